This is an optimization exercise on Yosys and OpenROAD, whose aim is small area and a short achievable clock period, not a production implementation. At most, simulation tests tie the RTL to the original design; equivalence was not proved. The runs stand in the order in which they began. Some may have run side by side, so a run need not build on the results above it, and the first need not be the original design. The series may have gaps, and a smaller design here may also do less where the tests do not look. The RTL of runs 3 to 5, 7, 17, 19, 29 and 32 was laid out without a check of its function. The clock input has no modelled driver; a real chip could not lean on it and would need a root buffer or a full tree. Power is estimated from default activity; no workload was simulated.

==> design.v <==
package accel_pkg;
    localparam int cfg_w = 10;
    localparam int pe_count = 4;
    localparam int window_cols = pe_count + 2;
    localparam int ifmap_buf_depth = 192;
    localparam int filter_buf_depth = 128;
    localparam int ifmap_buf_aw = $clog2(ifmap_buf_depth);
    localparam int filter_buf_aw = $clog2(filter_buf_depth);
    localparam int result_count = 16;
    localparam int result_sel_w = $clog2(result_count);
    localparam int max_ci = ifmap_buf_depth / window_cols;
endpackage
`timescale 1ns/10ps
module layer_config_loader (
    input  logic                        clk,
    input  logic                        rst,
    input  logic                        start,
    input  logic [accel_pkg::cfg_w-1:0] confi,
    output logic [accel_pkg::cfg_w-1:0] cfg_h,
    output logic [accel_pkg::cfg_w-1:0] cfg_w,
    output logic [accel_pkg::cfg_w-1:0] cfg_ci,
    output logic [accel_pkg::cfg_w-1:0] cfg_co,
    output logic                        cfg_loaded,
    input  logic                        layer_busy
);
    logic       capturing;
    logic [1:0] word_idx;
    always_ff @(posedge clk or posedge rst)
    begin
        if (rst)
        begin
            capturing <= 1'b0;
            word_idx <= 2'd0;
        end
        else if (!capturing)
        begin
            capturing <= start && !layer_busy;
            word_idx <= 2'd0;
        end
        else
        begin
            word_idx <= word_idx + 2'd1;
            if (word_idx == 2'd3)
            begin
                capturing <= 1'b0;
            end
        end
    end
    always_ff @(posedge clk or posedge rst)
    begin
        if (rst)
        begin
            cfg_h <= '0;
            cfg_w <= '0;
            cfg_ci <= '0;
            cfg_co <= '0;
        end
        else if (capturing)
        begin
            case (word_idx)
                2'd0: cfg_h <= confi;
                2'd1: cfg_w <= confi;
                2'd2: cfg_ci <= confi;
                default: cfg_co <= confi;
            endcase
        end
    end
    assign cfg_loaded = capturing && (word_idx == 2'd3);
endmodule
`timescale 1ns/10ps
module tile_sequencer (
    input  logic     clk,
    input  logic     rst,
    input  logic [accel_pkg::cfg_w-1:0] cfg_h,
    input  logic [accel_pkg::cfg_w-1:0] cfg_w,
    input  logic [accel_pkg::cfg_w-1:0] cfg_ci,
    input  logic [accel_pkg::cfg_w-1:0] cfg_co,
    input  logic     cfg_loaded,
    output logic     fill_start,
    input  logic     fill_done,
    output logic [accel_pkg::cfg_w-1:0] tile_row,
    output logic [accel_pkg::cfg_w-1:0] tile_col,
    output logic [accel_pkg::cfg_w-1:0] tile_group,
    output logic     compute_start,
    input  logic     compute_done,
    output logic     drain_start,
    input  logic     drain_done,
    output logic     layer_busy
);
    localparam int ext_w = accel_pkg::cfg_w + 1;
    localparam logic [1:0] st_idle = 2'd0;
    localparam logic [1:0] st_fill = 2'd1;
    localparam logic [1:0] st_compute = 2'd2;
    localparam logic [1:0] st_drain = 2'd3;
    logic [1:0] state;
    logic       col_last;
    logic       row_last;
    logic       group_last;
    logic       last_tile;
    assign col_last = ext_w'(tile_col) + ext_w'(accel_pkg::pe_count + accel_pkg::window_cols)
                      > ext_w'(cfg_w);
    assign row_last = tile_row == cfg_h - 1'b1;
    assign group_last = tile_group + 1'b1 == (cfg_co >> $clog2(accel_pkg::pe_count));
    assign last_tile = col_last && row_last && group_last;
    always_ff @(posedge clk or posedge rst)
    begin
        if (rst)
        begin
            state <= st_idle;
            tile_row <= '0;
            tile_col <= '0;
            tile_group <= '0;
        end
        else
        begin
            case (state)
                st_idle:
                begin
                    if (cfg_loaded)
                    begin
                        state <= st_fill;
                    end
                end
                st_fill:
                begin
                    if (fill_done)
                    begin
                        state <= st_compute;
                    end
                end
                st_compute:
                begin
                    if (compute_done)
                    begin
                        state <= st_drain;
                    end
                end
                default:
                begin
                    if (drain_done)
                    begin
                        state <= last_tile ? st_idle : st_fill;
                        if (!col_last)
                        begin
                            tile_col <= tile_col + accel_pkg::cfg_w'(accel_pkg::pe_count);
                        end
                        else
                        begin
                            tile_col <= '0;
                            if (!row_last)
                            begin
                                tile_row <= tile_row + 1'b1;
                            end
                            else
                            begin
                                tile_row <= '0;
                                tile_group <= last_tile ? '0 : tile_group + 1'b1;
                            end
                        end
                    end
                end
            endcase
        end
    end
    assign fill_start = (state == st_idle && cfg_loaded)
                             || (state == st_drain && drain_done && !last_tile);
    assign compute_start = (state == st_fill) && fill_done;
    assign drain_start = (state == st_compute) && compute_done;
    assign layer_busy = state != st_idle;
endmodule
`timescale 1ns/10ps
module buffer_fill #(
    parameter int SRAM_ADDR_W = 17
) (
    input  logic                                  clk,
    input  logic                                  rst,
    input  logic [accel_pkg::cfg_w-1:0] cfg_h,
    input  logic [accel_pkg::cfg_w-1:0] cfg_w,
    input  logic [accel_pkg::cfg_w-1:0] cfg_ci,
    input  logic [accel_pkg::cfg_w-1:0] cfg_co,
    input  logic                                  fill_start,
    output logic                                  fill_done,
    input  logic [accel_pkg::cfg_w-1:0]           tile_row,
    input  logic [accel_pkg::cfg_w-1:0]           tile_col,
    input  logic [accel_pkg::cfg_w-1:0]           tile_group,
    output logic [SRAM_ADDR_W-1:0]                ifmap_sram_addr,
    output logic [SRAM_ADDR_W-1:0]                filter_sram_addr,
    output logic                                  ifmap_sram_ren,
    output logic                                  filter_sram_ren,
    output logic [accel_pkg::ifmap_buf_aw-1:0]    ifmap_buffer_waddr,
    output logic                                  ifmap_buffer_wen,
    output logic [accel_pkg::filter_buf_aw-1:0]   filter_buffer_waddr,
    output logic                                  filter_buffer_wen
);
    localparam int ch_w = $clog2(accel_pkg::max_ci) + 1;
    localparam int ik_w = $clog2(accel_pkg::window_cols);
    localparam int fk_w = $clog2(accel_pkg::pe_count);
    logic [ik_w-1:0]        i_k;
    logic [ch_w-1:0]        i_ch;
    logic [fk_w-1:0]        f_k;
    logic [ch_w-1:0]        f_ch;
    logic [ch_w-1:0]        last_ch;
    logic [SRAM_ADDR_W-1:0] chan_off;
    logic [SRAM_ADDR_W-1:0] plane_size;
    assign last_ch = ch_w'(cfg_ci - 1'b1);
    assign plane_size = SRAM_ADDR_W'(cfg_h) * SRAM_ADDR_W'(cfg_w);
    always_ff @(posedge clk or posedge rst)
    begin
        if (rst)
        begin
            ifmap_sram_ren <= 1'b0;
            i_k <= '0;
            i_ch <= '0;
            chan_off <= '0;
        end
        else if (fill_start)
        begin
            ifmap_sram_ren <= 1'b1;
            i_k <= '0;
            i_ch <= '0;
            chan_off <= '0;
        end
        else if (ifmap_sram_ren)
        begin
            if (i_k == ik_w'(accel_pkg::window_cols - 1))
            begin
                i_k <= '0;
                i_ch <= i_ch + 1'b1;
                chan_off <= chan_off + plane_size;
                if (i_ch == last_ch)
                begin
                    ifmap_sram_ren <= 1'b0;
                end
            end
            else
            begin
                i_k <= i_k + 1'b1;
            end
        end
    end
    always_ff @(posedge clk or posedge rst)
    begin
        if (rst)
        begin
            filter_sram_ren <= 1'b0;
            f_k <= '0;
            f_ch <= '0;
        end
        else if (fill_start)
        begin
            filter_sram_ren <= 1'b1;
            f_k <= '0;
            f_ch <= '0;
        end
        else if (filter_sram_ren)
        begin
            f_k <= f_k + 1'b1;
            if (f_k == fk_w'(accel_pkg::pe_count - 1))
            begin
                f_ch <= f_ch + 1'b1;
                if (f_ch == last_ch)
                begin
                    filter_sram_ren <= 1'b0;
                end
            end
        end
    end
    assign ifmap_sram_addr = SRAM_ADDR_W'(cfg_w) * SRAM_ADDR_W'(tile_row)
                             + SRAM_ADDR_W'(tile_col) + chan_off + SRAM_ADDR_W'(i_k);
    assign filter_sram_addr = (SRAM_ADDR_W'(tile_group) * SRAM_ADDR_W'(accel_pkg::pe_count)
                               + SRAM_ADDR_W'(f_k)) * SRAM_ADDR_W'(cfg_ci) + SRAM_ADDR_W'(f_ch);
    always_ff @(posedge clk or posedge rst)
    begin
        if (rst)
        begin
            ifmap_buffer_wen <= 1'b0;
            filter_buffer_wen <= 1'b0;
            ifmap_buffer_waddr <= '0;
            filter_buffer_waddr <= '0;
        end
        else
        begin
            ifmap_buffer_wen <= ifmap_sram_ren;
            filter_buffer_wen <= filter_sram_ren;
            if (fill_start)
            begin
                ifmap_buffer_waddr <= '0;
                filter_buffer_waddr <= '0;
            end
            else
            begin
                ifmap_buffer_waddr <= ifmap_buffer_waddr + ifmap_buffer_wen;
                filter_buffer_waddr <= filter_buffer_waddr + filter_buffer_wen;
            end
        end
    end
    assign fill_done = ifmap_buffer_wen && !ifmap_sram_ren;
endmodule
`timescale 1ns/10ps
module pe_dispatch (
    input  logic     clk,
    input  logic     rst,
    input  logic [accel_pkg::cfg_w-1:0] cfg_ci,
    input  logic     compute_start,
    output logic     compute_done,
    output logic [accel_pkg::pe_count-1:0][accel_pkg::ifmap_buf_aw-1:0]  ifmap_raddr,
    output logic [accel_pkg::pe_count-1:0]                               ifmap_ren,
    output logic [accel_pkg::pe_count-1:0][accel_pkg::filter_buf_aw-1:0] filter_raddr,
    output logic [accel_pkg::pe_count-1:0]                               filter_ren
);
    localparam int ch_w = $clog2(accel_pkg::max_ci) + 1;
    localparam int stg_w = $clog2(accel_pkg::pe_count);
    logic             running;
    logic [stg_w-1:0] stagger;
    logic [ch_w-1:0]  ch [accel_pkg::pe_count];
    always_ff @(posedge clk or posedge rst)
    begin
        if (rst)
        begin
            running <= 1'b0;
            stagger <= '0;
        end
        else if (compute_start)
        begin
            running <= 1'b1;
            stagger <= '0;
        end
        else if (running)
        begin
            if (stagger != stg_w'(accel_pkg::pe_count - 1))
            begin
                stagger <= stagger + 1'b1;
            end
            if (compute_done)
            begin
                running <= 1'b0;
            end
        end
    end
    always_comb
    begin
        for (int p = 0; p < accel_pkg::pe_count; p++)
        begin
            ifmap_ren[p] = running && (stagger >= stg_w'(p)) && (ch[p] != cfg_ci[ch_w-1:0]);
        end
    end
    assign filter_ren = ifmap_ren;
    assign compute_done = ifmap_ren[accel_pkg::pe_count-1]
                          && (ch[accel_pkg::pe_count-1] == ch_w'(cfg_ci - 1'b1));
    always_ff @(posedge clk or posedge rst)
    begin
        if (rst)
        begin
            for (int p = 0; p < accel_pkg::pe_count; p++)
            begin
                ch[p] <= '0;
                ifmap_raddr[p] <= '0;
                filter_raddr[p] <= '0;
            end
        end
        else
        begin
            for (int p = 0; p < accel_pkg::pe_count; p++)
            begin
                if (compute_start)
                begin
                    ch[p] <= '0;
                    ifmap_raddr[p] <= accel_pkg::ifmap_buf_aw'(p);
                    filter_raddr[p] <= accel_pkg::filter_buf_aw'(p);
                end
                else if (ifmap_ren[p])
                begin
                    ch[p] <= ch[p] + 1'b1;
                    ifmap_raddr[p] <= ifmap_raddr[p]
                                      + accel_pkg::ifmap_buf_aw'(accel_pkg::window_cols);
                    filter_raddr[p] <= filter_raddr[p]
                                       + accel_pkg::filter_buf_aw'(accel_pkg::pe_count);
                end
            end
        end
    end
endmodule
`timescale 1ns/10ps
module result_drain (
    input  logic                               clk,
    input  logic                               rst,
    input  logic                               drain_start,
    output logic                               drain_done,
    output logic [accel_pkg::result_sel_w-1:0] result_sel,
    output logic                               post_unit_wen
);
    always_ff @(posedge clk or posedge rst)
    begin
        if (rst)
        begin
            post_unit_wen <= 1'b0;
            result_sel <= '0;
        end
        else if (drain_start)
        begin
            post_unit_wen <= 1'b1;
            result_sel <= '0;
        end
        else if (post_unit_wen)
        begin
            result_sel <= result_sel + 1'b1;
            if (drain_done)
            begin
                post_unit_wen <= 1'b0;
            end
        end
    end
    assign drain_done = post_unit_wen
                        && (result_sel == accel_pkg::result_sel_w'(accel_pkg::result_count - 1));
endmodule
`timescale 1ns/10ps
module accel_controller #(
    parameter int SRAM_ADDR_W = 17
) (
    input  logic                                  clk,
    input  logic                                  rst,
    input  logic                                  start,
    input  logic [accel_pkg::cfg_w-1:0]           confi,
    output logic [SRAM_ADDR_W-1:0]                ifmap_sram_addr,
    output logic [SRAM_ADDR_W-1:0]                filter_sram_addr,
    output logic                                  ifmap_sram_ren,
    output logic                                  filter_sram_ren,
    output logic [accel_pkg::ifmap_buf_aw-1:0]    ifmap_buffer_waddr,
    output logic                                  ifmap_buffer_wen,
    output logic [accel_pkg::filter_buf_aw-1:0]   filter_buffer_waddr,
    output logic                                  filter_buffer_wen,
    output logic [accel_pkg::pe_count-1:0][accel_pkg::ifmap_buf_aw-1:0]  ifmap_raddr,
    output logic [accel_pkg::pe_count-1:0]                               ifmap_ren,
    output logic [accel_pkg::pe_count-1:0][accel_pkg::filter_buf_aw-1:0] filter_raddr,
    output logic [accel_pkg::pe_count-1:0]                               filter_ren,
    output logic [accel_pkg::result_sel_w-1:0]    result_sel,
    output logic                                  post_unit_wen
);
    logic cfg_loaded;
    logic layer_busy;
    logic compute_start;
    logic compute_done;
    logic drain_start;
    logic drain_done;
    logic [accel_pkg::cfg_w-1:0] cfg_h;
    logic [accel_pkg::cfg_w-1:0] cfg_w;
    logic [accel_pkg::cfg_w-1:0] cfg_ci;
    logic [accel_pkg::cfg_w-1:0] cfg_co;
    logic                        fill_start;
    logic                        fill_done;
    logic [accel_pkg::cfg_w-1:0] tile_row;
    logic [accel_pkg::cfg_w-1:0] tile_col;
    logic [accel_pkg::cfg_w-1:0] tile_group;
    layer_config_loader u_loader (
        .clk        (clk),
        .rst        (rst),
        .start      (start),
        .confi      (confi),
        .cfg_h         (cfg_h),
        .cfg_w         (cfg_w),
        .cfg_ci        (cfg_ci),
        .cfg_co        (cfg_co),
        .cfg_loaded (cfg_loaded),
        .layer_busy (layer_busy)
    );
    tile_sequencer u_sequencer (
        .clk           (clk),
        .rst           (rst),
        .cfg_h         (cfg_h),
        .cfg_w         (cfg_w),
        .cfg_ci        (cfg_ci),
        .cfg_co        (cfg_co),
        .cfg_loaded    (cfg_loaded),
        .fill_start    (fill_start),
        .fill_done     (fill_done),
        .tile_row      (tile_row),
        .tile_col      (tile_col),
        .tile_group    (tile_group),
        .compute_start (compute_start),
        .compute_done  (compute_done),
        .drain_start   (drain_start),
        .drain_done    (drain_done),
        .layer_busy    (layer_busy)
    );
    buffer_fill #(
        .SRAM_ADDR_W (SRAM_ADDR_W)
    ) u_fill (
        .clk                 (clk),
        .rst                 (rst),
        .cfg_h         (cfg_h),
        .cfg_w         (cfg_w),
        .cfg_ci        (cfg_ci),
        .cfg_co        (cfg_co),
        .fill_start    (fill_start),
        .fill_done     (fill_done),
        .tile_row      (tile_row),
        .tile_col      (tile_col),
        .tile_group    (tile_group),
        .ifmap_sram_addr     (ifmap_sram_addr),
        .filter_sram_addr    (filter_sram_addr),
        .ifmap_sram_ren      (ifmap_sram_ren),
        .filter_sram_ren     (filter_sram_ren),
        .ifmap_buffer_waddr  (ifmap_buffer_waddr),
        .ifmap_buffer_wen    (ifmap_buffer_wen),
        .filter_buffer_waddr (filter_buffer_waddr),
        .filter_buffer_wen   (filter_buffer_wen)
    );
    pe_dispatch u_dispatch (
        .clk           (clk),
        .rst           (rst),
        .cfg_ci        (cfg_ci),
        .compute_start (compute_start),
        .compute_done  (compute_done),
        .ifmap_raddr   (ifmap_raddr),
        .ifmap_ren     (ifmap_ren),
        .filter_raddr  (filter_raddr),
        .filter_ren    (filter_ren)
    );
    result_drain u_drain (
        .clk           (clk),
        .rst           (rst),
        .drain_start   (drain_start),
        .drain_done    (drain_done),
        .result_sel    (result_sel),
        .post_unit_wen (post_unit_wen)
    );
endmodule
==> run.sh <==
#!/bin/bash
# synth_recipe.tcl (not shown) runs the flow's synth.tcl, then flattens the netlist and writes it again
# the make line also repeats each setting of config.mk as NAME=value (left out here)
make -C /OpenROAD-flow-scripts/flow DESIGN_CONFIG=/design/flow/config.mk WORK_HOME=/design/flow/orfs CLKGATE_MAP_FILE= SYNTH_SCRIPT=/design/flow/synth_recipe.tcl finish
==> config.mk <==
export PLATFORM = sky130hd
export DESIGN_NAME = accel_controller
export DESIGN_NICKNAME = accel_controller
export VERILOG_FILES = /design/flow/design.v
export SDC_FILE = /design/flow/constraint.sdc
export NUM_CORES = 4
export LEC_CHECK = 0
export CAP_MARGIN = 20
export CORE_MARGIN = 2
export CORE_UTILIZATION = 40
export SLEW_MARGIN = 20
==> constraint.sdc <==
create_clock -name core_clock -period 7.5 [get_ports {clk}]
set_input_delay 1.5000 -clock core_clock [delete_from_list [all_inputs] [get_ports {clk}]]
set_output_delay 1.5000 -clock core_clock [all_outputs]
set_load 0.01 [all_outputs]
==> results of run 1 <==
[cells in the mapped netlist, drive strengths merged (3+ instances only)]
| master | count |
|---|---|
| inv | 397 |
| fa | 242 |
| nand2 | 224 |
| dfrtp | 206 |
| ha | 173 |
| nor2 | 152 |
| and2 | 126 |
| xnor2 | 109 |
| xor2 | 98 |
| clkbuf | 83 |
| nor3 | 64 |
| o21ai | 54 |
| mux2 | 40 |
| a21oi | 39 |
| buf | 38 |
| nand4 | 36 |
| nand3 | 33 |
| mux2i | 26 |
| a211oi | 21 |
| nor2b | 20 |
| and3 | 19 |
| or3 | 18 |
| nand2b | 11 |
| nor4 | 11 |
| o21a | 10 |
| a21o | 9 |
| o22ai | 9 |
| a31oi | 8 |
| o31ai | 8 |
| a22o | 7 |
| nor3b | 7 |
| o211ai | 6 |
| nor4b | 5 |
| or2 | 5 |
| and4 | 4 |
| nand4b | 4 |
| o21bai | 4 |
| o41a | 4 |
| and3b | 3 |
| o311ai | 3 |
| o41ai | 3 |
[worst register-to-register path, stage by stage (launching register included)]
cell	delay (ns)
dfrtp_1	0.71
nand2_1	0.18
fa_1	0.58
inv_1	0.06
fa_1	0.49
inv_1	0.05
fa_1	0.47
inv_1	0.06
fa_1	0.52
inv_1	0.05
fa_1	0.53
inv_1	0.05
ha_1	0.24
or3_1	0.43
o21bai_1	0.24
a211oi_1	0.41
o21ai_0	0.23
xnor2_1	0.17
mux2i_1	0.17
nor3_2	0.05
[cell usage in the layout, fill, tap and decap left out, types with 18 or more instances in the layout]
cell | Yosys | final
buf_4 | 14 | 76
inv_1 | 397 | 394
nor2_1 | 152 | 152
and3_1 | 19 | 18
mux2i_1 | 26 | 26
ha_1 | 173 | 172
clkbuf_16 | 0 | 25
fa_1 | 242 | 242
xnor2_1 | 109 | 109
nor3_1 | 23 | 23
o21ai_0 | 52 | 51
nand4_1 | 36 | 36
clkdlybuf4s50_1 | 0 | 124
or3_1 | 18 | 18
nand3_1 | 33 | 33
and2_1 | 126 | 126
a211oi_1 | 21 | 21
mux2_2 | 40 | 40
xor2_1 | 98 | 98
nor3_2 | 41 | 41
a21oi_1 | 39 | 38
nand2_1 | 224 | 224
nor2b_1 | 20 | 20
dfrtp_1 | 206 | 178
dfrtp_2 | 0 | 28
[cell families (layout without fill, tap and decap cells)]
group	Yosys count	after routing	share of synthesized area, %
flip-flops	206	206	23.4
AND/OR/NAND/NOR	745	745	17.6
other	1	6	0.0170
AO/OA/AOI/OAI	203	203	6.09
multiplexers	66	66	3.23
buffers and inverters	520	660	9.43
XOR/XNOR	208	208	8.35
adder cells (fa/ha/maj)	415	415	31.9
[worst max path at each step]
| stage | startpoint | to | slack (ns) |
|---|---|---|---|
| floorplan | rst | u_dispatch.ch[0][0]$_DFFE_PP0P_ | 0.38 |
| global placement | u_loader.cfg_ci[3]$_DFFE_PP0P_ | filter_sram_addr[16] | 0.19 |
| detailed placement | u_loader.cfg_ci[3]$_DFFE_PP0P_ | filter_sram_addr[16] | 0.1 |
| CTS | u_sequencer.tile_row[1]$_DFFE_PP0P_ | ifmap_sram_addr[16] | 0.07 |
| global route | u_loader.cfg_ci[1]$_DFFE_PP0P_ | filter_sram_addr[10] | -0.02 |
| finish | u_loader.cfg_ci[6]$_DFFE_PP0P_ | filter_sram_addr[15] | 0.25 |
[sequential cells by signal (all words and copies together), names as in the netlist, 2 cells and up]
signal	count
u_dispatch.filter_raddr	22
u_dispatch.ifmap_raddr	28
u_sequencer.state	2
u_fill.chan_off	17
u_fill.i_ch	6
u_sequencer.tile_group	10
u_loader.word_idx	2
u_dispatch.stagger	2
u_fill.f_ch	6
u_loader.cfg_h	10
u_fill.ifmap_buffer_waddr	8
u_fill.filter_buffer_waddr	7
u_sequencer.tile_row	10
u_loader.cfg_co	8
u_drain.result_sel	4
u_fill.f_k	2
u_dispatch.ch	24
u_sequencer.tile_col	8
u_loader.cfg_ci	10
u_fill.i_k	3
u_loader.cfg_w	10
[through the flow]
step	worst slack, ns	utilization, %	area [µm²]	cells	setup TNS [ns]
floorplan	0.376	-	22000	2369	0
global placement	0.190	44.4	24000	3127	0
detailed placement	0.0956	44.4	24000	3127	0
CTS	0.0719	46.2	25000	3184	0
global route	-0.0160	46.6	25200	3205	-0.0234
finish	0.253	46.6	25200	3205	0
[repair_timing]
item,in CTS,in global routing
cloned,0,0
setup endpoints to repair,7,10
endpoints found under the hold margin,0,0
resized for setup,32,27
pin swaps,2,4
setup buffers,11,21
[area by class of cell]
type / count / area [µm²] / share of cell area [%]
multi-input combinational: 1643 / 14900 / 58.8
sequential: 206 / 5190 / 20.6
timing repair buffer: 215 / 1960 / 7.78
inverter: 399 / 1510 / 5.99
tap: 696 / 871 / 3.45
clock buffer: 29 / 671 / 2.66
clock inverter: 17 / 180 / 0.714
[routing by layer]
metal	GRT usage, %	vias to the layer above	part of all wire [%]
met5	0	-	0
met4	3.69	0	1.9
met3	1.74	51	3.5
met2	34.8	292	50
met1	27.3	8300	45
li1	-	7714	-
==> reports/qor.txt, run 1 <==
Nets - 2918
CP top delay family - adder cells
Total GRT Usage - 19.9%
Root Buffer Master - clkbuf_16
Startpoint types - flop
Worst path required time - 6.00 ns
Ratio of cells with drive above 1 in the final layout - 10.4%
Gr ovfl total - 0
Post-layout minimum cycle time - 7.25 ns
Synth warn - 6
Post-synth EDFFs - 0
Final Max Slew Viols - 0
Antenna violations before repair - 0
Sequential area share after synthesis - 23.4%
Critical path type - flop to output pin
Post-DR wirelength/cell - 17.0 µm
TritonCTS clock tree - done
Ys flop type - dfrtp_1
Worst path max stage delay - 0.55 ns
Fmax - 138 MHz
Vias in the first global route - 17400
Most used cell, CP - fa_1
CP max FO - 8
Height of the chip - 238 µm
Reg2Reg Capture Point - u_fill.chan_off[16]$_DFFE_PP0P_
Area Growth Syn to Fin - 14.8%
CTS max path bufs - 3
Flop and latch count out of synthesis - 206
DR vias/cell - 5.10
# diodes - 0
First-pass GRT wire length - 91800 µm
DPL Wire Length - 42500 µm
CP Depth - 17
Synth Cell Area - 0.0220 mm²
Hold Vio Cnt, Final - 0
Hold Path Class - flop to flop
Worst-skew pair later-pin latency - 0.56 ns
WP data arrival - 5.75 ns
Clk sinks - 206
Largest net degree at the start of global routing - 75
H-Tree Level Count - 1
GPL Wtd Cong - 0.896
Post-synthesis area per instance - 9.30 µm²
Die Wd - 238 µm
Via Count - 16400
Post-cts hold buffer count - 0
Max-cap viol count - 0
I/O Buffers - 132
TritonRoute pass-1 iters - 5
Worst-path clk slew - 0.06 ns
Crit share post-route - 96.6%
DR iter-0 viols - 777
Reg-to-reg critical path startpoint - u_loader.cfg_h[5]$_DFFE_PP0P_
Cell taking the most area after synthesis - dfrtp_1
WP buf/inv - 5
WHS Path Cells - 1
ANT nets after route - 0
Outcome - finished clean
Cts bufs inserted - 25
Wirelength, routed - 54500 µm
Largest cells by area after synthesis - dfrtp_1, fa_1, ha_1
Slowest-stage cell, CP - fa_1
Post-synth cell types - 66
Die ar. - 0.0569 mm²
Slew HR - 34.3%
Final setup vio count - 0
Core Area - 0.0541 mm²
Share of the synthesized area in the top cell type - 23.4%
Hold Path Origin - u_loader.word_idx[0]$_DFF_PP0_
Reg2Reg Depth - 19
CP Capture Type - output pin
Synth Instances - 2364
WHS - 0.500 ns
Least-Margin Pin Slew - 0.983 ns
I/O pin cnt - 139
Initial Util - 40.6%
Hold Crit Endpoint - u_loader.word_idx[0]$_DFF_PP0_
# rows - 85
Flop-to-flop setup slack - 1.67 ns
Setup Skew - 0.0181 ns
Worst-path cell chain - and2_1, fa_1, inv_1, fa_1, inv_1, fa_1, fa_1, inv_1, fa_1, inv_1, ha_1, nand2_1, o31ai_1, o41a_1, nor4b_2, a311o_1, dlygate4sd2_1
FILL cells - 5170
Residual DRC count - 0
Post-synth ARST share - 100%
Power of run 1 is not shown: default switching activity piles up to over one toggle a cycle in this logic, so the estimate is an artifact.
==> run 2: changes to the inputs <==
==> design.v (replaced) <==
package accel_pkg;
    localparam int cfg_w = 10;
    localparam int pe_count = 4;
    localparam int window_cols = pe_count + 2;
    localparam int ifmap_buf_depth = 192;
    localparam int filter_buf_depth = 128;
    localparam int ifmap_buf_aw = $clog2(ifmap_buf_depth);
    localparam int filter_buf_aw = $clog2(filter_buf_depth);
    localparam int result_count = 16;
    localparam int result_sel_w = $clog2(result_count);
    localparam int max_ci = ifmap_buf_depth / window_cols;
endpackage
`timescale 1ns/10ps
module accel_controller #(
    parameter int SRAM_ADDR_W = 17
) (
    input  logic                                  clk,
    input  logic                                  rst,
    input  logic                                  start,
    input  logic [accel_pkg::cfg_w-1:0]           confi,
    output logic [SRAM_ADDR_W-1:0]                ifmap_sram_addr,
    output logic [SRAM_ADDR_W-1:0]                filter_sram_addr,
    output logic                                  ifmap_sram_ren,
    output logic                                  filter_sram_ren,
    output logic [accel_pkg::ifmap_buf_aw-1:0]    ifmap_buffer_waddr,
    output logic                                  ifmap_buffer_wen,
    output logic [accel_pkg::filter_buf_aw-1:0]   filter_buffer_waddr,
    output logic                                  filter_buffer_wen,
    output logic [accel_pkg::pe_count-1:0][accel_pkg::ifmap_buf_aw-1:0]  ifmap_raddr,
    output logic [accel_pkg::pe_count-1:0]                               ifmap_ren,
    output logic [accel_pkg::pe_count-1:0][accel_pkg::filter_buf_aw-1:0] filter_raddr,
    output logic [accel_pkg::pe_count-1:0]                               filter_ren,
    output logic [accel_pkg::result_sel_w-1:0]    result_sel,
    output logic                                  post_unit_wen
);
    logic [3:0] cs;          
    logic       r_i, r_f;    
    logic       w_i, w_f;    
    logic [3:0] pen;         
    logic       q;           
    logic [7:0]  pc;         
    logic        nc0;        
    logic [9:0]  h_r;
    logic [9:0]  w_r;        
    logic [5:0]  ci_r;
    logic [6:0]  e_r;        
    logic [7:0]  cc;         
    logic [9:0]  rr;         
    logic [7:0]  gg;         
    logic [16:0] hw5;        
    logic [16:0] tb;         
    logic [16:0] a_r;        
    logic [2:0]  ik;
    logic [4:0]  ich;
    logic [14:0] g_r;        
    logic [14:0] f_r;        
    logic [5:0]  y0h, y1h, y2h, y3h;
    logic [3:0]  x1h, x2h, x3h;
    logic busy, accept, ts, ds, qend, col_last, row_last, gchg;
    logic [4:0] cim1;
    logic iend, fend, sel_d;
    logic pc_clr;
    assign busy = r_i | w_i | (|pen) | q;
    assign accept = start && (cs == 4'd0) && !busy;
    assign cim1 = 5'(ci_r - 6'd1);
    assign qend = q && (pc[3:0] == 4'd15);
    assign ts = (cs == 4'd4) || (qend && (gg != 8'd0));
    assign ds = pen[3] && !pen[2];
    assign col_last = (cc == w_r[9:2]);
    assign row_last = (rr == h_r);
    assign gchg = ds && col_last && row_last;
    assign iend = (ik == 3'd5) && (ich == cim1);
    assign sel_d = w_f && (pc[1:0] == 2'd2);
    assign fend = sel_d && (pc[6:2] == cim1);
    assign pc_clr = (r_i ^ w_i) || ds;
    always_ff @(posedge clk or posedge rst)
    begin
        if (rst)
        begin
            cs <= 4'd0;
            r_i <= 1'b0;
            r_f <= 1'b0;
            w_i <= 1'b0;
            w_f <= 1'b0;
            pen <= 4'd0;
            q <= 1'b0;
        end
        else
        begin
            if (cs == 4'd0)
                cs <= {3'd0, accept};
            else if (cs == 4'd8)
                cs <= 4'd0;
            else
                cs <= cs + 4'd1;
            if (ts)
                r_i <= 1'b1;
            else if (r_i && iend)
                r_i <= 1'b0;
            if (ts)
                r_f <= 1'b1;
            else if (r_f && fend)
                r_f <= 1'b0;
            w_i <= r_i;
            w_f <= r_f;
            if (w_i && !r_i)
                pen[0] <= 1'b1;
            else if (pc[4:0] == cim1)
                pen[0] <= 1'b0;
            pen[3:1] <= pen[2:0];
            if (ds)
                q <= 1'b1;
            else if (pc[3:0] == 4'd15)
                q <= 1'b0;
        end
    end
    logic        b2, b1, b0, bone, btwo;
    logic [16:0] bmag, badd;
    logic [17:0] bsum;
    assign b2 = w_r[9];
    assign b1 = w_r[8];
    assign b0 = w_r[7] && (cs != 4'd7);
    assign bone = b1 ^ b0;
    assign btwo = (b2 && !b1 && !b0) || (!b2 && b1 && b0);
    assign bmag = bone ? {7'd0, h_r} : (btwo ? {6'd0, h_r, 1'b0} : 17'd0);
    assign badd = b2 ? ~bmag : bmag;
    assign bsum = {hw5[14:0], 2'b00, 1'b1} + {badd, b2};
    always_ff @(posedge clk)
    begin
        if (cs == 4'd1)
            h_r <= confi;
        if (cs == 4'd2)
            w_r <= confi;
        else if (cs >= 4'd3 && cs <= 4'd7)
            w_r <= {w_r[7:0], w_r[9:8]};
        if (cs == 4'd3)
            ci_r <= confi[5:0];
        if (cs == 4'd4)
            e_r <= 7'(7'd1 - 7'(3 * ci_r));
        if (cs == 4'd2)
            hw5 <= confi[9] ? {7'd0, h_r} : 17'd0;
        else if (cs >= 4'd3 && cs <= 4'd7)
            hw5 <= bsum[17:1];
        else if (cs == 4'd8)
            hw5 <= hw5 - 17'd5;
    end
    always_ff @(posedge clk)
    begin
        if (cs == 4'd3)
            cc <= w_r[1] ? 8'd1 : 8'd2;
        else if (ds)
            cc <= col_last ? (w_r[1] ? 8'd1 : 8'd2) : cc + 8'd1;
        if (cs == 4'd1)
            rr <= 10'd1;
        else if (ds && col_last)
            rr <= row_last ? 10'd1 : rr + 10'd1;
        if (cs == 4'd4)
            gg <= confi[9:2];
        else if (gchg)
            gg <= gg - 8'd1;
        if (cs == 4'd1)
            tb <= 17'd0;
        else if (ds)
        begin
            if (!col_last)
                tb <= tb + 17'd4;
            else if (!row_last)
                tb <= tb + 17'(4'd6 + {~w_r[1], w_r[0]});
            else
                tb <= 17'd0;
        end
    end
    always_ff @(posedge clk)
    begin
        if (ts)
        begin
            a_r <= tb;
            ik <= 3'd0;
            ich <= 5'd0;
        end
        else if (r_i)
        begin
            if (ik == 3'd5)
            begin
                a_r <= a_r + hw5;
                ik <= 3'd0;
                ich <= ich + 5'd1;
            end
            else
            begin
                a_r <= a_r + 17'd1;
                ik <= ik + 3'd1;
            end
        end
    end
    logic [14:0] fadd, fsum;
    assign fadd = sel_d ? {8'hff, e_r} : (r_f ? {9'd0, ci_r} : 15'd1);
    assign fsum = f_r + fadd;
    always_ff @(posedge clk)
    begin
        if (ts)
            f_r <= g_r;
        else if (r_f && !fend)
            f_r <= fsum;
        if (cs == 4'd1)
            g_r <= 15'd0;
        else if (gchg)
            g_r <= fsum;
    end
    always_ff @(posedge clk)
    begin
        pc <= pc_clr ? 8'd0 : pc + 8'd1;
        nc0 <= pc_clr ? 1'b1 : pc[0];
        y0h <= pc_clr ? 6'd0 : 6'(({y0h, pc[0]} + 7'd3) >> 1);
        y1h <= y0h;
        y2h <= y1h + {5'd0, nc0};
        y3h <= y2h;
        x1h <= pc[4:1];
        x2h <= x1h;
        x3h <= x2h;
    end
    assign ifmap_sram_ren = r_i;
    assign filter_sram_ren = r_f;
    assign ifmap_buffer_wen = w_i;
    assign filter_buffer_wen = w_f;
    assign ifmap_sram_addr = a_r;
    assign filter_sram_addr = {2'b00, f_r};
    assign ifmap_buffer_waddr = pc;
    assign filter_buffer_waddr = pc[6:0];
    assign result_sel = pc[3:0];
    assign post_unit_wen = q;
    assign ifmap_ren = pen;
    assign filter_ren = pen;
    assign filter_raddr[0] = {pc[4:0], 2'd0};
    assign filter_raddr[1] = {x1h, nc0, 2'd1};
    assign filter_raddr[2] = {x2h, pc[0], 2'd2};
    assign filter_raddr[3] = {x3h, nc0, 2'd3};
    assign ifmap_raddr[0] = {y0h, pc[0], 1'b0};
    assign ifmap_raddr[1] = {y1h, nc0, 1'b1};
    assign ifmap_raddr[2] = {y2h, nc0, 1'b0};
    assign ifmap_raddr[3] = {y3h, pc[0], 1'b1};
endmodule
==> reports/qor.txt, run 2 <==
Outcome - finished clean (unchanged)
Residual DRC count - 0 (unchanged)
Cts bufs inserted - 25 (unchanged)
Max-cap viol count - 0 (unchanged)
Vias in the first global route - 9023 (was 17400)
Antenna violations before repair - 0 (unchanged)
Reg2Reg Capture Point - hw5[9]$_DFFE_PP_ (was u_fill.chan_off[16]$_DFFE_PP0P_)
Worst-skew pair later-pin latency - 0.52 ns (was 0.56 ns)
Die ar. - 0.0326 mm² (was 0.0569 mm²)
Sequential area share after synthesis - 41.5% (was 23.4%)
First-pass GRT wire length - 48700 µm (was 91800 µm)
Worst setup path endpoint - hw5[9]$_DFFE_PP_ (was filter_sram_addr[15])
I/O pin cnt - 139 (unchanged)
Via Count - 9893 (was 16400)
Post-synth cell types - 76 (was 66)
Startpoint types - flop (unchanged)
CTS max path bufs - 3 (unchanged)
Post-synth EDFFs - 98 (was 0)
Nets - 1516 (was 2918)
Flop and latch count out of synthesis - 206 (unchanged)
H-Tree Level Count - 1 (unchanged)
DPL Wire Length - 22900 µm (was 42500 µm)
Setup TNS - 0 ns (unchanged)
Crit share post-route - 60.3% (was 96.6%)
Hold Vio Cnt, Final - 0 (unchanged)
Commonest non-fill, non-tap cell in the layout - nand2_1 (was inv_1)
Most frequent cells after synthesis - nand2_1, nor2_1, edfxtp_1 (was inv_1, fa_1, nand2_1)
Commonest non-fill, non-tap cells in the layout - nand2_1, nor2_1, clkdlybuf4s50_1 (was inv_1, fa_1, nand2_1)
Initial Util - 40.6% (about the same)
TritonRoute pass-1 iters - 5 (unchanged)
DR iter-0 viols - 792 (was 777)
Post-synthesis area per instance - 9.24 µm² (was 9.30 µm²)
# diodes - 0 (unchanged)
Slew HR - 35.2% (was 34.3%)
Area Growth Syn to Fin - 16.4% (was 14.8%)
Final Max Slew Viols - 0 (unchanged)
CP max FO - 20 (was 8)
Count leader, synth - nand2_1 (was inv_1)
FILL cells - 2895 (was 5170)
Total GRT Usage - 18.1% (was 19.9%)
Synth warn - 1 (was 6)
Setup Skew - 0.0116 ns (was 0.0181 ns)
I/O Buffers - 124 (was 132)
Synth Instances - 1348 (was 2364)
Root Buffer Master - clkbuf_16 (unchanged)
Largest cells by area after synthesis - edfxtp_1, dfxtp_1, ha_1 (was dfrtp_1, fa_1, ha_1)
Critical path type - flop to flop (was flop to output pin)
Post-synth ARST share - 6.31% (was 100%)
RSZ-0062 raised after global routing - false
# rows - 64 (was 85)
WP data arrival - 4.80 ns (was 5.75 ns)
Core Area - 0.0307 mm² (was 0.0541 mm²)
Gr ovfl total - 0 (unchanged)
Reg-to-reg critical path startpoint - cs[0]$_DFF_PP0_ (was u_loader.cfg_h[5]$_DFFE_PP0P_)
Largest regs - a_r x17, hw5 x17, tb x17 (was u_dispatch.ifmap_raddr x28, u_dispatch.ch x24, u_dispatch.filter_raddr x22)
Post-cts hold buffer count - 0 (unchanged)
Reg2Reg Depth - 14 (was 19)
Wirelength, routed - 31000 µm (was 54500 µm)
DR vias/cell - 5.39 (was 5.10)
Worst path required time - 7.77 ns (was 6.00 ns)
Worst-path clk slew - 0.06 ns (about the same)
Setup Buffers After CTS - 0 (was 11)
Sequential cell area - 0.00517 mm² (was 0.00519 mm²)
Largest net degree at the start of global routing - 59 (was 75)
Ys flop type - edfxtp_1 (was dfrtp_1)
Die Wd - 181 µm (was 238 µm)
Flop-to-flop setup slack - 2.98 ns (was 1.67 ns)
Hold Path Class - flop to flop (unchanged)
Cell taking the most area after synthesis - edfxtp_1 (was dfrtp_1)
Synth Cell Area - 0.0125 mm² (was 0.0220 mm²)
Post-layout minimum cycle time - 4.52 ns (was 7.25 ns)
GPL Wtd Cong - 0.892 (was 0.896)
Worst setup startpoint - cs[0]$_DFF_PP0_ (was u_loader.cfg_ci[6]$_DFFE_PP0P_)
Least-Margin Pin Slew - 0.970 ns (was 0.983 ns)
Final setup vio count - 0 (unchanged)
Post-DR wirelength/cell - 16.9 µm (was 17.0 µm)
TritonCTS clock tree - done (unchanged)
CP Capture Type - flop (was output pin)
Fmax - 221 MHz (was 138 MHz)
Ratio of cells with drive above 1 in the final layout - 4.79% (was 10.4%)
ANT nets after route - 0 (unchanged)
Clk sinks - 206 (unchanged)
Share of the synthesized area in the top cell type - 23.6% (was 23.4%)
Height of the chip - 181 µm (was 238 µm)
Gates resized, CTS repair - 0 (was 32)
Multi-input logic area - 0.00664 mm² (was 0.0149 mm²)
## run 2: changes by cell type in the layout (fill, tap and decap cells not counted), moves of 71 or more
| cell | before | now |
|---|---|---|
| and2_1 | 126 | 19 |
| buf_4 | 76 | 5 |
| dfrtp_1 | 178 | 13 |
| dfxtp_1 | 0 | 95 |
| edfxtp_1 | 0 | 98 |
| fa_1 | 242 | 4 |
| ha_1 | 172 | 78 |
| inv_1 | 394 | 45 |
| nand2_1 | 224 | 148 |
## run 2: area by class of cell
cell class	count	share of cell area, %
Clock buffer	34	4.76
Clock inverter	12	0.457
Inverter	46	1.19
Multi-Input combinational cell	1013	45.7
Sequential cell	206	35.6
Tap cell	396	3.41
Timing Repair Buffer	129	8.81
## run 2: worst min-delay path by stage
stage | to | slack, ns | startpoint | cells past startpoint
after floorplan | x2h[0]$_DFF_P_ | 0.38 | x1h[0]$_DFF_P_ | 0
after global placement | x2h[1]$_DFF_P_ | 0.33 | x1h[1]$_DFF_P_ | 0
after detailed placement | x3h[1]$_DFF_P_ | 0.33 | x2h[1]$_DFF_P_ | 0
after CTS | y3h[1]$_DFF_P_ | 0.35 | y2h[1]$_DFF_P_ | 0
after global routing | y3h[1]$_DFF_P_ | 0.35 | y2h[1]$_DFF_P_ | 0
final | y3h[1]$_DFF_P_ | 0.35 | y2h[1]$_DFF_P_ | 0
## run 2: stage by stage
stage	hold slack (ns)	area, µm²	utilization (%)	worst slack (ns)	cells
floorplan	0.382	12500	-	3.40	1360
global placement	0.335	13800	44.8	2.81	1790
detailed placement	0.335	13800	44.8	2.68	1790
CTS	0.348	14500	47.3	2.66	1836
global route	0.351	14500	47.3	2.61	1836
finish	0.346	14500	47.3	2.98	1836
## run 2: logic make-up (layout without fill, tap and decap cells)
kind of cell | Yosys count | in the layout | synth area share (%)
buf+inv | 141 | 221 | 5.69
fa+ha+maj | 82 | 82 | 8.47
simple gates | 474 | 474 | 18.5
mux | 26 | 26 | 2.19
xor+xnor | 139 | 139 | 9.77
flops | 206 | 206 | 41.5
compound gates | 278 | 278 | 13.8
other cells | 2 | 14 | 0.0603
## run 2: critical path, cell delays in order, from the launching register on
cell and delay (ns):
dfrtp_1 0.42, ha_1 0.28, and3b_1 0.28, nor2_2 0.57
xnor2_1 0.17, and2_1 0.27, a221oi_1 0.34, ha_1 0.35
a21oi_1 0.32, a21oi_1 0.14, a21oi_1 0.25, nor2b_1 0.07
a2bb2oi_1 0.14, or4_1 0.40, a32o_1 0.26
## run 2: per-layer routing
layer,track usage [%],wire [µm],vias up
met1,26.7,15000,4725
met3,2.41,1670,26
met4,3.06,409,0
li1,-,-,4873
met5,0,0,-
met2,28.9,13900,269
Power of run 2 is not shown: the default activity estimate is doubtful for this run.
==> run 3: changes to the inputs <==
--- a/design.v
+++ b/design.v
@@ -40,2 +40,3 @@
     logic       q;           
+    logic       ts_r;        
     logic [7:0]  pc;         
@@ -43,3 +44,3 @@
     logic [9:0]  h_r;
-    logic [9:0]  w_r;        
+    logic [11:0] wr;         
     logic [5:0]  ci_r;
@@ -49,2 +50,4 @@
     logic [7:0]  gg;         
+    logic        cl_r, rl_r;
+    logic        ds_r;       
     logic [16:0] hw5;        
@@ -53,2 +56,3 @@
     logic [2:0]  ik;
+    logic        k5;
     logic [4:0]  ich;
@@ -56,8 +60,9 @@
     logic [14:0] f_r;        
+    logic        sd_r, fe_r;
     logic [5:0]  y0h, y1h, y2h, y3h;
     logic [3:0]  x1h, x2h, x3h;
-    logic busy, accept, ts, ds, qend, col_last, row_last, gchg;
+    logic [9:0] w_r;
+    logic busy, accept, ds, pc_clr, iend;
     logic [4:0] cim1;
-    logic iend, fend, sel_d;
-    logic pc_clr;
+    assign w_r = wr[9:0];
     assign busy = r_i | w_i | (|pen) | q;
@@ -65,12 +70,5 @@
     assign cim1 = 5'(ci_r - 6'd1);
-    assign qend = q && (pc[3:0] == 4'd15);
-    assign ts = (cs == 4'd4) || (qend && (gg != 8'd0));
     assign ds = pen[3] && !pen[2];
-    assign col_last = (cc == w_r[9:2]);
-    assign row_last = (rr == h_r);
-    assign gchg = ds && col_last && row_last;
-    assign iend = (ik == 3'd5) && (ich == cim1);
-    assign sel_d = w_f && (pc[1:0] == 2'd2);
-    assign fend = sel_d && (pc[6:2] == cim1);
-    assign pc_clr = (r_i ^ w_i) || ds;
+    assign pc_clr = (r_i ^ w_i) || ds_r;
+    assign iend = k5 && (ich == cim1);
     always_ff @(posedge clk or posedge rst)
@@ -86,2 +84,3 @@
             q <= 1'b0;
+            ts_r <= 1'b0;
         end
@@ -95,9 +94,10 @@
                 cs <= cs + 4'd1;
-            if (ts)
+            ts_r <= (cs == 4'd3) || (q && (pc[3:0] == 4'd14) && (gg != 8'd0));
+            if (ts_r)
                 r_i <= 1'b1;
-            else if (r_i && iend)
+            else if (iend)
                 r_i <= 1'b0;
-            if (ts)
+            if (ts_r)
                 r_f <= 1'b1;
-            else if (r_f && fend)
+            else if (fe_r)
                 r_f <= 1'b0;
@@ -119,5 +119,5 @@
     logic [17:0] bsum;
-    assign b2 = w_r[9];
-    assign b1 = w_r[8];
-    assign b0 = w_r[7] && (cs != 4'd7);
+    assign b2 = wr[11];
+    assign b1 = wr[10];
+    assign b0 = wr[9];
     assign bone = b1 ^ b0;
@@ -126,3 +126,3 @@
     assign badd = b2 ? ~bmag : bmag;
-    assign bsum = {hw5[14:0], 2'b00, 1'b1} + {badd, b2};
+    assign bsum = {hw5[14:0], 1'b1, (cs != 4'd7), 1'b1} + {badd, b2};
     always_ff @(posedge clk)
@@ -132,5 +132,5 @@
         if (cs == 4'd2)
-            w_r <= confi;
-        else if (cs >= 4'd3 && cs <= 4'd7)
-            w_r <= {w_r[7:0], w_r[9:8]};
+            wr <= {2'b00, confi};
+        else if (cs >= 4'd3 && cs <= 4'd8)
+            wr <= {wr[9:0], wr[11:10]};
         if (cs == 4'd3)
@@ -140,21 +140,25 @@
         if (cs == 4'd2)
-            hw5 <= confi[9] ? {7'd0, h_r} : 17'd0;
-        else if (cs >= 4'd3 && cs <= 4'd7)
+            hw5 <= 17'd31;
+        else if (cs >= 4'd3 && cs <= 4'd8)
             hw5 <= bsum[17:1];
-        else if (cs == 4'd8)
-            hw5 <= hw5 - 17'd5;
-    end
-    always_ff @(posedge clk)
-    begin
+    end
+    always_ff @(posedge clk)
+    begin
+        ds_r <= pen[2] && !pen[1];
+        if (cs == 4'd3)
+            cl_r <= (w_r[9:2] == (w_r[1] ? 8'd1 : 8'd2));
+        else if (cs < 4'd4 || cs > 4'd8)
+            cl_r <= (cc == w_r[9:2]);
+        rl_r <= (rr == h_r);
         if (cs == 4'd3)
             cc <= w_r[1] ? 8'd1 : 8'd2;
-        else if (ds)
-            cc <= col_last ? (w_r[1] ? 8'd1 : 8'd2) : cc + 8'd1;
+        else if (ds_r)
+            cc <= cl_r ? (w_r[1] ? 8'd1 : 8'd2) : cc + 8'd1;
         if (cs == 4'd1)
             rr <= 10'd1;
-        else if (ds && col_last)
-            rr <= row_last ? 10'd1 : rr + 10'd1;
+        else if (ds_r && cl_r)
+            rr <= rl_r ? 10'd1 : rr + 10'd1;
         if (cs == 4'd4)
             gg <= confi[9:2];
-        else if (gchg)
+        else if (ds_r && cl_r && rl_r)
             gg <= gg - 8'd1;
@@ -162,7 +166,7 @@
             tb <= 17'd0;
-        else if (ds)
+        else if (ds_r)
         begin
-            if (!col_last)
+            if (!cl_r)
                 tb <= tb + 17'd4;
-            else if (!row_last)
+            else if (!rl_r)
                 tb <= tb + 17'(4'd6 + {~w_r[1], w_r[0]});
@@ -174,25 +178,9 @@
     begin
-        if (ts)
-        begin
-            a_r <= tb;
-            ik <= 3'd0;
-            ich <= 5'd0;
-        end
-        else if (r_i)
-        begin
-            if (ik == 3'd5)
-            begin
-                a_r <= a_r + hw5;
-                ik <= 3'd0;
-                ich <= ich + 5'd1;
-            end
-            else
-            begin
-                a_r <= a_r + 17'd1;
-                ik <= ik + 3'd1;
-            end
-        end
+        a_r <= ts_r ? tb : a_r + (k5 ? hw5 : 17'd1);
+        ik <= (ts_r || k5) ? 3'd0 : ik + 3'd1;
+        k5 <= !ts_r && !k5 && (ik == 3'd4);
+        ich <= ts_r ? 5'd0 : ich + {4'd0, k5};
     end
     logic [14:0] fadd, fsum;
-    assign fadd = sel_d ? {8'hff, e_r} : (r_f ? {9'd0, ci_r} : 15'd1);
+    assign fadd = fe_r ? 15'd1 : (sd_r ? {8'hff, e_r} : {9'd0, ci_r});
     assign fsum = f_r + fadd;
@@ -200,9 +188,8 @@
     begin
-        if (ts)
-            f_r <= g_r;
-        else if (r_f && !fend)
-            f_r <= fsum;
+        sd_r <= r_f && w_i && (pc[1:0] == 2'd1);
+        fe_r <= r_f && w_i && (pc[1:0] == 2'd1) && (pc[6:2] == cim1);
+        f_r <= ts_r ? g_r : fsum;
         if (cs == 4'd1)
             g_r <= 15'd0;
-        else if (gchg)
+        else if (fe_r && cl_r && rl_r)
             g_r <= fsum;
==> reports/qor.txt, run 3 <==
DPL Wire Length - 21200 µm (was 22900 µm)
Ratio of cells with drive above 1 in the final layout - 5.23% (was 4.79%)
Worst-path clk slew - 0.06 ns (about the same)
Mux cell area share after synthesis - 1.73% (was 2.19%)
Post-synth EDFFs - 50 (was 98)
Flop-to-flop setup slack - 4.03 ns (was 2.98 ns)
GPL Wtd Cong - 0.856 (was 0.892)
Worst setup startpoint - k5$_DFF_P_ (was cs[0]$_DFF_PP0_)
Setup Skew - 0.0110 ns (was 0.0116 ns)
Pwr dens - 489 mW/mm²
Least-Margin Pin Slew - 0.978 ns (was 0.970 ns)
Nets - 1515 (was 1516)
Post-synthesis simple-gate area fraction - 17.9% (was 18.5%)
CTS max path bufs - 3 (unchanged)
Synth Instances - 1349 (was 1348)
Worst-skew pair later-pin latency - 0.53 ns (was 0.52 ns)
FILL cells - 2863 (was 2895)
Clk sinks - 215 (was 206)
Hold Vio Cnt, Final - 0 (unchanged)
Setup TNS - 0 ns (unchanged)
CP Capture Type - flop (unchanged)
Area Growth Syn to Fin - 17.4% (was 16.4%)
Sequential area share after synthesis - 40.5% (was 41.5%)
Reg-to-reg critical path startpoint - k5$_DFF_P_ (was cs[0]$_DFF_PP0_)
Compound-gate portion of the synthesized area - 15.0% (was 13.8%)
First-pass GRT wire length - 45600 µm (was 48700 µm)
Fmax - 289 MHz (was 221 MHz)
WHS - 0.347 ns (was 0.346 ns)
Residual DRC count - 0 (unchanged)
Final Max Slew Viols - 0 (unchanged)
Most frequent cells after synthesis - dfxtp_1, nand2_1, nor2_1 (was nand2_1, nor2_1, edfxtp_1)
Vias in the first global route - 8755 (was 9023)
Post-cts hold buffer count - 0 (unchanged)
Total GRT Usage - 18.0% (was 18.1%)
Adder-Cell Fraction of Synth Area - 10.0% (was 8.47%)
I/O pin cnt - 139 (unchanged)
H-Tree Level Count - 1 (unchanged)
# diodes - 0 (unchanged)
Post-synth cell types - 78 (was 76)
Largest cells by area after synthesis - dfxtp_1, edfxtp_1, ha_1 (was edfxtp_1, dfxtp_1, ha_1)
Post-route cell area - 0.0141 mm² (was 0.0145 mm²)
Slew HR - 34.8% (was 35.2%)
Post-layout minimum cycle time - 3.47 ns (was 4.52 ns)
Xor-xnor portion of the synthesized cell area - 8.51% (was 9.77%)
Post-synth ARST share - 6.51% (was 6.31%)
Via Count - 9484 (was 9893)
Commonest non-fill, non-tap cell in the layout - dfxtp_1 (was nand2_1)
Cts bufs inserted - 25 (unchanged)
Root Buffer Master - clkbuf_16 (unchanged)
Hold Path Class - flop to flop (unchanged)
Initial Util - 40.6% (about the same)
Setup Buffers After CTS - 0 (unchanged)
CP max FO - 23 (was 20)
Crit share post-route - 46.2% (was 60.3%)
Post-DR wirelength/cell - 15.8 µm (was 16.9 µm)
WP data arrival - 3.92 ns (was 4.80 ns)
Synth Cell Area - 0.0120 mm² (was 0.0125 mm²)
Gates resized, CTS repair - 0 (unchanged)
Max-cap viol count - 0 (unchanged)
DR iter-0 viols - 718 (was 792)
Largest net degree at the start of global routing - 69 (was 59)
Leakage power - 5.73 nW
Wirelength, routed - 28900 µm (was 31000 µm)
TritonRoute pass-1 iters - 6 (was 5)
Flop and latch count out of synthesis - 215 (was 206)
Area after DPL - 0.0133 mm² (was 0.0138 mm²)
Gr ovfl total - 0 (unchanged)
Post-synthesis area per instance - 8.93 µm² (was 9.24 µm²)
Final setup vio count - 0 (unchanged)
ANT nets after route - 0 (unchanged)
Startpoint types - flop (unchanged)
Core Area - 0.0296 mm² (was 0.0307 mm²)
Ys flop type - dfxtp_1 (was edfxtp_1)
Antenna violations before repair - 0 (unchanged)
Commonest non-fill, non-tap cells in the layout - dfxtp_1, nand2_1, clkdlybuf4s50_1 (was nand2_1, nor2_1, clkdlybuf4s50_1)
Largest family of logic cells by synthesized area - simple AND/OR/NAND/NOR gates (unchanged)
Share of the synthesized area in the top cell type - 25.1% (was 23.6%)
Largest regs - a_r x17, hw5 x17, tb x17 (unchanged)
Hold Path Origin - x2h[1]$_DFF_P_ (was y2h[1]$_DFF_P_)
Die ar. - 0.0315 mm² (was 0.0326 mm²)
Critical path type - flop to flop (unchanged)
Die Wd - 178 µm (was 181 µm)
Synth warn - 1 (unchanged)
Cell taking the most area after synthesis - dfxtp_1 (was edfxtp_1)
TritonCTS clock tree - done (unchanged)
Worst path required time - 7.95 ns (was 7.77 ns)
DR vias/cell - 5.20 (was 5.39)
RSZ-0062 raised after global routing - false (unchanged)
Max VDD drop - 0.251 mV
Outcome - finished clean (unchanged)
Count leader, synth - dfxtp_1 (was nand2_1)
# rows - 63 (was 64)
Height of the chip - 178 µm (was 181 µm)
I/O Buffers - 124 (unchanged)
## run 3: cell types whose count changed after synthesis, sizes merged, moves of 10 or more
cell / before / now
edfxtp: 98 / 50
xor2: 72 / 59
maj3: 0 / 10
nor2b: 10 / 22
dfxtp: 95 / 151
clkbuf: 39 / 49
nor2: 130 / 120
a21oi: 79 / 97
## run 3: kinds of logic (layout without fill, tap and decap cells)
group / after synthesis / after routing
xor+xnor: 117 / 117
mux: 20 / 20
buf+inv: 157 / 231
flops: 215 / 215
fa+ha+maj: 96 / 96
compound gates: 287 / 287
other cells: 2 / 14
simple gates: 455 / 455
## run 3: stage by stage
stage	utilization (%)	cells	total power, mW	setup slack [ns]
2_1_floorplan	-	1361	4.68	4.40
4_1_cts	47.7	1825	6.99	4.02
5_1_grt	47.7	1825	7.51	3.78
6_report	47.7	1825	6.92	4.03
3_5_place_dp	45.0	1779	5.74	4.07
3_3_place_gp	45.0	1779	5.68	4.17
## run 3: layout make-up
cell class              count  area (µm²)  share of cell area, %
clock buffers              37         711                   5.03
inverters                  53         199                   1.41
clock inverters             9         109                  0.770
flip-flops and latches    215        4880                   34.5
multi-input cells         989        6460                   45.7
well taps                 390         488                   3.45
repair buffers            132        1300                   9.20
## run 3: report_power, final
group	total [mW]	switching (mW)	internal, mW
logic	3.58	1.90	1.68
clock network	1.21	0.486	0.727
registers	2.13	0.448	1.68
## run 3: critical path, cell delays in order, from the launching register on
cell and delay [ns]:
dfxtp_1 0.81, nand2b_1 0.12, ha_1 0.24, fa_1 0.42
a21o_1 0.21, a21oi_2 0.16, o21bai_1 0.10, a211oi_2 0.26
o21ai_1 0.16, a311o_1 0.30, a21o_1 0.20, a21oi_1 0.19
mux2i_1 0.20
## run 3: path summary, 6_finish.rpt
kind	to	depth (start not counted)
max in group asynchronous	ts_r$_DFF_PP0_	2
worst max-delay path	a_r[16]$_DFF_P_	12
min in group asynchronous	cs[2]$_DFF_PP0_	2
worst min-delay path	x3h[1]$_DFF_P_	0
worst min register to register	x3h[1]$_DFF_P_	0
worst max register to register	a_r[16]$_DFF_P_	12
## run 3: routing by layer
metal / GRT usage, % / vias to the layer above / share of wire (%)
li1: - / 4774 / -
met1: 25.5 / 4451 / 48
met2: 29.3 / 222 / 45
met3: 2.36 / 37 / 5.1
met4: 3.62 / 0 / 1.8
met5: 0 / - / 0
==> run 4: changes to the inputs <==
--- a/config.mk
+++ b/config.mk
@@ -10,2 +10,3 @@
 export CORE_UTILIZATION = 40
+export SETUP_SLACK_MARGIN = 5.0
 export SLEW_MARGIN = 20
==> reports/qor.txt, run 4 <==
Sequential area share after synthesis - 40.5% (unchanged)
Ys flop type - dfxtp_1 (unchanged)
Wirelength, routed - 32600 µm (was 28900 µm)
Ratio of cells with drive above 1 in the final layout - 32.0% (was 5.23%)
Flop and latch count out of synthesis - 215 (unchanged)
Most frequent cells after synthesis - dfxtp_1, nand2_1, nor2_1 (unchanged)
Antenna violations before repair - 0 (unchanged)
WP buf/inv - 1 (was 0)
H-Tree Level Count - 1 (unchanged)
Root Buffer Master - clkbuf_16 (unchanged)
Worst-skew pair later-pin latency - 0.53 ns (about the same)
Flop-to-flop setup slack - 4.48 ns (was 4.03 ns)
Gr ovfl total - 0 (unchanged)
Final setup margin - 4.48 ns (was 4.03 ns)
Post-synthesis area per instance - 8.93 µm² (unchanged)
Worst path max stage delay - 0.50 ns (was 0.81 ns)
ANT nets after route - 0 (unchanged)
Post-layout minimum cycle time - 3.02 ns (was 3.47 ns)
# rows - 63 (unchanged)
Post-cts hold buffer count - 0 (unchanged)
CP top delay family - compound AO/OA/AOI/OAI gates (unchanged)
GPL Wtd Cong - 0.840 (was 0.856)
Clk sinks - 215 (unchanged)
Final Max Slew Viols - 0 (unchanged)
Height of the chip - 178 µm (unchanged)
Worst-path cell chain - buf_12, and2_4, a21oi_2, o22ai_1, a21oi_1, ha_2, o21a_1, o21a_1, o211a_1, o21ai_2, nand3_2, o2111ai_2, a21o_1, and3_4, nor4_2 (was nand2b_1, ha_1, fa_1, a21o_1, a21oi_2, o21bai_1, a211oi_2, o21ai_1, a311o_1, a21o_1, a21oi_1, mux2i_1)
WP data arrival - 3.39 ns (was 3.92 ns)
Post-Place Worst Slack - 4.12 ns (was 4.07 ns)
Slowest-stage cell, CP - edfxtp_1 (was dfxtp_1)
Area Growth Syn to Fin - 32.4% (was 17.4%)
# diodes - 0 (unchanged)
Largest regs - a_r x17, hw5 x17, tb x17 (unchanged)
Nets - 1627 (was 1515)
Post-synth cell types - 78 (unchanged)
Synth warn - 1 (unchanged)
DR iter-0 viols - 624 (was 718)
Fmax - 331 MHz (was 289 MHz)
Post-DR wirelength/cell - 16.8 µm (was 15.8 µm)
CTS max path bufs - 3 (unchanged)
DPL Wire Length - 21600 µm (was 21200 µm)
FILL cells - 2691 (was 2863)
Residual DRC count - 0 (unchanged)
RSZ-0062 raised after global routing - true (was false)
Commonest non-fill, non-tap cell in the layout - nand2_1 (was dfxtp_1)
I/O Buffers - 124 (unchanged)
TritonRoute pass-1 iters - 5 (was 6)
Worst-path clk slew - 0.06 ns (about the same)
TritonCTS clock tree - done (unchanged)
Share of the synthesized area in the top cell type - 25.1% (unchanged)
Post-synth EDFFs - 50 (unchanged)
Total GRT Usage - 19.9% (was 18.0%)
Least-Margin Pin Slew - 1.02 ns (was 0.978 ns)
CP max FO - 7 (was 23)
Vias in the first global route - 9727 (was 8755)
Critical path type - flop to flop (unchanged)
Core Area - 0.0296 mm² (unchanged)
Synth Cell Area - 0.0120 mm² (unchanged)
Die Wd - 178 µm (unchanged)
Most used cell, CP - o21a_1 (was a21o_1)
I/O pin cnt - 139 (unchanged)
Hold Vio Cnt, Final - 0 (unchanged)
Setup Skew - 0.0166 ns (was 0.0110 ns)
Via Count - 10100 (was 9484)
Die ar. - 0.0315 mm² (unchanged)
Count leader, synth - dfxtp_1 (unchanged)
Startpoint types - flop (unchanged)
Synth Instances - 1349 (unchanged)
Cell taking the most area after synthesis - dfxtp_1 (unchanged)
Final setup vio count - 0 (unchanged)
Largest net degree at the start of global routing - 69 (unchanged)
Slew HR - 32.1% (was 34.8%)
First-pass GRT wire length - 50300 µm (was 45600 µm)
Post-synth ARST share - 6.51% (unchanged)
Setup TNS - 0 ns (unchanged)
Crit share post-route - 40.3% (was 46.2%)
Initial Util - 40.6% (unchanged)
Commonest non-fill, non-tap cells in the layout - nand2_1, buf_6, nor2_1 (was dfxtp_1, nand2_1, clkdlybuf4s50_1)
Hold Path Class - flop to flop (unchanged)
Cts bufs inserted - 25 (unchanged)
Max-cap viol count - 0 (unchanged)
DR vias/cell - 5.24 (was 5.20)
Outcome - finished clean (unchanged)
Worst path required time - 7.86 ns (was 7.95 ns)
Largest cells by area after synthesis - dfxtp_1, edfxtp_1, ha_1 (unchanged)
CP Capture Type - flop (unchanged)
run 4: routing by layer:
| metal | share of wire (%) | GRT usage (%) |
|---|---|---|
| met5 | 0 | 0 |
| met4 | 2.6 | 6.42 |
| met3 | 4.3 | 3.00 |
| met2 | 49 | 34.1 |
| met1 | 44 | 25.5 |
run 4: cells by family after synthesis:
kind of cell	synth area share, %
simple gates	17.9
compound gates	15.0
flops	40.5
buf+inv	6.34
xor+xnor	8.51
fa+ha+maj	10.0
mux	1.73
other cells	0.0623
run 4: layout make-up:
class                           count  area (µm²)  area share [%]
Clock buffer                       38         754            4.73
Clock inverter                      7        41.3           0.259
Inverter                           53         203            1.27
Multi-Input combinational cell    989        7090            44.5
Sequential cell                   215        5020            31.5
Tap cell                          390         488            3.06
Timing Repair Buffer              244        2350            14.8
run 4: final timing paths:
kind	startpoint	end	depth (start not counted)
min reg2reg	y2h[5]$_DFF_P_	y3h[5]$_DFF_P_	0
min	y2h[5]$_DFF_P_	y3h[5]$_DFF_P_	0
min in group asynchronous	rst	r_i$_DFFE_PP0P_	2
max reg2reg	wr[9]$_DFFE_PP_	hw5[16]$_SDFFE_PP0P_	15
max in group asynchronous	rst	pen[2]$_DFF_PP0_	2
max	wr[9]$_DFFE_PP_	hw5[16]$_SDFFE_PP0P_	15
run 4: worst reg2reg max path: cells and delay by family, from the launching register on:
family	cells	cell delay, ns
flops	1	0.50
fa+ha+maj	1	0.32
compound gates	9	1.29
simple gates	4	0.54
buf+inv	1	0.19
run 4: timing repair:
| action | 4_1_cts | 5_1_grt |
|---|---|---|
| gates cloned | 3 | 0 |
| pin swaps | 63 | 64 |
| setup buffers | 85 | 25 |
| setup endpoints to repair | 160 | 149 |
| gates resized for setup | 650 | 152 |
run 4: stage by stage:
stage               hold WS, ns  instance area, µm²  util, %  cells
detailed placement        0.338               13400     45.2   1778
floorplan                 0.382               12200        -   1361
global placement          0.333               13400     45.2   1778
finish                    0.345               15900     53.8   1936
global route              0.350               15900     53.8   1936
CTS                       0.349               15100     51.0   1911
Power of run 4 is not shown: the default activity estimate is doubtful for this run.
==> run 5: changes to the inputs <==
--- a/design.v
+++ b/design.v
@@ -57,2 +57,3 @@
     logic        k5;
+    logic        fl_r, tbs_r;    
     logic [4:0]  ich;
@@ -60,3 +61,3 @@
     logic [14:0] f_r;        
-    logic        sd_r, fe_r;
+    logic        fe_r;
     logic [5:0]  y0h, y1h, y2h, y3h;
@@ -72,3 +73,3 @@
     assign pc_clr = (r_i ^ w_i) || ds_r;
-    assign iend = k5 && (ich == cim1);
+    assign iend = k5 && (ich == 5'd0);
     always_ff @(posedge clk or posedge rst)
@@ -116,13 +117,19 @@
     end
-    logic        b2, b1, b0, bone, btwo;
-    logic [16:0] bmag, badd;
+    logic [11:0] bd_r;       
+    logic        bn_r;       
+    logic [11:0] bmag;
+    logic        bo, bt;
+    logic [16:0] badd;
     logic [17:0] bsum;
-    assign b2 = wr[11];
-    assign b1 = wr[10];
-    assign b0 = wr[9];
-    assign bone = b1 ^ b0;
-    assign btwo = (b2 && !b1 && !b0) || (!b2 && b1 && b0);
-    assign bmag = bone ? {7'd0, h_r} : (btwo ? {6'd0, h_r, 1'b0} : 17'd0);
-    assign badd = b2 ? ~bmag : bmag;
-    assign bsum = {hw5[14:0], 1'b1, (cs != 4'd7), 1'b1} + {badd, b2};
+    logic [14:0] bacc;
+    logic        x2, x1, x0;
+    assign x2 = (cs == 4'd2) ? 1'b0 : wr[9];
+    assign x1 = (cs == 4'd2) ? 1'b0 : wr[8];
+    assign x0 = (cs == 4'd2) ? confi[9] : wr[7];
+    assign bo = x1 ^ x0;
+    assign bt = (x2 && !x1 && !x0) || (!x2 && x1 && x0);
+    assign bmag = bo ? {2'd0, h_r} : (bt ? {1'd0, h_r, 1'b0} : 12'd0);
+    assign badd = {{5{bn_r}}, bd_r};
+    assign bacc = (cs == 4'd3) ? 15'd31 : hw5[14:0];
+    assign bsum = {bacc, 1'b1, (cs != 4'd7), 1'b1} + {badd, bn_r};
     always_ff @(posedge clk)
@@ -135,2 +142,4 @@
             wr <= {wr[9:0], wr[11:10]};
+        bd_r <= x2 ? ~bmag : bmag;
+        bn_r <= x2;
         if (cs == 4'd3)
@@ -139,5 +148,3 @@
             e_r <= 7'(7'd1 - 7'(3 * ci_r));
-        if (cs == 4'd2)
-            hw5 <= 17'd31;
-        else if (cs >= 4'd3 && cs <= 4'd8)
+        if (cs >= 4'd3 && cs <= 4'd8)
             hw5 <= bsum[17:1];
@@ -148,14 +155,14 @@
         if (cs == 4'd3)
-            cl_r <= (w_r[9:2] == (w_r[1] ? 8'd1 : 8'd2));
+            cl_r <= (w_r[9:2] == {6'd0, ~w_r[1], w_r[1]});
         else if (cs < 4'd4 || cs > 4'd8)
-            cl_r <= (cc == w_r[9:2]);
-        rl_r <= (rr == h_r);
-        if (cs == 4'd3)
-            cc <= w_r[1] ? 8'd1 : 8'd2;
+            cl_r <= (cc == {6'd0, ~w_r[1], w_r[1]});
+        rl_r <= (rr == 10'd1);
+        if (cs == 4'd3 || (ds_r && cl_r))
+            cc <= w_r[9:2];
         else if (ds_r)
-            cc <= cl_r ? (w_r[1] ? 8'd1 : 8'd2) : cc + 8'd1;
-        if (cs == 4'd1)
-            rr <= 10'd1;
+            cc <= cc - 8'd1;
+        if (cs == 4'd2 || (ds_r && cl_r && rl_r))
+            rr <= h_r;
         else if (ds_r && cl_r)
-            rr <= rl_r ? 10'd1 : rr + 10'd1;
+            rr <= rr - 10'd1;
         if (cs == 4'd4)
@@ -164,28 +171,30 @@
             gg <= gg - 8'd1;
-        if (cs == 4'd1)
+        if (cs == 4'd1 || (tbs_r && cl_r && rl_r))
             tb <= 17'd0;
-        else if (ds_r)
-        begin
-            if (!cl_r)
-                tb <= tb + 17'd4;
-            else if (!rl_r)
-                tb <= tb + 17'(4'd6 + {~w_r[1], w_r[0]});
-            else
-                tb <= 17'd0;
-        end
-    end
-    always_ff @(posedge clk)
-    begin
-        a_r <= ts_r ? tb : a_r + (k5 ? hw5 : 17'd1);
+        else if (tbs_r)
+            tb <= asum;
+    end
+    logic [16:0] asum;
+    logic [3:0]  astep;
+    assign asum = a_r + (k5 ? hw5 : {13'd0, astep});
+    always_ff @(posedge clk)
+    begin
+        fl_r <= r_i && iend;
+        tbs_r <= fl_r;
+        astep <= fl_r ? (cl_r ? 4'(4'd6 + {~w_r[1], w_r[0]}) : 4'd4) : 4'd1;
+        a_r <= (ts_r || fl_r) ? tb : asum;
         ik <= (ts_r || k5) ? 3'd0 : ik + 3'd1;
         k5 <= !ts_r && !k5 && (ik == 3'd4);
-        ich <= ts_r ? 5'd0 : ich + {4'd0, k5};
-    end
-    logic [14:0] fadd, fsum;
-    assign fadd = fe_r ? 15'd1 : (sd_r ? {8'hff, e_r} : {9'd0, ci_r});
-    assign fsum = f_r + fadd;
-    always_ff @(posedge clk)
-    begin
-        sd_r <= r_f && w_i && (pc[1:0] == 2'd1);
-        fe_r <= r_f && w_i && (pc[1:0] == 2'd1) && (pc[6:2] == cim1);
+        ich <= ts_r ? cim1 : ich - {4'd0, k5};
+    end
+    logic [14:0] fsum;
+    logic        sd_n, fe_n;
+    logic [7:0]  fa_r;       
+    assign sd_n = r_f && w_i && (pc[1:0] == 2'd1);
+    assign fe_n = sd_n && (pc[6:2] == cim1);
+    assign fsum = f_r + {{8{fa_r[7]}}, fa_r[6:0]};
+    always_ff @(posedge clk)
+    begin
+        fe_r <= fe_n;
+        fa_r <= fe_n ? 8'd1 : (sd_n ? {1'b1, e_r} : {2'd0, ci_r});
         f_r <= ts_r ? g_r : fsum;
==> flow/run.sh (new file) <==
#!/bin/bash
# Standard layout with two changes: the port buffers are buf_2 cells, and after CTS the
# clock tree's middle level and its dummy loads are taken out, so the root buffer at the
# clock port drives the leaf buffers directly.
set -euo pipefail
export BUFFER_PORTS_ARGS="-buffer_cell sky130_fd_sc_hd__buf_2"
bash standard.sh cts > standard_cts.log 2>&1
R=$PWD/orfs/results/sky130hd/accel_controller/base
cp $R/4_cts.odb $R/4_cts_orig.odb
CTS_ODB=$R/4_cts_orig.odb CTS_ODB_OUT=$R/4_cts.odb openroad -no_init -exit flow/clk_flatten.tcl > clk_flatten.log 2>&1
bash standard.sh finish > standard_finish.log 2>&1
==> flow/clk_flatten.tcl (new file) <==
# Take the clock tree's middle level out: the root buffer at the clock port then drives the
# leaf buffers directly. Also drop the dummy loads CTS adds for balancing.
read_db $::env(CTS_ODB)
set block [ord::get_db_block]
set clk_net [$block findNet clk]
set root ""
foreach it [$clk_net getITerms] {
  if {[[$it getMTerm] getIoType] == "INPUT"} { set root [$it getInst] }
}
puts "root buffer: [$root getName] ([[$root getMaster] getName])"
set root_out [[$root findITerm X] getNet]
set removed 0
foreach it [$root_out getITerms] {
  set inst [$it getInst]
  if {$inst == $root} { continue }
  set master [[$inst getMaster] getName]
  if {![string match "*clkbuf*" $master]} { continue }
  set xo [$inst findITerm X]
  if {$xo == "NULL" || [$xo getNet] == "NULL"} { continue }
  set onet [$xo getNet]
  # only bypass buffers that drive buffers, not flops
  set loads {}
  set ok 1
  foreach lt [$onet getITerms] {
    if {[$lt getInst] == $inst} { continue }
    set lm [[$lt getInst] getMaster]
    if {![string match "*clkbuf*" [$lm getName]] && ![string match "clkload*" [[$lt getInst] getName]]} { set ok 0 }
    lappend loads $lt
  }
  if {!$ok} { continue }
  foreach lt $loads { $lt disconnect; $lt connect $root_out }
  $it disconnect
  $xo disconnect
  puts "bypassed [$inst getName] ($master), [llength $loads] loads moved"
  odb::dbInst_destroy $inst
  odb::dbNet_destroy $onet
  incr removed
}
# dummy loads: clock cells whose output drives nothing
foreach inst [$block getInsts] {
  if {[string match "clkload*" [$inst getName]]} {
    puts "removed dummy load [$inst getName] ([[$inst getMaster] getName])"
    foreach it [$inst getITerms] { if {[$it getNet] != "NULL"} { $it disconnect } }
    odb::dbInst_destroy $inst
  }
}
puts "bypassed $removed buffers"
write_db $::env(CTS_ODB_OUT)
==> standard.sh (new file) <==
#!/bin/bash
# synth_recipe.tcl (not shown) runs the flow's synth.tcl, then flattens the netlist and writes it again
# the make line also repeats each setting of config.mk as NAME=value (left out here)
make -C /OpenROAD-flow-scripts/flow DESIGN_CONFIG=/design/flow/config.mk WORK_HOME=/design/flow/orfs CLKGATE_MAP_FILE= SYNTH_SCRIPT=/design/flow/synth_recipe.tcl "${@:-finish}"
--- a/config.mk
+++ b/config.mk
@@ -10,3 +10,6 @@
 export CORE_UTILIZATION = 40
-export SETUP_SLACK_MARGIN = 5.0
+export CTS_BUF_LIST = sky130_fd_sc_hd__clkbuf_16
+export CTS_CLUSTER_DIAMETER = 120
+export CTS_CLUSTER_SIZE = 24
+export SETUP_SLACK_MARGIN = 4.8
 export SLEW_MARGIN = 20
removed: run.sh
==> reports/qor.txt, run 5 <==
Outcome - finished clean (unchanged)
Startpoint types - flop (unchanged)
I/O pin cnt - 139 (unchanged)
Die ar. - 0.0306 mm² (was 0.0315 mm²)
Die Wd - 175 µm (was 178 µm)
Vias in the first global route - 7883 (was 9727)
Share of the synthesized area in the top cell type - 25.7% (was 25.1%)
Post-layout minimum cycle time - 2.70 ns (was 3.02 ns)
Height of the chip - 175 µm (was 178 µm)
Largest net degree at the start of global routing - 43 (was 69)
Total GRT Usage - 16.8% (was 19.9%)
Most frequent cells after synthesis - dfxtp_1, nand2_1, nor2_1 (unchanged)
Least-Margin Pin Slew - 0.907 ns (was 1.02 ns)
Max-cap viol count - 0 (unchanged)
Antenna violations before repair - 0 (unchanged)
Flop and latch count out of synthesis - 241 (was 215)
Area Growth Syn to Fin - 11.8% (was 32.4%)
Post-synth ARST share - 5.81% (was 6.51%)
Post-route cell area - 0.0131 mm² (was 0.0159 mm²)
WHS - 0.341 ns (was 0.345 ns)
Final setup vio count - 0 (unchanged)
Sequential cell area - 0.00568 mm² (was 0.00502 mm²)
Synth Cell Area - 0.0117 mm² (was 0.0120 mm²)
Hold Vio Cnt, Final - 0 (unchanged)
Slew HR - 39.4% (was 32.1%)
Post-DR wirelength/cell - 15.2 µm (was 16.8 µm)
Worst-path clk slew - 0.10 ns (was 0.06 ns)
Post-synth EDFFs - 77 (was 50)
Ys flop type - dfxtp_1 (unchanged)
Crit share post-route - 36.0% (was 40.3%)
Nets - 1370 (was 1627)
Post-synthesis area per instance - 9.94 µm² (was 8.93 µm²)
Commonest non-fill, non-tap cell in the layout - dfxtp_1 (was nand2_1)
ANT nets after route - 0 (unchanged)
Wirelength, routed - 25200 µm (was 32600 µm)
DR iter-0 viols - 463 (was 624)
Initial Util - 40.7% (was 40.6%)
Via Count - 8202 (was 10100)
Hold Path Class - flop to flop (unchanged)
Synth Instances - 1175 (was 1349)
Post-synth cell types - 61 (was 78)
Largest regs - a_r x17, hw5 x17, tb x17 (unchanged)
Setup TNS - 0 ns (unchanged)
Clk sinks - 241 (was 215)
TritonRoute pass-1 iters - 5 (unchanged)
Cell taking the most area after synthesis - dfxtp_1 (unchanged)
Critical path type - flop to flop (unchanged)
# diodes - 0 (unchanged)
Gr ovfl total - 0 (unchanged)
Largest cells by area after synthesis - dfxtp_1, edfxtp_1, ha_1 (unchanged)
CP Capture Type - flop (unchanged)
Area after DPL - 0.0125 mm² (was 0.0134 mm²)
Final Max Slew Viols - 0 (unchanged)
Worst-skew pair later-pin latency - 0.43 ns (was 0.53 ns)
DR vias/cell - 4.95 (was 5.24)
# rows - 62 (was 63)
Core Area - 0.0287 mm² (was 0.0296 mm²)
I/O Buffers - 124 (unchanged)
Commonest non-fill, non-tap cells in the layout - dfxtp_1, buf_2, nand2_1 (was nand2_1, buf_6, nor2_1)
Ratio of cells with drive above 1 in the final layout - 17.6% (was 32.0%)
DPL Wire Length - 18200 µm (was 21600 µm)
Setup Skew - 0.0404 ns (was 0.0166 ns)
Multi-input logic area - 0.00562 mm² (was 0.00709 mm²)
Fmax - 370 MHz (was 331 MHz)
Count leader, synth - dfxtp_1 (unchanged)
CP max FO - 10 (was 7)
RSZ-0062 raised after global routing - true (unchanged)
Sequential area share after synthesis - 48.5% (was 40.5%)
GPL Wtd Cong - 0.841 (was 0.840)
Worst path required time - 7.70 ns (was 7.86 ns)
FILL cells - 2789 (was 2691)
First-pass GRT wire length - 40800 µm (was 50300 µm)
WP data arrival - 2.90 ns (was 3.39 ns)
Synth warn - 1 (unchanged)
Residual DRC count - 0 (unchanged)
-- run 5: cell count changes in the layout (fill, tap and decap cells not counted), sizes merged, moves of 20 or more --
| cell | delta |
|---|---|
| nand2 | -20 |
| edfxtp | +27 |
| clkbuf | -28 |
| a21oi | -34 |
| buf | -82 |
| xor2 | -20 |
-- run 5: repair_timing --
action | 4_1_cts | 5_1_grt
gates resized for setup | 19 | 13
hold buffers | 0 | 0
pin swaps | 6 | 9
setup buffers | 16 | 3
setup endpoints to repair | 50 | 13
gates cloned | 1 | 0
-- run 5: metrics by stage --
stage          instances  setup slack, ns  utilization [%]
4_1_cts             1666             4.79             45.7
3_3_place_gp        1625             4.19             43.5
2_1_floorplan       1187             4.72                -
5_1_grt             1657             4.66             45.5
3_5_place_dp        1625             4.14             43.5
6_report            1657             4.80             45.5
-- run 5: cell type report --
| cell class | instances | share of cell area, % |
|---|---|---|
| Sequential cell | 241 | 43.5 |
| Multi-Input combinational cell | 824 | 43.0 |
| Timing Repair Buffer | 147 | 6.07 |
| Tap cell | 384 | 3.68 |
| Clock buffer | 12 | 2.30 |
| Inverter | 49 | 1.41 |
-- run 5: kinds of logic after synthesis --
group	after synthesis	synth area share, %
DFF	241	48.5
muxes	33	3.04
and+or+nand+nor	368	14.5
buffers and inverters	123	5.29
other	2	0.0643
AOI/OAI and AO/OA	221	11.6
xor gates and xnor gates	105	7.87
adders and majority gates	82	9.04
-- run 5: per-layer routing --
layer	GRT usage (%)	part of all wire [%]	wire (µm)	up-vias
li1	-	-	-	4181
met1	22.6	49	12200	3873
met2	27.5	46	11700	125
met3	3.29	3.5	882	23
met4	5.17	1.6	404	0
met5	0	0	0	-
-- run 5: path summary, 6_finish.rpt --
kind	from	endpoint	slack (ns)	depth (start not counted)
hold / removal	x1h[3]$_DFF_P_	x2h[3]$_DFF_P_	0.34	0
setup reg to reg	cs[0]$_DFF_PP0_	hw5[14]$_DFFE_PP_	4.80	11
hold reg to reg	x1h[3]$_DFF_P_	x2h[3]$_DFF_P_	0.34	0
setup / recovery	cs[0]$_DFF_PP0_	hw5[14]$_DFFE_PP_	4.80	11
max in group asynchronous	rst	cs[2]$_DFF_PP0_	5.98	2
min in group asynchronous	rst	w_f$_DFF_PP0_	1.10	2
-- run 5: critical path, stage by stage, from the launching register on --
cell and delay (ns):
dfrtp_2 0.43, ha_4 0.19, nand2_8 0.10, nand2b_4 0.06, ha_4 0.23, a21o_1 0.20, nand3_1 0.10, o21ai_2 0.08
o21a_1 0.20, a221o_1 0.38, and4_4 0.20, or3_1 0.30
Power of run 5 is not shown: the default activity estimate is doubtful for this run.
==> run 6: changes to the inputs <==
--- a/design.v
+++ b/design.v
@@ -57,3 +57,3 @@
     logic        k5;
-    logic        fl_r, tbs_r;    
+    logic        fl_r, tbs_r, tbc_r;    
     logic [4:0]  ich;
@@ -119,2 +119,3 @@
     logic        bn_r;       
+    logic        bf_r, be_r;   
     logic [11:0] bmag;
@@ -132,4 +133,4 @@
     assign badd = {{5{bn_r}}, bd_r};
-    assign bacc = (cs == 4'd3) ? 15'd31 : hw5[14:0];
-    assign bsum = {bacc, 1'b1, (cs != 4'd7), 1'b1} + {badd, bn_r};
+    assign bacc = bf_r ? 15'd31 : hw5[14:0];
+    assign bsum = {bacc, 1'b1, be_r, 1'b1} + {badd, bn_r};
     always_ff @(posedge clk)
@@ -143,2 +144,4 @@
         bd_r <= x2 ? ~bmag : bmag;
+        bf_r <= (cs == 4'd2);
+        be_r <= (cs != 4'd6);
         bn_r <= x2;
@@ -171,6 +174,6 @@
             gg <= gg - 8'd1;
-        if (cs == 4'd1 || (tbs_r && cl_r && rl_r))
+        if (cs == 4'd1 || (tbc_r && cl_r && rl_r))
             tb <= 17'd0;
-        else if (tbs_r)
-            tb <= asum;
+        else if (tbc_r)
+            tb <= a_r;
     end
@@ -178,3 +181,5 @@
     logic [3:0]  astep;
-    assign asum = a_r + (k5 ? hw5 : {13'd0, astep});
+    logic        k5_n;
+    assign k5_n = !ts_r && !k5 && (ik == 3'd4);
+    assign asum = a_r + {(k5 ? hw5[16:4] : 13'd0), astep};
     always_ff @(posedge clk)
@@ -183,6 +188,7 @@
         tbs_r <= fl_r;
-        astep <= fl_r ? (cl_r ? 4'(4'd6 + {~w_r[1], w_r[0]}) : 4'd4) : 4'd1;
+        tbc_r <= tbs_r;
+        astep <= k5_n ? hw5[3:0] : (fl_r ? (cl_r ? 4'(4'd6 + {~w_r[1], w_r[0]}) : 4'd4) : 4'd1);
         a_r <= (ts_r || fl_r) ? tb : asum;
         ik <= (ts_r || k5) ? 3'd0 : ik + 3'd1;
-        k5 <= !ts_r && !k5 && (ik == 3'd4);
+        k5 <= k5_n;
         ich <= ts_r ? cim1 : ich - {4'd0, k5};
==> reports/qor.txt, run 6 <==
First-pass GRT wire length - 41100 µm (was 40800 µm)
Crit share post-route - 34.6% (was 36.0%)
Compound-gate portion of the synthesized area - 12.6% (was 11.6%)
Antenna violations before repair - 0 (unchanged)
DR vias/cell - 5.01 (was 4.95)
Flop and latch count out of synthesis - 244 (was 241)
Largest regs - a_r x17, hw5 x17, tb x17 (unchanged)
Residual DRC count - 0 (unchanged)
Initial Util - 40.5% (was 40.7%)
Post-cts hold buffer count - 0 (unchanged)
Wirelength, routed - 24900 µm (was 25200 µm)
Count leader, synth - nand2_1 (was dfxtp_1)
DPL Wire Length - 18400 µm (was 18200 µm)
Area Growth Syn to Fin - 8.97% (was 11.8%)
Post-synthesis area per instance - 9.78 µm² (was 9.94 µm²)
Core Area - 0.0296 mm² (was 0.0287 mm²)
Post-synth ARST share - 5.74% (was 5.81%)
Share of the synthesized area in the top cell type - 25.6% (was 25.7%)
WP buf/inv - 1 (was 0)
Least-Margin Pin Slew - 1.07 ns (was 0.907 ns)
I/O pin cnt - 139 (unchanged)
WHS - 0.334 ns (was 0.341 ns)
Slew HR - 28.7% (was 39.4%)
Sequential area share after synthesis - 47.9% (was 48.5%)
I/O Buffers - 124 (unchanged)
Worst path max stage delay - 0.48 ns (was 0.43 ns)
Reg2Reg Capture Point - hw5[15]$_DFFE_PP_ (was hw5[14]$_DFFE_PP_)
Via Count - 8446 (was 8202)
Slowest-stage cell, CP - dfxtp_1 (was dfrtp_2)
Hold Vio Cnt, Final - 0 (unchanged)
Ratio of cells with drive above 1 in the final layout - 14.0% (was 17.6%)
Adder-Cell Fraction of Synth Area - 8.83% (was 9.04%)
GPL Wtd Cong - 0.881 (was 0.841)
Gr ovfl total - 0 (unchanged)
Synth Instances - 1223 (was 1175)
Setup TNS - 0 ns (unchanged)
Post-synth EDFFs - 77 (unchanged)
RSZ-0062 raised after global routing - false (was true)
Worst-skew pair later-pin latency - 0.43 ns (about the same)
Worst setup startpoint - pc[5]$_SDFF_PP0_ (was cs[0]$_DFF_PP0_)
Vias in the first global route - 8144 (was 7883)
Post-synthesis simple-gate area fraction - 15.2% (was 14.5%)
Setup Skew - 0.0535 ns (was 0.0404 ns)
Final Max Slew Viols - 0 (unchanged)
Synth warn - 1 (unchanged)
Hold Path Origin - tbs_r$_DFF_P_ (was x1h[3]$_DFF_P_)
Hold Path Class - flop to flop (unchanged)
Clk sinks - 244 (was 241)
# rows - 63 (was 62)
Largest net degree at the start of global routing - 36 (was 43)
Largest cells by area after synthesis - dfxtp_1, edfxtp_1, ha_1 (unchanged)
Cells after DPL - 1673 (was 1625)
Xor-xnor portion of the synthesized cell area - 7.32% (was 7.87%)
Post-route core utilization - 44.1% (was 45.5%)
Fmax - 385 MHz (was 370 MHz)
Total GRT Usage - 16.6% (was 16.8%)
# diodes - 0 (unchanged)
CP top delay family - flip-flops (was compound AO/OA/AOI/OAI gates)
Cell taking the most area after synthesis - dfxtp_1 (unchanged)
Commonest non-fill, non-tap cells in the layout - nand2_1, dfxtp_1, buf_2 (was dfxtp_1, buf_2, nand2_1)
Post-DR wirelength/cell - 14.7 µm (was 15.2 µm)
ANT nets after route - 0 (unchanged)
WP data arrival - 1.09 ns (was 2.90 ns)
Critical path type - flop to output pin (was flop to flop)
TritonRoute pass-1 iters - 5 (unchanged)
Largest family of logic cells by synthesized area - simple AND/OR/NAND/NOR gates (unchanged)
Post-layout minimum cycle time - 2.59 ns (was 2.70 ns)
WHS Path Cells - 0 (unchanged)
Die Wd - 177 µm (was 175 µm)
Reg-to-reg critical path startpoint - bf_r$_DFF_P_ (was cs[0]$_DFF_PP0_)
Height of the chip - 177 µm (was 175 µm)
Final setup vio count - 0 (unchanged)
Startpoint types - flop (unchanged)
Nets - 1394 (was 1370)
Worst-path cell chain - buf_2 (was ha_4, nand2_8, nand2b_4, ha_4, a21o_1, nand3_1, o21ai_2, o21a_1, a221o_1, and4_4, or3_1)
CP Capture Type - output pin (was flop)
Worst path required time - 6.00 ns (was 7.70 ns)
CP max FO - 6 (was 10)
Flop-to-flop setup slack - 4.96 ns (was 4.80 ns)
Fin cells - 1687 (was 1657)
Die ar. - 0.0313 mm² (was 0.0306 mm²)
Mux cell area share after synthesis - 2.68% (was 3.04%)
Synth Cell Area - 0.0120 mm² (was 0.0117 mm²)
Outcome - finished clean (unchanged)
Commonest non-fill, non-tap cell in the layout - nand2_1 (was dfxtp_1)
Ys flop type - dfxtp_1 (unchanged)
Post-synth cell types - 73 (was 61)
DR iter-0 viols - 483 (was 463)
Max-cap viol count - 0 (unchanged)
Hold Crit Endpoint - tbc_r$_DFF_P_ (was x2h[3]$_DFF_P_)
Most frequent cells after synthesis - nand2_1, dfxtp_1, nor2_1 (was dfxtp_1, nand2_1, nor2_1)
Worst-path clk slew - 0.09 ns (was 0.10 ns)
Reg2Reg Depth - 8 (was 11)
[run 6: changes by cell type in the layout (fill, tap and decap cells not counted), moves of 8 or more]
cell and change:
o21ai_0 +9, mux2i_1 +10, buf_4 -19, nand2_1 +32
a211oi_1 +8, mux2_2 -11, or2_2 +8, nor2_1 -12
[run 6: worst max-delay path by stage]
stage / end / cells after the start
2_1_floorplan: hw5[15]$_DFFE_PP_ / 8
3_3_place_gp: hw5[15]$_DFFE_PP_ / 8
5_1_grt: a_r[14]$_DFF_P_ / 9
3_5_place_dp: hw5[15]$_DFFE_PP_ / 8
4_1_cts: hw5[15]$_DFFE_PP_ / 8
6_report: filter_buffer_waddr[5] / 1
[run 6: what timing repair did]
item / CTS / global route
setup buffers: 0 / 2
setup endpoints to repair: 22 / 19
pin swaps: 0 / 1
gates resized for setup: 6 / 8
cloned: 0 / 0
[run 6: logic make-up (layout without fill, tap and decap cells)]
logic type	after synthesis	after routing
XOR/XNOR	100	100
multiplexers	31	31
adder cells (fa/ha/maj)	82	82
other	2	14
AO/OA/AOI/OAI	237	237
AND/OR/NAND/NOR	397	397
buffers and inverters	130	192
flip-flops	244	244
[run 6: final cells by class]
| class | instances | area [µm²] |
|---|---|---|
| Fill cell | 2865 | 16500 |
| Tap cell | 390 | 488 |
| Clock buffer | 12 | 300 |
| Timing Repair Buffer | 128 | 651 |
| Inverter | 52 | 199 |
| Multi-Input combinational cell | 861 | 5660 |
| Sequential cell | 244 | 5740 |
[run 6: per-layer routing]
layer | share of wire (%) | vias to the layer above | track usage, %
met5 | 0 | - | 0
met4 | 2.0 | 0 | 5.96
met3 | 3.6 | 30 | 3.14
met2 | 46 | 129 | 26.0
met1 | 48 | 3952 | 22.8
li1 | - | 4335 | -
[run 6: worst register-to-register path, delay by kind of cell (launching register included)]
| family | cells | cell delay [ns] |
|---|---|---|
| AO/OA/AOI/OAI | 4 | 0.50 |
| AND/OR/NAND/NOR | 3 | 0.99 |
| adder cells (fa/ha/maj) | 1 | 0.38 |
| flip-flops | 1 | 0.52 |
[run 6: metrics by stage]
step / worst slack (ns) / instance area [µm²]
finish: 4.91 / 13000
CTS: 4.81 / 13100
global route: 4.77 / 13000
floorplan: 5.04 / 12000
detailed placement: 4.81 / 12700
global placement: 4.87 / 12700
Power of run 6 is not shown: the default activity estimate is doubtful for this run.
==> run 7: changes to the inputs <==
--- a/design.v
+++ b/design.v
@@ -46,3 +46,3 @@
     logic [5:0]  ci_r;
-    logic [6:0]  e_r;        
+    logic [6:0]  e_c;        
     logic [7:0]  cc;         
@@ -59,3 +59,2 @@
     logic [4:0]  ich;
-    logic [14:0] g_r;        
     logic [14:0] f_r;        
@@ -149,4 +148,2 @@
             ci_r <= confi[5:0];
-        if (cs == 4'd4)
-            e_r <= 7'(7'd1 - 7'(3 * ci_r));
         if (cs >= 4'd3 && cs <= 4'd8)
@@ -196,6 +193,9 @@
     logic [14:0] fsum;
-    logic        sd_n, fe_n;
+    logic        sd_n, fe_n, fph_n, gl;
     logic [7:0]  fa_r;       
+    assign e_c = 7'(7'd1 - 7'(3 * ci_r));
     assign sd_n = r_f && w_i && (pc[1:0] == 2'd1);
     assign fe_n = sd_n && (pc[6:2] == cim1);
+    assign fph_n = ts_r || (r_f && !fe_r);
+    assign gl = cl_r && rl_r;
     assign fsum = f_r + {{8{fa_r[7]}}, fa_r[6:0]};
@@ -204,8 +204,11 @@
         fe_r <= fe_n;
-        fa_r <= fe_n ? 8'd1 : (sd_n ? {1'b1, e_r} : {2'd0, ci_r});
-        f_r <= ts_r ? g_r : fsum;
-        if (cs == 4'd1)
-            g_r <= 15'd0;
-        else if (fe_r && cl_r && rl_r)
-            g_r <= fsum;
+        if (fe_n)
+            fa_r <= gl ? 8'd1 : {1'b1, e_c};
+        else if (fe_r)
+            fa_r <= gl ? 8'd0 : 8'(-{2'd0, ci_r});
+        else if (fph_n)
+            fa_r <= sd_n ? {1'b1, e_c} : {2'd0, ci_r};
+        else
+            fa_r <= 8'd0;
+        f_r <= (cs == 4'd1) ? 15'd0 : fsum;
     end
==> reports/qor.txt, run 7 <==
Outcome - finished clean (unchanged)
I/O pin cnt - 139 (unchanged)
GPL Wtd Cong - 0.864 (was 0.881)
Commonest non-fill, non-tap cells in the layout - nand2_1, dfxtp_1, buf_2 (unchanged)
ANT nets after route - 0 (unchanged)
Least-Margin Pin Slew - 1.05 ns (was 1.07 ns)
Max-cap viol count - 0 (unchanged)
DR iter-0 viols - 432 (was 483)
Worst-path cell chain - buf_2 (unchanged)
Post-layout minimum cycle time - 2.62 ns (was 2.59 ns)
Worst-skew pair later-pin latency - 0.41 ns (was 0.43 ns)
Height of the chip - 172 µm (was 177 µm)
Slowest-stage cell, CP - dfxtp_2 (was dfxtp_1)
Residual DRC count - 0 (unchanged)
Gr ovfl total - 0 (unchanged)
CP max FO - 15 (was 6)
Setup TNS - 0 ns (unchanged)
# rows - 61 (was 63)
CP top delay family - flip-flops (unchanged)
# diodes - 0 (unchanged)
WP data arrival - 1.12 ns (was 1.09 ns)
Critical path type - flop to output pin (unchanged)
Sequential cell area - 0.00523 mm² (was 0.00574 mm²)
Post-synth ARST share - 6.31% (was 5.74%)
Multi-input logic area - 0.00554 mm² (was 0.00566 mm²)
Die Wd - 172 µm (was 177 µm)
Flop and latch count out of synthesis - 222 (was 244)
Area after DPL - 0.0120 mm² (was 0.0127 mm²)
Setup Skew - 0.0330 ns (was 0.0535 ns)
Worst path max stage delay - 0.51 ns (was 0.48 ns)
Post-cts hold buffer count - 0 (unchanged)
Final setup vio count - 0 (unchanged)
Slew HR - 29.6% (was 28.7%)
Crit share post-route - 34.9% (was 34.6%)
Worst path required time - 6.00 ns (about the same)
WP buf/inv - 1 (unchanged)
CP Capture Type - output pin (unchanged)
Worst-path clk slew - 0.10 ns (was 0.09 ns)
Hold Path Class - flop to flop (unchanged)
DPL Wire Length - 17500 µm (was 18400 µm)
Commonest non-fill, non-tap cell in the layout - nand2_1 (unchanged)
Final Max Slew Viols - 0 (unchanged)
Cell taking the most area after synthesis - dfxtp_1 (unchanged)
Antenna violations before repair - 0 (unchanged)
Post-synth EDFFs - 70 (was 77)
Largest net degree at the start of global routing - 30 (was 36)
FILL cells - 2677 (was 2865)
First-pass GRT wire length - 37400 µm (was 41100 µm)
DR vias/cell - 4.97 (was 5.01)
Post-synthesis area per instance - 9.71 µm² (was 9.78 µm²)
Post-route cell area - 0.0124 mm² (was 0.0130 mm²)
Total GRT Usage - 16.0% (was 16.6%)
Fmax - 382 MHz (was 385 MHz)
Synth warn - 1 (unchanged)
Synth Instances - 1166 (was 1223)
Core Area - 0.0279 mm² (was 0.0296 mm²)
Startpoint types - flop (unchanged)
Sequential area share after synthesis - 46.1% (was 47.9%)
Via Count - 8074 (was 8446)
Synth Cell Area - 0.0113 mm² (was 0.0120 mm²)
Wirelength, routed - 23300 µm (was 24900 µm)
Post-synth cell types - 72 (was 73)
Die ar. - 0.0297 mm² (was 0.0313 mm²)
Clk sinks - 222 (was 244)
Hold Vio Cnt, Final - 0 (unchanged)
TritonRoute pass-1 iters - 5 (unchanged)
I/O Buffers - 124 (unchanged)
Most frequent cells after synthesis - dfxtp_1, nand2_1, nor2_1 (was nand2_1, dfxtp_1, nor2_1)
Largest regs - a_r x17, hw5 x17, tb x17 (unchanged)
Area Growth Syn to Fin - 9.33% (was 8.97%)
Initial Util - 40.6% (was 40.5%)
Ratio of cells with drive above 1 in the final layout - 14.1% (was 14.0%)
Ys flop type - dfxtp_1 (unchanged)
Vias in the first global route - 7479 (was 8144)
Nets - 1343 (was 1394)
RSZ-0062 raised after global routing - false (unchanged)
Post-DR wirelength/cell - 14.4 µm (was 14.7 µm)
Largest cells by area after synthesis - dfxtp_1, edfxtp_1, ha_1 (unchanged)
Count leader, synth - dfxtp_1 (was nand2_1)
Share of the synthesized area in the top cell type - 24.4% (was 25.6%)
run 7: cell count changes after synthesis, moves of 7 or more:
| cell | previous run | this run |
|---|---|---|
| edfxtp_1 | 77 | 70 |
| nand2_1 | 154 | 135 |
| dfxtp_1 | 153 | 138 |
| clkbuf_1 | 32 | 23 |
| a211oi_1 | 17 | 3 |
| a21o_1 | 13 | 22 |
run 7: kinds of logic (layout without fill, tap and decap cells):
logic type / after synthesis / in the layout / synth area share (%)
muxes: 26 / 26 / 2.33
other: 2 / 14 / 0.0663
AOI/OAI and AO/OA: 225 / 225 / 12.6
DFF: 222 / 222 / 46.1
adders and majority gates: 83 / 83 / 9.44
and+or+nand+nor: 382 / 382 / 15.7
xor gates and xnor gates: 102 / 102 / 8.14
buffers and inverters: 124 / 191 / 5.66
run 7: area by class of cell:
type | count | area share, %
clock buffers | 11 | 2.22
inverters | 47 | 1.46
multi-input cells | 832 | 44.7
flip-flops and latches | 222 | 42.2
well taps | 378 | 3.82
repair buffers | 133 | 5.56
run 7: path summary, 6_finish.rpt:
path,from,to,slack (ns),depth (start not counted)
worst max-delay path,pc[0]$_SDFF_PP0_,filter_raddr[16],4.88,1
worst min-delay path,tbs_r$_DFF_P_,tbc_r$_DFF_P_,0.34,0
worst max register to register,bf_r$_DFF_P_,hw5[15]$_DFFE_PP_,4.97,8
worst min register to register,tbs_r$_DFF_P_,tbc_r$_DFF_P_,0.34,0
max in group asynchronous,rst,pen[3]$_DFF_PP0_,6.02,2
min in group asynchronous,rst,w_f$_DFF_PP0_,1.11,2
run 7: stage by stage:
step                worst slack [ns]  hold slack (ns)  util, %  cells
finish                          4.88            0.335     44.4   1623
floorplan                       5.01            0.310        -   1178
global placement                4.87            0.310     43.1   1604
detailed placement              4.77            0.312     43.1   1604
CTS                             4.80            0.337     44.5   1625
global route                    4.80            0.346     44.4   1623
run 7: what timing repair did:
item | CTS | global route
cloned | 0 | 0
pin swaps | 0 | 2
gates resized for setup | 6 | 6
endpoints found under the setup margin | 24 | 21
hold endpoints to repair | 0 | 0
setup buffers | 0 | 8
run 7: per-layer routing:
metal	GRT usage [%]	routed length, µm
met4	5.55	376
met5	0	0
met2	25.6	10700
met3	2.84	845
met1	21.9	11400
Power of run 7 is not shown: the default activity estimate is doubtful for this run.
==> run 8: changes to the inputs <==
--- a/design.v
+++ b/design.v
@@ -53,3 +53,2 @@
     logic [16:0] hw5;        
-    logic [16:0] tb;         
     logic [16:0] a_r;        
@@ -57,3 +56,3 @@
     logic        k5;
-    logic        fl_r, tbs_r, tbc_r;    
+    logic        xs_r, xf_r;    
     logic [4:0]  ich;
@@ -64,3 +63,3 @@
     logic [9:0] w_r;
-    logic busy, accept, ds, pc_clr, iend;
+    logic busy, accept, ds, pc_clr, iend, gl;
     logic [4:0] cim1;
@@ -73,2 +72,3 @@
     assign iend = k5 && (ich == 5'd0);
+    assign gl = cl_r && rl_r;
     always_ff @(posedge clk or posedge rst)
@@ -85,2 +85,4 @@
             ts_r <= 1'b0;
+            xs_r <= 1'b0;
+            xf_r <= 1'b0;
         end
@@ -94,2 +96,4 @@
                 cs <= cs + 4'd1;
+            xs_r <= xs_n;
+            xf_r <= xf_n;
             ts_r <= (cs == 4'd3) || (q && (pc[3:0] == 4'd14) && (gg != 8'd0));
@@ -171,25 +175,32 @@
             gg <= gg - 8'd1;
-        if (cs == 4'd1 || (tbc_r && cl_r && rl_r))
-            tb <= 17'd0;
-        else if (tbc_r)
-            tb <= a_r;
     end
     logic [16:0] asum;
-    logic [3:0]  astep;
-    logic        k5_n;
-    assign k5_n = !ts_r && !k5 && (ik == 3'd4);
-    assign asum = a_r + {(k5 ? hw5[16:4] : 13'd0), astep};
-    always_ff @(posedge clk)
-    begin
-        fl_r <= r_i && iend;
-        tbs_r <= fl_r;
-        tbc_r <= tbs_r;
-        astep <= k5_n ? hw5[3:0] : (fl_r ? (cl_r ? 4'(4'd6 + {~w_r[1], w_r[0]}) : 4'd4) : 4'd1);
-        a_r <= (ts_r || fl_r) ? tb : asum;
+    logic [7:0]  astep;      
+    logic        xn_r;       
+    logic        k5_n, fil_n, xs_n, xf_n;
+    logic [7:0]  dm;
+    assign fil_n = ts_r || (r_i && !iend);
+    assign k5_n = !ts_r && !k5 && (ik == 3'd4) && fil_n;
+    assign xs_n = (r_i && iend) || (xs_r && (ich != 5'd0));
+    assign xf_n = xs_r && (ich == 5'd0);
+    assign dm = 8'((cl_r ? 8'(4'd6 + {~w_r[1], w_r[0]}) : 8'd4) - {ci_r, 2'b00});
+    assign asum = a_r + {(k5 ? hw5[16:8] : (xs_r ? ~hw5[16:8] : {9{xn_r}})), astep};
+    always_ff @(posedge clk)
+    begin
+        if (k5_n)
+            astep <= hw5[7:0];
+        else if (xs_n)
+            astep <= ~hw5[7:0];
+        else if (xf_n)
+            astep <= dm;
+        else
+            astep <= {7'd0, fil_n};
+        xn_r <= xf_n && dm[7];
+        a_r <= (cs == 4'd1 || (xf_r && gl)) ? 17'd0 : asum;
         ik <= (ts_r || k5) ? 3'd0 : ik + 3'd1;
         k5 <= k5_n;
-        ich <= ts_r ? cim1 : ich - {4'd0, k5};
+        ich <= (ts_r || (r_i && iend)) ? cim1 : ich - {4'd0, k5 | xs_r};
     end
     logic [14:0] fsum;
-    logic        sd_n, fe_n, fph_n, gl;
+    logic        sd_n, fe_n, fph_n;
     logic [7:0]  fa_r;       
@@ -199,3 +210,2 @@
     assign fph_n = ts_r || (r_f && !fe_r);
-    assign gl = cl_r && rl_r;
     assign fsum = f_r + {{8{fa_r[7]}}, fa_r[6:0]};
==> reports/qor.txt, run 8 <==
Worst path required time - 6.00 ns (about the same)
Startpoint types - flop (unchanged)
Most frequent cells after synthesis - dfxtp_1, nand2_1, ha_1, nor2_1, edfxtp_1 (was dfxtp_1, nand2_1, nor2_1)
WP buf/inv - 1 (unchanged)
Core Area - 0.0270 mm² (was 0.0279 mm²)
Fin cells - 1532 (was 1623)
Final setup margin - 4.92 ns (was 4.88 ns)
ANT nets after route - 0 (unchanged)
Worst-path cell chain - buf_2 (unchanged)
Post-synth cell types - 73 (was 72)
# rows - 60 (was 61)
Synth Instances - 1099 (was 1166)
CP Capture Type - output pin (unchanged)
TritonRoute pass-1 iters - 5 (unchanged)
First-pass GRT wire length - 37400 µm (about the same)
Initial Util - 40.7% (was 40.6%)
Worst path max stage delay - 0.49 ns (was 0.51 ns)
Flop and latch count out of synthesis - 209 (was 222)
Cells after DPL - 1510 (was 1604)
Least-Margin Pin Slew - 0.823 ns (was 1.05 ns)
Cell taking the most area after synthesis - dfxtp_1 (unchanged)
Ys flop type - dfxtp_1 (unchanged)
Nets - 1292 (was 1343)
Final setup vio count - 0 (unchanged)
Slowest-stage cell, CP - dfxtp_2 (unchanged)
Antenna violations before repair - 0 (unchanged)
Commonest non-fill, non-tap cell in the layout - buf_2 (was nand2_1)
Gr ovfl total - 0 (unchanged)
Worst-skew pair later-pin latency - 0.41 ns (about the same)
Hold Path Class - flop to flop (unchanged)
Post-cts hold buffer count - 0 (unchanged)
Fmax - 387 MHz (was 382 MHz)
DPL Wire Length - 17400 µm (was 17500 µm)
Ratio of cells with drive above 1 in the final layout - 15.9% (was 14.1%)
Post-Place Worst Slack - 4.62 ns (was 4.77 ns)
Final Max Slew Viols - 0 (unchanged)
GPL Wtd Cong - 0.832 (was 0.864)
Commonest non-fill, non-tap cells in the layout - buf_2, dfxtp_1, nand2_1 (was nand2_1, dfxtp_1, buf_2)
Adder-Cell Fraction of Synth Area - 10.1% (was 9.44%)
Hold Vio Cnt, Final - 0 (unchanged)
Synth Cell Area - 0.0110 mm² (was 0.0113 mm²)
Xor-xnor portion of the synthesized cell area - 8.72% (was 8.14%)
Wirelength, routed - 23300 µm (about the same)
Post-synthesis area per instance - 9.99 µm² (was 9.71 µm²)
Mux cell area share after synthesis - 1.38% (was 2.33%)
Die ar. - 0.0288 mm² (was 0.0297 mm²)
Max-cap viol count - 0 (unchanged)
Share of the synthesized area in the top cell type - 22.4% (was 24.4%)
Clk sinks - 209 (was 222)
Post-layout minimum cycle time - 2.58 ns (was 2.62 ns)
WP data arrival - 1.08 ns (was 1.12 ns)
Crit share post-route - 34.5% (was 34.9%)
RSZ-0062 raised after global routing - false (unchanged)
Largest cells by area after synthesis - dfxtp_1, edfxtp_1, ha_1 (unchanged)
CP top delay family - flip-flops (unchanged)
Slew HR - 44.4% (was 29.6%)
DR iter-0 viols - 504 (was 432)
Residual DRC count - 0 (unchanged)
Post-synth ARST share - 7.66% (was 6.31%)
Sequential area share after synthesis - 45.2% (was 46.1%)
Post-synthesis simple-gate area fraction - 13.9% (was 15.7%)
DR vias/cell - 5.14 (was 4.97)
Via Count - 7873 (was 8074)
Worst-path clk slew - 0.09 ns (was 0.10 ns)
I/O pin cnt - 139 (unchanged)
Post-synth EDFFs - 70 (unchanged)
Largest family of logic cells by synthesized area - compound AO/OA/AOI/OAI gates (was simple AND/OR/NAND/NOR gates)
Height of the chip - 170 µm (was 172 µm)
Largest net degree at the start of global routing - 25 (was 30)
Post-DR wirelength/cell - 15.2 µm (was 14.4 µm)
Total GRT Usage - 16.4% (was 16.0%)
Count leader, synth - dfxtp_1 (unchanged)
Largest regs - a_r x17, hw5 x17, f_r x15 (was a_r x17, hw5 x17, tb x17)
CP max FO - 15 (unchanged)
Critical path type - flop to output pin (unchanged)
I/O Buffers - 124 (unchanged)
Die Wd - 170 µm (was 172 µm)
Compound-gate portion of the synthesized area - 15.1% (was 12.6%)
# diodes - 0 (unchanged)
Vias in the first global route - 7283 (was 7479)
Synth warn - 1 (unchanged)
Outcome - finished clean (unchanged)
Setup TNS - 0 ns (unchanged)
Area Growth Syn to Fin - 9.57% (was 9.33%)
Post-route core utilization - 44.6% (was 44.4%)
Setup Skew - 0.0141 ns (was 0.0330 ns)
==> run 8: changes by cell type in the layout (fill, tap and decap cells not counted), sizes merged, moves of 7 or more <==
| cell | before | now |
|---|---|---|
| a211oi | 3 | 23 |
| a21o | 22 | 30 |
| and2 | 16 | 9 |
| dfxtp | 138 | 123 |
| mux2i | 23 | 11 |
| nand2 | 135 | 100 |
| nor2 | 102 | 82 |
| o21a | 5 | 15 |
| o21ai | 68 | 55 |
==> run 8: layout make-up <==
| type | instances | area, µm² |
|---|---|---|
| Clock buffer | 10 | 250 |
| Inverter | 50 | 191 |
| Multi-Input combinational cell | 785 | 5470 |
| Tap cell | 341 | 427 |
| Sequential cell | 209 | 4970 |
| Fill cell | 2612 | 14900 |
| Timing Repair Buffer | 137 | 718 |
==> run 8: timing repair <==
item,4_1_cts,5_1_grt
setup buffers,0,12
pin swaps,0,1
resized for setup,8,6
setup endpoints to repair,38,30
==> run 8: per-stage QoR <==
| stage | hold slack (ns) | cell area [µm²] |
|---|---|---|
| floorplan | 0.382 | 11000 |
| global placement | 0.329 | 11700 |
| detailed placement | 0.332 | 11700 |
| CTS | 0.350 | 12000 |
| global route | 0.362 | 12000 |
| finish | 0.347 | 12000 |
==> run 8: worst paths after layout <==
check,cells past startpoint,startpoint,slack (ns),to
setup reg to reg,8,hw5[1]$_DFFE_PP_,4.98,hw5[14]$_DFFE_PP_
setup / recovery,1,pc[0]$_SDFF_PP0_,4.92,ifmap_buffer_waddr[0]
hold / removal,0,y2h[4]$_DFF_P_,0.35,y3h[4]$_DFF_P_
hold reg to reg,0,y2h[4]$_DFF_P_,0.35,y3h[4]$_DFF_P_
max in group asynchronous,2,rst,5.84,xs_r$_DFF_PP0_
min in group asynchronous,2,rst,1.18,pen[1]$_DFF_PP0_
==> run 8: cells by family after synthesis <==
| group | after synthesis |
|---|---|
| flops | 209 |
| buf+inv | 117 |
| mux | 14 |
| fa+ha+maj | 86 |
| compound gates | 250 |
| simple gates | 315 |
| xor+xnor | 106 |
| other cells | 2 |
==> run 8: per-layer routing <==
layer	vias to the layer above	GRT usage (%)	wire [µm]
met5	-	0	0
met2	144	26.2	10500
met1	3705	22.5	11700
li1	4010	-	-
met4	0	3.83	237
met3	14	3.82	874
Power of run 8 is not shown: the default activity estimate is doubtful for this run.
==> run 9: changes to the inputs <==
--- a/flow/run.sh
+++ b/flow/run.sh
@@ -1,5 +1,2 @@
 #!/bin/bash
-# Standard layout with two changes: the port buffers are buf_2 cells, and after CTS the
-# clock tree's middle level and its dummy loads are taken out, so the root buffer at the
-# clock port drives the leaf buffers directly.
 set -euo pipefail
==> flow/clk_flatten.tcl (replaced) <==
# Clock tree rework after CTS, before routing:
#  1. take the tree's middle level out, so one buffer fans out to all the leaf buffers;
#  3. drop the dummy loads CTS adds for balancing.
# Every register still gets its clock through two buffers: a root and a leaf.
read_db $::env(CTS_ODB)
set block [ord::get_db_block]
set clk_net [$block findNet clk]
set nroots [expr {[info exists ::env(CLK_ROOTS)] ? $::env(CLK_ROOTS) : 4}]
set root ""
foreach it [$clk_net getITerms] {
  if {[[$it getMTerm] getIoType] == "INPUT"} { set root [$it getInst] }
}
set root_master [$root getMaster]
puts "root buffer: [$root getName] ([$root_master getName])"
set root_out [[$root findITerm X] getNet]
# 1. bypass buffers that only drive buffers
set changed 1
while {$changed} {
  set changed 0
  foreach it [$root_out getITerms] {
    set inst [$it getInst]
    if {$inst == $root} { continue }
    if {![string match "*clkbuf*" [[$inst getMaster] getName]]} { continue }
    set xo [$inst findITerm X]
    set onet [$xo getNet]
    if {$onet == "NULL"} { continue }
    set loads {}
    set ok 1
    foreach lt [$onet getITerms] {
      if {[$lt getInst] == $inst} { continue }
      if {![string match "*clkbuf*" [[[$lt getInst] getMaster] getName]] && ![string match "clkload*" [[$lt getInst] getName]]} { set ok 0 }
      lappend loads $lt
    }
    if {!$ok} { continue }
    foreach lt $loads { $lt disconnect; $lt connect $root_out }
    $it disconnect
    $xo disconnect
    puts "bypassed [$inst getName], [llength $loads] loads moved"
    odb::dbInst_destroy $inst
    odb::dbNet_destroy $onet
    set changed 1
    break
  }
}
# 3. dummy loads
foreach inst [$block getInsts] {
  if {[string match "clkload*" [$inst getName]]} {
    puts "removed dummy load [$inst getName] ([[$inst getMaster] getName])"
    foreach it [$inst getITerms] { if {[$it getNet] != "NULL"} { $it disconnect } }
    odb::dbInst_destroy $inst
  }
}
# 2. split the root
set leaves {}
foreach it [$root_out getITerms] {
  if {[$it getInst] == $root} { continue }
  set b [[$it getInst] getBBox]
  lappend leaves [list $it [expr {([$b xMin] + [$b xMax]) / 2}] [expr {([$b yMin] + [$b yMax]) / 2}]]
}
set n [llength $leaves]
if {$nroots > 1 && $n > 1} {
  if {$nroots > $n} { set nroots $n }
  # k-means on the leaf positions, seeded along the x-sorted order
  set sorted [lsort -integer -index 1 $leaves]
  set cents {}
  for {set k 0} {$k < $nroots} {incr k} {
    set l [lindex $sorted [expr {int(($k + 0.5) * $n / $nroots)}]]
    lappend cents [list [lindex $l 1] [lindex $l 2]]
  }
  for {set iter 0} {$iter < 30} {incr iter} {
    set sx [lrepeat $nroots 0]; set sy [lrepeat $nroots 0]; set sc [lrepeat $nroots 0]
    set assign {}
    foreach l $leaves {
      set best 0; set bd -1
      for {set k 0} {$k < $nroots} {incr k} {
        set c [lindex $cents $k]
        set d [expr {abs([lindex $l 1] - [lindex $c 0]) + abs([lindex $l 2] - [lindex $c 1])}]
        if {$bd < 0 || $d < $bd} { set bd $d; set best $k }
      }
      lappend assign $best
      lset sx $best [expr {[lindex $sx $best] + [lindex $l 1]}]
      lset sy $best [expr {[lindex $sy $best] + [lindex $l 2]}]
      lset sc $best [expr {[lindex $sc $best] + 1}]
    }
    for {set k 0} {$k < $nroots} {incr k} {
      if {[lindex $sc $k] > 0} {
        lset cents $k [list [expr {[lindex $sx $k] / [lindex $sc $k]}] [expr {[lindex $sy $k] / [lindex $sc $k]}]]
      }
    }
  }
  set rb [$root getBBox]
  set rw [expr {[$rb xMax] - [$rb xMin]}]
  for {set k 0} {$k < $nroots} {incr k} {
    if {[lindex $sc $k] == 0} { continue }
    set net [odb::dbNet_create $block "clknet_root_$k"]
    $net setSigType CLOCK
    set inst [odb::dbInst_create $block $root_master "clkbuf_root_$k"]
    set c [lindex $cents $k]
    $inst setLocation [expr {[lindex $c 0] - $rw / 2}] [lindex $c 1]
    $inst setPlacementStatus PLACED
    [$inst findITerm A] connect $clk_net
    [$inst findITerm X] connect $net
    foreach it [$inst getITerms] {
      set m [$it getMTerm]
      if {[$m getSigType] == "POWER"} { $it connect [$block findNet VDD] }
      if {[$m getSigType] == "GROUND"} { $it connect [$block findNet VSS] }
    }
    set cnt 0
    foreach l $leaves a $assign {
      if {$a == $k} { set lt [lindex $l 0]; $lt disconnect; $lt connect $net; incr cnt }
    }
    puts "root $k at ([lindex $c 0], [lindex $c 1]) drives $cnt leaf buffers"
  }
  foreach it [$root getITerms] { if {[$it getNet] != "NULL"} { $it disconnect } }
  odb::dbInst_destroy $root
  odb::dbNet_destroy $root_out
  detailed_placement
  check_placement -verbose
}
write_db $::env(CTS_ODB_OUT)
--- a/config.mk
+++ b/config.mk
@@ -13,3 +13,3 @@
 export CTS_CLUSTER_SIZE = 24
-export SETUP_SLACK_MARGIN = 4.8
+export SETUP_SLACK_MARGIN = 5.0
 export SLEW_MARGIN = 20
==> reports/qor.txt, run 9 <==
Post-synthesis area per instance - 9.99 µm² (unchanged)
# diodes - 0 (unchanged)
Largest regs - a_r x17, hw5 x17, f_r x15 (unchanged)
Residual DRC count - 0 (unchanged)
Antenna violations before repair - 0 (unchanged)
Largest cells by area after synthesis - dfxtp_1, edfxtp_1, ha_1 (unchanged)
Flop-to-flop setup slack - 5.05 ns (was 4.98 ns)
Adder-Cell Fraction of Synth Area - 10.1% (unchanged)
Die ar. - 0.0288 mm² (unchanged)
Hold Path Class - flop to flop (unchanged)
# rows - 60 (unchanged)
Largest net degree at the start of global routing - 25 (unchanged)
Commonest non-fill, non-tap cells in the layout - buf_2, nand2_1, dfxtp_1 (was buf_2, dfxtp_1, nand2_1)
Worst path required time - 7.54 ns (was 6.00 ns)
Count leader, synth - dfxtp_1 (unchanged)
Reg-to-reg critical path startpoint - hw5[1]$_DFFE_PP_ (unchanged)
Area Growth Syn to Fin - 13.7% (was 9.57%)
Sequential area share after synthesis - 45.2% (unchanged)
Setup TNS - 0 ns (unchanged)
Xor-xnor portion of the synthesized cell area - 8.72% (unchanged)
Ratio of cells with drive above 1 in the final layout - 20.8% (was 15.9%)
Slowest-stage cell, CP - edfxtp_1 (was dfxtp_2)
Clk sinks - 209 (unchanged)
Worst-path clk slew - 0.09 ns (about the same)
Post-DR wirelength/cell - 15.3 µm (was 15.2 µm)
Height of the chip - 170 µm (unchanged)
Commonest non-fill, non-tap cell in the layout - buf_2 (unchanged)
Worst-path cell chain - or2_4, ha_4, a21o_1, a211o_1, o2111ai_1, nand2_1, o41ai_2, xnor2_1 (was buf_2)
Slew HR - 44.0% (was 44.4%)
DR iter-0 viols - 495 (was 504)
Cell taking the most area after synthesis - dfxtp_1 (unchanged)
Die Wd - 170 µm (unchanged)
Wirelength, routed - 23800 µm (was 23300 µm)
Via Count - 7955 (was 7873)
Gr ovfl total - 0 (unchanged)
Initial Util - 40.7% (unchanged)
Share of the synthesized area in the top cell type - 22.4% (unchanged)
RSZ-0062 raised after global routing - true (was false)
I/O Buffers - 124 (unchanged)
Final setup vio count - 0 (unchanged)
Post-layout minimum cycle time - 2.45 ns (was 2.58 ns)
Total GRT Usage - 16.3% (was 16.4%)
Area after DPL - 0.0117 mm² (unchanged)
Setup Skew - 0.0303 ns (was 0.0141 ns)
Flop and latch count out of synthesis - 209 (unchanged)
Post-synth EDFFs - 70 (unchanged)
First-pass GRT wire length - 38100 µm (was 37400 µm)
I/O pin cnt - 139 (unchanged)
Most frequent cells after synthesis - dfxtp_1, nand2_1, ha_1, nor2_1, edfxtp_1 (unchanged)
Least-Margin Pin Slew - 0.829 ns (was 0.823 ns)
Outcome - finished clean (unchanged)
Compound-gate portion of the synthesized area - 15.1% (unchanged)
CP Capture Type - flop (was output pin)
Mux cell area share after synthesis - 1.38% (unchanged)
GPL Wtd Cong - 0.832 (unchanged)
Nets - 1315 (was 1292)
Startpoint types - flop (unchanged)
Largest family of logic cells by synthesized area - compound AO/OA/AOI/OAI gates (unchanged)
WP data arrival - 2.48 ns (was 1.08 ns)
Crit share post-route - 32.6% (was 34.5%)
Max-cap viol count - 0 (unchanged)
Post-synthesis simple-gate area fraction - 13.9% (unchanged)
Fmax - 409 MHz (was 387 MHz)
CP max FO - 5 (was 15)
Ys flop type - dfxtp_1 (unchanged)
Post-route cell area - 0.0125 mm² (was 0.0120 mm²)
Synth Cell Area - 0.0110 mm² (unchanged)
Worst-skew pair later-pin latency - 0.31 ns (was 0.41 ns)
Post-synth ARST share - 7.66% (unchanged)
Worst path max stage delay - 0.43 ns (was 0.49 ns)
Hold Vio Cnt, Final - 0 (unchanged)
Vias in the first global route - 7454 (was 7283)
Core Area - 0.0270 mm² (unchanged)
Synth Instances - 1099 (unchanged)
DPL Wire Length - 17400 µm (unchanged)
Synth warn - 1 (unchanged)
Post-synth cell types - 73 (unchanged)
ANT nets after route - 0 (unchanged)
Final Max Slew Viols - 0 (unchanged)
Hold Path Origin - y2h[4]$_DFF_P_ (unchanged)
DR vias/cell - 5.12 (was 5.14)
Post-route core utilization - 46.3% (was 44.6%)
Critical path type - flop to flop (was flop to output pin)
Worst setup startpoint - hw5[1]$_DFFE_PP_ (was pc[0]$_SDFF_PP0_)
WHS - 0.347 ns (about the same)
TritonRoute pass-1 iters - 5 (unchanged)
run 9: cell counts after synthesis:
No cell type changed its count.
run 9: final cells by class:
cell class              count  area, µm²
plain buffers               4        100
clock buffers               9        225
fillers                  2568      14500
inverters                  50        189
multi-input cells         785       5570
flip-flops and latches    209       5030
well taps                 341        427
repair buffers            157        943
run 9: what timing repair did:
action / in CTS / in global routing
hold buffers: 0 / 0
setup buffers: 19 / 13
pin swaps: 0 / 11
gates resized for setup: 59 / 24
gates cloned: 0 / 0
endpoints found under the setup margin: 91 / 40
run 9: cell families after synthesis:
| family | Yosys count |
|---|---|
| AOI/OAI and AO/OA | 250 |
| xor gates and xnor gates | 106 |
| adders and majority gates | 86 |
| buffers and inverters | 117 |
| DFF | 209 |
| muxes | 14 |
| other | 2 |
| and+or+nand+nor | 315 |
run 9: per-stage QoR:
stage,std cells,setup WS (ns)
floorplan,1111,5.05
CTS,1548,4.87
detailed placement,1510,4.62
global placement,1510,4.70
finish,1555,5.05
global route,1555,4.93
run 9: final timing paths:
| path | cells past startpoint | endpoint |
|---|---|---|
| max in group asynchronous | 2 | xs_r$_DFF_PP0_ |
| min in group asynchronous | 2 | pen[1]$_DFF_PP0_ |
| worst min-delay path | 0 | y3h[4]$_DFF_P_ |
| worst max register to register | 8 | hw5[14]$_DFFE_PP_ |
| worst max-delay path | 8 | hw5[14]$_DFFE_PP_ |
| worst min register to register | 0 | y3h[4]$_DFF_P_ |
run 9: layer usage:
layer  vias up  global-route usage, %  part of all wire (%)
met2       151                   27.0                    46
met3        20                   2.38                   3.9
met5         -                      0                     0
li1       4057                      -                     -
met1      3727                   22.6                    49
met4         0                   3.64                   1.2
run 9: critical path: cells and delay by family, from the launching register on:
kind,cells,cell delay [ns]
compound gates,4,1.03
xor+xnor,1,0.10
fa+ha+maj,1,0.24
flops,1,0.43
simple gates,2,0.40
Power of run 9 is not shown: the default activity estimate is doubtful for this run.
==> run 10: changes to the inputs <==
--- a/config.mk
+++ b/config.mk
@@ -13,3 +13,3 @@
 export CTS_CLUSTER_SIZE = 24
-export SETUP_SLACK_MARGIN = 5.0
+export SETUP_SLACK_MARGIN = 4.8
 export SLEW_MARGIN = 20
==> reports/qor.txt, run 10 <==
Outcome - finished clean (unchanged)
Die Wd - 170 µm (unchanged)
Post-layout minimum cycle time - 2.52 ns (was 2.45 ns)
Compound-gate portion of the synthesized area - 15.1% (unchanged)
Height of the chip - 170 µm (unchanged)
RSZ-0062 raised after global routing - false (was true)
Largest family of logic cells by synthesized area - compound AO/OA/AOI/OAI gates (unchanged)
Hold Vio Cnt, Final - 0 (unchanged)
Largest regs - a_r x17, hw5 x17, f_r x15 (unchanged)
WP data arrival - 2.56 ns (was 2.48 ns)
Post-synth ARST share - 7.66% (unchanged)
Gr ovfl total - 0 (unchanged)
Xor-xnor portion of the synthesized cell area - 8.72% (unchanged)
Post-DR wirelength/cell - 15.2 µm (was 15.3 µm)
GRT Max-Usage Layer - met2 (unchanged)
Ys flop type - dfxtp_1 (unchanged)
Area after DPL - 0.0117 mm² (unchanged)
Post-synth EDFFs - 70 (unchanged)
DPL Wire Length - 17400 µm (unchanged)
Setup TNS - 0 ns (unchanged)
GR Util met1 - 22.3% (was 22.6%)
Flop and latch count out of synthesis - 209 (unchanged)
ANT nets after route - 0 (unchanged)
Flop-to-flop setup slack - 4.98 ns (was 5.05 ns)
GPL Wtd Cong - 0.832 (unchanged)
Total GRT Usage - 16.0% (was 16.3%)
Setup Skew - 0.0279 ns (was 0.0303 ns)
Via Count - 7891 (was 7955)
# rows - 60 (unchanged)
Worst path max stage delay - 0.44 ns (was 0.43 ns)
Adder-Cell Fraction of Synth Area - 10.1% (unchanged)
CP Capture Type - flop (unchanged)
Worst-path clk slew - 0.09 ns (about the same)
Largest net degree at the start of global routing - 25 (unchanged)
Max-cap viol count - 0 (unchanged)
Residual DRC count - 0 (unchanged)
Nets - 1295 (was 1315)
Synth warn - 1 (unchanged)
Least-Margin Pin Slew - 0.834 ns (was 0.829 ns)
Hold Path Class - flop to flop (unchanged)
FILL cells - 2605 (was 2568)
Reg2Reg Depth - 8 (unchanged)
Post-route core utilization - 44.9% (was 46.3%)
Crit share post-route - 33.6% (was 32.6%)
Fmax - 397 MHz (was 409 MHz)
Initial Util - 40.7% (unchanged)
Final setup vio count - 0 (unchanged)
Synth Instances - 1099 (unchanged)
Antenna violations before repair - 0 (unchanged)
Met3 layer usage reported by global route - 2.33% (was 2.38%)
Post-synthesis simple-gate area fraction - 13.9% (unchanged)
Die ar. - 0.0288 mm² (unchanged)
Commonest non-fill, non-tap cells in the layout - buf_2, dfxtp_1, nand2_1 (was buf_2, nand2_1, dfxtp_1)
Worst path required time - 7.54 ns (about the same)
WHS Path Cells - 0 (unchanged)
Post-route cell area - 0.0121 mm² (was 0.0125 mm²)
Area Growth Syn to Fin - 10.3% (was 13.7%)
DR vias/cell - 5.14 (was 5.12)
Slowest-stage cell, CP - edfxtp_1 (unchanged)
M2 GR Usage - 26.3% (was 27.0%)
Vias in the first global route - 7317 (was 7454)
Ratio of cells with drive above 1 in the final layout - 16.1% (was 20.8%)
Most frequent cells after synthesis - dfxtp_1, nand2_1, ha_1, nor2_1, edfxtp_1 (unchanged)
# diodes - 0 (unchanged)
Slew HR - 43.6% (was 44.0%)
Count leader, synth - dfxtp_1 (unchanged)
TritonRoute pass-1 iters - 5 (unchanged)
Final Max Slew Viols - 0 (unchanged)
Synth Cell Area - 0.0110 mm² (unchanged)
Largest cells by area after synthesis - dfxtp_1, edfxtp_1, ha_1 (unchanged)
Post-synthesis area per instance - 9.99 µm² (unchanged)
Sequential area share after synthesis - 45.2% (unchanged)
Wirelength, routed - 23300 µm (was 23800 µm)
Worst-skew pair later-pin latency - 0.31 ns (about the same)
I/O pin cnt - 139 (unchanged)
Post-synth cell types - 73 (unchanged)
First-pass GRT wire length - 37500 µm (was 38100 µm)
Startpoint types - flop (unchanged)
Cell taking the most area after synthesis - dfxtp_1 (unchanged)
Critical path type - flop to flop (unchanged)
Reg-to-reg critical path startpoint - hw5[1]$_DFFE_PP_ (unchanged)
Mux cell area share after synthesis - 1.38% (unchanged)
DR iter-0 viols - 575 (was 495)
CP max FO - 5 (unchanged)
Share of the synthesized area in the top cell type - 22.4% (unchanged)
Reg2Reg Capture Point - hw5[14]$_DFFE_PP_ (unchanged)
Hold Crit Endpoint - y3h[4]$_DFF_P_ (unchanged)
Worst-path cell chain - or2_2, ha_1, a21o_1, a211o_1, o2111ai_1, nand2_1, o41ai_2, xnor2_1 (was or2_4, ha_4, a21o_1, a211o_1, o2111ai_1, nand2_1, o41ai_2, xnor2_1)
Commonest non-fill, non-tap cell in the layout - buf_2 (unchanged)
Hold Path Origin - y2h[4]$_DFF_P_ (unchanged)
I/O Buffers - 124 (unchanged)
Core Area - 0.0270 mm² (unchanged)
Clk sinks - 209 (unchanged)
==> run 10: cell counts after synthesis <==
No cell type changed its count.
==> run 10: worst max-delay path by stage <==
stage	cells past startpoint	startpoint	end
after global placement	10	xs_r$_DFF_PP0_	a_r[13]$_SDFF_PP0_
after global routing	8	a_r[0]$_SDFF_PP0_	a_r[12]$_SDFF_PP0_
after CTS	1	pen[1]$_DFF_PP0_	ifmap_ren[1]
final	8	hw5[1]$_DFFE_PP_	hw5[14]$_DFFE_PP_
after detailed placement	10	xs_r$_DFF_PP0_	a_r[13]$_SDFF_PP0_
after floorplan	9	bf_r$_DFF_P_	hw5[14]$_DFFE_PP_
==> run 10: layout make-up <==
class                           instances  area [µm²]  share of cell area, %
Tap cell                              341         427                   3.52
Multi-Input combinational cell        785        5470                   45.2
Timing Repair Buffer                  137         718                   5.93
Buffer                                  4         100                  0.827
Inverter                               50         191                   1.58
Clock buffer                            9         225                   1.86
Sequential cell                       209        4970                   41.1
==> run 10: cells by family after synthesis <==
| kind of cell | count (synthesis) |
|---|---|
| simple gates | 315 |
| compound gates | 250 |
| flops | 209 |
| buf+inv | 117 |
| xor+xnor | 106 |
| fa+ha+maj | 86 |
| mux | 14 |
| other cells | 2 |
==> run 10: critical path: cells and delay by family (launching register included) <==
| family | cells | cell delay [ns] |
|---|---|---|
| and+or+nand+nor | 2 | 0.44 |
| xor gates and xnor gates | 1 | 0.09 |
| DFF | 1 | 0.44 |
| adders and majority gates | 1 | 0.35 |
| AOI/OAI and AO/OA | 4 | 0.96 |
==> run 10: timing repair <==
item / CTS / global route
endpoints found under the setup margin: 38 / 31
resized for setup: 8 / 6
pin swaps: 0 / 1
setup buffers: 0 / 12
hold buffers: 0 / 0
gates cloned: 0 / 0
==> run 10: per-layer routing <==
metal	wire, µm	vias to the layer above
met5	0	-
li1	-	4016
met2	10500	157
met1	11500	3698
met4	284	0
met3	967	20
==> run 10: metrics by stage <==
step           std cells  setup slack [ns]  hold WS [ns]
3_5_place_dp        1510              4.62         0.332
2_1_floorplan       1111              5.05         0.382
4_1_cts             1529              4.81         0.350
3_3_place_gp        1510              4.70         0.329
6_report            1535              4.98         0.346
5_1_grt             1535              4.81         0.362
Power of run 10 is not shown: the default activity estimate is doubtful for this run.
==> run 11: changes to the inputs <==
--- a/config.mk
+++ b/config.mk
@@ -9,3 +9,3 @@
 export CORE_MARGIN = 2
-export CORE_UTILIZATION = 40
+export CORE_UTILIZATION = 65
 export CTS_BUF_LIST = sky130_fd_sc_hd__clkbuf_16
@@ -13,2 +13,3 @@
 export CTS_CLUSTER_SIZE = 24
+export PLACE_DENSITY = 0.75
 export SETUP_SLACK_MARGIN = 4.8
==> reports/qor.txt, run 11 <==
Largest net degree at the start of global routing - 29 (was 25)
# rows - 47 (was 60)
Ys flop type - dfxtp_1 (unchanged)
Commonest non-fill, non-tap cell in the layout - buf_2 (unchanged)
Core Area - 0.0165 mm² (was 0.0270 mm²)
Cell taking the most area after synthesis - dfxtp_1 (unchanged)
Least-Margin Pin Slew - 0.691 ns (was 0.834 ns)
Post-synth cell types - 73 (unchanged)
Outcome - finished clean (unchanged)
Post-synth ARST share - 7.66% (unchanged)
Wirelength, routed - 21700 µm (was 23300 µm)
I/O pin cnt - 139 (unchanged)
Most frequent cells after synthesis - dfxtp_1, nand2_1, ha_1, nor2_1, edfxtp_1 (unchanged)
Startpoint types - flop (unchanged)
Sequential area share after synthesis - 45.2% (unchanged)
CP Capture Type - flop (unchanged)
Area Growth Syn to Fin - 8.40% (was 10.3%)
Antenna violations before repair - 0 (unchanged)
WHS - 0.343 ns (was 0.346 ns)
FILL cells - 1266 (was 2605)
Clk sinks - 209 (unchanged)
Final setup vio count - 0 (unchanged)
Post-synth EDFFs - 70 (unchanged)
Worst-skew pair later-pin latency - 0.31 ns (about the same)
First-pass GRT wire length - 35600 µm (was 37500 µm)
Vias in the first global route - 7356 (was 7317)
Post-DR wirelength/cell - 15.4 µm (was 15.2 µm)
Ratio of cells with drive above 1 in the final layout - 15.6% (was 16.1%)
CP max FO - 15 (was 5)
Post-synthesis area per instance - 9.99 µm² (unchanged)
Nets - 1287 (was 1295)
DR vias/cell - 5.62 (was 5.14)
RSZ-0062 raised after global routing - true (was false)
Crit share post-route - 33.7% (was 33.6%)
Share of the synthesized area in the top cell type - 22.4% (unchanged)
Die ar. - 0.0179 mm² (was 0.0288 mm²)
Fmax - 395 MHz (was 397 MHz)
DPL Wire Length - 16200 µm (was 17400 µm)
Initial Util - 66.4% (was 40.7%)
Residual DRC count - 0 (unchanged)
Largest cells by area after synthesis - dfxtp_1, edfxtp_1, ha_1 (unchanged)
Largest regs - a_r x17, hw5 x17, f_r x15 (unchanged)
Post-layout minimum cycle time - 2.53 ns (was 2.52 ns)
Commonest non-fill, non-tap cells in the layout - buf_2, dfxtp_1, nand2_1 (unchanged)
# diodes - 0 (unchanged)
Final Max Slew Viols - 0 (unchanged)
TritonRoute pass-1 iters - 4 (was 5)
Synth Instances - 1099 (unchanged)
DR iter-0 viols - 473 (was 575)
Hold Path Class - flop to flop (unchanged)
I/O Buffers - 124 (unchanged)
Worst-path clk slew - 0.10 ns (was 0.09 ns)
Total GRT Usage - 24.2% (was 16.0%)
Max-cap viol count - 0 (unchanged)
Gr ovfl total - 0 (unchanged)
ANT nets after route - 0 (unchanged)
Setup TNS - 0 ns (unchanged)
Synth warn - 1 (unchanged)
Worst path required time - 7.75 ns (was 7.54 ns)
Critical path type - flop to flop (unchanged)
Flop and latch count out of synthesis - 209 (unchanged)
GPL Wtd Cong - 0.900 (was 0.832)
Hold Vio Cnt, Final - 0 (unchanged)
Multi-input logic area - 0.00548 mm² (was 0.00547 mm²)
Sequential cell area - 0.00497 mm² (unchanged)
Via Count - 7908 (was 7891)
Die Wd - 134 µm (was 170 µm)
Count leader, synth - dfxtp_1 (unchanged)
WP data arrival - 2.78 ns (was 2.56 ns)
Synth Cell Area - 0.0110 mm² (unchanged)
Slew HR - 53.9% (was 43.6%)
Height of the chip - 134 µm (was 170 µm)
Setup Skew - 0.0518 ns (was 0.0279 ns)
[run 11: cell count changes in the layout (fill, tap and decap cells not counted)]
| cell | change |
|---|---|
| buf_4 | -8 |
| a21oi_1 | -1 |
| a21oi_2 | +1 |
| a31oi_1 | -1 |
| a31oi_2 | +1 |
| nand2b_1 | +1 |
| nand2b_2 | -1 |
[run 11: timing repair]
item,CTS,global route
gates cloned,0,0
gates resized for setup,8,7
endpoints found under the hold margin,0,0
hold buffers,0,0
setup buffers,0,4
endpoints found under the setup margin,37,20
[run 11: worst paths after layout]
| kind | startpoint | to | slack (ns) | cells after the start |
|---|---|---|---|---|
| worst max-delay path | xs_r$_DFF_PP0_ | a_r[13]$_SDFF_PP0_ | 4.97 | 10 |
| worst min-delay path | x1h[3]$_DFF_P_ | x2h[3]$_DFF_P_ | 0.34 | 0 |
| worst max register to register | xs_r$_DFF_PP0_ | a_r[13]$_SDFF_PP0_ | 4.97 | 10 |
| worst min register to register | x1h[3]$_DFF_P_ | x2h[3]$_DFF_P_ | 0.34 | 0 |
| max in group asynchronous | rst | xs_r$_DFF_PP0_ | 5.74 | 2 |
| min in group asynchronous | rst | r_f$_DFFE_PP0P_ | 1.28 | 2 |
[run 11: cells by family (layout without fill, tap and decap cells)]
family          Yosys count  in the layout  share of synthesized area [%]
buf+inv                 117            192                           5.52
flops                   209            209                           45.2
simple gates            315            315                           13.9
xor+xnor                106            106                           8.72
other cells               2             14                         0.0684
fa+ha+maj                86             86                           10.1
compound gates          250            250                           15.1
mux                      14             14                           1.38
[run 11: cell type report]
| class | instances | area share (%) |
|---|---|---|
| Inverter | 50 | 1.61 |
| Tap cell | 220 | 2.31 |
| Clock buffer | 9 | 1.89 |
| Buffer | 4 | 0.841 |
| Sequential cell | 209 | 41.8 |
| Timing Repair Buffer | 129 | 5.53 |
| Multi-Input combinational cell | 785 | 46.0 |
[run 11: critical path, cell delays in order, from the launching register on]
cell and delay, ns:
dfrtp_2 0.53, nor2_4 0.23, a211oi_1 0.08, a21o_1 0.17
ha_1 0.37, a21oi_2 0.22, nand3_1 0.09, a21oi_1 0.12
a211oi_1 0.09, a221oi_1 0.36, mux2i_1 0.21
[run 11: layer usage]
layer	vias up	wire length (µm)	part of all wire [%]	track usage, %
met1	3694	10200	47	33.9
met2	192	10300	47	41.3
met5	-	0	0	0
met3	17	1040	4.8	2.87
met4	0	228	1.1	4.31
li1	4005	-	-	-
[run 11: per-stage QoR]
| step | util (%) | setup slack [ns] | cells | instance area, µm² |
|---|---|---|---|---|
| 2_1_floorplan | - | 5.05 | 1111 | 11000 |
| 3_3_place_gp | 69.6 | 4.69 | 1389 | 11500 |
| 3_5_place_dp | 69.6 | 4.60 | 1389 | 11500 |
| 4_1_cts | 71.9 | 4.81 | 1408 | 11900 |
| 5_1_grt | 72.0 | 4.74 | 1406 | 11900 |
| 6_report | 72.0 | 4.97 | 1406 | 11900 |
Power of run 11 is not shown: the default activity estimate is doubtful for this run.
==> run 12: changes to the inputs <==
==> flow/run.sh (replaced) <==
#!/bin/bash
set -euo pipefail
export BUFFER_PORTS_ARGS="-buffer_cell sky130_fd_sc_hd__buf_2"
ARGS=()
if [[ -f flow/make_args ]]; then read -r -a ARGS < flow/make_args; fi
bash standard.sh "${ARGS[@]}" cts > standard_cts.log 2>&1
R=$PWD/orfs/results/sky130hd/accel_controller/base
cp $R/4_cts.odb $R/4_cts_orig.odb
CTS_ODB=$R/4_cts_orig.odb CTS_ODB_OUT=$R/4_cts.odb openroad -no_init -exit flow/clk_flatten.tcl > clk_flatten.log 2>&1
bash standard.sh "${ARGS[@]}" finish > standard_finish.log 2>&1
==> flow/make_args (new file) <==
SETUP_SLACK_MARGIN=5.2
--- a/config.mk
+++ b/config.mk
@@ -9,3 +9,3 @@
 export CORE_MARGIN = 2
-export CORE_UTILIZATION = 65
+export CORE_UTILIZATION = 40
 export CTS_BUF_LIST = sky130_fd_sc_hd__clkbuf_16
@@ -13,4 +13,3 @@
 export CTS_CLUSTER_SIZE = 24
-export PLACE_DENSITY = 0.75
-export SETUP_SLACK_MARGIN = 4.8
+export SETUP_SLACK_MARGIN = 5.0
 export SLEW_MARGIN = 20
==> reports/qor.txt, run 12 <==
Multi-input logic area - 0.00594 mm² (was 0.00548 mm²)
Cells after DPL - 1510 (was 1389)
Height of the chip - 170 µm (was 134 µm)
Nets - 1383 (was 1287)
CP max FO - 3 (was 15)
M2 GR Usage - 27.5% (was 41.3%)
Cell taking the most area after synthesis - dfxtp_1 (unchanged)
Ys flop type - dfxtp_1 (unchanged)
Largest cells by area after synthesis - dfxtp_1, edfxtp_1, ha_1 (unchanged)
Setup Skew - 0.0624 ns (was 0.0518 ns)
Flop-to-flop setup slack - 5.15 ns (was 4.97 ns)
Area Growth Syn to Fin - 27.2% (was 8.40%)
DR vias/cell - 5.13 (was 5.62)
GPL Wtd Cong - 0.840 (was 0.900)
Sequential cell area - 0.00509 mm² (was 0.00497 mm²)
Clk sinks - 209 (unchanged)
Critical path type - flop to output pin (was flop to flop)
GR Util met1 - 24.0% (was 33.9%)
WP data arrival - 0.94 ns (was 2.78 ns)
Least-Margin Pin Slew - 0.716 ns (was 0.691 ns)
Post-synthesis area per instance - 9.99 µm² (unchanged)
Slowest-stage cell, CP - dfrtp_2 (unchanged)
Wirelength, routed - 25500 µm (was 21700 µm)
Post-DR wirelength/cell - 15.7 µm (was 15.4 µm)
Max-cap viol count - 0 (unchanged)
Share of the synthesized area in the top cell type - 22.4% (unchanged)
CP top delay family - flip-flops (was compound AO/OA/AOI/OAI gates)
Largest regs - a_r x17, hw5 x17, f_r x15 (unchanged)
Startpoint types - flop (unchanged)
Total GRT Usage - 17.1% (was 24.2%)
DPL Wire Length - 17300 µm (was 16200 µm)
Hold Vio Cnt, Final - 0 (unchanged)
Die ar. - 0.0288 mm² (was 0.0179 mm²)
Residual DRC count - 0 (unchanged)
ANT nets after route - 0 (unchanged)
# rows - 60 (was 47)
Synth warn - 1 (unchanged)
Post-route core utilization - 51.8% (was 72.0%)
Post-Place Worst Slack - 4.87 ns (was 4.60 ns)
Worst-path clk slew - 0.09 ns (was 0.10 ns)
Met3 layer usage reported by global route - 3.08% (was 2.87%)
Final Max Slew Viols - 0 (unchanged)
Outcome - finished clean (unchanged)
Worst-skew pair later-pin latency - 0.33 ns (was 0.31 ns)
Core Area - 0.0270 mm² (was 0.0165 mm²)
Gr ovfl total - 0 (unchanged)
Largest net degree at the start of global routing - 25 (was 29)
Hold Path Class - flop to flop (unchanged)
Via Count - 8325 (was 7908)
Commonest non-fill, non-tap cell in the layout - buf_6 (was buf_2)
WP buf/inv - 1 (was 0)
Vias in the first global route - 7708 (was 7356)
Slew HR - 52.2% (was 53.9%)
# diodes - 0 (unchanged)
Most frequent cells after synthesis - dfxtp_1, nand2_1, ha_1, nor2_1, edfxtp_1 (unchanged)
TritonRoute pass-1 iters - 6 (was 4)
First-pass GRT wire length - 39800 µm (was 35600 µm)
Initial Util - 40.7% (was 66.4%)
Sequential area share after synthesis - 45.2% (unchanged)
Commonest non-fill, non-tap cells in the layout - buf_6, nand2_1, buf_4 (was buf_2, dfxtp_1, nand2_1)
Worst-path cell chain - buf_6 (was nor2_4, a211oi_1, a21o_1, ha_1, a21oi_2, nand3_1, a21oi_1, a211oi_1, a221oi_1, mux2i_1)
GRT Max-Usage Layer - met2 (unchanged)
Final setup vio count - 0 (unchanged)
I/O pin cnt - 139 (unchanged)
Worst path max stage delay - 0.47 ns (was 0.53 ns)
Antenna violations before repair - 0 (unchanged)
Count leader, synth - dfxtp_1 (unchanged)
Die Wd - 170 µm (was 134 µm)
Synth Instances - 1099 (unchanged)
CP Capture Type - output pin (was flop)
Post-synth cell types - 73 (unchanged)
Flop and latch count out of synthesis - 209 (unchanged)
Ratio of cells with drive above 1 in the final layout - 31.9% (was 15.6%)
Post-synth EDFFs - 70 (unchanged)
Setup TNS - 0 ns (unchanged)
Crit share post-route - 32.5% (was 33.7%)
Post-cts hold buffer count - 0 (unchanged)
FILL cells - 2346 (was 1266)
Worst path required time - 6.00 ns (was 7.75 ns)
I/O Buffers - 124 (unchanged)
Synth Cell Area - 0.0110 mm² (unchanged)
Fin cells - 1623 (was 1406)
RSZ-0062 raised after global routing - true (unchanged)
DR iter-0 viols - 520 (was 473)
Post-layout minimum cycle time - 2.44 ns (was 2.53 ns)
Final setup margin - 5.06 ns (was 4.97 ns)
Post-synth ARST share - 7.66% (unchanged)
Fmax - 411 MHz (was 395 MHz)
==> run 12: cells by family after synthesis <==
group | count (synthesis) | synth area share (%)
compound gates | 250 | 15.1
xor+xnor | 106 | 8.72
fa+ha+maj | 86 | 10.1
buf+inv | 117 | 5.52
flops | 209 | 45.2
mux | 14 | 1.38
other cells | 2 | 0.0684
simple gates | 315 | 13.9
==> run 12: final cells by class <==
| class | count | area share, % |
|---|---|---|
| Buffer | 4 | 0.717 |
| Clock buffer | 9 | 1.61 |
| Inverter | 50 | 1.38 |
| Multi-Input combinational cell | 785 | 42.5 |
| Sequential cell | 209 | 36.5 |
| Tap cell | 341 | 3.05 |
| Timing Repair Buffer | 225 | 14.3 |
==> run 12: layer usage <==
layer | vias to the layer above | wire length (µm)
li1 | 4196 | -
met1 | 3917 | 12300
met2 | 183 | 11700
met3 | 29 | 1020
met4 | 0 | 442
met5 | - | 0
==> run 12: worst paths after layout <==
check | startpoint | endpoint | cells past startpoint
worst max-delay path | pen[1]$_DFF_PP0_ | filter_ren[1] | 1
worst max register to register | xs_r$_DFF_PP0_ | a_r[16]$_SDFF_PP0_ | 11
max in group asynchronous | rst | r_i$_DFFE_PP0P_ | 2
min in group asynchronous | rst | cs[3]$_DFF_PP0_ | 2
worst min-delay path | y2h[3]$_DFF_P_ | y3h[3]$_DFF_P_ | 0
worst min register to register | y2h[3]$_DFF_P_ | y3h[3]$_DFF_P_ | 0
==> run 12: repair_timing <==
action                                  in CTS  in global routing
pin swaps                                   11                 41
setup buffers                               65                 35
endpoints found under the setup margin     155                103
gates resized for setup                    201                 82
==> run 12: metrics by stage <==
step	hold WS (ns)	instance area [µm²]
global placement	0.329	11700
global route	0.364	14000
floorplan	0.382	11100
CTS	0.352	13400
detailed placement	0.332	11700
finish	0.349	14000
Power of run 12 is not shown: the default activity estimate is doubtful for this run.
==> run 13: changes to the inputs <==
--- a/config.mk
+++ b/config.mk
@@ -9,6 +9,7 @@
 export CORE_MARGIN = 2
-export CORE_UTILIZATION = 40
+export CORE_UTILIZATION = 65
 export CTS_BUF_LIST = sky130_fd_sc_hd__clkbuf_16
-export CTS_CLUSTER_DIAMETER = 120
-export CTS_CLUSTER_SIZE = 24
+export CTS_CLUSTER_DIAMETER = 100
+export CTS_CLUSTER_SIZE = 30
+export PLACE_DENSITY = 0.75
 export SETUP_SLACK_MARGIN = 5.0
removed: flow/make_args
==> reports/qor.txt, run 13 <==
Startpoint types - flop (unchanged)
WHS - 0.323 ns (was 0.349 ns)
Hold Crit Endpoint - x2h[0]$_DFF_P_ (was y3h[3]$_DFF_P_)
Critical path type - flop to output pin (unchanged)
FILL cells - 1220 (was 2346)
Final Max Slew Viols - 0 (unchanged)
Xor-xnor portion of the synthesized cell area - 8.72% (unchanged)
Outcome - finished clean (unchanged)
Flop-to-flop setup slack - 5.08 ns (was 5.15 ns)
I/O Buffers - 124 (unchanged)
I/O pin cnt - 139 (unchanged)
Worst-path cell chain - buf_4, buf_2 (was buf_6)
CP Capture Type - output pin (unchanged)
Met1 WL - 10600 µm (was 12300 µm)
Post-synthesis simple-gate area fraction - 13.9% (unchanged)
CP max FO - 5 (was 3)
Reg2Reg Depth - 8 (was 11)
Gr ovfl total - 0 (unchanged)
Post-synthesis area per instance - 9.99 µm² (unchanged)
Fmax - 406 MHz (was 411 MHz)
Final setup vio count - 0 (unchanged)
Hold Path Origin - x1h[0]$_DFF_P_ (was y2h[3]$_DFF_P_)
Max-cap viol count - 0 (unchanged)
Via Count - 8122 (was 8325)
Post-synth cell types - 73 (unchanged)
RSZ-0062 raised after global routing - true (unchanged)
Crit share post-route - 32.8% (was 32.5%)
Post-synth EDFFs - 70 (unchanged)
Compound-gate portion of the synthesized area - 15.1% (unchanged)
Setup Skew - 0.0482 ns (was 0.0624 ns)
Worst-path clk slew - 0.11 ns (was 0.09 ns)
Slew HR - 54.1% (was 52.2%)
Hold Path Class - flop to flop (unchanged)
Synth Instances - 1099 (unchanged)
Cell taking the most area after synthesis - dfxtp_1 (unchanged)
# diodes - 0 (unchanged)
Total GRT Usage - 25.4% (was 17.1%)
Antenna violations before repair - 0 (unchanged)
Synth Cell Area - 0.0110 mm² (unchanged)
ANT nets after route - 0 (unchanged)
Post-layout minimum cycle time - 2.46 ns (was 2.44 ns)
WHS Path Cells - 0 (unchanged)
Post-cts hold buffer count - 0 (unchanged)
Worst path required time - 6.00 ns (about the same)
Share of the synthesized area in the top cell type - 22.4% (unchanged)
Hold Vio Cnt, Final - 0 (unchanged)
Adder-Cell Fraction of Synth Area - 10.1% (unchanged)
DPL Wire Length - 16200 µm (was 17300 µm)
WL met2 - 11000 µm (was 11700 µm)
Reg2Reg Capture Point - a_r[10]$_SDFF_PP0_ (was a_r[16]$_SDFF_PP0_)
Largest family of logic cells by synthesized area - compound AO/OA/AOI/OAI gates (unchanged)
Largest net degree at the start of global routing - 31 (was 25)
Worst path max stage delay - 0.37 ns (was 0.47 ns)
Ys flop type - dfxtp_1 (unchanged)
First-pass GRT wire length - 37000 µm (was 39800 µm)
Setup TNS - 0 ns (unchanged)
Post-DR wirelength/cell - 16.0 µm (was 15.7 µm)
Area Growth Syn to Fin - 12.2% (was 27.2%)
Die Wd - 134 µm (was 170 µm)
Largest regs - a_r x17, hw5 x17, f_r x15 (unchanged)
GPL Wtd Cong - 0.900 (was 0.840)
Least-Margin Pin Slew - 0.687 ns (was 0.716 ns)
Wirelength, routed - 22900 µm (was 25500 µm)
Residual DRC count - 0 (unchanged)
WP data arrival - 0.96 ns (was 0.94 ns)
Synth warn - 1 (unchanged)
# rows - 47 (was 60)
Flop and latch count out of synthesis - 209 (unchanged)
Ratio of cells with drive above 1 in the final layout - 20.7% (was 31.9%)
Core Area - 0.0165 mm² (was 0.0270 mm²)
Clk sinks - 209 (unchanged)
Die ar. - 0.0179 mm² (was 0.0288 mm²)
Worst-skew pair later-pin latency - 0.32 ns (was 0.33 ns)
TritonRoute pass-1 iters - 5 (was 6)
Vias in the first global route - 7575 (was 7708)
Largest cells by area after synthesis - dfxtp_1, edfxtp_1, ha_1 (unchanged)
Post-synth ARST share - 7.66% (unchanged)
DR WL met3 - 918 µm (was 1020 µm)
DR iter-0 viols - 423 (was 520)
DR top layer - met4 (unchanged)
Mux cell area share after synthesis - 1.38% (unchanged)
Most frequent cells after synthesis - dfxtp_1, nand2_1, ha_1, nor2_1, edfxtp_1 (unchanged)
Commonest non-fill, non-tap cells in the layout - buf_2, dfxtp_1, nand2_1 (was buf_6, nand2_1, buf_4)
Height of the chip - 134 µm (was 170 µm)
Slowest-stage cell, CP - dfxtp_4 (was dfrtp_2)
DR vias/cell - 5.66 (was 5.13)
Count leader, synth - dfxtp_1 (unchanged)
Initial Util - 66.4% (was 40.7%)
Commonest non-fill, non-tap cell in the layout - buf_2 (was buf_6)
Sequential area share after synthesis - 45.2% (unchanged)
Nets - 1316 (was 1383)
Reg-to-reg critical path startpoint - a_r[0]$_SDFF_PP0_ (was xs_r$_DFF_PP0_)
-- run 13: cell counts after synthesis --
Identical to the previous run, type by type.
-- run 13: layout make-up --
| class | count | area, µm² | area share, % |
|---|---|---|---|
| tap | 220 | 275 | 2.23 |
| clock buffer | 8 | 200 | 1.63 |
| inverter | 50 | 189 | 1.53 |
| buffer | 4 | 100 | 0.813 |
| timing repair buffer | 159 | 912 | 7.41 |
| multi-input combinational | 785 | 5630 | 45.7 |
| sequential | 209 | 5010 | 40.7 |
-- run 13: critical path, delay by kind of cell, from the launching register on --
family,cells,cell delay [ns]
buf+inv,2,0.27
flops,1,0.37
-- run 13: cell families after synthesis --
family / count (synthesis)
XOR/XNOR: 106
AO/OA/AOI/OAI: 250
multiplexers: 14
other: 2
AND/OR/NAND/NOR: 315
buffers and inverters: 117
flip-flops: 209
adder cells (fa/ha/maj): 86
-- run 13: metal layers --
| metal | global-route usage [%] | up-vias |
|---|---|---|
| li1 | - | 4059 |
| met1 | 34.8 | 3860 |
| met2 | 43.5 | 181 |
| met3 | 3.40 | 22 |
| met4 | 4.85 | 0 |
| met5 | 0 | - |
-- run 13: timing repair --
item                                    in CTS  in global routing
setup buffers                               22                 12
pin swaps                                    0                 10
endpoints found under the setup margin      84                 39
resized for setup                           47                 31
-- run 13: through the flow --
stage	setup WS (ns)	area [µm²]	std cells	utilization [%]
after floorplan	5.05	11000	1111	-
after global placement	4.69	11500	1389	69.6
after detailed placement	4.60	11500	1389	69.6
after CTS	4.89	12100	1428	73.3
after global routing	4.90	12300	1435	74.5
final	5.04	12300	1435	74.5
-- run 13: how the worst max path moves through the flow --
stage / to / startpoint / slack [ns]
after detailed placement: a_r[13]$_SDFF_PP0_ / xs_r$_DFF_PP0_ / 4.60
final: result_sel[0] / pc[0]$_SDFF_PP0_ / 5.04
after CTS: result_sel[0] / pc[0]$_SDFF_PP0_ / 4.89
after floorplan: hw5[14]$_DFFE_PP_ / bf_r$_DFF_P_ / 5.05
after global placement: a_r[13]$_SDFF_PP0_ / xs_r$_DFF_PP0_ / 4.69
after global routing: a_r[13]$_SDFF_PP0_ / xs_r$_DFF_PP0_ / 4.90
Power of run 13 is not shown: the default activity estimate is doubtful for this run.
==> run 14: changes to the inputs <==
--- a/config.mk
+++ b/config.mk
@@ -9,3 +9,3 @@
 export CORE_MARGIN = 2
-export CORE_UTILIZATION = 65
+export CORE_UTILIZATION = 75
 export CTS_BUF_LIST = sky130_fd_sc_hd__clkbuf_16
@@ -13,3 +13,3 @@
 export CTS_CLUSTER_SIZE = 30
-export PLACE_DENSITY = 0.75
+export PLACE_DENSITY = 0.85
 export SETUP_SLACK_MARGIN = 5.0
==> reports/qor.txt, run 14 <==
Outcome - finished clean (unchanged)
Post-cts hold buffer count - 0 (unchanged)
Core Area - 0.0144 mm² (was 0.0165 mm²)
DR iter-0 viols - 597 (was 423)
Ratio of cells with drive above 1 in the final layout - 18.9% (was 20.7%)
Synth Cell Area - 0.0110 mm² (unchanged)
TritonRoute pass-1 iters - 5 (unchanged)
Max-cap viol count - 0 (unchanged)
GPL Wtd Cong - 0.883 (was 0.900)
# diodes - 0 (unchanged)
Hold Vio Cnt, Final - 0 (unchanged)
Slew HR - 50.1% (was 54.1%)
Worst-path clk slew - 0.11 ns (about the same)
Antenna violations before repair - 0 (unchanged)
Commonest non-fill, non-tap cell in the layout - buf_2 (unchanged)
Residual DRC count - 0 (unchanged)
Vias in the first global route - 8015 (was 7575)
Critical path type - flop to flop (was flop to output pin)
Clk sinks - 209 (unchanged)
RSZ-0062 raised after global routing - true (unchanged)
Synth warn - 1 (unchanged)
Largest cells by area after synthesis - dfxtp_1, edfxtp_1, ha_1 (unchanged)
Worst path required time - 7.55 ns (was 6.00 ns)
Wirelength, routed - 23700 µm (was 22900 µm)
I/O Buffers - 124 (unchanged)
Reg2Reg Depth - 7 (was 8)
Total GRT Usage - 29.8% (was 25.4%)
ANT nets after route - 0 (unchanged)
Post-synth ARST share - 7.66% (unchanged)
Largest net degree at the start of global routing - 31 (unchanged)
Share of the synthesized area in the top cell type - 22.4% (unchanged)
Post-DR wirelength/cell - 17.1 µm (was 16.0 µm)
DPL Wire Length - 16600 µm (was 16200 µm)
Via Count - 8406 (was 8122)
Final Max Slew Viols - 0 (unchanged)
Setup TNS - 0 ns (unchanged)
Fmax - 402 MHz (was 406 MHz)
Post-synth cell types - 73 (unchanged)
Post-synthesis area per instance - 9.99 µm² (unchanged)
Count leader, synth - dfxtp_1 (unchanged)
Least-Margin Pin Slew - 0.747 ns (was 0.687 ns)
Area Growth Syn to Fin - 10.3% (was 12.2%)
Most frequent cells after synthesis - dfxtp_1, nand2_1, ha_1, nor2_1, edfxtp_1 (unchanged)
Nets - 1305 (was 1316)
Cell taking the most area after synthesis - dfxtp_1 (unchanged)
CP Capture Type - flop (was output pin)
WHS Path Cells - 0 (unchanged)
Sequential area share after synthesis - 45.2% (unchanged)
Post-layout minimum cycle time - 2.49 ns (was 2.46 ns)
Ys flop type - dfxtp_1 (unchanged)
Gr ovfl total - 0 (unchanged)
Flop and latch count out of synthesis - 209 (unchanged)
Commonest non-fill, non-tap cells in the layout - buf_2, dfxtp_1, nand2_1 (unchanged)
Crit share post-route - 33.2% (was 32.8%)
Height of the chip - 125 µm (was 134 µm)
DR vias/cell - 6.06 (was 5.66)
Hold Path Class - flop to flop (unchanged)
Initial Util - 76.1% (was 66.4%)
I/O pin cnt - 139 (unchanged)
Synth Instances - 1099 (unchanged)
Final setup vio count - 0 (unchanged)
Die ar. - 0.0156 mm² (was 0.0179 mm²)
# rows - 44 (was 47)
Die Wd - 125 µm (was 134 µm)
Worst-skew pair later-pin latency - 0.30 ns (was 0.32 ns)
Post-synth EDFFs - 70 (unchanged)
WP data arrival - 2.54 ns (was 0.96 ns)
Largest regs - a_r x17, hw5 x17, f_r x15 (unchanged)
Setup Skew - 0.0349 ns (was 0.0482 ns)
First-pass GRT wire length - 38300 µm (was 37000 µm)
Startpoint types - flop (unchanged)
CP max FO - 5 (unchanged)
## run 14: worst max-delay path, stage by stage, from the launching register on
cell,delay [ns]
edfxtp_1,0.43
nor2b_1,0.16
ha_1,0.35
a21oi_1,0.20
nor3b_1,0.48
a211oi_1,0.19
a211oi_1,0.32
xnor2_1,0.11
## run 14: per-layer routing
layer,vias up,GRT usage [%],share of wire [%]
li1,4060,-,-
met4,0,8.89,2.1
met1,3977,39.3,41
met5,-,0,0
met3,45,4.28,6.5
met2,324,51.4,50
## run 14: final timing paths
path | from | end | slack (ns)
worst min register to register | y2h[5]$_DFF_P_ | y3h[5]$_DFF_P_ | 0.33
min in group asynchronous | rst | cs[2]$_DFF_PP0_ | 1.31
worst min-delay path | y2h[5]$_DFF_P_ | y3h[5]$_DFF_P_ | 0.33
worst max register to register | hw5[6]$_DFFE_PP_ | hw5[15]$_DFFE_PP_ | 5.01
max in group asynchronous | rst | r_i$_DFFE_PP0P_ | 5.64
worst max-delay path | hw5[6]$_DFFE_PP_ | hw5[15]$_DFFE_PP_ | 5.01
## run 14: cell families (layout without fill, tap and decap cells)
family          count (synthesis)  after routing  share of synthesized area (%)
simple gates                  315            315                           13.9
compound gates                250            250                           15.1
flops                         209            209                           45.2
buf+inv                       117            210                           5.52
xor+xnor                      106            106                           8.72
fa+ha+maj                      86             86                           10.1
mux                            14             14                           1.38
other cells                     2             14                         0.0684
## run 14: area by class of cell
cell class	instances	area, µm²
multi-input combinational	785	5560
sequential	209	5020
fill	851	2310
timing repair buffer	148	820
tap	184	230
clock buffer	8	200
inverter	50	189
buffer	4	100
## run 14: metrics by stage
| stage | std cells | util (%) | hold WS, ns | area, µm² | worst slack, ns |
|---|---|---|---|---|---|
| CTS | 1386 | 83.5 | 0.346 | 12000 | 4.92 |
| detailed placement | 1353 | 79.5 | 0.332 | 11500 | 4.65 |
| global placement | 1353 | 79.5 | 0.329 | 11500 | 4.72 |
| floorplan | 1111 | - | 0.382 | 11000 | 5.05 |
| finish | 1388 | 84.0 | 0.332 | 12100 | 5.01 |
| global route | 1388 | 84.0 | 0.340 | 12100 | 4.90 |
## run 14: what timing repair did
| item | 4_1_cts | 5_1_grt |
|---|---|---|
| pin swaps | 0 | 4 |
| gates resized for setup | 44 | 15 |
| endpoints found under the setup margin | 85 | 36 |
| setup buffers | 16 | 7 |
| endpoints found under the hold margin | 0 | 0 |
Power of run 14 is not shown: the default activity estimate is doubtful for this run.
==> run 15: changes to the inputs <==
--- a/config.mk
+++ b/config.mk
@@ -9,3 +9,3 @@
 export CORE_MARGIN = 2
-export CORE_UTILIZATION = 75
+export CORE_UTILIZATION = 65
 export CTS_BUF_LIST = sky130_fd_sc_hd__clkbuf_16
@@ -13,4 +13,4 @@
 export CTS_CLUSTER_SIZE = 30
-export PLACE_DENSITY = 0.85
-export SETUP_SLACK_MARGIN = 5.0
+export PLACE_DENSITY = 0.75
+export SETUP_SLACK_MARGIN = 4.9
 export SLEW_MARGIN = 20
==> reports/qor.txt, run 15 <==
Hold Path Origin - y2h[5]$_DFF_P_ (unchanged)
Synth Instances - 1099 (unchanged)
Post-synth EDFFs - 70 (unchanged)
I/O pin cnt - 139 (unchanged)
Hold Path Class - flop to flop (unchanged)
# diodes - 0 (unchanged)
DPL Wire Length - 16200 µm (was 16600 µm)
Nets - 1295 (was 1305)
Commonest non-fill, non-tap cell in the layout - buf_2 (unchanged)
CP Depth - 8 (was 7)
Flop-to-flop setup slack - 5.01 ns (about the same)
Total GRT Usage - 24.2% (was 29.8%)
Max-cap viol count - 0 (unchanged)
CP Capture Type - flop (unchanged)
Slew HR - 54.4% (was 50.1%)
Ratio of cells with drive above 1 in the final layout - 17.4% (was 18.9%)
CP top delay family - compound AO/OA/AOI/OAI gates (unchanged)
Startpoint types - flop (unchanged)
Fmax - 402 MHz (about the same)
Worst path max stage delay - 0.41 ns (was 0.48 ns)
Post-synth cell types - 73 (unchanged)
Via Count - 7948 (was 8406)
Worst-path clk slew - 0.11 ns (about the same)
Wirelength, routed - 21900 µm (was 23700 µm)
Flop and latch count out of synthesis - 209 (unchanged)
Final setup margin - 5.01 ns (about the same)
Setup TNS - 0 ns (unchanged)
Area Growth Syn to Fin - 9.33% (was 10.3%)
Gr ovfl total - 0 (unchanged)
Post-DR wirelength/cell - 15.5 µm (was 17.1 µm)
Synth Cell Area - 0.0110 mm² (unchanged)
Crit share post-route - 33.2% (about the same)
GPL Wtd Cong - 0.900 (was 0.883)
RSZ-0062 raised after global routing - true (unchanged)
Commonest non-fill, non-tap cells in the layout - buf_2, dfxtp_1, nand2_1 (unchanged)
WP data arrival - 2.51 ns (was 2.54 ns)
Outcome - finished clean (unchanged)
Critical path type - flop to flop (unchanged)
Worst-path cell chain - or2_2, ha_4, a21o_1, a211o_1, o2111ai_2, nand2_2, o41ai_2, xnor2_1 (was nor2b_1, ha_1, a21oi_1, nor3b_1, a211oi_1, a211oi_1, xnor2_1)
Clk sinks - 209 (unchanged)
Hold Vio Cnt, Final - 0 (unchanged)
Ys flop type - dfxtp_1 (unchanged)
Reg2Reg Depth - 8 (was 7)
Setup Skew - 0.0490 ns (was 0.0349 ns)
ANT nets after route - 0 (unchanged)
Initial Util - 66.4% (was 76.1%)
I/O Buffers - 124 (unchanged)
CP max FO - 5 (unchanged)
Post-synth ARST share - 7.66% (unchanged)
Post-layout minimum cycle time - 2.49 ns (about the same)
Post-Place Worst Slack - 4.60 ns (was 4.65 ns)
FILL cells - 1251 (was 851)
Final Max Slew Viols - 0 (unchanged)
Least-Margin Pin Slew - 0.683 ns (was 0.747 ns)
Share of the synthesized area in the top cell type - 22.4% (unchanged)
Sequential area share after synthesis - 45.2% (unchanged)
# rows - 47 (was 44)
Worst path required time - 7.52 ns (was 7.55 ns)
Height of the chip - 134 µm (was 125 µm)
Synth warn - 1 (unchanged)
Cell taking the most area after synthesis - dfxtp_1 (unchanged)
Worst setup startpoint - hw5[1]$_DFFE_PP_ (was hw5[6]$_DFFE_PP_)
WP buf/inv - 0 (unchanged)
Post-synthesis area per instance - 9.99 µm² (unchanged)
WHS Path Cells - 0 (unchanged)
Core Area - 0.0165 mm² (was 0.0144 mm²)
Die Wd - 134 µm (was 125 µm)
DR vias/cell - 5.62 (was 6.06)
Hold Crit Endpoint - y3h[5]$_DFF_P_ (unchanged)
First-pass GRT wire length - 35500 µm (was 38300 µm)
Reg2Reg Capture Point - hw5[14]$_DFFE_PP_ (was hw5[15]$_DFFE_PP_)
Post-route cell area - 0.0120 mm² (was 0.0121 mm²)
Reg-to-reg critical path startpoint - hw5[1]$_DFFE_PP_ (was hw5[6]$_DFFE_PP_)
Most frequent cells after synthesis - dfxtp_1, nand2_1, ha_1, nor2_1, edfxtp_1 (unchanged)
TritonRoute pass-1 iters - 5 (unchanged)
Largest regs - a_r x17, hw5 x17, f_r x15 (unchanged)
Residual DRC count - 0 (unchanged)
Fin cells - 1414 (was 1388)
Antenna violations before repair - 0 (unchanged)
Vias in the first global route - 7351 (was 8015)
Die ar. - 0.0179 mm² (was 0.0156 mm²)
Slowest-stage cell, CP - edfxtp_1 (was nor3b_1)
Area after DPL - 0.0115 mm² (about the same)
Final setup vio count - 0 (unchanged)
Largest net degree at the start of global routing - 31 (unchanged)
Largest cells by area after synthesis - dfxtp_1, edfxtp_1, ha_1 (unchanged)
Worst-skew pair later-pin latency - 0.32 ns (was 0.30 ns)
Cells after DPL - 1389 (was 1353)
DR iter-0 viols - 449 (was 597)
Count leader, synth - dfxtp_1 (unchanged)
==> run 15: cell counts after synthesis <==
Identical to the previous run, type by type.
==> run 15: cell type report <==
type                            instances  area (µm²)  share of cell area [%]
Buffer                                  4         100                   0.834
Clock buffer                            8         200                    1.67
Inverter                               50         191                    1.59
Multi-Input combinational cell        785        5520                    46.0
Sequential cell                       209        4990                    41.6
Tap cell                              220         275                    2.29
Timing Repair Buffer                  138         726                    6.05
==> run 15: worst register-to-register path: stages, from the launching register on <==
cell	delay [ns]
edfxtp_1	0.41
or2_2	0.31
ha_4	0.25
a21o_1	0.21
a211o_1	0.32
o2111ai_2	0.18
nand2_2	0.09
o41ai_2	0.33
xnor2_1	0.10
==> run 15: how the worst max path moves through the flow <==
stage,end,slack (ns)
2_1_floorplan,hw5[14]$_DFFE_PP_,5.05
3_3_place_gp,a_r[13]$_SDFF_PP0_,4.69
3_5_place_dp,a_r[13]$_SDFF_PP0_,4.60
4_1_cts,filter_buffer_waddr[4],4.90
5_1_grt,a_r[14]$_SDFF_PP0_,4.86
6_report,hw5[14]$_DFFE_PP_,5.01
==> run 15: kinds of logic (layout without fill, tap and decap cells) <==
family / Yosys count / count (layout) / share of synthesized area [%]
flops: 209 / 209 / 45.2
other cells: 2 / 14 / 0.0684
compound gates: 250 / 250 / 15.1
mux: 14 / 14 / 1.38
buf+inv: 117 / 200 / 5.52
simple gates: 315 / 315 / 13.9
xor+xnor: 106 / 106 / 8.72
fa+ha+maj: 86 / 86 / 10.1
==> run 15: metrics by stage <==
stage | hold WS, ns | util, %
after floorplan | 0.382 | -
after global placement | 0.329 | 69.6
after detailed placement | 0.331 | 69.6
after CTS | 0.337 | 71.9
after global routing | 0.324 | 72.6
final | 0.314 | 72.6
==> run 15: timing repair <==
action                     CTS  global route
resized for setup           18            17
gates cloned                 0             0
setup buffers                2            11
pin swaps                    0             3
hold buffers                 0             0
setup endpoints to repair   48            37
==> run 15: per-layer routing <==
metal / part of all wire, % / track usage, %
met1: 47 / 33.7
met5: 0 / 0
met2: 48 / 40.9
met4: 1.2 / 4.43
met3: 3.8 / 3.48
Power of run 15 is not shown: the default activity estimate is doubtful for this run.
==> run 16: changes to the inputs <==
--- a/config.mk
+++ b/config.mk
@@ -7,3 +7,3 @@
 export LEC_CHECK = 0
-export CAP_MARGIN = 20
+export CAP_MARGIN = 0
 export CORE_MARGIN = 2
@@ -15,2 +15,2 @@
 export SETUP_SLACK_MARGIN = 4.9
-export SLEW_MARGIN = 20
+export SLEW_MARGIN = 0
==> reports/qor.txt, run 16 <==
Outcome - finished clean (unchanged)
Post-synth ARST share - 7.66% (unchanged)
Count leader, synth - dfxtp_1 (unchanged)
Flop-to-flop setup slack - 5.01 ns (about the same)
Post-Place Worst Slack - 4.60 ns (unchanged)
Synth Cell Area - 0.0110 mm² (unchanged)
Setup TNS - 0 ns (unchanged)
FILL cells - 1251 (unchanged)
Via Count - 7948 (unchanged)
Final setup margin - 5.01 ns (unchanged)
Die ar. - 0.0179 mm² (unchanged)
RSZ-0062 raised after global routing - true (unchanged)
# diodes - 0 (unchanged)
Post-synth EDFFs - 70 (unchanged)
# rows - 47 (unchanged)
CP max FO - 5 (unchanged)
Setup Skew - 0.0490 ns (unchanged)
Commonest non-fill, non-tap cell in the layout - buf_2 (unchanged)
Vias in the first global route - 7351 (unchanged)
I/O pin cnt - 139 (unchanged)
Area after DPL - 0.0115 mm² (unchanged)
Startpoint types - flop (unchanged)
Synth Instances - 1099 (unchanged)
Area Growth Syn to Fin - 9.33% (unchanged)
Worst-path cell chain - or2_2, ha_4, a21o_1, a211o_1, o2111ai_2, nand2_2, o41ai_2, xnor2_1 (unchanged)
Ys flop type - dfxtp_1 (unchanged)
WP data arrival - 2.51 ns (about the same)
Worst path max stage delay - 0.41 ns (about the same)
Post-cts hold buffer count - 0 (unchanged)
Commonest non-fill, non-tap cells in the layout - buf_2, dfxtp_1, nand2_1 (unchanged)
Least-Margin Pin Slew - 0.683 ns (unchanged)
Hold Vio Cnt, Final - 0 (unchanged)
Core Area - 0.0165 mm² (unchanged)
Antenna violations before repair - 0 (unchanged)
Crit share post-route - 33.2% (unchanged)
GPL Wtd Cong - 0.900 (unchanged)
Slowest-stage cell, CP - edfxtp_1 (unchanged)
Post-synth cell types - 73 (unchanged)
Nets - 1295 (unchanged)
Post-synthesis area per instance - 9.99 µm² (unchanged)
Most frequent cells after synthesis - dfxtp_1, nand2_1, ha_1, nor2_1, edfxtp_1 (unchanged)
Largest regs - a_r x17, hw5 x17, f_r x15 (unchanged)
Sequential area share after synthesis - 45.2% (unchanged)
Multi-input logic area - 0.00552 mm² (unchanged)
Critical path type - flop to flop (unchanged)
Largest cells by area after synthesis - dfxtp_1, edfxtp_1, ha_1 (unchanged)
Flop and latch count out of synthesis - 209 (unchanged)
Hold Path Class - flop to flop (unchanged)
Share of the synthesized area in the top cell type - 22.4% (unchanged)
WP buf/inv - 0 (unchanged)
Cell taking the most area after synthesis - dfxtp_1 (unchanged)
Total GRT Usage - 24.2% (unchanged)
Post-layout minimum cycle time - 2.49 ns (unchanged)
Wirelength, routed - 21900 µm (unchanged)
Worst-path clk slew - 0.11 ns (about the same)
Residual DRC count - 0 (unchanged)
Ratio of cells with drive above 1 in the final layout - 17.4% (unchanged)
Clk sinks - 209 (unchanged)
Final Max Slew Viols - 0 (unchanged)
First-pass GRT wire length - 35500 µm (unchanged)
CP Capture Type - flop (unchanged)
Die Wd - 134 µm (unchanged)
Height of the chip - 134 µm (unchanged)
DPL Wire Length - 16200 µm (unchanged)
DR iter-0 viols - 449 (unchanged)
ANT nets after route - 0 (unchanged)
Initial Util - 66.4% (unchanged)
Post-route core utilization - 72.6% (unchanged)
Worst path required time - 7.52 ns (about the same)
Final setup vio count - 0 (unchanged)
TritonRoute pass-1 iters - 5 (unchanged)
Worst-skew pair later-pin latency - 0.32 ns (about the same)
CP top delay family - compound AO/OA/AOI/OAI gates (unchanged)
Post-route cell area - 0.0120 mm² (unchanged)
Post-DR wirelength/cell - 15.5 µm (unchanged)
Gr ovfl total - 0 (unchanged)
Synth warn - 1 (unchanged)
Largest net degree at the start of global routing - 31 (unchanged)
Fmax - 402 MHz (unchanged)
Max-cap viol count - 0 (unchanged)
DR vias/cell - 5.62 (unchanged)
Sequential cell area - 0.00499 mm² (unchanged)
Slew HR - 54.4% (unchanged)
I/O Buffers - 124 (unchanged)
-- run 16: area by class of cell --
cell class | instances | area share, %
buffer | 4 | 0.834
clock buffer | 8 | 1.67
inverter | 50 | 1.59
multi-input combinational | 785 | 46.0
sequential | 209 | 41.6
tap | 220 | 2.29
timing repair buffer | 138 | 6.05
-- run 16: worst register-to-register path, delay by kind of cell (launching register included) --
family | cells | cell delay [ns]
xor gates and xnor gates | 1 | 0.10
adders and majority gates | 1 | 0.25
AOI/OAI and AO/OA | 4 | 1.04
and+or+nand+nor | 2 | 0.40
DFF | 1 | 0.41
-- run 16: final timing paths --
check | cells after the start | start | to
max | 8 | hw5[1]$_DFFE_PP_ | hw5[14]$_DFFE_PP_
min | 0 | y2h[5]$_DFF_P_ | y3h[5]$_DFF_P_
max reg2reg | 8 | hw5[1]$_DFFE_PP_ | hw5[14]$_DFFE_PP_
min reg2reg | 0 | y2h[5]$_DFF_P_ | y3h[5]$_DFF_P_
max in group asynchronous | 2 | rst | xs_r$_DFF_PP0_
min in group asynchronous | 2 | rst | cs[2]$_DFF_PP0_
-- run 16: routing by layer --
layer / vias up / global-route usage [%] / routed length [µm]
li1: 4027 / - / -
met1: 3747 / 33.7 / 10300
met2: 154 / 40.9 / 10400
met3: 20 / 3.48 / 837
met4: 0 / 4.43 / 268
met5: - / 0 / 0
-- run 16: through the flow --
stage	hold WS [ns]	cells
after CTS	0.337	1408
final	0.314	1414
after detailed placement	0.331	1389
after floorplan	0.382	1111
after global routing	0.324	1414
after global placement	0.329	1389
-- run 16: logic make-up (layout without fill, tap and decap cells) --
family	count (synthesis)	after routing	share of synthesized area, %
AND/OR/NAND/NOR	315	315	13.9
AO/OA/AOI/OAI	250	250	15.1
flip-flops	209	209	45.2
buffers and inverters	117	200	5.52
XOR/XNOR	106	106	8.72
adder cells (fa/ha/maj)	86	86	10.1
multiplexers	14	14	1.38
other	2	14	0.0684
-- run 16: repair_timing --
action / CTS / global route
gates resized for setup: 18 / 17
endpoints found under the setup margin: 48 / 37
setup buffers: 2 / 11
pin swaps: 0 / 3
Power of run 16 is not shown: the default activity estimate is doubtful for this run.
==> run 17: changes to the inputs <==
--- a/design.v
+++ b/design.v
@@ -185,3 +185,3 @@
     assign xf_n = xs_r && (ich == 5'd0);
-    assign dm = 8'((cl_r ? 8'(4'd6 + {~w_r[1], w_r[0]}) : 8'd4) - {ci_r, 2'b00});
+    assign dm = 8'((cl_r ? 8'(4'd6 + {~w_r[1], w_r[0]}) : 8'd4) + {1'b1, ~cim1, 2'b00});
     assign asum = a_r + {(k5 ? hw5[16:8] : (xs_r ? ~hw5[16:8] : {9{xn_r}})), astep};
@@ -215,5 +215,3 @@
         if (fe_n)
-            fa_r <= gl ? 8'd1 : {1'b1, e_c};
-        else if (fe_r)
-            fa_r <= gl ? 8'd0 : 8'(-{2'd0, ci_r});
+            fa_r <= gl ? 8'd1 : {1'b1, ~cim1, 2'b01};
         else if (fph_n)
--- a/config.mk
+++ b/config.mk
@@ -7,3 +7,3 @@
 export LEC_CHECK = 0
-export CAP_MARGIN = 0
+export CAP_MARGIN = 20
 export CORE_MARGIN = 2
@@ -15,2 +15,2 @@
 export SETUP_SLACK_MARGIN = 4.9
-export SLEW_MARGIN = 0
+export SLEW_MARGIN = 20
==> reports/qor.txt, run 17 <==
Hold Path Class - flop to flop (unchanged)
Via Count - 7750 (was 7948)
DR vias/cell - 5.57 (was 5.62)
Worst-path clk slew - 0.12 ns (was 0.11 ns)
Post-synth EDFFs - 70 (unchanged)
Post-DR wirelength/cell - 15.4 µm (was 15.5 µm)
ANT nets after route - 0 (unchanged)
Commonest non-fill, non-tap cell in the layout - buf_2 (unchanged)
Vias in the first global route - 6982 (was 7351)
Fmax - 402 MHz (about the same)
Outcome - finished clean (unchanged)
DPL Wire Length - 15700 µm (was 16200 µm)
Commonest non-fill, non-tap cells in the layout - buf_2, nand2_1, dfxtp_1 (was buf_2, dfxtp_1, nand2_1)
Post-synth ARST share - 7.66% (unchanged)
Largest cells by area after synthesis - dfxtp_1, edfxtp_1, ha_1 (unchanged)
Post-synthesis area per instance - 9.91 µm² (was 9.99 µm²)
GPL Wtd Cong - 0.886 (was 0.900)
WHS Path Cells - 0 (unchanged)
Area Growth Syn to Fin - 9.49% (was 9.33%)
Share of the synthesized area in the top cell type - 23.0% (was 22.4%)
Synth Cell Area - 0.0107 mm² (was 0.0110 mm²)
# rows - 46 (was 47)
Initial Util - 67.0% (was 66.4%)
TritonRoute pass-1 iters - 5 (unchanged)
Hold Path Origin - y2h[1]$_DFF_P_ (was y2h[5]$_DFF_P_)
Slowest-stage cell, CP - dfrtp_2 (was edfxtp_1)
Nets - 1275 (was 1295)
FILL cells - 1227 (was 1251)
Worst-path cell chain - nor2_4, buf_4, a211oi_1, a21o_1, ha_1, a21o_1, a21oi_1, o21ai_0, a21oi_1, nand3_1, nor3b_1 (was or2_2, ha_4, a21o_1, a211o_1, o2111ai_2, nand2_2, o41ai_2, xnor2_1)
Core Area - 0.0160 mm² (was 0.0165 mm²)
Setup Skew - 0.0372 ns (was 0.0490 ns)
Compound-gate portion of the synthesized area - 13.5% (was 15.1%)
Flop and latch count out of synthesis - 209 (unchanged)
Synth Instances - 1082 (was 1099)
Worst path max stage delay - 0.49 ns (was 0.41 ns)
Crit share post-route - 33.2% (about the same)
Clk sinks - 209 (unchanged)
I/O pin cnt - 139 (unchanged)
Die ar. - 0.0175 mm² (was 0.0179 mm²)
Reg-to-reg critical path startpoint - xs_r$_DFF_PP0_ (was hw5[1]$_DFFE_PP_)
CP max FO - 10 (was 5)
Reg2Reg Capture Point - a_r[16]$_SDFF_PP0_ (was hw5[14]$_DFFE_PP_)
Largest family of logic cells by synthesized area - simple AND/OR/NAND/NOR gates (was compound AO/OA/AOI/OAI gates)
Hold Vio Cnt, Final - 0 (unchanged)
Hold Crit Endpoint - y3h[1]$_DFF_P_ (was y3h[5]$_DFF_P_)
Count leader, synth - dfxtp_1 (unchanged)
Post-synth cell types - 72 (was 73)
Height of the chip - 132 µm (was 134 µm)
Worst-skew pair later-pin latency - 0.31 ns (was 0.32 ns)
Sequential area share after synthesis - 46.3% (was 45.2%)
Largest net degree at the start of global routing - 31 (unchanged)
Xor-xnor portion of the synthesized cell area - 8.66% (was 8.72%)
Least-Margin Pin Slew - 0.787 ns (was 0.683 ns)
Synth warn - 1 (unchanged)
Final Max Slew Viols - 0 (unchanged)
Reg2Reg Depth - 11 (was 8)
Cell taking the most area after synthesis - dfxtp_1 (unchanged)
Largest regs - a_r x17, hw5 x17, f_r x15 (unchanged)
Die Wd - 132 µm (was 134 µm)
Mux cell area share after synthesis - 0.933% (was 1.38%)
Critical path type - flop to flop (unchanged)
Worst path required time - 7.66 ns (was 7.52 ns)
WHS - 0.351 ns (was 0.314 ns)
Residual DRC count - 0 (unchanged)
Gr ovfl total - 0 (unchanged)
CP Capture Type - flop (unchanged)
Adder-Cell Fraction of Synth Area - 10.2% (was 10.1%)
Antenna violations before repair - 0 (unchanged)
Startpoint types - flop (unchanged)
Wirelength, routed - 21400 µm (was 21900 µm)
DR iter-0 viols - 353 (was 449)
Total GRT Usage - 23.7% (was 24.2%)
Setup TNS - 0 ns (unchanged)
# diodes - 0 (unchanged)
Post-synthesis simple-gate area fraction - 14.6% (was 13.9%)
Most frequent cells after synthesis - dfxtp_1, nand2_1, nor2_1 (was dfxtp_1, nand2_1, ha_1, nor2_1, edfxtp_1)
WP data arrival - 2.65 ns (was 2.51 ns)
Final setup vio count - 0 (unchanged)
I/O Buffers - 124 (unchanged)
RSZ-0062 raised after global routing - true (unchanged)
Max-cap viol count - 0 (unchanged)
Flop-to-flop setup slack - 5.01 ns (about the same)
First-pass GRT wire length - 34000 µm (was 35500 µm)
Slew HR - 47.5% (was 54.4%)
Ys flop type - dfxtp_1 (unchanged)
Ratio of cells with drive above 1 in the final layout - 17.4% (about the same)
Post-layout minimum cycle time - 2.49 ns (about the same)
-- run 17: changes by cell type in the layout (fill, tap and decap cells not counted), sizes merged, moves of 4 or more --
cell / change
a21oi: -6
xnor2: -10
nor2b: -4
and2: -4
or2: +6
a211oi: -9
o2111ai: -4
inv: +5
xor2: +8
nand2: +20
-- run 17: cell type report --
class	count	area, µm²	area share [%]
Timing Repair Buffer	138	726	6.18
Inverter	55	208	1.77
Clock buffer	7	175	1.49
Tap cell	216	270	2.30
Buffer	4	100	0.853
Multi-Input combinational cell	763	5270	44.9
Sequential cell	209	4990	42.5
-- run 17: worst max-delay path, delay by kind of cell, from the launching register on --
family / cells / cell delay, ns
adder cells (fa/ha/maj): 1 / 0.36
AO/OA/AOI/OAI: 6 / 0.94
AND/OR/NAND/NOR: 3 / 0.41
buffers and inverters: 1 / 0.14
flip-flops: 1 / 0.49
-- run 17: cells by family (layout without fill, tap and decap cells) --
kind of cell | count (synthesis) | in the layout
AO/OA/AOI/OAI | 220 | 220
XOR/XNOR | 103 | 103
adder cells (fa/ha/maj) | 84 | 84
buffers and inverters | 122 | 204
flip-flops | 209 | 209
multiplexers | 10 | 10
other | 2 | 14
AND/OR/NAND/NOR | 332 | 332
-- run 17: how the worst max path moves through the flow --
stage	to	cells after the start	start	slack, ns
5_1_grt	a_r[12]$_SDFF_PP0_	10	xs_r$_DFF_PP0_	4.88
6_report	a_r[16]$_SDFF_PP0_	11	xs_r$_DFF_PP0_	5.01
2_1_floorplan	a_r[14]$_SDFF_PP0_	11	k5$_DFF_P_	4.98
3_3_place_gp	fa_r[4]$_DFF_P_	7	ci_r[0]$_DFFE_PP_	4.68
4_1_cts	fa_r[4]$_DFF_P_	7	ci_r[0]$_DFFE_PP_	4.89
3_5_place_dp	fa_r[4]$_DFF_P_	7	ci_r[0]$_DFFE_PP_	4.62
-- run 17: per-layer routing --
layer / up-vias / wire length (µm) / GRT usage (%)
met5: - / 0 / 0
met4: 0 / 246 / 5.02
met3: 19 / 922 / 2.61
met2: 175 / 10300 / 40.3
met1: 3648 / 9960 / 33.0
li1: 3908 / - / -
-- run 17: timing repair --
| item | 4_1_cts | 5_1_grt |
|---|---|---|
| setup buffers | 2 | 11 |
| pin swaps | 0 | 4 |
| setup endpoints to repair | 62 | 27 |
| hold buffers | 0 | 0 |
| gates resized for setup | 22 | 13 |
-- run 17: metrics by stage --
| stage | worst slack [ns] | cells | util, % | area, µm² |
|---|---|---|---|---|
| 2_1_floorplan | 4.98 | 1094 | - | 10800 |
| 3_3_place_gp | 4.68 | 1368 | 70.3 | 11300 |
| 3_5_place_dp | 4.62 | 1368 | 70.3 | 11300 |
| 4_1_cts | 4.89 | 1386 | 72.6 | 11600 |
| 5_1_grt | 4.88 | 1392 | 73.4 | 11700 |
| 6_report | 5.01 | 1392 | 73.4 | 11700 |
Power of run 17 is not shown: the default activity estimate is doubtful for this run.
==> run 18: changes to the inputs <==
--- a/design.v
+++ b/design.v
@@ -185,3 +185,3 @@
     assign xf_n = xs_r && (ich == 5'd0);
-    assign dm = 8'((cl_r ? 8'(4'd6 + {~w_r[1], w_r[0]}) : 8'd4) + {1'b1, ~cim1, 2'b00});
+    assign dm = 8'((cl_r ? 8'(4'd6 + {~w_r[1], w_r[0]}) : 8'd4) - {ci_r, 2'b00});
     assign asum = a_r + {(k5 ? hw5[16:8] : (xs_r ? ~hw5[16:8] : {9{xn_r}})), astep};
@@ -215,3 +215,5 @@
         if (fe_n)
-            fa_r <= gl ? 8'd1 : {1'b1, ~cim1, 2'b01};
+            fa_r <= gl ? 8'd1 : {1'b1, e_c};
+        else if (fe_r)
+            fa_r <= gl ? 8'd0 : 8'(-{2'd0, ci_r});
         else if (fph_n)
--- a/config.mk
+++ b/config.mk
@@ -16 +16,2 @@
 export SLEW_MARGIN = 20
+export TNS_END_PERCENT = 20
==> reports/qor.txt, run 18 <==
Wirelength, routed - 21700 µm (was 21400 µm)
Adder-Cell Fraction of Synth Area - 10.1% (was 10.2%)
Mux cell area share after synthesis - 1.38% (was 0.933%)
Final Max Slew Viols - 0 (unchanged)
Critical path type - flop to output pin (was flop to flop)
RSZ-0062 raised after global routing - true (unchanged)
DR iter-0 viols - 430 (was 353)
Slew HR - 53.9% (was 47.5%)
WHS - 0.316 ns (was 0.351 ns)
Largest cells by area after synthesis - dfxtp_1, edfxtp_1, ha_1 (unchanged)
Via Count - 7892 (was 7750)
Core Area - 0.0165 mm² (was 0.0160 mm²)
Flop-to-flop setup slack - 4.98 ns (was 5.01 ns)
WP data arrival - 1.10 ns (was 2.65 ns)
Final setup vio count - 0 (unchanged)
Multi-input logic area - 0.00550 mm² (was 0.00527 mm²)
CP Capture Type - output pin (was flop)
I/O Buffers - 124 (unchanged)
Post-synth cell types - 73 (was 72)
Synth warn - 1 (unchanged)
Worst-skew pair later-pin latency - 0.32 ns (was 0.31 ns)
I/O pin cnt - 139 (unchanged)
Outcome - finished clean (unchanged)
Die ar. - 0.0179 mm² (was 0.0175 mm²)
Post-DR wirelength/cell - 15.4 µm (about the same)
Initial Util - 66.4% (was 67.0%)
Most frequent cells after synthesis - dfxtp_1, nand2_1, ha_1, nor2_1, edfxtp_1 (was dfxtp_1, nand2_1, nor2_1)
Synth Cell Area - 0.0110 mm² (was 0.0107 mm²)
Flop and latch count out of synthesis - 209 (unchanged)
Clk sinks - 209 (unchanged)
Vias in the first global route - 7346 (was 6982)
Post-synth ARST share - 7.66% (unchanged)
Cell taking the most area after synthesis - dfxtp_1 (unchanged)
Sequential cell area - 0.00498 mm² (was 0.00499 mm²)
Gr ovfl total - 0 (unchanged)
Max-cap viol count - 0 (unchanged)
Commonest non-fill, non-tap cell in the layout - buf_2 (unchanged)
Worst-path clk slew - 0.11 ns (was 0.12 ns)
Ys flop type - dfxtp_1 (unchanged)
Largest family of logic cells by synthesized area - compound AO/OA/AOI/OAI gates (was simple AND/OR/NAND/NOR gates)
Post-synth EDFFs - 70 (unchanged)
Post-route cell area - 0.0120 mm² (was 0.0117 mm²)
Height of the chip - 134 µm (was 132 µm)
ANT nets after route - 0 (unchanged)
WP buf/inv - 1 (unchanged)
Nets - 1294 (was 1275)
First-pass GRT wire length - 35400 µm (was 34000 µm)
Total GRT Usage - 24.1% (was 23.7%)
Slowest-stage cell, CP - dfxtp_1 (was dfrtp_2)
Area after DPL - 0.0115 mm² (was 0.0113 mm²)
Ratio of cells with drive above 1 in the final layout - 16.3% (was 17.4%)
Count leader, synth - dfxtp_1 (unchanged)
Worst path required time - 6.00 ns (was 7.66 ns)
Crit share post-route - 34.7% (was 33.2%)
Commonest non-fill, non-tap cells in the layout - buf_2, dfxtp_1, nand2_1 (was buf_2, nand2_1, dfxtp_1)
Post-route core utilization - 72.4% (was 73.4%)
Fmax - 384 MHz (was 402 MHz)
Least-Margin Pin Slew - 0.691 ns (was 0.787 ns)
DPL Wire Length - 16200 µm (was 15700 µm)
# rows - 47 (was 46)
DR vias/cell - 5.59 (was 5.57)
Setup Skew - 0.0463 ns (was 0.0372 ns)
Die Wd - 134 µm (was 132 µm)
Largest net degree at the start of global routing - 31 (unchanged)
Post-layout minimum cycle time - 2.60 ns (was 2.49 ns)
Worst path max stage delay - 0.59 ns (was 0.49 ns)
TritonRoute pass-1 iters - 5 (unchanged)
FILL cells - 1257 (was 1227)
CP max FO - 11 (was 10)
Area Growth Syn to Fin - 8.94% (was 9.49%)
Antenna violations before repair - 0 (unchanged)
Hold Path Class - flop to flop (unchanged)
Compound-gate portion of the synthesized area - 15.1% (was 13.5%)
Sequential area share after synthesis - 45.2% (was 46.3%)
Largest regs - a_r x17, hw5 x17, f_r x15 (unchanged)
Setup TNS - 0 ns (unchanged)
CP top delay family - flip-flops (was compound AO/OA/AOI/OAI gates)
Xor-xnor portion of the synthesized cell area - 8.72% (was 8.66%)
Share of the synthesized area in the top cell type - 22.4% (was 23.0%)
Post-synthesis area per instance - 9.99 µm² (was 9.91 µm²)
Residual DRC count - 0 (unchanged)
Hold Vio Cnt, Final - 0 (unchanged)
# diodes - 0 (unchanged)
Post-synthesis simple-gate area fraction - 13.9% (was 14.6%)
Worst-path cell chain - buf_2 (was nor2_4, buf_4, a211oi_1, a21o_1, ha_1, a21o_1, a21oi_1, o21ai_0, a21oi_1, nand3_1, nor3b_1)
Synth Instances - 1099 (was 1082)
Startpoint types - flop (unchanged)
GPL Wtd Cong - 0.900 (was 0.886)
-- run 18: per-stage QoR --
stage,worst slack [ns],std cells
finish,4.90,1413
global route,4.83,1413
CTS,4.73,1406
global placement,4.69,1389
detailed placement,4.60,1389
floorplan,5.05,1111
-- run 18: what timing repair did --
item	CTS	global route
pin swaps	0	3
hold buffers	0	0
setup buffers	0	12
setup endpoints to repair	48	47
resized for setup	8	12
-- run 18: path summary, 6_finish.rpt --
check	start	to	depth (start not counted)
min	y2h[5]$_DFF_P_	y3h[5]$_DFF_P_	0
min reg2reg	y2h[5]$_DFF_P_	y3h[5]$_DFF_P_	0
min in group asynchronous	rst	cs[2]$_DFF_PP0_	2
max reg2reg	hw5[0]$_DFFE_PP_	hw5[13]$_DFFE_PP_	8
max	pc[3]$_SDFF_PP0_	ifmap_buffer_waddr[3]	1
max in group asynchronous	rst	xs_r$_DFF_PP0_	2
-- run 18: area by class of cell --
| cell class | instances | area share, % |
|---|---|---|
| Buffer | 4 | 0.837 |
| Clock buffer | 8 | 1.67 |
| Inverter | 50 | 1.60 |
| Multi-Input combinational cell | 785 | 46.0 |
| Sequential cell | 209 | 41.6 |
| Tap cell | 220 | 2.30 |
| Timing Repair Buffer | 137 | 6.01 |
-- run 18: logic make-up (layout without fill, tap and decap cells) --
| family | Yosys count | in the layout |
|---|---|---|
| AO/OA/AOI/OAI | 250 | 250 |
| AND/OR/NAND/NOR | 315 | 315 |
| buffers and inverters | 117 | 199 |
| adder cells (fa/ha/maj) | 86 | 86 |
| other | 2 | 14 |
| XOR/XNOR | 106 | 106 |
| multiplexers | 14 | 14 |
| flip-flops | 209 | 209 |
-- run 18: metal layers --
layer  vias up  wire length [µm]  global-route usage, %
li1       4013                 -                      -
met4         0               300                   4.31
met1      3693             10100                   33.5
met2       164             10300                   40.8
met5         -                 0                      0
met3        22               953                   3.59
Power of run 18 is not shown: the default activity estimate is doubtful for this run.
==> run 19: changes to the inputs <==
--- a/design.v
+++ b/design.v
@@ -122,3 +122,3 @@
     logic        bn_r;       
-    logic        bf_r, be_r;   
+    logic        be_r;       
     logic [11:0] bmag;
@@ -127,3 +127,2 @@
     logic [17:0] bsum;
-    logic [14:0] bacc;
     logic        x2, x1, x0;
@@ -136,4 +135,3 @@
     assign badd = {{5{bn_r}}, bd_r};
-    assign bacc = bf_r ? 15'd31 : hw5[14:0];
-    assign bsum = {bacc, 1'b1, be_r, 1'b1} + {badd, bn_r};
+    assign bsum = {hw5[14:0], 1'b1, be_r, 1'b1} + {badd, bn_r};
     always_ff @(posedge clk)
@@ -147,3 +145,2 @@
         bd_r <= x2 ? ~bmag : bmag;
-        bf_r <= (cs == 4'd2);
         be_r <= (cs != 4'd6);
@@ -154,2 +151,4 @@
             hw5 <= bsum[17:1];
+        else if (cs == 4'd2)
+            hw5 <= 17'd31;
     end
@@ -178,3 +177,4 @@
     logic [7:0]  astep;      
-    logic        xn_r;       
+    logic [8:0]  xu_r;       
+    logic        ac_r;       
     logic        k5_n, fil_n, xs_n, xf_n;
@@ -185,4 +185,4 @@
     assign xf_n = xs_r && (ich == 5'd0);
-    assign dm = 8'((cl_r ? 8'(4'd6 + {~w_r[1], w_r[0]}) : 8'd4) - {ci_r, 2'b00});
-    assign asum = a_r + {(k5 ? hw5[16:8] : (xs_r ? ~hw5[16:8] : {9{xn_r}})), astep};
+    assign dm = 8'((cl_r ? 8'(4'd6 + {~w_r[1], w_r[0]}) : 8'd4) + {1'b1, ~cim1, 2'b00});
+    assign asum = a_r + {xu_r, astep};
     always_ff @(posedge clk)
@@ -197,4 +197,10 @@
             astep <= {7'd0, fil_n};
-        xn_r <= xf_n && dm[7];
-        a_r <= (cs == 4'd1 || (xf_r && gl)) ? 17'd0 : asum;
+        if (k5_n)
+            xu_r <= hw5[16:8];
+        else if (xs_n)
+            xu_r <= ~hw5[16:8];
+        else
+            xu_r <= {9{xf_n && dm[7]}};
+        ac_r <= accept || (xf_n && gl);
+        a_r <= ac_r ? 17'd0 : asum;
         ik <= (ts_r || k5) ? 3'd0 : ik + 3'd1;
@@ -215,5 +221,3 @@
         if (fe_n)
-            fa_r <= gl ? 8'd1 : {1'b1, e_c};
-        else if (fe_r)
-            fa_r <= gl ? 8'd0 : 8'(-{2'd0, ci_r});
+            fa_r <= gl ? 8'd1 : {1'b1, ~cim1, 2'b01};
         else if (fph_n)
--- a/config.mk
+++ b/config.mk
@@ -16,2 +16 @@
 export SLEW_MARGIN = 20
-export TNS_END_PERCENT = 20
==> reports/qor.txt, run 19 <==
Least-Margin Pin Slew - 0.788 ns (was 0.691 ns)
Hold Crit Endpoint - y3h[2]$_DFF_P_ (was y3h[5]$_DFF_P_)
Flop-to-flop setup slack - 5.07 ns (was 4.98 ns)
Reg2Reg Depth - 7 (was 8)
Outcome - finished clean (unchanged)
DR iter-0 viols - 437 (was 430)
CP Capture Type - flop (was output pin)
Cell taking the most area after synthesis - dfxtp_1 (unchanged)
Gr ovfl total - 0 (unchanged)
Post-synth EDFFs - 70 (unchanged)
Synth Cell Area - 0.0110 mm² (about the same)
Nets - 1318 (was 1294)
Hold Path Origin - y2h[2]$_DFF_P_ (was y2h[5]$_DFF_P_)
Share of the synthesized area in the top cell type - 23.8% (was 22.4%)
Post-synth ARST share - 6.94% (was 7.66%)
Crit share post-route - 32.4% (was 34.7%)
Startpoint types - flop (unchanged)
Synth Instances - 1132 (was 1099)
Worst setup startpoint - bn_r$_DFF_P_ (was pc[3]$_SDFF_PP0_)
Worst path max stage delay - 0.49 ns (was 0.59 ns)
GPL Wtd Cong - 0.843 (was 0.900)
Largest cells by area after synthesis - dfxtp_1, edfxtp_1, ha_1 (unchanged)
Commonest non-fill, non-tap cell in the layout - dfxtp_1 (was buf_2)
I/O pin cnt - 139 (unchanged)
Residual DRC count - 0 (unchanged)
Post-cts hold buffer count - 0 (unchanged)
Largest regs - a_r x17, hw5 x17, f_r x15 (unchanged)
Worst path required time - 7.59 ns (was 6.00 ns)
WP buf/inv - 0 (was 1)
FILL cells - 1301 (was 1257)
Max-cap viol count - 0 (unchanged)
Vias in the first global route - 7565 (was 7346)
GR Util met1 - 34.2% (was 33.5%)
WHS - 0.352 ns (was 0.316 ns)
GRT Max-Usage Layer - met2 (unchanged)
Die Wd - 134 µm (about the same)
Post-DR wirelength/cell - 15.5 µm (was 15.4 µm)
Post-layout minimum cycle time - 2.43 ns (was 2.60 ns)
Hold Vio Cnt, Final - 0 (unchanged)
Antenna violations before repair - 0 (unchanged)
Setup Skew - 0.0613 ns (was 0.0463 ns)
Worst-skew pair later-pin latency - 0.32 ns (about the same)
Reg2Reg Capture Point - hw5[15]$_SDFFCE_PN0P_ (was hw5[13]$_DFFE_PP_)
DPL Wire Length - 16500 µm (was 16200 µm)
Total GRT Usage - 24.8% (was 24.1%)
Via Count - 8160 (was 7892)
Largest net degree at the start of global routing - 31 (unchanged)
Post-synthesis area per instance - 9.74 µm² (was 9.99 µm²)
ANT nets after route - 0 (unchanged)
Area Growth Syn to Fin - 8.38% (was 8.94%)
I/O Buffers - 124 (unchanged)
Fmax - 411 MHz (was 384 MHz)
Flop and latch count out of synthesis - 216 (was 209)
Worst-path clk slew - 0.12 ns (was 0.11 ns)
Final setup vio count - 0 (unchanged)
Count leader, synth - dfxtp_1 (unchanged)
TritonRoute pass-1 iters - 5 (unchanged)
# rows - 47 (unchanged)
Final Max Slew Viols - 0 (unchanged)
M2 GR Usage - 41.4% (was 40.8%)
RSZ-0062 raised after global routing - false (was true)
Post-Place Worst Slack - 4.83 ns (was 4.60 ns)
Die ar. - 0.0180 mm² (was 0.0179 mm²)
Worst-path cell chain - fa_1, o21a_1, o211ai_1, a31oi_2, a221oi_1, xor2_1, nor2_1 (was buf_2)
Sequential area share after synthesis - 46.2% (was 45.2%)
Commonest non-fill, non-tap cells in the layout - dfxtp_1, buf_2, nand2_1 (was buf_2, dfxtp_1, nand2_1)
Most frequent cells after synthesis - dfxtp_1, nand2_1, nor2_1 (was dfxtp_1, nand2_1, ha_1, nor2_1, edfxtp_1)
CP max FO - 7 (was 11)
Clk sinks - 216 (was 209)
# diodes - 0 (unchanged)
Setup TNS - 0 ns (unchanged)
Critical path type - flop to flop (was flop to output pin)
Wirelength, routed - 22300 µm (was 21700 µm)
Height of the chip - 134 µm (about the same)
Initial Util - 66.5% (was 66.4%)
Slew HR - 47.4% (was 53.9%)
Synth warn - 1 (unchanged)
Ratio of cells with drive above 1 in the final layout - 14.7% (was 16.3%)
CP top delay family - compound AO/OA/AOI/OAI gates (was flip-flops)
Hold Path Class - flop to flop (unchanged)
Post-route core utilization - 72.1% (was 72.4%)
WHS Path Cells - 0 (unchanged)
WP data arrival - 2.52 ns (was 1.10 ns)
Reg-to-reg critical path startpoint - bn_r$_DFF_P_ (was hw5[0]$_DFFE_PP_)
DR vias/cell - 5.67 (was 5.59)
First-pass GRT wire length - 36400 µm (was 35400 µm)
Post-synth cell types - 71 (was 73)
Ys flop type - dfxtp_1 (unchanged)
Slowest-stage cell, CP - fa_1 (was dfxtp_1)
Final setup margin - 5.07 ns (was 4.90 ns)
Core Area - 0.0166 mm² (was 0.0165 mm²)
Met3 layer usage reported by global route - 4.08% (was 3.59%)
run 19: how the worst max path moves through the flow:
stage,end,slack (ns),depth (start not counted)
4_1_cts,ifmap_raddr[3],4.90,1
5_1_grt,hw5[16]$_SDFFCE_PN0P_,4.91,7
6_report,hw5[15]$_SDFFCE_PN0P_,5.07,7
3_5_place_dp,hw5[14]$_SDFFCE_PN0P_,4.83,7
2_1_floorplan,hw5[0]$_SDFFCE_PN1P_,5.11,7
3_3_place_gp,hw5[12]$_SDFFCE_PN0P_,4.95,7
run 19: logic make-up (layout without fill, tap and decap cells):
kind of cell    Yosys count  in the layout  synth area share (%)
other cells               2             14                0.0681
mux                      11             11                  1.03
buf+inv                 132            206                  5.99
flops                   216            216                  46.2
xor+xnor                 97             97                  7.89
fa+ha+maj                85             85                  9.98
compound gates          238            238                  14.0
simple gates            351            351                  14.8
run 19: stage by stage:
step                      cell area (µm²)  cells
after detailed placement            11600   1420
after CTS                           11900   1440
after global routing                12000   1438
after global placement              11600   1420
after floorplan                     11100   1144
final                               12000   1438
run 19: final cells by class:
class	instances	area, µm²	area share (%)
sequential	216	5120	42.9
tap	220	275	2.30
multi-input combinational	796	5340	44.6
inverter	62	239	2.00
clock buffer	8	200	1.67
buffer	4	100	0.837
timing repair buffer	132	681	5.69
run 19: timing repair:
item | CTS | global route
endpoints found under the setup margin | 56 | 21
setup buffers | 3 | 3
endpoints found under the hold margin | 0 | 0
resized for setup | 15 | 4
run 19: metal layers:
metal | vias to the layer above | routed length (µm)
met1 | 3853 | 10200
li1 | 4070 | -
met3 | 28 | 1270
met4 | 0 | 374
met5 | - | 0
met2 | 209 | 10500
run 19: worst register-to-register path, delay by kind of cell (launching register included):
kind                       cells  cell delay (ns)
AOI/OAI and AO/OA              4             1.04
adders and majority gates      1             0.50
DFF                            1             0.44
xor gates and xnor gates       1             0.17
and+or+nand+nor                1             0.05
Power of run 19 is not shown: the default activity estimate is doubtful for this run.
==> run 20: changes to the inputs <==
--- a/design.v
+++ b/design.v
@@ -122,3 +122,3 @@
     logic        bn_r;       
-    logic        be_r;       
+    logic        bf_r, be_r;   
     logic [11:0] bmag;
@@ -127,2 +127,3 @@
     logic [17:0] bsum;
+    logic [14:0] bacc;
     logic        x2, x1, x0;
@@ -135,3 +136,4 @@
     assign badd = {{5{bn_r}}, bd_r};
-    assign bsum = {hw5[14:0], 1'b1, be_r, 1'b1} + {badd, bn_r};
+    assign bacc = bf_r ? 15'd31 : hw5[14:0];
+    assign bsum = {bacc, 1'b1, be_r, 1'b1} + {badd, bn_r};
     always_ff @(posedge clk)
@@ -145,2 +147,3 @@
         bd_r <= x2 ? ~bmag : bmag;
+        bf_r <= (cs == 4'd2);
         be_r <= (cs != 4'd6);
@@ -151,4 +154,2 @@
             hw5 <= bsum[17:1];
-        else if (cs == 4'd2)
-            hw5 <= 17'd31;
     end
==> reports/qor.txt, run 20 <==
Outcome - finished clean (unchanged)
Fmax - 412 MHz (was 411 MHz)
Residual DRC count - 0 (unchanged)
Least-Margin Pin Slew - 0.652 ns (was 0.788 ns)
Clk sinks - 217 (was 216)
Final setup margin - 5.07 ns (about the same)
Post-synth EDFFs - 70 (unchanged)
Met3 layer usage reported by global route - 2.80% (was 4.08%)
FILL cells - 1274 (was 1301)
Hold Path Class - flop to flop (unchanged)
Setup Skew - 0.0453 ns (was 0.0613 ns)
Most frequent cells after synthesis - dfxtp_1, nand2_1, nor2_1 (unchanged)
Gr ovfl total - 0 (unchanged)
CP Capture Type - flop (unchanged)
GRT Max-Usage Layer - met2 (unchanged)
Startpoint types - flop (unchanged)
# diodes - 0 (unchanged)
GR Util met1 - 32.6% (was 34.2%)
Post-DR wirelength/cell - 14.8 µm (was 15.5 µm)
Synth Instances - 1096 (was 1132)
Slowest-stage cell, CP - edfxtp_1 (was fa_1)
Worst path max stage delay - 0.49 ns (about the same)
Post-layout minimum cycle time - 2.43 ns (about the same)
Final Max Slew Viols - 0 (unchanged)
Sequential area share after synthesis - 46.7% (was 46.2%)
Ys flop type - dfxtp_1 (unchanged)
DR vias/cell - 5.54 (was 5.67)
CP max FO - 11 (was 7)
Setup TNS - 0 ns (unchanged)
Worst-path cell chain - inv_1, ha_1, a21boi_4, xnor2_2, xor2_1, nand3_2, clkinv_1, mux2_1 (was fa_1, o21a_1, o211ai_1, a31oi_2, a221oi_1, xor2_1, nor2_1)
Post-synthesis area per instance - 10.0 µm² (was 9.74 µm²)
Count leader, synth - dfxtp_1 (unchanged)
Largest net degree at the start of global routing - 31 (unchanged)
Antenna violations before repair - 0 (unchanged)
Vias in the first global route - 7221 (was 7565)
Post-synth ARST share - 6.91% (was 6.94%)
Height of the chip - 134 µm (about the same)
First-pass GRT wire length - 34300 µm (was 36400 µm)
Commonest non-fill, non-tap cells in the layout - buf_2, dfxtp_1, nand2_1 (was dfxtp_1, buf_2, nand2_1)
Die ar. - 0.0179 mm² (was 0.0180 mm²)
Initial Util - 66.4% (was 66.5%)
Post-Place Worst Slack - 4.91 ns (was 4.83 ns)
Via Count - 7797 (was 8160)
Worst-skew pair later-pin latency - 0.30 ns (was 0.32 ns)
Area Growth Syn to Fin - 8.39% (was 8.38%)
Core Area - 0.0165 mm² (was 0.0166 mm²)
Max-cap viol count - 0 (unchanged)
Nets - 1288 (was 1318)
ANT nets after route - 0 (unchanged)
Critical path type - flop to flop (unchanged)
I/O Buffers - 124 (unchanged)
Synth Cell Area - 0.0110 mm² (about the same)
Largest regs - a_r x17, hw5 x17, f_r x15 (unchanged)
Hold Vio Cnt, Final - 0 (unchanged)
TritonRoute pass-1 iters - 5 (unchanged)
Largest cells by area after synthesis - dfxtp_1, edfxtp_1, ha_1 (unchanged)
Commonest non-fill, non-tap cell in the layout - buf_2 (was dfxtp_1)
Fin cells - 1407 (was 1438)
Slew HR - 56.5% (was 47.4%)
Wirelength, routed - 20900 µm (was 22300 µm)
Crit share post-route - 32.4% (about the same)
Worst-path clk slew - 0.11 ns (was 0.12 ns)
Post-cts hold buffer count - 0 (unchanged)
Flop-to-flop setup slack - 5.07 ns (about the same)
Flop and latch count out of synthesis - 217 (was 216)
WP data arrival - 2.61 ns (was 2.52 ns)
DR iter-0 viols - 415 (was 437)
Synth warn - 1 (unchanged)
Die Wd - 134 µm (about the same)
M2 GR Usage - 39.3% (was 41.4%)
DPL Wire Length - 15600 µm (was 16500 µm)
Cell taking the most area after synthesis - dfxtp_1 (unchanged)
RSZ-0062 raised after global routing - false (unchanged)
# rows - 47 (unchanged)
GPL Wtd Cong - 0.849 (was 0.843)
I/O pin cnt - 139 (unchanged)
Share of the synthesized area in the top cell type - 24.1% (was 23.8%)
Ratio of cells with drive above 1 in the final layout - 16.2% (was 14.7%)
Total GRT Usage - 23.4% (was 24.8%)
Cells after DPL - 1391 (was 1420)
CP top delay family - XOR/XNOR gates (was compound AO/OA/AOI/OAI gates)
Worst path required time - 7.68 ns (was 7.59 ns)
Final setup vio count - 0 (unchanged)
WP buf/inv - 2 (was 0)
Post-synth cell types - 82 (was 71)
[run 20: cell count changes after synthesis, moves of 5 or more]
cell      delta
a21oi_1      -6
nor2_1       -7
inv_1        -8
a31oi_1      +5
o21ai_1     +12
a211oi_1     -5
a21o_1       -5
clkbuf_1     -7
nand2_1     -12
nor4b_1      -5
o21ai_0     -17
nor3_1       -9
nor2b_1     +14
[run 20: area by class of cell]
cell class	count	area [µm²]	area share (%)
multi-input combinational	770	5270	44.4
sequential	217	5150	43.3
timing repair buffer	132	681	5.73
tap	220	275	2.32
inverter	56	210	1.77
clock buffer	8	200	1.68
buffer	4	100	0.842
[run 20: per-stage QoR]
stage          hold WS (ns)  utilization (%)  area [µm²]
6_report              0.350             71.9       11900
5_1_grt               0.364             71.9       11900
4_1_cts               0.350             71.9       11900
3_5_place_dp          0.331             69.7       11500
3_3_place_gp          0.327             69.7       11500
2_1_floorplan         0.382                -       11000
[run 20: timing repair]
action                                 CTS  global route
endpoints found under the hold margin    0             0
setup endpoints to repair               31             5
gates resized for setup                 15             2
setup buffers                            2             2
[run 20: per-layer routing]
layer / up-vias / share of wire, %
li1: 3936 / -
met1: 3660 / 47
met2: 186 / 47
met3: 15 / 4.5
met4: 0 / 1.2
met5: - / 0
[run 20: path summary, 6_finish.rpt]
kind,from,end,depth (start not counted)
setup / recovery,ci_r[2]$_DFFE_PN_,fa_r[7]$_DFF_P_,8
hold / removal,x2h[0]$_DFF_P_,x3h[0]$_DFF_P_,0
setup reg to reg,ci_r[2]$_DFFE_PN_,fa_r[7]$_DFF_P_,8
hold reg to reg,x2h[0]$_DFF_P_,x3h[0]$_DFF_P_,0
max in group asynchronous,rst,ts_r$_DFF_PP0_,2
min in group asynchronous,rst,pen[2]$_DFF_PP0_,2
[run 20: cell families (layout without fill, tap and decap cells)]
kind of cell,after synthesis,in the layout,synth area share [%]
AO/OA/AOI/OAI,220,220,13.5
XOR/XNOR,101,101,8.33
adder cells (fa/ha/maj),86,86,10.2
buffers and inverters,121,200,5.67
flip-flops,217,217,46.7
multiplexers,11,11,1.06
other,2,14,0.0685
AND/OR/NAND/NOR,338,338,14.6
Power of run 20 is not shown: the default activity estimate is doubtful for this run.
==> run 21: changes to the inputs <==
--- a/config.mk
+++ b/config.mk
@@ -14,3 +14,3 @@
 export PLACE_DENSITY = 0.75
-export SETUP_SLACK_MARGIN = 4.9
+export SETUP_SLACK_MARGIN = 5.0
 export SLEW_MARGIN = 20
==> reports/qor.txt, run 21 <==
DPL Wire Length - 15600 µm (unchanged)
Share of the synthesized area in the top cell type - 24.1% (unchanged)
Initial Util - 66.4% (unchanged)
Residual DRC count - 0 (unchanged)
ANT nets after route - 0 (unchanged)
Ratio of cells with drive above 1 in the final layout - 18.3% (was 16.2%)
Post-DR wirelength/cell - 15.0 µm (was 14.8 µm)
Wirelength, routed - 21300 µm (was 20900 µm)
Clk sinks - 217 (unchanged)
Fmax - 412 MHz (about the same)
Synth Cell Area - 0.0110 mm² (unchanged)
Core Area - 0.0165 mm² (unchanged)
Worst path required time - 7.56 ns (was 7.68 ns)
Synth Instances - 1096 (unchanged)
Post-synth cell types - 82 (unchanged)
DR iter-0 viols - 416 (was 415)
CP max FO - 15 (was 11)
First-pass GRT wire length - 34900 µm (was 34300 µm)
Gr ovfl total - 0 (unchanged)
Hold Vio Cnt, Final - 0 (unchanged)
Antenna violations before repair - 0 (unchanged)
Worst-skew pair later-pin latency - 0.30 ns (about the same)
DR vias/cell - 5.57 (was 5.54)
Height of the chip - 134 µm (unchanged)
TritonRoute pass-1 iters - 5 (unchanged)
Crit share post-route - 32.3% (was 32.4%)
CP Capture Type - flop (unchanged)
Setup Skew - 0.0468 ns (was 0.0453 ns)
Post-route core utilization - 73.2% (was 71.9%)
Slew HR - 56.2% (was 56.5%)
Worst-path clk slew - 0.11 ns (about the same)
Commonest non-fill, non-tap cell in the layout - buf_2 (unchanged)
I/O Buffers - 124 (unchanged)
# diodes - 0 (unchanged)
Area Growth Syn to Fin - 10.3% (was 8.39%)
Synth warn - 1 (unchanged)
Post-synth ARST share - 6.91% (unchanged)
Flop and latch count out of synthesis - 217 (unchanged)
Cell taking the most area after synthesis - dfxtp_1 (unchanged)
Post-cts hold buffer count - 0 (unchanged)
GPL Wtd Cong - 0.849 (unchanged)
Largest cells by area after synthesis - dfxtp_1, edfxtp_1, ha_1 (unchanged)
Commonest non-fill, non-tap cells in the layout - buf_2, dfxtp_1, nand2_1 (unchanged)
Die ar. - 0.0179 mm² (unchanged)
Final setup vio count - 0 (unchanged)
I/O pin cnt - 139 (unchanged)
Largest regs - a_r x17, hw5 x17, f_r x15 (unchanged)
Die Wd - 134 µm (unchanged)
Final Max Slew Viols - 0 (unchanged)
Least-Margin Pin Slew - 0.657 ns (was 0.652 ns)
Post-synth EDFFs - 70 (unchanged)
RSZ-0062 raised after global routing - true (was false)
Vias in the first global route - 7342 (was 7221)
Hold Path Class - flop to flop (unchanged)
Most frequent cells after synthesis - dfxtp_1, nand2_1, nor2_1 (unchanged)
Sequential area share after synthesis - 46.7% (unchanged)
Critical path type - flop to flop (unchanged)
Post-synthesis area per instance - 10.0 µm² (unchanged)
Largest net degree at the start of global routing - 31 (unchanged)
Via Count - 7911 (was 7797)
Startpoint types - flop (unchanged)
Total GRT Usage - 23.8% (was 23.4%)
Max-cap viol count - 0 (unchanged)
Nets - 1301 (was 1288)
Post-layout minimum cycle time - 2.42 ns (was 2.43 ns)
WP data arrival - 2.49 ns (was 2.61 ns)
# rows - 47 (unchanged)
Count leader, synth - dfxtp_1 (unchanged)
Setup TNS - 0 ns (unchanged)
Outcome - finished clean (unchanged)
Ys flop type - dfxtp_1 (unchanged)
## run 21: cell count changes in the layout (fill, tap and decap cells not counted), sizes merged
| cell | change |
|---|---|
| buf | +13 |
## run 21: layout make-up
| cell class | count | area, µm² |
|---|---|---|
| Sequential cell | 217 | 5170 |
| Timing Repair Buffer | 145 | 847 |
| Tap cell | 220 | 275 |
| Fill cell | 1234 | 4430 |
| Buffer | 4 | 100 |
| Multi-Input combinational cell | 770 | 5300 |
| Clock buffer | 8 | 200 |
| Inverter | 56 | 210 |
## run 21: critical path, cell delays in order, from the launching register on
cell and delay [ns]:
dfxtp_4 0.41, or2_2 0.31, ha_2 0.31, a21oi_1 0.15, nand2_1 0.09, a41o_1 0.32
a221o_1 0.38, a21oi_2 0.15, xnor2_1 0.07
## run 21: metal layers
layer  share of wire, %  vias up  GRT usage [%]
met2                 48      202           40.5
li1                   -     3963              -
met5                  0        -              0
met4               0.96        0           4.91
met3                4.8       14           2.68
met1                 46     3732           33.1
## run 21: final timing paths
kind	start	end	slack, ns	cells after the start
max	bf_r$_DFF_P_	hw5[11]$_DFFE_PP_	5.08	8
min	x2h[0]$_DFF_P_	x3h[0]$_DFF_P_	0.35	0
min reg2reg	x2h[0]$_DFF_P_	x3h[0]$_DFF_P_	0.35	0
max in group asynchronous	rst	ts_r$_DFF_PP0_	5.76	2
max reg2reg	bf_r$_DFF_P_	hw5[11]$_DFFE_PP_	5.08	8
min in group asynchronous	rst	w_f$_DFF_PP0_	1.26	2
## run 21: stage by stage
stage               hold WS (ns)  worst slack (ns)  cell area, µm²  instances
detailed placement         0.331              4.91           11500       1391
floorplan                  0.382              5.04           11000       1108
global route               0.364              4.94           12100       1420
global placement           0.327              4.98           11500       1391
CTS                        0.350              4.93           12100       1425
finish                     0.351              5.08           12100       1420
## run 21: timing repair
item                                    in CTS  in global routing
endpoints found under the setup margin      58                 25
hold endpoints to repair                     0                  0
gates resized for setup                     40                  7
setup buffers                               17                  0
## run 21: kinds of logic (layout without fill, tap and decap cells)
family / Yosys count / after routing / synth area share, %
compound gates: 220 / 220 / 13.5
xor+xnor: 101 / 101 / 8.33
fa+ha+maj: 86 / 86 / 10.2
buf+inv: 121 / 213 / 5.67
flops: 217 / 217 / 46.7
mux: 11 / 11 / 1.06
other cells: 2 / 14 / 0.0685
simple gates: 338 / 338 / 14.6
Power of run 21 is not shown: the default activity estimate is doubtful for this run.
==> run 22: changes to the inputs <==
--- a/flow/run.sh
+++ b/flow/run.sh
@@ -2,3 +2,3 @@
 set -euo pipefail
-export BUFFER_PORTS_ARGS="-buffer_cell sky130_fd_sc_hd__buf_2"
+export BUFFER_PORTS_ARGS="-buffer_cell sky130_fd_sc_hd__buf_1"
 ARGS=()
--- a/config.mk
+++ b/config.mk
@@ -14,3 +14,3 @@
 export PLACE_DENSITY = 0.75
-export SETUP_SLACK_MARGIN = 5.0
+export SETUP_SLACK_MARGIN = 4.9
 export SLEW_MARGIN = 20
==> reports/qor.txt, run 22 <==
Synth warn - 1 (unchanged)
Sequential area share after synthesis - 46.7% (unchanged)
Largest cells by area after synthesis - dfxtp_1, edfxtp_1, ha_1 (unchanged)
GPL Wtd Cong - 0.850 (was 0.849)
WP data arrival - 0.91 ns (was 2.49 ns)
Die Wd - 134 µm (unchanged)
Post-route core utilization - 71.1% (was 73.2%)
First-pass GRT wire length - 34500 µm (was 34900 µm)
Worst path required time - 6.00 ns (was 7.56 ns)
Hold Path Origin - y2h[2]$_DFF_P_ (was x2h[0]$_DFF_P_)
Synth Instances - 1096 (unchanged)
Worst-skew pair later-pin latency - 0.31 ns (was 0.30 ns)
DPL Wire Length - 15500 µm (was 15600 µm)
Antenna violations before repair - 0 (unchanged)
Total GRT Usage - 23.5% (was 23.8%)
Worst setup startpoint - y0h[3]$_SDFF_PP0_ (was bf_r$_DFF_P_)
Slowest-stage cell, CP - dfxtp_1 (was dfxtp_4)
CP Depth - 1 (was 8)
Residual DRC count - 0 (unchanged)
Ys flop type - dfxtp_1 (unchanged)
CP max FO - 5 (was 15)
Slew HR - 54.6% (was 56.2%)
Most frequent cells after synthesis - dfxtp_1, nand2_1, nor2_1 (unchanged)
Max-cap viol count - 0 (unchanged)
Count leader, synth - dfxtp_1 (unchanged)
CP Capture Type - output pin (was flop)
Reg2Reg Capture Point - hw5[11]$_DFFE_PP_ (unchanged)
Final Max Slew Viols - 0 (unchanged)
FILL cells - 1323 (was 1234)
Post-Place Worst Slack - 4.95 ns (was 4.91 ns)
Worst-path clk slew - 0.11 ns (about the same)
Flop-to-flop setup slack - 5.09 ns (was 5.08 ns)
Via Count - 7791 (was 7911)
# rows - 47 (unchanged)
Core Area - 0.0165 mm² (unchanged)
I/O pin cnt - 139 (unchanged)
Final setup vio count - 0 (unchanged)
Worst setup path endpoint - ifmap_raddr[5] (was hw5[11]$_DFFE_PP_)
Ratio of cells with drive above 1 in the final layout - 5.97% (was 18.3%)
Vias in the first global route - 7264 (was 7342)
Critical path type - flop to output pin (was flop to flop)
Commonest non-fill, non-tap cells in the layout - dfxtp_1, buf_1, nand2_1 (was buf_2, dfxtp_1, nand2_1)
Reg2Reg Depth - 8 (unchanged)
Wirelength, routed - 21100 µm (was 21300 µm)
Hold Vio Cnt, Final - 0 (unchanged)
Post-layout minimum cycle time - 2.41 ns (was 2.42 ns)
Die ar. - 0.0179 mm² (unchanged)
Post-synth ARST share - 6.91% (unchanged)
Fmax - 414 MHz (was 412 MHz)
I/O Buffers - 124 (unchanged)
Post-DR wirelength/cell - 15.0 µm (about the same)
WHS - 0.353 ns (was 0.351 ns)
Flop and latch count out of synthesis - 217 (unchanged)
Hold Path Class - flop to flop (unchanged)
DR iter-0 viols - 379 (was 416)
DR vias/cell - 5.53 (was 5.57)
Post-synth EDFFs - 70 (unchanged)
ANT nets after route - 0 (unchanged)
Clk sinks - 217 (unchanged)
Worst path max stage delay - 0.44 ns (was 0.41 ns)
Startpoint types - flop (unchanged)
Setup TNS - 0 ns (unchanged)
Post-synth cell types - 82 (unchanged)
Largest net degree at the start of global routing - 31 (unchanged)
Least-Margin Pin Slew - 0.681 ns (was 0.657 ns)
RSZ-0062 raised after global routing - false (was true)
Post-synthesis area per instance - 10.0 µm² (unchanged)
Share of the synthesized area in the top cell type - 24.1% (unchanged)
Height of the chip - 134 µm (unchanged)
WP buf/inv - 1 (was 0)
Outcome - finished clean (unchanged)
Area Growth Syn to Fin - 7.13% (was 10.3%)
Crit share post-route - 32.2% (was 32.3%)
Nets - 1290 (was 1301)
Gr ovfl total - 0 (unchanged)
Cell taking the most area after synthesis - dfxtp_1 (unchanged)
TritonRoute pass-1 iters - 5 (unchanged)
WHS Path Cells - 0 (unchanged)
Largest regs - a_r x17, hw5 x17, f_r x15 (unchanged)
Final setup margin - 5.09 ns (was 5.08 ns)
Initial Util - 66.4% (unchanged)
CP top delay family - flip-flops (was compound AO/OA/AOI/OAI gates)
Worst-path cell chain - buf_1 (was or2_2, ha_2, a21oi_1, nand2_1, a41o_1, a221o_1, a21oi_2, xnor2_1)
# diodes - 0 (unchanged)
Synth Cell Area - 0.0110 mm² (unchanged)
Setup Skew - 0.0517 ns (was 0.0468 ns)
Reg-to-reg critical path startpoint - bf_r$_DFF_P_ (unchanged)
## run 22: routing by layer
metal	GRT usage [%]	share of wire [%]	up-vias
li1	-	-	3938
met2	40.0	48	167
met4	5.56	1.7	0
met5	0	0	-
met1	32.4	47	3665
met3	2.49	4.0	21
## run 22: through the flow
stage / area [µm²] / cells
finish: 11700 / 1409
global route: 11700 / 1409
CTS: 11700 / 1411
detailed placement: 11400 / 1391
global placement: 11400 / 1391
floorplan: 11000 / 1108
## run 22: cell families (layout without fill, tap and decap cells)
group | after synthesis | in the layout | synth area share [%]
and+or+nand+nor | 338 | 338 | 14.6
adders and majority gates | 86 | 86 | 10.2
muxes | 11 | 11 | 1.06
other | 2 | 14 | 0.0685
AOI/OAI and AO/OA | 220 | 220 | 13.5
DFF | 217 | 217 | 46.7
xor gates and xnor gates | 101 | 101 | 8.33
buffers and inverters | 121 | 202 | 5.67
## run 22: worst min path at each step
| stage | endpoint | slack [ns] |
|---|---|---|
| floorplan | x2h[0]$_DFF_P_ | 0.38 |
| global route | y3h[2]$_DFF_P_ | 0.37 |
| CTS | y3h[2]$_DFF_P_ | 0.36 |
| detailed placement | y3h[2]$_DFF_P_ | 0.33 |
| global placement | y3h[0]$_DFF_P_ | 0.33 |
| finish | y3h[2]$_DFF_P_ | 0.35 |
## run 22: timing repair
item	CTS	global route
hold buffers	0	0
gates resized for setup	14	4
endpoints found under the setup margin	29	22
setup buffers	3	3
## run 22: cell type report
| class | count | area [µm²] | share of cell area, % |
|---|---|---|---|
| Multi-Input combinational cell | 770 | 5270 | 44.9 |
| Sequential cell | 217 | 5150 | 43.8 |
| Clock buffer | 8 | 200 | 1.70 |
| Buffer | 4 | 100 | 0.852 |
| Tap cell | 220 | 275 | 2.34 |
| Timing Repair Buffer | 134 | 541 | 4.60 |
| Inverter | 56 | 210 | 1.79 |
Power of run 22 is not shown: the default activity estimate is doubtful for this run.
==> run 23: changes to the inputs <==
--- a/design.v
+++ b/design.v
@@ -46,3 +46,2 @@
     logic [5:0]  ci_r;
-    logic [6:0]  e_c;        
     logic [7:0]  cc;         
@@ -65,2 +64,3 @@
     logic [4:0] cim1;
+    logic k5_n, fil_n, xs_n, xf_n;
     assign w_r = wr[9:0];
@@ -180,3 +180,2 @@
     logic        ac_r;       
-    logic        k5_n, fil_n, xs_n, xf_n;
     logic [7:0]  dm;
@@ -211,2 +210,3 @@
     logic [14:0] fsum;
+    logic [6:0]  e_c;        
     logic        sd_n, fe_n, fph_n;
--- a/flow/run.sh
+++ b/flow/run.sh
@@ -2,3 +2,3 @@
 set -euo pipefail
-export BUFFER_PORTS_ARGS="-buffer_cell sky130_fd_sc_hd__buf_1"
+export BUFFER_PORTS_ARGS="-buffer_cell sky130_fd_sc_hd__buf_2"
 ARGS=()
==> reports/qor.txt, run 23 <==
Outcome - finished clean (unchanged)
Share of the synthesized area in the top cell type - 24.1% (unchanged)
Largest family of logic cells by synthesized area - simple AND/OR/NAND/NOR gates (unchanged)
Reg-to-reg critical path startpoint - ci_r[2]$_DFFE_PN_ (was bf_r$_DFF_P_)
Met3 layer usage reported by global route - 2.80% (was 2.49%)
Least-Margin Pin Slew - 0.652 ns (was 0.681 ns)
Ys flop type - dfxtp_1 (unchanged)
Area Growth Syn to Fin - 8.39% (was 7.13%)
Synth Instances - 1096 (unchanged)
Compound-gate portion of the synthesized area - 13.5% (unchanged)
Worst path required time - 7.68 ns (was 6.00 ns)
Largest net degree at the start of global routing - 31 (unchanged)
Cell taking the most area after synthesis - dfxtp_1 (unchanged)
Final setup vio count - 0 (unchanged)
Height of the chip - 134 µm (unchanged)
Synth warn - 1 (unchanged)
RSZ-0062 raised after global routing - false (unchanged)
Xor-xnor portion of the synthesized cell area - 8.33% (unchanged)
I/O Buffers - 124 (unchanged)
Post-synth cell types - 82 (unchanged)
Final Max Slew Viols - 0 (unchanged)
Ratio of cells with drive above 1 in the final layout - 16.2% (was 5.97%)
Max-cap viol count - 0 (unchanged)
Flop and latch count out of synthesis - 217 (unchanged)
Nets - 1288 (was 1290)
DR vias/cell - 5.54 (was 5.53)
Hold Path Class - flop to flop (unchanged)
TritonRoute pass-1 iters - 5 (unchanged)
Hold Crit Endpoint - x3h[0]$_DFF_P_ (was y3h[2]$_DFF_P_)
GRT Max-Usage Layer - met2 (unchanged)
Critical path type - flop to flop (was flop to output pin)
Core Area - 0.0165 mm² (unchanged)
Via Count - 7797 (was 7791)
# rows - 47 (unchanged)
Worst-skew pair later-pin latency - 0.30 ns (was 0.31 ns)
Sequential area share after synthesis - 46.7% (unchanged)
Post-synth EDFFs - 70 (unchanged)
CP max FO - 11 (was 5)
Post-synthesis simple-gate area fraction - 14.6% (unchanged)
Largest cells by area after synthesis - dfxtp_1, edfxtp_1, ha_1 (unchanged)
Hold Path Origin - x2h[0]$_DFF_P_ (was y2h[2]$_DFF_P_)
# diodes - 0 (unchanged)
Mux cell area share after synthesis - 1.06% (unchanged)
Fmax - 412 MHz (was 414 MHz)
First-pass GRT wire length - 34300 µm (was 34500 µm)
Flop-to-flop setup slack - 5.07 ns (was 5.09 ns)
Commonest non-fill, non-tap cells in the layout - buf_2, dfxtp_1, nand2_1 (was dfxtp_1, buf_1, nand2_1)
DPL Wire Length - 15600 µm (was 15500 µm)
DR iter-0 viols - 415 (was 379)
Initial Util - 66.4% (unchanged)
Count leader, synth - dfxtp_1 (unchanged)
M2 GR Usage - 39.3% (was 40.0%)
Startpoint types - flop (unchanged)
Slew HR - 56.5% (was 54.6%)
ANT nets after route - 0 (unchanged)
GPL Wtd Cong - 0.849 (was 0.850)
WHS Path Cells - 0 (unchanged)
Post-synth ARST share - 6.91% (unchanged)
WP data arrival - 2.61 ns (was 0.91 ns)
Post-synthesis area per instance - 10.0 µm² (unchanged)
Hold Vio Cnt, Final - 0 (unchanged)
Vias in the first global route - 7221 (was 7264)
Setup Skew - 0.0453 ns (was 0.0517 ns)
Antenna violations before repair - 0 (unchanged)
Gr ovfl total - 0 (unchanged)
Reg2Reg Capture Point - fa_r[7]$_DFF_P_ (was hw5[11]$_DFFE_PP_)
GR Util met1 - 32.6% (was 32.4%)
Largest regs - a_r x17, hw5 x17, f_r x15 (unchanged)
Most frequent cells after synthesis - dfxtp_1, nand2_1, nor2_1 (unchanged)
Die ar. - 0.0179 mm² (unchanged)
Die Wd - 134 µm (unchanged)
Total GRT Usage - 23.4% (was 23.5%)
Post-route core utilization - 71.9% (was 71.1%)
Residual DRC count - 0 (unchanged)
Setup TNS - 0 ns (unchanged)
Commonest non-fill, non-tap cell in the layout - buf_2
Worst-path clk slew - 0.11 ns (about the same)
Post-layout minimum cycle time - 2.43 ns (was 2.41 ns)
Clk sinks - 217 (unchanged)
Crit share post-route - 32.4% (was 32.2%)
Synth Cell Area - 0.0110 mm² (unchanged)
Adder-Cell Fraction of Synth Area - 10.2% (unchanged)
CP Capture Type - flop (was output pin)
Reg2Reg Depth - 8 (unchanged)
Wirelength, routed - 20900 µm (was 21100 µm)
Post-DR wirelength/cell - 14.8 µm (was 15.0 µm)
I/O pin cnt - 139 (unchanged)
## run 23: cell counts after synthesis
No cell type changed its count.
## run 23: worst max-delay path by stage
stage	to	startpoint	slack [ns]	cells past startpoint
after floorplan	hw5[11]$_DFFE_PP_	bf_r$_DFF_P_	5.04	9
after global placement	hw5[11]$_DFFE_PP_	bf_r$_DFF_P_	4.98	8
after detailed placement	hw5[11]$_DFFE_PP_	bf_r$_DFF_P_	4.91	8
after CTS	filter_raddr[2]	pc[0]$_SDFF_PP0_	4.90	1
after global routing	bd_r[8]$_DFF_P_	cs[0]$_DFF_PP0_	4.92	7
final	fa_r[7]$_DFF_P_	ci_r[2]$_DFFE_PN_	5.07	8
## run 23: final cells by class
class	count	area [µm²]
sequential	217	5150
tap	220	275
buffer	4	100
clock buffer	8	200
fill	1274	4640
timing repair buffer	132	681
multi-input combinational	770	5270
inverter	56	210
## run 23: through the flow
step	hold WS [ns]	area, µm²	instances	setup slack [ns]
6_report	0.350	11900	1407	5.07
5_1_grt	0.364	11900	1407	4.92
4_1_cts	0.350	11900	1410	4.90
2_1_floorplan	0.382	11000	1108	5.04
3_5_place_dp	0.331	11500	1391	4.91
3_3_place_gp	0.327	11500	1391	4.98
## run 23: cells by family after synthesis
| logic type | after synthesis |
|---|---|
| multiplexers | 11 |
| AND/OR/NAND/NOR | 338 |
| XOR/XNOR | 101 |
| other | 2 |
| flip-flops | 217 |
| buffers and inverters | 121 |
| adder cells (fa/ha/maj) | 86 |
| AO/OA/AOI/OAI | 220 |
## run 23: metal layers
metal / up-vias / wire, µm
met4: 0 / 243
met2: 186 / 9860
met5: - / 0
li1: 3936 / -
met1: 3660 / 9850
met3: 15 / 939
## run 23: critical path, stage by stage, from the launching register on
cell and delay, ns:
edfxtp_1 0.49, inv_1 0.16, ha_1 0.24, a21boi_4 0.08, xnor2_2 0.44, xor2_1 0.21
nand3_2 0.20, clkinv_1 0.14, mux2_1 0.34
## run 23: timing repair
action / 4_1_cts / 5_1_grt
cloned: 0 / 0
setup buffers: 2 / 2
hold buffers: 0 / 0
endpoints found under the setup margin: 31 / 5
resized for setup: 15 / 2
Power of run 23 is not shown: the default activity estimate is doubtful for this run.
==> run 24: changes to the inputs <==
--- a/flow/run.sh
+++ b/flow/run.sh
@@ -3,2 +3,4 @@
 export BUFFER_PORTS_ARGS="-buffer_cell sky130_fd_sc_hd__buf_2"
+# optional settings for flow/clk_flatten.tcl (CLK_ROOTS, CLK_ROOT_CELL)
+if [[ -f flow/env ]]; then set -a; source flow/env; set +a; fi
 ARGS=()
--- a/flow/clk_flatten.tcl
+++ b/flow/clk_flatten.tcl
@@ -13,2 +13,3 @@
 set root_master [$root getMaster]
+if {[info exists ::env(CLK_ROOT_CELL)]} { set root_master [[ord::get_db] findMaster $::env(CLK_ROOT_CELL)] }
 puts "root buffer: [$root getName] ([$root_master getName])"
==> flow/env (new file) <==
CLK_ROOT_CELL=sky130_fd_sc_hd__clkbuf_8
==> reports/qor.txt, run 24 <==
Max-cap viol count - 0 (unchanged)
Die Wd - 134 µm (unchanged)
Final setup margin - 5.07 ns (about the same)
Post-Place Worst Slack - 4.91 ns (unchanged)
Worst path required time - 6.00 ns (was 7.68 ns)
# rows - 47 (unchanged)
Clk sinks - 217 (unchanged)
Post-synthesis area per instance - 10.0 µm² (unchanged)
Commonest non-fill, non-tap cells in the layout - buf_2, dfxtp_1, nand2_1 (unchanged)
Synth warn - 1 (unchanged)
Nets - 1288 (unchanged)
Cell taking the most area after synthesis - dfxtp_1 (unchanged)
I/O Buffers - 124 (unchanged)
Commonest non-fill, non-tap cell in the layout - buf_2 (unchanged)
Most frequent cells after synthesis - dfxtp_1, nand2_1, nor2_1 (unchanged)
FILL cells - 1275 (was 1274)
Ratio of cells with drive above 1 in the final layout - 16.2% (unchanged)
Slew HR - 56.4% (was 56.5%)
Worst-path cell chain - buf_2 (was inv_1, ha_1, a21boi_4, xnor2_2, xor2_1, nand3_2, clkinv_1, mux2_1)
Wirelength, routed - 20900 µm (about the same)
Cells after DPL - 1391 (unchanged)
First-pass GRT wire length - 34300 µm (about the same)
Fin cells - 1407 (unchanged)
Post-synth EDFFs - 70 (unchanged)
Initial Util - 66.4% (unchanged)
Area Growth Syn to Fin - 7.98% (was 8.39%)
Outcome - finished clean (unchanged)
Final Max Slew Viols - 0 (unchanged)
Sequential area share after synthesis - 46.7% (unchanged)
Via Count - 7783 (was 7797)
Final setup vio count - 0 (unchanged)
DPL Wire Length - 15600 µm (unchanged)
Post-synth ARST share - 6.91% (unchanged)
CP top delay family - flip-flops (was XOR/XNOR gates)
Count leader, synth - dfxtp_1 (unchanged)
Flop and latch count out of synthesis - 217 (unchanged)
Setup Skew - 0.0436 ns (was 0.0453 ns)
CP Capture Type - output pin (was flop)
Post-layout minimum cycle time - 2.43 ns (about the same)
Height of the chip - 134 µm (unchanged)
Hold Vio Cnt, Final - 0 (unchanged)
Hold Path Class - flop to flop (unchanged)
Crit share post-route - 32.4% (about the same)
Vias in the first global route - 7211 (was 7221)
# diodes - 0 (unchanged)
Share of the synthesized area in the top cell type - 24.1% (unchanged)
Largest cells by area after synthesis - dfxtp_1, edfxtp_1, ha_1 (unchanged)
DR iter-0 viols - 438 (was 415)
GPL Wtd Cong - 0.849 (unchanged)
Ys flop type - dfxtp_1 (unchanged)
Total GRT Usage - 23.3% (was 23.4%)
Post-synth cell types - 82 (unchanged)
WHS Path Cells - 0 (unchanged)
RSZ-0062 raised after global routing - false (unchanged)
DR vias/cell - 5.53 (was 5.54)
Worst-path clk slew - 0.11 ns (about the same)
Antenna violations before repair - 0 (unchanged)
Post-DR wirelength/cell - 14.8 µm (about the same)
Post-cts hold buffer count - 0 (unchanged)
CP max FO - 15 (was 11)
I/O pin cnt - 139 (unchanged)
Reg2Reg Depth - 8 (unchanged)
Core Area - 0.0165 mm² (unchanged)
Setup TNS - 0 ns (unchanged)
WP buf/inv - 1 (was 2)
Residual DRC count - 0 (unchanged)
Synth Cell Area - 0.0110 mm² (unchanged)
WP data arrival - 0.93 ns (was 2.61 ns)
Slowest-stage cell, CP - dfxtp_4 (was edfxtp_1)
Least-Margin Pin Slew - 0.653 ns (was 0.652 ns)
ANT nets after route - 0 (unchanged)
Worst path max stage delay - 0.45 ns (was 0.49 ns)
Synth Instances - 1096 (unchanged)
TritonRoute pass-1 iters - 5 (unchanged)
Worst-skew pair later-pin latency - 0.31 ns (was 0.30 ns)
Fmax - 412 MHz (about the same)
Largest regs - a_r x17, hw5 x17, f_r x15 (unchanged)
Die ar. - 0.0179 mm² (unchanged)
Gr ovfl total - 0 (unchanged)
Critical path type - flop to output pin (was flop to flop)
Largest net degree at the start of global routing - 31 (unchanged)
Startpoint types - flop (unchanged)
CP Depth - 1 (was 8)
Post-route core utilization - 71.7% (was 71.9%)
Flop-to-flop setup slack - 5.08 ns (was 5.07 ns)
-- run 24: cell counts after synthesis --
Identical to the previous run, type by type.
-- run 24: final cells by class --
| type | instances | area, µm² | share of cell area [%] |
|---|---|---|---|
| clock buffer | 8 | 200 | 1.69 |
| buffer | 4 | 55.1 | 0.465 |
| timing repair buffer | 132 | 681 | 5.75 |
| tap | 220 | 275 | 2.32 |
| multi-input combinational | 770 | 5270 | 44.5 |
| inverter | 56 | 210 | 1.78 |
| sequential | 217 | 5150 | 43.5 |
-- run 24: cells by family after synthesis --
family | after synthesis | synth area share (%)
fa+ha+maj | 86 | 10.2
flops | 217 | 46.7
buf+inv | 121 | 5.67
other cells | 2 | 0.0685
compound gates | 220 | 13.5
simple gates | 338 | 14.6
mux | 11 | 1.06
xor+xnor | 101 | 8.33
-- run 24: repair_timing --
item / CTS / global route
setup buffers: 2 / 2
gates resized for setup: 15 / 2
endpoints found under the setup margin: 31 / 5
-- run 24: worst paths after layout --
kind | start | end
worst max-delay path | pc[0]$_SDFF_PP0_ | filter_raddr[2]
worst min-delay path | y2h[4]$_DFF_P_ | y3h[4]$_DFF_P_
worst max register to register | ci_r[2]$_DFFE_PN_ | fa_r[7]$_DFF_P_
worst min register to register | y2h[4]$_DFF_P_ | y3h[4]$_DFF_P_
max in group asynchronous | rst | ts_r$_DFF_PP0_
min in group asynchronous | rst | w_f$_DFF_PP0_
-- run 24: layer usage --
| layer | vias to the layer above | routed length, µm | GRT usage [%] |
|---|---|---|---|
| met1 | 3659 | 9880 | 32.6 |
| li1 | 3937 | - | - |
| met3 | 12 | 872 | 2.72 |
| met2 | 175 | 9900 | 39.2 |
| met4 | 0 | 204 | 5.32 |
| met5 | - | 0 | 0 |
-- run 24: through the flow --
stage	hold WS (ns)	cell area, µm²
final	0.352	11800
after global routing	0.364	11800
after CTS	0.350	11900
after detailed placement	0.331	11500
after global placement	0.327	11500
after floorplan	0.382	11000
Power of run 24 is not shown: the default activity estimate is doubtful for this run.
==> run 25: changes to the inputs <==
--- a/flow/run.sh
+++ b/flow/run.sh
@@ -2,3 +2,3 @@
 set -euo pipefail
-export BUFFER_PORTS_ARGS="-buffer_cell sky130_fd_sc_hd__buf_2"
+export BUFFER_PORTS_ARGS="-buffer_cell sky130_fd_sc_hd__buf_1"
 # optional settings for flow/clk_flatten.tcl (CLK_ROOTS, CLK_ROOT_CELL)
==> reports/qor.txt, run 25 <==
Reg-to-reg critical path startpoint - bf_r$_DFF_P_ (was ci_r[2]$_DFFE_PN_)
Count leader, synth - dfxtp_1 (unchanged)
Hold Crit Endpoint - y3h[2]$_DFF_P_ (was y3h[4]$_DFF_P_)
ANT nets after route - 0 (unchanged)
Core Area - 0.0165 mm² (unchanged)
Wirelength, routed - 21000 µm (was 20900 µm)
Post-synth cell types - 82 (unchanged)
Synth Cell Area - 0.0110 mm² (unchanged)
Final Max Slew Viols - 0 (unchanged)
Largest cells by area after synthesis - dfxtp_1, edfxtp_1, ha_1 (unchanged)
Area Growth Syn to Fin - 6.72% (was 7.98%)
Post-cts hold buffer count - 0 (unchanged)
GPL Wtd Cong - 0.850 (was 0.849)
FILL cells - 1333 (was 1275)
Initial Util - 66.4% (unchanged)
Post-synth ARST share - 6.91% (unchanged)
Largest net degree at the start of global routing - 31 (unchanged)
DR iter-0 viols - 400 (was 438)
Post-synthesis area per instance - 10.0 µm² (unchanged)
First-pass GRT wire length - 34400 µm (was 34300 µm)
Hold Path Origin - y2h[2]$_DFF_P_ (was y2h[4]$_DFF_P_)
Worst-path clk slew - 0.11 ns (about the same)
Synth Instances - 1096 (unchanged)
Worst path max stage delay - 0.43 ns (was 0.45 ns)
Total GRT Usage - 23.4% (was 23.3%)
RSZ-0062 raised after global routing - false (unchanged)
I/O pin cnt - 139 (unchanged)
Post-DR wirelength/cell - 14.9 µm (was 14.8 µm)
Sequential area share after synthesis - 46.7% (unchanged)
Least-Margin Pin Slew - 0.667 ns (was 0.653 ns)
WP data arrival - 0.92 ns (was 0.93 ns)
Via Count - 7812 (was 7783)
Largest regs - a_r x17, hw5 x17, f_r x15 (unchanged)
Die ar. - 0.0179 mm² (unchanged)
Synth warn - 1 (unchanged)
Vias in the first global route - 7258 (was 7211)
Die Wd - 134 µm (unchanged)
WHS Path Cells - 0 (unchanged)
Flop and latch count out of synthesis - 217 (unchanged)
Ys flop type - dfxtp_1 (unchanged)
Ratio of cells with drive above 1 in the final layout - 5.97% (was 16.2%)
Slowest-stage cell, CP - dfrtp_1 (was dfxtp_4)
Cell taking the most area after synthesis - dfxtp_1 (unchanged)
# diodes - 0 (unchanged)
Setup TNS - 0 ns (unchanged)
Reg2Reg Depth - 8 (unchanged)
Hold Path Class - flop to flop (unchanged)
Final setup vio count - 0 (unchanged)
Outcome - finished clean (unchanged)
Slew HR - 55.6% (was 56.4%)
I/O Buffers - 124 (unchanged)
DR vias/cell - 5.54 (was 5.53)
Residual DRC count - 0 (unchanged)
Post-synth EDFFs - 70 (unchanged)
# rows - 47 (unchanged)
Max-cap viol count - 0 (unchanged)
Height of the chip - 134 µm (unchanged)
Setup Skew - 0.0574 ns (was 0.0436 ns)
WP buf/inv - 1 (unchanged)
Clk sinks - 217 (unchanged)
Hold Vio Cnt, Final - 0 (unchanged)
TritonRoute pass-1 iters - 5 (unchanged)
Flop-to-flop setup slack - 5.09 ns (was 5.08 ns)
Reg2Reg Capture Point - hw5[11]$_DFFE_PP_ (was fa_r[7]$_DFF_P_)
Worst-skew pair later-pin latency - 0.33 ns (was 0.31 ns)
Share of the synthesized area in the top cell type - 24.1% (unchanged)
Post-layout minimum cycle time - 2.42 ns (was 2.43 ns)
CP Capture Type - output pin (unchanged)
Commonest non-fill, non-tap cells in the layout - dfxtp_1, buf_1, nand2_1 (was buf_2, dfxtp_1, nand2_1)
Gr ovfl total - 0 (unchanged)
Fmax - 412 MHz (about the same)
DPL Wire Length - 15500 µm (was 15600 µm)
Critical path type - flop to output pin (unchanged)
Nets - 1290 (was 1288)
Startpoint types - flop (unchanged)
CP top delay family - flip-flops (unchanged)
Crit share post-route - 32.3% (was 32.4%)
Worst path required time - 6.00 ns (about the same)
CP max FO - 4 (was 15)
Most frequent cells after synthesis - dfxtp_1, nand2_1, nor2_1 (unchanged)
Antenna violations before repair - 0 (unchanged)
Worst-path cell chain - buf_1 (was buf_2)
==> run 25: cell counts after synthesis <==
No cell type changed its count.
==> run 25: repair_timing <==
action,in CTS,in global routing
setup endpoints to repair,29,24
gates resized for setup,14,4
setup buffers,3,3
==> run 25: cell type report <==
| type | count | area [µm²] | area share [%] |
|---|---|---|---|
| flip-flops and latches | 217 | 5150 | 44.0 |
| inverters | 56 | 210 | 1.80 |
| clock buffers | 8 | 200 | 1.71 |
| plain buffers | 4 | 55.1 | 0.470 |
| multi-input cells | 770 | 5270 | 45.1 |
| well taps | 220 | 275 | 2.35 |
| repair buffers | 134 | 541 | 4.62 |
==> run 25: per-layer routing <==
layer	global-route usage, %	vias up	share of wire [%]	wire length [µm]
li1	-	3938	-	-
met1	32.3	3672	47	9830
met2	39.8	178	47	9960
met3	2.42	24	3.9	820
met4	5.56	0	1.7	364
met5	0	-	0	0
==> run 25: worst max-delay path by stage <==
stage                            startpoint                endpoint  cells after the start
after floorplan                bf_r$_DFF_P_       hw5[11]$_DFFE_PP_                      9
after global placement         bf_r$_DFF_P_       hw5[11]$_DFFE_PP_                      8
after detailed placement       bf_r$_DFF_P_       hw5[11]$_DFFE_PP_                      8
after CTS                  pc[2]$_SDFF_PP0_  filter_buffer_waddr[2]                      1
after global routing      ci_r[2]$_DFFE_PN_         fa_r[7]$_DFF_P_                      8
final                       r_f$_DFFE_PP0P_         filter_sram_ren                      1
==> run 25: kinds of logic after synthesis <==
logic type | count (synthesis) | share of synthesized area [%]
other | 2 | 0.0685
muxes | 11 | 1.06
and+or+nand+nor | 338 | 14.6
AOI/OAI and AO/OA | 220 | 13.5
DFF | 217 | 46.7
xor gates and xnor gates | 101 | 8.33
adders and majority gates | 86 | 10.2
buffers and inverters | 121 | 5.67
==> run 25: through the flow <==
step                      setup slack [ns]  area (µm²)  cells  hold WS (ns)  utilization (%)
after floorplan                       5.04       11000   1108         0.382                -
after global placement                4.98       11400   1391         0.330             68.8
after detailed placement              4.95       11400   1391         0.334             68.8
after CTS                             4.89       11700   1411         0.355             71.0
after global routing                  4.94       11700   1409         0.367             70.8
final                                 5.08       11700   1409         0.353             70.8
Power of run 25 is not shown: the default activity estimate is doubtful for this run.
==> run 26: changes to the inputs <==
--- a/config.mk
+++ b/config.mk
@@ -14,3 +14,3 @@
 export PLACE_DENSITY = 0.75
-export SETUP_SLACK_MARGIN = 4.9
+export SETUP_SLACK_MARGIN = 5.0
 export SLEW_MARGIN = 20
removed: flow/env
==> reports/qor.txt, run 26 <==
Outcome - finished clean (unchanged)
Antenna violations before repair - 0 (unchanged)
Startpoint types - flop (unchanged)
Gr ovfl total - 0 (unchanged)
Initial Util - 66.4% (unchanged)
Worst-skew pair later-pin latency - 0.32 ns (was 0.33 ns)
Setup Skew - 0.0525 ns (was 0.0574 ns)
WHS - 0.353 ns (about the same)
Height of the chip - 134 µm (unchanged)
Synth Instances - 1096 (unchanged)
Worst path required time - 6.00 ns (about the same)
Post-DR wirelength/cell - 15.1 µm (was 14.9 µm)
Post-cts hold buffer count - 0 (unchanged)
Die Wd - 134 µm (unchanged)
Residual DRC count - 0 (unchanged)
Worst-path cell chain - buf_2 (was buf_1)
Area after DPL - 0.0114 mm² (unchanged)
CP top delay family - flip-flops (unchanged)
Ys flop type - dfxtp_1 (unchanged)
Post-synthesis area per instance - 10.0 µm² (unchanged)
Synth warn - 1 (unchanged)
Total GRT Usage - 23.9% (was 23.4%)
Post-layout minimum cycle time - 2.43 ns (was 2.42 ns)
Worst path max stage delay - 0.45 ns (was 0.43 ns)
Largest regs - a_r x17, hw5 x17, f_r x15 (unchanged)
Post-route cell area - 0.0119 mm² (was 0.0117 mm²)
Max-cap viol count - 0 (unchanged)
First-pass GRT wire length - 35100 µm (was 34400 µm)
RSZ-0062 raised after global routing - false (unchanged)
GPL Wtd Cong - 0.850 (unchanged)
Largest net degree at the start of global routing - 31 (unchanged)
# rows - 47 (unchanged)
Slew HR - 55.0% (was 55.6%)
Crit share post-route - 32.4% (was 32.3%)
Count leader, synth - dfxtp_1 (unchanged)
I/O pin cnt - 139 (unchanged)
Nets - 1300 (was 1290)
ANT nets after route - 0 (unchanged)
Share of the synthesized area in the top cell type - 24.1% (unchanged)
DR vias/cell - 5.55 (was 5.54)
Post-synth ARST share - 6.91% (unchanged)
Wirelength, routed - 21400 µm (was 21000 µm)
Commonest non-fill, non-tap cell in the layout - dfxtp_1
Largest cells by area after synthesis - dfxtp_1, edfxtp_1, ha_1 (unchanged)
Final setup vio count - 0 (unchanged)
WP buf/inv - 1 (unchanged)
Cell taking the most area after synthesis - dfxtp_1 (unchanged)
DPL Wire Length - 15500 µm (unchanged)
Area Growth Syn to Fin - 8.92% (was 6.72%)
# diodes - 0 (unchanged)
I/O Buffers - 124 (unchanged)
Post-synth cell types - 82 (unchanged)
Sequential area share after synthesis - 46.7% (unchanged)
FILL cells - 1297 (was 1333)
Critical path type - flop to output pin (unchanged)
Vias in the first global route - 7377 (was 7258)
Via Count - 7878 (was 7812)
Die ar. - 0.0179 mm² (unchanged)
TritonRoute pass-1 iters - 5 (unchanged)
Most frequent cells after synthesis - dfxtp_1, nand2_1, nor2_1 (unchanged)
Setup TNS - 0 ns (unchanged)
Post-synth EDFFs - 70 (unchanged)
Worst-path clk slew - 0.11 ns (about the same)
Slowest-stage cell, CP - dfrtp_1 (unchanged)
Final Max Slew Viols - 0 (unchanged)
CP Capture Type - output pin (unchanged)
Least-Margin Pin Slew - 0.675 ns (was 0.667 ns)
Flop and latch count out of synthesis - 217 (unchanged)
WP data arrival - 0.93 ns (was 0.92 ns)
Hold Path Class - flop to flop (unchanged)
Commonest non-fill, non-tap cells in the layout - dfxtp_1, nand2_1, nor2_1 (was dfxtp_1, buf_1, nand2_1)
Synth Cell Area - 0.0110 mm² (unchanged)
Fmax - 412 MHz (about the same)
Hold Vio Cnt, Final - 0 (unchanged)
Clk sinks - 217 (unchanged)
Ratio of cells with drive above 1 in the final layout - 11.3% (was 5.97%)
Core Area - 0.0165 mm² (unchanged)
CP max FO - 4 (unchanged)
DR iter-0 viols - 413 (was 400)
-- run 26: cell types whose count changed in the layout (fill, tap and decap cells not counted), sizes merged --
cell | previous run | this run
buf | 134 | 144
-- run 26: path summary, 6_finish.rpt --
check / from / endpoint / slack, ns / cells after the start
setup / recovery: r_f$_DFFE_PP0P_ / filter_sram_ren / 5.07 / 1
hold / removal: y2h[2]$_DFF_P_ / y3h[2]$_DFF_P_ / 0.35 / 0
setup reg to reg: hw5[3]$_DFFE_PP_ / hw5[11]$_DFFE_PP_ / 5.10 / 8
hold reg to reg: y2h[2]$_DFF_P_ / y3h[2]$_DFF_P_ / 0.35 / 0
max in group asynchronous: rst / r_i$_DFFE_PP0P_ / 5.83 / 2
min in group asynchronous: rst / cs[2]$_DFF_PP0_ / 1.22 / 2
-- run 26: cells by family (layout without fill, tap and decap cells) --
logic type,after synthesis,in the layout,share of synthesized area [%]
DFF,217,217,46.7
other,2,14,0.0685
and+or+nand+nor,338,338,14.6
adders and majority gates,86,86,10.2
muxes,11,11,1.06
buffers and inverters,121,212,5.67
AOI/OAI and AO/OA,220,220,13.5
xor gates and xnor gates,101,101,8.33
-- run 26: worst reg2reg max path, stage by stage (launching register included) --
cell and delay, ns:
edfxtp_1 0.43, or2_2 0.31, ha_1 0.34, a21oi_1 0.18, o21bai_1 0.07, a41o_1 0.26, a221o_1 0.37, a21oi_2 0.15
xnor2_1 0.07
-- run 26: per-stage QoR --
step / setup WS [ns] / instances / util, %
global placement: 4.98 / 1391 / 68.8
global route: 5.01 / 1419 / 72.3
floorplan: 5.04 / 1108 / -
detailed placement: 4.95 / 1391 / 68.8
finish: 5.07 / 1419 / 72.3
CTS: 4.92 / 1423 / 72.2
-- run 26: final cells by class --
| cell class | count | area [µm²] | area share [%] |
|---|---|---|---|
| clock buffer | 8 | 200 | 1.68 |
| inverter | 56 | 210 | 1.76 |
| sequential | 217 | 5170 | 43.3 |
| tap | 220 | 275 | 2.30 |
| multi-input combinational | 770 | 5300 | 44.4 |
| buffer | 4 | 100 | 0.838 |
| timing repair buffer | 144 | 687 | 5.75 |
-- run 26: metal layers --
metal	vias up	wire length, µm	track usage (%)
met5	-	0	0
met4	0	308	5.44
met3	17	1060	2.42
met2	192	10300	40.8
met1	3716	9770	33.0
li1	3953	-	-
-- run 26: what timing repair did --
item,4_1_cts,5_1_grt
pin swaps,0,2
setup buffers,15,1
setup endpoints to repair,73,16
gates resized for setup,76,6
Power of run 26 is not shown: the default activity estimate is doubtful for this run.
==> run 27: changes to the inputs <==
==> flow/env (new file) <==
CLK_ROOT_CELL=sky130_fd_sc_hd__clkbuf_8
--- a/config.mk
+++ b/config.mk
@@ -14,3 +14,3 @@
 export PLACE_DENSITY = 0.75
-export SETUP_SLACK_MARGIN = 5.0
+export SETUP_SLACK_MARGIN = 4.8
 export SLEW_MARGIN = 20
==> reports/qor.txt, run 27 <==
Setup TNS - 0 ns (unchanged)
# diodes - 0 (unchanged)
Vias in the first global route - 7204 (was 7377)
CP max FO - 11 (was 4)
Worst path required time - 6.00 ns (about the same)
Residual DRC count - 0 (unchanged)
I/O pin cnt - 139 (unchanged)
Commonest non-fill, non-tap cells in the layout - dfxtp_1, buf_1, nand2_1 (was dfxtp_1, nand2_1, nor2_1)
Outcome - finished clean (unchanged)
Die Wd - 134 µm (unchanged)
Critical path type - flop to output pin (unchanged)
Post-DR wirelength/cell - 14.8 µm (was 15.1 µm)
WHS Path Cells - 0 (unchanged)
Final Max Slew Viols - 0 (unchanged)
Wirelength, routed - 20800 µm (was 21400 µm)
Hold Vio Cnt, Final - 0 (unchanged)
Synth Cell Area - 0.0110 mm² (unchanged)
Least-Margin Pin Slew - 0.671 ns (was 0.675 ns)
First-pass GRT wire length - 34200 µm (was 35100 µm)
Commonest non-fill, non-tap cell in the layout - dfxtp_1 (unchanged)
Reg2Reg Depth - 8 (unchanged)
Hold Path Class - flop to flop (unchanged)
Final setup margin - 5.01 ns (was 5.07 ns)
Via Count - 7750 (was 7878)
Largest net degree at the start of global routing - 31 (unchanged)
DR vias/cell - 5.51 (was 5.55)
# rows - 47 (unchanged)
Cell taking the most area after synthesis - dfxtp_1 (unchanged)
Initial Util - 66.4% (unchanged)
Setup Skew - 0.0629 ns (was 0.0525 ns)
Startpoint types - flop (unchanged)
Flop-to-flop setup slack - 5.02 ns (was 5.10 ns)
Largest cells by area after synthesis - dfxtp_1, edfxtp_1, ha_1 (unchanged)
Share of the synthesized area in the top cell type - 24.1% (unchanged)
CP top delay family - flip-flops (unchanged)
Worst-path clk slew - 0.10 ns (was 0.11 ns)
CP Capture Type - output pin (unchanged)
Post-Place Worst Slack - 4.95 ns (unchanged)
Worst path max stage delay - 0.50 ns (was 0.45 ns)
Core Area - 0.0165 mm² (unchanged)
Post-synthesis area per instance - 10.0 µm² (unchanged)
Slowest-stage cell, CP - dfxtp_2 (was dfrtp_1)
I/O Buffers - 124 (unchanged)
Die ar. - 0.0179 mm² (unchanged)
WP data arrival - 0.99 ns (was 0.93 ns)
Final setup vio count - 0 (unchanged)
Max-cap viol count - 0 (unchanged)
Ratio of cells with drive above 1 in the final layout - 5.23% (was 11.3%)
Post-synth ARST share - 6.91% (unchanged)
GPL Wtd Cong - 0.850 (unchanged)
Nets - 1287 (was 1300)
Count leader, synth - dfxtp_1 (unchanged)
Reg2Reg Capture Point - hw5[11]$_DFFE_PP_ (unchanged)
DR iter-0 viols - 433 (was 413)
Synth Instances - 1096 (unchanged)
ANT nets after route - 0 (unchanged)
Total GRT Usage - 23.3% (was 23.9%)
Worst-skew pair later-pin latency - 0.33 ns (was 0.32 ns)
Gr ovfl total - 0 (unchanged)
Fmax - 401 MHz (was 412 MHz)
Area Growth Syn to Fin - 6.29% (was 8.92%)
DPL Wire Length - 15500 µm (unchanged)
Ys flop type - dfxtp_1 (unchanged)
Sequential area share after synthesis - 46.7% (unchanged)
Reg-to-reg critical path startpoint - bf_r$_DFF_P_ (was hw5[3]$_DFFE_PP_)
Synth warn - 1 (unchanged)
Antenna violations before repair - 0 (unchanged)
RSZ-0062 raised after global routing - false (unchanged)
Slew HR - 55.3% (was 55.0%)
Most frequent cells after synthesis - dfxtp_1, nand2_1, nor2_1 (unchanged)
Height of the chip - 134 µm (unchanged)
Flop and latch count out of synthesis - 217 (unchanged)
Post-synth cell types - 82 (unchanged)
Hold Path Origin - y2h[2]$_DFF_P_ (unchanged)
WP buf/inv - 1 (unchanged)
TritonRoute pass-1 iters - 5 (unchanged)
Worst-path cell chain - buf_1 (was buf_2)
Hold Crit Endpoint - y3h[2]$_DFF_P_ (unchanged)
Post-layout minimum cycle time - 2.49 ns (was 2.43 ns)
Crit share post-route - 33.2% (was 32.4%)
Clk sinks - 217 (unchanged)
Post-synth EDFFs - 70 (unchanged)
Largest regs - a_r x17, hw5 x17, f_r x15 (unchanged)
run 27: cell counts after synthesis:
Identical to the previous run, type by type.
run 27: through the flow:
stage	std cells	utilization, %	area [µm²]	hold WS, ns
2_1_floorplan	1108	-	11000	0.382
3_3_place_gp	1391	68.8	11400	0.330
3_5_place_dp	1391	68.8	11400	0.334
4_1_cts	1408	70.8	11700	0.355
5_1_grt	1406	70.5	11700	0.367
6_report	1406	70.5	11700	0.353
run 27: cell families after synthesis:
logic type      Yosys count  synth area share [%]
mux                      11                  1.06
xor+xnor                101                  8.33
compound gates          220                  13.5
other cells               2                0.0685
simple gates            338                  14.6
fa+ha+maj                86                  10.2
flops                   217                  46.7
buf+inv                 121                  5.67
run 27: worst max path at each step:
stage	from	end	slack, ns	cells past startpoint
finish	pc[3]$_SDFF_PP0_	filter_buffer_waddr[3]	5.01	1
global route	cs[2]$_DFF_PP0_	bd_r[9]$_DFF_P_	4.85	7
CTS	pc[2]$_SDFF_PP0_	filter_buffer_waddr[2]	4.82	1
detailed placement	bf_r$_DFF_P_	hw5[11]$_DFFE_PP_	4.95	8
global placement	bf_r$_DFF_P_	hw5[11]$_DFFE_PP_	4.98	8
floorplan	bf_r$_DFF_P_	hw5[11]$_DFFE_PP_	5.04	9
run 27: layer usage:
layer / part of all wire, % / global-route usage, % / vias to the layer above
met3: 4.5 / 2.49 / 18
met5: 0 / 0 / -
li1: - / - / 3925
met2: 47 / 39.5 / 171
met4: 1.5 / 5.50 / 0
met1: 47 / 32.3 / 3636
run 27: cell type report:
class	instances	area, µm²
inverters	56	210
flip-flops and latches	217	5130
plain buffers	4	55.1
well taps	220	275
multi-input cells	770	5270
repair buffers	131	518
fillers	1346	4870
clock buffers	8	200
run 27: what timing repair did:
item | in CTS | in global routing
hold buffers | 0 | 0
pin swaps | 0 | 0
setup buffers | 0 | 3
setup endpoints to repair | 22 | 4
gates resized for setup | 5 | 1
Power of run 27 is not shown: the default activity estimate is doubtful for this run.
==> run 28: changes to the inputs <==
==> flow/env (replaced) <==
CLK_ROOT_CELL=sky130_fd_sc_hd__clkbuf_8
CLK_ROOTS=3
--- a/config.mk
+++ b/config.mk
@@ -14,3 +14,3 @@
 export PLACE_DENSITY = 0.75
-export SETUP_SLACK_MARGIN = 4.8
+export SETUP_SLACK_MARGIN = 4.9
 export SLEW_MARGIN = 20
==> reports/qor.txt, run 28 <==
Outcome - finished clean (unchanged)
CP max FO - 4 (was 11)
Largest net degree at the start of global routing - 31 (unchanged)
Synth Cell Area - 0.0110 mm² (unchanged)
Gr ovfl total - 0 (unchanged)
GPL Wtd Cong - 0.850 (unchanged)
Sequential area share after synthesis - 46.7% (unchanged)
Setup TNS - 0 ns (unchanged)
ANT nets after route - 0 (unchanged)
I/O pin cnt - 139 (unchanged)
Residual DRC count - 0 (unchanged)
Critical path type - flop to output pin (unchanged)
Ratio of cells with drive above 1 in the final layout - 5.89% (was 5.23%)
Setup Skew - 0.0519 ns (was 0.0629 ns)
Nets - 1289 (was 1287)
I/O Buffers - 124 (unchanged)
Initial Util - 66.4% (unchanged)
Via Count - 7749 (was 7750)
Antenna violations before repair - 0 (unchanged)
Share of the synthesized area in the top cell type - 24.1% (unchanged)
Height of the chip - 134 µm (unchanged)
Ys flop type - dfxtp_1 (unchanged)
First-pass GRT wire length - 34400 µm (was 34200 µm)
Die ar. - 0.0179 mm² (unchanged)
Worst path max stage delay - 0.44 ns (was 0.50 ns)
WP data arrival - 0.95 ns (was 0.99 ns)
Flop and latch count out of synthesis - 217 (unchanged)
DR vias/cell - 5.50 (was 5.51)
Worst-path cell chain - buf_1 (unchanged)
Post-DR wirelength/cell - 14.9 µm (was 14.8 µm)
Flop-to-flop setup slack - 5.08 ns (was 5.02 ns)
Worst path required time - 6.00 ns (about the same)
Post-synthesis area per instance - 10.0 µm² (unchanged)
Max-cap viol count - 0 (unchanged)
Post-cts hold buffer count - 0 (unchanged)
TritonRoute pass-1 iters - 5 (unchanged)
Worst setup path endpoint - filter_sram_ren (was filter_buffer_waddr[3])
Area Growth Syn to Fin - 6.60% (was 6.29%)
Worst setup startpoint - r_f$_DFFE_PP0P_ (was pc[3]$_SDFF_PP0_)
Sequential cell area - 0.00515 mm² (was 0.00513 mm²)
Reg2Reg Depth - 8 (unchanged)
Count leader, synth - dfxtp_1 (unchanged)
Hold Vio Cnt, Final - 0 (unchanged)
Vias in the first global route - 7246 (was 7204)
Reg-to-reg critical path startpoint - hw5[3]$_DFFE_PP_ (was bf_r$_DFF_P_)
# rows - 47 (unchanged)
Post-synth EDFFs - 70 (unchanged)
Final setup vio count - 0 (unchanged)
Multi-input logic area - 0.00527 mm² (about the same)
RSZ-0062 raised after global routing - false (unchanged)
Slew HR - 55.0% (was 55.3%)
Least-Margin Pin Slew - 0.675 ns (was 0.671 ns)
Startpoint types - flop (unchanged)
Fmax - 408 MHz (was 401 MHz)
Largest regs - a_r x17, hw5 x17, f_r x15 (unchanged)
Post-synth cell types - 82 (unchanged)
Crit share post-route - 32.7% (was 33.2%)
Most frequent cells after synthesis - dfxtp_1, nand2_1, nor2_1 (unchanged)
Cell taking the most area after synthesis - dfxtp_1 (unchanged)
FILL cells - 1335 (was 1346)
Commonest non-fill, non-tap cells in the layout - dfxtp_1, buf_1, nand2_1 (unchanged)
CP Depth - 1 (unchanged)
Clk sinks - 217 (unchanged)
Wirelength, routed - 20900 µm (was 20800 µm)
DR iter-0 viols - 380 (was 433)
Final Max Slew Viols - 0 (unchanged)
Worst-path clk slew - 0.11 ns (was 0.10 ns)
Post-synth ARST share - 6.91% (unchanged)
Slowest-stage cell, CP - dfrtp_1 (was dfxtp_2)
CP top delay family - flip-flops (unchanged)
Core Area - 0.0165 mm² (unchanged)
WP buf/inv - 1 (unchanged)
CP Capture Type - output pin (unchanged)
Reg2Reg Capture Point - hw5[11]$_DFFE_PP_ (unchanged)
Synth warn - 1 (unchanged)
Worst-skew pair later-pin latency - 0.34 ns (was 0.33 ns)
Die Wd - 134 µm (unchanged)
Largest cells by area after synthesis - dfxtp_1, edfxtp_1, ha_1 (unchanged)
Total GRT Usage - 23.3% (about the same)
Post-layout minimum cycle time - 2.45 ns (was 2.49 ns)
Hold Path Class - flop to flop (unchanged)
# diodes - 0 (unchanged)
DPL Wire Length - 15500 µm (unchanged)
Synth Instances - 1096 (unchanged)
run 28: cell counts after synthesis:
No cell type changed its count.
run 28: kinds of logic after synthesis:
logic type / share of synthesized area [%]
AND/OR/NAND/NOR: 14.6
flip-flops: 46.7
XOR/XNOR: 8.33
multiplexers: 1.06
AO/OA/AOI/OAI: 13.5
adder cells (fa/ha/maj): 10.2
other: 0.0685
buffers and inverters: 5.67
run 28: per-layer routing:
layer | up-vias | GRT usage [%] | part of all wire (%)
met3 | 21 | 2.87 | 4.0
met5 | - | 0 | 0
met4 | 0 | 4.91 | 1.5
met1 | 3638 | 32.3 | 47
li1 | 3937 | - | -
met2 | 153 | 39.6 | 47
run 28: through the flow:
stage / instances / instance area [µm²] / utilization, % / setup slack, ns / hold slack (ns)
after floorplan: 1108 / 11000 / - / 5.04 / 0.382
after global placement: 1391 / 11400 / 68.8 / 4.98 / 0.330
after detailed placement: 1391 / 11400 / 68.8 / 4.95 / 0.334
after CTS: 1411 / 11700 / 71.0 / 4.89 / 0.355
after global routing: 1408 / 11700 / 70.7 / 4.95 / 0.367
final: 1408 / 11700 / 70.7 / 5.05 / 0.353
run 28: worst min path at each step:
| stage | from | endpoint | slack, ns | depth (start not counted) |
|---|---|---|---|---|
| 2_1_floorplan | x1h[0]$_DFF_P_ | x2h[0]$_DFF_P_ | 0.38 | 0 |
| 3_3_place_gp | y2h[0]$_DFF_P_ | y3h[0]$_DFF_P_ | 0.33 | 0 |
| 3_5_place_dp | y2h[2]$_DFF_P_ | y3h[2]$_DFF_P_ | 0.33 | 0 |
| 4_1_cts | y2h[2]$_DFF_P_ | y3h[2]$_DFF_P_ | 0.36 | 0 |
| 5_1_grt | y2h[2]$_DFF_P_ | y3h[2]$_DFF_P_ | 0.37 | 0 |
| 6_report | y2h[2]$_DFF_P_ | y3h[2]$_DFF_P_ | 0.35 | 0 |
run 28: cell type report:
type                    count  share of cell area (%)
multi-input cells         770                    45.1
flip-flops and latches    217                    44.0
repair buffers            134                    4.62
well taps                 220                    2.35
inverters                  56                    1.80
clock buffers               8                    1.71
plain buffers               3                   0.353
run 28: repair_timing:
action                                  CTS  global route
gates cloned                              0             0
setup buffers                             3             3
resized for setup                        14             4
endpoints found under the setup margin   29            26
Power of run 28 is not shown: the default activity estimate is doubtful for this run.
==> run 29: changes to the inputs <==
--- a/design.v
+++ b/design.v
@@ -50,3 +50,2 @@
     logic        cl_r, rl_r;
-    logic        ds_r;       
     logic [16:0] hw5;        
@@ -55,3 +54,2 @@
     logic        k5;
-    logic        xs_r, xf_r;    
     logic [4:0]  ich;
@@ -64,3 +62,3 @@
     logic [4:0] cim1;
-    logic k5_n, fil_n, xs_n, xf_n;
+    logic k5_n, fil_n, xs_n, xf_n, p0s, p0e;
     assign w_r = wr[9:0];
@@ -70,5 +68,7 @@
     assign ds = pen[3] && !pen[2];
-    assign pc_clr = (r_i ^ w_i) || ds_r;
+    assign pc_clr = (r_i ^ w_i) || ds;
     assign iend = k5 && (ich == 5'd0);
     assign gl = cl_r && rl_r;
+    assign p0s = w_i && !r_i;                         
+    assign p0e = pen[0] && (pc[4:0] == cim1);         
     always_ff @(posedge clk or posedge rst)
@@ -85,4 +85,2 @@
             ts_r <= 1'b0;
-            xs_r <= 1'b0;
-            xf_r <= 1'b0;
         end
@@ -96,4 +94,2 @@
                 cs <= cs + 4'd1;
-            xs_r <= xs_n;
-            xf_r <= xf_n;
             ts_r <= (cs == 4'd3) || (q && (pc[3:0] == 4'd14) && (gg != 8'd0));
@@ -109,5 +105,5 @@
             w_f <= r_f;
-            if (w_i && !r_i)
+            if (p0s)
                 pen[0] <= 1'b1;
-            else if (pc[4:0] == cim1)
+            else if (p0e)
                 pen[0] <= 1'b0;
@@ -121,3 +117,2 @@
     logic [11:0] bd_r;       
-    logic        bn_r;       
     logic        bf_r, be_r;   
@@ -135,5 +130,5 @@
     assign bmag = bo ? {2'd0, h_r} : (bt ? {1'd0, h_r, 1'b0} : 12'd0);
-    assign badd = {{5{bn_r}}, bd_r};
+    assign badd = {{5{bd_r[11]}}, bd_r};      
     assign bacc = bf_r ? 15'd31 : hw5[14:0];
-    assign bsum = {bacc, 1'b1, be_r, 1'b1} + {badd, bn_r};
+    assign bsum = {bacc, 1'b1, be_r, 1'b1} + {badd, bd_r[11]};
     always_ff @(posedge clk)
@@ -149,3 +144,2 @@
         be_r <= (cs != 4'd6);
-        bn_r <= x2;
         if (cs == 4'd3)
@@ -157,3 +151,2 @@
     begin
-        ds_r <= pen[2] && !pen[1];
         if (cs == 4'd3)
@@ -163,9 +156,9 @@
         rl_r <= (rr == 10'd1);
-        if (cs == 4'd3 || (ds_r && cl_r))
+        if (cs == 4'd3 || (ds && cl_r))
             cc <= w_r[9:2];
-        else if (ds_r)
+        else if (ds)
             cc <= cc - 8'd1;
-        if (cs == 4'd2 || (ds_r && cl_r && rl_r))
+        if (cs == 4'd2 || (ds && cl_r && rl_r))
             rr <= h_r;
-        else if (ds_r && cl_r)
+        else if (ds && cl_r)
             rr <= rr - 10'd1;
@@ -173,3 +166,3 @@
             gg <= confi[9:2];
-        else if (ds_r && cl_r && rl_r)
+        else if (ds && cl_r && rl_r)
             gg <= gg - 8'd1;
@@ -183,4 +176,4 @@
     assign k5_n = !ts_r && !k5 && (ik == 3'd4) && fil_n;
-    assign xs_n = (r_i && iend) || (xs_r && (ich != 5'd0));
-    assign xf_n = xs_r && (ich == 5'd0);
+    assign xs_n = p0s || (pen[0] && !p0e);
+    assign xf_n = p0e;
     assign dm = 8'((cl_r ? 8'(4'd6 + {~w_r[1], w_r[0]}) : 8'd4) + {1'b1, ~cim1, 2'b00});
@@ -207,3 +200,3 @@
         k5 <= k5_n;
-        ich <= (ts_r || (r_i && iend)) ? cim1 : ich - {4'd0, k5 | xs_r};
+        ich <= ts_r ? cim1 : ich - {4'd0, k5};
     end
==> reports/qor.txt, run 29 <==
Post-synth ARST share - 6.54% (was 6.91%)
DPL Wire Length - 16500 µm (was 15500 µm)
Final setup vio count - 0 (unchanged)
Commonest non-fill, non-tap cells in the layout - buf_1, dfxtp_1, nand2_1 (was dfxtp_1, buf_1, nand2_1)
WP buf/inv - 2 (was 1)
Startpoint types - flop (unchanged)
Post-synthesis area per instance - 9.92 µm² (was 10.0 µm²)
Post-DR wirelength/cell - 16.0 µm (was 14.9 µm)
Nets - 1303 (was 1289)
Hold Vio Cnt, Final - 0 (unchanged)
TritonRoute pass-1 iters - 5 (unchanged)
Post-layout minimum cycle time - 2.58 ns (was 2.45 ns)
ANT nets after route - 0 (unchanged)
CP top delay family - compound AO/OA/AOI/OAI gates (was flip-flops)
Sequential area share after synthesis - 47.0% (was 46.7%)
Setup Skew - 0.0791 ns (was 0.0519 ns)
I/O Buffers - 124 (unchanged)
Worst-path clk slew - 0.11 ns (about the same)
Worst-skew pair later-pin latency - 0.38 ns (was 0.34 ns)
Total GRT Usage - 24.3% (was 23.3%)
Clk sinks - 214 (was 217)
Synth warn - 1 (unchanged)
Worst path required time - 7.74 ns (was 6.00 ns)
# diodes - 0 (unchanged)
Commonest non-fill, non-tap cell in the layout - buf_1
Height of the chip - 133 µm (was 134 µm)
Post-synth EDFFs - 70 (unchanged)
# rows - 47 (unchanged)
Slew HR - 50.2% (was 55.0%)
Largest regs - a_r x17, hw5 x17, f_r x15 (unchanged)
Die ar. - 0.0176 mm² (was 0.0179 mm²)
Largest net degree at the start of global routing - 31 (unchanged)
Count leader, synth - dfxtp_1 (unchanged)
Ys flop type - dfxtp_1 (unchanged)
Via Count - 7991 (was 7749)
Vias in the first global route - 7043 (was 7246)
Worst-path cell chain - inv_2, ha_1, a21boi_2, xnor3_1, o2111ai_4, or3b_4, a311oi_4, buf_6, a21oi_1, o21ai_0 (was buf_1)
Outcome - finished clean (unchanged)
Initial Util - 65.6% (was 66.4%)
Post-synth cell types - 68 (was 82)
RSZ-0062 raised after global routing - true (was false)
Max-cap viol count - 0 (unchanged)
First-pass GRT wire length - 34900 µm (was 34400 µm)
Residual DRC count - 0 (unchanged)
Multi-input logic area - 0.00539 mm² (was 0.00527 mm²)
Setup TNS - 0 ns (unchanged)
GPL Wtd Cong - 0.888 (was 0.850)
Synth Instances - 1085 (was 1096)
Hold Path Class - flop to flop (unchanged)
Worst path max stage delay - 0.48 ns (was 0.44 ns)
DR iter-0 viols - 425 (was 380)
Core Area - 0.0164 mm² (was 0.0165 mm²)
WP data arrival - 2.82 ns (was 0.95 ns)
Cell taking the most area after synthesis - dfxtp_1 (unchanged)
FILL cells - 1231 (was 1335)
Flop and latch count out of synthesis - 214 (was 217)
Final Max Slew Viols - 0 (unchanged)
CP Capture Type - flop (was output pin)
Slowest-stage cell, CP - or3b_4 (was dfrtp_1)
Share of the synthesized area in the top cell type - 24.2% (was 24.1%)
Sequential cell area - 0.00508 mm² (was 0.00515 mm²)
Largest cells by area after synthesis - dfxtp_1, edfxtp_1, ha_1 (unchanged)
DR vias/cell - 5.61 (was 5.50)
Least-Margin Pin Slew - 0.741 ns (was 0.675 ns)
Wirelength, routed - 22800 µm (was 20900 µm)
Most frequent cells after synthesis - dfxtp_1, nand2_1, nor2_1 (unchanged)
I/O pin cnt - 139 (unchanged)
Die Wd - 133 µm (was 134 µm)
CP max FO - 6 (was 4)
Area Growth Syn to Fin - 11.0% (was 6.60%)
Crit share post-route - 34.5% (was 32.7%)
Critical path type - flop to flop (was flop to output pin)
Post-cts hold buffer count - 0 (unchanged)
Antenna violations before repair - 0 (unchanged)
Ratio of cells with drive above 1 in the final layout - 8.72% (was 5.89%)
Synth Cell Area - 0.0108 mm² (was 0.0110 mm²)
Gr ovfl total - 0 (unchanged)
Fmax - 387 MHz (was 408 MHz)
## run 29: cell types whose count changed after synthesis, sizes merged, moves of 7 or more
cell / change
a21oi: +8
o22a: -10
inv: -7
nor2b: -10
nand2: -7
a31oi: -8
o21ai: +8
## run 29: worst paths after layout
path | cells past startpoint | slack, ns | start | endpoint
max | 10 | 4.92 | ci_r[2]$_DFFE_PP_ | xu_r[5]$_DFF_P_
min | 0 | 0.35 | y2h[2]$_DFF_P_ | y3h[2]$_DFF_P_
min reg2reg | 0 | 0.35 | y2h[2]$_DFF_P_ | y3h[2]$_DFF_P_
min in group asynchronous | 2 | 1.16 | rst | cs[1]$_DFF_PP0_
max in group asynchronous | 2 | 5.83 | rst | pen[0]$_DFFE_PP0P_
max reg2reg | 10 | 4.92 | ci_r[2]$_DFFE_PP_ | xu_r[5]$_DFF_P_
## run 29: kinds of logic after synthesis
group / Yosys count / synth area share (%)
xor+xnor: 107 / 8.96
fa+ha+maj: 84 / 10.1
mux: 8 / 0.744
flops: 214 / 47.0
simple gates: 329 / 14.4
compound gates: 226 / 13.2
buf+inv: 115 / 5.61
other cells: 2 / 0.0698
## run 29: cell type report
cell class	count	share of cell area, %
sequential	214	42.5
tap	220	2.30
clock buffer	8	1.67
multi-input combinational	768	45.1
buffer	3	0.345
inverter	49	1.57
timing repair buffer	162	6.51
## run 29: routing by layer
metal	vias to the layer above	wire, µm	GRT usage, %
met2	220	11400	41.3
met1	3780	9930	33.2
li1	3953	-	-
met4	0	472	7.17
met5	-	0	0
met3	38	947	2.45
## run 29: per-stage QoR
stage          hold slack [ns]  instances  cell area (µm²)  util, %  worst slack (ns)
5_1_grt                  0.359       1424            12000     72.9              4.80
3_3_place_gp             0.331       1377            11100     67.9              4.69
3_5_place_dp             0.336       1378            11200     68.1              4.61
4_1_cts                  0.356       1403            11700     71.1              4.90
2_1_floorplan            0.382       1097            10800        -              4.94
6_report                 0.355       1424            12000     72.9              4.92
## run 29: worst reg2reg max path, delay by kind of cell (launching register included)
family | cells | cell delay, ns
buffers and inverters | 2 | 0.28
and+or+nand+nor | 1 | 0.48
AOI/OAI and AO/OA | 5 | 0.84
adders and majority gates | 1 | 0.15
xor gates and xnor gates | 1 | 0.22
DFF | 1 | 0.47
## run 29: repair_timing
action / CTS / global route
pin swaps: 3 / 15
setup buffers: 9 / 25
gates cloned: 0 / 1
gates resized for setup: 32 / 37
endpoints found under the setup margin: 81 / 46
Power of run 29 is not shown: the default activity estimate is doubtful for this run.
==> run 30: changes to the inputs <==
==> design.v: back to that of run 23 <==
--- a/config.mk
+++ b/config.mk
@@ -7,2 +7,3 @@
 export LEC_CHECK = 0
+export ABC_AREA = 1
 export CAP_MARGIN = 20
==> reports/qor.txt, run 30 <==
Least-Margin Pin Slew - 0.974 ns (was 0.741 ns)
Wirelength, routed - 25500 µm (was 22800 µm)
Outcome - finished clean (unchanged)
Startpoint types - flop (unchanged)
I/O Buffers - 124 (unchanged)
Clk sinks - 217 (was 214)
Post-DR wirelength/cell - 13.6 µm (was 16.0 µm)
Residual DRC count - 0 (unchanged)
Largest net degree at the start of global routing - 31 (unchanged)
Flop-to-flop setup slack - 5.14 ns (was 4.92 ns)
CP top delay family - flip-flops (was compound AO/OA/AOI/OAI gates)
Largest cells by area after synthesis - dfxtp_1, edfxtp_1, nand2_1 (was dfxtp_1, edfxtp_1, ha_1)
Worst-skew pair later-pin latency - 0.36 ns (was 0.38 ns)
Largest regs - a_r x17, hw5 x17, f_r x15 (unchanged)
WP buf/inv - 1 (was 2)
Slowest-stage cell, CP - dfxtp_4 (was or3b_4)
Post-synth EDFFs - 70 (unchanged)
GRT Max-Usage Layer - met2 (unchanged)
Commonest non-fill, non-tap cells in the layout - nand2_1, inv_1, nor2_1 (was buf_1, dfxtp_1, nand2_1)
Vias in the first global route - 8782 (was 7043)
Setup TNS - 0 ns (unchanged)
DR vias/cell - 5.24 (was 5.61)
WP data arrival - 0.98 ns (was 2.82 ns)
Critical path type - flop to output pin (was flop to flop)
Total GRT Usage - 25.8% (was 24.3%)
Final Max Slew Viols - 0 (unchanged)
Hold Vio Cnt, Final - 0 (unchanged)
Post-route core utilization - 70.1% (was 72.9%)
DPL Wire Length - 19800 µm (was 16500 µm)
TritonRoute pass-1 iters - 5 (unchanged)
Post-synth cell types - 42 (was 68)
Commonest non-fill, non-tap cell in the layout - nand2_1 (was buf_1)
Count leader, synth - nand2_1 (was dfxtp_1)
Area Growth Syn to Fin - 5.97% (was 11.0%)
Synth Cell Area - 0.0119 mm² (was 0.0108 mm²)
Post-Place Worst Slack - 4.79 ns (was 4.61 ns)
CP Capture Type - output pin (was flop)
Worst-path cell chain - buf_1 (was inv_2, ha_1, a21boi_2, xnor3_1, o2111ai_4, or3b_4, a311oi_4, buf_6, a21oi_1, o21ai_0)
Share of the synthesized area in the top cell type - 22.2% (was 24.2%)
Flop and latch count out of synthesis - 217 (was 214)
Most frequent cells after synthesis - nand2_1, inv_1, nor2_1 (was dfxtp_1, nand2_1, nor2_1)
Nets - 1750 (was 1303)
Die ar. - 0.0194 mm² (was 0.0176 mm²)
Synth warn - 1 (unchanged)
DR iter-0 viols - 599 (was 425)
Setup Skew - 0.0661 ns (was 0.0791 ns)
Post-synthesis area per instance - 7.65 µm² (was 9.92 µm²)
Post-synth ARST share - 6.91% (was 6.54%)
Via Count - 9832 (was 7991)
Die Wd - 139 µm (was 133 µm)
Final setup vio count - 0 (unchanged)
Final setup margin - 5.02 ns (was 4.92 ns)
Initial Util - 66.2% (was 65.6%)
I/O pin cnt - 139 (unchanged)
Fmax - 404 MHz (was 387 MHz)
Gr ovfl total - 0 (unchanged)
Core Area - 0.0180 mm² (was 0.0164 mm²)
Sequential area share after synthesis - 43.1% (was 47.0%)
Post-layout minimum cycle time - 2.48 ns (was 2.58 ns)
GR Util met1 - 36.7% (was 33.2%)
M2 GR Usage - 43.4% (was 41.3%)
Synth Instances - 1554 (was 1085)
Height of the chip - 139 µm (was 133 µm)
FILL cells - 1567 (was 1231)
GPL Wtd Cong - 0.907 (was 0.888)
RSZ-0062 raised after global routing - false (was true)
Cell taking the most area after synthesis - dfxtp_1 (unchanged)
Hold Path Class - flop to flop (unchanged)
Max-cap viol count - 0 (unchanged)
Antenna violations before repair - 0 (unchanged)
First-pass GRT wire length - 41700 µm (was 34900 µm)
# diodes - 0 (unchanged)
# rows - 49 (was 47)
Worst path required time - 6.00 ns (was 7.74 ns)
Met3 layer usage reported by global route - 3.06% (was 2.45%)
Worst path max stage delay - 0.45 ns (was 0.48 ns)
Worst-path clk slew - 0.10 ns (was 0.11 ns)
Slew HR - 35.1% (was 50.2%)
Ys flop type - dfxtp_1 (unchanged)
ANT nets after route - 0 (unchanged)
CP max FO - 13 (was 6)
Ratio of cells with drive above 1 in the final layout - 3.58% (was 8.72%)
Post-cts hold buffer count - 0 (unchanged)
Crit share post-route - 33.0% (was 34.5%)
==> run 30: cell types whose count changed after synthesis, moves of 17 or more <==
cell	delta
inv_1	+135
nor2b_1	-17
nand2_1	+365
xnor2_1	-56
nor2_1	+65
nand3_1	+88
a21o_1	-17
==> run 30: final timing paths <==
check	startpoint	endpoint	depth (start not counted)
max	pc[0]$_SDFF_PP0_	filter_raddr[16]	1
min	x1h[3]$_DFF_P_	x2h[3]$_DFF_P_	0
max reg2reg	cs[0]$_DFF_PP0_	gg[5]$_DFFE_PP_	6
min reg2reg	x1h[3]$_DFF_P_	x2h[3]$_DFF_P_	0
max in group asynchronous	rst	r_i$_DFFE_PP0P_	2
min in group asynchronous	rst	cs[0]$_DFF_PP0_	2
==> run 30: cell type report <==
cell class / instances / area, µm² / share of cell area (%)
multi-input combinational: 1106 / 5730 / 45.5
buffer: 3 / 41.3 / 0.328
timing repair buffer: 130 / 512 / 4.06
clock buffer: 8 / 200 / 1.59
sequential: 217 / 5140 / 40.8
tap: 229 / 287 / 2.27
inverter: 185 / 694 / 5.51
==> run 30: worst reg2reg max path: cells and delay by family (launching register included) <==
| family | cells | cell delay (ns) |
|---|---|---|
| AND/OR/NAND/NOR | 2 | 0.93 |
| buffers and inverters | 3 | 0.47 |
| adder cells (fa/ha/maj) | 1 | 0.14 |
| flip-flops | 1 | 0.45 |
==> run 30: through the flow <==
step                      hold WS (ns)  instance area [µm²]  instances
after CTS                        0.355                12700       1879
after global placement           0.334                12300       1860
final                            0.350                12600       1878
after detailed placement         0.335                12300       1860
after global routing             0.358                12600       1878
after floorplan                  0.382                11900       1566
==> run 30: per-layer routing <==
metal / wire length (µm) / vias to the layer above / share of wire [%]
met2: 12000 / 234 / 47
met4: 301 / 0 / 1.2
met1: 12100 / 4445 / 48
met5: 0 / - / 0
li1: - / 5120 / -
met3: 1100 / 33 / 4.3
==> run 30: logic make-up (layout without fill, tap and decap cells) <==
logic type | after synthesis | in the layout | share of synthesized area [%]
adder cells (fa/ha/maj) | 86 | 86 | 9.36
buffers and inverters | 244 | 326 | 9.26
flip-flops | 217 | 217 | 43.1
XOR/XNOR | 36 | 36 | 2.65
other | 2 | 14 | 0.0632
AND/OR/NAND/NOR | 803 | 803 | 28.2
AO/OA/AOI/OAI | 166 | 167 | 7.45
==> run 30: what timing repair did <==
item,in CTS,in global routing
setup buffers,2,4
setup endpoints to repair,35,30
pin swaps,1,1
cloned,1,0
resized for setup,12,0
Power of run 30 is not shown: the default activity estimate is doubtful for this run.
==> run 31: changes to the inputs <==
--- a/config.mk
+++ b/config.mk
@@ -7,6 +7,5 @@
 export LEC_CHECK = 0
-export ABC_AREA = 1
 export CAP_MARGIN = 20
 export CORE_MARGIN = 2
-export CORE_UTILIZATION = 65
+export CORE_UTILIZATION = 55
 export CTS_BUF_LIST = sky130_fd_sc_hd__clkbuf_16
@@ -14,3 +13,3 @@
 export CTS_CLUSTER_SIZE = 30
-export PLACE_DENSITY = 0.75
+export PLACE_DENSITY = 0.65
 export SETUP_SLACK_MARGIN = 4.9
==> reports/qor.txt, run 31 <==
Commonest non-fill, non-tap cell in the layout - buf_1 (was nand2_1)
WHS Path Cells - 0 (unchanged)
I/O Buffers - 124 (unchanged)
Post-route cell area - 0.0118 mm² (was 0.0126 mm²)
Die ar. - 0.0211 mm² (was 0.0194 mm²)
Reg2Reg Capture Point - hw5[11]$_DFFE_PP_ (was gg[5]$_DFFE_PP_)
Outcome - finished clean (unchanged)
Adder-Cell Fraction of Synth Area - 10.2% (was 9.36%)
ANT nets after route - 0 (unchanged)
WP data arrival - 2.59 ns (was 0.98 ns)
GPL Wtd Cong - 0.870 (was 0.907)
Final Max Slew Viols - 0 (unchanged)
Post-cts hold buffer count - 0 (unchanged)
Total GRT Usage - 20.0% (was 25.8%)
Die Wd - 145 µm (was 139 µm)
Largest cells by area after synthesis - dfxtp_1, edfxtp_1, ha_1 (was dfxtp_1, edfxtp_1, nand2_1)
Reg2Reg Depth - 8 (was 6)
Reg-to-reg critical path startpoint - bf_r$_DFF_P_ (was cs[0]$_DFF_PP0_)
Hold Path Origin - x2h[0]$_DFF_P_ (was x1h[3]$_DFF_P_)
Initial Util - 56.2% (was 66.2%)
Gr ovfl total - 0 (unchanged)
Hold Path Class - flop to flop (unchanged)
Fin cells - 1458 (was 1878)
Hold Vio Cnt, Final - 0 (unchanged)
Commonest non-fill, non-tap cells in the layout - buf_1, dfxtp_1, nand2_1 (was nand2_1, inv_1, nor2_1)
CP max FO - 15 (was 13)
Cells after DPL - 1435 (was 1860)
Synth warn - 1 (unchanged)
Hold Crit Endpoint - x3h[0]$_DFF_P_ (was x2h[3]$_DFF_P_)
Setup Skew - 0.0461 ns (was 0.0661 ns)
Synth Cell Area - 0.0110 mm² (was 0.0119 mm²)
Share of the synthesized area in the top cell type - 24.1% (was 22.2%)
Final setup vio count - 0 (unchanged)
DR vias/cell - 5.29 (was 5.24)
Max-cap viol count - 0 (unchanged)
Post-DR wirelength/cell - 14.6 µm (was 13.6 µm)
Nets - 1293 (was 1750)
Fmax - 404 MHz (about the same)
Flop-to-flop setup slack - 5.02 ns (was 5.14 ns)
Cell taking the most area after synthesis - dfxtp_1 (unchanged)
Most frequent cells after synthesis - dfxtp_1, nand2_1, nor2_1 (was nand2_1, inv_1, nor2_1)
Flop and latch count out of synthesis - 217 (unchanged)
Post-layout minimum cycle time - 2.48 ns (about the same)
Post-synth EDFFs - 70 (unchanged)
CP Capture Type - flop (was output pin)
Vias in the first global route - 7123 (was 8782)
First-pass GRT wire length - 35300 µm (was 41700 µm)
Slew HR - 46.7% (was 35.1%)
Post-synthesis simple-gate area fraction - 14.6% (was 28.2%)
Residual DRC count - 0 (unchanged)
Compound-gate portion of the synthesized area - 13.5% (was 7.45%)
Core Area - 0.0195 mm² (was 0.0180 mm²)
Critical path type - flop to flop (was flop to output pin)
Wirelength, routed - 21300 µm (was 25500 µm)
RSZ-0062 raised after global routing - true (was false)
Setup TNS - 0 ns (unchanged)
# rows - 51 (was 49)
I/O pin cnt - 139 (unchanged)
Count leader, synth - dfxtp_1 (was nand2_1)
DPL Wire Length - 15700 µm (was 19800 µm)
Post-synthesis area per instance - 10.0 µm² (was 7.65 µm²)
Largest regs - a_r x17, hw5 x17, f_r x15 (unchanged)
Area after DPL - 0.0114 mm² (was 0.0123 mm²)
Crit share post-route - 33.0% (about the same)
Worst-skew pair later-pin latency - 0.34 ns (was 0.36 ns)
Least-Margin Pin Slew - 0.793 ns (was 0.974 ns)
Sequential area share after synthesis - 46.7% (was 43.1%)
Largest net degree at the start of global routing - 31 (unchanged)
Post-synth ARST share - 6.91% (unchanged)
TritonRoute pass-1 iters - 4 (was 5)
Post-synth cell types - 82 (was 42)
Antenna violations before repair - 1 (was 0)
Startpoint types - flop (unchanged)
Worst path required time - 7.61 ns (was 6.00 ns)
Height of the chip - 145 µm (was 139 µm)
Worst-path clk slew - 0.11 ns (was 0.10 ns)
Area Growth Syn to Fin - 7.47% (was 5.97%)
Clk sinks - 217 (unchanged)
Via Count - 7718 (was 9832)
Ratio of cells with drive above 1 in the final layout - 6.38% (was 3.58%)
Largest family of logic cells by synthesized area - simple AND/OR/NAND/NOR gates (unchanged)
Ys flop type - dfxtp_1 (unchanged)
DR iter-0 viols - 309 (was 599)
Xor-xnor portion of the synthesized cell area - 8.33% (was 2.65%)
Synth Instances - 1096 (was 1554)
Mux cell area share after synthesis - 1.06% (was 0%)
run 31: cell count changes after synthesis, sizes merged, moves of 15 or more:
| cell | previous run | this run |
|---|---|---|
| nand2 | 485 | 113 |
| inv | 185 | 55 |
| xnor2 | 9 | 64 |
| nor2b | 0 | 27 |
| nor2 | 163 | 95 |
| nand3 | 108 | 22 |
| o21ai | 80 | 65 |
run 31: final cells by class:
| type | count | area [µm²] |
|---|---|---|
| inverter | 56 | 210 |
| tap | 265 | 332 |
| clock buffer | 8 | 200 |
| buffer | 3 | 41.3 |
| fill | 1715 | 7740 |
| sequential | 217 | 5150 |
| antenna | 1 | 2.50 |
| multi-input combinational | 770 | 5280 |
| timing repair buffer | 138 | 572 |
run 31: layer usage:
metal / vias up / track usage [%] / wire length [µm]
met5: - / 0 / 0
met4: 0 / 5.10 / 371
met3: 19 / 2.58 / 768
met2: 138 / 31.3 / 9390
met1: 3615 / 29.4 / 10700
li1: 3946 / - / -
run 31: worst max-delay path by stage:
stage	depth (start not counted)	start	to
floorplan	9	bf_r$_DFF_P_	hw5[11]$_DFFE_PP_
CTS	1	pc[1]$_SDFF_PP0_	ifmap_buffer_waddr[1]
finish	8	bf_r$_DFF_P_	hw5[11]$_DFFE_PP_
global route	8	bf_r$_DFF_P_	hw5[11]$_DFFE_PP_
detailed placement	8	bf_r$_DFF_P_	hw5[11]$_DFFE_PP_
global placement	8	bf_r$_DFF_P_	hw5[11]$_DFFE_PP_
run 31: repair_timing:
action                                  in CTS  in global routing
endpoints found under the hold margin        0                  0
gates resized for setup                     17                  1
endpoints found under the setup margin      33                 18
setup buffers                                7                  4
run 31: critical path: stages (launching register included):
cell and delay (ns):
dfxtp_2 0.42, or2_2 0.32, ha_1 0.35, a21oi_1 0.17, nand2_1 0.08, a41o_1 0.30
a221o_1 0.38, a21oi_2 0.15, xnor2_1 0.07
run 31: logic make-up after synthesis:
family,count (synthesis)
and+or+nand+nor,338
AOI/OAI and AO/OA,220
buffers and inverters,121
xor gates and xnor gates,101
adders and majority gates,86
muxes,11
DFF,217
other,2
run 31: metrics by stage:
step / hold WS [ns] / util (%) / worst slack (ns)
after floorplan: 0.382 / - / 5.04
after global placement: 0.333 / 58.5 / 4.97
after detailed placement: 0.336 / 58.5 / 4.94
after CTS: 0.355 / 60.5 / 4.91
after global routing: 0.327 / 60.3 / 4.86
final: 0.322 / 60.4 / 5.02
Power of run 31 is not shown: the default activity estimate is doubtful for this run.
==> run 32: changes to the inputs <==
--- a/design.v
+++ b/design.v
@@ -44,3 +44,3 @@
     logic [9:0]  h_r;
-    logic [11:0] wr;         
+    logic [9:0]  wr;         
     logic [5:0]  ci_r;
@@ -65,3 +65,3 @@
     logic k5_n, fil_n, xs_n, xf_n;
-    assign w_r = wr[9:0];
+    assign w_r = wr;
     assign busy = r_i | w_i | (|pen) | q;
@@ -121,3 +121,2 @@
     logic [11:0] bd_r;       
-    logic        bn_r;       
     logic        bf_r, be_r;   
@@ -131,3 +130,3 @@
     assign x1 = (cs == 4'd2) ? 1'b0 : wr[8];
-    assign x0 = (cs == 4'd2) ? confi[9] : wr[7];
+    assign x0 = (cs == 4'd2) ? confi[9] : (wr[7] && (cs != 4'd7));
     assign bo = x1 ^ x0;
@@ -135,5 +134,5 @@
     assign bmag = bo ? {2'd0, h_r} : (bt ? {1'd0, h_r, 1'b0} : 12'd0);
-    assign badd = {{5{bn_r}}, bd_r};
+    assign badd = {{5{bd_r[11]}}, bd_r};
     assign bacc = bf_r ? 15'd31 : hw5[14:0];
-    assign bsum = {bacc, 1'b1, be_r, 1'b1} + {badd, bn_r};
+    assign bsum = {bacc, 1'b1, be_r, 1'b1} + {badd, bd_r[11]};
     always_ff @(posedge clk)
@@ -143,5 +142,5 @@
         if (cs == 4'd2)
-            wr <= {2'b00, confi};
-        else if (cs >= 4'd3 && cs <= 4'd8)
-            wr <= {wr[9:0], wr[11:10]};
+            wr <= confi;
+        else if (cs >= 4'd3 && cs <= 4'd7)
+            wr <= {wr[7:0], wr[9:8]};
         bd_r <= x2 ? ~bmag : bmag;
@@ -149,3 +148,2 @@
         be_r <= (cs != 4'd6);
-        bn_r <= x2;
         if (cs == 4'd3)
--- a/config.mk
+++ b/config.mk
@@ -9,3 +9,3 @@
 export CORE_MARGIN = 2
-export CORE_UTILIZATION = 55
+export CORE_UTILIZATION = 65
 export CTS_BUF_LIST = sky130_fd_sc_hd__clkbuf_16
@@ -13,3 +13,3 @@
 export CTS_CLUSTER_SIZE = 30
-export PLACE_DENSITY = 0.65
+export PLACE_DENSITY = 0.75
 export SETUP_SLACK_MARGIN = 4.9
==> reports/qor.txt, run 32 <==
Outcome - finished clean (unchanged)
Post-DR wirelength/cell - 15.6 µm (was 14.6 µm)
Core Area - 0.0165 mm² (was 0.0195 mm²)
I/O Buffers - 124 (unchanged)
Synth warn - 1 (unchanged)
Die Wd - 134 µm (was 145 µm)
CP max FO - 6 (was 15)
Final setup vio count - 0 (unchanged)
Post-layout minimum cycle time - 2.51 ns (was 2.48 ns)
Share of the synthesized area in the top cell type - 23.6% (was 24.1%)
Worst-path cell chain - buf_4, or2_2, ha_1, a21o_1, a22o_4, a2111oi_4, nor2_1, o311ai_2 (was or2_2, ha_1, a21oi_1, nand2_1, a41o_1, a221o_1, a21oi_2, xnor2_1)
Worst path max stage delay - 0.37 ns (was 0.42 ns)
Initial Util - 66.3% (was 56.2%)
GPL Wtd Cong - 0.866 (was 0.870)
Fmax - 399 MHz (was 404 MHz)
Sequential area share after synthesis - 46.2% (was 46.7%)
Least-Margin Pin Slew - 0.882 ns (was 0.793 ns)
# rows - 47 (was 51)
Count leader, synth - dfxtp_1 (unchanged)
DPL Wire Length - 16200 µm (was 15700 µm)
Residual DRC count - 0 (unchanged)
Reg2Reg Depth - 8 (unchanged)
Cell taking the most area after synthesis - dfxtp_1 (unchanged)
WHS - 0.354 ns (was 0.322 ns)
Commonest non-fill, non-tap cells in the layout - buf_1, dfxtp_1, nand2_1 (unchanged)
Post-synth cell types - 71 (was 82)
Ratio of cells with drive above 1 in the final layout - 5.87% (was 6.38%)
# diodes - 0 (was 1)
TritonRoute pass-1 iters - 5 (was 4)
First-pass GRT wire length - 36000 µm (was 35300 µm)
Max-cap viol count - 0 (unchanged)
Slowest-stage cell, CP - dfxtp_4 (was dfxtp_2)
Area Growth Syn to Fin - 7.11% (was 7.47%)
Commonest non-fill, non-tap cell in the layout - buf_1 (unchanged)
Clk sinks - 214 (was 217)
Reg-to-reg critical path startpoint - bf_r$_DFF_P_ (unchanged)
Flop and latch count out of synthesis - 214 (was 217)
Post-synth EDFFs - 70 (unchanged)
ANT nets after route - 0 (unchanged)
Crit share post-route - 33.4% (was 33.0%)
Startpoint types - flop (unchanged)
CP Capture Type - flop (unchanged)
WHS Path Cells - 0 (unchanged)
Multi-input logic area - 0.00532 mm² (was 0.00528 mm²)
FILL cells - 1300 (was 1715)
Critical path type - flop to flop (unchanged)
Gr ovfl total - 0 (unchanged)
Setup Skew - 0.0585 ns (was 0.0461 ns)
Via Count - 8015 (was 7718)
DR iter-0 viols - 422 (was 309)
Hold Crit Endpoint - x2h[3]$_DFF_P_ (was x3h[0]$_DFF_P_)
Die ar. - 0.0179 mm² (was 0.0211 mm²)
Worst-skew pair later-pin latency - 0.35 ns (was 0.34 ns)
Final Max Slew Viols - 0 (unchanged)
Ys flop type - dfxtp_1 (unchanged)
Post-synth ARST share - 7.01% (was 6.91%)
Hold Vio Cnt, Final - 0 (unchanged)
Post-route core utilization - 71.0% (was 60.4%)
DR vias/cell - 5.67 (was 5.29)
Most frequent cells after synthesis - dfxtp_1, nand2_1, nor2_1 (unchanged)
Height of the chip - 134 µm (was 145 µm)
Hold Path Class - flop to flop (unchanged)
Post-cts hold buffer count - 0 (unchanged)
Worst-path clk slew - 0.11 ns (about the same)
Setup TNS - 0 ns (unchanged)
Sequential cell area - 0.00509 mm² (was 0.00515 mm²)
Synth Cell Area - 0.0110 mm² (about the same)
Antenna violations before repair - 0 (was 1)
Largest net degree at the start of global routing - 31 (unchanged)
Total GRT Usage - 24.7% (was 20.0%)
I/O pin cnt - 139 (unchanged)
Slew HR - 41.0% (was 46.7%)
Flop-to-flop setup slack - 4.99 ns (was 5.02 ns)
Wirelength, routed - 22100 µm (was 21300 µm)
Synth Instances - 1100 (was 1096)
Hold Path Origin - x1h[3]$_DFF_P_ (was x2h[0]$_DFF_P_)
Reg2Reg Capture Point - hw5[15]$_DFFE_PP_ (was hw5[11]$_DFFE_PP_)
Worst path required time - 7.68 ns (was 7.61 ns)
Nets - 1294 (was 1293)
WP data arrival - 2.69 ns (was 2.59 ns)
RSZ-0062 raised after global routing - true (unchanged)
Largest cells by area after synthesis - dfxtp_1, edfxtp_1, ha_1 (unchanged)
Post-synthesis area per instance - 9.96 µm² (was 10.0 µm²)
Largest regs - a_r x17, hw5 x17, f_r x15 (unchanged)
Vias in the first global route - 7433 (was 7123)
==> run 32: cells by family after synthesis <==
logic type                 count (synthesis)  synth area share, %
buffers and inverters                    131                 5.95
and+or+nand+nor                          344                 15.2
xor gates and xnor gates                  87                 7.22
AOI/OAI and AO/OA                        224                 14.1
DFF                                      214                 46.2
muxes                                     12                 1.12
adders and majority gates                 86                 10.2
other                                      2               0.0685
==> run 32: worst max path at each step <==
stage / from / end / slack [ns] / depth (start not counted)
3_5_place_dp: bf_r$_DFF_P_ / hw5[15]$_DFFE_PP_ / 4.80 / 8
6_report: bf_r$_DFF_P_ / hw5[15]$_DFFE_PP_ / 4.99 / 8
5_1_grt: bf_r$_DFF_P_ / hw5[15]$_DFFE_PP_ / 4.85 / 9
2_1_floorplan: bf_r$_DFF_P_ / hw5[15]$_DFFE_PP_ / 4.90 / 9
4_1_cts: r_f$_DFFE_PP0P_ / filter_sram_ren / 4.90 / 1
3_3_place_gp: bf_r$_DFF_P_ / hw5[15]$_DFFE_PP_ / 4.85 / 8
==> run 32: timing repair <==
| item | CTS | global route |
|---|---|---|
| pin swaps | 0 | 1 |
| gates cloned | 0 | 0 |
| endpoints found under the hold margin | 0 | 0 |
| resized for setup | 16 | 4 |
| endpoints found under the setup margin | 32 | 24 |
| setup buffers | 11 | 1 |
==> run 32: worst max-delay path: cells and delay by family, from the launching register on <==
| kind | cells | cell delay (ns) |
|---|---|---|
| buf+inv | 1 | 0.13 |
| compound gates | 4 | 1.08 |
| fa+ha+maj | 1 | 0.36 |
| simple gates | 2 | 0.42 |
| flops | 1 | 0.37 |
==> run 32: per-stage QoR <==
stage	setup WS, ns	area, µm²	std cells
final	4.99	11700	1413
after floorplan	4.90	11000	1112
after global routing	4.85	11700	1413
after detailed placement	4.80	11300	1390
after CTS	4.90	11800	1418
after global placement	4.85	11300	1390
==> run 32: cell type report <==
class	instances	area share, %
Buffer	3	0.352
Clock buffer	8	1.71
Inverter	62	1.98
Multi-Input combinational cell	767	45.4
Sequential cell	214	43.3
Tap cell	220	2.35
Timing Repair Buffer	139	4.93
==> run 32: routing by layer <==
metal	global-route usage (%)	share of wire [%]	vias to the layer above
li1	-	-	4008
met1	33.3	45	3723
met2	42.2	48	253
met3	3.51	5.4	31
met4	6.21	1.8	0
met5	0	0	-
Power of run 32 is not shown: the default activity estimate is doubtful for this run.

port drivers added, routing unchanged:
How much do the figures lean on ideal ports? The routed layouts below were timed once more, with nothing changed but the port constraints. Step 1 assumes that a clkbuf_16 drives the clock port and a buf_2 every other input. Step 2 also shifts input and output timing later by t, the mid clock arrival at the registers, as if the neighbouring blocks saw the same clock. a / b / c = no drivers / after step 1 / after step 2; a / b = the first two.
| run | t (ns) | setup slack, ns | pins driven straight from the clock port |
|---|---|---|---|
| run 1 | 0.603 | 0.253 / 0.198 / 0.801 | 1 |
| run 2 | 0.566 | 2.977 / 2.977 / 2.977 | 1 |
| run 3 | 0.577 | 4.035 / 4.035 / 4.035 | 1 |
| run 4 | 0.575 | 4.476 / 4.476 / 4.476 | 1 |
| run 5 | 0.464 | 4.796 / 4.796 / 4.796 | 1 |
| run 6 | 0.456 | 4.906 / 4.859 / 4.959 | 1 |
| run 7 | 0.447 | 4.881 / 4.832 / 4.966 | 1 |
| run 8 | 0.447 | 4.916 / 4.866 / 4.982 | 1 |
| run 9 | 0.391 | 5.054 / 4.964 / 5.054 | 4 |
| run 10 | 0.393 | 4.982 / 4.913 / 4.982 | 4 |
| run 11 | 0.373 | 4.969 / 4.891 / 4.969 | 4 |
| run 12 | 0.399 | 5.064 / 4.964 / 5.125 | 4 |
| run 13 | 0.391 | 5.039 / 4.940 / 5.077 | 4 |
| run 14 | 0.381 | 5.011 / 4.989 / 5.011 | 4 |
| run 15 | 0.388 | 5.013 / 4.962 / 5.013 | 4 |
| run 16 | 0.388 | 5.013 / 4.962 / 5.013 | 4 |
| run 17 | 0.389 | 5.012 / 4.966 / 5.012 | 4 |
| run 18 | 0.387 | 4.898 / 4.803 / 4.978 | 4 |
| run 19 | 0.391 | 5.068 / 4.972 / 4.980 | 4 |
| run 20 | 0.371 | 5.072 / 4.991 / 5.072 | 4 |
| run 21 | 0.373 | 5.075 / 5.004 / 5.075 | 4 |
| run 22 | 0.375 | 5.086 / 4.999 / 5.088 | 4 |
| run 23 | 0.371 | 5.072 / 4.991 / 5.072 | 4 |
| run 24 | 0.366 | 5.073 / 4.997 / 5.081 | 4 |
| run 25 | 0.379 | 5.076 / 5.002 / 5.086 | 4 |
| run 26 | 0.376 | 5.073 / 4.987 / 5.105 | 4 |
| run 27 | 0.377 | 5.009 / 4.934 / 5.025 | 4 |
| run 28 | 0.375 | 5.049 / 4.986 / 5.081 | 3 |
| run 29 | 0.408 | 4.915 / 4.915 / 4.915 | 3 |
| run 30 | 0.392 | 5.024 / 4.961 / 4.993 | 3 |
| run 31 | 0.394 | 5.025 / 4.986 / 5.025 | 3 |
| run 32 | 0.388 | 4.992 / 4.992 / 4.992 | 3 |
After both steps every run listed still meets setup and hold. The setup slack of run 19, which loses most, moves by -0.096 ns with the drivers and by -0.088 ns with both steps.
